This is an optimization exercise on Yosys and OpenROAD, whose aim is small area, a short achievable clock period and few clock cycles per item, not a production implementation.
Where RTL was checked, it was by simulation tests only, not by an equivalence proof against the original.
Order is by start time. A run may have started before the one above it ended, and the first run may already hold edits.
Some runs may be left out. An edit can pass the tests and still lose a function that they never use.
Only the layout flow was run in runs 2 to 5, 7 to 9, 13, 15, 18, 19, 21, 24, 25, 28, 29, 33, 35 and 36; the RTL was not checked for function there.
Power figures rest on the tool's default switching activity, not on a simulated workload.

### design/flow/design.v
package iacl_pkg;
  localparam int SPEED_W      = 16;
  localparam int ADV_W        = 12;
  localparam int LIMIT_W      = 16;
  localparam int CURVE_POINTS = 16;
  localparam int SEGMENTS     = CURVE_POINTS - 1;
  localparam int SEG_W        = $clog2(CURVE_POINTS);
  localparam int TOP_SPEED    = 16000;
  localparam int FRAC_W              = 17;
  localparam int DIV_STEPS_PER_STAGE = 2;
  localparam int DIV_STAGES = (FRAC_W + DIV_STEPS_PER_STAGE - 1) / DIV_STEPS_PER_STAGE;
  localparam int PROD_W     = ADV_W + FRAC_W;
  localparam int CFG_INDEX_W = 2;
  localparam int CFG_DATA_W  = 16;
  localparam logic [CFG_INDEX_W-1:0] CFG_CRANKING_ADVANCE     = 2'd0;
  localparam logic [CFG_INDEX_W-1:0] CFG_TOP_ADVANCE          = 2'd1;
  localparam logic [CFG_INDEX_W-1:0] CFG_CRANKING_SPEED_LIMIT = 2'd2;
  localparam logic [ADV_W-1:0]   CRANKING_ADVANCE_RESET = 12'd50;
  localparam logic [ADV_W-1:0]   TOP_ADVANCE_RESET      = 12'd350;
  localparam logic [LIMIT_W-1:0] CRANKING_LIMIT_RESET   = 16'd500;
  localparam logic [CURVE_POINTS*ADV_W-1:0] ADVANCE_CURVE = {
    12'd350, 12'd350, 12'd345, 12'd335, 12'd320, 12'd300, 12'd280, 12'd250,
    12'd220, 12'd190, 12'd160, 12'd130, 12'd100, 12'd80,  12'd60,  12'd50
  };
  localparam logic [1:0] REGION_CRANK = 2'd0;
  localparam logic [1:0] REGION_CURVE = 2'd1;
  localparam logic [1:0] REGION_TOP   = 2'd2;
  localparam int SIDE_W    = 2 + 2 * ADV_W;
  localparam int SIDE_DIFF = 0;
  localparam int SIDE_LO   = ADV_W;
  localparam int SIDE_REG  = 2 * ADV_W;
endpackage
module iacl_seg (
  input  logic                        clk,
  input  logic                        rst,
  input  logic                        en,
  input  logic                        in_valid,
  input  logic [iacl_pkg::SPEED_W-1:0] speed,
  input  logic [iacl_pkg::LIMIT_W-1:0] crank_limit,
  output logic                        out_valid,
  output logic [iacl_pkg::SIDE_W-1:0]  out_side,
  output logic [iacl_pkg::SPEED_W-1:0] out_delta,
  output logic [iacl_pkg::SPEED_W-1:0] out_width
);
  localparam int SPEED_W      = iacl_pkg::SPEED_W;
  localparam int ADV_W        = iacl_pkg::ADV_W;
  localparam int SEGMENTS     = iacl_pkg::SEGMENTS;
  localparam int CURVE_POINTS = iacl_pkg::CURVE_POINTS;
  localparam int SEG_W        = iacl_pkg::SEG_W;
  localparam int TOP_SPEED    = iacl_pkg::TOP_SPEED;
  localparam int SIDE_W       = iacl_pkg::SIDE_W;
  localparam logic [CURVE_POINTS*ADV_W-1:0] CURVE = iacl_pkg::ADVANCE_CURVE;
  logic [SPEED_W-1:0] thresh [SEGMENTS];
  logic [SPEED_W-1:0] bound  [CURVE_POINTS];
  assign thresh[0] = '0;
  for (genvar g = 1; g < SEGMENTS; g++) begin : g_thresh
    localparam int Thr = (g * TOP_SPEED + SEGMENTS - 1) / SEGMENTS;
    assign thresh[g] = SPEED_W'(Thr);
  end
  for (genvar g = 0; g < CURVE_POINTS; g++) begin : g_bound
    localparam int Bnd = (g * TOP_SPEED) / SEGMENTS;
    assign bound[g] = SPEED_W'(Bnd);
  end
  logic                  a_valid;
  logic [1:0]            a_region;
  logic [SEGMENTS-1:1]   a_therm;
  logic [SPEED_W-1:0]    a_speed;
  logic [1:0]            a_region_next;
  logic [SEGMENTS-1:1]   a_therm_next;
  always_comb begin
    if (speed < crank_limit) begin
      a_region_next = iacl_pkg::REGION_CRANK;
    end else if (speed >= SPEED_W'(TOP_SPEED)) begin
      a_region_next = iacl_pkg::REGION_TOP;
    end else begin
      a_region_next = iacl_pkg::REGION_CURVE;
    end
    for (int i = 1; i < SEGMENTS; i++) begin
      a_therm_next[i] = (speed >= thresh[i]);
    end
  end
  always_ff @(posedge clk) begin
    if (rst) begin
      a_valid <= 1'b0;
    end else if (en) begin
      a_valid <= in_valid;
    end
  end
  always_ff @(posedge clk) begin
    if (en) begin
      a_region <= a_region_next;
      a_therm  <= a_therm_next;
      a_speed  <= speed;
    end
  end
  logic [SEG_W-1:0]   seg;
  logic [SEG_W-1:0]   nxt;
  logic [SPEED_W-1:0] lo;
  logic [SPEED_W-1:0] width_next;
  logic [ADV_W-1:0]   lo_adv;
  logic [ADV_W-1:0]   hi_adv;
  logic [ADV_W-1:0]   diff;
  logic [SIDE_W-1:0]  side_next;
  always_comb begin
    seg = '0;
    for (int i = 1; i < SEGMENTS; i++) begin
      if (a_therm[i]) begin
        seg = SEG_W'(i);
      end
    end
    nxt        = seg + 1'b1;
    lo         = bound[seg];
    width_next = bound[nxt] - lo;
    lo_adv     = CURVE[seg*ADV_W +: ADV_W];
    hi_adv     = CURVE[nxt*ADV_W +: ADV_W];
    if (hi_adv >= lo_adv && width_next != '0) begin
      diff = hi_adv - lo_adv;
    end else begin
      diff = '0;
    end
    side_next = {a_region, lo_adv, diff};
  end
  always_ff @(posedge clk) begin
    if (rst) begin
      out_valid <= 1'b0;
    end else if (en) begin
      out_valid <= a_valid;
    end
  end
  always_ff @(posedge clk) begin
    if (en) begin
      out_side  <= side_next;
      out_delta <= a_speed - lo;
      out_width <= width_next;
    end
  end
endmodule
module iacl_div (
  input  logic                        clk,
  input  logic                        rst,
  input  logic                        en,
  input  logic                        in_valid,
  input  logic [iacl_pkg::SIDE_W-1:0]  in_side,
  input  logic [iacl_pkg::SPEED_W-1:0] delta,
  input  logic [iacl_pkg::SPEED_W-1:0] width,
  output logic                        out_valid,
  output logic [iacl_pkg::SIDE_W-1:0]  out_side,
  output logic [iacl_pkg::FRAC_W-1:0]  quot
);
  localparam int SPEED_W             = iacl_pkg::SPEED_W;
  localparam int FRAC_W              = iacl_pkg::FRAC_W;
  localparam int SIDE_W              = iacl_pkg::SIDE_W;
  localparam int DIV_STAGES          = iacl_pkg::DIV_STAGES;
  localparam int DIV_STEPS_PER_STAGE = iacl_pkg::DIV_STEPS_PER_STAGE;
  logic               stg_valid [DIV_STAGES];
  logic [SIDE_W-1:0]  stg_side  [DIV_STAGES];
  logic [SPEED_W:0]   stg_rem   [DIV_STAGES];
  logic [FRAC_W-1:0]  stg_quo   [DIV_STAGES];
  logic [SPEED_W-1:0] stg_div   [DIV_STAGES];
  for (genvar s = 0; s < DIV_STAGES; s++) begin : g_stage
    logic               prev_valid;
    logic [SIDE_W-1:0]  prev_side;
    logic [SPEED_W:0]   prev_rem;
    logic [FRAC_W-1:0]  prev_quo;
    logic [SPEED_W-1:0] prev_div;
    logic [SPEED_W:0]   rem_next;
    logic [FRAC_W-1:0]  quo_next;
    if (s == 0) begin : g_first
      assign prev_valid = in_valid;
      assign prev_side  = in_side;
      assign prev_rem   = {1'b0, delta};
      assign prev_quo   = '0;
      assign prev_div   = width;
    end else begin : g_rest
      assign prev_valid = stg_valid[s-1];
      assign prev_side  = stg_side[s-1];
      assign prev_rem   = stg_rem[s-1];
      assign prev_quo   = stg_quo[s-1];
      assign prev_div   = stg_div[s-1];
    end
    always_comb begin
      int j;
      rem_next = prev_rem;
      quo_next = prev_quo;
      for (int k = 0; k < DIV_STEPS_PER_STAGE; k++) begin
        j = s * DIV_STEPS_PER_STAGE + k;
        if (j < FRAC_W) begin
          if (j != 0) begin
            rem_next = {rem_next[SPEED_W-1:0], 1'b0};
          end
          if (rem_next >= {1'b0, prev_div}) begin
            rem_next = rem_next - {1'b0, prev_div};
            quo_next = {quo_next[FRAC_W-2:0], 1'b1};
          end else begin
            quo_next = {quo_next[FRAC_W-2:0], 1'b0};
          end
        end
      end
    end
    always_ff @(posedge clk) begin
      if (rst) begin
        stg_valid[s] <= 1'b0;
      end else if (en) begin
        stg_valid[s] <= prev_valid;
      end
    end
    always_ff @(posedge clk) begin
      if (en) begin
        stg_side[s] <= prev_side;
        stg_rem[s]  <= rem_next;
        stg_quo[s]  <= quo_next;
        stg_div[s]  <= prev_div;
      end
    end
  end
  assign out_valid = stg_valid[DIV_STAGES-1];
  assign out_side  = stg_side[DIV_STAGES-1];
  assign quot      = stg_quo[DIV_STAGES-1];
endmodule
module iacl_blend (
  input  logic                       clk,
  input  logic                       rst,
  input  logic                       en,
  input  logic                       in_valid,
  input  logic [iacl_pkg::SIDE_W-1:0] in_side,
  input  logic [iacl_pkg::FRAC_W-1:0] quot,
  input  logic [iacl_pkg::ADV_W-1:0]  crank_adv,
  input  logic [iacl_pkg::ADV_W-1:0]  top_adv,
  output logic                       out_valid,
  output logic [iacl_pkg::ADV_W-1:0]  spark_advance,
  output logic [1:0]                 speed_region
);
  localparam int ADV_W  = iacl_pkg::ADV_W;
  localparam int FRAC_W = iacl_pkg::FRAC_W;
  localparam int PROD_W = iacl_pkg::PROD_W;
  logic              m_valid;
  logic [1:0]        m_region;
  logic [ADV_W-1:0]  m_lo_adv;
  logic [PROD_W-1:0] m_prod;
  logic [ADV_W-1:0]  adv_next;
  always_ff @(posedge clk) begin
    if (rst) begin
      m_valid <= 1'b0;
    end else if (en) begin
      m_valid <= in_valid;
    end
  end
  always_ff @(posedge clk) begin
    if (en) begin
      m_region <= in_side[iacl_pkg::SIDE_REG +: 2];
      m_lo_adv <= in_side[iacl_pkg::SIDE_LO +: ADV_W];
      m_prod   <= PROD_W'(in_side[iacl_pkg::SIDE_DIFF +: ADV_W]) * PROD_W'(quot);
    end
  end
  always_comb begin
    case (m_region)
      iacl_pkg::REGION_CRANK: adv_next = crank_adv;
      iacl_pkg::REGION_TOP:   adv_next = top_adv;
      iacl_pkg::REGION_CURVE: adv_next = m_lo_adv + m_prod[FRAC_W-1+ADV_W-1:FRAC_W-1];
      default:                adv_next = m_lo_adv;
    endcase
  end
  always_ff @(posedge clk) begin
    if (rst) begin
      out_valid <= 1'b0;
    end else if (en) begin
      out_valid <= m_valid;
    end
  end
  always_ff @(posedge clk) begin
    if (en) begin
      spark_advance <= adv_next;
      speed_region  <= m_region;
    end
  end
endmodule
module ignition_advance_curve_lookup (
  input  logic        clk,
  input  logic        rst,
  input  logic        write_enable,
  input  logic [1:0]  write_index,
  input  logic [15:0] write_data,
  input  logic        in_valid,
  output logic        in_stall,
  input  logic [15:0] engine_speed,
  output logic        out_valid,
  input  logic        out_stall,
  output logic [11:0] spark_advance,
  output logic [1:0]  speed_region
);
  localparam int SPEED_W = iacl_pkg::SPEED_W;
  localparam int ADV_W   = iacl_pkg::ADV_W;
  localparam int LIMIT_W = iacl_pkg::LIMIT_W;
  localparam int FRAC_W  = iacl_pkg::FRAC_W;
  localparam int SIDE_W  = iacl_pkg::SIDE_W;
  logic [ADV_W-1:0]   cranking_advance;
  logic [ADV_W-1:0]   top_advance;
  logic [LIMIT_W-1:0] cranking_speed_limit;
  always_ff @(posedge clk) begin
    if (rst) begin
      cranking_advance     <= iacl_pkg::CRANKING_ADVANCE_RESET;
      top_advance          <= iacl_pkg::TOP_ADVANCE_RESET;
      cranking_speed_limit <= iacl_pkg::CRANKING_LIMIT_RESET;
    end else if (write_enable) begin
      case (write_index)
        iacl_pkg::CFG_CRANKING_ADVANCE:     cranking_advance     <= write_data[ADV_W-1:0];
        iacl_pkg::CFG_TOP_ADVANCE:          top_advance          <= write_data[ADV_W-1:0];
        iacl_pkg::CFG_CRANKING_SPEED_LIMIT: cranking_speed_limit <= write_data[LIMIT_W-1:0];
        default: ;
      endcase
    end
  end
  logic               en;
  logic               skid_full;
  logic [SPEED_W-1:0] skid_speed;
  logic               accept;
  logic               src_valid;
  logic [SPEED_W-1:0] src_speed;
  assign en        = !(out_valid && out_stall);
  assign in_stall  = skid_full;
  assign accept    = in_valid && !skid_full;
  assign src_valid = skid_full || in_valid;
  assign src_speed = skid_full ? skid_speed : engine_speed;
  always_ff @(posedge clk) begin
    if (rst) begin
      skid_full <= 1'b0;
    end else if (en) begin
      skid_full <= 1'b0;
    end else if (accept) begin
      skid_full <= 1'b1;
    end
  end
  always_ff @(posedge clk) begin
    if (!en && accept) begin
      skid_speed <= engine_speed;
    end
  end
  logic               seg_valid;
  logic [SIDE_W-1:0]  seg_side;
  logic [SPEED_W-1:0] seg_delta;
  logic [SPEED_W-1:0] seg_width;
  logic               div_valid;
  logic [SIDE_W-1:0]  div_side;
  logic [FRAC_W-1:0]  div_quot;
  iacl_seg u_seg (
    .clk        (clk),
    .rst        (rst),
    .en         (en),
    .in_valid   (src_valid),
    .speed      (src_speed),
    .crank_limit(cranking_speed_limit),
    .out_valid  (seg_valid),
    .out_side   (seg_side),
    .out_delta  (seg_delta),
    .out_width  (seg_width)
  );
  iacl_div u_div (
    .clk      (clk),
    .rst      (rst),
    .en       (en),
    .in_valid (seg_valid),
    .in_side  (seg_side),
    .delta    (seg_delta),
    .width    (seg_width),
    .out_valid(div_valid),
    .out_side (div_side),
    .quot     (div_quot)
  );
  iacl_blend u_blend (
    .clk          (clk),
    .rst          (rst),
    .en           (en),
    .in_valid     (div_valid),
    .in_side      (div_side),
    .quot         (div_quot),
    .crank_adv    (cranking_advance),
    .top_adv      (top_advance),
    .out_valid    (out_valid),
    .spark_advance(spark_advance),
    .speed_region (speed_region)
  );
endmodule
### design/flow/run.sh
#!/bin/bash
# synth_recipe.tcl (not shown) runs the flow's synth.tcl, then flattens the netlist and writes it again
# the make line also repeats each setting of config.mk as NAME=value (left out here)
make -C /OpenROAD-flow-scripts/flow DESIGN_CONFIG=/design/flow/config.mk WORK_HOME=/design/flow/orfs CLKGATE_MAP_FILE= SYNTH_SCRIPT=/design/flow/synth_recipe.tcl finish
### design/flow/config.mk
export PLATFORM = sky130hd
export DESIGN_NAME = ignition_advance_curve_lookup
export DESIGN_NICKNAME = ignition_advance_curve_lookup
export VERILOG_FILES = /design/flow/design.v
export SDC_FILE = /design/flow/constraint.sdc
export NUM_CORES = 4
export LEC_CHECK = 0
export CAP_MARGIN = 20
export CORE_MARGIN = 2
export CORE_UTILIZATION = 40
export SLEW_MARGIN = 20
### design/flow/constraint.sdc
create_clock -name core_clock -period 7.0 [get_ports {clk}]
set_input_delay 1.4000 -clock core_clock [delete_from_list [all_inputs] [get_ports {clk}]]
set_output_delay 1.4000 -clock core_clock [all_outputs]
set_load 0.01 [all_outputs]
==> impl_metrics.tcl, run 1 <==
set metrics [dict create \
    status "finished clean" \
    via_per_inst 5.175 \
    route.met2.wl_mm 43.69 \
    path_clk_slew_ns 0.06 \
    dp_hpwl_mm 70.20 \
    fillerInstances 10520 \
    synth_comb_area_leader "adder cells" \
    tightestPinTransition_ns 1.079 \
    final-hold-violation-count 0 \
    cp-startpoint "u_div.stg_quo[8][3]" \
    setup_tns_ns 0 \
    crit_path_end_kind "flop" \
    synth.yosys.seq_area_share 0.4627 \
    cts_tree "built" \
    synth_ff_type "edfxtp_1" \
    drive_above_1_share 0.07260 \
    drtIter0Drc 1820 \
    slew_headroom 0.2810 \
    synth_area_per_cell_sq_um 10.88 \
    area_growth_pct 10.94 \
    yosys_warnings 11 \
    grt_usage 0.1603 \
    slew_violations 0 \
    cts_buffers 78 \
    clock_sinks 719 \
    synthDistinctLibCells 106 \
    routed_wl_mm 93.60 \
    worst_path_max_delay_cell "edfxtp_1" \
    final_antenna_net_count 0 \
    io_buffers 54 \
    synthAdderAreaFrac 0.1685 \
    synth-compound-area-share 0.1237 \
    cp_common_cell "fa_1" \
    worstPathMaxFanout 12 \
    multi_input_area_sq_um 22520 \
    cp-endpoint "u_blend.m_prod[27]" \
    yosys.area_share.simple 0.1296 \
    cts_root_buf "clkbuf_16" \
    r2r-start "u_div.stg_quo[8][3]" \
    grt_overflow 0 \
    synth_seq_cells 719 \
    postSynthCellCount 4181 \
    cpPeakStageDelay_ns 0.60 \
    wl_per_cell_um 16.11 \
    synth-xor-area-share 0.04331 \
    clk_latency_ns 0.66 \
    die_w_um 341.3 \
    vias 30070 \
    critPathArrivalTime_ns 6.87 \
    synth_area_sq_um 45500 \
    reg2reg_to "u_blend.m_prod[27]" \
    grt_pass1_vias 29730 \
    cts_resized 0 \
    die_area_sq_um 116500 \
    seqCellArea_sq_um 21050 \
    firstDrtPassIters 5 \
    rsz0062_at_grt "false" \
    synth-edff-count 665 \
    setup_viol 0 \
    coreArea_sq_um 112700 \
    rows 123 \
    whs_ns 0.3951 \
    cts.htree.levels 3 \
    n_antenna_cell 0 \
    r2r_cells 18 \
    top_layer_used "met4" \
    clockBufferDepth 3 \
    synth_fp_nets 4736 \
    ioPinCount 55 \
    max_cap_viol_count 0 \
    fmax_mhz 154.5 \
    die_h_um 341.3 \
    crit_chain "nand2_1 > fa_1 > inv_1 > fa_1 > fa_1 > fa_1 > fa_1 > ha_1 > or4_1 > a221oi_1 > inv_1 > o311ai_1 > a21oi_1 > o211ai_1 > a21boi_0 > o21a_1 > nor2_1 > xnor2_1" \
    grt_pass1_wl_mm 153.6 \
    gp_congestion 0.8712 \
    grt_max_degree 195 \
    wl_met1_mm 44.89 \
    drc_errors 0 \
    finalCritPeriodShare 0.9244 \
    dr_wl_met3_mm 3.033 \
    skew_ns 0.03875 \
    min_path_type "flop to flop" \
    start_kind "flop" \
    rrSetupSlack_ns 0.53 \
    synthMuxAreaShare 0.02967 \
    fin_nets 4803 \
    critical_path_class "flop to flop" \
    critPathRequiredTime_ns 7.39 \
    async_flop_share 0 \
    final_core_util 0.4481 \
    initial_core_util 0.4039 \
    final.min_clock_period_ns 6.471 \
    antenna_found_initial 0 \
]
==> repair_timing <==
| item | 4_1_cts | 5_1_grt |
|---|---|---|
| setup buffers | 0 | 6 |
| hold buffers | 0 | 0 |
| endpoints found under the setup margin | 0 | 2 |
==> worst min path at each step <==
stage / from / to / depth (start not counted)
floorplan: u_div.stg_side[8][12] / u_blend.m_lo_adv[0] / 0
global placement: u_div.stg_side[5][2] / u_div.stg_side[6][2] / 0
detailed placement: u_div.stg_quo[1][1] / u_div.stg_quo[2][3] / 0
CTS: u_div.stg_side[6][9] / u_div.stg_side[7][9] / 0
global route: u_div.stg_side[3][4] / u_div.stg_side[4][4] / 0
finish: u_div.stg_side[6][9] / u_div.stg_side[7][9] / 0
==> state kept, by name (all words and copies together), names as in the netlist, 2 cells and up <==
name and cells:
u_div.stg_side 207, u_div.stg_rem 128, u_div.stg_div 104, u_div.stg_quo 89, u_seg.out_side 23, cranking_speed_limit 16, skid_speed 16, u_seg.a_speed 16
u_seg.out_delta 16, u_seg.a_therm 14, u_seg.out_width 13, cranking_advance 12, top_advance 12, u_blend.m_prod 12, u_blend.spark_advance 12, u_blend.m_lo_adv 9
u_div.stg_valid 9, u_blend.m_region 2, u_blend.speed_region 2, u_seg.a_region 2
==> critical path: cells and delay by family, from the launching register on <==
family	cells	cell delay, ns
DFF	1	0.60
AOI/OAI and AO/OA	6	1.77
buffers and inverters	2	0.12
and+or+nand+nor	3	0.78
adders and majority gates	6	2.84
xor gates and xnor gates	1	0.07
==> logic make-up after synthesis <==
kind of cell	after synthesis
DFF	719
adders and majority gates	516
and+or+nand+nor	1239
buffers and inverters	504
xor gates and xnor gates	225
muxes	113
AOI/OAI and AO/OA	865
==> layout by cell type (no fill, tap or decap), types with 17 or more instances in the layout <==
cell type	netlist	routed
mux2i_1	19	19
mux2_1	20	20
a31oi_1	26	26
clkdlybuf4s50_1	0	54
nand4_1	38	38
nand2_1	463	463
o31ai_1	25	25
nor3_1	86	86
and2_1	91	91
o21ai_0	203	203
mux2_2	65	65
a211oi_1	23	23
edfxtp_1	665	665
o21a_1	53	53
buf_4	3	44
xor2_1	77	77
fa_1	161	161
dfxtp_1	54	54
ha_1	355	355
o211ai_1	21	21
nand3b_1	20	20
a21oi_1	246	246
a21o_1	58	58
nand2b_1	40	40
xnor2_1	148	148
nand3_1	59	59
nor4_1	21	21
nor2_1	265	265
o21bai_1	32	32
inv_1	381	380
nor2b_1	44	44
a211o_1	17	17
or3_1	34	34
clkbuf_16	0	79
==> routing by layer <==
metal	global-route usage	up-vias
met2	0.2613	492
met3	0.02128	123
li1	-	15120
met4	0.04084	0
met5	0	-
met1	0.2257	14340
==> Yosys cell counts, drive strengths merged, types with 22 or more instances <==
master	n	area [sq um]
clkbuf	88	330.3
nand4	38	237.7
nand2	463	1738
nor4	24	168.9
ha	355	4442
a31oi	29	200.2
nand2b	40	250.2
o21bai	32	240.2
xor2	77	674.4
a21o	59	444.2
nor2	265	994.7
fa	161	3223
or3	34	212.7
xnor2	148	1296
nor2b	44	275.3
o211ai	22	170.2
a211oi	25	197.7
o31ai	26	200.2
nor3	88	456.7
dfxtp	54	1081
mux2	85	957.2
inv	386	1451
and2	91	569.3
a21oi	248	1249
edfxtp	665	19970
nand3	59	295.3
buf	26	142.6
o21ai	216	1100
o21a	53	397.9
==> stage by stage <==
step                      instances  setup slack, ns  area (sq um)
final                          5811           0.5291         50480
after global routing           5811          0.01288         50480
after CTS                      5805           0.3050         50430
after global placement         5662           0.3985         47810
after floorplan                4181           0.4883         45510
after detailed placement       5662           0.2984         47810
==> area by class of cell <==
class / count / area share
multi-input combinational: 2958 / 0.4461
sequential: 719 / 0.4170
clock buffer: 93 / 0.04040
tap: 1500 / 0.03718
inverter: 390 / 0.02920
timing repair buffer: 101 / 0.01844
clock inverter: 50 / 0.01160
Testbench counts, summed over its fixed seeds: cycles 9,704, items 9,600.
Power of run 1 is not shown: default switching activity piles up to over one toggle a cycle in this logic, so the estimate is an artifact.
==> run 2: changes to the inputs <==
==> design/flow/design.v (replaced) <==
module ignition_advance_curve_lookup (
  input  logic        clk,
  input  logic        rst,
  input  logic        write_enable,
  input  logic [1:0]  write_index,
  input  logic [15:0] write_data,
  input  logic        in_valid,
  output logic        in_stall,
  input  logic [15:0] engine_speed,
  output logic        out_valid,
  input  logic        out_stall,
  output logic [11:0] spark_advance,
  output logic [1:0]  speed_region
);
  logic [11:0] cranking_advance;
  logic [11:0] top_advance;
  logic [15:0] cranking_speed_limit;
  always_ff @(posedge clk) begin
    if (rst) begin
      cranking_advance     <= 12'd50;
      top_advance          <= 12'd350;
      cranking_speed_limit <= 16'd500;
    end else if (write_enable) begin
      case (write_index)
        2'd0: cranking_advance     <= write_data[11:0];
        2'd1: top_advance          <= write_data[11:0];
        2'd2: cranking_speed_limit <= write_data;
        default: ;
      endcase
    end
  end
  logic en;
  assign en       = !(out_valid && out_stall);
  assign in_stall = !en;
  logic [15:0] s;
  logic [13:0] s14;
  logic [3:0]  seg;
  logic [10:0] lo11;
  logic [1:0]  region;
  assign s   = engine_speed;
  assign s14 = s[13:0];    
  always_comb begin
    seg = 4'd0;
    if (s14 >= 14'd1067) seg = 4'd1;
    if (s14 >= 14'd2134) seg = 4'd2;
    if (s14 >= 14'd3200) seg = 4'd3;
    if (s14 >= 14'd4267) seg = 4'd4;
    if (s14 >= 14'd5334) seg = 4'd5;
    if (s14 >= 14'd6400) seg = 4'd6;
    if (s14 >= 14'd7467) seg = 4'd7;
    if (s14 >= 14'd8534) seg = 4'd8;
    if (s14 >= 14'd9600) seg = 4'd9;
    if (s14 >= 14'd10667) seg = 4'd10;
    if (s14 >= 14'd11734) seg = 4'd11;
    if (s14 >= 14'd12800) seg = 4'd12;
    if (s14 >= 14'd13867) seg = 4'd13;
    if (s14 >= 14'd14934) seg = 4'd14;
  end
  always_comb begin
    case (seg)
      4'd0: lo11 = 11'd0;
      4'd1: lo11 = 11'd1066;
      4'd2: lo11 = 11'd85;
      4'd3: lo11 = 11'd1152;
      4'd4: lo11 = 11'd170;
      4'd5: lo11 = 11'd1237;
      4'd6: lo11 = 11'd256;
      4'd7: lo11 = 11'd1322;
      4'd8: lo11 = 11'd341;
      4'd9: lo11 = 11'd1408;
      4'd10: lo11 = 11'd426;
      4'd11: lo11 = 11'd1493;
      4'd12: lo11 = 11'd512;
      4'd13: lo11 = 11'd1578;
      4'd14: lo11 = 11'd597;
      default: lo11 = 11'd0;
    endcase
  end
  always_comb begin
    if (s < cranking_speed_limit)  region = 2'd0;
    else if (s >= 16'd16000)       region = 2'd2;
    else                           region = 2'd1;
  end
  logic        p_valid;
  logic [3:0]  p_seg;
  logic [10:0] p_delta;
  logic [1:0]  p_region;
  always_ff @(posedge clk) begin
    if (rst)     p_valid <= 1'b0;
    else if (en) p_valid <= in_valid;
  end
  always_ff @(posedge clk) begin
    if (en) begin
      p_seg    <= seg;
      p_delta  <= s[10:0] - lo11;
      p_region <= region;
    end
  end
  logic       w66, bneg;
  logic [2:0] asel;
  logic [3:0] bsel;
  logic [8:0] c_lo;
  always_comb begin
    case (p_seg)
      4'd0: begin w66 = 1'b1; asel = 3'b010; bsel = 4'b0010; bneg = 1'b0; c_lo = 9'd50; end
      4'd1: begin w66 = 1'b0; asel = 3'b100; bsel = 4'b0100; bneg = 1'b1; c_lo = 9'd60; end
      4'd2: begin w66 = 1'b0; asel = 3'b100; bsel = 4'b0100; bneg = 1'b1; c_lo = 9'd80; end
      4'd3: begin w66 = 1'b1; asel = 3'b010; bsel = 4'b1000; bneg = 1'b0; c_lo = 9'd100; end
      4'd4: begin w66 = 1'b0; asel = 3'b010; bsel = 4'b1000; bneg = 1'b1; c_lo = 9'd130; end
      4'd5: begin w66 = 1'b0; asel = 3'b010; bsel = 4'b1000; bneg = 1'b1; c_lo = 9'd160; end
      4'd6: begin w66 = 1'b1; asel = 3'b010; bsel = 4'b1000; bneg = 1'b0; c_lo = 9'd190; end
      4'd7: begin w66 = 1'b0; asel = 3'b010; bsel = 4'b1000; bneg = 1'b1; c_lo = 9'd220; end
      4'd8: begin w66 = 1'b0; asel = 3'b010; bsel = 4'b1000; bneg = 1'b1; c_lo = 9'd250; end
      4'd9: begin w66 = 1'b1; asel = 3'b100; bsel = 4'b0100; bneg = 1'b0; c_lo = 9'd280; end
      4'd10: begin w66 = 1'b0; asel = 3'b100; bsel = 4'b0100; bneg = 1'b1; c_lo = 9'd300; end
      4'd11: begin w66 = 1'b0; asel = 3'b001; bsel = 4'b0100; bneg = 1'b1; c_lo = 9'd320; end
      4'd12: begin w66 = 1'b1; asel = 3'b010; bsel = 4'b0010; bneg = 1'b0; c_lo = 9'd335; end
      4'd13: begin w66 = 1'b0; asel = 3'b001; bsel = 4'b0001; bneg = 1'b0; c_lo = 9'd345; end
      4'd14: begin w66 = 1'b0; asel = 3'b000; bsel = 4'b0000; bneg = 1'b0; c_lo = 9'd350; end
      default: begin w66 = 1'b0; asel = 3'b000; bsel = 4'b0000; bneg = 1'b0; c_lo = 9'd350; end
    endcase
  end
  function automatic logic [4:0] div5(input logic [7:0] y);
    case (y)
      8'd0: div5 = 5'd0;
      8'd1: div5 = 5'd0;
      8'd2: div5 = 5'd0;
      8'd3: div5 = 5'd0;
      8'd4: div5 = 5'd0;
      8'd5: div5 = 5'd1;
      8'd6: div5 = 5'd1;
      8'd7: div5 = 5'd1;
      8'd8: div5 = 5'd1;
      8'd9: div5 = 5'd1;
      8'd10: div5 = 5'd2;
      8'd11: div5 = 5'd2;
      8'd12: div5 = 5'd2;
      8'd13: div5 = 5'd2;
      8'd14: div5 = 5'd2;
      8'd15: div5 = 5'd3;
      8'd16: div5 = 5'd3;
      8'd17: div5 = 5'd3;
      8'd18: div5 = 5'd3;
      8'd19: div5 = 5'd3;
      8'd20: div5 = 5'd4;
      8'd21: div5 = 5'd4;
      8'd22: div5 = 5'd4;
      8'd23: div5 = 5'd4;
      8'd24: div5 = 5'd4;
      8'd25: div5 = 5'd5;
      8'd26: div5 = 5'd5;
      8'd27: div5 = 5'd5;
      8'd28: div5 = 5'd5;
      8'd29: div5 = 5'd5;
      8'd30: div5 = 5'd6;
      8'd31: div5 = 5'd6;
      8'd32: div5 = 5'd6;
      8'd33: div5 = 5'd6;
      8'd34: div5 = 5'd6;
      8'd35: div5 = 5'd7;
      8'd36: div5 = 5'd7;
      8'd37: div5 = 5'd7;
      8'd38: div5 = 5'd7;
      8'd39: div5 = 5'd7;
      8'd40: div5 = 5'd8;
      8'd41: div5 = 5'd8;
      8'd42: div5 = 5'd8;
      8'd43: div5 = 5'd8;
      8'd44: div5 = 5'd8;
      8'd45: div5 = 5'd9;
      8'd46: div5 = 5'd9;
      8'd47: div5 = 5'd9;
      8'd48: div5 = 5'd9;
      8'd49: div5 = 5'd9;
      8'd50: div5 = 5'd10;
      8'd51: div5 = 5'd10;
      8'd52: div5 = 5'd10;
      8'd53: div5 = 5'd10;
      8'd54: div5 = 5'd10;
      8'd55: div5 = 5'd11;
      8'd56: div5 = 5'd11;
      8'd57: div5 = 5'd11;
      8'd58: div5 = 5'd11;
      8'd59: div5 = 5'd11;
      8'd60: div5 = 5'd12;
      8'd61: div5 = 5'd12;
      8'd62: div5 = 5'd12;
      8'd63: div5 = 5'd12;
      8'd64: div5 = 5'd12;
      8'd65: div5 = 5'd13;
      8'd66: div5 = 5'd13;
      8'd67: div5 = 5'd13;
      8'd68: div5 = 5'd13;
      8'd69: div5 = 5'd13;
      8'd70: div5 = 5'd14;
      8'd71: div5 = 5'd14;
      8'd72: div5 = 5'd14;
      8'd73: div5 = 5'd14;
      8'd74: div5 = 5'd14;
      8'd75: div5 = 5'd15;
      8'd76: div5 = 5'd15;
      8'd77: div5 = 5'd15;
      8'd78: div5 = 5'd15;
      8'd79: div5 = 5'd15;
      8'd80: div5 = 5'd16;
      8'd81: div5 = 5'd16;
      8'd82: div5 = 5'd16;
      8'd83: div5 = 5'd16;
      8'd84: div5 = 5'd16;
      8'd85: div5 = 5'd17;
      8'd86: div5 = 5'd17;
      8'd87: div5 = 5'd17;
      8'd88: div5 = 5'd17;
      8'd89: div5 = 5'd17;
      8'd90: div5 = 5'd18;
      8'd91: div5 = 5'd18;
      8'd92: div5 = 5'd18;
      8'd93: div5 = 5'd18;
      8'd94: div5 = 5'd18;
      8'd95: div5 = 5'd19;
      8'd96: div5 = 5'd19;
      8'd97: div5 = 5'd19;
      8'd98: div5 = 5'd19;
      8'd99: div5 = 5'd19;
      8'd100: div5 = 5'd20;
      8'd101: div5 = 5'd20;
      8'd102: div5 = 5'd20;
      8'd103: div5 = 5'd20;
      8'd104: div5 = 5'd20;
      8'd105: div5 = 5'd21;
      8'd106: div5 = 5'd21;
      8'd107: div5 = 5'd21;
      8'd108: div5 = 5'd21;
      8'd109: div5 = 5'd21;
      8'd110: div5 = 5'd22;
      8'd111: div5 = 5'd22;
      8'd112: div5 = 5'd22;
      8'd113: div5 = 5'd22;
      8'd114: div5 = 5'd22;
      8'd115: div5 = 5'd23;
      8'd116: div5 = 5'd23;
      8'd117: div5 = 5'd23;
      8'd118: div5 = 5'd23;
      8'd119: div5 = 5'd23;
      8'd120: div5 = 5'd24;
      8'd121: div5 = 5'd24;
      8'd122: div5 = 5'd24;
      8'd123: div5 = 5'd24;
      8'd124: div5 = 5'd24;
      8'd125: div5 = 5'd25;
      8'd126: div5 = 5'd25;
      8'd127: div5 = 5'd25;
      8'd128: div5 = 5'd25;
      8'd129: div5 = 5'd25;
      8'd130: div5 = 5'd26;
      8'd131: div5 = 5'd26;
      8'd132: div5 = 5'd26;
      8'd133: div5 = 5'd26;
      8'd134: div5 = 5'd26;
      8'd135: div5 = 5'd27;
      8'd136: div5 = 5'd27;
      8'd137: div5 = 5'd27;
      8'd138: div5 = 5'd27;
      8'd139: div5 = 5'd27;
      8'd140: div5 = 5'd28;
      8'd141: div5 = 5'd28;
      8'd142: div5 = 5'd28;
      8'd143: div5 = 5'd28;
      8'd144: div5 = 5'd28;
      8'd145: div5 = 5'd29;
      8'd146: div5 = 5'd29;
      8'd147: div5 = 5'd29;
      8'd148: div5 = 5'd29;
      8'd149: div5 = 5'd29;
      8'd150: div5 = 5'd30;
      8'd151: div5 = 5'd30;
      8'd152: div5 = 5'd30;
      8'd153: div5 = 5'd30;
      8'd154: div5 = 5'd30;
      8'd155: div5 = 5'd31;
      8'd156: div5 = 5'd31;
      8'd157: div5 = 5'd31;
      8'd158: div5 = 5'd31;
      8'd159: div5 = 5'd31;
      8'd160: div5 = 5'd31;
      8'd161: div5 = 5'd31;
      8'd162: div5 = 5'd31;
      8'd163: div5 = 5'd31;
      8'd164: div5 = 5'd31;
      8'd165: div5 = 5'd31;
      8'd166: div5 = 5'd31;
      8'd167: div5 = 5'd31;
      8'd168: div5 = 5'd31;
      8'd169: div5 = 5'd31;
      8'd170: div5 = 5'd31;
      8'd171: div5 = 5'd31;
      8'd172: div5 = 5'd31;
      8'd173: div5 = 5'd31;
      8'd174: div5 = 5'd31;
      8'd175: div5 = 5'd31;
      8'd176: div5 = 5'd31;
      8'd177: div5 = 5'd31;
      8'd178: div5 = 5'd31;
      8'd179: div5 = 5'd31;
      8'd180: div5 = 5'd31;
      8'd181: div5 = 5'd31;
      8'd182: div5 = 5'd31;
      8'd183: div5 = 5'd31;
      8'd184: div5 = 5'd31;
      8'd185: div5 = 5'd31;
      8'd186: div5 = 5'd31;
      8'd187: div5 = 5'd31;
      8'd188: div5 = 5'd31;
      8'd189: div5 = 5'd31;
      8'd190: div5 = 5'd31;
      8'd191: div5 = 5'd31;
      8'd192: div5 = 5'd31;
      8'd193: div5 = 5'd31;
      8'd194: div5 = 5'd31;
      8'd195: div5 = 5'd31;
      8'd196: div5 = 5'd31;
      8'd197: div5 = 5'd31;
      8'd198: div5 = 5'd31;
      8'd199: div5 = 5'd31;
      8'd200: div5 = 5'd31;
      8'd201: div5 = 5'd31;
      8'd202: div5 = 5'd31;
      8'd203: div5 = 5'd31;
      8'd204: div5 = 5'd31;
      8'd205: div5 = 5'd31;
      8'd206: div5 = 5'd31;
      8'd207: div5 = 5'd31;
      8'd208: div5 = 5'd31;
      8'd209: div5 = 5'd31;
      8'd210: div5 = 5'd31;
      8'd211: div5 = 5'd31;
      8'd212: div5 = 5'd31;
      8'd213: div5 = 5'd31;
      8'd214: div5 = 5'd31;
      8'd215: div5 = 5'd31;
      8'd216: div5 = 5'd31;
      8'd217: div5 = 5'd31;
      8'd218: div5 = 5'd31;
      8'd219: div5 = 5'd31;
      8'd220: div5 = 5'd31;
      8'd221: div5 = 5'd31;
      8'd222: div5 = 5'd31;
      8'd223: div5 = 5'd31;
      8'd224: div5 = 5'd31;
      8'd225: div5 = 5'd31;
      8'd226: div5 = 5'd31;
      8'd227: div5 = 5'd31;
      8'd228: div5 = 5'd31;
      8'd229: div5 = 5'd31;
      8'd230: div5 = 5'd31;
      8'd231: div5 = 5'd31;
      8'd232: div5 = 5'd31;
      8'd233: div5 = 5'd31;
      8'd234: div5 = 5'd31;
      8'd235: div5 = 5'd31;
      8'd236: div5 = 5'd31;
      8'd237: div5 = 5'd31;
      8'd238: div5 = 5'd31;
      8'd239: div5 = 5'd31;
      8'd240: div5 = 5'd31;
      8'd241: div5 = 5'd31;
      8'd242: div5 = 5'd31;
      8'd243: div5 = 5'd31;
      8'd244: div5 = 5'd31;
      8'd245: div5 = 5'd31;
      8'd246: div5 = 5'd31;
      8'd247: div5 = 5'd31;
      8'd248: div5 = 5'd31;
      8'd249: div5 = 5'd31;
      8'd250: div5 = 5'd31;
      8'd251: div5 = 5'd31;
      8'd252: div5 = 5'd31;
      8'd253: div5 = 5'd31;
      8'd254: div5 = 5'd31;
      8'd255: div5 = 5'd31;
    endcase
  endfunction
  logic [14:0] pa, pb, prod;
  logic [16:0] v;
  logic [7:0]  y;
  logic [11:0] curve_adv;
  logic [11:0] adv;
  assign pa = ({15{asel[0]}} & 15'(p_delta)) | ({15{asel[1]}} & (15'(p_delta) << 1)) | ({15{asel[2]}} & (15'(p_delta) << 2));
  assign pb = ({15{bsel[0]}} & (15'(p_delta) << 1)) | ({15{bsel[1]}} & (15'(p_delta) << 2))
            | ({15{bsel[2]}} & (15'(p_delta) << 3)) | ({15{bsel[3]}} & (15'(p_delta) << 4));
  assign prod = pa + pb;
  assign v = w66 ? {prod, 2'b00} + 17'(prod[14:9]) + 17'(prod[14:10])
                 : {prod, 2'b00} - 17'(prod[14:10]) - (bneg ? 17'd3 : 17'd0);
  assign y = v[16:9];
  assign curve_adv = 12'(c_lo) + 12'(div5(y));
  always_comb begin
    case (p_region)
      2'd0:    adv = cranking_advance;
      2'd2:    adv = top_advance;
      default: adv = curve_adv;
    endcase
  end
  always_ff @(posedge clk) begin
    if (rst)     out_valid <= 1'b0;
    else if (en) out_valid <= p_valid;
  end
  always_ff @(posedge clk) begin
    if (en) begin
      spark_advance <= adv;
      speed_region  <= p_region;
    end
  end
endmodule
==> run 2 against run 1 <==
  * Now fails the layout checks on negative setup slack
  * Wire length down 79%
  * Sequential share of layout area down 21 points
  * Maximum frequency down 12%
  * Worst hold slack better by 0.059 ns
  * First-iteration DRC count down 76%
  * Die area down 83%
  * Global-route usage up 3.4 points
  * Largest cell class unchanged
  * Critical endpoint is now spark_advance[5]
  * Worst setup slack worse by 0.90 ns
==> impl_metrics.tcl, run 2 <==
set metrics [dict create \
    yosys.area_share.simple 0.1673 \
    largest_reg_flops 16 \
    setup_viol 8 \
    ioPinCount 55 \
    netlist.area_leader.share 0.1642 \
    synth_fp_nets 963 \
    synth_area_sq_um 7316 \
    multi_input_area_sq_um 5314 \
    yosys.area.top_type "dfxtp_1" \
    cpPeakStageDelay_ns 0.51 \
    fillerInstances 1624 \
    synth-edff-count 31 \
    final.min_clock_period_ns 7.366 \
    skew_ns 0.008938 \
    critPathRequiredTime_ns 7.05 \
    wl_per_cell_um 15.64 \
    grt_usage 0.1943 \
    coreArea_sq_um 17960 \
    clk_latency_ns 0.34 \
    grt_pass1_vias 6576 \
    routed_wl_mm 20.04 \
    rsz0062_at_grt "true" \
    reg2reg_to "spark_advance[5]" \
    critical_path_class "flop to flop" \
    top_register "cranking_speed_limit" \
    drtIter0Drc 431 \
    synthDistinctLibCells 94 \
    die_h_um 139.2 \
    path_clk_slew_ns 0.07 \
    finalNonFillerCells 1281 \
    timing.final.ws_setup_ns -0.3662 \
    synth-xor-area-share 0.05285 \
    dp_hpwl_mm 14.36 \
    cp_common_cell "o21ai_1" \
    slew_headroom 0.3019 \
    cts_root_buf "clkbuf_16" \
    gp_congestion 0.8645 \
    final_core_util 0.5675 \
    synthMuxAreaShare 0.02258 \
    initial_core_util 0.4073 \
    cts_buffers 9 \
    crit_path_end_kind "flop" \
    drive_above_1_share 0.2814 \
    firstDrtPassIters 5 \
    final-hold-violation-count 0 \
    final_antenna_net_count 0 \
    async_flop_share 0 \
    grt_overflow 0 \
    via_per_inst 5.397 \
    worstPathMaxFanout 5 \
    fin_nets 1162 \
    die_area_sq_um 19390 \
    rows 49 \
    slew_violations 0 \
    grt_max_degree 43 \
    synth.yosys.seq_area_share 0.2914 \
    postSynthCellCount 848 \
    cp-endpoint "spark_advance[5]" \
    yosys_warnings 1 \
    critPathArrivalTime_ns 7.42 \
    synth.top_cells.by_area "dfxtp_1, edfxtp_1, ha_1, nand2_1, a21oi_1" \
    clock_sinks 91 \
    cts_tree "built" \
    layout_common_cells "buf_4, nand2_1, inv_1, ha_1, dfxtp_1" \
    vias 6914 \
    max_cap_viol_count 0 \
    min_path_type "flop to flop" \
    drc_errors 0 \
    cts.htree.levels 3 \
    area_growth_pct 39.35 \
    synth.most_common_cell "nand2_1" \
    antenna_found_initial 0 \
    synth_comb_area_leader "compound AO/OA/AOI/OAI gates" \
    cp-startpoint "p_delta[1]" \
    dp_cells 1229 \
    r2r_cells 35 \
    synthAdderAreaFrac 0.1351 \
    clockBufferDepth 2 \
    synth_ff_type "dfxtp_1" \
    r2r-start "p_delta[1]" \
    die_w_um 139.2 \
    fmax_mhz 135.8 \
    status "complete, but fails checks" \
    so_faults "negative setup slack" \
    synth_area_per_cell_sq_um 8.627 \
    seqCellArea_sq_um 2135 \
    start_kind "flop" \
    n_antenna_cell 0 \
    synth_seq_cells 91 \
    mostFrequentLayoutCell "buf_4" \
    grt_pass1_wl_mm 31.72 \
    worst_path_max_delay_cell "fa_1" \
    tightestPinTransition_ns 1.042 \
    yosys-top-cells-count "nand2_1, ha_1, a21oi_1, inv_1, dfxtp_1" \
    finalCritPeriodShare 1.052 \
    synth-compound-area-share 0.2754 \
    io_buffers 54 \
    rrSetupSlack_ns -0.37 \
]
run 2: cell count changes after synthesis, sizes merged, moves of 180 or more:
cell,change
nor2,-223
edfxtp,-634
a21oi,-180
ha,-284
nand2,-332
inv,-319
run 2: area by class of cell:
class / count / area share
clock buffers: 9 / 0.02209
clock inverters: 7 / 0.006136
inverters: 67 / 0.02467
multi-input cells: 654 / 0.5212
flip-flops and latches: 91 / 0.2094
well taps: 229 / 0.02811
repair buffers: 224 / 0.1884
run 2: through the flow:
| step | area [sq um] | hold WS [ns] | TNS (ns) | worst slack [ns] |
|---|---|---|---|---|
| finish | 10190 | 0.4542 | -2.090 | -0.3662 |
| CTS | 9713 | 0.4573 | -1.291 | -0.2417 |
| floorplan | 7427 | 0.4322 | -1.205 | -0.2802 |
| detailed placement | 9149 | 0.4468 | -2.783 | -0.4725 |
| global placement | 9149 | 0.4427 | -2.100 | -0.3846 |
| global route | 10190 | 0.4762 | -5.693 | -0.8087 |
run 2: worst min-delay path by stage:
stage / depth (start not counted) / end / slack, ns / from
after floorplan: 2 / p_valid / 0.43 / p_valid
after global placement: 2 / cranking_advance[6] / 0.44 / cranking_advance[6]
after detailed placement: 2 / top_advance[11] / 0.45 / top_advance[11]
after CTS: 2 / top_advance[11] / 0.46 / top_advance[11]
after global routing: 2 / cranking_advance[10] / 0.48 / cranking_advance[10]
final: 2 / cranking_speed_limit[12] / 0.45 / cranking_speed_limit[12]
run 2: layer usage:
layer,part of all wire,vias up,track usage,routed length [um]
met5,0,-,0,0
met2,0.50,155,0.3372,9991
met4,0.013,0,0.04997,265
met1,0.46,3250,0.2606,9169
met3,0.030,26,0.01789,609
li1,-,3483,-,-
run 2: kinds of logic (layout without fill, tap and decap cells):
| family | count (synthesis) | after routing |
|---|---|---|
| adders and majority gates | 76 | 76 |
| muxes | 16 | 16 |
| AOI/OAI and AO/OA | 273 | 274 |
| and+or+nand+nor | 249 | 249 |
| DFF | 91 | 91 |
| xor gates and xnor gates | 39 | 39 |
| buffers and inverters | 104 | 307 |
run 2: critical path, delay by kind of cell, from the launching register on:
family,cells,cell delay (ns)
buffers and inverters,3,0.38
AO/OA/AOI/OAI,18,3.39
AND/OR/NAND/NOR,6,0.82
flip-flops,1,0.44
adder cells (fa/ha/maj),5,1.62
XOR/XNOR,3,0.42
run 2: timing repair:
action                     4_1_cts  5_1_grt
gates cloned                     1        0
hold buffers                     0        0
setup buffers                   21       15
setup endpoints to repair        8        9
pin swaps                       38       37
resized for setup               26       62
Power of run 2 is not shown: the default activity estimate is doubtful for this run.
==> run 3: changes to the inputs <==
--- a/design/flow/design.v
+++ b/design/flow/design.v
@@ -30,13 +30,24 @@
     end
   end
-  logic en;
-  assign en       = !(out_valid && out_stall);
-  assign in_stall = !en;
+  logic        en;
+  logic        skid_full;
+  logic [15:0] skid_speed;
+  logic        src_valid;
   logic [15:0] s;
+  assign en        = !(out_valid && out_stall);
+  assign in_stall  = skid_full;
+  assign src_valid = skid_full || in_valid;
+  assign s         = skid_full ? skid_speed : engine_speed;
+  always_ff @(posedge clk) begin
+    if (rst)                        skid_full <= 1'b0;
+    else if (en)                    skid_full <= 1'b0;
+    else if (in_valid && !skid_full) skid_full <= 1'b1;
+  end
+  always_ff @(posedge clk) begin
+    if (!en && !skid_full) skid_speed <= engine_speed;
+  end
   logic [13:0] s14;
   logic [3:0]  seg;
-  logic [10:0] lo11;
   logic [1:0]  region;
-  assign s   = engine_speed;
   assign s14 = s[13:0];    
   always_comb begin
@@ -58,5 +69,26 @@
   end
   always_comb begin
-    case (seg)
+    if (s < cranking_speed_limit)  region = 2'd0;
+    else if (s >= 16'd16000)       region = 2'd2;
+    else                           region = 2'd1;
+  end
+  logic        a_valid;
+  logic [3:0]  a_seg;
+  logic [10:0] a_s;
+  logic [1:0]  a_region;
+  always_ff @(posedge clk) begin
+    if (rst)     a_valid <= 1'b0;
+    else if (en) a_valid <= src_valid;
+  end
+  always_ff @(posedge clk) begin
+    if (en) begin
+      a_seg    <= seg;
+      a_s      <= s[10:0];
+      a_region <= region;
+    end
+  end
+  logic [10:0] lo11;
+  always_comb begin
+    case (a_seg)
       4'd0: lo11 = 11'd0;
       4'd1: lo11 = 11'd1066;
@@ -77,46 +109,120 @@
     endcase
   end
+  logic        b_valid;
+  logic [3:0]  b_seg;
+  logic [10:0] b_delta;
+  logic [1:0]  b_region;
+  always_ff @(posedge clk) begin
+    if (rst)     b_valid <= 1'b0;
+    else if (en) b_valid <= a_valid;
+  end
+  always_ff @(posedge clk) begin
+    if (en) begin
+      b_seg    <= a_seg;
+      b_delta  <= a_s - lo11;
+      b_region <= a_region;
+    end
+  end
+  logic [2:0]  asel;
+  logic [3:0]  bsel;
+  logic [14:0] pa, pb;
+  always_comb begin
+    case (b_seg)
+      4'd0: begin asel = 3'b010; bsel = 4'b0010; end
+      4'd1: begin asel = 3'b100; bsel = 4'b0100; end
+      4'd2: begin asel = 3'b100; bsel = 4'b0100; end
+      4'd3: begin asel = 3'b010; bsel = 4'b1000; end
+      4'd4: begin asel = 3'b010; bsel = 4'b1000; end
+      4'd5: begin asel = 3'b010; bsel = 4'b1000; end
+      4'd6: begin asel = 3'b010; bsel = 4'b1000; end
+      4'd7: begin asel = 3'b010; bsel = 4'b1000; end
+      4'd8: begin asel = 3'b010; bsel = 4'b1000; end
+      4'd9: begin asel = 3'b100; bsel = 4'b0100; end
+      4'd10: begin asel = 3'b100; bsel = 4'b0100; end
+      4'd11: begin asel = 3'b001; bsel = 4'b0100; end
+      4'd12: begin asel = 3'b010; bsel = 4'b0010; end
+      4'd13: begin asel = 3'b001; bsel = 4'b0001; end
+      4'd14: begin asel = 3'b000; bsel = 4'b0000; end
+      default: begin asel = 3'b000; bsel = 4'b0000; end
+    endcase
+  end
+  assign pa = ({15{asel[0]}} & 15'(b_delta)) | ({15{asel[1]}} & (15'(b_delta) << 1))
+            | ({15{asel[2]}} & (15'(b_delta) << 2));
+  assign pb = ({15{bsel[0]}} & (15'(b_delta) << 1)) | ({15{bsel[1]}} & (15'(b_delta) << 2))
+            | ({15{bsel[2]}} & (15'(b_delta) << 3)) | ({15{bsel[3]}} & (15'(b_delta) << 4));
+  logic        c_valid;
+  logic [3:0]  c_seg;
+  logic [14:0] c_p;
+  logic [1:0]  c_region;
+  always_ff @(posedge clk) begin
+    if (rst)     c_valid <= 1'b0;
+    else if (en) c_valid <= b_valid;
+  end
+  always_ff @(posedge clk) begin
+    if (en) begin
+      c_seg    <= b_seg;
+      c_p      <= pa + pb;
+      c_region <= b_region;
+    end
+  end
+  logic        w66, bneg;
+  logic [16:0] v;
   always_comb begin
-    if (s < cranking_speed_limit)  region = 2'd0;
-    else if (s >= 16'd16000)       region = 2'd2;
-    else                           region = 2'd1;
+    case (c_seg)
+      4'd0: begin w66 = 1'b1; bneg = 1'b0; end
+      4'd1: begin w66 = 1'b0; bneg = 1'b1; end
+      4'd2: begin w66 = 1'b0; bneg = 1'b1; end
+      4'd3: begin w66 = 1'b1; bneg = 1'b0; end
+      4'd4: begin w66 = 1'b0; bneg = 1'b1; end
+      4'd5: begin w66 = 1'b0; bneg = 1'b1; end
+      4'd6: begin w66 = 1'b1; bneg = 1'b0; end
+      4'd7: begin w66 = 1'b0; bneg = 1'b1; end
+      4'd8: begin w66 = 1'b0; bneg = 1'b1; end
+      4'd9: begin w66 = 1'b1; bneg = 1'b0; end
+      4'd10: begin w66 = 1'b0; bneg = 1'b1; end
+      4'd11: begin w66 = 1'b0; bneg = 1'b1; end
+      4'd12: begin w66 = 1'b1; bneg = 1'b0; end
+      4'd13: begin w66 = 1'b0; bneg = 1'b0; end
+      4'd14: begin w66 = 1'b0; bneg = 1'b0; end
+      default: begin w66 = 1'b0; bneg = 1'b0; end
+    endcase
   end
-  logic        p_valid;
-  logic [3:0]  p_seg;
-  logic [10:0] p_delta;
-  logic [1:0]  p_region;
+  assign v = w66 ? {c_p, 2'b00} + 17'(c_p[14:9]) + 17'(c_p[14:10])
+                 : {c_p, 2'b00} - 17'(c_p[14:10]) - (bneg ? 17'd3 : 17'd0);
+  logic        d_valid;
+  logic [3:0]  d_seg;
+  logic [7:0]  d_y;
+  logic [1:0]  d_region;
   always_ff @(posedge clk) begin
-    if (rst)     p_valid <= 1'b0;
-    else if (en) p_valid <= in_valid;
+    if (rst)     d_valid <= 1'b0;
+    else if (en) d_valid <= c_valid;
   end
   always_ff @(posedge clk) begin
     if (en) begin
-      p_seg    <= seg;
-      p_delta  <= s[10:0] - lo11;
-      p_region <= region;
+      d_seg    <= c_seg;
+      d_y      <= v[16:9];
+      d_region <= c_region;
     end
   end
-  logic       w66, bneg;
-  logic [2:0] asel;
-  logic [3:0] bsel;
-  logic [8:0] c_lo;
+  logic [8:0]  c_lo;
+  logic [11:0] adv;
   always_comb begin
-    case (p_seg)
-      4'd0: begin w66 = 1'b1; asel = 3'b010; bsel = 4'b0010; bneg = 1'b0; c_lo = 9'd50; end
-      4'd1: begin w66 = 1'b0; asel = 3'b100; bsel = 4'b0100; bneg = 1'b1; c_lo = 9'd60; end
-      4'd2: begin w66 = 1'b0; asel = 3'b100; bsel = 4'b0100; bneg = 1'b1; c_lo = 9'd80; end
-      4'd3: begin w66 = 1'b1; asel = 3'b010; bsel = 4'b1000; bneg = 1'b0; c_lo = 9'd100; end
-      4'd4: begin w66 = 1'b0; asel = 3'b010; bsel = 4'b1000; bneg = 1'b1; c_lo = 9'd130; end
-      4'd5: begin w66 = 1'b0; asel = 3'b010; bsel = 4'b1000; bneg = 1'b1; c_lo = 9'd160; end
-      4'd6: begin w66 = 1'b1; asel = 3'b010; bsel = 4'b1000; bneg = 1'b0; c_lo = 9'd190; end
-      4'd7: begin w66 = 1'b0; asel = 3'b010; bsel = 4'b1000; bneg = 1'b1; c_lo = 9'd220; end
-      4'd8: begin w66 = 1'b0; asel = 3'b010; bsel = 4'b1000; bneg = 1'b1; c_lo = 9'd250; end
-      4'd9: begin w66 = 1'b1; asel = 3'b100; bsel = 4'b0100; bneg = 1'b0; c_lo = 9'd280; end
-      4'd10: begin w66 = 1'b0; asel = 3'b100; bsel = 4'b0100; bneg = 1'b1; c_lo = 9'd300; end
-      4'd11: begin w66 = 1'b0; asel = 3'b001; bsel = 4'b0100; bneg = 1'b1; c_lo = 9'd320; end
-      4'd12: begin w66 = 1'b1; asel = 3'b010; bsel = 4'b0010; bneg = 1'b0; c_lo = 9'd335; end
-      4'd13: begin w66 = 1'b0; asel = 3'b001; bsel = 4'b0001; bneg = 1'b0; c_lo = 9'd345; end
-      4'd14: begin w66 = 1'b0; asel = 3'b000; bsel = 4'b0000; bneg = 1'b0; c_lo = 9'd350; end
-      default: begin w66 = 1'b0; asel = 3'b000; bsel = 4'b0000; bneg = 1'b0; c_lo = 9'd350; end
+    case (d_seg)
+      4'd0: c_lo = 9'd50;
+      4'd1: c_lo = 9'd60;
+      4'd2: c_lo = 9'd80;
+      4'd3: c_lo = 9'd100;
+      4'd4: c_lo = 9'd130;
+      4'd5: c_lo = 9'd160;
+      4'd6: c_lo = 9'd190;
+      4'd7: c_lo = 9'd220;
+      4'd8: c_lo = 9'd250;
+      4'd9: c_lo = 9'd280;
+      4'd10: c_lo = 9'd300;
+      4'd11: c_lo = 9'd320;
+      4'd12: c_lo = 9'd335;
+      4'd13: c_lo = 9'd345;
+      4'd14: c_lo = 9'd350;
+      default: c_lo = 9'd350;
     endcase
   end
@@ -381,32 +487,19 @@
     endcase
   endfunction
-  logic [14:0] pa, pb, prod;
-  logic [16:0] v;
-  logic [7:0]  y;
-  logic [11:0] curve_adv;
-  logic [11:0] adv;
-  assign pa = ({15{asel[0]}} & 15'(p_delta)) | ({15{asel[1]}} & (15'(p_delta) << 1)) | ({15{asel[2]}} & (15'(p_delta) << 2));
-  assign pb = ({15{bsel[0]}} & (15'(p_delta) << 1)) | ({15{bsel[1]}} & (15'(p_delta) << 2))
-            | ({15{bsel[2]}} & (15'(p_delta) << 3)) | ({15{bsel[3]}} & (15'(p_delta) << 4));
-  assign prod = pa + pb;
-  assign v = w66 ? {prod, 2'b00} + 17'(prod[14:9]) + 17'(prod[14:10])
-                 : {prod, 2'b00} - 17'(prod[14:10]) - (bneg ? 17'd3 : 17'd0);
-  assign y = v[16:9];
-  assign curve_adv = 12'(c_lo) + 12'(div5(y));
   always_comb begin
-    case (p_region)
+    case (d_region)
       2'd0:    adv = cranking_advance;
       2'd2:    adv = top_advance;
-      default: adv = curve_adv;
+      default: adv = 12'(c_lo) + 12'(div5(d_y));
     endcase
   end
   always_ff @(posedge clk) begin
     if (rst)     out_valid <= 1'b0;
-    else if (en) out_valid <= p_valid;
+    else if (en) out_valid <= d_valid;
   end
   always_ff @(posedge clk) begin
     if (en) begin
       spark_advance <= adv;
-      speed_region  <= p_region;
+      speed_region  <= d_region;
     end
   end
==> run 3 against run 2 <==
  * Now clean on timing, DRC and antenna
  * Die area grew 37%
  * Via count increased by 10%
  * Maximum frequency up 74%
==> impl_metrics.tcl, run 3 <==
set metrics [dict create \
    status "finished clean" \
    firstDrtPassIters 5 \
    mostFrequentLayoutCell "nand2_1" \
    p_total_mw 3.959 \
    async_flop_share 0 \
    routed_wl_mm 20.97 \
    vias 7638 \
    clk_latency_ns 0.43 \
    final_core_util 0.4608 \
    worstPathMaxFanout 14 \
    synth-edff-count 99 \
    clock_sinks 168 \
    area_growth_pct 14.02 \
    max_cap_viol_count 0 \
    cts_resized 0 \
    fmax_mhz 236.3 \
    cpPeakStageDelay_ns 0.61 \
    drtIter0Drc 572 \
    yosys_warnings 1 \
    crit_path_end_kind "flop" \
    synth_fp_nets 1180 \
    via_per_inst 5.334 \
    cts_tree "built" \
    antenna_found_initial 0 \
    postSynthCellCount 1057 \
    top_regs "cranking_speed_limit x16, skid_speed x16, c_p x15" \
    grt_usage 0.1640 \
    p_int_mw 2.495 \
    min_path_type "flop to flop" \
    grt_pass1_vias 7032 \
    peakVddDrop_mv 0.1631 \
    worst-path-buf-inv 0 \
    setup_viol 0 \
    clockBufferDepth 2 \
    final.min_clock_period_ns 4.232 \
    die_area_sq_um 26580 \
    synth_area_sq_um 10120 \
    netSwitchingPower_mw 1.463 \
    placed_area_sq_um 10930 \
    yosys-top-cells-count "nand2_1, edfxtp_1, inv_1, ha_1, nor2_1" \
    clock_power_share 0.241 \
    finalCritPeriodShare 0.6045 \
    synth_ff_type "edfxtp_1" \
    netlist.area_leader.share 0.2938 \
    wl_per_cell_um 14.64 \
    rsz0062_at_grt "false" \
    die_w_um 163.0 \
    slew_violations 0 \
    cp_common_cell "a21oi_1" \
    synth_area_per_cell_sq_um 9.573 \
    critPathRequiredTime_ns 7.29 \
    ioPinCount 55 \
    fillerInstances 2403 \
    die_h_um 163.0 \
    coreArea_sq_um 25040 \
    io_buffers 54 \
    tightestPinTransition_ns 0.9574 \
    grt_overflow 0 \
    final_antenna_net_count 0 \
    layout_common_cells "nand2_1, edfxtp_1, inv_1" \
    grt_pass1_wl_mm 35.55 \
    start_kind "flop" \
    drc_errors 0 \
    crit_chain "fa_1 > ha_1 > nand4_1 > a21boi_1 > a21oi_1 > o21ai_2 > a2111o_1 > nand3_1 > maj3_1 > a21oi_1 > nor4b_1 > a2111oi_2" \
    critical_path_class "flop to flop" \
    worst_path_max_delay_cell "edfxtp_1" \
    seqPwrFrac 0.375 \
    finalNonFillerCells 1432 \
    n_antenna_cell 0 \
    powerDensity_nw_per_um2 343.1 \
    p_comb_frac 0.383 \
    initial_core_util 0.4041 \
    slew_headroom 0.3435 \
    rows 58 \
    synthDistinctLibCells 83 \
    cts_root_buf "clkbuf_16" \
    switching_share 0.3697 \
    cts_hold_buffers 0 \
    critPathArrivalTime_ns 4.53 \
    dp_cells 1400 \
    cts_setup_buffers 0 \
    synth_seq_cells 168 \
    setup_tns_ns 0 \
    synth.yosys.seq_area_share 0.4303 \
    synth.most_common_cell "nand2_1" \
    final-hold-violation-count 0 \
    dp_hpwl_mm 15.04 \
    fin_nets 1212 \
    fin_area_sq_um 11540 \
    gp_congestion 0.8592 \
    cts.htree.levels 4 \
    path_clk_slew_ns 0.07 \
    skew_ns 0.01488 \
    p_leak_nw 4.571 \
    yosys.area.top_type "edfxtp_1" \
    cts_buffers 17 \
    grt_max_degree 68 \
    synth.top_cells.by_area "edfxtp_1, dfxtp_1, ha_1, nand2_1, a21oi_1" \
    drive_above_1_share 0.06443 \
    cp_top_family "compound AO/OA/AOI/OAI gates" \
]
==> run 3: cell types whose count changed in the layout (fill, tap and decap cells not counted), sizes merged, moves of 8 or more <==
| cell | previous run | this run |
|---|---|---|
| dfxtp | 60 | 69 |
| nor2 | 42 | 75 |
| xor2 | 15 | 7 |
| nand2 | 131 | 148 |
| o21bai | 10 | 2 |
| o21ai | 38 | 52 |
| buf | 170 | 5 |
| inv | 73 | 89 |
| a21o | 27 | 10 |
| mux2i | 15 | 37 |
| edfxtp | 31 | 99 |
| clkbuf | 9 | 21 |
==> run 3: power groups by stage <==
stage	Sequential (mW)	Combinational [mW]	Clock, mW
after global routing	1.52	1.73	1.01
after detailed placement	1.51	1.51	0
after global placement	1.51	1.49	0
after CTS	1.49	1.52	0.975
after floorplan	1.41	1.27	0
final	1.49	1.52	0.955
==> run 3: cell families (layout without fill, tap and decap cells) <==
kind of cell | Yosys count | in the layout | synth area share
buf+inv | 127 | 172 | 0.04835
mux | 45 | 45 | 0.04674
xor+xnor | 31 | 31 | 0.02758
flops | 168 | 168 | 0.4303
simple gates | 328 | 328 | 0.1504
compound gates | 273 | 273 | 0.1873
fa+ha+maj | 85 | 85 | 0.1093
==> run 3: worst paths after layout <==
path                                  start          end  slack, ns  cells past startpoint
worst max-delay path                c_p[12]         flop       2.77                     12
worst min-delay path            c_region[0]  d_region[0]       0.44                      0
worst max register to register      c_p[12]         flop       2.77                     12
worst min register to register  c_region[0]  d_region[0]       0.44                      0
==> run 3: area by class of cell <==
| class | count | area [sq um] | share of cell area |
|---|---|---|---|
| multi-input combinational | 762 | 5280 | 0.4577 |
| sequential | 168 | 4354 | 0.3774 |
| timing repair buffer | 59 | 578.1 | 0.05010 |
| clock buffer | 21 | 514.2 | 0.04457 |
| tap | 330 | 412.9 | 0.03579 |
| inverter | 81 | 306.5 | 0.02657 |
| clock inverter | 11 | 91.34 | 0.007917 |
==> run 3: stage by stage <==
step,hold WS (ns),setup WS [ns]
after floorplan,0.4003,0.6832
after global placement,0.4040,2.395
after detailed placement,0.4116,2.315
after CTS,0.4380,2.752
after global routing,0.4554,2.398
final,0.4407,2.768
==> run 3: metal layers <==
metal | global-route usage | vias to the layer above | routed length (um)
li1 | - | 3881 | -
met5 | 0 | - | 0
met3 | 0.02768 | 22 | 624
met2 | 0.2698 | 136 | 10010
met1 | 0.2245 | 3599 | 10050
met4 | 0.04264 | 0 | 289
==> run 4: changes to the inputs <==
--- a/design/flow/config.mk
+++ b/design/flow/config.mk
@@ -6,6 +6,8 @@
 export NUM_CORES = 4
 export LEC_CHECK = 0
+export ABC_CLOCK_PERIOD_IN_PS = 2000
 export CAP_MARGIN = 20
 export CORE_MARGIN = 2
 export CORE_UTILIZATION = 40
+export SETUP_SLACK_MARGIN = 4.5
 export SLEW_MARGIN = 20
==> run 4 against run 3 <==
  * Still clean on timing, DRC and antenna
  * Sequential share of layout area is 6.6 points lower
  * First-iteration DRC count is 8.2% higher
  * Clock power is 3.4% lower
  * Maximum frequency is 19% higher
  * Global-route usage is 2.4 points higher
  * Sequential power hardly changed
  * Worst setup slack better by 0.69 ns
  * Register-to-register slack better by 0.69 ns
  * Critical path type unchanged
  * Largest cell class unchanged
==> impl_metrics.tcl, run 4 <==
set metrics [dict create \
    slew_violations 0 \
    cts_buffers 17 \
    postSynthCellCount 1057 \
    yosys.area.top_type "edfxtp_1" \
    die_w_um 163.0 \
    placed_area_sq_um 11390 \
    max_cap_viol_count 0 \
    via_per_inst 5.338 \
    grt_max_degree 47 \
    die_h_um 163.0 \
    final_core_util 0.5601 \
    slew_headroom 0.5119 \
    setup_tns_ns 0 \
    routed_wl_mm 24.89 \
    layout_common_cells "nand2_1, edfxtp_1, buf_4" \
    synthDistinctLibCells 83 \
    synth.yosys.seq_area_share 0.4303 \
    netlist.area_leader.share 0.2938 \
    setup_viol 0 \
    cts.htree.levels 4 \
    die_area_sq_um 26580 \
    final_antenna_net_count 0 \
    synth_area_per_cell_sq_um 9.573 \
    antenna_found_initial 0 \
    grt_usage 0.1881 \
    io_buffers 54 \
    vias 8338 \
    synth_seq_cells 168 \
    timing.final.ws_setup_ns 3.453 \
    cts_tree "built" \
    n_antenna_cell 0 \
    critPathArrivalTime_ns 3.87 \
    grt_pass1_vias 8097 \
    yosys_warnings 1 \
    critPathRequiredTime_ns 7.32 \
    firstDrtPassIters 6 \
    drtIter0Drc 619 \
    final-hold-violation-count 0 \
    clockBufferDepth 2 \
    drive_above_1_share 0.3166 \
    mostFrequentLayoutCell "nand2_1" \
    drc_errors 0 \
    crit_chain "fa_1 > ha_4 > o21ai_4 > nand2b_4 > a21oi_4 > o21ai_4 > buf_12 > o41ai_4 > buf_4 > buf_6 > o211ai_1 > nand4b_1 > buf_4 > o31ai_2 > a2111oi_2" \
    gp_congestion 0.9044 \
    clock_sinks 168 \
    grt_pass1_wl_mm 40.05 \
    min_path_type "flop to flop" \
    fmax_mhz 282.0 \
    initial_core_util 0.4041 \
    critical_path_class "flop to flop" \
    clk_latency_ns 0.43 \
    cpPeakStageDelay_ns 0.62 \
    synth.most_common_cell "nand2_1" \
    powerDensity_nw_per_um2 347.0 \
    synth_area_sq_um 10120 \
    p_leak_nw 5.576 \
    synth-edff-count 99 \
    fillerInstances 2148 \
    dp_hpwl_mm 15.41 \
    grt_overflow 0 \
    cts_root_buf "clkbuf_16" \
    finalNonFillerCells 1562 \
    peakVddDrop_mv 0.2297 \
    coreArea_sq_um 25040 \
    dp_slack_ns 2.472 \
    rsz0062_at_grt "true" \
    worst_path_max_delay_cell "fa_1" \
    final.min_clock_period_ns 3.547 \
    fin_area_sq_um 14020 \
    crit_path_end_kind "flop" \
    synth_ff_type "edfxtp_1" \
    whs_ns 0.4140 \
    async_flop_share 0 \
    cp_top_family "compound AO/OA/AOI/OAI gates" \
    worstPathMaxFanout 4 \
    worst-path-buf-inv 4 \
    path_clk_slew_ns 0.07 \
    finalCritPeriodShare 0.5067 \
    fin_nets 1342 \
    wl_per_cell_um 15.93 \
    ioPinCount 55 \
    status "finished clean" \
    synth_fp_nets 1180 \
    yosys-top-cells-count "nand2_1, edfxtp_1, inv_1, ha_1, nor2_1" \
    p_total_mw 4.867 \
    synth.top_cells.by_area "edfxtp_1, dfxtp_1, ha_1, nand2_1, a21oi_1" \
    area_growth_pct 38.59 \
    top_regs "cranking_speed_limit x16, skid_speed x16, c_p x15" \
    start_kind "flop" \
    skew_ns 0.01147 \
    tightestPinTransition_ns 0.7321 \
    dp_cells 1399 \
    rows 58 \
]
-- run 4: kinds of logic (layout without fill, tap and decap cells) --
logic type | count (synthesis) | in the layout | share of synthesized area
simple gates | 328 | 329 | 0.1504
compound gates | 273 | 273 | 0.1873
flops | 168 | 168 | 0.4303
buf+inv | 127 | 301 | 0.04835
fa+ha+maj | 85 | 85 | 0.1093
mux | 45 | 45 | 0.04674
xor+xnor | 31 | 31 | 0.02758
-- run 4: final timing paths --
check / start / end / slack [ns] / cells past startpoint
hold reg to reg: c_region[0] / d_region[0] / 0.41 / 0
setup / recovery: c_p[12] / flop / 3.45 / 15
hold / removal: c_region[0] / d_region[0] / 0.41 / 0
setup reg to reg: c_p[12] / flop / 3.45 / 15
-- run 4: repair_timing --
| item | 4_1_cts | 5_1_grt |
|---|---|---|
| setup endpoints to repair | 186 | 64 |
| gates resized for setup | 190 | 95 |
| hold buffers | 0 | 0 |
| setup buffers | 103 | 22 |
| pin swaps | 61 | 66 |
| cloned | 6 | 0 |
-- run 4: worst reg2reg max path, delay by kind of cell, from the launching register on --
family / cells / cell delay [ns]
buf+inv: 4 / 0.58
compound gates: 7 / 1.31
simple gates: 2 / 0.24
fa+ha+maj: 2 / 0.84
flops: 1 / 0.48
-- run 4: report_power, final --
group,internal (mW),switching (mW),total (mW)
clock,0.483,0.439,0.923
combinational,1.23,1.24,2.47
sequential,1.27,0.201,1.48
-- run 4: per-layer routing --
layer | GRT usage | vias to the layer above | routed length, um
li1 | - | 4152 | -
met1 | 0.2433 | 3959 | 11110
met2 | 0.3207 | 191 | 12450
met3 | 0.02971 | 36 | 851
met4 | 0.06476 | 0 | 474
met5 | 0 | - | 0
-- run 4: cell type report --
cell class,instances,area (sq um),area share
clock buffer,18,439.2,0.03132
clock inverter,14,132.6,0.009458
inverter,81,340.3,0.02427
multi-input combinational,763,6491,0.4629
sequential,168,4364,0.3112
tap,330,412.9,0.02944
timing repair buffer,186,1827,0.1303
timing repair inverter,2,16.27,0.001160
==> run 5: changes to the inputs <==
--- a/design/flow/config.mk
+++ b/design/flow/config.mk
@@ -6,5 +6,4 @@
 export NUM_CORES = 4
 export LEC_CHECK = 0
-export ABC_CLOCK_PERIOD_IN_PS = 2000
 export CAP_MARGIN = 20
 export CORE_MARGIN = 2
==> run 5 against run 4 <==
  * Still clean
  * Non-clock buffer count is the same
  * Synthesized cell count is the same
  * Final area is the same
  * Worst hold slack is the same
  * Combinational power is essentially flat
  * Synthesized area is the same
==> impl_metrics.tcl, run 5 <==
set metrics [dict create \
    drc_errors 0 \
    setup_tns_ns 0 \
    synth_area_sq_um 10120 \
    coreArea_sq_um 25040 \
    tightestPinTransition_ns 0.7321 \
    max_cap_viol_count 0 \
    cts.htree.levels 4 \
    synthDistinctLibCells 83 \
    netlist.area_leader.share 0.2938 \
    critPathArrivalTime_ns 3.87 \
    synth_ff_type "edfxtp_1" \
    worst_path_max_delay_cell "fa_1" \
    layout_common_cells "nand2_1, edfxtp_1, buf_4" \
    ioPinCount 55 \
    async_flop_share 0 \
    fmax_mhz 282.0 \
    antenna_found_initial 0 \
    path_clk_slew_ns 0.07 \
    seqCellArea_sq_um 4364 \
    hold_depth 0 \
    cts_root_buf "clkbuf_16" \
    slew_violations 0 \
    die_h_um 163.0 \
    rsz0062_at_grt "true" \
    area_growth_pct 38.59 \
    io_buffers 54 \
    min_path_type "flop to flop" \
    multi_input_area_sq_um 6491 \
    wl_per_cell_um 15.93 \
    cts_buffers 17 \
    final-hold-violation-count 0 \
    start_kind "flop" \
    drive_above_1_share 0.3166 \
    drtIter0Drc 619 \
    rrSetupSlack_ns 3.45 \
    setup_viol 0 \
    fin_nets 1342 \
    synth_comb_area_leader "compound AO/OA/AOI/OAI gates" \
    clockBufferDepth 2 \
    slew_headroom 0.5119 \
    cts_tree "built" \
    status "finished clean" \
    yosys.area.top_type "edfxtp_1" \
    n_antenna_cell 0 \
    grt_max_degree 47 \
    powerDensity_nw_per_um2 347.0 \
    cts_hold_buffers 0 \
    fillerInstances 2148 \
    dp_hpwl_mm 15.41 \
    synthAdderAreaFrac 0.1093 \
    yosys-top-cells-count "nand2_1, edfxtp_1, inv_1, ha_1, nor2_1" \
    worstPathMaxFanout 4 \
    via_per_inst 5.338 \
    peakVddDrop_mv 0.2297 \
    min_from "c_region[0]" \
    grt_usage 0.1881 \
    die_w_um 163.0 \
    whs_endpoint "d_region[0]" \
    synth_fp_nets 1180 \
    synth.yosys.seq_area_share 0.4303 \
    critical_path_class "flop to flop" \
    clock_sinks 168 \
    final.min_clock_period_ns 3.547 \
    fin_area_sq_um 14020 \
    crit_path_end_kind "flop" \
    synth.most_common_cell "nand2_1" \
    p_leak_nw 5.576 \
    critPathRequiredTime_ns 7.32 \
    grt_pass1_vias 8097 \
    r2r_cells 15 \
    synth-xor-area-share 0.02758 \
    die_area_sq_um 26580 \
    initial_core_util 0.4041 \
    rows 58 \
    yosys_warnings 1 \
    yosys.area_share.simple 0.1504 \
    clk_latency_ns 0.43 \
    skew_ns 0.01147 \
    routed_wl_mm 24.89 \
    final_antenna_net_count 0 \
    postSynthCellCount 1057 \
    crit_chain "fa_1 > ha_4 > o21ai_4 > nand2b_4 > a21oi_4 > o21ai_4 > buf_12 > o41ai_4 > buf_4 > buf_6 > o211ai_1 > nand4b_1 > buf_4 > o31ai_2 > a2111oi_2" \
    grt_pass1_wl_mm 40.05 \
    grt_overflow 0 \
    mostFrequentLayoutCell "nand2_1" \
    r2r-start "c_p[12]" \
    dp_cells 1399 \
    synth_seq_cells 168 \
    gp_congestion 0.9044 \
    cp_num_cells 15 \
    vias 8338 \
    finalNonFillerCells 1562 \
    synth_area_per_cell_sq_um 9.573 \
    synthMuxAreaShare 0.04674 \
    cpPeakStageDelay_ns 0.62 \
    placed_area_sq_um 11390 \
    firstDrtPassIters 6 \
    synth.top_cells.by_area "edfxtp_1, dfxtp_1, ha_1, nand2_1, a21oi_1" \
    synth-edff-count 99 \
    worst-path-buf-inv 4 \
    synth-compound-area-share 0.1873 \
    finalCritPeriodShare 0.5067 \
    cp_top_family "compound AO/OA/AOI/OAI gates" \
    top_regs "cranking_speed_limit x16, skid_speed x16, c_p x15" \
]
run 5: cell counts after synthesis:
No cell type changed its count.
run 5: layer usage:
metal / vias to the layer above / share of wire / GRT usage
li1: 4152 / - / -
met2: 191 / 0.50 / 0.3207
met1: 3959 / 0.45 / 0.2433
met4: 0 / 0.019 / 0.06476
met3: 36 / 0.034 / 0.02971
met5: - / 0 / 0
run 5: area by class of cell:
| class | count | area share |
|---|---|---|
| multi-input cells | 763 | 0.4629 |
| flip-flops and latches | 168 | 0.3112 |
| repair buffers | 186 | 0.1303 |
| clock buffers | 18 | 0.03132 |
| well taps | 330 | 0.02944 |
| inverters | 81 | 0.02427 |
| clock inverters | 14 | 0.009458 |
| repair inverters | 2 | 0.001160 |
run 5: logic make-up after synthesis:
group                      after synthesis
xor gates and xnor gates                31
muxes                                   45
buffers and inverters                  127
AOI/OAI and AO/OA                      273
DFF                                    168
and+or+nand+nor                        328
adders and majority gates               85
run 5: worst reg2reg max path, stage by stage (launching register included):
cell	delay (ns)
edfxtp_1	0.48
fa_1	0.62
ha_4	0.22
o21ai_4	0.17
nand2b_4	0.09
a21oi_4	0.24
o21ai_4	0.11
buf_12	0.15
o41ai_4	0.31
buf_4	0.19
buf_6	0.11
o211ai_1	0.10
nand4b_1	0.15
buf_4	0.13
o31ai_2	0.05
a2111oi_2	0.33
run 5: timing repair:
action,4_1_cts,5_1_grt
setup endpoints to repair,186,64
pin swaps,61,66
cloned,6,0
resized for setup,190,95
setup buffers,103,22
run 5: worst max path at each step:
stage	startpoint	endpoint	slack (ns)
final	c_p[12]	flop	3.45
after global routing	c_p[12]	flop	3.30
after CTS	c_p[13]	flop	3.57
after detailed placement	out_stall	flop	2.47
after global placement	out_stall	flop	2.55
after floorplan	engine_speed[1]	a_region[0]	3.72
run 5: where the power goes:
group	internal, mW	total (mW)	switching, mW
sequential	1.27	1.48	0.201
clock	0.483	0.923	0.439
combinational	1.23	2.47	1.24
run 5: through the flow:
step | hold WS [ns] | power [mW] | utilization | setup WS, ns
finish | 0.4140 | 4.867 | 0.5601 | 3.453
global route | 0.4197 | 5.173 | 0.5601 | 3.298
CTS | 0.4194 | 4.556 | 0.5379 | 3.573
detailed placement | 0.4075 | 3.174 | 0.4551 | 2.472
global placement | 0.4033 | 3.166 | 0.4551 | 2.545
floorplan | 0.4003 | 2.843 | - | 3.721
==> run 6: changes to the inputs <==
--- a/design/flow/design.v
+++ b/design/flow/design.v
@@ -31,20 +31,9 @@
   end
   logic        en;
-  logic        skid_full;
-  logic [15:0] skid_speed;
-  logic        src_valid;
+  logic        o2_full;
   logic [15:0] s;
-  assign en        = !(out_valid && out_stall);
-  assign in_stall  = skid_full;
-  assign src_valid = skid_full || in_valid;
-  assign s         = skid_full ? skid_speed : engine_speed;
-  always_ff @(posedge clk) begin
-    if (rst)                        skid_full <= 1'b0;
-    else if (en)                    skid_full <= 1'b0;
-    else if (in_valid && !skid_full) skid_full <= 1'b1;
-  end
-  always_ff @(posedge clk) begin
-    if (!en && !skid_full) skid_speed <= engine_speed;
-  end
+  assign en       = !o2_full;
+  assign in_stall = o2_full;
+  assign s        = engine_speed;
   logic [13:0] s14;
   logic [3:0]  seg;
@@ -79,5 +68,5 @@
   always_ff @(posedge clk) begin
     if (rst)     a_valid <= 1'b0;
-    else if (en) a_valid <= src_valid;
+    else if (en) a_valid <= in_valid;
   end
   always_ff @(posedge clk) begin
@@ -494,12 +483,29 @@
     endcase
   end
+  logic        o_free;
+  logic [11:0] o2_adv;
+  logic [1:0]  o2_region;
+  assign o_free = !out_valid || !out_stall;
+  always_ff @(posedge clk) begin
+    if (rst) begin
+      out_valid <= 1'b0;
+      o2_full   <= 1'b0;
+    end else if (o_free) begin
+      out_valid <= o2_full || d_valid;
+      o2_full   <= 1'b0;
+    end else if (!o2_full) begin
+      o2_full   <= d_valid;
+    end
+  end
   always_ff @(posedge clk) begin
-    if (rst)     out_valid <= 1'b0;
-    else if (en) out_valid <= d_valid;
+    if (o_free) begin
+      spark_advance <= o2_full ? o2_adv : adv;
+      speed_region  <= o2_full ? o2_region : d_region;
+    end
   end
   always_ff @(posedge clk) begin
-    if (en) begin
-      spark_advance <= adv;
-      speed_region  <= d_region;
+    if (!o_free && !o2_full) begin
+      o2_adv    <= adv;
+      o2_region <= d_region;
     end
   end
--- a/design/flow/config.mk
+++ b/design/flow/config.mk
@@ -9,4 +9,3 @@
 export CORE_MARGIN = 2
 export CORE_UTILIZATION = 40
-export SETUP_SLACK_MARGIN = 4.5
 export SLEW_MARGIN = 20
==> run 6 against run 5 <==
  * Still clean
  * Clock power is 7.0% higher
  * Die area shrank 1.3%
  * First-iteration DRC count down 18%
  * Final area fell by 19%
  * Synthesized area is 1.4% lower
  * Core utilization down 9.2 points
  * Global-route usage shrank 2.6 points
  * Sequential power barely moved
  * Combinational power shrank about 40%
  * Worst hold slack better by 0.0091 ns
  * Worst setup slack got worse by 0.51 ns
  * Largest cell class unchanged
==> impl_metrics.tcl, run 6 <==
set metrics [dict create \
    via_per_inst 5.303 \
    clock_sinks 166 \
    initial_core_util 0.4092 \
    fin_nets 1175 \
    drive_above_1_share 0.08075 \
    synth_ff_type "edfxtp_1" \
    slew_headroom 0.3744 \
    synth-edff-count 97 \
    fmax_mhz 246.7 \
    p_comb_frac 0.376 \
    r2r-start "c_p[14]" \
    max_cap_viol_count 0 \
    synth_seq_cells 166 \
    wl_per_cell_um 14.80 \
    grt_usage 0.1622 \
    grt_max_degree 59 \
    dp_hpwl_mm 14.79 \
    multi_input_area_sq_um 5206 \
    cts.htree.levels 4 \
    path_clk_slew_ns 0.08 \
    p_total_mw 3.899 \
    largest_reg_flops 16 \
    min_path_type "flop to flop" \
    final.min_clock_period_ns 4.053 \
    synth.yosys.seq_area_share 0.4302 \
    grt_pass1_vias 7015 \
    start_kind "flop" \
    whs_ns 0.4230 \
    clockBufferDepth 2 \
    antenna_found_initial 0 \
    die_area_sq_um 26230 \
    cts_tree "built" \
    skew_ns 0.01590 \
    rows 57 \
    postSynthCellCount 1023 \
    seqCellArea_sq_um 4295 \
    mostFrequentLayoutCell "nand2_1" \
    rsz0062_at_grt "false" \
    synth_fp_nets 1146 \
    worst_path_max_delay_cell "a211oi_2" \
    async_flop_share 0 \
    final-hold-violation-count 0 \
    cts_hold_buffers 0 \
    layout_common_cells "nand2_1, edfxtp_1, ha_1" \
    io_buffers 54 \
    critPathArrivalTime_ns 4.37 \
    synth_area_per_cell_sq_um 9.756 \
    switching_share 0.3807 \
    gp_congestion 0.8103 \
    min_from "c_region[1]" \
    synth.top_cells.by_area "edfxtp_1, dfxtp_1, ha_1, nand2_1, a21oi_1" \
    ioPinCount 55 \
    crit_path_end_kind "flop" \
    die_w_um 162.0 \
    synth.most_common_cell "nand2_1" \
    synth_area_sq_um 9981 \
    yosys.area.top_type "edfxtp_1" \
    cpPeakStageDelay_ns 0.72 \
    clock_power_share 0.253 \
    grt_pass1_wl_mm 34.75 \
    cts_resized 0 \
    cts_root_buf "clkbuf_16" \
    top_regs "cranking_speed_limit x16, c_p x15" \
    status "finished clean" \
    netlist.area_leader.share 0.2918 \
    yosys-top-cells-count "nand2_1, edfxtp_1, ha_1, inv_1, dfxtp_1" \
    worstPathMaxFanout 11 \
    finalCritPeriodShare 0.5790 \
    routed_wl_mm 20.56 \
    drtIter0Drc 505 \
    yosys_warnings 1 \
    cp-startpoint "c_p[14]" \
    vias 7366 \
    firstDrtPassIters 6 \
    n_antenna_cell 0 \
    grt_overflow 0 \
    drc_errors 0 \
    fillerInstances 2309 \
    critical_path_class "flop to flop" \
    die_h_um 162.0 \
    powerDensity_nw_per_um2 341.6 \
    netSwitchingPower_mw 1.484 \
    final_antenna_net_count 0 \
    p_leak_nw 4.582 \
    top_register "cranking_speed_limit" \
    critPathRequiredTime_ns 7.32 \
    slew_violations 0 \
    synthDistinctLibCells 87 \
    tightestPinTransition_ns 0.9123 \
    p_int_mw 2.415 \
    clk_latency_ns 0.43 \
    setup_viol 0 \
    setup_tns_ns 0 \
    seqPwrFrac 0.371 \
    cts_buffers 17 \
    area_growth_pct 14.35 \
    crit_chain "ha_1 > inv_1 > ha_1 > a21o_1 > a211o_1 > or3_4 > a211oi_2 > a21oi_1 > o21ai_1 > nand2_1 > a21oi_1 > o211ai_1 > o31a_1" \
    peakVddDrop_mv 0.1477 \
    cts_setup_buffers 0 \
    coreArea_sq_um 24390 \
]
-- run 6: cell types whose count changed after synthesis, sizes merged, moves of 6 or more --
| cell | delta |
|---|---|
| nand2 | -10 |
| nor2 | -16 |
| mux2i | -12 |
| a21o | +9 |
| mux2 | +12 |
| nor2b | +6 |
| a21oi | -6 |
-- run 6: worst paths after layout --
check | cells after the start | slack, ns | to
setup / recovery | 13 | 2.95 | flop
hold / removal | 0 | 0.42 | d_region[1]
setup reg to reg | 13 | 2.95 | flop
hold reg to reg | 0 | 0.42 | d_region[1]
-- run 6: logic make-up after synthesis --
| group | synth area share |
|---|---|
| compound gates | 0.1835 |
| xor+xnor | 0.02796 |
| fa+ha+maj | 0.1109 |
| buf+inv | 0.04864 |
| flops | 0.4302 |
| mux | 0.04839 |
| simple gates | 0.1503 |
-- run 6: layout make-up --
cell class,instances,share of cell area
inverters,76,0.02510
clock inverters,15,0.01962
well taps,324,0.03552
flip-flops and latches,166,0.3763
multi-input cells,733,0.4562
repair buffers,58,0.04999
clock buffers,17,0.03727
-- run 6: power by group through the flow --
stage / Sequential, mW / Clock, mW / Combinational, mW
3_3_place_gp: 1.47 / 0 / 1.43
4_1_cts: 1.45 / 1.01 / 1.47
2_1_floorplan: 1.39 / 0 / 1.20
5_1_grt: 1.47 / 1.05 / 1.67
6_report: 1.45 / 0.988 / 1.47
3_5_place_dp: 1.47 / 0 / 1.45
-- run 6: worst max-delay path, delay by kind of cell (launching register included) --
family	cells	cell delay, ns
buffers and inverters	1	0.04
flip-flops	1	0.51
AND/OR/NAND/NOR	2	0.42
AO/OA/AOI/OAI	8	2.32
adder cells (fa/ha/maj)	2	0.64
-- run 6: metal layers --
metal	up-vias	routed length [um]	track usage
li1	3769	-	-
met1	3453	10120	0.2255
met2	131	9556	0.2600
met3	13	688	0.03243
met4	0	197	0.04103
met5	-	0	0
-- run 6: stage by stage --
| step | setup slack (ns) | instance area [sq um] | util | std cells |
|---|---|---|---|---|
| floorplan | 2.420 | 9981 | - | 1023 |
| global placement | 2.979 | 10760 | 0.4410 | 1356 |
| detailed placement | 2.966 | 10760 | 0.4413 | 1357 |
| CTS | 2.973 | 11410 | 0.4679 | 1389 |
| global route | 2.715 | 11410 | 0.4679 | 1389 |
| finish | 2.947 | 11410 | 0.4679 | 1389 |
Testbench counts for the RTL of run 6, summed over its fixed seeds: cycles 9,640, items 9,600.
==> run 7: changes to the inputs <==
--- a/design/flow/design.v
+++ b/design/flow/design.v
@@ -115,5 +115,8 @@
   logic [2:0]  asel;
   logic [3:0]  bsel;
+  logic        w66, bneg;
   logic [14:0] pa, pb;
+  logic [5:0]  s9, s10;
+  logic [16:0] x, v;
   always_comb begin
     case (b_seg)
@@ -136,27 +139,6 @@
     endcase
   end
-  assign pa = ({15{asel[0]}} & 15'(b_delta)) | ({15{asel[1]}} & (15'(b_delta) << 1))
-            | ({15{asel[2]}} & (15'(b_delta) << 2));
-  assign pb = ({15{bsel[0]}} & (15'(b_delta) << 1)) | ({15{bsel[1]}} & (15'(b_delta) << 2))
-            | ({15{bsel[2]}} & (15'(b_delta) << 3)) | ({15{bsel[3]}} & (15'(b_delta) << 4));
-  logic        c_valid;
-  logic [3:0]  c_seg;
-  logic [14:0] c_p;
-  logic [1:0]  c_region;
-  always_ff @(posedge clk) begin
-    if (rst)     c_valid <= 1'b0;
-    else if (en) c_valid <= b_valid;
-  end
-  always_ff @(posedge clk) begin
-    if (en) begin
-      c_seg    <= b_seg;
-      c_p      <= pa + pb;
-      c_region <= b_region;
-    end
-  end
-  logic        w66, bneg;
-  logic [16:0] v;
   always_comb begin
-    case (c_seg)
+    case (b_seg)
       4'd0: begin w66 = 1'b1; bneg = 1'b0; end
       4'd1: begin w66 = 1'b0; bneg = 1'b1; end
@@ -177,6 +159,12 @@
     endcase
   end
-  assign v = w66 ? {c_p, 2'b00} + 17'(c_p[14:9]) + 17'(c_p[14:10])
-                 : {c_p, 2'b00} - 17'(c_p[14:10]) - (bneg ? 17'd3 : 17'd0);
+  assign pa = ({15{asel[0]}} & 15'(b_delta)) | ({15{asel[1]}} & (15'(b_delta) << 1))
+            | ({15{asel[2]}} & (15'(b_delta) << 2));
+  assign pb = ({15{bsel[0]}} & (15'(b_delta) << 1)) | ({15{bsel[1]}} & (15'(b_delta) << 2))
+            | ({15{bsel[2]}} & (15'(b_delta) << 3)) | ({15{bsel[3]}} & (15'(b_delta) << 4));
+  assign s9  = 6'(pa[14:9]) + 6'(pb[14:9]);
+  assign s10 = 6'(pa[14:10]) + 6'(pb[14:10]);
+  assign x   = w66 ? 17'(s9) + 17'(s10) : 17'd0 - 17'(s10) - (bneg ? 17'd4 : 17'd0);
+  assign v   = {pa, 2'b00} + {pb, 2'b00} + x;
   logic        d_valid;
   logic [3:0]  d_seg;
@@ -185,11 +173,11 @@
   always_ff @(posedge clk) begin
     if (rst)     d_valid <= 1'b0;
-    else if (en) d_valid <= c_valid;
+    else if (en) d_valid <= b_valid;
   end
   always_ff @(posedge clk) begin
     if (en) begin
-      d_seg    <= c_seg;
+      d_seg    <= b_seg;
       d_y      <= v[16:9];
-      d_region <= c_region;
+      d_region <= b_region;
     end
   end
==> run 7 against run 6 <==
  * Still clean
  * Non-clock buffer count is 18 higher
  * Synthesized cell count is 1.1% lower
  * Synthesized area is 5.5% lower
==> impl_metrics.tcl, run 7 <==
set metrics [dict create \
    largest_reg_flops 16 \
    postSynthCellCount 1012 \
    synth_seq_cells 144 \
    path_clk_slew_ns 0.07 \
    fmax_mhz 149.8 \
    cts_tree "built" \
    die_w_um 157.5 \
    clockBufferDepth 2 \
    finalCritPeriodShare 0.9537 \
    grt_pass1_vias 7145 \
    start_kind "flop" \
    critPathArrivalTime_ns 6.99 \
    tightestPinTransition_ns 0.9637 \
    synth.most_common_cell "nand2_1" \
    yosys_warnings 1 \
    synth.top_cells.by_area "edfxtp_1, dfxtp_1, ha_1, nand2_1, a21oi_1" \
    clk_latency_ns 0.42 \
    vias 7520 \
    synth_area_sq_um 9430 \
    min_path_type "flop to flop" \
    drive_above_1_share 0.09252 \
    grt_max_degree 71 \
    area_growth_pct 16.58 \
    cts.htree.levels 4 \
    async_flop_share 0 \
    yosys-top-cells-count "nand2_1, edfxtp_1, a21oi_1, ha_1, dfxtp_1" \
    setup_tns_ns 0 \
    max_cap_viol_count 0 \
    antenna_found_initial 1 \
    die_h_um 157.5 \
    netlist.area_leader.share 0.2420 \
    critPathRequiredTime_ns 7.31 \
    die_area_sq_um 24820 \
    yosys.area.top_type "edfxtp_1" \
    grt_pass1_wl_mm 35.11 \
    dp_cells 1349 \
    grt_overflow 0 \
    wl_per_cell_um 15.39 \
    rows 56 \
    clock_sinks 144 \
    final_core_util 0.4712 \
    synth_area_per_cell_sq_um 9.318 \
    final-hold-violation-count 0 \
    firstDrtPassIters 6 \
    status "finished clean" \
    dp_hpwl_mm 15.21 \
    initial_core_util 0.4042 \
    top_register "cranking_speed_limit" \
    coreArea_sq_um 23330 \
    cts_root_buf "clkbuf_16" \
    synth-edff-count 76 \
    gp_congestion 0.8893 \
    via_per_inst 5.414 \
    worstPathMaxFanout 8 \
    mostFrequentLayoutCell "nand2_1" \
    n_antenna_cell 0 \
    layout_common_cells "nand2_1, edfxtp_1, ha_1" \
    slew_violations 0 \
    synth_fp_nets 1138 \
    fin_nets 1183 \
    grt_usage 0.1769 \
    cts_buffers 17 \
    drtIter0Drc 719 \
    routed_wl_mm 21.37 \
    slew_headroom 0.3391 \
    finalNonFillerCells 1389 \
    final.min_clock_period_ns 6.676 \
    drc_errors 0 \
    fillerInstances 2215 \
    synthDistinctLibCells 75 \
    final_antenna_net_count 0 \
    setup_viol 0 \
    crit_path_end_kind "flop" \
    critical_path_class "flop to flop" \
    synth_ff_type "edfxtp_1" \
    skew_ns 0.01009 \
    synth.yosys.seq_area_share 0.3864 \
    io_buffers 54 \
    ioPinCount 55 \
]
-- run 7: cell types whose count changed after synthesis, sizes merged, moves of 7 or more --
cell	delta
a31oi	+9
clkbuf	+7
edfxtp	-21
fa	+10
ha	-7
inv	-10
nand3b	+9
nor2	-11
nor3	+11
-- run 7: metal layers --
layer	share of wire	global-route usage
met5	0.00056	0
met4	0.018	0.06061
met3	0.038	0.03304
met2	0.47	0.2876
met1	0.48	0.2367
-- run 7: final timing paths --
| check | from | end | slack (ns) | cells past startpoint |
|---|---|---|---|---|
| setup / recovery | b_delta[8] | flop | 0.32 | 26 |
| hold / removal | b_region[1] | d_region[1] | 0.42 | 0 |
| setup reg to reg | b_delta[8] | flop | 0.32 | 26 |
| hold reg to reg | b_region[1] | d_region[1] | 0.42 | 0 |
-- run 7: cells by family (layout without fill, tap and decap cells) --
kind of cell               count (synthesis)  after routing  synth area share
DFF                                      144            144            0.3864
buffers and inverters                    117            175           0.04816
xor gates and xnor gates                  38             38           0.03529
AOI/OAI and AO/OA                        277            277            0.1985
and+or+nand+nor                          309            309            0.1587
adders and majority gates                 87             87            0.1282
muxes                                     40             40           0.04484
-- run 7: timing repair --
action,in CTS,in global routing
hold buffers,0,0
endpoints found under the setup margin,0,3
setup buffers,0,8
gates resized for setup,0,11
-- run 7: cell type report --
cell class              count  area (sq um)  area share
multi-input cells         751          5380      0.4894
flip-flops and latches    144          3647      0.3317
repair buffers             76         705.7     0.06419
clock buffers              18         450.4     0.04097
well taps                 319         399.1     0.03630
inverters                  67         251.5     0.02287
clock inverters            14         160.2     0.01457
-- run 7: worst max-delay path, cell delays in order (launching register included) --
cell       delay (ns)
edfxtp_1         0.39
a222oi_1         0.48
inv_1            0.09
ha_1             0.24
fa_1             0.42
xnor2_1          0.22
inv_1            0.06
ha_1             0.32
and4_1           0.19
nor3_2           0.21
nor2b_1          0.07
nor2_1           0.15
nor2b_1          0.07
or3_1            0.30
a31o_2           0.26
fa_1             0.43
ha_1             0.35
o21a_1           0.19
and4_1           0.19
and3_1           0.22
or4_4            0.54
nand3_1          0.31
nand2_1          0.13
o32ai_1          0.13
a2111oi_0        0.11
o31a_1           0.31
a31o_1           0.18
-- run 7: stage by stage --
| step | hold WS [ns] | cell area [sq um] | setup WS [ns] |
|---|---|---|---|
| floorplan | 0.4003 | 9430 | 0.1450 |
| global placement | 0.4063 | 10270 | 0.2801 |
| detailed placement | 0.4066 | 10280 | 0.1443 |
| CTS | 0.4223 | 10890 | 0.1015 |
| global route | 0.4320 | 10990 | -0.01729 |
| finish | 0.4209 | 10990 | 0.3244 |
Power of run 7 is not shown: default switching activity piles up to over one toggle a cycle in this logic, so the estimate is an artifact.
==> run 8: changes to the inputs <==
--- a/design/flow/design.v
+++ b/design/flow/design.v
@@ -30,8 +30,9 @@
     end
   end
-  logic        en;
   logic        o2_full;
+  logic        run;
+  logic        en;
   logic [15:0] s;
-  assign en       = !o2_full;
+  assign en       = run;
   assign in_stall = o2_full;
   assign s        = engine_speed;
@@ -77,25 +78,18 @@
     end
   end
+  logic [14:0] a_oh;
   logic [10:0] lo11;
-  always_comb begin
-    case (a_seg)
-      4'd0: lo11 = 11'd0;
-      4'd1: lo11 = 11'd1066;
-      4'd2: lo11 = 11'd85;
-      4'd3: lo11 = 11'd1152;
-      4'd4: lo11 = 11'd170;
-      4'd5: lo11 = 11'd1237;
-      4'd6: lo11 = 11'd256;
-      4'd7: lo11 = 11'd1322;
-      4'd8: lo11 = 11'd341;
-      4'd9: lo11 = 11'd1408;
-      4'd10: lo11 = 11'd426;
-      4'd11: lo11 = 11'd1493;
-      4'd12: lo11 = 11'd512;
-      4'd13: lo11 = 11'd1578;
-      4'd14: lo11 = 11'd597;
-      default: lo11 = 11'd0;
-    endcase
-  end
+  assign a_oh = 15'(1) << a_seg;
+  assign lo11[0] = |(a_oh & 15'h4924);
+  assign lo11[1] = |(a_oh & 15'h2492);
+  assign lo11[2] = |(a_oh & 15'h4924);
+  assign lo11[3] = |(a_oh & 15'h2492);
+  assign lo11[4] = |(a_oh & 15'h4924);
+  assign lo11[5] = |(a_oh & 15'h2492);
+  assign lo11[6] = |(a_oh & 15'h4924);
+  assign lo11[7] = |(a_oh & 15'h0e38);
+  assign lo11[8] = |(a_oh & 15'h0fc0);
+  assign lo11[9] = |(a_oh & 15'h7000);
+  assign lo11[10] = |(a_oh & 15'h2aaa);
   logic        b_valid;
   logic [3:0]  b_seg;
@@ -113,58 +107,47 @@
     end
   end
+  logic [14:0] b_oh;
   logic [2:0]  asel;
   logic [3:0]  bsel;
-  logic        w66, bneg;
+  logic [0:0]  w66, bneg;
   logic [14:0] pa, pb;
   logic [5:0]  s9, s10;
-  logic [16:0] x, v;
-  always_comb begin
-    case (b_seg)
-      4'd0: begin asel = 3'b010; bsel = 4'b0010; end
-      4'd1: begin asel = 3'b100; bsel = 4'b0100; end
-      4'd2: begin asel = 3'b100; bsel = 4'b0100; end
-      4'd3: begin asel = 3'b010; bsel = 4'b1000; end
-      4'd4: begin asel = 3'b010; bsel = 4'b1000; end
-      4'd5: begin asel = 3'b010; bsel = 4'b1000; end
-      4'd6: begin asel = 3'b010; bsel = 4'b1000; end
-      4'd7: begin asel = 3'b010; bsel = 4'b1000; end
-      4'd8: begin asel = 3'b010; bsel = 4'b1000; end
-      4'd9: begin asel = 3'b100; bsel = 4'b0100; end
-      4'd10: begin asel = 3'b100; bsel = 4'b0100; end
-      4'd11: begin asel = 3'b001; bsel = 4'b0100; end
-      4'd12: begin asel = 3'b010; bsel = 4'b0010; end
-      4'd13: begin asel = 3'b001; bsel = 4'b0001; end
-      4'd14: begin asel = 3'b000; bsel = 4'b0000; end
-      default: begin asel = 3'b000; bsel = 4'b0000; end
-    endcase
-  end
-  always_comb begin
-    case (b_seg)
-      4'd0: begin w66 = 1'b1; bneg = 1'b0; end
-      4'd1: begin w66 = 1'b0; bneg = 1'b1; end
-      4'd2: begin w66 = 1'b0; bneg = 1'b1; end
-      4'd3: begin w66 = 1'b1; bneg = 1'b0; end
-      4'd4: begin w66 = 1'b0; bneg = 1'b1; end
-      4'd5: begin w66 = 1'b0; bneg = 1'b1; end
-      4'd6: begin w66 = 1'b1; bneg = 1'b0; end
-      4'd7: begin w66 = 1'b0; bneg = 1'b1; end
-      4'd8: begin w66 = 1'b0; bneg = 1'b1; end
-      4'd9: begin w66 = 1'b1; bneg = 1'b0; end
-      4'd10: begin w66 = 1'b0; bneg = 1'b1; end
-      4'd11: begin w66 = 1'b0; bneg = 1'b1; end
-      4'd12: begin w66 = 1'b1; bneg = 1'b0; end
-      4'd13: begin w66 = 1'b0; bneg = 1'b0; end
-      4'd14: begin w66 = 1'b0; bneg = 1'b0; end
-      default: begin w66 = 1'b0; bneg = 1'b0; end
-    endcase
-  end
+  logic [6:0]  corr;
+  assign b_oh = 15'(1) << b_seg;
+  assign asel[0] = |(b_oh & 15'h2800);
+  assign asel[1] = |(b_oh & 15'h11f9);
+  assign asel[2] = |(b_oh & 15'h0606);
+  assign bsel[0] = |(b_oh & 15'h2000);
+  assign bsel[1] = |(b_oh & 15'h1001);
+  assign bsel[2] = |(b_oh & 15'h0e06);
+  assign bsel[3] = |(b_oh & 15'h01f8);
+  assign w66[0] = |(b_oh & 15'h1249);
+  assign bneg[0] = |(b_oh & 15'h0db6);
   assign pa = ({15{asel[0]}} & 15'(b_delta)) | ({15{asel[1]}} & (15'(b_delta) << 1))
             | ({15{asel[2]}} & (15'(b_delta) << 2));
   assign pb = ({15{bsel[0]}} & (15'(b_delta) << 1)) | ({15{bsel[1]}} & (15'(b_delta) << 2))
             | ({15{bsel[2]}} & (15'(b_delta) << 3)) | ({15{bsel[3]}} & (15'(b_delta) << 4));
-  assign s9  = 6'(pa[14:9]) + 6'(pb[14:9]);
-  assign s10 = 6'(pa[14:10]) + 6'(pb[14:10]);
-  assign x   = w66 ? 17'(s9) + 17'(s10) : 17'd0 - 17'(s10) - (bneg ? 17'd4 : 17'd0);
-  assign v   = {pa, 2'b00} + {pb, 2'b00} + x;
+  assign s9   = 6'(pa[14:9]) + 6'(pb[14:9]);
+  assign s10  = 6'(pa[14:10]) + 6'(pb[14:10]);
+  assign corr = w66[0] ? 7'(s9) + 7'(s10) : 7'd0 - 7'(s10) - (bneg[0] ? 7'd4 : 7'd0);
+  logic        c_valid;
+  logic [3:0]  c_seg;
+  logic [14:0] c_p;
+  logic [6:0]  c_corr;
+  logic [1:0]  c_region;
+  always_ff @(posedge clk) begin
+    if (rst)     c_valid <= 1'b0;
+    else if (en) c_valid <= b_valid;
+  end
+  always_ff @(posedge clk) begin
+    if (en) begin
+      c_seg    <= b_seg;
+      c_p      <= pa + pb;
+      c_corr   <= corr;
+      c_region <= b_region;
+    end
+  end
+  logic [16:0] v;
+  assign v = {c_p, 2'b00} + {{10{c_corr[6]}}, c_corr};
   logic        d_valid;
   logic [3:0]  d_seg;
@@ -173,35 +156,26 @@
   always_ff @(posedge clk) begin
     if (rst)     d_valid <= 1'b0;
-    else if (en) d_valid <= b_valid;
+    else if (en) d_valid <= c_valid;
   end
   always_ff @(posedge clk) begin
     if (en) begin
-      d_seg    <= b_seg;
+      d_seg    <= c_seg;
       d_y      <= v[16:9];
-      d_region <= b_region;
+      d_region <= c_region;
     end
   end
+  logic [14:0] d_oh;
   logic [8:0]  c_lo;
   logic [11:0] adv;
-  always_comb begin
-    case (d_seg)
-      4'd0: c_lo = 9'd50;
-      4'd1: c_lo = 9'd60;
-      4'd2: c_lo = 9'd80;
-      4'd3: c_lo = 9'd100;
-      4'd4: c_lo = 9'd130;
-      4'd5: c_lo = 9'd160;
-      4'd6: c_lo = 9'd190;
-      4'd7: c_lo = 9'd220;
-      4'd8: c_lo = 9'd250;
-      4'd9: c_lo = 9'd280;
-      4'd10: c_lo = 9'd300;
-      4'd11: c_lo = 9'd320;
-      4'd12: c_lo = 9'd335;
-      4'd13: c_lo = 9'd345;
-      4'd14: c_lo = 9'd350;
-      default: c_lo = 9'd350;
-    endcase
-  end
+  assign d_oh = 15'(1) << d_seg;
+  assign c_lo[0] = |(d_oh & 15'h3000);
+  assign c_lo[1] = |(d_oh & 15'h5151);
+  assign c_lo[2] = |(d_oh & 15'h54ca);
+  assign c_lo[3] = |(d_oh & 15'h77c2);
+  assign c_lo[4] = |(d_oh & 15'h63c7);
+  assign c_lo[5] = |(d_oh & 15'h056b);
+  assign c_lo[6] = |(d_oh & 15'h798c);
+  assign c_lo[7] = |(d_oh & 15'h01f0);
+  assign c_lo[8] = |(d_oh & 15'h7e00);
   function automatic logic [4:0] div5(input logic [7:0] y);
     case (y)
@@ -357,109 +331,5 @@
       8'd149: div5 = 5'd29;
       8'd150: div5 = 5'd30;
-      8'd151: div5 = 5'd30;
-      8'd152: div5 = 5'd30;
-      8'd153: div5 = 5'd30;
-      8'd154: div5 = 5'd30;
-      8'd155: div5 = 5'd31;
-      8'd156: div5 = 5'd31;
-      8'd157: div5 = 5'd31;
-      8'd158: div5 = 5'd31;
-      8'd159: div5 = 5'd31;
-      8'd160: div5 = 5'd31;
-      8'd161: div5 = 5'd31;
-      8'd162: div5 = 5'd31;
-      8'd163: div5 = 5'd31;
-      8'd164: div5 = 5'd31;
-      8'd165: div5 = 5'd31;
-      8'd166: div5 = 5'd31;
-      8'd167: div5 = 5'd31;
-      8'd168: div5 = 5'd31;
-      8'd169: div5 = 5'd31;
-      8'd170: div5 = 5'd31;
-      8'd171: div5 = 5'd31;
-      8'd172: div5 = 5'd31;
-      8'd173: div5 = 5'd31;
-      8'd174: div5 = 5'd31;
-      8'd175: div5 = 5'd31;
-      8'd176: div5 = 5'd31;
-      8'd177: div5 = 5'd31;
-      8'd178: div5 = 5'd31;
-      8'd179: div5 = 5'd31;
-      8'd180: div5 = 5'd31;
-      8'd181: div5 = 5'd31;
-      8'd182: div5 = 5'd31;
-      8'd183: div5 = 5'd31;
-      8'd184: div5 = 5'd31;
-      8'd185: div5 = 5'd31;
-      8'd186: div5 = 5'd31;
-      8'd187: div5 = 5'd31;
-      8'd188: div5 = 5'd31;
-      8'd189: div5 = 5'd31;
-      8'd190: div5 = 5'd31;
-      8'd191: div5 = 5'd31;
-      8'd192: div5 = 5'd31;
-      8'd193: div5 = 5'd31;
-      8'd194: div5 = 5'd31;
-      8'd195: div5 = 5'd31;
-      8'd196: div5 = 5'd31;
-      8'd197: div5 = 5'd31;
-      8'd198: div5 = 5'd31;
-      8'd199: div5 = 5'd31;
-      8'd200: div5 = 5'd31;
-      8'd201: div5 = 5'd31;
-      8'd202: div5 = 5'd31;
-      8'd203: div5 = 5'd31;
-      8'd204: div5 = 5'd31;
-      8'd205: div5 = 5'd31;
-      8'd206: div5 = 5'd31;
-      8'd207: div5 = 5'd31;
-      8'd208: div5 = 5'd31;
-      8'd209: div5 = 5'd31;
-      8'd210: div5 = 5'd31;
-      8'd211: div5 = 5'd31;
-      8'd212: div5 = 5'd31;
-      8'd213: div5 = 5'd31;
-      8'd214: div5 = 5'd31;
-      8'd215: div5 = 5'd31;
-      8'd216: div5 = 5'd31;
-      8'd217: div5 = 5'd31;
-      8'd218: div5 = 5'd31;
-      8'd219: div5 = 5'd31;
-      8'd220: div5 = 5'd31;
-      8'd221: div5 = 5'd31;
-      8'd222: div5 = 5'd31;
-      8'd223: div5 = 5'd31;
-      8'd224: div5 = 5'd31;
-      8'd225: div5 = 5'd31;
-      8'd226: div5 = 5'd31;
-      8'd227: div5 = 5'd31;
-      8'd228: div5 = 5'd31;
-      8'd229: div5 = 5'd31;
-      8'd230: div5 = 5'd31;
-      8'd231: div5 = 5'd31;
-      8'd232: div5 = 5'd31;
-      8'd233: div5 = 5'd31;
-      8'd234: div5 = 5'd31;
-      8'd235: div5 = 5'd31;
-      8'd236: div5 = 5'd31;
-      8'd237: div5 = 5'd31;
-      8'd238: div5 = 5'd31;
-      8'd239: div5 = 5'd31;
-      8'd240: div5 = 5'd31;
-      8'd241: div5 = 5'd31;
-      8'd242: div5 = 5'd31;
-      8'd243: div5 = 5'd31;
-      8'd244: div5 = 5'd31;
-      8'd245: div5 = 5'd31;
-      8'd246: div5 = 5'd31;
-      8'd247: div5 = 5'd31;
-      8'd248: div5 = 5'd31;
-      8'd249: div5 = 5'd31;
-      8'd250: div5 = 5'd31;
-      8'd251: div5 = 5'd31;
-      8'd252: div5 = 5'd31;
-      8'd253: div5 = 5'd31;
-      8'd254: div5 = 5'd31;
-      8'd255: div5 = 5'd31;
+      default: div5 = y[7:3];
     endcase
   endfunction
@@ -479,9 +349,12 @@
       out_valid <= 1'b0;
       o2_full   <= 1'b0;
+      run       <= 1'b1;
     end else if (o_free) begin
       out_valid <= o2_full || d_valid;
       o2_full   <= 1'b0;
+      run       <= 1'b1;
     end else if (!o2_full) begin
       o2_full   <= d_valid;
+      run       <= !d_valid;
     end
   end
==> run 8 against run 7 <==
  * Worst setup slack gained 1.9 ns
  * First-iteration DRC count grew 4.3%
  * Clock-buffer cell count grew 1
  * Wire length shrank 1.7%
  * Core utilization shrank 1.2 points
  * Via count grew 2.8%
  * Register-to-register slack gained 1.9 ns
  * Flip-flop and latch count grew 5
  * Non-clock buffer count shrank 18
  * Die area grew 3.5%
  * Clock skew grew 0.0089 ns
==> impl_metrics.tcl, run 8 <==
set metrics [dict create \
    antenna_found_initial 0 \
    synth-edff-count 102 \
    seqCellArea_sq_um 4008 \
    peakVddDrop_mv 0.1837 \
    grt_pass1_wl_mm 35.14 \
    clk_latency_ns 0.43 \
    tightestPinTransition_ns 0.9974 \
    die_area_sq_um 25690 \
    max_cap_viol_count 0 \
    coreArea_sq_um 24180 \
    top_regs "cranking_speed_limit x16, c_p x15" \
    cts_hold_buffers 0 \
    initial_core_util 0.4040 \
    multi_input_area_sq_um 5293 \
    rsz0062_at_grt "false" \
    die_w_um 160.3 \
    slew_headroom 0.3351 \
    timing.final.ws_setup_ns 2.211 \
    crit_path_end_kind "flop" \
    layout_common_cells "nand2_1, edfxtp_1, a21oi_1" \
    cts_root_buf "clkbuf_16" \
    n_antenna_cell 0 \
    netlist.area_leader.share 0.3136 \
    drtIter0Drc 750 \
    critical_path_class "flop to flop" \
    die_h_um 160.3 \
    rows 57 \
    p_leak_nw 4.418 \
    area_growth_pct 13.60 \
    synthDistinctLibCells 78 \
    dp_slack_ns 2.208 \
    synth_fp_nets 1177 \
    worstPathMaxFanout 14 \
    ioPinCount 55 \
    synth_ff_type "edfxtp_1" \
    finalCritPeriodShare 0.6842 \
    synth.most_common_cell "nand2_1" \
    yosys.area.top_type "edfxtp_1" \
    start_kind "flop" \
    slew_violations 0 \
    grt_usage 0.1664 \
    min_path_type "flop to flop" \
    clockBufferDepth 2 \
    path_clk_slew_ns 0.07 \
    clock_sinks 149 \
    setup_tns_ns 0 \
    final_antenna_net_count 0 \
    firstDrtPassIters 8 \
    synth.top_cells.by_area "edfxtp_1, dfxtp_1, ha_1, nand2_1, a21oi_1" \
    via_per_inst 5.417 \
    grt_overflow 0 \
    routed_wl_mm 21.01 \
    yosys-top-cells-count "nand2_1, edfxtp_1, a21oi_1, nor2_1, ha_1" \
    final-hold-violation-count 0 \
    drc_errors 0 \
    grt_pass1_vias 7035 \
    yosys_warnings 1 \
    mostFrequentLayoutCell "nand2_1" \
    async_flop_share 0 \
    dp_hpwl_mm 15.03 \
    cts_resized 0 \
    gp_congestion 0.8520 \
    drive_above_1_share 0.06165 \
    synth_seq_cells 149 \
    synth_area_sq_um 9768 \
    cts_buffers 17 \
    critPathRequiredTime_ns 7.17 \
    powerDensity_nw_per_um2 398.5 \
    synth.yosys.seq_area_share 0.4099 \
    postSynthCellCount 1072 \
    final.min_clock_period_ns 4.789 \
    fin_nets 1195 \
    largest_reg_flops 16 \
    fillerInstances 2344 \
    setup_viol 0 \
    cts.htree.levels 4 \
    cts_setup_buffers 0 \
    fmax_mhz 208.8 \
    status "finished clean" \
    skew_ns 0.01903 \
    grt_max_degree 80 \
    wl_per_cell_um 14.73 \
    cts_tree "built" \
    critPathArrivalTime_ns 4.96 \
    synth_area_per_cell_sq_um 9.112 \
    io_buffers 54 \
    top_register "cranking_speed_limit" \
    vias 7730 \
]
-- run 8: changes by cell type after synthesis, moves of 9 or more --
cell,previous run,this run
nor2_1,48,79
edfxtp_1,76,102
nand2_1,135,160
dfxtp_1,68,47
buf_2,3,15
fa_1,16,4
a21oi_1,71,82
a22oi_1,15,5
ha_1,71,62
nand2b_1,5,14
-- run 8: layer usage --
metal	wire length (um)	global-route usage
met3	790	0.02883
met5	0	0
met4	420	0.05487
met1	9934	0.2310
met2	9867	0.2643
-- run 8: final timing paths --
| check | start | depth (start not counted) | slack (ns) | endpoint |
|---|---|---|---|---|
| setup / recovery | b_seg[0] | 16 | 2.21 | c_corr[5] |
| hold / removal | a_region[1] | 0 | 0.41 | b_region[1] |
| setup reg to reg | b_seg[0] | 16 | 2.21 | c_corr[5] |
| hold reg to reg | a_region[1] | 0 | 0.41 | b_region[1] |
-- run 8: power by group --
| part | total, mW | internal (mW) | switching (mW) |
|---|---|---|---|
| clock network | 0.910 | 0.514 | 0.396 |
| logic | 2.08 | 0.958 | 1.12 |
| registers | 1.43 | 1.19 | 0.247 |
-- run 8: cells by family (layout without fill, tap and decap cells) --
| logic type | count (synthesis) | in the layout | synth area share |
|---|---|---|---|
| buf+inv | 118 | 149 | 0.04880 |
| mux | 30 | 30 | 0.03215 |
| simple gates | 380 | 380 | 0.1832 |
| flops | 149 | 149 | 0.4099 |
| xor+xnor | 46 | 46 | 0.04317 |
| compound gates | 281 | 281 | 0.1932 |
| fa+ha+maj | 68 | 68 | 0.08966 |
-- run 8: stage by stage --
| stage | cells | utilization | cell area, sq um | power, mW | hold WS [ns] |
|---|---|---|---|---|---|
| finish | 1427 | 0.4590 | 11100 | 4.422 | 0.4141 |
| global route | 1427 | 0.4590 | 11100 | 4.783 | 0.4353 |
| CTS | 1427 | 0.4590 | 11100 | 4.440 | 0.4173 |
| detailed placement | 1395 | 0.4342 | 10500 | 3.518 | 0.4045 |
| global placement | 1395 | 0.4342 | 10500 | 3.501 | 0.4014 |
| floorplan | 1072 | - | 9768 | 3.058 | 0.4003 |
-- run 8: cell type report --
cell class / count / area share
clock buffer: 19 / 0.04285
multi-input combinational: 805 / 0.4769
inverter: 59 / 0.01996
tap: 324 / 0.03653
sequential: 149 / 0.3611
timing repair buffer: 58 / 0.05141
clock inverter: 13 / 0.01116
-- run 8: worst max-delay path, cell delays in order, from the launching register on --
cell and delay [ns]:
edfxtp_1 0.65, nor2_1 0.15, nor3_2 0.54, a222oi_1 0.23
inv_1 0.10, ha_1 0.37, a21o_1 0.24, a31oi_2 0.42
xnor2_4 0.13, ha_1 0.34, nor2_1 0.05, a211oi_1 0.57
maj3_1 0.27, o22ai_1 0.09, a21oi_2 0.17, xnor2_1 0.13
o32ai_1 0.10
==> run 9: changes to the inputs <==
--- a/design/flow/config.mk
+++ b/design/flow/config.mk
@@ -9,3 +9,4 @@
 export CORE_MARGIN = 2
 export CORE_UTILIZATION = 40
+export SETUP_SLACK_MARGIN = 3.6
 export SLEW_MARGIN = 20
==> run 9 against run 8 <==
  * Still clean
  * Register-to-register slack improved by 0.91 ns
  * First-iteration DRC count fell by 3.2%
  * Cell count grew 7.0%
  * Critical path type unchanged
==> impl_metrics.tcl, run 9 <==
set metrics [dict create \
    status "finished clean" \
    setup_tns_ns 0 \
    whs_ns 0.4191 \
    tightestPinTransition_ns 1.004 \
    synth.yosys.seq_area_share 0.4099 \
    p_leak_nw 5.095 \
    drc_errors 0 \
    p_int_mw 3.375 \
    cts_tree "built" \
    netlist.area_leader.share 0.3136 \
    area_growth_pct 29.40 \
    synthDistinctLibCells 78 \
    clock_power_share 0.165 \
    die_area_sq_um 25690 \
    final-hold-violation-count 0 \
    start_kind "flop" \
    dp_cells 1393 \
    synth.most_common_cell "nand2_1" \
    grt_max_degree 80 \
    crit_chain "buf_6 > buf_6 > nor2b_4 > and3_4 > a222oi_1 > nand2_2 > ha_4 > inv_2 > fa_2 > xnor2_2 > ha_4 > nor3_4 > a211oi_4 > maj3_2 > o22ai_2 > a21oi_2 > buf_4 > a211oi_2 > nor2_1" \
    p_comb_frac 0.594 \
    crit_path_end_kind "flop" \
    grt_pass1_wl_mm 38.87 \
    cts.htree.levels 4 \
    fmax_mhz 258.0 \
    initial_core_util 0.4040 \
    slew_violations 0 \
    cts_root_buf "clkbuf_16" \
    critical_path_class "flop to flop" \
    synth_area_sq_um 9768 \
    final.min_clock_period_ns 3.876 \
    path_clk_slew_ns 0.07 \
    finalCritPeriodShare 0.5537 \
    drtIter0Drc 726 \
    critPathArrivalTime_ns 4.05 \
    async_flop_share 0 \
    firstDrtPassIters 10 \
    powerDensity_nw_per_um2 442.7 \
    final_antenna_net_count 0 \
    finalNonFillerCells 1527 \
    worst-path-buf-inv 4 \
    setup_viol 0 \
    peakVddDrop_mv 0.2145 \
    clockBufferDepth 2 \
    dp_hpwl_mm 15.30 \
    clock_sinks 149 \
    worst_path_max_delay_cell "edfxtp_1" \
    ioPinCount 55 \
    mostFrequentLayoutCell "nand2_1" \
    netSwitchingPower_mw 2.220 \
    gp_congestion 0.8387 \
    postSynthCellCount 1072 \
    seqPwrFrac 0.241 \
    wl_per_cell_um 15.58 \
    switching_share 0.3968 \
    largest_reg_flops 16 \
    cts_buffers 17 \
    drive_above_1_share 0.2278 \
    grt_usage 0.1850 \
    via_per_inst 5.518 \
    slew_headroom 0.3304 \
    yosys-top-cells-count "nand2_1, edfxtp_1, a21oi_1, nor2_1, ha_1" \
    die_w_um 160.3 \
    synth-edff-count 102 \
    rows 57 \
    min_path_type "flop to flop" \
    rsz0062_at_grt "true" \
    cts_hold_buffers 0 \
    synth_area_per_cell_sq_um 9.112 \
    grt_pass1_vias 7799 \
    synth_ff_type "edfxtp_1" \
    n_antenna_cell 0 \
    antenna_found_initial 0 \
    synth_fp_nets 1177 \
    io_buffers 54 \
    coreArea_sq_um 24180 \
    yosys_warnings 1 \
    max_cap_viol_count 0 \
    top_register "cranking_speed_limit" \
    synth_seq_cells 149 \
    synth.top_cells.by_area "edfxtp_1, dfxtp_1, ha_1, nand2_1, a21oi_1" \
    fin_nets 1295 \
    cpPeakStageDelay_ns 0.46 \
    p_total_mw 5.596 \
    critPathRequiredTime_ns 7.17 \
    routed_wl_mm 23.79 \
    cp_top_family "adder cells" \
    yosys.area.top_type "edfxtp_1" \
    layout_common_cells "nand2_1, edfxtp_1, buf_4" \
    vias 8426 \
    top_regs "cranking_speed_limit x16, c_p x15" \
    die_h_um 160.3 \
    clk_latency_ns 0.42 \
    worstPathMaxFanout 4 \
    skew_ns 0.01067 \
    grt_overflow 0 \
]
run 9: through the flow:
| step | utilization | cell area (sq um) | setup slack, ns |
|---|---|---|---|
| finish | 0.5228 | 12640 | 3.124 |
| global route | 0.5228 | 12640 | 2.972 |
| CTS | 0.5034 | 12170 | 3.238 |
| detailed placement | 0.4373 | 10570 | 2.482 |
| global placement | 0.4371 | 10570 | 2.581 |
| floorplan | - | 9888 | 3.207 |
run 9: final timing paths:
check / from / end / slack (ns) / cells past startpoint
worst max-delay path: b_seg[0] / c_corr[6] / 3.12 / 19
worst min-delay path: b_region[0] / c_region[0] / 0.42 / 0
worst max register to register: b_seg[0] / c_corr[6] / 3.12 / 19
worst min register to register: b_region[0] / c_region[0] / 0.42 / 0
run 9: worst register-to-register path: cells and delay by family, from the launching register on:
family	cells	cell delay, ns
buf+inv	4	0.50
flops	1	0.46
fa+ha+maj	4	1.04
simple gates	5	0.67
compound gates	5	0.80
xor+xnor	1	0.15
run 9: power groups by stage:
stage / Clock, mW / Sequential [mW] / Combinational, mW
floorplan: 0 / 1.29 / 1.86
global placement: 0 / 1.45 / 2.14
detailed placement: 0 / 1.45 / 2.16
CTS: 0.944 / 1.35 / 2.84
global route: 0.980 / 1.38 / 3.62
finish: 0.922 / 1.35 / 3.32
run 9: layout make-up:
cell class	count	area [sq um]
fillers	2124	11540
multi-input cells	805	5997
flip-flops and latches	149	4008
repair buffers	158	1384
clock buffers	19	475.5
well taps	324	405.4
inverters	59	226.5
clock inverters	13	143.9
run 9: kinds of logic after synthesis:
kind of cell / Yosys count / share of synthesized area
compound gates: 281 / 0.1932
xor+xnor: 46 / 0.04317
fa+ha+maj: 68 / 0.08966
buf+inv: 118 / 0.04880
flops: 149 / 0.4099
mux: 30 / 0.03215
simple gates: 380 / 0.1832
run 9: what timing repair did:
action | CTS | global route
setup buffers | 80 | 21
setup endpoints to repair | 31 | 27
pin swaps | 52 | 51
gates resized for setup | 84 | 70
run 9: layer usage:
| layer | share of wire | GRT usage |
|---|---|---|
| met1 | 0.43 | 0.2406 |
| met2 | 0.50 | 0.3201 |
| met3 | 0.046 | 0.03039 |
| met4 | 0.016 | 0.04955 |
| met5 | 0 | 0 |
==> run 10: changes to the inputs <==
==> design/flow/design.v: back to that of run 6 <==
--- a/design/flow/config.mk
+++ b/design/flow/config.mk
@@ -9,4 +9,4 @@
 export CORE_MARGIN = 2
 export CORE_UTILIZATION = 40
-export SETUP_SLACK_MARGIN = 3.6
+export SETUP_SLACK_MARGIN = 3.3
 export SLEW_MARGIN = 20
==> run 10 against run 9 <==
  * Still clean
  * Power decreased by 27%
  * Clock-buffer cell count decreased by 2
  * Clock skew increased by 0.0018 ns
  * Maximum frequency increased by 7.9%
  * Critical path depth decreased by 8
  * Critical path type is now input port to flop
  * Critical endpoint is now a_region[1]
  * Highest routed layer unchanged
==> impl_metrics.tcl, run 10 <==
set metrics [dict create \
    finalCritPeriodShare 0.5132 \
    antenna_found_initial 0 \
    grt_pass1_vias 6947 \
    setup_tns_ns 0 \
    final.min_clock_period_ns 3.593 \
    die_area_sq_um 26230 \
    peakVddDrop_mv 0.2218 \
    cp_top_family "compound AO/OA/AOI/OAI gates" \
    dp_slack_ns 2.966 \
    min_path_type "flop to flop" \
    rsz0062_at_grt "true" \
    synth.top_cells.by_area "edfxtp_1, dfxtp_1, ha_1, nand2_1, a21oi_1" \
    synth_fp_nets 1146 \
    synth_ff_type "edfxtp_1" \
    critPathArrivalTime_ns 3.79 \
    layout_common_cells "nand2_1, edfxtp_1, ha_1" \
    largest_reg_flops 16 \
    worstPathMaxFanout 4 \
    slew_violations 0 \
    grt_usage 0.1616 \
    synthAdderAreaFrac 0.1109 \
    final-hold-violation-count 0 \
    dp_hpwl_mm 14.74 \
    critical_path_class "input port to flop" \
    slew_headroom 0.3691 \
    top_regs "cranking_speed_limit x16, c_p x15" \
    coreArea_sq_um 24390 \
    max_cap_viol_count 0 \
    mostFrequentLayoutCell "nand2_1" \
    worst-path-buf-inv 1 \
    n_antenna_cell 0 \
    cpPeakStageDelay_ns 0.47 \
    vias 7462 \
    top_register "cranking_speed_limit" \
    routed_wl_mm 20.89 \
    rows 57 \
    drc_errors 0 \
    timing.final.ws_setup_ns 3.407 \
    crit_path_end_kind "flop" \
    clockBufferDepth 2 \
    synth_seq_cells 166 \
    grt_max_degree 69 \
    grt_pass1_wl_mm 34.36 \
    critPathRequiredTime_ns 7.19 \
    yosys.area.top_type "edfxtp_1" \
    synth-xor-area-share 0.02796 \
    ioPinCount 55 \
    grt_overflow 0 \
    die_h_um 162.0 \
    firstDrtPassIters 5 \
    cts_root_buf "clkbuf_16" \
    final_antenna_net_count 0 \
    synth-edff-count 97 \
    crit_chain "clkdlybuf4s50_1 > ha_1 > a21o_1 > a21o_1 > a21o_1 > a21o_1 > a21o_1 > a21o_1 > a21o_1 > a211o_1 > and2_1" \
    synthMuxAreaShare 0.04839 \
    yosys.area_share.simple 0.1503 \
    fin_nets 1200 \
    synth_area_per_cell_sq_um 9.756 \
    wl_per_cell_um 14.77 \
    setup_viol 0 \
    initial_core_util 0.4092 \
    synth_comb_area_leader "compound AO/OA/AOI/OAI gates" \
    worst_path_max_delay_cell "clkdlybuf4s50_1" \
    finalNonFillerCells 1414 \
    io_buffers 54 \
    fmax_mhz 278.3 \
    skew_ns 0.01244 \
    status "finished clean" \
    cts_buffers 17 \
    synth_area_sq_um 9981 \
    drtIter0Drc 479 \
    yosys-top-cells-count "nand2_1, edfxtp_1, ha_1, inv_1, dfxtp_1" \
    via_per_inst 5.277 \
    yosys_warnings 1 \
    tightestPinTransition_ns 0.9200 \
    netlist.area_leader.share 0.2918 \
    dp_cells 1357 \
    cts.htree.levels 4 \
    synth.most_common_cell "nand2_1" \
    gp_congestion 0.7929 \
    postSynthCellCount 1023 \
    clk_latency_ns 0.43 \
    clock_sinks 166 \
    powerDensity_nw_per_um2 347.2 \
    drive_above_1_share 0.1156 \
    die_w_um 162.0 \
    cp_common_cell "a21o_1" \
    path_clk_slew_ns 0.07 \
    synth-compound-area-share 0.1835 \
    async_flop_share 0 \
    synth.yosys.seq_area_share 0.4302 \
    synthDistinctLibCells 87 \
    start_kind "input port" \
    cts_tree "built" \
    p_leak_nw 4.735 \
    area_growth_pct 17.40 \
]
-- run 10: final timing paths --
path	startpoint	endpoint	slack, ns	cells after the start
worst max-delay path	engine_speed[1]	a_region[1]	3.41	11
worst min-delay path	a_region[0]	b_region[0]	0.42	0
worst max register to register	c_p[14]	flop	3.44	13
worst min register to register	a_region[0]	b_region[0]	0.42	0
-- run 10: repair_timing --
item                       4_1_cts  5_1_grt
hold buffers                     0        0
gates cloned                     0        1
setup endpoints to repair        3        6
pin swaps                        1        8
gates resized for setup         13       15
setup buffers                    3       21
-- run 10: per-stage QoR --
stage	util	hold slack [ns]	cell area (sq um)	power (mW)
global placement	0.4410	0.4029	10760	2.897
CTS	0.4699	0.4241	11460	3.925
floorplan	-	0.4003	9988	2.585
detailed placement	0.4413	0.4057	10760	2.911
finish	0.4804	0.4214	11720	4.068
global route	0.4804	0.4267	11720	4.364
-- run 10: power by group --
part / internal (mW) / switching, mW
sequential: 1.25 / 0.197
combinational: 0.802 / 0.878
clock: 0.485 / 0.453
-- run 10: routing by layer --
metal | wire, um | global-route usage
met1 | 10170 | 0.2216
met2 | 9557 | 0.2615
met3 | 805 | 0.03345
met4 | 349 | 0.04183
met5 | 0 | 0
-- run 10: final cells by class --
cell class                      instances  area (sq um)
Sequential cell                       166          4295
Multi-Input combinational cell        734          5375
Fill cell                            2293         12670
Inverter                               76         290.3
Clock inverter                         15         175.2
Timing Repair Buffer                   82         750.7
Tap cell                              324         405.4
Clock buffer                           17         425.4
-- run 10: cell families after synthesis --
group | count (synthesis)
buffers and inverters | 124
muxes | 45
AOI/OAI and AO/OA | 264
xor gates and xnor gates | 31
DFF | 166
adders and majority gates | 85
and+or+nand+nor | 308
Testbench counts for the RTL of run 10, summed over its fixed seeds: cycles 9,640, items 9,600.
==> run 11: changes to the inputs <==
--- a/design/flow/design.v
+++ b/design/flow/design.v
@@ -31,8 +31,7 @@
   end
   logic        en;
-  logic        o2_full;
   logic [15:0] s;
-  assign en       = !o2_full;
-  assign in_stall = o2_full;
+  assign en       = !(out_valid && out_stall);
+  assign in_stall = !en;
   assign s        = engine_speed;
   logic [13:0] s14;
@@ -483,29 +482,12 @@
     endcase
   end
-  logic        o_free;
-  logic [11:0] o2_adv;
-  logic [1:0]  o2_region;
-  assign o_free = !out_valid || !out_stall;
   always_ff @(posedge clk) begin
-    if (rst) begin
-      out_valid <= 1'b0;
-      o2_full   <= 1'b0;
-    end else if (o_free) begin
-      out_valid <= o2_full || d_valid;
-      o2_full   <= 1'b0;
-    end else if (!o2_full) begin
-      o2_full   <= d_valid;
-    end
+    if (rst)     out_valid <= 1'b0;
+    else if (en) out_valid <= d_valid;
   end
   always_ff @(posedge clk) begin
-    if (o_free) begin
-      spark_advance <= o2_full ? o2_adv : adv;
-      speed_region  <= o2_full ? o2_region : d_region;
-    end
-  end
-  always_ff @(posedge clk) begin
-    if (!o_free && !o2_full) begin
-      o2_adv    <= adv;
-      o2_region <= d_region;
+    if (en) begin
+      spark_advance <= adv;
+      speed_region  <= d_region;
     end
   end
--- a/design/flow/config.mk
+++ b/design/flow/config.mk
@@ -9,4 +9,4 @@
 export CORE_MARGIN = 2
 export CORE_UTILIZATION = 40
-export SETUP_SLACK_MARGIN = 3.3
+export SETUP_SLACK_MARGIN = 3.8
 export SLEW_MARGIN = 20
==> run 11 against run 10 <==
  * Clock-buffer cell count is 2 higher
  * Synthesized cell count is 3.3% lower
  * Final area is 3.1% lower
  * Die area is 7.9% lower
  * Core utilization is 2.3 points higher
==> impl_metrics.tcl, run 11 <==
set metrics [dict create \
    synth.top_cells.by_area "edfxtp_1, dfxtp_1, ha_1, nand2_1, a21oi_1" \
    grt_overflow 0 \
    slew_violations 0 \
    p_comb_frac 0.444 \
    worstPathMaxFanout 7 \
    die_area_sq_um 24160 \
    cts_root_buf "clkbuf_16" \
    clk_latency_ns 0.43 \
    synth.most_common_cell "nand2_1" \
    synth_area_sq_um 9171 \
    setup_viol 0 \
    fin_nets 1201 \
    final_antenna_net_count 0 \
    powerDensity_nw_per_um2 356.0 \
    max_cap_viol_count 0 \
    fmax_mhz 275.6 \
    vias 7385 \
    critical_path_class "flop to flop" \
    antenna_found_initial 0 \
    rows 55 \
    coreArea_sq_um 22570 \
    die_w_um 155.4 \
    whs_ns 0.4196 \
    drive_above_1_share 0.1659 \
    die_h_um 155.4 \
    crit_chain "ha_4 > inv_2 > ha_4 > a21o_1 > a211o_1 > or4_4 > and4_4 > or3_4 > nor2_4 > a221oi_2 > or3b_1 > a211oi_2 > nor3_2" \
    io_buffers 54 \
    skew_ns 0.01379 \
    setup_tns_ns 0 \
    netSwitchingPower_mw 1.532 \
    slew_headroom 0.3972 \
    worst_path_max_delay_cell "or4_4" \
    rsz0062_at_grt "true" \
    critPathArrivalTime_ns 3.95 \
    n_antenna_cell 0 \
    seqPwrFrac 0.333 \
    synthDistinctLibCells 69 \
    initial_core_util 0.4063 \
    routed_wl_mm 21.15 \
    wl_per_cell_um 15.37 \
    dp_slack_ns 2.003 \
    clock_power_share 0.223 \
    synth_ff_type "edfxtp_1" \
    synth_seq_cells 151 \
    cts_buffers 17 \
    firstDrtPassIters 6 \
    mostFrequentLayoutCell "nand2_1" \
    cp_common_cell "ha_4" \
    cp_top_family "simple AND/OR/NAND/NOR gates" \
    grt_usage 0.1753 \
    via_per_inst 5.367 \
    cts.htree.levels 4 \
    grt_pass1_vias 6809 \
    yosys.area.top_type "edfxtp_1" \
    async_flop_share 0 \
    min_path_type "flop to flop" \
    synth_area_per_cell_sq_um 9.273 \
    tightestPinTransition_ns 0.8791 \
    top_regs "cranking_speed_limit x16, c_p x15" \
    drtIter0Drc 449 \
    peakVddDrop_mv 0.1616 \
    start_kind "flop" \
    dp_hpwl_mm 13.61 \
    worst-path-buf-inv 1 \
    path_clk_slew_ns 0.07 \
    cts_hold_buffers 0 \
    largest_reg_flops 16 \
    ioPinCount 55 \
    postSynthCellCount 989 \
    area_growth_pct 23.85 \
    grt_pass1_wl_mm 33.89 \
    yosys_warnings 1 \
    final-hold-violation-count 0 \
    netlist.area_leader.share 0.2718 \
    cts_tree "built" \
    fillerInstances 2110 \
    p_int_mw 2.512 \
    status "finished clean" \
    clock_sinks 151 \
    finalCritPeriodShare 0.5184 \
    switching_share 0.3788 \
    synth-edff-count 83 \
    top_register "cranking_speed_limit" \
    crit_path_end_kind "flop" \
    clockBufferDepth 2 \
    synth_fp_nets 1112 \
    gp_congestion 0.8451 \
    p_leak_nw 4.699 \
    grt_max_degree 55 \
    cpPeakStageDelay_ns 0.54 \
    layout_common_cells "nand2_1, edfxtp_1, ha_1" \
    synth.yosys.seq_area_share 0.4202 \
    final.min_clock_period_ns 3.629 \
    drc_errors 0 \
    critPathRequiredTime_ns 7.33 \
    final_core_util 0.5032 \
    yosys-top-cells-count "nand2_1, edfxtp_1, ha_1, a21oi_1, inv_1" \
    timing.final.ws_setup_ns 3.371 \
]
## run 11: cell types whose count changed in the layout (fill, tap and decap cells not counted), moves of 14 or more
| cell | change |
|---|---|
| buf_4 | +25 |
| mux2_2 | -17 |
| o21ai_1 | +16 |
| clkdlybuf4s50_1 | -15 |
| edfxtp_1 | -14 |
## run 11: power groups by stage
stage | combinational [mW] | clock [mW] | sequential (mW)
after floorplan | 1.18 | 0 | 1.30
after global placement | 1.42 | 0 | 1.36
after detailed placement | 1.44 | 0 | 1.36
after CTS | 1.63 | 0.917 | 1.34
after global routing | 2.01 | 0.953 | 1.37
final | 1.80 | 0.901 | 1.35
## run 11: metrics by stage
| stage | cells | total power [mW] | instance area [sq um] |
|---|---|---|---|
| final | 1376 | 4.044 | 11360 |
| after global routing | 1376 | 4.331 | 11360 |
| after CTS | 1346 | 3.888 | 11000 |
| after detailed placement | 1286 | 2.803 | 10010 |
| after global placement | 1285 | 2.783 | 10010 |
| after floorplan | 989 | 2.475 | 9325 |
## run 11: timing repair
| action | 4_1_cts | 5_1_grt |
|---|---|---|
| gates cloned | 4 | 0 |
| pin swaps | 20 | 49 |
| resized for setup | 73 | 76 |
| setup endpoints to repair | 35 | 20 |
| setup buffers | 24 | 30 |
## run 11: kinds of logic (layout without fill, tap and decap cells)
logic type	count (synthesis)	after routing	share of synthesized area
mux	28	28	0.03083
xor+xnor	32	32	0.03056
buf+inv	117	216	0.04884
fa+ha+maj	85	85	0.1206
simple gates	309	312	0.1565
compound gates	267	267	0.1925
flops	151	151	0.4202
## run 11: worst register-to-register path: stages (launching register included)
cell,delay [ns]
edfxtp_1,0.52
ha_4,0.33
inv_2,0.04
ha_4,0.21
a21o_1,0.17
a211o_1,0.29
or4_4,0.54
and4_4,0.22
or3_4,0.39
nor2_4,0.12
a221oi_2,0.07
or3b_1,0.39
a211oi_2,0.18
nor3_2,0.05
## run 11: cell type report
cell class / instances / area (sq um) / area share
Clock buffer: 19 / 454.2 / 0.03999
Clock inverter: 13 / 126.4 / 0.01113
Inverter: 72 / 286.5 / 0.02523
Multi-Input combinational cell: 724 / 5299 / 0.4665
Sequential cell: 151 / 3860 / 0.3398
Tap cell: 285 / 356.6 / 0.03139
Timing Repair Buffer: 111 / 967.2 / 0.08515
Timing Repair inverter: 1 / 8.758 / 0.0007711
## run 11: worst paths after layout
kind	slack, ns	cells after the start	start	to
setup / recovery	3.37	13	c_p[14]	flop
hold / removal	0.42	0	b_region[1]	c_region[1]
setup reg to reg	3.37	13	c_p[14]	flop
hold reg to reg	0.42	0	b_region[1]	c_region[1]
## run 11: per-layer routing
metal  up-vias  GRT usage  share of wire
met5         -          0              0
met4         0    0.06728          0.015
met3        27    0.03538          0.041
li1       3738          -              -
met2       176     0.2861           0.48
met1      3444     0.2296           0.47
Testbench counts for the RTL of run 11, summed over its fixed seeds: cycles 9,640, items 9,600.
==> run 12: changes to the inputs <==
--- a/design/flow/config.mk
+++ b/design/flow/config.mk
@@ -9,4 +9,4 @@
 export CORE_MARGIN = 2
 export CORE_UTILIZATION = 40
-export SETUP_SLACK_MARGIN = 3.8
+export SETUP_SLACK_MARGIN = 3.3
 export SLEW_MARGIN = 20
==> run 12 against run 11 <==
  * Maximum frequency decreased by 0.40%
  * Clock power increased by 4.0%
  * Power decreased by 1.7%
  * Largest power group unchanged
  * Wire length decreased by 4.5%
  * Still clean
  * Register-to-register slack about the same
  * Synthesized area unchanged
  * Core utilization decreased by 1.4 points
  * Final area decreased by 2.8%
  * First-iteration DRC count increased by 18%
  * Synthesized cell count unchanged
  * Combinational power decreased by 6%
  * Via count decreased by 2.3%
==> impl_metrics.tcl, run 12 <==
set metrics [dict create \
    status "finished clean" \
    whs_ns 0.4233 \
    cpPeakStageDelay_ns 0.53 \
    io_buffers 54 \
    top_regs "cranking_speed_limit x16, c_p x15" \
    cp_common_cell "ha_1" \
    worst_path_max_delay_cell "or4_4" \
    drive_above_1_share 0.1115 \
    die_area_sq_um 24160 \
    setup_viol 0 \
    setup_tns_ns 0 \
    mostFrequentLayoutCell "nand2_1" \
    layout_common_cells "nand2_1, edfxtp_1, ha_1" \
    final.min_clock_period_ns 3.643 \
    final_antenna_net_count 0 \
    synth_area_sq_um 9171 \
    p_leak_nw 4.556 \
    synth_area_per_cell_sq_um 9.273 \
    peakVddDrop_mv 0.1799 \
    yosys.area.top_type "edfxtp_1" \
    synth.most_common_cell "nand2_1" \
    slew_violations 0 \
    min_from "a_region[1]" \
    cts_tree "built" \
    firstDrtPassIters 5 \
    via_per_inst 5.334 \
    skew_ns 0.01134 \
    synth-edff-count 83 \
    async_flop_share 0 \
    crit_chain "ha_1 > inv_1 > ha_1 > nor4b_2 > o2111a_1 > or4_4 > and4_4 > or3_4 > nor2_4 > a221oi_2 > or3b_1 > a211oi_2 > nor3_2" \
    rows 55 \
    placed_area_sq_um 9941 \
    fin_area_sq_um 11040 \
    gp_congestion 0.8105 \
    cts_buffers 17 \
    grt_usage 0.1661 \
    grt_max_degree 66 \
    whs_endpoint "b_region[1]" \
    rrSetupSlack_ns 3.36 \
    fmax_mhz 274.5 \
    wl_per_cell_um 14.94 \
    die_w_um 155.4 \
    wl_met1_mm 9.754 \
    worstPathMaxFanout 6 \
    finalCritPeriodShare 0.5205 \
    netlist.area_leader.share 0.2718 \
    critPathArrivalTime_ns 3.96 \
    slew_headroom 0.3844 \
    path_clk_slew_ns 0.07 \
    synthDistinctLibCells 69 \
    ioPinCount 55 \
    crit_path_end_kind "flop" \
    grt_pass1_vias 6542 \
    largest_reg_flops 16 \
    critical_path_class "flop to flop" \
    yosys_warnings 1 \
    route.met2.wl_mm 9.328 \
    clk_latency_ns 0.43 \
    top_register "cranking_speed_limit" \
    rsz0062_at_grt "true" \
    cts_root_buf "clkbuf_16" \
    coreArea_sq_um 22570 \
    drtIter0Drc 530 \
    synth_fp_nets 1112 \
    dr_wl_met3_um 788 \
    top_layer_used "met4" \
    critPathRequiredTime_ns 7.32 \
    routed_wl_mm 20.20 \
    die_h_um 155.4 \
    r2r_cells 13 \
    final-hold-violation-count 0 \
    tightestPinTransition_ns 0.8977 \
    min_path_type "flop to flop" \
    area_growth_pct 20.40 \
    synth.yosys.seq_area_share 0.4202 \
    start_kind "flop" \
    grt_overflow 0 \
    n_antenna_cell 0 \
    vias 7212 \
    initial_core_util 0.4063 \
    r2r-start "c_p[12]" \
    postSynthCellCount 989 \
    dp_hpwl_mm 13.91 \
    yosys-top-cells-count "nand2_1, edfxtp_1, ha_1, a21oi_1, inv_1" \
    grt_pass1_wl_mm 32.33 \
    powerDensity_nw_per_um2 360.1 \
    synth_seq_cells 151 \
    fin_nets 1177 \
    cts.htree.levels 4 \
    cts_hold_buffers 0 \
    synth_ff_type "edfxtp_1" \
    max_cap_viol_count 0 \
    clockBufferDepth 2 \
    antenna_found_initial 0 \
    fillerInstances 2172 \
    hold_depth 0 \
    drc_errors 0 \
    synth.top_cells.by_area "edfxtp_1, dfxtp_1, ha_1, nand2_1, a21oi_1" \
    clock_sinks 151 \
]
-- run 12: worst max-delay path by stage --
stage | start | end
after global placement | out_stall | flop
final | c_p[12] | flop
after CTS | out_stall | in_stall
after global routing | c_p[14] | flop
after detailed placement | out_stall | flop
after floorplan | out_stall | in_stall
-- run 12: critical path, delay by kind of cell, from the launching register on --
| family | cells | cell delay, ns |
|---|---|---|
| compound gates | 3 | 0.50 |
| buf+inv | 1 | 0.04 |
| simple gates | 7 | 1.95 |
| flops | 1 | 0.46 |
| fa+ha+maj | 2 | 0.60 |
-- run 12: cell type report --
type	count	area, sq um	area share
Clock inverter	15	206.4	0.01870
Timing Repair Buffer	90	822.0	0.07445
Clock buffer	17	425.4	0.03853
Sequential cell	151	3854	0.3490
Tap cell	285	356.6	0.03229
Inverter	72	270.3	0.02448
Multi-Input combinational cell	722	5107	0.4626
-- run 12: cells by family (layout without fill, tap and decap cells) --
logic type | Yosys count | count (layout) | synth area share
muxes | 28 | 28 | 0.03083
DFF | 151 | 151 | 0.4202
buffers and inverters | 117 | 194 | 0.04884
adders and majority gates | 85 | 85 | 0.1206
and+or+nand+nor | 309 | 310 | 0.1565
xor gates and xnor gates | 32 | 32 | 0.03056
AOI/OAI and AO/OA | 267 | 267 | 0.1925
-- run 12: repair_timing --
action                     CTS  global route
setup buffers                8            23
setup endpoints to repair   16             7
cloned                       1             0
gates resized for setup     31            24
pin swaps                   14            19
-- run 12: per-layer routing --
layer,global-route usage,vias to the layer above
met5,0,-
met4,0.05199,0
met3,0.03649,25
met2,0.2604,152
met1,0.2294,3337
li1,-,3698
-- run 12: through the flow --
| stage | total power [mW] | cells | setup WS [ns] | utilization |
|---|---|---|---|---|
| after floorplan | 2.424 | 989 | 3.327 | - |
| after global placement | 2.739 | 1287 | 2.240 | 0.4401 |
| after detailed placement | 2.767 | 1288 | 2.180 | 0.4404 |
| after CTS | 3.845 | 1329 | 3.250 | 0.4780 |
| after global routing | 4.259 | 1352 | 3.219 | 0.4892 |
| final | 3.976 | 1352 | 3.357 | 0.4892 |
-- run 12: where the power goes --
part,switching (mW),internal (mW),leakage (nW)
Sequential,0.182,1.16,1.45
Clock,0.445,0.492,0.303
Combinational,0.899,0.796,2.80
==> run 13: changes to the inputs <==
--- a/design/flow/design.v
+++ b/design/flow/design.v
@@ -368,109 +368,5 @@
       8'd149: div5 = 5'd29;
       8'd150: div5 = 5'd30;
-      8'd151: div5 = 5'd30;
-      8'd152: div5 = 5'd30;
-      8'd153: div5 = 5'd30;
-      8'd154: div5 = 5'd30;
-      8'd155: div5 = 5'd31;
-      8'd156: div5 = 5'd31;
-      8'd157: div5 = 5'd31;
-      8'd158: div5 = 5'd31;
-      8'd159: div5 = 5'd31;
-      8'd160: div5 = 5'd31;
-      8'd161: div5 = 5'd31;
-      8'd162: div5 = 5'd31;
-      8'd163: div5 = 5'd31;
-      8'd164: div5 = 5'd31;
-      8'd165: div5 = 5'd31;
-      8'd166: div5 = 5'd31;
-      8'd167: div5 = 5'd31;
-      8'd168: div5 = 5'd31;
-      8'd169: div5 = 5'd31;
-      8'd170: div5 = 5'd31;
-      8'd171: div5 = 5'd31;
-      8'd172: div5 = 5'd31;
-      8'd173: div5 = 5'd31;
-      8'd174: div5 = 5'd31;
-      8'd175: div5 = 5'd31;
-      8'd176: div5 = 5'd31;
-      8'd177: div5 = 5'd31;
-      8'd178: div5 = 5'd31;
-      8'd179: div5 = 5'd31;
-      8'd180: div5 = 5'd31;
-      8'd181: div5 = 5'd31;
-      8'd182: div5 = 5'd31;
-      8'd183: div5 = 5'd31;
-      8'd184: div5 = 5'd31;
-      8'd185: div5 = 5'd31;
-      8'd186: div5 = 5'd31;
-      8'd187: div5 = 5'd31;
-      8'd188: div5 = 5'd31;
-      8'd189: div5 = 5'd31;
-      8'd190: div5 = 5'd31;
-      8'd191: div5 = 5'd31;
-      8'd192: div5 = 5'd31;
-      8'd193: div5 = 5'd31;
-      8'd194: div5 = 5'd31;
-      8'd195: div5 = 5'd31;
-      8'd196: div5 = 5'd31;
-      8'd197: div5 = 5'd31;
-      8'd198: div5 = 5'd31;
-      8'd199: div5 = 5'd31;
-      8'd200: div5 = 5'd31;
-      8'd201: div5 = 5'd31;
-      8'd202: div5 = 5'd31;
-      8'd203: div5 = 5'd31;
-      8'd204: div5 = 5'd31;
-      8'd205: div5 = 5'd31;
-      8'd206: div5 = 5'd31;
-      8'd207: div5 = 5'd31;
-      8'd208: div5 = 5'd31;
-      8'd209: div5 = 5'd31;
-      8'd210: div5 = 5'd31;
-      8'd211: div5 = 5'd31;
-      8'd212: div5 = 5'd31;
-      8'd213: div5 = 5'd31;
-      8'd214: div5 = 5'd31;
-      8'd215: div5 = 5'd31;
-      8'd216: div5 = 5'd31;
-      8'd217: div5 = 5'd31;
-      8'd218: div5 = 5'd31;
-      8'd219: div5 = 5'd31;
-      8'd220: div5 = 5'd31;
-      8'd221: div5 = 5'd31;
-      8'd222: div5 = 5'd31;
-      8'd223: div5 = 5'd31;
-      8'd224: div5 = 5'd31;
-      8'd225: div5 = 5'd31;
-      8'd226: div5 = 5'd31;
-      8'd227: div5 = 5'd31;
-      8'd228: div5 = 5'd31;
-      8'd229: div5 = 5'd31;
-      8'd230: div5 = 5'd31;
-      8'd231: div5 = 5'd31;
-      8'd232: div5 = 5'd31;
-      8'd233: div5 = 5'd31;
-      8'd234: div5 = 5'd31;
-      8'd235: div5 = 5'd31;
-      8'd236: div5 = 5'd31;
-      8'd237: div5 = 5'd31;
-      8'd238: div5 = 5'd31;
-      8'd239: div5 = 5'd31;
-      8'd240: div5 = 5'd31;
-      8'd241: div5 = 5'd31;
-      8'd242: div5 = 5'd31;
-      8'd243: div5 = 5'd31;
-      8'd244: div5 = 5'd31;
-      8'd245: div5 = 5'd31;
-      8'd246: div5 = 5'd31;
-      8'd247: div5 = 5'd31;
-      8'd248: div5 = 5'd31;
-      8'd249: div5 = 5'd31;
-      8'd250: div5 = 5'd31;
-      8'd251: div5 = 5'd31;
-      8'd252: div5 = 5'd31;
-      8'd253: div5 = 5'd31;
-      8'd254: div5 = 5'd31;
-      8'd255: div5 = 5'd31;
+      default: div5 = y[7:3];
     endcase
   endfunction
==> run 13 against run 12 <==
  * Still clean
  * Largest power group unchanged
  * Largest cell class unchanged
  * Combinational power increased by 24%
  * Die area increased by 1.5%
  * Register-to-register slack got worse by 0.096 ns
  * Critical path depth increased by 2
  * Synthesized cell count increased by 2.7%
  * First-iteration DRC count increased by 7.9%
  * Global-route usage increased by 1.5 points
  * Highest routed layer unchanged
  * Final area increased by 1.6%
  * Clock-buffer cell count increased by 2
==> impl_metrics.tcl, run 13 <==
set metrics [dict create \
    p_leak_nw 4.558 \
    coreArea_sq_um 22780 \
    yosys.area.top_type "edfxtp_1" \
    critPathArrivalTime_ns 3.89 \
    synth-xor-area-share 0.03197 \
    dp_hpwl_mm 14.29 \
    synthMuxAreaShare 0.02834 \
    drive_above_1_share 0.1077 \
    critical_path_class "flop to flop" \
    async_flop_share 0 \
    grt_overflow 0 \
    synthAdderAreaFrac 0.1177 \
    netlist.area_leader.share 0.2676 \
    die_w_um 156.6 \
    synthDistinctLibCells 74 \
    cts_buffers 17 \
    clock_sinks 146 \
    synth-compound-area-share 0.2027 \
    finalNonFillerCells 1409 \
    peakVddDrop_mv 0.1845 \
    area_growth_pct 20.40 \
    drtIter0Drc 572 \
    rsz0062_at_grt "true" \
    timing.final.ws_setup_ns 3.261 \
    cts_root_buf "clkbuf_16" \
    ioPinCount 55 \
    yosys-top-cells-count "nand2_1, edfxtp_1, ha_1, a21oi_1, inv_1" \
    fillerInstances 2118 \
    fmax_mhz 267.4 \
    yosys.area_share.simple 0.1640 \
    skew_ns 0.01063 \
    synth_area_sq_um 9315 \
    synth_fp_nets 1139 \
    die_area_sq_um 24530 \
    top_regs "cranking_speed_limit x16, c_p x15" \
    worstPathMaxFanout 7 \
    grt_max_degree 46 \
    synth_area_per_cell_sq_um 9.168 \
    antenna_found_initial 0 \
    synth.yosys.seq_area_share 0.4030 \
    synth.top_cells.by_area "edfxtp_1, dfxtp_1, ha_1, nand2_1, a21oi_1" \
    io_buffers 54 \
    largest_reg_flops 16 \
    slew_headroom 0.3609 \
    tightestPinTransition_ns 0.9320 \
    fin_nets 1206 \
    synth-edff-count 83 \
    gp_congestion 0.8564 \
    postSynthCellCount 1016 \
    synth.most_common_cell "nand2_1" \
    status "finished clean" \
    die_h_um 156.6 \
    critPathRequiredTime_ns 7.15 \
    min_path_type "flop to flop" \
    routed_wl_mm 21.66 \
    clk_latency_ns 0.43 \
    final_antenna_net_count 0 \
    vias 7672 \
    via_per_inst 5.445 \
    grt_pass1_vias 7342 \
    layout_common_cells "nand2_1, edfxtp_1, ha_1" \
    powerDensity_nw_per_um2 387.7 \
    firstDrtPassIters 5 \
    max_cap_viol_count 0 \
    final-hold-violation-count 0 \
    grt_pass1_wl_mm 36.00 \
    synth_comb_area_leader "compound AO/OA/AOI/OAI gates" \
    dp_cells 1332 \
    n_antenna_cell 0 \
    cts_tree "built" \
    wl_per_cell_um 15.37 \
    top_register "cranking_speed_limit" \
    final.min_clock_period_ns 3.739 \
    yosys_warnings 1 \
    setup_viol 0 \
    p_total_mw 4.348 \
    crit_path_end_kind "flop" \
    mostFrequentLayoutCell "nand2_1" \
    initial_core_util 0.4090 \
    cts.htree.levels 4 \
    whs_ns 0.4156 \
    drc_errors 0 \
    final_core_util 0.4924 \
    synth_ff_type "edfxtp_1" \
    grt_usage 0.1816 \
    setup_tns_ns 0 \
    clockBufferDepth 2 \
    rows 55 \
    fin_area_sq_um 11220 \
    start_kind "flop" \
    synth_seq_cells 146 \
    slew_violations 0 \
    finalCritPeriodShare 0.5342 \
    placed_area_sq_um 10060 \
    dp_slack_ns 2.137 \
    path_clk_slew_ns 0.06 \
    cts_hold_buffers 0 \
]
-- run 13: changes by cell type after synthesis, moves of 5 or more --
cell     change
buf_2        +8
nor4_1       +8
nand3_1      +6
xor2_1       +6
dfxtp_1      -5
o22ai_1      +5
-- run 13: layout make-up --
class / count / area, sq um / share of cell area
sequential: 146 / 3754 / 0.3347
clock buffer: 19 / 475.5 / 0.04239
timing repair buffer: 97 / 903.4 / 0.08054
tap: 313 / 391.6 / 0.03492
multi-input combinational: 750 / 5274 / 0.4702
inverter: 71 / 285.3 / 0.02544
clock inverter: 13 / 132.6 / 0.01183
-- run 13: repair_timing --
action                                  CTS  global route
setup buffers                            31            11
gates resized for setup                  21            27
pin swaps                                 9            12
gates cloned                              3             0
endpoints found under the setup margin   15             6
-- run 13: worst paths after layout --
path                     from               end  slack, ns  cells after the start
hold reg to reg   c_region[1]       d_region[1]       0.42                      0
setup / recovery       d_y[6]  spark_advance[8]       3.26                     15
hold / removal    c_region[1]       d_region[1]       0.42                      0
setup reg to reg       d_y[6]  spark_advance[8]       3.26                     15
-- run 13: cells by family after synthesis --
family                     count (synthesis)
xor gates and xnor gates                  34
adders and majority gates                 84
DFF                                      146
AOI/OAI and AO/OA                        281
and+or+nand+nor                          322
buffers and inverters                    123
muxes                                     26
-- run 13: layer usage --
layer | vias to the layer above | wire [um] | track usage
met2 | 177 | 10470 | 0.3033
met5 | - | 0 | 0
met3 | 40 | 807 | 0.03379
met1 | 3601 | 10000 | 0.2388
met4 | 0 | 382 | 0.05679
li1 | 3854 | - | -
-- run 13: power breakdown --
group          total, mW  leakage [nW]  internal, mW  switching [mW]
Combinational       2.10          2.84          1.01            1.10
Clock              0.907         0.303         0.515           0.392
Sequential          1.34          1.41          1.13           0.209
Total               4.35          4.56          2.65            1.70
-- run 13: worst max-delay path: stages, from the launching register on --
cell	delay [ns]
edfxtp_1	0.41
buf_6	0.16
nor4b_4	0.34
a21oi_2	0.07
a2111oi_2	0.43
a2111o_1	0.23
nor3_1	0.08
or3b_4	0.39
ha_4	0.17
fa_2	0.33
a21o_1	0.17
a21oi_2	0.18
nor2b_2	0.08
o2111ai_2	0.17
xor2_1	0.16
a21oi_1	0.08
==> run 14: changes to the inputs <==
==> design/flow/design.v: back to that of run 11 <==
--- a/design/flow/config.mk
+++ b/design/flow/config.mk
@@ -8,5 +8,5 @@
 export CAP_MARGIN = 20
 export CORE_MARGIN = 2
-export CORE_UTILIZATION = 40
+export CORE_UTILIZATION = 60
 export SETUP_SLACK_MARGIN = 3.3
 export SLEW_MARGIN = 20
==> run 14 against run 13 <==
  * Still clean on timing, DRC and antenna
  * Global-route usage increased by 7.6 points
  * Worst setup slack got worse by 0.0012 ns
  * Sequential power about the same
  * Register-to-register slack about the same
==> impl_metrics.tcl, run 14 <==
set metrics [dict create \
    skew_ns 0.01189 \
    cts_tree "built" \
    hold_depth 0 \
    grt_usage 0.2575 \
    start_kind "flop" \
    ioPinCount 55 \
    grt_pass1_vias 7096 \
    peakVddDrop_mv 0.1976 \
    cts_hold_buffers 0 \
    initial_core_util 0.6078 \
    synth_area_per_cell_sq_um 9.273 \
    fmax_mhz 267.4 \
    synth_ff_type "edfxtp_1" \
    synth_fp_nets 1112 \
    die_area_sq_um 16290 \
    io_buffers 54 \
    tightestPinTransition_ns 0.9098 \
    largest_reg_flops 16 \
    grt_pass1_wl_mm 33.73 \
    fin_nets 1183 \
    placed_area_sq_um 9807 \
    min_path_type "flop to flop" \
    postSynthCellCount 989 \
    synth_seq_cells 151 \
    synth.most_common_cell "nand2_1" \
    drc_errors 0 \
    wl_per_cell_um 16.71 \
    synth.yosys.seq_area_share 0.4202 \
    clockBufferDepth 2 \
    critPathRequiredTime_ns 7.36 \
    vias 7538 \
    slew_headroom 0.3761 \
    mostFrequentLayoutCell "nand2_1" \
    synth_area_sq_um 9171 \
    cts.htree.levels 4 \
    synth-edff-count 83 \
    critical_path_class "flop to flop" \
    setup_viol 0 \
    yosys-top-cells-count "nand2_1, edfxtp_1, ha_1, a21oi_1, inv_1" \
    n_antenna_cell 0 \
    synthDistinctLibCells 69 \
    routed_wl_mm 21.07 \
    drtIter0Drc 586 \
    clock_sinks 151 \
    powerDensity_nw_per_um2 365.2 \
    fin_area_sq_um 10920 \
    grt_max_degree 72 \
    critPathArrivalTime_ns 4.10 \
    layout_common_cells "nand2_1, edfxtp_1, ha_1" \
    die_h_um 127.6 \
    cts_buffers 17 \
    die_w_um 127.6 \
    worstPathMaxFanout 7 \
    final-hold-violation-count 0 \
    rows 45 \
    setup_tns_ns 0 \
    r2r_cells 15 \
    max_cap_viol_count 0 \
    status "finished clean" \
    yosys_warnings 1 \
    drive_above_1_share 0.1146 \
    gp_congestion 0.8609 \
    cts_root_buf "clkbuf_16" \
    clk_latency_ns 0.43 \
    via_per_inst 5.978 \
    finalCritPeriodShare 0.5343 \
    slew_violations 0 \
    synth.top_cells.by_area "edfxtp_1, dfxtp_1, ha_1, nand2_1, a21oi_1" \
    final_antenna_net_count 0 \
    top_register "cranking_speed_limit" \
    grt_overflow 0 \
    firstDrtPassIters 6 \
    netlist.area_leader.share 0.2718 \
    antenna_found_initial 0 \
    yosys.area.top_type "edfxtp_1" \
    rsz0062_at_grt "true" \
    final.min_clock_period_ns 3.740 \
    dp_hpwl_mm 14.41 \
    area_growth_pct 19.06 \
    async_flop_share 0 \
    crit_path_end_kind "flop" \
    p_leak_nw 4.543 \
    coreArea_sq_um 15090 \
    top_regs "cranking_speed_limit x16, c_p x15" \
    path_clk_slew_ns 0.07 \
]
[run 14: cell types whose count changed in the layout (fill, tap and decap cells not counted), sizes merged, moves of 5 or more]
cell	previous run	this run
dfxtp	63	68
nand3	18	12
xor2	14	8
nor4	9	1
o22ai	6	1
o21ai	53	61
[run 14: cell families (layout without fill, tap and decap cells)]
family	Yosys count	after routing	share of synthesized area
flops	151	151	0.4202
xor+xnor	32	32	0.03056
buf+inv	117	199	0.04884
simple gates	309	311	0.1565
mux	28	28	0.03083
compound gates	267	267	0.1925
fa+ha+maj	85	85	0.1206
[run 14: cell type report]
class | count | area (sq um)
multi-input combinational | 723 | 5117
fill | 1092 | 4170
timing repair buffer | 95 | 878.3
sequential | 151 | 3854
clock inverter | 15 | 138.9
inverter | 72 | 270.3
clock buffer | 17 | 425.4
tap | 188 | 235.2
[run 14: worst paths after layout]
check / start / endpoint / slack (ns)
setup reg to reg: c_p[2] / flop / 3.26
setup / recovery: c_p[2] / flop / 3.26
hold / removal: a_region[0] / b_region[0] / 0.43
hold reg to reg: a_region[0] / b_region[0] / 0.43
[run 14: worst max-delay path: stages, from the launching register on]
cell and delay (ns):
edfxtp_1 0.41, inv_1 0.08, ha_1 0.22, inv_1 0.12, ha_4 0.23, a21o_1 0.17
a211o_1 0.27, or4_4 0.53, and4_4 0.23, or3_4 0.43, buf_4 0.18, a21oi_1 0.20
nor2_1 0.11, o21ai_0 0.25, nor2_1 0.10, a21oi_1 0.13
[run 14: repair_timing]
item	CTS	global route
cloned	1	1
setup endpoints to repair	11	9
gates resized for setup	28	30
setup buffers	8	29
pin swaps	2	20
[run 14: per-stage QoR]
step           utilization  hold WS [ns]  power (mW)  cells  setup WS, ns
6_report            0.7236        0.4272       3.988   1261         3.260
5_1_grt             0.7236        0.4278       4.255   1261         3.178
4_1_cts             0.6987        0.4287       3.737   1231         3.264
3_5_place_dp        0.6499        0.4072       2.786   1190         2.203
3_3_place_gp        0.6499        0.4045       2.714   1190         2.333
2_1_floorplan            -        0.4003       2.424    989         3.327
[run 14: metal layers]
metal / GRT usage / part of all wire / routed length [um]
met5: 0 / 0 / 0
met4: 0.09373 / 0.023 / 488
met3: 0.05151 / 0.047 / 985
met2: 0.4407 / 0.51 / 10770
met1: 0.3244 / 0.42 / 8826
[run 14: report_power, final]
part / internal [mW] / switching (mW)
combinational: 0.816 / 0.956
sequential: 1.16 / 0.180
clock: 0.468 / 0.403
total: 2.45 / 1.54
Testbench counts for the RTL of run 14, summed over its fixed seeds: cycles 9,640, items 9,600.
==> run 15: changes to the inputs <==
--- a/design/flow/design.v
+++ b/design/flow/design.v
@@ -139,23 +139,9 @@
   assign pb = ({15{bsel[0]}} & (15'(b_delta) << 1)) | ({15{bsel[1]}} & (15'(b_delta) << 2))
             | ({15{bsel[2]}} & (15'(b_delta) << 3)) | ({15{bsel[3]}} & (15'(b_delta) << 4));
-  logic        c_valid;
-  logic [3:0]  c_seg;
-  logic [14:0] c_p;
-  logic [1:0]  c_region;
-  always_ff @(posedge clk) begin
-    if (rst)     c_valid <= 1'b0;
-    else if (en) c_valid <= b_valid;
-  end
-  always_ff @(posedge clk) begin
-    if (en) begin
-      c_seg    <= b_seg;
-      c_p      <= pa + pb;
-      c_region <= b_region;
-    end
-  end
   logic        w66, bneg;
-  logic [16:0] v;
+  logic [5:0]  s9, s10;
+  logic [6:0]  corr;
   always_comb begin
-    case (c_seg)
+    case (b_seg)
       4'd0: begin w66 = 1'b1; bneg = 1'b0; end
       4'd1: begin w66 = 1'b0; bneg = 1'b1; end
@@ -176,6 +162,26 @@
     endcase
   end
-  assign v = w66 ? {c_p, 2'b00} + 17'(c_p[14:9]) + 17'(c_p[14:10])
-                 : {c_p, 2'b00} - 17'(c_p[14:10]) - (bneg ? 17'd3 : 17'd0);
+  assign s9   = 6'(pa[14:9]) + 6'(pb[14:9]);
+  assign s10  = 6'(pa[14:10]) + 6'(pb[14:10]);
+  assign corr = w66 ? 7'(s9) + 7'(s10) : 7'd0 - 7'(s10) - (bneg ? 7'd4 : 7'd0);
+  logic        c_valid;
+  logic [3:0]  c_seg;
+  logic [14:0] c_p;
+  logic [6:0]  c_corr;
+  logic [1:0]  c_region;
+  always_ff @(posedge clk) begin
+    if (rst)     c_valid <= 1'b0;
+    else if (en) c_valid <= b_valid;
+  end
+  always_ff @(posedge clk) begin
+    if (en) begin
+      c_seg    <= b_seg;
+      c_p      <= pa + pb;
+      c_corr   <= corr;
+      c_region <= b_region;
+    end
+  end
+  logic [16:0] v;
+  assign v = {c_p, 2'b00} + {{10{c_corr[6]}}, c_corr};
   logic        d_valid;
   logic [3:0]  d_seg;
--- a/design/flow/config.mk
+++ b/design/flow/config.mk
@@ -8,5 +8,5 @@
 export CAP_MARGIN = 20
 export CORE_MARGIN = 2
-export CORE_UTILIZATION = 60
+export CORE_UTILIZATION = 40
 export SETUP_SLACK_MARGIN = 3.3
 export SLEW_MARGIN = 20
==> run 15 against run 14 <==
  * Still clean
  * Maximum frequency rose by 2.5%
  * First-iteration DRC count fell by 28%
  * Power rose by 34%
==> impl_metrics.tcl, run 15 <==
set metrics [dict create \
    status "finished clean" \
    finalCritPeriodShare 0.5211 \
    clock_sinks 156 \
    via_per_inst 5.201 \
    slew_violations 0 \
    fin_area_sq_um 11370 \
    reg2reg_to "c_corr[6]" \
    placed_area_sq_um 10500 \
    worstPathMaxFanout 19 \
    die_w_um 160.2 \
    grt_pass1_vias 7028 \
    wl_per_cell_um 14.50 \
    largest_reg_flops 16 \
    firstDrtPassIters 7 \
    io_buffers 54 \
    initial_core_util 0.4047 \
    synth_fp_nets 1182 \
    n_antenna_cell 0 \
    die_h_um 160.2 \
    postSynthCellCount 1056 \
    grt_usage 0.1650 \
    synth-edff-count 88 \
    powerDensity_nw_per_um2 471.3 \
    cts_buffers 17 \
    seqPwrFrac 0.260 \
    final-hold-violation-count 0 \
    cp-endpoint "in_stall" \
    netlist.area_leader.share 0.2709 \
    yosys-top-cells-count "nand2_1, edfxtp_1, ha_1, a21oi_1, inv_1" \
    clk_latency_ns 0.42 \
    area_growth_pct 16.53 \
    synth_seq_cells 156 \
    synth.top_cells.by_area "edfxtp_1, dfxtp_1, ha_1, nand2_1, a21oi_1" \
    gp_congestion 0.8422 \
    rrSetupSlack_ns 3.49 \
    tightestPinTransition_ns 1.060 \
    clock_power_share 0.173 \
    crit_path_end_kind "output port" \
    cp-startpoint "out_stall" \
    yosys_warnings 1 \
    r2r_cells 14 \
    min_path_type "flop to flop" \
    synth.most_common_cell "nand2_1" \
    netSwitchingPower_mw 2.282 \
    cts_hold_buffers 0 \
    coreArea_sq_um 24110 \
    dp_cells 1388 \
    synthDistinctLibCells 80 \
    p_comb_frac 0.567 \
    skew_ns 0.01287 \
    routed_wl_mm 20.88 \
    synth.yosys.seq_area_share 0.4104 \
    rsz0062_at_grt "true" \
    start_kind "input port" \
    cts_root_buf "clkbuf_16" \
    critPathArrivalTime_ns 2.25 \
    worst_path_max_delay_cell "dlygate4sd2_1" \
    cpPeakStageDelay_ns 0.29 \
    layout_common_cells "nand2_1, edfxtp_1, ha_1" \
    antenna_found_initial 0 \
    drive_above_1_share 0.08871 \
    final_antenna_net_count 0 \
    path_clk_slew_ns 0.06 \
    p_int_mw 3.076 \
    drc_errors 0 \
    switching_share 0.4258 \
    die_area_sq_um 25650 \
    critical_path_class "input port to output port" \
    hold_depth 0 \
    ioPinCount 55 \
    r2r-start "b_delta[8]" \
    critPathRequiredTime_ns 5.60 \
    cts.htree.levels 4 \
    finalNonFillerCells 1440 \
    crit_chain "buf_4 > nand2_8 > inv_4 > buf_12 > dlygate4sd2_1" \
    clockBufferDepth 2 \
    final_core_util 0.4716 \
    fin_nets 1229 \
    vias 7489 \
    top_register "cranking_speed_limit" \
    setup_tns_ns 0 \
    peakVddDrop_mv 0.2198 \
    synth_area_sq_um 9756 \
    grt_pass1_wl_mm 34.91 \
    yosys.area.top_type "edfxtp_1" \
    slew_headroom 0.2909 \
    synth_ff_type "edfxtp_1" \
    synth_area_per_cell_sq_um 9.238 \
    top_regs "cranking_speed_limit x16, c_p x15" \
    setup_viol 0 \
    max_cap_viol_count 0 \
    dp_hpwl_mm 14.88 \
    async_flop_share 0 \
    final.min_clock_period_ns 3.648 \
    mostFrequentLayoutCell "nand2_1" \
    grt_max_degree 80 \
    cts_tree "built" \
    rows 57 \
    fmax_mhz 274.1 \
    p_leak_nw 4.740 \
    grt_overflow 0 \
    drtIter0Drc 419 \
]
## run 15: cell count changes after synthesis, sizes merged, moves of 5 or more
cell    before  now
edfxtp      83   88
o221ai       6    1
o21ai       61   66
a211o        8    2
a21oi       74   82
nand2      147  163
xnor2       24   34
o211a        0    5
o211ai       8    2
nand3b      11   16
## run 15: final cells by class
type | instances | area [sq um]
flip-flops and latches | 156 | 4006
well taps | 324 | 405.4
clock inverters | 11 | 113.9
multi-input cells | 774 | 5305
inverters | 76 | 287.8
clock buffers | 21 | 493.0
repair buffers | 78 | 757.0
fillers | 2356 | 12740
## run 15: power groups by stage
stage	combinational [mW]	sequential [mW]	clock (mW)
after floorplan	2.42	1.35	0
after global placement	2.90	1.42	0
after detailed placement	2.92	1.42	0
after CTS	2.95	1.40	0.944
after global routing	3.42	1.42	0.984
final	3.04	1.39	0.927
## run 15: layer usage
metal  global-route usage  wire, um  up-vias
li1                     -         -     3874
met1               0.2293     10150     3456
met2               0.2712      9746      145
met3              0.02961       797       14
met4              0.03317       184        0
met5                    0         0        -
## run 15: stage by stage
step	worst slack [ns]	hold WS, ns	power, mW
4_1_cts	3.301	0.4201	5.291
2_1_floorplan	3.312	0.4003	3.778
6_report	3.352	0.4186	5.358
3_3_place_gp	2.273	0.4065	4.318
3_5_place_dp	2.262	0.4045	4.340
5_1_grt	3.238	0.4274	5.822
## run 15: how the worst min path moves through the flow
stage	start	endpoint	slack, ns
floorplan	a_region[0]	b_region[0]	0.40
global placement	c_region[0]	d_region[0]	0.41
detailed placement	c_region[1]	d_region[1]	0.40
CTS	c_region[1]	d_region[1]	0.42
global route	c_region[0]	d_region[0]	0.43
finish	c_region[1]	d_region[1]	0.42
## run 15: kinds of logic after synthesis
kind of cell               count (synthesis)  synth area share
and+or+nand+nor                          332            0.1569
AOI/OAI and AO/OA                        286            0.1987
DFF                                      156            0.4104
buffers and inverters                    127           0.05438
adders and majority gates                 88            0.1165
xor gates and xnor gates                  44           0.03950
muxes                                     23           0.02373
## run 15: repair_timing
action / CTS / global route
endpoints found under the setup margin: 22 / 10
cloned: 2 / 0
gates resized for setup: 16 / 16
setup buffers: 1 / 17
pin swaps: 2 / 5
## run 15: worst max-delay path: cells and delay by family
kind	cells	cell delay, ns
buffers and inverters	4	0.72
AND/OR/NAND/NOR	1	0.12
==> run 16: changes to the inputs <==
--- a/design/flow/design.v
+++ b/design/flow/design.v
@@ -139,9 +139,23 @@
   assign pb = ({15{bsel[0]}} & (15'(b_delta) << 1)) | ({15{bsel[1]}} & (15'(b_delta) << 2))
             | ({15{bsel[2]}} & (15'(b_delta) << 3)) | ({15{bsel[3]}} & (15'(b_delta) << 4));
+  logic        c_valid;
+  logic [3:0]  c_seg;
+  logic [14:0] c_p;
+  logic [1:0]  c_region;
+  always_ff @(posedge clk) begin
+    if (rst)     c_valid <= 1'b0;
+    else if (en) c_valid <= b_valid;
+  end
+  always_ff @(posedge clk) begin
+    if (en) begin
+      c_seg    <= b_seg;
+      c_p      <= pa + pb;
+      c_region <= b_region;
+    end
+  end
   logic        w66, bneg;
-  logic [5:0]  s9, s10;
-  logic [6:0]  corr;
+  logic [16:0] v;
   always_comb begin
-    case (b_seg)
+    case (c_seg)
       4'd0: begin w66 = 1'b1; bneg = 1'b0; end
       4'd1: begin w66 = 1'b0; bneg = 1'b1; end
@@ -162,26 +176,6 @@
     endcase
   end
-  assign s9   = 6'(pa[14:9]) + 6'(pb[14:9]);
-  assign s10  = 6'(pa[14:10]) + 6'(pb[14:10]);
-  assign corr = w66 ? 7'(s9) + 7'(s10) : 7'd0 - 7'(s10) - (bneg ? 7'd4 : 7'd0);
-  logic        c_valid;
-  logic [3:0]  c_seg;
-  logic [14:0] c_p;
-  logic [6:0]  c_corr;
-  logic [1:0]  c_region;
-  always_ff @(posedge clk) begin
-    if (rst)     c_valid <= 1'b0;
-    else if (en) c_valid <= b_valid;
-  end
-  always_ff @(posedge clk) begin
-    if (en) begin
-      c_seg    <= b_seg;
-      c_p      <= pa + pb;
-      c_corr   <= corr;
-      c_region <= b_region;
-    end
-  end
-  logic [16:0] v;
-  assign v = {c_p, 2'b00} + {{10{c_corr[6]}}, c_corr};
+  assign v = w66 ? {c_p, 2'b00} + 17'(c_p[14:9]) + 17'(c_p[14:10])
+                 : {c_p, 2'b00} - 17'(c_p[14:10]) - (bneg ? 17'd3 : 17'd0);
   logic        d_valid;
   logic [3:0]  d_seg;
--- a/design/flow/config.mk
+++ b/design/flow/config.mk
@@ -9,4 +9,6 @@
 export CORE_MARGIN = 2
 export CORE_UTILIZATION = 40
+export CTS_BUF_LIST = sky130_fd_sc_hd__clkbuf_4 sky130_fd_sc_hd__clkbuf_8
+export CTS_CLUSTER_SIZE = 40
 export SETUP_SLACK_MARGIN = 3.3
 export SLEW_MARGIN = 20
==> run 16 against run 15 <==
  * Die area down 5.8%
  * Non-clock buffer count up 16
  * Combinational power down 41%
  * Wire length down 0.74%
  * Worst hold slack better by 0.011 ns
  * Clock-buffer cell count down 4
  * Critical path depth up 10
  * Core utilization up 1.4 points
  * Largest power group unchanged
  * Highest routed layer unchanged
==> impl_metrics.tcl, run 16 <==
set metrics [dict create \
    start_kind "flop" \
    async_flop_share 0 \
    final_core_util 0.4861 \
    n_antenna_cell 0 \
    yosys-top-cells-count "nand2_1, edfxtp_1, ha_1, a21oi_1, inv_1" \
    initial_core_util 0.4063 \
    top_register "cranking_speed_limit" \
    fmax_mhz 267.2 \
    status "finished clean" \
    synth.top_cells.by_area "edfxtp_1, dfxtp_1, ha_1, nand2_1, a21oi_1" \
    netlist.area_leader.share 0.2718 \
    whs_ns 0.4294 \
    layout_common_cells "nand2_1, edfxtp_1, ha_1" \
    via_per_inst 5.409 \
    synth_area_sq_um 9171 \
    yosys.area.top_type "edfxtp_1" \
    timing.final.ws_setup_ns 3.257 \
    tightestPinTransition_ns 0.8935 \
    final-hold-violation-count 0 \
    wl_per_cell_um 15.27 \
    drc_errors 0 \
    synth.most_common_cell "nand2_1" \
    fin_nets 1182 \
    synth_seq_cells 151 \
    worst_path_max_delay_cell "edfxtp_1" \
    grt_pass1_wl_mm 32.35 \
    cts_tree "built" \
    largest_reg_flops 16 \
    top_regs "cranking_speed_limit x16, c_p x15" \
    cp_common_cell "a21oi_1" \
    clockBufferDepth 2 \
    p_leak_nw 4.493 \
    setup_viol 0 \
    critPathArrivalTime_ns 4.10 \
    grt_pass1_vias 6583 \
    dp_hpwl_mm 13.91 \
    critical_path_class "flop to flop" \
    postSynthCellCount 989 \
    dp_slack_ns 2.180 \
    synth_ff_type "edfxtp_1" \
    slew_violations 0 \
    worstPathMaxFanout 6 \
    die_area_sq_um 24160 \
    cts_hold_buffers 0 \
    peakVddDrop_mv 0.1716 \
    rsz0062_at_grt "true" \
    ioPinCount 55 \
    coreArea_sq_um 22570 \
    rows 55 \
    drive_above_1_share 0.1241 \
    synth.yosys.seq_area_share 0.4202 \
    crit_chain "ha_1 > inv_2 > ha_4 > a21o_1 > a211o_1 > or4_4 > and4_4 > or3_4 > buf_6 > buf_4 > a21oi_2 > a21oi_1 > xnor2_1 > a21oi_1 > nor3_2" \
    grt_overflow 0 \
    crit_path_end_kind "flop" \
    skew_ns 0.01479 \
    io_buffers 54 \
    antenna_found_initial 0 \
    cts.htree.levels 4 \
    p_total_mw 3.845 \
    clock_sinks 151 \
    clk_latency_ns 0.46 \
    synthDistinctLibCells 69 \
    gp_congestion 0.8105 \
    area_growth_pct 19.63 \
    mostFrequentLayoutCell "nand2_1" \
    grt_max_degree 66 \
    vias 7340 \
    routed_wl_mm 20.73 \
    cts_buffers 17 \
    cpPeakStageDelay_ns 0.50 \
    final.min_clock_period_ns 3.743 \
    cts_root_buf "clkbuf_8" \
    die_w_um 155.4 \
    fin_area_sq_um 10970 \
    max_cap_viol_count 0 \
    grt_usage 0.1657 \
    min_path_type "flop to flop" \
    drtIter0Drc 532 \
    fillerInstances 2179 \
    synth-edff-count 83 \
    yosys_warnings 1 \
    synth_fp_nets 1112 \
    firstDrtPassIters 6 \
    critPathRequiredTime_ns 7.35 \
    placed_area_sq_um 9941 \
    path_clk_slew_ns 0.10 \
    finalCritPeriodShare 0.5347 \
    dp_cells 1288 \
    slew_headroom 0.3873 \
    final_antenna_net_count 0 \
    powerDensity_nw_per_um2 350.4 \
    die_h_um 155.4 \
    synth_area_per_cell_sq_um 9.273 \
    setup_tns_ns 0 \
    finalNonFillerCells 1357 \
]
run 16: cell types whose count changed in the layout (fill, tap and decap cells not counted), moves of 6 or more:
cell       before  now
buf_4          23   36
nand2_1       162  144
clkbuf_8        1   17
xnor2_1        34   24
o211ai_1        1    8
clkbuf_16      19    0
a21oi_1        78   69
a211o_1         0    8
clkinv_8        1    7
ha_1           80   74
o21ai_0        59   50
run 16: critical path: cells and delay by family, from the launching register on:
| kind | cells | cell delay [ns] |
|---|---|---|
| buffers and inverters | 3 | 0.35 |
| adder cells (fa/ha/maj) | 2 | 0.59 |
| flip-flops | 1 | 0.50 |
| AO/OA/AOI/OAI | 5 | 0.86 |
| XOR/XNOR | 1 | 0.15 |
| AND/OR/NAND/NOR | 4 | 1.19 |
run 16: timing repair:
action	4_1_cts	5_1_grt
setup buffers	11	24
resized for setup	35	32
hold endpoints to repair	0	0
cloned	1	1
endpoints found under the setup margin	12	6
pin swaps	14	34
run 16: cell families after synthesis:
kind of cell / count (synthesis) / share of synthesized area
AOI/OAI and AO/OA: 267 / 0.1925
xor gates and xnor gates: 32 / 0.03056
adders and majority gates: 85 / 0.1206
buffers and inverters: 117 / 0.04884
DFF: 151 / 0.4202
muxes: 28 / 0.03083
and+or+nand+nor: 309 / 0.1565
run 16: where the power goes:
part           internal, mW  leakage [nW]  switching (mW)  total, mW
registers              1.16          1.45           0.183       1.34
clock network         0.282         0.216           0.416      0.698
logic                 0.843          2.82           0.958       1.80
run 16: cell type report:
class	count	area, sq um	area share
Timing Repair Buffer	94	857.1	0.07812
Inverter	72	270.3	0.02463
Clock inverter	15	206.4	0.01882
Clock buffer	17	234.0	0.02133
Sequential cell	151	3854	0.3512
Tap cell	285	356.6	0.03250
Multi-Input combinational cell	723	5194	0.4734
run 16: path summary, 6_finish.rpt:
path,startpoint,endpoint,slack (ns),cells past startpoint
setup / recovery,c_p[14],flop,3.26,15
hold reg to reg,a_region[1],b_region[1],0.43,0
setup reg to reg,c_p[14],flop,3.26,15
hold / removal,a_region[1],b_region[1],0.43,0
run 16: per-layer routing:
layer,track usage,routed length (um)
met1,0.2283,9827
met2,0.2613,9545
met3,0.03538,908
met4,0.05155,446
met5,0,0
Testbench counts for the RTL of run 16, summed over its fixed seeds: cycles 9,640, items 9,600.
==> run 17: changes to the inputs <==
--- a/design/flow/config.mk
+++ b/design/flow/config.mk
@@ -6,9 +6,8 @@
 export NUM_CORES = 4
 export LEC_CHECK = 0
+export ABC_AREA = 1
 export CAP_MARGIN = 20
 export CORE_MARGIN = 2
 export CORE_UTILIZATION = 40
-export CTS_BUF_LIST = sky130_fd_sc_hd__clkbuf_4 sky130_fd_sc_hd__clkbuf_8
-export CTS_CLUSTER_SIZE = 40
 export SETUP_SLACK_MARGIN = 3.3
 export SLEW_MARGIN = 20
==> run 17 against run 16 <==
  * Final area rose by 0.32%
  * Worst setup slack improved by 0.23 ns
  * Synthesized area rose by 3.3%
  * Critical path depth rose by 5
  * Cell count rose by 17%
  * Die area rose by 3.2%
  * Synthesized cell count rose by 21%
  * Sequential share of layout area fell by 0.11 points
==> impl_metrics.tcl, run 17 <==
set metrics [dict create \
    cts_tree "built" \
    clk_latency_ns 0.42 \
    synth.most_common_cell "nand2_1" \
    die_h_um 157.9 \
    r2r-start "a_seg[1]" \
    yosys.area.top_type "edfxtp_1" \
    cts_root_buf "clkbuf_16" \
    p_total_mw 4.068 \
    fin_nets 1374 \
    start_kind "flop" \
    finalCritPeriodShare 0.5012 \
    wl_per_cell_um 13.47 \
    peakVddDrop_mv 0.1539 \
    postSynthCellCount 1193 \
    largest_reg_flops 16 \
    fin_area_sq_um 11010 \
    slew_violations 0 \
    yosys_warnings 1 \
    die_w_um 157.9 \
    cts.htree.levels 4 \
    routed_wl_mm 21.32 \
    fillerInstances 2318 \
    yosys-top-cells-count "nand2_1, inv_1, nor2_1, o21ai_0, edfxtp_1" \
    grt_overflow 0 \
    firstDrtPassIters 5 \
    setup_tns_ns 0 \
    ioPinCount 55 \
    yosys.area_share.simple 0.2242 \
    drc_errors 0 \
    synthMuxAreaShare 0 \
    skew_ns 0.01103 \
    synth.yosys.seq_area_share 0.4068 \
    synthAdderAreaFrac 0.1157 \
    synth_comb_area_leader "simple AND/OR/NAND/NOR gates" \
    synthDistinctLibCells 51 \
    path_clk_slew_ns 0.07 \
    via_per_inst 5.004 \
    p_leak_nw 5.111 \
    n_antenna_cell 0 \
    critPathRequiredTime_ns 7.17 \
    clockBufferDepth 2 \
    antenna_found_initial 1 \
    synth_seq_cells 151 \
    dp_hpwl_mm 15.57 \
    fmax_mhz 285.0 \
    final_core_util 0.4717 \
    vias 7921 \
    grt_pass1_wl_mm 35.42 \
    drtIter0Drc 477 \
    dp_slack_ns 2.051 \
    synth_fp_nets 1316 \
    critPathArrivalTime_ns 3.68 \
    synth_area_sq_um 9474 \
    rsz0062_at_grt "true" \
    top_register "cranking_speed_limit" \
    final-hold-violation-count 0 \
    synth-xor-area-share 0.02219 \
    grt_pass1_vias 7460 \
    synth-edff-count 83 \
    async_flop_share 0 \
    slew_headroom 0.4388 \
    cts_buffers 17 \
    hold_depth 0 \
    min_path_type "flop to flop" \
    io_buffers 54 \
    timing.final.ws_setup_ns 3.491 \
    synth_ff_type "edfxtp_1" \
    whs_ns 0.4183 \
    layout_common_cells "nand2_1, inv_1, nor2_1" \
    top_regs "cranking_speed_limit x16, c_p x15" \
    mostFrequentLayoutCell "nand2_1" \
    coreArea_sq_um 23330 \
    area_growth_pct 16.18 \
    grt_max_degree 58 \
    critical_path_class "flop to flop" \
    initial_core_util 0.4060 \
    synth.top_cells.by_area "edfxtp_1, dfxtp_1, nand2_1, ha_1, inv_1" \
    worstPathMaxFanout 4 \
    dp_cells 1546 \
    final.min_clock_period_ns 3.509 \
    cp-startpoint "a_seg[1]" \
    synth_area_per_cell_sq_um 7.941 \
    max_cap_viol_count 0 \
    final_antenna_net_count 0 \
    die_area_sq_um 24930 \
    placed_area_sq_um 10340 \
    drive_above_1_share 0.07437 \
    grt_usage 0.1772 \
    setup_viol 0 \
    synth-compound-area-share 0.1495 \
    r2r_cells 20 \
    finalNonFillerCells 1583 \
    min_from "a_region[1]" \
    netlist.area_leader.share 0.2631 \
    clock_sinks 151 \
    powerDensity_nw_per_um2 369.6 \
    crit_path_end_kind "flop" \
    rows 56 \
    tightestPinTransition_ns 0.8386 \
    status "finished clean" \
    gp_congestion 0.8894 \
]
## run 17: changes by cell type after synthesis, sizes merged, moves of 12 or more
cell / previous run / this run
nand2: 147 / 278
xor2: 8 / 20
a22oi: 20 / 1
nand3: 12 / 71
nor2: 59 / 106
xnor2: 24 / 4
clkbuf: 39 / 18
o21ai: 61 / 96
inv: 72 / 172
mux2i: 26 / 0
a21o: 20 / 1
o22ai: 1 / 14
## run 17: what timing repair did
item / CTS / global route
setup buffers: 1 / 2
resized for setup: 10 / 5
setup endpoints to repair: 13 / 4
endpoints found under the hold margin: 0 / 0
cloned: 2 / 0
hold buffers: 0 / 0
pin swaps: 1 / 0
## run 17: cells by family (layout without fill, tap and decap cells)
kind of cell / count (synthesis) / count (layout)
buf+inv: 201 / 270
flops: 151 / 151
xor+xnor: 24 / 24
simple gates: 495 / 497
fa+ha+maj: 84 / 84
compound gates: 238 / 238
## run 17: worst paths after layout
kind / end / slack [ns]
worst max-delay path: b_delta[10] / 3.49
worst min register to register: b_region[1] / 0.42
worst min-delay path: b_region[1] / 0.42
worst max register to register: b_delta[10] / 3.49
## run 17: final cells by class
type                       count  area (sq um)  share of cell area
clock buffer                  18         439.2             0.03990
clock inverter                14         151.4             0.01375
inverter                     177         668.1             0.06070
multi-input combinational    843          4896              0.4448
sequential                   151          3854              0.3501
tap                          319         399.1             0.03626
timing repair buffer          61         599.3             0.05445
## run 17: critical path: stages, from the launching register on
cell and delay [ns]:
edfxtp_1 0.43, inv_1 0.15, ha_1 0.22, nand2_1 0.06, o21ai_0 0.12, nor2_1 0.08, a221oi_2 0.24, ha_1 0.22
inv_1 0.07, fa_1 0.39, nand3_1 0.08, nand2_1 0.09, a21oi_1 0.12, o21ai_0 0.10, nand2_1 0.07, inv_1 0.04
or2_2 0.28, a21oi_2 0.15, o21ai_0 0.10, a21oi_1 0.16, xor2_1 0.08
## run 17: report_power, final
part	leakage (nW)	switching [mW]	total [mW]	internal, mW
Clock	0.287	0.414	0.900	0.486
Sequential	1.46	0.159	1.35	1.19
Combinational	3.37	1.13	1.82	0.695
Total	5.11	1.70	4.07	2.37
## run 17: routing by layer
metal / track usage / up-vias / wire, um / part of all wire
met5: 0 / - / 16 / 0.00075
met4: 0.04026 / 2 / 180 / 0.0084
met3: 0.03504 / 21 / 855 / 0.040
met2: 0.2938 / 191 / 9897 / 0.46
met1: 0.2390 / 3570 / 10370 / 0.49
li1: - / 4137 / - / -
==> run 18: changes to the inputs <==
--- a/design/flow/design.v
+++ b/design/flow/design.v
@@ -30,13 +30,22 @@
     end
   end
-  logic        en;
-  logic [15:0] s;
-  assign en       = !(out_valid && out_stall);
-  assign in_stall = !en;
-  assign s        = engine_speed;
+  logic o2_full;
+  logic run;
+  logic en;
+  assign en       = run;
+  assign in_stall = o2_full;
+  logic        r_valid;
+  logic [15:0] r_s;
+  always_ff @(posedge clk) begin
+    if (rst)     r_valid <= 1'b0;
+    else if (en) r_valid <= in_valid;
+  end
+  always_ff @(posedge clk) begin
+    if (en) r_s <= engine_speed;
+  end
   logic [13:0] s14;
   logic [3:0]  seg;
   logic [1:0]  region;
-  assign s14 = s[13:0];    
+  assign s14 = r_s[13:0];    
   always_comb begin
     seg = 4'd0;
@@ -57,7 +66,7 @@
   end
   always_comb begin
-    if (s < cranking_speed_limit)  region = 2'd0;
-    else if (s >= 16'd16000)       region = 2'd2;
-    else                           region = 2'd1;
+    if (r_s < cranking_speed_limit)  region = 2'd0;
+    else if (r_s >= 16'd16000)       region = 2'd2;
+    else                             region = 2'd1;
   end
   logic        a_valid;
@@ -67,10 +76,10 @@
   always_ff @(posedge clk) begin
     if (rst)     a_valid <= 1'b0;
-    else if (en) a_valid <= in_valid;
+    else if (en) a_valid <= r_valid;
   end
   always_ff @(posedge clk) begin
     if (en) begin
       a_seg    <= seg;
-      a_s      <= s[10:0];
+      a_s      <= r_s[10:0];
       a_region <= region;
     end
@@ -114,5 +123,8 @@
   logic [2:0]  asel;
   logic [3:0]  bsel;
+  logic        w66, bneg;
   logic [14:0] pa, pb;
+  logic [5:0]  s9, s10;
+  logic [6:0]  corr;
   always_comb begin
     case (b_seg)
@@ -135,11 +147,35 @@
     endcase
   end
+  always_comb begin
+    case (b_seg)
+      4'd0: begin w66 = 1'b1; bneg = 1'b0; end
+      4'd1: begin w66 = 1'b0; bneg = 1'b1; end
+      4'd2: begin w66 = 1'b0; bneg = 1'b1; end
+      4'd3: begin w66 = 1'b1; bneg = 1'b0; end
+      4'd4: begin w66 = 1'b0; bneg = 1'b1; end
+      4'd5: begin w66 = 1'b0; bneg = 1'b1; end
+      4'd6: begin w66 = 1'b1; bneg = 1'b0; end
+      4'd7: begin w66 = 1'b0; bneg = 1'b1; end
+      4'd8: begin w66 = 1'b0; bneg = 1'b1; end
+      4'd9: begin w66 = 1'b1; bneg = 1'b0; end
+      4'd10: begin w66 = 1'b0; bneg = 1'b1; end
+      4'd11: begin w66 = 1'b0; bneg = 1'b1; end
+      4'd12: begin w66 = 1'b1; bneg = 1'b0; end
+      4'd13: begin w66 = 1'b0; bneg = 1'b0; end
+      4'd14: begin w66 = 1'b0; bneg = 1'b0; end
+      default: begin w66 = 1'b0; bneg = 1'b0; end
+    endcase
+  end
   assign pa = ({15{asel[0]}} & 15'(b_delta)) | ({15{asel[1]}} & (15'(b_delta) << 1))
             | ({15{asel[2]}} & (15'(b_delta) << 2));
   assign pb = ({15{bsel[0]}} & (15'(b_delta) << 1)) | ({15{bsel[1]}} & (15'(b_delta) << 2))
             | ({15{bsel[2]}} & (15'(b_delta) << 3)) | ({15{bsel[3]}} & (15'(b_delta) << 4));
+  assign s9   = 6'(pa[14:9]) + 6'(pb[14:9]);
+  assign s10  = 6'(pa[14:10]) + 6'(pb[14:10]);
+  assign corr = w66 ? 7'(s9) + 7'(s10) : 7'd0 - 7'(s10) - (bneg ? 7'd4 : 7'd0);
   logic        c_valid;
   logic [3:0]  c_seg;
   logic [14:0] c_p;
+  logic [6:0]  c_corr;
   logic [1:0]  c_region;
   always_ff @(posedge clk) begin
@@ -151,31 +187,10 @@
       c_seg    <= b_seg;
       c_p      <= pa + pb;
+      c_corr   <= corr;
       c_region <= b_region;
     end
   end
-  logic        w66, bneg;
   logic [16:0] v;
-  always_comb begin
-    case (c_seg)
-      4'd0: begin w66 = 1'b1; bneg = 1'b0; end
-      4'd1: begin w66 = 1'b0; bneg = 1'b1; end
-      4'd2: begin w66 = 1'b0; bneg = 1'b1; end
-      4'd3: begin w66 = 1'b1; bneg = 1'b0; end
-      4'd4: begin w66 = 1'b0; bneg = 1'b1; end
-      4'd5: begin w66 = 1'b0; bneg = 1'b1; end
-      4'd6: begin w66 = 1'b1; bneg = 1'b0; end
-      4'd7: begin w66 = 1'b0; bneg = 1'b1; end
-      4'd8: begin w66 = 1'b0; bneg = 1'b1; end
-      4'd9: begin w66 = 1'b1; bneg = 1'b0; end
-      4'd10: begin w66 = 1'b0; bneg = 1'b1; end
-      4'd11: begin w66 = 1'b0; bneg = 1'b1; end
-      4'd12: begin w66 = 1'b1; bneg = 1'b0; end
-      4'd13: begin w66 = 1'b0; bneg = 1'b0; end
-      4'd14: begin w66 = 1'b0; bneg = 1'b0; end
-      default: begin w66 = 1'b0; bneg = 1'b0; end
-    endcase
-  end
-  assign v = w66 ? {c_p, 2'b00} + 17'(c_p[14:9]) + 17'(c_p[14:10])
-                 : {c_p, 2'b00} - 17'(c_p[14:10]) - (bneg ? 17'd3 : 17'd0);
+  assign v = {c_p, 2'b00} + {{10{c_corr[6]}}, c_corr};
   logic        d_valid;
   logic [3:0]  d_seg;
@@ -193,26 +208,4 @@
     end
   end
-  logic [8:0]  c_lo;
-  logic [11:0] adv;
-  always_comb begin
-    case (d_seg)
-      4'd0: c_lo = 9'd50;
-      4'd1: c_lo = 9'd60;
-      4'd2: c_lo = 9'd80;
-      4'd3: c_lo = 9'd100;
-      4'd4: c_lo = 9'd130;
-      4'd5: c_lo = 9'd160;
-      4'd6: c_lo = 9'd190;
-      4'd7: c_lo = 9'd220;
-      4'd8: c_lo = 9'd250;
-      4'd9: c_lo = 9'd280;
-      4'd10: c_lo = 9'd300;
-      4'd11: c_lo = 9'd320;
-      4'd12: c_lo = 9'd335;
-      4'd13: c_lo = 9'd345;
-      4'd14: c_lo = 9'd350;
-      default: c_lo = 9'd350;
-    endcase
-  end
   function automatic logic [4:0] div5(input logic [7:0] y);
     case (y)
@@ -368,126 +361,79 @@
       8'd149: div5 = 5'd29;
       8'd150: div5 = 5'd30;
-      8'd151: div5 = 5'd30;
-      8'd152: div5 = 5'd30;
-      8'd153: div5 = 5'd30;
-      8'd154: div5 = 5'd30;
-      8'd155: div5 = 5'd31;
-      8'd156: div5 = 5'd31;
-      8'd157: div5 = 5'd31;
-      8'd158: div5 = 5'd31;
-      8'd159: div5 = 5'd31;
-      8'd160: div5 = 5'd31;
-      8'd161: div5 = 5'd31;
-      8'd162: div5 = 5'd31;
-      8'd163: div5 = 5'd31;
-      8'd164: div5 = 5'd31;
-      8'd165: div5 = 5'd31;
-      8'd166: div5 = 5'd31;
-      8'd167: div5 = 5'd31;
-      8'd168: div5 = 5'd31;
-      8'd169: div5 = 5'd31;
-      8'd170: div5 = 5'd31;
-      8'd171: div5 = 5'd31;
-      8'd172: div5 = 5'd31;
-      8'd173: div5 = 5'd31;
-      8'd174: div5 = 5'd31;
-      8'd175: div5 = 5'd31;
-      8'd176: div5 = 5'd31;
-      8'd177: div5 = 5'd31;
-      8'd178: div5 = 5'd31;
-      8'd179: div5 = 5'd31;
-      8'd180: div5 = 5'd31;
-      8'd181: div5 = 5'd31;
-      8'd182: div5 = 5'd31;
-      8'd183: div5 = 5'd31;
-      8'd184: div5 = 5'd31;
-      8'd185: div5 = 5'd31;
-      8'd186: div5 = 5'd31;
-      8'd187: div5 = 5'd31;
-      8'd188: div5 = 5'd31;
-      8'd189: div5 = 5'd31;
-      8'd190: div5 = 5'd31;
-      8'd191: div5 = 5'd31;
-      8'd192: div5 = 5'd31;
-      8'd193: div5 = 5'd31;
-      8'd194: div5 = 5'd31;
-      8'd195: div5 = 5'd31;
-      8'd196: div5 = 5'd31;
-      8'd197: div5 = 5'd31;
-      8'd198: div5 = 5'd31;
-      8'd199: div5 = 5'd31;
-      8'd200: div5 = 5'd31;
-      8'd201: div5 = 5'd31;
-      8'd202: div5 = 5'd31;
-      8'd203: div5 = 5'd31;
-      8'd204: div5 = 5'd31;
-      8'd205: div5 = 5'd31;
-      8'd206: div5 = 5'd31;
-      8'd207: div5 = 5'd31;
-      8'd208: div5 = 5'd31;
-      8'd209: div5 = 5'd31;
-      8'd210: div5 = 5'd31;
-      8'd211: div5 = 5'd31;
-      8'd212: div5 = 5'd31;
-      8'd213: div5 = 5'd31;
-      8'd214: div5 = 5'd31;
-      8'd215: div5 = 5'd31;
-      8'd216: div5 = 5'd31;
-      8'd217: div5 = 5'd31;
-      8'd218: div5 = 5'd31;
-      8'd219: div5 = 5'd31;
-      8'd220: div5 = 5'd31;
-      8'd221: div5 = 5'd31;
-      8'd222: div5 = 5'd31;
-      8'd223: div5 = 5'd31;
-      8'd224: div5 = 5'd31;
-      8'd225: div5 = 5'd31;
-      8'd226: div5 = 5'd31;
-      8'd227: div5 = 5'd31;
-      8'd228: div5 = 5'd31;
-      8'd229: div5 = 5'd31;
-      8'd230: div5 = 5'd31;
-      8'd231: div5 = 5'd31;
-      8'd232: div5 = 5'd31;
-      8'd233: div5 = 5'd31;
-      8'd234: div5 = 5'd31;
-      8'd235: div5 = 5'd31;
-      8'd236: div5 = 5'd31;
-      8'd237: div5 = 5'd31;
-      8'd238: div5 = 5'd31;
-      8'd239: div5 = 5'd31;
-      8'd240: div5 = 5'd31;
-      8'd241: div5 = 5'd31;
-      8'd242: div5 = 5'd31;
-      8'd243: div5 = 5'd31;
-      8'd244: div5 = 5'd31;
-      8'd245: div5 = 5'd31;
-      8'd246: div5 = 5'd31;
-      8'd247: div5 = 5'd31;
-      8'd248: div5 = 5'd31;
-      8'd249: div5 = 5'd31;
-      8'd250: div5 = 5'd31;
-      8'd251: div5 = 5'd31;
-      8'd252: div5 = 5'd31;
-      8'd253: div5 = 5'd31;
-      8'd254: div5 = 5'd31;
-      8'd255: div5 = 5'd31;
+      default: div5 = y[7:3];
     endcase
   endfunction
+  logic        e_valid;
+  logic [3:0]  e_seg;
+  logic [4:0]  e_q;
+  logic [1:0]  e_region;
+  always_ff @(posedge clk) begin
+    if (rst)     e_valid <= 1'b0;
+    else if (en) e_valid <= d_valid;
+  end
+  always_ff @(posedge clk) begin
+    if (en) begin
+      e_seg    <= d_seg;
+      e_q      <= div5(d_y);
+      e_region <= d_region;
+    end
+  end
+  logic [8:0]  c_lo;
+  logic [11:0] adv;
   always_comb begin
-    case (d_region)
+    case (e_seg)
+      4'd0: c_lo = 9'd50;
+      4'd1: c_lo = 9'd60;
+      4'd2: c_lo = 9'd80;
+      4'd3: c_lo = 9'd100;
+      4'd4: c_lo = 9'd130;
+      4'd5: c_lo = 9'd160;
+      4'd6: c_lo = 9'd190;
+      4'd7: c_lo = 9'd220;
+      4'd8: c_lo = 9'd250;
+      4'd9: c_lo = 9'd280;
+      4'd10: c_lo = 9'd300;
+      4'd11: c_lo = 9'd320;
+      4'd12: c_lo = 9'd335;
+      4'd13: c_lo = 9'd345;
+      4'd14: c_lo = 9'd350;
+      default: c_lo = 9'd350;
+    endcase
+  end
+  always_comb begin
+    case (e_region)
       2'd0:    adv = cranking_advance;
       2'd2:    adv = top_advance;
-      default: adv = 12'(c_lo) + 12'(div5(d_y));
+      default: adv = 12'(c_lo) + 12'(e_q);
     endcase
   end
+  logic        o_free;
+  logic [11:0] o2_adv;
+  logic [1:0]  o2_region;
+  assign o_free = !out_valid || !out_stall;
   always_ff @(posedge clk) begin
-    if (rst)     out_valid <= 1'b0;
-    else if (en) out_valid <= d_valid;
+    if (rst) begin
+      out_valid <= 1'b0;
+      o2_full   <= 1'b0;
+      run       <= 1'b1;
+    end else if (o_free) begin
+      out_valid <= o2_full || e_valid;
+      o2_full   <= 1'b0;
+      run       <= 1'b1;
+    end else if (!o2_full) begin
+      o2_full   <= e_valid;
+      run       <= !e_valid;
+    end
   end
   always_ff @(posedge clk) begin
-    if (en) begin
-      spark_advance <= adv;
-      speed_region  <= d_region;
+    if (o_free) begin
+      spark_advance <= o2_full ? o2_adv : adv;
+      speed_region  <= o2_full ? o2_region : e_region;
+    end
+  end
+  always_ff @(posedge clk) begin
+    if (!o_free && !o2_full) begin
+      o2_adv    <= adv;
+      o2_region <= e_region;
     end
   end
--- a/design/flow/config.mk
+++ b/design/flow/config.mk
@@ -10,4 +10,4 @@
 export CORE_MARGIN = 2
 export CORE_UTILIZATION = 40
-export SETUP_SLACK_MARGIN = 3.3
+export SETUP_SLACK_MARGIN = 4.1
 export SLEW_MARGIN = 20
==> run 18 against run 17 <==
  * Highest routed layer is now met4
  * Clock power is 13% higher
  * Worst hold slack better by 0.0028 ns
  * Worst setup slack better by 0.38 ns
  * Register-to-register slack better by 0.38 ns
==> impl_metrics.tcl, run 18 <==
set metrics [dict create \
    io_buffers 54 \
    mostFrequentLayoutCell "nand2_1" \
    cp-startpoint "b_delta[8]" \
    setup_viol 0 \
    routed_wl_mm 24.97 \
    final.min_clock_period_ns 3.127 \
    synthDistinctLibCells 60 \
    fin_area_sq_um 13170 \
    cts_buffers 17 \
    finalNonFillerCells 1716 \
    grt_usage 0.1706 \
    yosys-top-cells-count "nand2_1, inv_1, nor2_1, edfxtp_1, o21ai_0" \
    antenna_found_initial 0 \
    finalCritPeriodShare 0.4468 \
    drive_above_1_share 0.1215 \
    coreArea_sq_um 27030 \
    skew_ns 0.01247 \
    async_flop_share 0 \
    synth_ff_type "edfxtp_1" \
    synth_area_per_cell_sq_um 8.658 \
    final_core_util 0.4873 \
    synth.top_cells.by_area "edfxtp_1, dfxtp_1, ha_1, nand2_1, inv_1" \
    drc_errors 0 \
    yosys.area.top_type "edfxtp_1" \
    fillerInstances 2540 \
    cts.htree.levels 4 \
    multi_input_area_sq_um 5294 \
    gp_congestion 0.9040 \
    firstDrtPassIters 5 \
    synth-edff-count 129 \
    layout_common_cells "nand2_1, inv_1, nor2_1" \
    top_regs "cranking_speed_limit x16, r_s x16, c_p x15" \
    fin_nets 1488 \
    worstPathMaxFanout 4 \
    drtIter0Drc 603 \
    tightestPinTransition_ns 0.8635 \
    min_path_type "flop to flop" \
    path_clk_slew_ns 0.07 \
    final-hold-violation-count 0 \
    rows 60 \
    die_w_um 170.3 \
    powerDensity_nw_per_um2 360.7 \
    critPathRequiredTime_ns 7.16 \
    via_per_inst 5.137 \
    yosys_warnings 1 \
    dp_cells 1649 \
    clockBufferDepth 2 \
    n_antenna_cell 0 \
    critPathArrivalTime_ns 3.29 \
    max_cap_viol_count 0 \
    grt_pass1_vias 8181 \
    netlist.area_leader.share 0.3503 \
    p_leak_nw 5.743 \
    dp_hpwl_mm 17.95 \
    status "finished clean" \
    fmax_mhz 319.8 \
    hold_depth 0 \
    ioPinCount 55 \
    rsz0062_at_grt "true" \
    grt_pass1_wl_mm 39.56 \
    postSynthCellCount 1277 \
    r2r_cells 18 \
    synth.most_common_cell "nand2_1" \
    initial_core_util 0.4091 \
    placed_area_sq_um 11970 \
    slew_headroom 0.4222 \
    slew_violations 0 \
    cts_root_buf "clkbuf_16" \
    die_h_um 170.3 \
    cts_tree "built" \
    wl_per_cell_um 14.55 \
    area_growth_pct 19.11 \
    seqCellArea_sq_um 5236 \
    final_antenna_net_count 0 \
    clock_sinks 196 \
    synth.yosys.seq_area_share 0.4717 \
    vias 8815 \
    grt_max_degree 86 \
    r2r-start "b_delta[8]" \
    cts_hold_buffers 0 \
    crit_path_end_kind "flop" \
    synth_fp_nets 1403 \
    synth_seq_cells 196 \
    die_area_sq_um 28990 \
    grt_overflow 0 \
    start_kind "flop" \
    synth_area_sq_um 11060 \
    clk_latency_ns 0.43 \
    min_from "d_region[1]" \
    setup_tns_ns 0 \
    peakVddDrop_mv 0.1604 \
    whs_ns 0.4211 \
    critical_path_class "flop to flop" \
]
[run 18: logic make-up (layout without fill, tap and decap cells)]
logic type / after synthesis / count (layout) / synth area share
simple gates: 473 / 473 / 0.1789
compound gates: 271 / 271 / 0.1428
buf+inv: 212 / 310 / 0.07468
flops: 196 / 196 / 0.4717
fa+ha+maj: 87 / 87 / 0.1018
xor+xnor: 38 / 38 / 0.03010
[run 18: what timing repair did]
item	4_1_cts	5_1_grt
resized for setup	43	48
setup endpoints to repair	26	11
pin swaps	10	20
setup buffers	22	13
gates cloned	0	0
[run 18: layer usage]
layer | track usage | share of wire | vias to the layer above
met2 | 0.2907 | 0.49 | 223
li1 | - | - | 4493
met1 | 0.2181 | 0.44 | 4058
met5 | 0 | 0 | -
met4 | 0.06615 | 0.024 | 0
met3 | 0.02605 | 0.039 | 41
[run 18: power breakdown]
group          switching [mW]  leakage (nW)  total [mW]  internal, mW
registers               0.156          1.92        1.69          1.54
clock network           0.447         0.312        1.02         0.570
logic                    1.21          3.51        2.04         0.835
[run 18: area by class of cell]
| cell class | instances | area share |
|---|---|---|
| Clock buffer | 21 | 0.03829 |
| Clock inverter | 11 | 0.009405 |
| Inverter | 185 | 0.05482 |
| Multi-Input combinational cell | 869 | 0.4020 |
| Sequential cell | 196 | 0.3976 |
| Tap cell | 341 | 0.03240 |
| Timing Repair Buffer | 93 | 0.06555 |
[run 18: final timing paths]
path | endpoint | slack [ns]
setup reg to reg | c_corr[6] | 3.87
setup / recovery | c_corr[6] | 3.87
hold / removal | e_region[1] | 0.42
hold reg to reg | e_region[1] | 0.42
[run 18: per-stage QoR]
stage | setup WS, ns | power (mW)
floorplan | 4.079 | 3.067
global placement | 3.394 | 3.518
detailed placement | 3.351 | 3.529
CTS | 3.906 | 4.646
global route | 3.721 | 5.124
finish | 3.873 | 4.751
[run 18: critical path, cell delays in order (launching register included)]
cell and delay (ns):
edfxtp_1 0.40, inv_2 0.08, buf_6 0.12, o221ai_2 0.17
ha_2 0.22, inv_2 0.05, fa_1 0.48, inv_1 0.04
ha_1 0.26, a31o_1 0.19, inv_1 0.07, nor2_1 0.03
or2_1 0.23, nand2_2 0.09, nand2_2 0.06, nand2_2 0.10
nand2_4 0.06, a21oi_4 0.13, a32oi_1 0.06
==> run 19: changes to the inputs <==
--- a/design/flow/config.mk
+++ b/design/flow/config.mk
@@ -10,4 +10,4 @@
 export CORE_MARGIN = 2
 export CORE_UTILIZATION = 40
-export SETUP_SLACK_MARGIN = 4.1
+export SETUP_SLACK_MARGIN = 3.7
 export SLEW_MARGIN = 20
==> run 19 against run 18 <==
  * Still clean on timing, DRC and antenna
  * Combinational power decreased by 4%
  * Synthesized cell count unchanged
  * Largest cell class is now registers
  * Highest routed layer unchanged
  * Flip-flop and latch count unchanged
  * Worst setup slack got worse by 0.071 ns
  * Cell count decreased by 1.5%
  * Worst hold slack got worse by 0.0015 ns
  * Sequential power about the same
  * Power decreased by 2.9%
  * Maximum frequency decreased by 2.2%
  * Global-route usage decreased by 0.13 points
==> impl_metrics.tcl, run 19 <==
set metrics [dict create \
    status "finished clean" \
    netSwitchingPower_mw 1.810 \
    grt_max_degree 69 \
    setup_viol 0 \
    mostFrequentLayoutCell "nand2_1" \
    die_w_um 170.3 \
    io_buffers 54 \
    grt_pass1_vias 8229 \
    synth.top_cells.by_area "edfxtp_1, dfxtp_1, ha_1, nand2_1, inv_1" \
    fmax_mhz 312.7 \
    cpPeakStageDelay_ns 0.49 \
    synth_fp_nets 1403 \
    rsz0062_at_grt "true" \
    switching_share 0.3923 \
    cts_hold_buffers 0 \
    synth-edff-count 129 \
    r2r_cells 17 \
    critical_path_class "flop to flop" \
    p_int_mw 2.803 \
    seqPwrFrac 0.367 \
    drive_above_1_share 0.09111 \
    max_cap_viol_count 0 \
    vias 8602 \
    path_clk_slew_ns 0.07 \
    wl_per_cell_um 14.06 \
    critPathArrivalTime_ns 3.37 \
    die_h_um 170.3 \
    synth_area_sq_um 11060 \
    clockBufferDepth 2 \
    cts_tree "built" \
    layout_common_cells "nand2_1, inv_1, nor2_1" \
    hold_depth 0 \
    powerDensity_nw_per_um2 362.0 \
    drtIter0Drc 493 \
    clock_power_share 0.210 \
    worst_path_max_delay_cell "fa_1" \
    worstPathMaxFanout 8 \
    synth_ff_type "edfxtp_1" \
    cts_buffers 17 \
    fin_nets 1463 \
    cts.htree.levels 4 \
    critPathRequiredTime_ns 7.17 \
    tightestPinTransition_ns 0.8029 \
    slew_headroom 0.4591 \
    skew_ns 0.01902 \
    via_per_inst 5.087 \
    coreArea_sq_um 27030 \
    area_growth_pct 15.25 \
    yosys.area.top_type "edfxtp_1" \
    synth_area_per_cell_sq_um 8.658 \
    finalCritPeriodShare 0.4569 \
    synth.yosys.seq_area_share 0.4717 \
    p_leak_nw 5.561 \
    grt_usage 0.1692 \
    n_antenna_cell 0 \
    final_antenna_net_count 0 \
    drc_errors 0 \
    gp_congestion 0.8990 \
    antenna_found_initial 0 \
    cp_common_cell "nand2_2" \
    timing.final.ws_setup_ns 3.802 \
    clk_latency_ns 0.44 \
    top_regs "cranking_speed_limit x16, r_s x16, c_p x15" \
    whs_ns 0.4196 \
    async_flop_share 0 \
    setup_tns_ns 0 \
    crit_path_end_kind "flop" \
    synth.most_common_cell "nand2_1" \
    final-hold-violation-count 0 \
    postSynthCellCount 1277 \
    peakVddDrop_mv 0.1643 \
    start_kind "flop" \
    ioPinCount 55 \
    routed_wl_mm 23.77 \
    die_area_sq_um 28990 \
    p_comb_frac 0.423 \
    grt_pass1_wl_mm 39.54 \
    firstDrtPassIters 5 \
    placed_area_sq_um 11910 \
    rows 60 \
    synth_seq_cells 196 \
    dp_slack_ns 3.283 \
    slew_violations 0 \
    min_path_type "flop to flop" \
    clock_sinks 196 \
    final_core_util 0.4715 \
    initial_core_util 0.4091 \
    fin_area_sq_um 12740 \
    cts_root_buf "clkbuf_16" \
    yosys_warnings 1 \
    dp_hpwl_mm 17.67 \
    grt_overflow 0 \
    final.min_clock_period_ns 3.198 \
    yosys-top-cells-count "nand2_1, inv_1, nor2_1, edfxtp_1, o21ai_0" \
    netlist.area_leader.share 0.3503 \
    crit_chain "inv_1 > o221ai_1 > ha_2 > inv_2 > fa_1 > inv_2 > ha_4 > a31o_1 > inv_1 > nor2_1 > or2_1 > nand2_2 > nand2_2 > nand2_2 > nand2_2 > a21oi_2 > a32oi_1" \
    synthDistinctLibCells 60 \
]
run 19: cell counts after synthesis:
Identical to the previous run, type by type.
run 19: power groups by stage:
| stage | clock network, mW | registers [mW] | logic, mW |
|---|---|---|---|
| after floorplan | 0 | 1.66 | 1.40 |
| after global placement | 0 | 1.71 | 1.79 |
| after detailed placement | 0 | 1.71 | 1.81 |
| after CTS | 0.987 | 1.69 | 1.83 |
| after global routing | 1.04 | 1.72 | 2.26 |
| final | 0.970 | 1.69 | 1.95 |
run 19: area by class of cell:
class	count	area, sq um
clock buffer	17	425.4
tap	341	426.7
inverter	185	701.9
multi-input combinational	869	5134
timing repair buffer	68	645.6
clock inverter	15	183.9
fill	2610	14280
sequential	196	5226
run 19: path summary, 6_finish.rpt:
path              slack, ns  startpoint         to
setup / recovery       3.80     asel[2]  c_corr[6]
hold reg to reg        0.42    c_seg[3]   d_seg[3]
hold / removal         0.42    c_seg[3]   d_seg[3]
setup reg to reg       3.80     asel[2]  c_corr[6]
run 19: metrics by stage:
step | power (mW) | instances
finish | 4.613 | 1691
floorplan | 3.055 | 1277
detailed placement | 3.517 | 1647
global placement | 3.505 | 1647
global route | 5.013 | 1691
CTS | 4.503 | 1679
run 19: kinds of logic (layout without fill, tap and decap cells):
kind of cell,after synthesis,after routing,synth area share
buffers and inverters,212,285,0.07468
AND/OR/NAND/NOR,473,473,0.1789
XOR/XNOR,38,38,0.03010
flip-flops,196,196,0.4717
adder cells (fa/ha/maj),87,87,0.1018
AO/OA/AOI/OAI,271,271,0.1428
run 19: repair_timing:
item / CTS / global route
setup endpoints to repair: 4 / 7
pin swaps: 0 / 14
endpoints found under the hold margin: 0 / 0
gates resized for setup: 9 / 46
gates cloned: 0 / 0
setup buffers: 0 / 12
run 19: routing by layer:
| layer | GRT usage | part of all wire |
|---|---|---|
| met1 | 0.2163 | 0.45 |
| met5 | 0 | 0 |
| met2 | 0.2876 | 0.49 |
| met4 | 0.06355 | 0.027 |
| met3 | 0.02837 | 0.033 |
run 19: worst max-delay path: cells and delay by family (launching register included):
kind	cells	cell delay, ns
fa+ha+maj	3	0.96
compound gates	4	0.69
simple gates	6	0.58
flops	1	0.38
buf+inv	4	0.34
==> run 20: changes to the inputs <==
==> design/flow/design.v: back to that of run 11 <==
--- a/design/flow/config.mk
+++ b/design/flow/config.mk
@@ -10,4 +10,4 @@
 export CORE_MARGIN = 2
 export CORE_UTILIZATION = 40
-export SETUP_SLACK_MARGIN = 3.7
+export SETUP_SLACK_MARGIN = 3.0
 export SLEW_MARGIN = 20
==> run 20 against run 19 <==
  * Still clean on timing, DRC and antenna
  * Synthesized cell count shrank 6.6%
  * Clock-buffer cell count is the same
  * Register-to-register slack lost 0.38 ns
==> impl_metrics.tcl, run 20 <==
set metrics [dict create \
    status "finished clean" \
    dp_hpwl_mm 15.52 \
    vias 7891 \
    synthAdderAreaFrac 0.1157 \
    wl_per_cell_um 13.42 \
    peakVddDrop_mv 0.1671 \
    cts_root_buf "clkbuf_16" \
    synth-xor-area-share 0.02219 \
    n_antenna_cell 0 \
    grt_pass1_vias 7521 \
    p_leak_nw 5.086 \
    clock_sinks 151 \
    mostFrequentLayoutCell "nand2_1" \
    slew_headroom 0.4179 \
    worst_path_max_delay_cell "clkdlybuf4s50_1" \
    drive_above_1_share 0.07132 \
    die_h_um 157.9 \
    reg2reg_to "b_delta[10]" \
    die_w_um 157.9 \
    clk_latency_ns 0.43 \
    cts_tree "built" \
    routed_wl_mm 21.22 \
    gp_congestion 0.8992 \
    synth_fp_nets 1316 \
    max_cap_viol_count 0 \
    synth.yosys.seq_area_share 0.4068 \
    clockBufferDepth 2 \
    async_flop_share 0 \
    synth_ff_type "edfxtp_1" \
    synth-compound-area-share 0.1495 \
    synthMuxAreaShare 0 \
    yosys.area.top_type "edfxtp_1" \
    finalCritPeriodShare 0.5612 \
    yosys-top-cells-count "nand2_1, inv_1, nor2_1, o21ai_0, edfxtp_1" \
    drtIter0Drc 454 \
    rows 56 \
    rrSetupSlack_ns 3.42 \
    layout_common_cells "nand2_1, inv_1, nor2_1" \
    largest_reg_flops 16 \
    fmax_mhz 254.6 \
    cts_buffers 17 \
    r2r-start "a_seg[0]" \
    grt_overflow 0 \
    final_antenna_net_count 0 \
    setup_tns_ns 0 \
    final.min_clock_period_ns 3.928 \
    coreArea_sq_um 23330 \
    die_area_sq_um 24930 \
    synth_area_per_cell_sq_um 7.941 \
    fin_nets 1372 \
    antenna_found_initial 0 \
    drc_errors 0 \
    yosys_warnings 1 \
    placed_area_sq_um 10340 \
    netlist.area_leader.share 0.2631 \
    synth.most_common_cell "nand2_1" \
    crit_chain "clkdlybuf4s15_2 > nand2_8 > clkinvlp_4 > clkdlybuf4s50_1" \
    top_register "cranking_speed_limit" \
    synthDistinctLibCells 51 \
    synth_area_sq_um 9474 \
    whs_endpoint "d_region[1]" \
    critPathRequiredTime_ns 5.60 \
    cpPeakStageDelay_ns 0.52 \
    critical_path_class "input port to output port" \
    hold_depth 0 \
    ioPinCount 55 \
    initial_core_util 0.4060 \
    synth_comb_area_leader "simple AND/OR/NAND/NOR gates" \
    yosys.area_share.simple 0.2242 \
    worstPathMaxFanout 15 \
    synth.top_cells.by_area "edfxtp_1, dfxtp_1, nand2_1, ha_1, inv_1" \
    synth_seq_cells 151 \
    min_path_type "flop to flop" \
    setup_viol 0 \
    skew_ns 0.01361 \
    tightestPinTransition_ns 0.8700 \
    final-hold-violation-count 0 \
    grt_max_degree 66 \
    r2r_cells 20 \
    slew_violations 0 \
    critPathArrivalTime_ns 2.53 \
    top_regs "cranking_speed_limit x16, c_p x15" \
    cts.htree.levels 4 \
    min_from "c_region[1]" \
    powerDensity_nw_per_um2 370.8 \
    io_buffers 54 \
    area_growth_pct 16.18 \
    via_per_inst 4.991 \
    grt_pass1_wl_mm 35.56 \
    path_clk_slew_ns 0.07 \
    synth-edff-count 83 \
    grt_usage 0.1773 \
    start_kind "input port" \
    crit_path_end_kind "output port" \
    postSynthCellCount 1193 \
    fin_area_sq_um 11010 \
    rsz0062_at_grt "false" \
    firstDrtPassIters 5 \
    final_core_util 0.4717 \
]
[run 20: cell count changes in the layout (fill, tap and decap cells not counted), moves of 8 or more]
cell | previous run | this run
nand3_1 | 33 | 68
nand2_1 | 242 | 262
inv_2 | 19 | 5
buf_4 | 14 | 5
or2_2 | 4 | 12
nor2_1 | 136 | 101
xor2_1 | 29 | 20
a21oi_1 | 72 | 63
edfxtp_1 | 129 | 83
[run 20: worst max-delay path by stage]
stage	depth (start not counted)	startpoint	to	slack (ns)
after floorplan	10	out_stall	bsel[2]	3.26
after global placement	4	out_stall	in_stall	2.18
after detailed placement	4	out_stall	in_stall	2.16
after CTS	4	out_stall	in_stall	3.03
after global routing	4	out_stall	in_stall	3.02
final	4	out_stall	in_stall	3.07
[run 20: metrics by stage]
step | hold WS [ns] | std cells | setup slack [ns] | power (mW)
after detailed placement | 0.4045 | 1546 | 2.155 | 3.154
final | 0.4215 | 1581 | 3.072 | 4.081
after CTS | 0.4215 | 1580 | 3.027 | 4.102
after floorplan | 0.4003 | 1193 | 3.256 | 2.719
after global placement | 0.4061 | 1546 | 2.176 | 3.138
after global routing | 0.4286 | 1581 | 3.018 | 4.456
[run 20: power by group]
group / internal, mW / switching, mW / total, mW / leakage (nW)
clock: 0.490 / 0.437 / 0.928 / 0.300
combinational: 0.691 / 1.11 / 1.80 / 3.33
sequential: 1.19 / 0.162 / 1.35 / 1.46
[run 20: cell families after synthesis]
family | Yosys count
AND/OR/NAND/NOR | 495
AO/OA/AOI/OAI | 238
buffers and inverters | 201
flip-flops | 151
adder cells (fa/ha/maj) | 84
XOR/XNOR | 24
[run 20: area by class of cell]
| cell class | instances | area (sq um) |
|---|---|---|
| clock buffers | 17 | 425.4 |
| clock inverters | 15 | 188.9 |
| fillers | 2304 | 12330 |
| inverters | 177 | 668.1 |
| multi-input cells | 843 | 4892 |
| flip-flops and latches | 151 | 3854 |
| well taps | 319 | 399.1 |
| repair buffers | 59 | 579.3 |
[run 20: critical path, delay by kind of cell]
kind / cells / cell delay (ns)
buf+inv: 3 / 0.99
simple gates: 1 / 0.13
[run 20: timing repair]
| action | 4_1_cts | 5_1_grt |
|---|---|---|
| gates cloned | 1 | 1 |
| setup buffers | 1 | 0 |
| setup endpoints to repair | 7 | 2 |
| hold buffers | 0 | 0 |
| pin swaps | 1 | 0 |
| gates resized for setup | 5 | 1 |
[run 20: per-layer routing]
metal	up-vias	GRT usage	share of wire
met5	-	0	0
met4	0	0.05022	0.014
met3	28	0.02929	0.038
met2	172	0.2938	0.46
met1	3570	0.2391	0.48
li1	4121	-	-
Testbench counts for the RTL of run 20, summed over its fixed seeds: cycles 9,640, items 9,600.
==> run 21: changes to the inputs <==
--- a/design/flow/design.v
+++ b/design/flow/design.v
@@ -178,41 +178,4 @@
   assign v = w66 ? {c_p, 2'b00} + 17'(c_p[14:9]) + 17'(c_p[14:10])
                  : {c_p, 2'b00} - 17'(c_p[14:10]) - (bneg ? 17'd3 : 17'd0);
-  logic        d_valid;
-  logic [3:0]  d_seg;
-  logic [7:0]  d_y;
-  logic [1:0]  d_region;
-  always_ff @(posedge clk) begin
-    if (rst)     d_valid <= 1'b0;
-    else if (en) d_valid <= c_valid;
-  end
-  always_ff @(posedge clk) begin
-    if (en) begin
-      d_seg    <= c_seg;
-      d_y      <= v[16:9];
-      d_region <= c_region;
-    end
-  end
-  logic [8:0]  c_lo;
-  logic [11:0] adv;
-  always_comb begin
-    case (d_seg)
-      4'd0: c_lo = 9'd50;
-      4'd1: c_lo = 9'd60;
-      4'd2: c_lo = 9'd80;
-      4'd3: c_lo = 9'd100;
-      4'd4: c_lo = 9'd130;
-      4'd5: c_lo = 9'd160;
-      4'd6: c_lo = 9'd190;
-      4'd7: c_lo = 9'd220;
-      4'd8: c_lo = 9'd250;
-      4'd9: c_lo = 9'd280;
-      4'd10: c_lo = 9'd300;
-      4'd11: c_lo = 9'd320;
-      4'd12: c_lo = 9'd335;
-      4'd13: c_lo = 9'd345;
-      4'd14: c_lo = 9'd350;
-      default: c_lo = 9'd350;
-    endcase
-  end
   function automatic logic [4:0] div5(input logic [7:0] y);
     case (y)
@@ -368,119 +331,36 @@
       8'd149: div5 = 5'd29;
       8'd150: div5 = 5'd30;
-      8'd151: div5 = 5'd30;
-      8'd152: div5 = 5'd30;
-      8'd153: div5 = 5'd30;
-      8'd154: div5 = 5'd30;
-      8'd155: div5 = 5'd31;
-      8'd156: div5 = 5'd31;
-      8'd157: div5 = 5'd31;
-      8'd158: div5 = 5'd31;
-      8'd159: div5 = 5'd31;
-      8'd160: div5 = 5'd31;
-      8'd161: div5 = 5'd31;
-      8'd162: div5 = 5'd31;
-      8'd163: div5 = 5'd31;
-      8'd164: div5 = 5'd31;
-      8'd165: div5 = 5'd31;
-      8'd166: div5 = 5'd31;
-      8'd167: div5 = 5'd31;
-      8'd168: div5 = 5'd31;
-      8'd169: div5 = 5'd31;
-      8'd170: div5 = 5'd31;
-      8'd171: div5 = 5'd31;
-      8'd172: div5 = 5'd31;
-      8'd173: div5 = 5'd31;
-      8'd174: div5 = 5'd31;
-      8'd175: div5 = 5'd31;
-      8'd176: div5 = 5'd31;
-      8'd177: div5 = 5'd31;
-      8'd178: div5 = 5'd31;
-      8'd179: div5 = 5'd31;
-      8'd180: div5 = 5'd31;
-      8'd181: div5 = 5'd31;
-      8'd182: div5 = 5'd31;
-      8'd183: div5 = 5'd31;
-      8'd184: div5 = 5'd31;
-      8'd185: div5 = 5'd31;
-      8'd186: div5 = 5'd31;
-      8'd187: div5 = 5'd31;
-      8'd188: div5 = 5'd31;
-      8'd189: div5 = 5'd31;
-      8'd190: div5 = 5'd31;
-      8'd191: div5 = 5'd31;
-      8'd192: div5 = 5'd31;
-      8'd193: div5 = 5'd31;
-      8'd194: div5 = 5'd31;
-      8'd195: div5 = 5'd31;
-      8'd196: div5 = 5'd31;
-      8'd197: div5 = 5'd31;
-      8'd198: div5 = 5'd31;
-      8'd199: div5 = 5'd31;
-      8'd200: div5 = 5'd31;
-      8'd201: div5 = 5'd31;
-      8'd202: div5 = 5'd31;
-      8'd203: div5 = 5'd31;
-      8'd204: div5 = 5'd31;
-      8'd205: div5 = 5'd31;
-      8'd206: div5 = 5'd31;
-      8'd207: div5 = 5'd31;
-      8'd208: div5 = 5'd31;
-      8'd209: div5 = 5'd31;
-      8'd210: div5 = 5'd31;
-      8'd211: div5 = 5'd31;
-      8'd212: div5 = 5'd31;
-      8'd213: div5 = 5'd31;
-      8'd214: div5 = 5'd31;
-      8'd215: div5 = 5'd31;
-      8'd216: div5 = 5'd31;
-      8'd217: div5 = 5'd31;
-      8'd218: div5 = 5'd31;
-      8'd219: div5 = 5'd31;
-      8'd220: div5 = 5'd31;
-      8'd221: div5 = 5'd31;
-      8'd222: div5 = 5'd31;
-      8'd223: div5 = 5'd31;
-      8'd224: div5 = 5'd31;
-      8'd225: div5 = 5'd31;
-      8'd226: div5 = 5'd31;
-      8'd227: div5 = 5'd31;
-      8'd228: div5 = 5'd31;
-      8'd229: div5 = 5'd31;
-      8'd230: div5 = 5'd31;
-      8'd231: div5 = 5'd31;
-      8'd232: div5 = 5'd31;
-      8'd233: div5 = 5'd31;
-      8'd234: div5 = 5'd31;
-      8'd235: div5 = 5'd31;
-      8'd236: div5 = 5'd31;
-      8'd237: div5 = 5'd31;
-      8'd238: div5 = 5'd31;
-      8'd239: div5 = 5'd31;
-      8'd240: div5 = 5'd31;
-      8'd241: div5 = 5'd31;
-      8'd242: div5 = 5'd31;
-      8'd243: div5 = 5'd31;
-      8'd244: div5 = 5'd31;
-      8'd245: div5 = 5'd31;
-      8'd246: div5 = 5'd31;
-      8'd247: div5 = 5'd31;
-      8'd248: div5 = 5'd31;
-      8'd249: div5 = 5'd31;
-      8'd250: div5 = 5'd31;
-      8'd251: div5 = 5'd31;
-      8'd252: div5 = 5'd31;
-      8'd253: div5 = 5'd31;
-      8'd254: div5 = 5'd31;
-      8'd255: div5 = 5'd31;
+      default: div5 = y[7:3];
     endcase
   endfunction
-  always_comb begin
-    case (d_region)
-      2'd0:    adv = cranking_advance;
-      2'd2:    adv = top_advance;
-      default: adv = 12'(c_lo) + 12'(div5(d_y));
-    endcase
+  logic        d_valid;
+  logic [3:0]  d_seg;
+  logic [4:0]  d_q;
+  logic [1:0]  d_region;
+  always_ff @(posedge clk) begin
+    if (rst)     d_valid <= 1'b0;
+    else if (en) d_valid <= c_valid;
   end
   always_ff @(posedge clk) begin
+    if (en) begin
+      d_seg    <= c_seg;
+      d_q      <= div5(v[16:9]);
+      d_region <= c_region;
+    end
+  end
+  logic [14:0] d_oh;
+  logic [8:0]  c_lo;
+  assign d_oh = 15'(1) << d_seg;
+  assign c_lo[0] = |(d_oh & 15'h3000);
+  assign c_lo[1] = |(d_oh & 15'h5151);
+  assign c_lo[2] = |(d_oh & 15'h54ca);
+  assign c_lo[3] = |(d_oh & 15'h77c2);
+  assign c_lo[4] = |(d_oh & 15'h63c7);
+  assign c_lo[5] = |(d_oh & 15'h056b);
+  assign c_lo[6] = |(d_oh & 15'h798c);
+  assign c_lo[7] = |(d_oh & 15'h01f0);
+  assign c_lo[8] = |(d_oh & 15'h7e00);
+  logic [8:0] o_curve;
+  always_ff @(posedge clk) begin
     if (rst)     out_valid <= 1'b0;
     else if (en) out_valid <= d_valid;
@@ -488,7 +368,14 @@
   always_ff @(posedge clk) begin
     if (en) begin
-      spark_advance <= adv;
-      speed_region  <= d_region;
+      o_curve      <= c_lo + 9'(d_q);
+      speed_region <= d_region;
     end
   end
+  always_comb begin
+    case (speed_region)
+      2'd0:    spark_advance = cranking_advance;
+      2'd2:    spark_advance = top_advance;
+      default: spark_advance = 12'(o_curve);
+    endcase
+  end
 endmodule
--- a/design/flow/config.mk
+++ b/design/flow/config.mk
@@ -10,4 +10,4 @@
 export CORE_MARGIN = 2
 export CORE_UTILIZATION = 40
-export SETUP_SLACK_MARGIN = 3.0
+export SETUP_SLACK_MARGIN = 3.3
 export SLEW_MARGIN = 20
==> run 21 against run 20 <==
  * Still clean on timing, DRC and antenna
  * Clock-buffer cell count is the same
  * Sequential share of layout area decreased by 4.4 points
  * Die area down 0.99%
  * Worst hold slack lost 0.00065 ns
  * Combinational power up 18%
  * Synthesized area shrank 1.0%
  * Cell count up 7.3%
  * Non-clock buffer count increased by 7
  * Final area grew 0.82%
  * Critical path type is now flop to output port
  * Critical endpoint is now spark_advance[11]
==> impl_metrics.tcl, run 21 <==
set metrics [dict create \
    netSwitchingPower_mw 1.868 \
    cp-endpoint "spark_advance[11]" \
    drc_errors 0 \
    multi_input_area_sq_um 5386 \
    yosys.area.top_type "edfxtp_1" \
    p_int_mw 2.365 \
    fin_nets 1480 \
    clockBufferDepth 2 \
    layout_common_cells "nand2_1, inv_1, nor2_1" \
    finalCritPeriodShare 0.5089 \
    min_from "b_region[0]" \
    cts_hold_buffers 0 \
    slew_violations 0 \
    mostFrequentLayoutCell "nand2_1" \
    rsz0062_at_grt "false" \
    die_h_um 157.1 \
    synth_fp_nets 1417 \
    r2r_cells 20 \
    use_met1 0.2420 \
    max_cap_viol_count 0 \
    rrSetupSlack_ns 3.52 \
    synthDistinctLibCells 47 \
    p_total_mw 4.233 \
    cts_root_buf "clkbuf_16" \
    synth_seq_cells 131 \
    yosys_warnings 1 \
    via_per_inst 5.059 \
    fin_area_sq_um 11100 \
    die_w_um 157.1 \
    fmax_mhz 280.7 \
    synth.yosys.seq_area_share 0.3618 \
    grt_pass1_vias 7951 \
    synth_area_per_cell_sq_um 7.208 \
    n_antenna_cell 0 \
    seqPwrFrac 0.289 \
    gr-max-usage-layer "met2" \
    grt_overflow 0 \
    routed_wl_mm 23.41 \
    synth_ff_type "edfxtp_1" \
    synth.most_common_cell "nand2_1" \
    grt_max_degree 54 \
    final.min_clock_period_ns 3.562 \
    worst-path-buf-inv 1 \
    use_met2 0.3400 \
    p_comb_frac 0.501 \
    critPathRequiredTime_ns 5.60 \
    start_kind "flop" \
    wl_per_cell_um 13.80 \
    skew_ns 0.009554 \
    clock_power_share 0.210 \
    synth.top_cells.by_area "edfxtp_1, nand2_1, dfxtp_1, ha_1, inv_1" \
    seqCellArea_sq_um 3393 \
    die_area_sq_um 24690 \
    cts.htree.levels 4 \
    reg2reg_to "b_delta[10]" \
    postSynthCellCount 1301 \
    clk_latency_ns 0.42 \
    cp_num_cells 3 \
    rows 56 \
    io_buffers 54 \
    powerDensity_nw_per_um2 381.5 \
    drtIter0Drc 530 \
    grt_usage 0.1928 \
    critPathArrivalTime_ns 2.16 \
    top_register "cranking_speed_limit" \
    antenna_found_initial 0 \
    cpPeakStageDelay_ns 0.61 \
    placed_area_sq_um 10250 \
    initial_core_util 0.4031 \
    drive_above_1_share 0.07916 \
    crit_path_end_kind "output port" \
    synth_area_sq_um 9378 \
    netlist.area_leader.share 0.2466 \
    slew_headroom 0.6121 \
    dp_hpwl_mm 17.48 \
    area_growth_pct 18.33 \
    vias 8580 \
    tightestPinTransition_ns 0.5802 \
    coreArea_sq_um 23260 \
    final-hold-violation-count 0 \
    peakVddDrop_mv 0.1655 \
    top_regs "cranking_speed_limit x16, c_p x15" \
    cts_tree "built" \
    worst_path_max_delay_cell "edfxtp_1" \
    clock_sinks 131 \
    yosys-top-cells-count "nand2_1, inv_1, nor2_1, nand3_1, o21ai_0" \
    firstDrtPassIters 8 \
    largest_reg_flops 16 \
    switching_share 0.4413 \
    setup_viol 0 \
    synth-edff-count 77 \
    grt_pass1_wl_mm 38.18 \
    async_flop_share 0 \
    p_leak_nw 5.242 \
    fillerInstances 2340 \
    ioPinCount 55 \
    final_antenna_net_count 0 \
    cp-startpoint "speed_region[0]" \
    gp_congestion 0.9449 \
    worstPathMaxFanout 12 \
    path_clk_slew_ns 0.06 \
    cp_top_family "flip-flops" \
    min_path_type "flop to flop" \
    cts_buffers 17 \
    status "finished clean" \
    setup_tns_ns 0 \
    crit_chain "nor2_4 > a22o_1 > clkdlybuf4s50_1" \
    r2r-start "a_seg[0]" \
    critical_path_class "flop to output port" \
    grtUsageMet3 0.03166 \
]
[run 21: routing by layer]
metal | wire (um) | vias up | part of all wire
met3 | 1022 | 33 | 0.044
met1 | 10550 | 3882 | 0.45
met2 | 11440 | 219 | 0.49
met4 | 395 | 0 | 0.017
met5 | 0 | - | 0
li1 | - | 4446 | -
[run 21: worst min path at each step]
stage / to / slack, ns / cells after the start
after floorplan: b_region[0] / 0.40 / 0
after global routing: d_region[0] / 0.43 / 0
final: c_region[0] / 0.42 / 0
after CTS: d_region[0] / 0.42 / 0
after detailed placement: c_region[0] / 0.41 / 0
after global placement: speed_region[1] / 0.40 / 0
[run 21: power by group through the flow]
stage / registers (mW) / clock network (mW) / logic (mW)
after floorplan: 1.15 / 0 / 1.55
after global placement: 1.25 / 0 / 1.96
after detailed placement: 1.25 / 0 / 1.95
after CTS: 1.23 / 0.907 / 1.99
after global routing: 1.25 / 0.937 / 2.43
final: 1.22 / 0.888 / 2.12
[run 21: cells by family after synthesis]
kind of cell	after synthesis	share of synthesized area
buf+inv	209	0.08512
flops	131	0.3618
fa+ha+maj	77	0.1075
xor+xnor	27	0.02522
simple gates	643	0.2885
compound gates	213	0.1308
mux	1	0.001067
[run 21: area by class of cell]
type	count	area share
clock buffers	17	0.03834
inverters	185	0.06258
flip-flops and latches	131	0.3058
well taps	319	0.03597
clock inverters	15	0.01545
multi-input cells	963	0.4854
repair buffers	66	0.05649
[run 21: timing repair]
item / 4_1_cts / 5_1_grt
setup endpoints to repair: 15 / 7
gates cloned: 2 / 0
pin swaps: 1 / 5
hold endpoints to repair: 0 / 0
setup buffers: 1 / 7
resized for setup: 16 / 41
[run 21: worst register-to-register path: stages (launching register included)]
cell	delay, ns
edfxtp_1	0.44
inv_1	0.15
ha_1	0.16
inv_1	0.06
o21ai_1	0.15
nor2_1	0.07
a221oi_2	0.24
ha_1	0.21
inv_1	0.06
fa_1	0.40
nand3_1	0.13
a21oi_1	0.08
o21ai_1	0.14
nand2_1	0.08
nand2_1	0.06
inv_1	0.04
or2_2	0.28
a21oi_2	0.15
o21ai_0	0.09
a21oi_1	0.16
xor2_1	0.08
[run 21: metrics by stage]
| stage | std cells | hold WS [ns] | util | setup WS (ns) |
|---|---|---|---|---|
| finish | 1696 | 0.4208 | 0.4770 | 3.438 |
| global placement | 1654 | 0.4023 | 0.4407 | 2.506 |
| CTS | 1689 | 0.4232 | 0.4690 | 3.352 |
| global route | 1696 | 0.4301 | 0.4770 | 3.237 |
| floorplan | 1301 | 0.4003 | - | 3.557 |
| detailed placement | 1654 | 0.4056 | 0.4407 | 2.479 |
==> run 22: changes to the inputs <==
==> design/flow/design.v: back to that of run 11 <==
--- a/design/flow/config.mk
+++ b/design/flow/config.mk
@@ -10,4 +10,4 @@
 export CORE_MARGIN = 2
 export CORE_UTILIZATION = 40
-export SETUP_SLACK_MARGIN = 3.3
+export SETUP_SLACK_MARGIN = 3.9
 export SLEW_MARGIN = 20
==> run 22 against run 21 <==
  * Sequential power is 11% higher
  * Combinational power is 13% higher
  * Clock skew is 0.0094 ns higher
  * Power is 9.9% higher
  * Clock power is 2.8% higher
  * Critical path depth is 14 higher
  * Clock-buffer cell count stayed put
  * First-iteration DRC count is 16% lower
  * Highest routed layer unchanged
==> impl_metrics.tcl, run 22 <==
set metrics [dict create \
    status "finished clean" \
    cts_buffers 17 \
    area_growth_pct 28.12 \
    routed_wl_mm 23.27 \
    fin_nets 1439 \
    netSwitchingPower_mw 1.972 \
    grt_pass1_wl_mm 37.43 \
    finalCritPeriodShare 0.4761 \
    cp_top_family "buffers and inverters" \
    worstPathMaxFanout 4 \
    die_area_sq_um 24930 \
    postSynthCellCount 1193 \
    die_h_um 157.9 \
    fin_area_sq_um 12140 \
    skew_ns 0.01899 \
    clock_power_share 0.196 \
    crit_path_end_kind "flop" \
    path_clk_slew_ns 0.07 \
    synth.most_common_cell "nand2_1" \
    drive_above_1_share 0.1904 \
    wl_per_cell_um 14.12 \
    whs_ns 0.4195 \
    fillerInstances 2179 \
    final_antenna_net_count 0 \
    reg2reg_to "b_delta[4]" \
    yosys-top-cells-count "nand2_1, inv_1, nor2_1, o21ai_0, edfxtp_1" \
    cts_hold_buffers 0 \
    slew_headroom 0.4452 \
    synthDistinctLibCells 51 \
    dp_hpwl_mm 15.60 \
    coreArea_sq_um 23330 \
    grt_overflow 0 \
    switching_share 0.4238 \
    cts.htree.levels 4 \
    vias 8333 \
    yosys.area.top_type "edfxtp_1" \
    crit_chain "inv_2 > ha_1 > o211ai_1 > o21ai_4 > ha_1 > a21oi_1 > nand2_2 > buf_4 > buf_6 > buf_6 > buf_6 > buf_4 > buf_4 > buf_6 > buf_6 > buf_6 > xor2_1" \
    clock_sinks 151 \
    rsz0062_at_grt "true" \
    critical_path_class "flop to flop" \
    drtIter0Drc 445 \
    seqPwrFrac 0.290 \
    netlist.area_leader.share 0.2631 \
    setup_tns_ns 0 \
    start_kind "flop" \
    min_path_type "flop to flop" \
    hold_depth 0 \
    rrSetupSlack_ns 3.67 \
    ioPinCount 55 \
    clockBufferDepth 2 \
    top_regs "cranking_speed_limit x16, c_p x15" \
    via_per_inst 5.056 \
    grt_pass1_vias 7839 \
    synth_ff_type "edfxtp_1" \
    p_comb_frac 0.514 \
    initial_core_util 0.4060 \
    synth_area_per_cell_sq_um 7.941 \
    worst_path_max_delay_cell "edfxtp_1" \
    top_register "cranking_speed_limit" \
    drc_errors 0 \
    final-hold-violation-count 0 \
    p_leak_nw 5.608 \
    n_antenna_cell 0 \
    max_cap_viol_count 0 \
    slew_violations 0 \
    critPathArrivalTime_ns 3.52 \
    setup_viol 0 \
    min_from "a_region[1]" \
    die_w_um 157.9 \
    r2r_cells 17 \
    synth.yosys.seq_area_share 0.4068 \
    cts_root_buf "clkbuf_16" \
    cp_common_cell "buf_6" \
    synth_area_sq_um 9474 \
    cpPeakStageDelay_ns 0.44 \
    fmax_mhz 300.1 \
    tightestPinTransition_ns 0.8292 \
    clk_latency_ns 0.44 \
    p_int_mw 2.682 \
    critPathRequiredTime_ns 7.19 \
    r2r-start "a_seg[0]" \
    powerDensity_nw_per_um2 383.4 \
    firstDrtPassIters 5 \
    gp_congestion 0.9290 \
    grt_max_degree 79 \
    synth_seq_cells 151 \
    largest_reg_flops 16 \
    cts_tree "built" \
    final.min_clock_period_ns 3.333 \
    synth.top_cells.by_area "edfxtp_1, dfxtp_1, nand2_1, ha_1, inv_1" \
    yosys_warnings 1 \
    whs_endpoint "b_region[1]" \
    final_core_util 0.5202 \
    rows 56 \
    synth-edff-count 83 \
    seqCellArea_sq_um 3855 \
    multi_input_area_sq_um 5433 \
    antenna_found_initial 0 \
    layout_common_cells "nand2_1, inv_1, nor2_1" \
    synth_fp_nets 1316 \
    peakVddDrop_mv 0.1723 \
    io_buffers 54 \
    placed_area_sq_um 10380 \
    worst-path-buf-inv 10 \
    mostFrequentLayoutCell "nand2_1" \
    async_flop_share 0 \
    grt_usage 0.1869 \
]
-- run 22: logic make-up (layout without fill, tap and decap cells) --
kind of cell	after synthesis	in the layout	synth area share
adder cells (fa/ha/maj)	84	84	0.1157
buffers and inverters	201	333	0.08162
XOR/XNOR	24	24	0.02219
AND/OR/NAND/NOR	495	499	0.2242
flip-flops	151	151	0.4068
AO/OA/AOI/OAI	238	238	0.1495
-- run 22: metrics by stage --
step / power, mW / worst slack (ns) / cells
floorplan: 2.725 / 3.905 / 1193
global placement: 3.148 / 2.415 / 1545
detailed placement: 3.157 / 2.387 / 1546
CTS: 4.164 / 3.717 / 1618
global route: 5.020 / 3.557 / 1648
finish: 4.654 / 3.667 / 1648
-- run 22: routing by layer --
metal  GRT usage  up-vias  wire length, um
met3     0.03641       23              957
met1      0.2407     3841            10430
met4     0.04805        0              297
li1            -     4265                -
met5           0        -                0
met2      0.3215      204            11580
-- run 22: how the worst max path moves through the flow --
stage / cells after the start / slack [ns] / start / endpoint
after detailed placement: 4 / 2.39 / out_stall / in_stall
after CTS: 20 / 3.72 / a_seg[0] / b_delta[10]
after global routing: 21 / 3.56 / a_seg[0] / b_delta[4]
after floorplan: 20 / 3.90 / a_seg[0] / b_delta[10]
after global placement: 4 / 2.41 / out_stall / in_stall
final: 17 / 3.67 / a_seg[0] / b_delta[4]
-- run 22: power by group through the flow --
stage	registers, mW	clock network [mW]	logic [mW]
CTS	1.35	0.924	1.89
global route	1.38	0.963	2.68
finish	1.35	0.913	2.39
floorplan	1.32	0	1.41
detailed placement	1.37	0	1.78
global placement	1.37	0	1.78
-- run 22: timing repair --
item	in CTS	in global routing
setup buffers	38	28
cloned	2	2
resized for setup	47	140
pin swaps	14	53
endpoints found under the setup margin	27	21
-- run 22: final cells by class --
cell class                 instances  area share
clock buffer                      17     0.03505
clock inverter                    15     0.01423
inverter                         177     0.05700
multi-input combinational        845      0.4476
sequential                       151      0.3176
tap                              319     0.03288
timing repair buffer             124     0.09566
Testbench counts for the RTL of run 22, summed over its fixed seeds: cycles 9,640, items 9,600.
==> run 23: changes to the inputs <==
--- a/design/flow/config.mk
+++ b/design/flow/config.mk
@@ -10,4 +10,4 @@
 export CORE_MARGIN = 2
 export CORE_UTILIZATION = 40
-export SETUP_SLACK_MARGIN = 3.9
+export SETUP_SLACK_MARGIN = 3.6
 export SLEW_MARGIN = 20
==> run 23 against run 22 <==
  * Still clean on timing, DRC and antenna
  * Core utilization fell by 4.1 points
  * Wire length decreased by 7.8%
  * Cell count shrank 3.4%
  * Flip-flop and latch count stayed put
  * Worst hold slack worse by 0.0014 ns
  * Die area is the same
  * First-iteration DRC count fell by 8.5%
  * Largest power group unchanged
  * Highest routed layer is now met5
==> impl_metrics.tcl, run 23 <==
set metrics [dict create \
    drc_errors 0 \
    final-hold-violation-count 0 \
    rows 56 \
    die_area_sq_um 24930 \
    start_kind "input port" \
    grt_max_degree 58 \
    antenna_found_initial 1 \
    top_register "cranking_speed_limit" \
    critPathArrivalTime_ns 1.97 \
    slew_headroom 0.4405 \
    p_int_mw 2.409 \
    io_buffers 54 \
    worst_path_max_delay_cell "dlygate4sd2_1" \
    synth_area_per_cell_sq_um 7.941 \
    cts_root_buf "clkbuf_16" \
    drtIter0Drc 407 \
    clock_sinks 151 \
    vias 8023 \
    synth_seq_cells 151 \
    setup_tns_ns 0 \
    largest_reg_flops 16 \
    r2r_cells 20 \
    final_antenna_net_count 0 \
    area_growth_pct 18.07 \
    grt_usage 0.1763 \
    initial_core_util 0.4060 \
    cts_tree "built" \
    synth-edff-count 83 \
    powerDensity_nw_per_um2 366.8 \
    critical_path_class "input port to output port" \
    rrSetupSlack_ns 3.69 \
    synth.yosys.seq_area_share 0.4068 \
    hold_depth 0 \
    firstDrtPassIters 5 \
    clockBufferDepth 2 \
    crit_chain "buf_6 > nand2_8 > clkinvlp_4 > dlygate4sd2_1" \
    min_path_type "flop to flop" \
    finalCritPeriodShare 0.4814 \
    skew_ns 0.009936 \
    seqCellArea_sq_um 3854 \
    grt_pass1_wl_mm 35.49 \
    die_h_um 157.9 \
    synth_area_sq_um 9474 \
    gp_congestion 0.8953 \
    multi_input_area_sq_um 4991 \
    synth_ff_type "edfxtp_1" \
    p_leak_nw 5.190 \
    final_core_util 0.4794 \
    path_clk_slew_ns 0.07 \
    p_comb_frac 0.449 \
    grt_overflow 0 \
    crit_path_end_kind "output port" \
    clk_latency_ns 0.43 \
    tightestPinTransition_ns 0.8361 \
    drive_above_1_share 0.09505 \
    fin_nets 1383 \
    critPathRequiredTime_ns 5.60 \
    max_cap_viol_count 0 \
    synth.most_common_cell "nand2_1" \
    seqPwrFrac 0.329 \
    rsz0062_at_grt "true" \
    top_regs "cranking_speed_limit x16, c_p x15" \
    postSynthCellCount 1193 \
    worstPathMaxFanout 3 \
    yosys-top-cells-count "nand2_1, inv_1, nor2_1, o21ai_0, edfxtp_1" \
    n_antenna_cell 0 \
    yosys_warnings 1 \
    ioPinCount 55 \
    cts_buffers 17 \
    via_per_inst 5.040 \
    setup_viol 0 \
    coreArea_sq_um 23330 \
    fillerInstances 2270 \
    dp_hpwl_mm 15.48 \
    async_flop_share 0 \
    clock_power_share 0.222 \
    netlist.area_leader.share 0.2631 \
    synth_fp_nets 1316 \
    mostFrequentLayoutCell "nand2_1" \
    r2r-start "a_seg[1]" \
    grt_pass1_vias 7555 \
    status "finished clean" \
    die_w_um 157.9 \
    min_from "b_region[1]" \
    synth.top_cells.by_area "edfxtp_1, dfxtp_1, nand2_1, ha_1, inv_1" \
    cpPeakStageDelay_ns 0.28 \
    reg2reg_to "b_delta[10]" \
    slew_violations 0 \
    wl_per_cell_um 13.48 \
    peakVddDrop_mv 0.1844 \
    yosys.area.top_type "edfxtp_1" \
    layout_common_cells "nand2_1, inv_1, nor2_1" \
    routed_wl_mm 21.46 \
    fmax_mhz 296.7 \
    netSwitchingPower_mw 1.694 \
    synthDistinctLibCells 51 \
    final.min_clock_period_ns 3.370 \
    cts.htree.levels 4 \
    whs_endpoint "c_region[1]" \
    switching_share 0.4129 \
]
run 23: cell counts after synthesis:
No cell type changed its count.
run 23: kinds of logic (layout without fill, tap and decap cells):
group | Yosys count | in the layout | share of synthesized area
XOR/XNOR | 24 | 24 | 0.02219
AO/OA/AOI/OAI | 238 | 238 | 0.1495
AND/OR/NAND/NOR | 495 | 497 | 0.2242
adder cells (fa/ha/maj) | 84 | 84 | 0.1157
flip-flops | 151 | 151 | 0.4068
buffers and inverters | 201 | 279 | 0.08162
run 23: area by class of cell:
type	count	area share
well taps	319	0.03568
clock buffers	18	0.03837
repair buffers	70	0.06119
flip-flops and latches	151	0.3445
clock inverters	14	0.01432
inverters	177	0.05973
multi-input cells	843	0.4462
run 23: worst max-delay path, delay by kind of cell:
family | cells | cell delay (ns)
buffers and inverters | 3 | 0.49
AND/OR/NAND/NOR | 1 | 0.08
run 23: layer usage:
layer,vias to the layer above,track usage,share of wire
met5,-,0,0.00047
met2,173,0.2923,0.46
met3,23,0.03559,0.042
li1,4144,-,-
met4,2,0.03636,0.0096
met1,3681,0.2387,0.49
run 23: through the flow:
step | setup WS [ns] | cell area [sq um] | power (mW) | std cells | hold slack [ns]
5_1_grt | 3.485 | 11190 | 4.459 | 1592 | 0.4221
3_5_place_dp | 2.067 | 10340 | 3.155 | 1546 | 0.4045
6_report | 3.630 | 11190 | 4.103 | 1592 | 0.4180
3_3_place_gp | 2.087 | 10340 | 3.139 | 1546 | 0.4033
4_1_cts | 3.612 | 11060 | 4.088 | 1587 | 0.4155
2_1_floorplan | 3.651 | 9490 | 2.719 | 1193 | 0.4003
run 23: worst max path at each step:
stage                   start     endpoint  depth (start not counted)
CTS                  a_seg[1]  b_delta[10]                         20
detailed placement  out_stall     in_stall                          4
global placement    out_stall     in_stall                          4
floorplan           out_stall      bsel[2]                         11
finish              out_stall     in_stall                          4
global route         a_seg[1]  b_delta[10]                         20
run 23: what timing repair did:
action	CTS	global route
setup buffers	7	5
setup endpoints to repair	24	10
gates resized for setup	21	26
cloned	2	0
endpoints found under the hold margin	0	0
hold buffers	0	0
pin swaps	4	6
run 23: power by group through the flow:
| stage | sequential (mW) | clock (mW) | combinational [mW] |
|---|---|---|---|
| 5_1_grt | 1.37 | 0.962 | 2.12 |
| 2_1_floorplan | 1.31 | 0 | 1.40 |
| 3_5_place_dp | 1.37 | 0 | 1.79 |
| 3_3_place_gp | 1.37 | 0 | 1.77 |
| 4_1_cts | 1.35 | 0.926 | 1.81 |
| 6_report | 1.35 | 0.911 | 1.84 |
==> run 24: changes to the inputs <==
--- a/design/flow/design.v
+++ b/design/flow/design.v
@@ -139,23 +139,9 @@
   assign pb = ({15{bsel[0]}} & (15'(b_delta) << 1)) | ({15{bsel[1]}} & (15'(b_delta) << 2))
             | ({15{bsel[2]}} & (15'(b_delta) << 3)) | ({15{bsel[3]}} & (15'(b_delta) << 4));
-  logic        c_valid;
-  logic [3:0]  c_seg;
-  logic [14:0] c_p;
-  logic [1:0]  c_region;
-  always_ff @(posedge clk) begin
-    if (rst)     c_valid <= 1'b0;
-    else if (en) c_valid <= b_valid;
-  end
-  always_ff @(posedge clk) begin
-    if (en) begin
-      c_seg    <= b_seg;
-      c_p      <= pa + pb;
-      c_region <= b_region;
-    end
-  end
   logic        w66, bneg;
-  logic [16:0] v;
+  logic [5:0]  s9, s10;
+  logic [6:0]  corr;
   always_comb begin
-    case (c_seg)
+    case (b_seg)
       4'd0: begin w66 = 1'b1; bneg = 1'b0; end
       4'd1: begin w66 = 1'b0; bneg = 1'b1; end
@@ -176,6 +162,26 @@
     endcase
   end
-  assign v = w66 ? {c_p, 2'b00} + 17'(c_p[14:9]) + 17'(c_p[14:10])
-                 : {c_p, 2'b00} - 17'(c_p[14:10]) - (bneg ? 17'd3 : 17'd0);
+  assign s9   = 6'(pa[14:9]) + 6'(pb[14:9]);
+  assign s10  = 6'(pa[14:10]) + 6'(pb[14:10]);
+  assign corr = w66 ? 7'(s9) + 7'(s10) : 7'd0 - 7'(s10) - (bneg ? 7'd4 : 7'd0);
+  logic        c_valid;
+  logic [3:0]  c_seg;
+  logic [14:0] c_p;
+  logic [6:0]  c_corr;
+  logic [1:0]  c_region;
+  always_ff @(posedge clk) begin
+    if (rst)     c_valid <= 1'b0;
+    else if (en) c_valid <= b_valid;
+  end
+  always_ff @(posedge clk) begin
+    if (en) begin
+      c_seg    <= b_seg;
+      c_p      <= pa + pb;
+      c_corr   <= corr;
+      c_region <= b_region;
+    end
+  end
+  logic [16:0] v;
+  assign v = {c_p, 2'b00} + {{10{c_corr[6]}}, c_corr};
   logic        d_valid;
   logic [3:0]  d_seg;
==> run 24 against run 23 <==
  * Clock-buffer cell count is the same
  * Synthesized area rose by 2.0%
  * Largest cell class unchanged
  * Critical path depth unchanged
==> impl_metrics.tcl, run 24 <==
set metrics [dict create \
    status "finished clean" \
    use_met1 0.2242 \
    cts.htree.levels 4 \
    start_kind "input port" \
    cp-startpoint "out_stall" \
    fillerInstances 2321 \
    tightestPinTransition_ns 0.9522 \
    fin_area_sq_um 11580 \
    cts_tree "built" \
    critical_path_class "input port to output port" \
    skew_ns 0.01435 \
    ioPinCount 55 \
    firstDrtPassIters 5 \
    synth.yosys.seq_area_share 0.4142 \
    rsz0062_at_grt "true" \
    synth.most_common_cell "nand2_1" \
    clock_sinks 156 \
    min_path_type "flop to flop" \
    drive_above_1_share 0.1319 \
    clk_latency_ns 0.44 \
    r2r-start "b_delta[9]" \
    cp_top_family "buffers and inverters" \
    synth_seq_cells 156 \
    die_w_um 159.5 \
    synth_ff_type "edfxtp_1" \
    finalCritPeriodShare 0.4688 \
    setup_tns_ns 0 \
    clock_power_share 0.169 \
    worst_path_max_delay_cell "buf_4" \
    fin_nets 1409 \
    dp_hpwl_mm 15.72 \
    powerDensity_nw_per_um2 470.7 \
    coreArea_sq_um 23610 \
    die_h_um 159.5 \
    p_int_mw 2.972 \
    postSynthCellCount 1194 \
    largest_reg_flops 16 \
    final-hold-violation-count 0 \
    seqPwrFrac 0.254 \
    switching_share 0.4548 \
    seqCellArea_sq_um 4016 \
    slew_headroom 0.3628 \
    whs_ns 0.4281 \
    cpPeakStageDelay_ns 0.16 \
    synth_area_sq_um 9667 \
    crit_chain "buf_4 > nand2_8 > clkinvlp_4 > clkbuf_2" \
    peakVddDrop_mv 0.2332 \
    drc_errors 0 \
    clockBufferDepth 2 \
    final_antenna_net_count 0 \
    grt_pass1_wl_mm 35.97 \
    cts_root_buf "clkbuf_16" \
    wl_per_cell_um 13.48 \
    grt_pass1_vias 7531 \
    die_area_sq_um 25430 \
    setup_viol 0 \
    worst-path-buf-inv 3 \
    p_total_mw 5.451 \
    vias 8012 \
    final.min_clock_period_ns 3.281 \
    reg2reg_to "c_corr[6]" \
    grt_max_degree 72 \
    yosys_warnings 1 \
    antenna_found_initial 0 \
    rrSetupSlack_ns 3.74 \
    io_buffers 54 \
    hold_depth 0 \
    worstPathMaxFanout 4 \
    fmax_mhz 304.8 \
    crit_path_end_kind "output port" \
    yosys-top-cells-count "nand2_1, inv_1, nor2_1, o21ai_0, edfxtp_1" \
    synth.top_cells.by_area "edfxtp_1, dfxtp_1, ha_1, nand2_1, inv_1" \
    use_met2 0.2917 \
    min_from "c_region[0]" \
    r2r_cells 19 \
    p_comb_frac 0.577 \
    mostFrequentLayoutCell "nand2_1" \
    slew_violations 0 \
    max_cap_viol_count 0 \
    critPathArrivalTime_ns 1.88 \
    top_register "cranking_speed_limit" \
    synth-edff-count 88 \
    n_antenna_cell 0 \
    routed_wl_mm 21.77 \
    netlist.area_leader.share 0.2734 \
    rows 56 \
    yosys.area.top_type "edfxtp_1" \
    synth_area_per_cell_sq_um 8.096 \
    critPathRequiredTime_ns 5.60 \
    gr-max-usage-layer "met2" \
    synthDistinctLibCells 60 \
    p_leak_nw 5.368 \
    gp_congestion 0.9440 \
    grt_overflow 0 \
    top_regs "cranking_speed_limit x16, c_p x15" \
    synth_fp_nets 1320 \
    path_clk_slew_ns 0.06 \
    via_per_inst 4.961 \
    grtUsageMet3 0.02917 \
    layout_common_cells "nand2_1, inv_1, nor2_1" \
    netSwitchingPower_mw 2.479 \
    async_flop_share 0 \
    area_growth_pct 19.80 \
    whs_endpoint "d_region[0]" \
    grt_usage 0.1727 \
    initial_core_util 0.4094 \
    drtIter0Drc 393 \
    placed_area_sq_um 10530 \
    multi_input_area_sq_um 5076 \
    cts_buffers 17 \
]
[run 24: worst register-to-register path, cell delays in order, from the launching register on]
cell and delay [ns]:
edfxtp_1 0.40, buf_4 0.16, nand2_1 0.06, nand3_1 0.13, ha_2 0.24, fa_2 0.40
nand2_2 0.09, inv_1 0.06, nor2_2 0.11, inv_1 0.05, ha_1 0.20, ha_4 0.28
inv_1 0.06, o31ai_2 0.22, and2_1 0.19, nor2_1 0.05, nor2_1 0.11, nor2_1 0.06
nand2_1 0.05, a32oi_1 0.10
[run 24: stage by stage]
step / worst slack, ns / std cells / util
global route: 3.505 / 1615 / 0.4905
floorplan: 3.683 / 1194 / -
detailed placement: 2.166 / 1549 / 0.4458
finish: 3.719 / 1615 / 0.4905
global placement: 2.187 / 1549 / 0.4458
CTS: 3.563 / 1595 / 0.4778
[run 24: area by class of cell]
type,instances,share of cell area
multi-input cells,845,0.4383
clock buffers,18,0.03889
clock inverters,14,0.01394
repair buffers,90,0.07033
inverters,173,0.05726
flip-flops and latches,156,0.3468
well taps,319,0.03446
[run 24: how the worst max path moves through the flow]
stage                      to  cells after the start
floorplan             bsel[2]                     10
global placement     in_stall                      4
detailed placement   in_stall                      4
CTS                  in_stall                      4
global route        c_corr[6]                     23
finish               in_stall                      4
[run 24: repair_timing]
action / CTS / global route
setup buffers: 12 / 20
pin swaps: 3 / 21
gates resized for setup: 24 / 59
hold buffers: 0 / 0
endpoints found under the setup margin: 25 / 16
gates cloned: 2 / 0
[run 24: power by group through the flow]
stage               combinational [mW]  sequential, mW  clock (mW)
floorplan                         2.31            1.37           0
detailed placement                2.90            1.40           0
CTS                               2.97            1.39       0.943
global route                      3.59            1.41       0.979
global placement                  2.87            1.40           0
finish                            3.14            1.38       0.922
[run 24: layer usage]
layer / share of wire / wire (um)
met1: 0.47 / 10190
met3: 0.033 / 710
met2: 0.48 / 10460
met5: 0 / 0
met4: 0.019 / 405
[run 24: cells by family after synthesis]
group	synth area share
AND/OR/NAND/NOR	0.2110
AO/OA/AOI/OAI	0.1509
buffers and inverters	0.07947
flip-flops	0.4142
adder cells (fa/ha/maj)	0.1165
XOR/XNOR	0.02796
==> run 25: changes to the inputs <==
--- a/design/flow/design.v
+++ b/design/flow/design.v
@@ -139,9 +139,23 @@
   assign pb = ({15{bsel[0]}} & (15'(b_delta) << 1)) | ({15{bsel[1]}} & (15'(b_delta) << 2))
             | ({15{bsel[2]}} & (15'(b_delta) << 3)) | ({15{bsel[3]}} & (15'(b_delta) << 4));
+  logic        c_valid;
+  logic [3:0]  c_seg;
+  logic [14:0] c_p;
+  logic [1:0]  c_region;
+  always_ff @(posedge clk) begin
+    if (rst)     c_valid <= 1'b0;
+    else if (en) c_valid <= b_valid;
+  end
+  always_ff @(posedge clk) begin
+    if (en) begin
+      c_seg    <= b_seg;
+      c_p      <= pa + pb;
+      c_region <= b_region;
+    end
+  end
   logic        w66, bneg;
-  logic [5:0]  s9, s10;
-  logic [6:0]  corr;
+  logic [16:0] v;
   always_comb begin
-    case (b_seg)
+    case (c_seg)
       4'd0: begin w66 = 1'b1; bneg = 1'b0; end
       4'd1: begin w66 = 1'b0; bneg = 1'b1; end
@@ -162,63 +176,6 @@
     endcase
   end
-  assign s9   = 6'(pa[14:9]) + 6'(pb[14:9]);
-  assign s10  = 6'(pa[14:10]) + 6'(pb[14:10]);
-  assign corr = w66 ? 7'(s9) + 7'(s10) : 7'd0 - 7'(s10) - (bneg ? 7'd4 : 7'd0);
-  logic        c_valid;
-  logic [3:0]  c_seg;
-  logic [14:0] c_p;
-  logic [6:0]  c_corr;
-  logic [1:0]  c_region;
-  always_ff @(posedge clk) begin
-    if (rst)     c_valid <= 1'b0;
-    else if (en) c_valid <= b_valid;
-  end
-  always_ff @(posedge clk) begin
-    if (en) begin
-      c_seg    <= b_seg;
-      c_p      <= pa + pb;
-      c_corr   <= corr;
-      c_region <= b_region;
-    end
-  end
-  logic [16:0] v;
-  assign v = {c_p, 2'b00} + {{10{c_corr[6]}}, c_corr};
-  logic        d_valid;
-  logic [3:0]  d_seg;
-  logic [7:0]  d_y;
-  logic [1:0]  d_region;
-  always_ff @(posedge clk) begin
-    if (rst)     d_valid <= 1'b0;
-    else if (en) d_valid <= c_valid;
-  end
-  always_ff @(posedge clk) begin
-    if (en) begin
-      d_seg    <= c_seg;
-      d_y      <= v[16:9];
-      d_region <= c_region;
-    end
-  end
-  logic [8:0]  c_lo;
-  logic [11:0] adv;
-  always_comb begin
-    case (d_seg)
-      4'd0: c_lo = 9'd50;
-      4'd1: c_lo = 9'd60;
-      4'd2: c_lo = 9'd80;
-      4'd3: c_lo = 9'd100;
-      4'd4: c_lo = 9'd130;
-      4'd5: c_lo = 9'd160;
-      4'd6: c_lo = 9'd190;
-      4'd7: c_lo = 9'd220;
-      4'd8: c_lo = 9'd250;
-      4'd9: c_lo = 9'd280;
-      4'd10: c_lo = 9'd300;
-      4'd11: c_lo = 9'd320;
-      4'd12: c_lo = 9'd335;
-      4'd13: c_lo = 9'd345;
-      4'd14: c_lo = 9'd350;
-      default: c_lo = 9'd350;
-    endcase
-  end
+  assign v = w66 ? {c_p, 2'b00} + 17'(c_p[14:9]) + 17'(c_p[14:10])
+                 : {c_p, 2'b00} - 17'(c_p[14:10]) - (bneg ? 17'd3 : 17'd0);
   function automatic logic [4:0] div5(input logic [7:0] y);
     case (y)
@@ -374,116 +331,40 @@
       8'd149: div5 = 5'd29;
       8'd150: div5 = 5'd30;
-      8'd151: div5 = 5'd30;
-      8'd152: div5 = 5'd30;
-      8'd153: div5 = 5'd30;
-      8'd154: div5 = 5'd30;
-      8'd155: div5 = 5'd31;
-      8'd156: div5 = 5'd31;
-      8'd157: div5 = 5'd31;
-      8'd158: div5 = 5'd31;
-      8'd159: div5 = 5'd31;
-      8'd160: div5 = 5'd31;
-      8'd161: div5 = 5'd31;
-      8'd162: div5 = 5'd31;
-      8'd163: div5 = 5'd31;
-      8'd164: div5 = 5'd31;
-      8'd165: div5 = 5'd31;
-      8'd166: div5 = 5'd31;
-      8'd167: div5 = 5'd31;
-      8'd168: div5 = 5'd31;
-      8'd169: div5 = 5'd31;
-      8'd170: div5 = 5'd31;
-      8'd171: div5 = 5'd31;
-      8'd172: div5 = 5'd31;
-      8'd173: div5 = 5'd31;
-      8'd174: div5 = 5'd31;
-      8'd175: div5 = 5'd31;
-      8'd176: div5 = 5'd31;
-      8'd177: div5 = 5'd31;
-      8'd178: div5 = 5'd31;
-      8'd179: div5 = 5'd31;
-      8'd180: div5 = 5'd31;
-      8'd181: div5 = 5'd31;
-      8'd182: div5 = 5'd31;
-      8'd183: div5 = 5'd31;
-      8'd184: div5 = 5'd31;
-      8'd185: div5 = 5'd31;
-      8'd186: div5 = 5'd31;
-      8'd187: div5 = 5'd31;
-      8'd188: div5 = 5'd31;
-      8'd189: div5 = 5'd31;
-      8'd190: div5 = 5'd31;
-      8'd191: div5 = 5'd31;
-      8'd192: div5 = 5'd31;
-      8'd193: div5 = 5'd31;
-      8'd194: div5 = 5'd31;
-      8'd195: div5 = 5'd31;
-      8'd196: div5 = 5'd31;
-      8'd197: div5 = 5'd31;
-      8'd198: div5 = 5'd31;
-      8'd199: div5 = 5'd31;
-      8'd200: div5 = 5'd31;
-      8'd201: div5 = 5'd31;
-      8'd202: div5 = 5'd31;
-      8'd203: div5 = 5'd31;
-      8'd204: div5 = 5'd31;
-      8'd205: div5 = 5'd31;
-      8'd206: div5 = 5'd31;
-      8'd207: div5 = 5'd31;
-      8'd208: div5 = 5'd31;
-      8'd209: div5 = 5'd31;
-      8'd210: div5 = 5'd31;
-      8'd211: div5 = 5'd31;
-      8'd212: div5 = 5'd31;
-      8'd213: div5 = 5'd31;
-      8'd214: div5 = 5'd31;
-      8'd215: div5 = 5'd31;
-      8'd216: div5 = 5'd31;
-      8'd217: div5 = 5'd31;
-      8'd218: div5 = 5'd31;
-      8'd219: div5 = 5'd31;
-      8'd220: div5 = 5'd31;
-      8'd221: div5 = 5'd31;
-      8'd222: div5 = 5'd31;
-      8'd223: div5 = 5'd31;
-      8'd224: div5 = 5'd31;
-      8'd225: div5 = 5'd31;
-      8'd226: div5 = 5'd31;
-      8'd227: div5 = 5'd31;
-      8'd228: div5 = 5'd31;
-      8'd229: div5 = 5'd31;
-      8'd230: div5 = 5'd31;
-      8'd231: div5 = 5'd31;
-      8'd232: div5 = 5'd31;
-      8'd233: div5 = 5'd31;
-      8'd234: div5 = 5'd31;
-      8'd235: div5 = 5'd31;
-      8'd236: div5 = 5'd31;
-      8'd237: div5 = 5'd31;
-      8'd238: div5 = 5'd31;
-      8'd239: div5 = 5'd31;
-      8'd240: div5 = 5'd31;
-      8'd241: div5 = 5'd31;
-      8'd242: div5 = 5'd31;
-      8'd243: div5 = 5'd31;
-      8'd244: div5 = 5'd31;
-      8'd245: div5 = 5'd31;
-      8'd246: div5 = 5'd31;
-      8'd247: div5 = 5'd31;
-      8'd248: div5 = 5'd31;
-      8'd249: div5 = 5'd31;
-      8'd250: div5 = 5'd31;
-      8'd251: div5 = 5'd31;
-      8'd252: div5 = 5'd31;
-      8'd253: div5 = 5'd31;
-      8'd254: div5 = 5'd31;
-      8'd255: div5 = 5'd31;
+      default: div5 = y[7:3];
     endcase
   endfunction
+  logic        d_valid;
+  logic [3:0]  d_seg;
+  logic [4:0]  d_q;
+  logic [1:0]  d_region;
+  always_ff @(posedge clk) begin
+    if (rst)     d_valid <= 1'b0;
+    else if (en) d_valid <= c_valid;
+  end
+  always_ff @(posedge clk) begin
+    if (en) begin
+      d_seg    <= c_seg;
+      d_q      <= div5(v[16:9]);
+      d_region <= c_region;
+    end
+  end
+  logic [14:0] d_oh;
+  logic [8:0]  c_lo;
+  assign d_oh = 15'(1) << d_seg;
+  assign c_lo[0] = |(d_oh & 15'h3000);
+  assign c_lo[1] = |(d_oh & 15'h5151);
+  assign c_lo[2] = |(d_oh & 15'h54ca);
+  assign c_lo[3] = |(d_oh & 15'h77c2);
+  assign c_lo[4] = |(d_oh & 15'h63c7);
+  assign c_lo[5] = |(d_oh & 15'h056b);
+  assign c_lo[6] = |(d_oh & 15'h798c);
+  assign c_lo[7] = |(d_oh & 15'h01f0);
+  assign c_lo[8] = |(d_oh & 15'h7e00);
+  logic [11:0] adv;
   always_comb begin
     case (d_region)
       2'd0:    adv = cranking_advance;
       2'd2:    adv = top_advance;
-      default: adv = 12'(c_lo) + 12'(div5(d_y));
+      default: adv = 12'(c_lo) + 12'(d_q);
     endcase
   end
==> run 25 against run 24 <==
  * Still clean
  * Clock skew shrank 0.0036 ns
  * Flip-flop and latch count shrank 22
  * Wire length grew 8.0%
  * Via count grew 8.7%
  * Maximum frequency shrank 2.7%
  * Cell count grew 6.1%
  * Sequential share of layout area shrank 4.8 points
  * Worst hold slack lost 0.0098 ns
  * Largest cell class unchanged
  * Largest power group unchanged
==> impl_metrics.tcl, run 25 <==
set metrics [dict create \
    dp_hpwl_mm 17.24 \
    status "finished clean" \
    synthDistinctLibCells 55 \
    start_kind "input port" \
    final_core_util 0.4975 \
    wl_per_cell_um 13.71 \
    drc_errors 0 \
    yosys.area.top_type "edfxtp_1" \
    grt_pass1_vias 7977 \
    switching_share 0.4524 \
    cts.htree.levels 4 \
    coreArea_sq_um 23400 \
    ioPinCount 55 \
    final-hold-violation-count 0 \
    crit_path_end_kind "output port" \
    clock_sinks 134 \
    io_buffers 54 \
    fin_nets 1497 \
    tightestPinTransition_ns 0.9416 \
    p_leak_nw 5.474 \
    drive_above_1_share 0.1563 \
    rows 56 \
    synth_area_sq_um 9509 \
    synth_ff_type "edfxtp_1" \
    gp_congestion 0.8855 \
    worstPathMaxFanout 3 \
    cts_root_buf "clkbuf_16" \
    layout_common_cells "nand2_1, inv_1, nor2_1" \
    finalCritPeriodShare 0.4819 \
    synth.most_common_cell "nand2_1" \
    path_clk_slew_ns 0.06 \
    critPathArrivalTime_ns 1.97 \
    top_register "cranking_speed_limit" \
    clock_power_share 0.189 \
    skew_ns 0.01074 \
    die_w_um 158.2 \
    largest_reg_flops 16 \
    initial_core_util 0.4063 \
    min_from "a_region[1]" \
    max_cap_viol_count 0 \
    powerDensity_nw_per_um2 396.1 \
    cts_tree "built" \
    synth.yosys.seq_area_share 0.3663 \
    postSynthCellCount 1303 \
    netSwitchingPower_mw 2.086 \
    p_int_mw 2.525 \
    yosys_warnings 1 \
    min_path_type "flop to flop" \
    netlist.area_leader.share 0.2526 \
    r2r-start "c_p[11]" \
    top_regs "cranking_speed_limit x16, c_p x15" \
    via_per_inst 5.081 \
    firstDrtPassIters 5 \
    drtIter0Drc 504 \
    peakVddDrop_mv 0.1811 \
    vias 8709 \
    routed_wl_mm 23.51 \
    final_antenna_net_count 0 \
    dp_cells 1652 \
    async_flop_share 0 \
    n_antenna_cell 0 \
    synth-edff-count 80 \
    setup_tns_ns 0 \
    cp-startpoint "out_stall" \
    grt_overflow 0 \
    slew_headroom 0.3699 \
    yosys-top-cells-count "nand2_1, inv_1, nor2_1, o21ai_0, nand3_1" \
    placed_area_sq_um 10350 \
    cts_buffers 17 \
    synth_area_per_cell_sq_um 7.298 \
    grt_max_degree 55 \
    synth.top_cells.by_area "edfxtp_1, nand2_1, dfxtp_1, ha_1, inv_1" \
    die_area_sq_um 25020 \
    mostFrequentLayoutCell "nand2_1" \
    clk_latency_ns 0.42 \
    grt_pass1_wl_mm 37.44 \
    slew_violations 0 \
    fmax_mhz 296.5 \
    synth_seq_cells 134 \
    rsz0062_at_grt "true" \
    synth_fp_nets 1418 \
    critPathRequiredTime_ns 5.60 \
    final.min_clock_period_ns 3.373 \
    area_growth_pct 22.43 \
    grt_usage 0.1882 \
    setup_viol 0 \
    finalNonFillerCells 1714 \
    die_h_um 158.2 \
    antenna_found_initial 0 \
    p_comb_frac 0.544 \
    seqPwrFrac 0.267 \
    clockBufferDepth 2 \
    fin_area_sq_um 11640 \
    critical_path_class "input port to output port" \
]
run 25: cell types whose count changed after synthesis, sizes merged, moves of 14 or more:
cell / change
nand2: +81
nor2: +36
inv: +21
o21ai: -21
nand3: +16
nand4: +15
dfxtp: -14
run 25: power groups by stage:
stage	clock network (mW)	logic, mW	registers (mW)
floorplan	0	1.63	1.17
global placement	0	2.03	1.25
detailed placement	0	2.03	1.25
CTS	0.888	2.11	1.22
global route	0.921	2.84	1.25
finish	0.872	2.51	1.23
run 25: stage by stage:
step	worst slack [ns]	power [mW]	hold WS, ns
6_report	3.627	4.611	0.4184
5_1_grt	3.551	5.008	0.4243
4_1_cts	3.575	4.218	0.4197
3_5_place_dp	2.486	3.285	0.4045
3_3_place_gp	2.524	3.280	0.4029
2_1_floorplan	3.694	2.799	0.4003
run 25: metal layers:
layer | GRT usage | share of wire | vias to the layer above
met5 | 0 | 0 | -
met4 | 0.04976 | 0.011 | 0
met1 | 0.2356 | 0.44 | 3982
met3 | 0.03750 | 0.053 | 25
li1 | - | - | 4476
met2 | 0.3306 | 0.49 | 226
run 25: cells by family (layout without fill, tap and decap cells):
kind of cell | Yosys count | count (layout) | synth area share
AO/OA/AOI/OAI | 216 | 216 | 0.1314
XOR/XNOR | 22 | 22 | 0.02026
adder cells (fa/ha/maj) | 76 | 76 | 0.1047
buffers and inverters | 224 | 314 | 0.09145
flip-flops | 134 | 134 | 0.3663
multiplexers | 1 | 1 | 0.001053
AND/OR/NAND/NOR | 630 | 632 | 0.2847
run 25: area by class of cell:
cell class / count / area, sq um
clock buffers: 17 / 425.4
clock inverters: 15 / 161.4
fillers: 2380 / 11760
inverters: 197 / 757.0
multi-input cells: 947 / 5625
flip-flops and latches: 134 / 3483
well taps: 319 / 399.1
repair buffers: 85 / 790.8
run 25: repair_timing:
action | in CTS | in global routing
gates resized for setup | 23 | 120
setup buffers | 5 | 23
hold buffers | 0 | 0
endpoints found under the setup margin | 9 | 9
pin swaps | 1 | 40
gates cloned | 2 | 0
run 25: final timing paths:
check / endpoint / slack (ns) / depth (start not counted)
max: in_stall / 3.63 / 4
min: b_region[1] / 0.42 / 0
max reg2reg: d_q[2] / 3.70 / 19
min reg2reg: b_region[1] / 0.42 / 0
run 25: critical path, cell delays in order:
cell           delay (ns)
buf_6                0.13
nand2_8              0.06
clkinvlp_4           0.09
dlygate4sd2_1        0.29
==> run 26: changes to the inputs <==
==> design/flow/design.v: back to that of run 11 <==
--- a/design/flow/config.mk
+++ b/design/flow/config.mk
@@ -10,4 +10,5 @@
 export CORE_MARGIN = 2
 export CORE_UTILIZATION = 40
+export PLACE_DENSITY = 0.7
 export SETUP_SLACK_MARGIN = 3.6
 export SLEW_MARGIN = 20
==> run 26 against run 25 <==
  * Non-clock buffer count fell by 13
  * Die area shrank 0.36%
  * Still clean
  * Synthesized cell count is 8.4% lower
  * Synthesized area down 0.37%
  * Worst setup slack improved by 0.0023 ns
  * Cell count shrank 7.0%
  * Combinational power decreased by 27%
  * Largest cell class unchanged
  * First-iteration DRC count increased by 9.9%
  * Power is 11% lower
==> impl_metrics.tcl, run 26 <==
set metrics [dict create \
    hold_depth 0 \
    fmax_mhz 296.7 \
    layout_common_cells "nand2_1, inv_1, nor2_1" \
    netSwitchingPower_mw 1.715 \
    firstDrtPassIters 5 \
    p_leak_nw 5.198 \
    worst_path_max_delay_cell "edfxtp_1" \
    ioPinCount 55 \
    critPathArrivalTime_ns 3.54 \
    crit_chain "inv_2 > buf_4 > ha_1 > a221oi_2 > ha_2 > inv_1 > fa_2 > nand3_1 > nand2_2 > a21oi_2 > o21ai_1 > nand2_1 > inv_1 > or2_2 > a21oi_2 > o21ai_0 > a21oi_1 > xor2_1" \
    die_w_um 157.9 \
    yosys.area.top_type "edfxtp_1" \
    grt_pass1_wl_mm 35.65 \
    path_clk_slew_ns 0.07 \
    dp_hpwl_mm 15.22 \
    p_comb_frac 0.446 \
    critPathRequiredTime_ns 7.17 \
    skew_ns 0.01516 \
    slew_headroom 0.4891 \
    via_per_inst 5.079 \
    yosys_warnings 1 \
    synthDistinctLibCells 51 \
    setup_tns_ns 0 \
    die_area_sq_um 24930 \
    grt_usage 0.1760 \
    critical_path_class "flop to flop" \
    setup_viol 0 \
    drive_above_1_share 0.09341 \
    rows 56 \
    top_regs "cranking_speed_limit x16, c_p x15" \
    r2r_cells 18 \
    tightestPinTransition_ns 0.7635 \
    finalNonFillerCells 1594 \
    crit_path_end_kind "flop" \
    p_int_mw 2.397 \
    synth-edff-count 83 \
    powerDensity_nw_per_um2 368.4 \
    drtIter0Drc 554 \
    clock_power_share 0.224 \
    grt_max_degree 87 \
    initial_core_util 0.4060 \
    rrSetupSlack_ns 3.63 \
    synth_ff_type "edfxtp_1" \
    area_growth_pct 17.80 \
    finalCritPeriodShare 0.4815 \
    synth_seq_cells 151 \
    async_flop_share 0 \
    cts_buffers 17 \
    cts_root_buf "clkbuf_16" \
    seqPwrFrac 0.329 \
    synth.most_common_cell "nand2_1" \
    fin_nets 1384 \
    routed_wl_mm 21.02 \
    netlist.area_leader.share 0.2631 \
    clockBufferDepth 2 \
    status "finished clean" \
    io_buffers 54 \
    die_h_um 157.9 \
    synth_fp_nets 1316 \
    yosys-top-cells-count "nand2_1, inv_1, nor2_1, o21ai_0, edfxtp_1" \
    wl_per_cell_um 13.19 \
    grt_overflow 0 \
    mostFrequentLayoutCell "nand2_1" \
    postSynthCellCount 1193 \
    peakVddDrop_mv 0.1823 \
    rsz0062_at_grt "true" \
    final.min_clock_period_ns 3.371 \
    cts_tree "built" \
    final_antenna_net_count 0 \
    synth.top_cells.by_area "edfxtp_1, dfxtp_1, nand2_1, ha_1, inv_1" \
    cts.htree.levels 4 \
    synth_area_per_cell_sq_um 7.941 \
    synth_area_sq_um 9474 \
    gp_congestion 0.8999 \
    vias 8096 \
    slew_violations 0 \
    synth.yosys.seq_area_share 0.4068 \
    start_kind "flop" \
    min_path_type "flop to flop" \
    worstPathMaxFanout 3 \
    clock_sinks 151 \
    drc_errors 0 \
    switching_share 0.4172 \
    max_cap_viol_count 0 \
    grt_pass1_vias 7760 \
    top_register "cranking_speed_limit" \
    antenna_found_initial 1 \
    clk_latency_ns 0.44 \
    largest_reg_flops 16 \
    coreArea_sq_um 23330 \
    cpPeakStageDelay_ns 0.37 \
    final-hold-violation-count 0 \
    dp_cells 1545 \
]
## run 26: cell count changes after synthesis, sizes merged, moves of 10 or more
cell / previous run / this run
dfxtp: 54 / 68
inv: 193 / 172
nand2: 349 / 278
nand3: 83 / 71
nor2: 151 / 106
o21ai: 86 / 96
or2: 2 / 12
## run 26: final timing paths
path / start / to
worst max-delay path: a_seg[0] / b_delta[10]
worst min-delay path: c_region[0] / d_region[0]
worst max register to register: a_seg[0] / b_delta[10]
worst min register to register: c_region[0] / d_region[0]
## run 26: timing repair
item                                    CTS  global route
endpoints found under the setup margin   27            10
pin swaps                                 4             4
hold buffers                              0             0
resized for setup                        23            18
setup buffers                             5            10
cloned                                    1             0
## run 26: kinds of logic after synthesis
kind of cell / Yosys count / share of synthesized area
simple gates: 495 / 0.2242
buf+inv: 201 / 0.08162
fa+ha+maj: 84 / 0.1157
flops: 151 / 0.4068
xor+xnor: 24 / 0.02219
compound gates: 238 / 0.1495
## run 26: final cells by class
cell class | instances | area [sq um]
Multi-Input combinational cell | 842 | 4926
Antenna cell | 1 | 2.502
Clock buffer | 18 | 450.4
Timing Repair Buffer | 72 | 693.2
Tap cell | 319 | 399.1
Sequential cell | 151 | 3854
Clock inverter | 14 | 167.7
Fill cell | 2242 | 12170
Inverter | 177 | 668.1
## run 26: layer usage
layer / track usage / vias to the layer above / routed length, um
met2: 0.2911 / 216 / 9997
met1: 0.2306 / 3697 / 9636
met5: 0 / - / 0
met4: 0.04632 / 0 / 284
li1: - / 4149 / -
met3: 0.04243 / 34 / 1104
## run 26: power by group through the flow
| stage | clock network [mW] | logic (mW) | registers (mW) |
|---|---|---|---|
| 2_1_floorplan | 0 | 1.40 | 1.31 |
| 3_3_place_gp | 0 | 1.76 | 1.37 |
| 3_5_place_dp | 0 | 1.79 | 1.37 |
| 4_1_cts | 0.936 | 1.82 | 1.35 |
| 5_1_grt | 0.977 | 2.11 | 1.38 |
| 6_report | 0.922 | 1.84 | 1.35 |
## run 26: worst max-delay path, delay by kind of cell (launching register included)
kind	cells	cell delay [ns]
AOI/OAI and AO/OA	6	0.97
adders and majority gates	3	0.90
and+or+nand+nor	4	0.50
DFF	1	0.37
buffers and inverters	4	0.29
xor gates and xnor gates	1	0.08
## run 26: stage by stage
step	cell area, sq um	util	worst slack, ns	hold WS, ns	total power, mW
final	11160	0.4783	3.629	0.4157	4.112
after global routing	11160	0.4782	3.382	0.4266	4.472
after CTS	11050	0.4734	3.499	0.4199	4.106
after detailed placement	10330	0.4429	2.324	0.4057	3.157
after global placement	10330	0.4429	2.345	0.4011	3.121
after floorplan	9490	-	3.651	0.4003	2.719
Testbench counts for the RTL of run 26, summed over its fixed seeds: cycles 9,640, items 9,600.
==> run 27: changes to the inputs <==
--- a/design/flow/config.mk
+++ b/design/flow/config.mk
@@ -9,6 +9,5 @@
 export CAP_MARGIN = 20
 export CORE_MARGIN = 2
-export CORE_UTILIZATION = 40
-export PLACE_DENSITY = 0.7
+export CORE_UTILIZATION = 55
 export SETUP_SLACK_MARGIN = 3.6
 export SLEW_MARGIN = 20
==> run 27 against run 26 <==
  * Worst hold slack improved by 0.0031 ns
  * Sequential share of layout area increased by 0.74 points
  * First-iteration DRC count decreased by 19%
  * Via count decreased by 2.1%
  * Synthesized cell count unchanged
  * Core utilization increased by 18 points
  * Critical path type unchanged
  * Highest routed layer unchanged
==> impl_metrics.tcl, run 27 <==
set metrics [dict create \
    synth_comb_area_leader "simple AND/OR/NAND/NOR gates" \
    critical_path_class "flop to flop" \
    powerDensity_nw_per_um2 369.8 \
    synthAdderAreaFrac 0.1157 \
    slew_violations 0 \
    min_path_type "flop to flop" \
    cp_top_family "compound AO/OA/AOI/OAI gates" \
    final-hold-violation-count 0 \
    rsz0062_at_grt "true" \
    setup_tns_ns 0 \
    grt_usage 0.2384 \
    p_leak_nw 5.147 \
    gp_congestion 0.8853 \
    layout_common_cells "nand2_1, inv_1, nor2_1" \
    vias 7924 \
    die_area_sq_um 18290 \
    critPathRequiredTime_ns 7.17 \
    cts_tree "built" \
    synth_area_sq_um 9474 \
    max_cap_viol_count 0 \
    synth_seq_cells 151 \
    finalCritPeriodShare 0.4880 \
    yosys.area_share.simple 0.2242 \
    top_regs "cranking_speed_limit x16, c_p x15" \
    clock_sinks 151 \
    worst-path-buf-inv 3 \
    final.min_clock_period_ns 3.416 \
    area_growth_pct 15.35 \
    ioPinCount 55 \
    async_flop_share 0 \
    initial_core_util 0.5673 \
    p_total_mw 4.041 \
    clk_latency_ns 0.43 \
    synth.yosys.seq_area_share 0.4068 \
    synth-xor-area-share 0.02219 \
    worstPathMaxFanout 4 \
    synth_ff_type "edfxtp_1" \
    start_kind "flop" \
    rows 47 \
    drive_above_1_share 0.08589 \
    grt_pass1_wl_mm 34.80 \
    timing.final.ws_setup_ns 3.584 \
    worst_path_max_delay_cell "edfxtp_1" \
    die_w_um 135.2 \
    fin_nets 1379 \
    fmax_mhz 292.7 \
    synth_area_per_cell_sq_um 7.941 \
    synthMuxAreaShare 0 \
    wl_per_cell_um 13.99 \
    final_antenna_net_count 0 \
    synth.top_cells.by_area "edfxtp_1, dfxtp_1, nand2_1, ha_1, inv_1" \
    tightestPinTransition_ns 0.8582 \
    crit_chain "inv_2 > ha_2 > nand2_1 > o21ai_2 > nor2_1 > a221oi_2 > ha_2 > inv_1 > fa_2 > nand3_1 > nand2_1 > a21oi_2 > o21ai_1 > nand2_1 > inv_1 > or2_2 > a21oi_2 > o21ai_0 > a21oi_1 > xor2_1" \
    cts.htree.levels 4 \
    n_antenna_cell 0 \
    cts_root_buf "clkbuf_16" \
    die_h_um 135.2 \
    cp_common_cell "nand2_1" \
    yosys_warnings 1 \
    coreArea_sq_um 16700 \
    yosys.area.top_type "edfxtp_1" \
    grt_overflow 0 \
    antenna_found_initial 0 \
    netlist.area_leader.share 0.2631 \
    mostFrequentLayoutCell "nand2_1" \
    drtIter0Drc 447 \
    setup_viol 0 \
    synth_fp_nets 1316 \
    largest_reg_flops 16 \
    grt_pass1_vias 7414 \
    fillerInstances 1470 \
    status "finished clean" \
    cpPeakStageDelay_ns 0.45 \
    dp_hpwl_mm 15.12 \
    routed_wl_mm 20.84 \
    via_per_inst 5.322 \
    slew_headroom 0.4257 \
    peakVddDrop_mv 0.2345 \
    yosys-top-cells-count "nand2_1, inv_1, nor2_1, o21ai_0, edfxtp_1" \
    crit_path_end_kind "flop" \
    synth-edff-count 83 \
    postSynthCellCount 1193 \
    clockBufferDepth 2 \
    dp_slack_ns 2.283 \
    firstDrtPassIters 5 \
    synth-compound-area-share 0.1495 \
    synth.most_common_cell "nand2_1" \
    grt_max_degree 87 \
    drc_errors 0 \
    skew_ns 0.01067 \
    critPathArrivalTime_ns 3.59 \
    top_register "cranking_speed_limit" \
    path_clk_slew_ns 0.06 \
    io_buffers 54 \
    cts_buffers 17 \
    synthDistinctLibCells 51 \
]
[run 27: cell counts after synthesis]
No cell type changed its count.
[run 27: worst reg2reg max path, delay by kind of cell, from the launching register on]
kind / cells / cell delay [ns]
buf+inv: 3 / 0.24
flops: 1 / 0.45
fa+ha+maj: 3 / 0.77
xor+xnor: 1 / 0.08
compound gates: 7 / 0.97
simple gates: 6 / 0.66
[run 27: report_power, final]
group / internal [mW] / leakage, nW / total, mW / switching, mW
Sequential: 1.19 / 1.46 / 1.35 / 0.162
Combinational: 0.697 / 3.41 / 1.82 / 1.13
Clock: 0.485 / 0.280 / 0.867 / 0.382
[run 27: layout make-up]
type / count / area [sq um] / share of cell area
clock buffers: 19 / 454.2 / 0.04156
clock inverters: 13 / 107.6 / 0.009847
inverters: 177 / 668.1 / 0.06114
multi-input cells: 842 / 4915 / 0.4497
flip-flops and latches: 151 / 3854 / 0.3526
well taps: 220 / 275.3 / 0.02519
repair buffers: 67 / 654.4 / 0.05988
[run 27: per-stage QoR]
step / util / hold WS (ns) / area, sq um / instances
final: 0.6543 / 0.4189 / 10930 / 1489
after global routing: 0.6543 / 0.4306 / 10930 / 1489
after CTS: 0.6512 / 0.4196 / 10880 / 1487
after detailed placement: 0.6114 / 0.4045 / 10210 / 1446
after global placement: 0.6114 / 0.4018 / 10210 / 1446
after floorplan: - / 0.4003 / 9490 / 1193
[run 27: kinds of logic after synthesis]
logic type | count (synthesis)
flip-flops | 151
XOR/XNOR | 24
buffers and inverters | 201
adder cells (fa/ha/maj) | 84
AO/OA/AOI/OAI | 238
AND/OR/NAND/NOR | 495
[run 27: routing by layer]
metal / track usage / share of wire / routed length [um]
met2: 0.4050 / 0.49 / 10140
met3: 0.04489 / 0.044 / 911
met1: 0.3133 / 0.46 / 9564
met4: 0.06539 / 0.011 / 225
met5: 0 / 0 / 0
[run 27: final timing paths]
kind / end / cells after the start / slack [ns] / from
setup / recovery: b_delta[10] / 20 / 3.58 / a_seg[1]
hold / removal: c_region[0] / 0 / 0.42 / b_region[0]
setup reg to reg: b_delta[10] / 20 / 3.58 / a_seg[1]
hold reg to reg: c_region[0] / 0 / 0.42 / b_region[0]
[run 27: timing repair]
item,CTS,global route
hold buffers,0,0
cloned,1,0
pin swaps,4,3
setup buffers,8,2
gates resized for setup,21,13
endpoints found under the setup margin,25,11
==> run 28: changes to the inputs <==
--- a/design/flow/design.v
+++ b/design/flow/design.v
@@ -36,24 +36,25 @@
   assign s        = engine_speed;
   logic [13:0] s14;
-  logic [3:0]  seg;
+  logic [15:0] therm;
+  logic [14:0] oh;
   logic [1:0]  region;
   assign s14 = s[13:0];    
-  always_comb begin
-    seg = 4'd0;
-    if (s14 >= 14'd1067) seg = 4'd1;
-    if (s14 >= 14'd2134) seg = 4'd2;
-    if (s14 >= 14'd3200) seg = 4'd3;
-    if (s14 >= 14'd4267) seg = 4'd4;
-    if (s14 >= 14'd5334) seg = 4'd5;
-    if (s14 >= 14'd6400) seg = 4'd6;
-    if (s14 >= 14'd7467) seg = 4'd7;
-    if (s14 >= 14'd8534) seg = 4'd8;
-    if (s14 >= 14'd9600) seg = 4'd9;
-    if (s14 >= 14'd10667) seg = 4'd10;
-    if (s14 >= 14'd11734) seg = 4'd11;
-    if (s14 >= 14'd12800) seg = 4'd12;
-    if (s14 >= 14'd13867) seg = 4'd13;
-    if (s14 >= 14'd14934) seg = 4'd14;
-  end
+  assign therm[0] = 1'b1;
+  assign therm[1] = (s14 >= 14'd1067);
+  assign therm[2] = (s14 >= 14'd2134);
+  assign therm[3] = (s14 >= 14'd3200);
+  assign therm[4] = (s14 >= 14'd4267);
+  assign therm[5] = (s14 >= 14'd5334);
+  assign therm[6] = (s14 >= 14'd6400);
+  assign therm[7] = (s14 >= 14'd7467);
+  assign therm[8] = (s14 >= 14'd8534);
+  assign therm[9] = (s14 >= 14'd9600);
+  assign therm[10] = (s14 >= 14'd10667);
+  assign therm[11] = (s14 >= 14'd11734);
+  assign therm[12] = (s14 >= 14'd12800);
+  assign therm[13] = (s14 >= 14'd13867);
+  assign therm[14] = (s14 >= 14'd14934);
+  assign therm[15] = 1'b0;
+  assign oh = therm[14:0] & ~therm[15:1];
   always_comb begin
     if (s < cranking_speed_limit)  region = 2'd0;
@@ -62,5 +63,5 @@
   end
   logic        a_valid;
-  logic [3:0]  a_seg;
+  logic [14:0] a_oh;
   logic [10:0] a_s;
   logic [1:0]  a_region;
@@ -71,5 +72,5 @@
   always_ff @(posedge clk) begin
     if (en) begin
-      a_seg    <= seg;
+      a_oh     <= oh;
       a_s      <= s[10:0];
       a_region <= region;
@@ -77,24 +78,20 @@
   end
   logic [10:0] lo11;
-  always_comb begin
-    case (a_seg)
-      4'd0: lo11 = 11'd0;
-      4'd1: lo11 = 11'd1066;
-      4'd2: lo11 = 11'd85;
-      4'd3: lo11 = 11'd1152;
-      4'd4: lo11 = 11'd170;
-      4'd5: lo11 = 11'd1237;
-      4'd6: lo11 = 11'd256;
-      4'd7: lo11 = 11'd1322;
-      4'd8: lo11 = 11'd341;
-      4'd9: lo11 = 11'd1408;
-      4'd10: lo11 = 11'd426;
-      4'd11: lo11 = 11'd1493;
-      4'd12: lo11 = 11'd512;
-      4'd13: lo11 = 11'd1578;
-      4'd14: lo11 = 11'd597;
-      default: lo11 = 11'd0;
-    endcase
-  end
+  logic [3:0]  a_seg;
+  assign lo11[0] = |(a_oh & 15'h4924);
+  assign lo11[1] = |(a_oh & 15'h2492);
+  assign lo11[2] = |(a_oh & 15'h4924);
+  assign lo11[3] = |(a_oh & 15'h2492);
+  assign lo11[4] = |(a_oh & 15'h4924);
+  assign lo11[5] = |(a_oh & 15'h2492);
+  assign lo11[6] = |(a_oh & 15'h4924);
+  assign lo11[7] = |(a_oh & 15'h0e38);
+  assign lo11[8] = |(a_oh & 15'h0fc0);
+  assign lo11[9] = |(a_oh & 15'h7000);
+  assign lo11[10] = |(a_oh & 15'h2aaa);
+  assign a_seg[0] = |(a_oh & 15'h2aaa);
+  assign a_seg[1] = |(a_oh & 15'h4ccc);
+  assign a_seg[2] = |(a_oh & 15'h70f0);
+  assign a_seg[3] = |(a_oh & 15'h7f00);
   logic        b_valid;
   logic [3:0]  b_seg;
--- a/design/flow/config.mk
+++ b/design/flow/config.mk
@@ -9,5 +9,5 @@
 export CAP_MARGIN = 20
 export CORE_MARGIN = 2
-export CORE_UTILIZATION = 55
+export CORE_UTILIZATION = 40
 export SETUP_SLACK_MARGIN = 3.6
 export SLEW_MARGIN = 20
==> run 28 against run 27 <==
  * Flip-flop and latch count grew 10
  * Synthesized area grew 3.6%
  * Sequential power grew 4%
  * Wire length grew 5.4%
  * Clock-buffer cell count shrank 1
  * Still clean on timing, DRC and antenna
  * Worst hold slack gained 0.0043 ns
  * Critical path type is now input port to output port
  * Synthesized cell count grew 2.2%
  * Via count grew 2.9%
  * Core utilization shrank 18 points
  * Worst setup slack lost 0.042 ns
==> impl_metrics.tcl, run 28 <==
set metrics [dict create \
    synth_area_sq_um 9811 \
    worst_path_max_delay_cell "clkdlybuf4s15_1" \
    worstPathMaxFanout 3 \
    layout_common_cells "nand2_1, inv_1, nor2_1" \
    yosys_warnings 1 \
    final_core_util 0.4715 \
    fmax_mhz 289.2 \
    crit_chain "buf_4 > nand2_8 > clkinvlp_4 > clkdlybuf4s15_1" \
    fin_nets 1397 \
    top_regs "cranking_speed_limit x16, c_p x15, a_oh x14" \
    tightestPinTransition_ns 0.8731 \
    slew_headroom 0.4158 \
    cts.htree.levels 4 \
    initial_core_util 0.4058 \
    p_leak_nw 5.229 \
    clk_latency_ns 0.43 \
    p_int_mw 2.352 \
    critPathArrivalTime_ns 2.06 \
    cpPeakStageDelay_ns 0.26 \
    skew_ns 0.01243 \
    gp_congestion 0.8966 \
    synth.most_common_cell "nand2_1" \
    via_per_inst 5.050 \
    synth.yosys.seq_area_share 0.4234 \
    yosys.area.top_type "edfxtp_1" \
    setup_tns_ns 0 \
    powerDensity_nw_per_um2 346.9 \
    cp_top_family "buffers and inverters" \
    grt_max_degree 97 \
    status "finished clean" \
    synth_area_per_cell_sq_um 8.048 \
    seqPwrFrac 0.354 \
    critPathRequiredTime_ns 5.60 \
    synth.top_cells.by_area "edfxtp_1, dfxtp_1, ha_1, nand2_1, inv_1" \
    yosys-top-cells-count "nand2_1, inv_1, nor2_1, edfxtp_1, o21ai_0" \
    synth-edff-count 93 \
    rsz0062_at_grt "true" \
    crit_path_end_kind "output port" \
    top_register "cranking_speed_limit" \
    dp_hpwl_mm 16.12 \
    final.min_clock_period_ns 3.458 \
    drtIter0Drc 392 \
    finalCritPeriodShare 0.4940 \
    clockBufferDepth 2 \
    postSynthCellCount 1219 \
    peakVddDrop_mv 0.1445 \
    critical_path_class "input port to output port" \
    antenna_found_initial 0 \
    final_antenna_net_count 0 \
    async_flop_share 0 \
    coreArea_sq_um 24180 \
    setup_viol 0 \
    io_buffers 54 \
    cts_buffers 17 \
    area_growth_pct 16.18 \
    min_path_type "flop to flop" \
    fillerInstances 2372 \
    n_antenna_cell 0 \
    rows 57 \
    synth_fp_nets 1338 \
    mostFrequentLayoutCell "nand2_1" \
    largest_reg_flops 16 \
    cts_tree "built" \
    synthDistinctLibCells 54 \
    slew_violations 0 \
    final-hold-violation-count 0 \
    drive_above_1_share 0.07823 \
    path_clk_slew_ns 0.07 \
    grt_overflow 0 \
    netlist.area_leader.share 0.2847 \
    grt_pass1_wl_mm 36.74 \
    max_cap_viol_count 0 \
    drc_errors 0 \
    synth_ff_type "edfxtp_1" \
    grt_usage 0.1745 \
    whs_ns 0.4232 \
    ioPinCount 55 \
    firstDrtPassIters 5 \
    grt_pass1_vias 7640 \
    clock_sinks 161 \
    p_comb_frac 0.404 \
    switching_share 0.4053 \
    synth_seq_cells 161 \
    routed_wl_mm 21.96 \
    cts_root_buf "clkbuf_16" \
    netSwitchingPower_mw 1.603 \
    start_kind "input port" \
    wl_per_cell_um 13.60 \
    clock_power_share 0.242 \
    worst-path-buf-inv 3 \
    vias 8156 \
    die_w_um 160.6 \
    die_h_um 160.6 \
    die_area_sq_um 25800 \
]
-- run 28: cell count changes after synthesis, moves of 3 or more --
cell and delta:
o211ai_1 -6, edfxtp_1 +10, or2_2 -3, nand4_1 +3, inv_2 +4, nand2_2 +7
ha_1 -4, and2_1 +3, nor3_1 +5, nand2_1 -22, nor2_1 +25, inv_1 +4
-- run 28: logic make-up after synthesis --
group                    Yosys count  synth area share
buffers and inverters            211           0.08264
AND/OR/NAND/NOR                  512            0.2259
adder cells (fa/ha/maj)           80            0.1066
XOR/XNOR                          24           0.02143
AO/OA/AOI/OAI                    231            0.1400
flip-flops                       161            0.4234
-- run 28: power groups by stage --
| stage | clock [mW] | sequential [mW] | combinational [mW] |
|---|---|---|---|
| floorplan | 0 | 1.36 | 1.25 |
| global placement | 0 | 1.42 | 1.57 |
| detailed placement | 0 | 1.42 | 1.58 |
| CTS | 0.977 | 1.40 | 1.60 |
| global route | 1.01 | 1.43 | 1.85 |
| finish | 0.955 | 1.40 | 1.60 |
-- run 28: metal layers --
layer	vias to the layer above	part of all wire	GRT usage
li1	4205	-	-
met1	3764	0.49	0.2385
met2	164	0.46	0.2866
met3	23	0.035	0.02815
met4	0	0.015	0.05078
met5	-	0	0
-- run 28: area by class of cell --
type | count | area [sq um] | area share
Multi-Input combinational cell | 848 | 4873 | 0.4276
Sequential cell | 161 | 4154 | 0.3644
Inverter | 185 | 698.2 | 0.06125
Timing Repair Buffer | 64 | 636.9 | 0.05587
Clock buffer | 18 | 450.4 | 0.03952
Tap cell | 324 | 405.4 | 0.03557
Clock inverter | 14 | 175.2 | 0.01537
Timing Repair inverter | 1 | 5.005 | 0.0004391
-- run 28: metrics by stage --
stage               instance area (sq um)  power, mW  instances  worst slack (ns)
finish                              11400      3.954       1615             3.542
global route                        11400      4.290       1615             3.520
CTS                                 11400      3.977       1615             3.493
detailed placement                  10710      3.002       1576             2.101
global placement                    10680      2.992       1575             2.092
floorplan                            9834      2.602       1219             3.669
-- run 28: timing repair --
action / CTS / global route
hold buffers: 0 / 0
setup buffers: 5 / 0
endpoints found under the setup margin: 24 / 4
gates cloned: 2 / 0
hold endpoints to repair: 0 / 0
pin swaps: 1 / 0
resized for setup: 11 / 2
-- run 28: worst paths after layout --
check | from | end | slack [ns] | cells past startpoint
setup / recovery | out_stall | in_stall | 3.54 | 4
hold / removal | b_region[1] | c_region[1] | 0.42 | 0
setup reg to reg | c_p[12] | flop | 3.95 | 18
hold reg to reg | b_region[1] | c_region[1] | 0.42 | 0
-- run 28: worst reg2reg max path: stages, from the launching register on --
cell	delay, ns
edfxtp_1	0.53
fa_1	0.52
ha_1	0.34
a21oi_1	0.14
o21ai_1	0.09
nand2_1	0.08
nand2_2	0.07
nand2_2	0.08
nand3_1	0.15
nand3_2	0.11
nand2_2	0.18
nand2_2	0.16
inv_2	0.04
nor2_1	0.11
nand2_1	0.07
nand3_1	0.08
nand3_1	0.07
nand3_1	0.08
nand2_1	0.05
==> run 29: changes to the inputs <==
--- a/design/flow/config.mk
+++ b/design/flow/config.mk
@@ -10,4 +10,4 @@
 export CORE_MARGIN = 2
 export CORE_UTILIZATION = 40
-export SETUP_SLACK_MARGIN = 3.6
+export SETUP_SLACK_MARGIN = 3.8
 export SLEW_MARGIN = 20
==> run 29 against run 28 <==
  * Clock-buffer cell count decreased by 1
  * Register-to-register slack better by 0.08 ns
  * Worst setup slack improved by 0.12 ns
  * Die area did not move
  * Synthesized area unchanged
  * First-iteration DRC count increased by 10%
  * Clock skew increased by 0.0019 ns
  * Critical path depth stayed put
  * Worst hold slack worse by 0.00061 ns
  * Cell count stayed put
  * Highest routed layer unchanged
==> impl_metrics.tcl, run 29 <==
set metrics [dict create \
    synth_comb_area_leader "simple AND/OR/NAND/NOR gates" \
    p_total_mw 3.998 \
    synthDistinctLibCells 54 \
    r2r_cells 19 \
    synthMuxAreaShare 0 \
    synthAdderAreaFrac 0.1066 \
    p_leak_nw 5.248 \
    die_h_um 160.6 \
    r2r-start "c_p[13]" \
    synth_seq_cells 161 \
    rows 57 \
    cts.htree.levels 4 \
    start_kind "input port" \
    die_w_um 160.6 \
    vias 8054 \
    fmax_mhz 299.5 \
    layout_common_cells "nand2_1, inv_1, nor2_1" \
    min_path_type "flop to flop" \
    cpPeakStageDelay_ns 0.16 \
    fillerInstances 2337 \
    grt_max_degree 91 \
    finalCritPeriodShare 0.4770 \
    yosys.area_share.simple 0.2259 \
    synth_area_sq_um 9811 \
    grt_usage 0.1789 \
    path_clk_slew_ns 0.07 \
    antenna_found_initial 0 \
    postSynthCellCount 1219 \
    final-hold-violation-count 0 \
    grt_pass1_wl_mm 37.64 \
    clock_sinks 161 \
    clockBufferDepth 2 \
    drtIter0Drc 432 \
    cp-endpoint "in_stall" \
    rsz0062_at_grt "true" \
    synth-edff-count 93 \
    cp-startpoint "out_stall" \
    cp_num_cells 4 \
    min_from "a_region[1]" \
    cts_buffers 17 \
    cp_top_family "buffers and inverters" \
    cts_tree "built" \
    async_flop_share 0 \
    drive_above_1_share 0.09063 \
    mostFrequentLayoutCell "nand2_1" \
    cts_root_buf "clkbuf_16" \
    final_antenna_net_count 0 \
    coreArea_sq_um 24180 \
    ioPinCount 55 \
    rrSetupSlack_ns 4.03 \
    whs_ns 0.4226 \
    top_regs "cranking_speed_limit x16, c_p x15, a_oh x14" \
    slew_headroom 0.4284 \
    drc_errors 0 \
    critPathRequiredTime_ns 5.60 \
    initial_core_util 0.4058 \
    synth.yosys.seq_area_share 0.4234 \
    synth.most_common_cell "nand2_1" \
    io_buffers 54 \
    clk_latency_ns 0.43 \
    yosys-top-cells-count "nand2_1, inv_1, nor2_1, edfxtp_1, o21ai_0" \
    powerDensity_nw_per_um2 348.4 \
    max_cap_viol_count 0 \
    critical_path_class "input port to output port" \
    skew_ns 0.01434 \
    slew_violations 0 \
    multi_input_area_sq_um 4971 \
    grt_overflow 0 \
    crit_path_end_kind "output port" \
    largest_reg_flops 16 \
    top_register "cranking_speed_limit" \
    n_antenna_cell 0 \
    synth_ff_type "edfxtp_1" \
    die_area_sq_um 25800 \
    dp_hpwl_mm 15.94 \
    setup_tns_ns 0 \
    synth-compound-area-share 0.1400 \
    yosys_warnings 1 \
    worst_path_max_delay_cell "buf_4" \
    crit_chain "buf_4 > nand2_8 > inv_12 > clkbuf_2" \
    wl_per_cell_um 13.67 \
    fin_nets 1397 \
    yosys.area.top_type "edfxtp_1" \
    worstPathMaxFanout 11 \
    tightestPinTransition_ns 0.8542 \
    seqCellArea_sq_um 4154 \
    area_growth_pct 16.97 \
    via_per_inst 4.987 \
    gp_congestion 0.8897 \
    grt_pass1_vias 7796 \
    synth_fp_nets 1338 \
    critPathArrivalTime_ns 1.94 \
    peakVddDrop_mv 0.1453 \
    firstDrtPassIters 7 \
    synth_area_per_cell_sq_um 8.048 \
    worst-path-buf-inv 3 \
    routed_wl_mm 22.08 \
    status "finished clean" \
    netlist.area_leader.share 0.2847 \
    final.min_clock_period_ns 3.339 \
    cts_hold_buffers 0 \
    synth.top_cells.by_area "edfxtp_1, dfxtp_1, ha_1, nand2_1, inv_1" \
    synth-xor-area-share 0.02143 \
    setup_viol 0 \
]
==> run 29: worst min path at each step <==
| stage | end | slack, ns | depth (start not counted) |
|---|---|---|---|
| 2_1_floorplan | b_region[0] | 0.40 | 0 |
| 3_3_place_gp | b_region[1] | 0.40 | 0 |
| 3_5_place_dp | b_region[0] | 0.40 | 0 |
| 4_1_cts | b_region[0] | 0.42 | 0 |
| 5_1_grt | b_region[0] | 0.43 | 0 |
| 6_report | b_region[1] | 0.42 | 0 |
==> run 29: report_power, final <==
part           internal [mW]  switching [mW]
Sequential              1.24           0.159
Combinational          0.639            1.04
Clock                  0.486           0.439
Total                   2.36            1.64
==> run 29: stage by stage <==
step                utilization  cell area, sq um  setup slack, ns  instances
floorplan                     -              9851            3.801       1219
detailed placement       0.4417             10680            2.308       1575
CTS                      0.4696             11350            3.543       1611
global route             0.4747             11480            3.639       1615
finish                   0.4747             11480            3.661       1615
global placement         0.4417             10680            2.315       1575
==> run 29: cell type report <==
cell class	count	share of cell area
clock buffer	17	0.03707
tap	324	0.03532
timing repair buffer	63	0.05277
clock inverter	15	0.01603
inverter	185	0.06291
multi-input combinational	849	0.4332
sequential	161	0.3620
timing repair inverter	1	0.0007632
==> run 29: repair_timing <==
| item | in CTS | in global routing |
|---|---|---|
| pin swaps | 1 | 0 |
| gates resized for setup | 18 | 26 |
| hold endpoints to repair | 0 | 0 |
| setup endpoints to repair | 23 | 18 |
| cloned | 3 | 0 |
| setup buffers | 1 | 4 |
==> run 29: worst reg2reg max path, stage by stage, from the launching register on <==
cell and delay (ns):
edfxtp_1 0.50, fa_1 0.52, ha_4 0.30, nand2_1 0.05, o21ai_1 0.22, nand2_1 0.10
nand2_2 0.11, nand2_2 0.07, nand2_1 0.08, nand2_1 0.08, nand3_2 0.09, nand2_4 0.12
nand2_2 0.12, inv_2 0.05, nor2_2 0.10, nand2_1 0.06, nand3_1 0.08, nand3_1 0.08
nand3_1 0.08, nand2_1 0.05
==> run 29: cell families (layout without fill, tap and decap cells) <==
logic type,Yosys count,count (layout)
simple gates,512,514
flops,161,161
buf+inv,211,281
compound gates,231,231
xor+xnor,24,24
fa+ha+maj,80,80
==> run 29: routing by layer <==
layer,GRT usage,vias up,routed length (um)
li1,-,4202,-
met1,0.2459,3672,10900
met4,0.04464,0,225
met2,0.2957,162,10190
met3,0.02893,18,760
met5,0,-,0
==> run 30: changes to the inputs <==
--- a/design/flow/design.v
+++ b/design/flow/design.v
@@ -30,8 +30,10 @@
     end
   end
+  logic        o2_full;
+  logic        run;
   logic        en;
   logic [15:0] s;
-  assign en       = !(out_valid && out_stall);
-  assign in_stall = !en;
+  assign en       = run;
+  assign in_stall = o2_full;
   assign s        = engine_speed;
   logic [13:0] s14;
@@ -479,12 +481,32 @@
     endcase
   end
+  logic        o_free;
+  logic [11:0] o2_adv;
+  logic [1:0]  o2_region;
+  assign o_free = !out_valid || !out_stall;
   always_ff @(posedge clk) begin
-    if (rst)     out_valid <= 1'b0;
-    else if (en) out_valid <= d_valid;
+    if (rst) begin
+      out_valid <= 1'b0;
+      o2_full   <= 1'b0;
+      run       <= 1'b1;
+    end else if (o_free) begin
+      out_valid <= o2_full || d_valid;
+      o2_full   <= 1'b0;
+      run       <= 1'b1;
+    end else if (!o2_full) begin
+      o2_full   <= d_valid;
+      run       <= !d_valid;
+    end
   end
   always_ff @(posedge clk) begin
-    if (en) begin
-      spark_advance <= adv;
-      speed_region  <= d_region;
+    if (o_free) begin
+      spark_advance <= o2_full ? o2_adv : adv;
+      speed_region  <= o2_full ? o2_region : d_region;
+    end
+  end
+  always_ff @(posedge clk) begin
+    if (!o_free && !o2_full) begin
+      o2_adv    <= adv;
+      o2_region <= d_region;
     end
   end
==> run 30 against run 29 <==
  * Synthesized area increased by 5.2%
  * Clock skew rose by 0.00093 ns
  * Flip-flop and latch count is 16 higher
  * Combinational power is 14% lower
  * Non-clock buffer count unchanged
  * First-iteration DRC count is 27% higher
  * Worst hold slack improved by 0.0036 ns
  * Clock power up 9%
  * Power is 2.7% lower
  * Register-to-register slack worse by 0.17 ns
  * Worst setup slack improved by 0.19 ns
==> impl_metrics.tcl, run 30 <==
set metrics [dict create \
    status "finished clean" \
    rsz0062_at_grt "true" \
    critPathArrivalTime_ns 3.31 \
    synth_ff_type "edfxtp_1" \
    cts_hold_buffers 0 \
    ioPinCount 55 \
    path_clk_slew_ns 0.08 \
    cts_tree "built" \
    route.met2.wl_mm 10.52 \
    dp_hpwl_mm 17.22 \
    yosys-top-cells-count "nand2_1, inv_1, nor2_1, edfxtp_1, nand3_1" \
    layout_common_cells "nand2_1, inv_1, nor2_1" \
    grt_overflow 0 \
    slew_violations 0 \
    synth.yosys.seq_area_share 0.4472 \
    antenna_found_initial 1 \
    die_h_um 164.6 \
    powerDensity_nw_per_um2 325.3 \
    firstDrtPassIters 5 \
    largest_reg_flops 16 \
    critical_path_class "flop to flop" \
    top_regs "cranking_speed_limit x16, c_p x15, a_oh x14" \
    cts.htree.levels 4 \
    top_layer_used "met5" \
    clockBufferDepth 2 \
    via_per_inst 5.024 \
    die_area_sq_um 27090 \
    final.min_clock_period_ns 3.144 \
    seqPwrFrac 0.371 \
    cp-startpoint "asel[0]" \
    placed_area_sq_um 11200 \
    postSynthCellCount 1234 \
    r2r-start "asel[0]" \
    routed_wl_mm 22.79 \
    setup_tns_ns 0 \
    netlist.area_leader.share 0.3114 \
    peakVddDrop_mv 0.1627 \
    p_leak_nw 5.412 \
    max_cap_viol_count 0 \
    synth-edff-count 107 \
    slew_headroom 0.4172 \
    clk_latency_ns 0.44 \
    wl_met1_mm 10.96 \
    coreArea_sq_um 25250 \
    synth_area_per_cell_sq_um 8.361 \
    gp_congestion 0.8726 \
    clock_power_share 0.259 \
    grt_max_degree 70 \
    clock_sinks 177 \
    n_antenna_cell 0 \
    wl_per_cell_um 13.95 \
    start_kind "flop" \
    finalCritPeriodShare 0.4492 \
    tightestPinTransition_ns 0.8710 \
    drc_errors 0 \
    skew_ns 0.01527 \
    crit_path_end_kind "flop" \
    final_antenna_net_count 0 \
    synth.top_cells.by_area "edfxtp_1, dfxtp_1, nand2_1, ha_1, inv_1" \
    drtIter0Drc 548 \
    top_register "cranking_speed_limit" \
    yosys.area.top_type "edfxtp_1" \
    critPathRequiredTime_ns 7.17 \
    cts_buffers 17 \
    mostFrequentLayoutCell "nand2_1" \
    initial_core_util 0.4085 \
    final-hold-violation-count 0 \
    min_from "c_region[1]" \
    drive_above_1_share 0.08442 \
    synth_area_sq_um 10320 \
    grt_pass1_vias 7828 \
    io_buffers 54 \
    fin_area_sq_um 11960 \
    fmax_mhz 318.0 \
    dr_wl_met3_um 986 \
    switching_share 0.3903 \
    async_flop_share 0 \
    yosys_warnings 1 \
    synthDistinctLibCells 57 \
    netSwitchingPower_mw 1.518 \
    rows 58 \
    synth.most_common_cell "nand2_1" \
    p_comb_frac 0.369 \
    fin_nets 1409 \
    worstPathMaxFanout 9 \
    vias 8205 \
    grt_usage 0.1737 \
    grt_pass1_wl_mm 37.75 \
    synth_fp_nets 1353 \
    p_int_mw 2.372 \
    area_growth_pct 15.91 \
    min_path_type "flop to flop" \
    die_w_um 164.6 \
    synth_seq_cells 177 \
    setup_viol 0 \
    cts_root_buf "clkbuf_16" \
]
run 30: repair_timing:
| item | CTS | global route |
|---|---|---|
| resized for setup | 3 | 12 |
| setup buffers | 0 | 6 |
| pin swaps | 0 | 2 |
| hold endpoints to repair | 0 | 0 |
| setup endpoints to repair | 25 | 14 |
run 30: routing by layer:
layer	GRT usage	vias to the layer above
met3	0.03717	22
met1	0.2376	3739
met2	0.2800	173
li1	-	4269
met4	0.04585	2
met5	0	-
run 30: final cells by class:
class / instances / area [sq um]
clock buffers: 17 / 425.4
clock inverters: 15 / 224.0
fillers: 2465 / 13300
inverters: 172 / 658.1
multi-input cells: 859 / 5002
flip-flops and latches: 177 / 4621
well taps: 330 / 412.9
repair buffers: 63 / 615.6
run 30: critical path, cell delays in order (launching register included):
cell and delay [ns]:
dfxtp_1 0.43, clkinvlp_4 0.23, o22ai_1 0.19, ha_1 0.18, inv_1 0.07, fa_1 0.40
nand3b_1 0.16, and2_1 0.20, o221ai_1 0.25, a21oi_1 0.11, o21ai_0 0.27, a21oi_1 0.10
nor2_1 0.10, nor2_1 0.06, xnor2_1 0.13
run 30: power by group through the flow:
stage          clock network [mW]  logic (mW)  registers, mW
2_1_floorplan                   0        1.06           1.42
3_3_place_gp                    0        1.37           1.47
3_5_place_dp                    0        1.38           1.47
4_1_cts                      1.03        1.39           1.45
5_1_grt                      1.08        1.64           1.47
6_report                     1.01        1.44           1.45
run 30: final timing paths:
check / cells after the start / to / slack, ns
max: 14 / c_p[13] / 3.86
min reg2reg: 0 / d_region[1] / 0.43
max reg2reg: 14 / c_p[13] / 3.86
min: 0 / d_region[1] / 0.43
run 30: logic make-up (layout without fill, tap and decap cells):
logic type | after synthesis | count (layout) | share of synthesized area
AND/OR/NAND/NOR | 537 | 537 | 0.2297
adder cells (fa/ha/maj) | 80 | 80 | 0.1014
buffers and inverters | 198 | 267 | 0.07264
AO/OA/AOI/OAI | 218 | 218 | 0.1279
XOR/XNOR | 24 | 24 | 0.02110
flip-flops | 177 | 177 | 0.4472
run 30: stage by stage:
stage               setup slack (ns)  hold WS (ns)  std cells    util  power, mW
floorplan                      4.073        0.4003       1234       -      2.484
CTS                            3.825        0.4270       1627  0.4695      3.870
detailed placement             3.140        0.4070       1595  0.4434      2.849
global placement               3.187        0.4041       1595  0.4434      2.837
finish                         3.856        0.4262       1633  0.4735      3.891
global route                   3.582        0.4395       1633  0.4735      4.186
Testbench counts for the RTL of run 30, summed over its fixed seeds: cycles 9,640, items 9,600.
==> run 31: changes to the inputs <==
--- a/design/flow/config.mk
+++ b/design/flow/config.mk
@@ -10,4 +10,4 @@
 export CORE_MARGIN = 2
 export CORE_UTILIZATION = 40
-export SETUP_SLACK_MARGIN = 3.8
+export SETUP_SLACK_MARGIN = 4.4
 export SLEW_MARGIN = 20
==> run 31 against run 30 <==
  * Still clean
  * Sequential share of layout area shrank 3.0 points
  * Core utilization grew 4.1 points
  * First-iteration DRC count grew 7.8%
  * Non-clock buffer count grew 57
  * Combinational power grew 23%
  * Cell count grew 3.6%
  * Worst hold slack lost 0.013 ns
  * Wire length grew 7.4%
  * Synthesized area is the same
  * Critical path type unchanged
  * Largest cell class unchanged
==> impl_metrics.tcl, run 31 <==
set metrics [dict create \
    r2r-start "c_p[13]" \
    tightestPinTransition_ns 0.8099 \
    netSwitchingPower_mw 1.664 \
    die_h_um 164.6 \
    cts_tree "built" \
    rows 58 \
    yosys.area.top_type "edfxtp_1" \
    final.min_clock_period_ns 2.924 \
    synth.yosys.seq_area_share 0.4472 \
    switching_share 0.3953 \
    max_cap_viol_count 0 \
    p_total_mw 4.209 \
    routed_wl_mm 24.47 \
    clk_latency_ns 0.44 \
    cts_buffers 17 \
    drtIter0Drc 591 \
    path_clk_slew_ns 0.08 \
    min_from "a_region[0]" \
    slew_violations 0 \
    yosys-top-cells-count "nand2_1, inv_1, nor2_1, edfxtp_1, nand3_1" \
    p_comb_frac 0.420 \
    drc_errors 0 \
    largest_reg_flops 16 \
    synth_area_sq_um 10320 \
    area_growth_pct 25.92 \
    io_buffers 54 \
    r2r_cells 22 \
    die_area_sq_um 27090 \
    initial_core_util 0.4085 \
    rsz0062_at_grt "true" \
    synthDistinctLibCells 57 \
    grt_pass1_vias 7873 \
    powerDensity_nw_per_um2 324.0 \
    grt_usage 0.1777 \
    whs_ns 0.4133 \
    finalCritPeriodShare 0.4177 \
    critPathArrivalTime_ns 3.25 \
    n_antenna_cell 0 \
    setup_tns_ns 0 \
    grt_max_degree 65 \
    p_int_mw 2.545 \
    top_register "cranking_speed_limit" \
    synth.top_cells.by_area "edfxtp_1, dfxtp_1, nand2_1, ha_1, inv_1" \
    synth_area_per_cell_sq_um 8.361 \
    synth.most_common_cell "nand2_1" \
    final-hold-violation-count 0 \
    skew_ns 0.01717 \
    cts_hold_buffers 0 \
    layout_common_cells "nand2_1, inv_1, nor2_1" \
    drive_above_1_share 0.2129 \
    critPathRequiredTime_ns 7.32 \
    top_regs "cranking_speed_limit x16, c_p x15, a_oh x14" \
    die_w_um 164.6 \
    async_flop_share 0 \
    coreArea_sq_um 25250 \
    vias 8557 \
    cts_root_buf "clkbuf_16" \
    setup_viol 0 \
    wl_per_cell_um 14.46 \
    synth_fp_nets 1353 \
    mostFrequentLayoutCell "nand2_1" \
    slew_headroom 0.4581 \
    gp_congestion 0.8544 \
    min_path_type "flop to flop" \
    clock_power_share 0.236 \
    dp_hpwl_mm 17.28 \
    yosys_warnings 1 \
    dp_cells 1596 \
    final_antenna_net_count 0 \
    cp-startpoint "c_p[13]" \
    grt_pass1_wl_mm 38.51 \
    firstDrtPassIters 5 \
    peakVddDrop_mv 0.1548 \
    seqPwrFrac 0.344 \
    critical_path_class "flop to flop" \
    p_leak_nw 5.836 \
    via_per_inst 5.057 \
    synth_seq_cells 177 \
    placed_area_sq_um 11300 \
    finalNonFillerCells 1692 \
    start_kind "flop" \
    worstPathMaxFanout 8 \
    clockBufferDepth 2 \
    ioPinCount 55 \
    fin_nets 1468 \
    synth_ff_type "edfxtp_1" \
    netlist.area_leader.share 0.3114 \
    clock_sinks 177 \
    postSynthCellCount 1234 \
    hold_depth 0 \
    cts.htree.levels 4 \
    antenna_found_initial 0 \
    synth-edff-count 107 \
    status "finished clean" \
    fin_area_sq_um 12990 \
    grt_overflow 0 \
    crit_path_end_kind "flop" \
    fmax_mhz 342.0 \
]
run 31: cell counts after synthesis:
Identical to the previous run, type by type.
run 31: cells by family after synthesis:
| kind of cell | count (synthesis) | share of synthesized area |
|---|---|---|
| AO/OA/AOI/OAI | 218 | 0.1279 |
| adder cells (fa/ha/maj) | 80 | 0.1014 |
| buffers and inverters | 198 | 0.07264 |
| XOR/XNOR | 24 | 0.02110 |
| AND/OR/NAND/NOR | 537 | 0.2297 |
| flip-flops | 177 | 0.4472 |
run 31: what timing repair did:
item,4_1_cts,5_1_grt
pin swaps,37,64
setup buffers,27,35
endpoints found under the setup margin,73,49
gates resized for setup,109,109
gates cloned,0,2
run 31: critical path, stage by stage (launching register included):
cell and delay [ns]:
edfxtp_1 0.46, buf_6 0.16, fa_1 0.44, ha_1 0.29, nand2_1 0.05, inv_1 0.05, nand2_1 0.06, inv_1 0.05
nand2_1 0.05, nand2_2 0.12, nand3_2 0.12, nand2_2 0.09, nand2_2 0.07, nand3_4 0.12, nand2_8 0.10, inv_8 0.10
nand2_1 0.09, nand2_1 0.07, nand3_1 0.06, nand3_1 0.08, nand2_1 0.06, nand2_1 0.05, nand2_1 0.05
run 31: power by group through the flow:
stage,clock network [mW],registers [mW],logic [mW]
floorplan,0,1.43,1.07
global placement,0,1.47,1.38
detailed placement,0,1.47,1.39
CTS,1.02,1.45,1.55
global route,1.05,1.47,1.99
finish,0.993,1.45,1.77
run 31: stage by stage:
step                      setup WS [ns]  utilization
after global placement            3.457       0.4469
after global routing              3.834       0.5144
after CTS                         4.080       0.4875
after detailed placement          3.426       0.4475
after floorplan                   4.234            -
final                             4.076       0.5144
run 31: layout make-up:
class,instances,area (sq um)
clock buffers,17,425.4
clock inverters,15,216.5
fillers,2395,12260
inverters,172,689.4
multi-input cells,860,5532
flip-flops and latches,177,4628
well taps,330,412.9
repair buffers,120,1080
repair inverters,1,7.507
run 31: routing by layer:
metal / share of wire / global-route usage / vias to the layer above
met5: 0 / 0 / -
met4: 0.011 / 0.04387 / 0
met3: 0.036 / 0.02988 / 20
met2: 0.48 / 0.2948 / 180
met1: 0.47 / 0.2426 / 3957
li1: - / - / 4400
run 31: worst paths after layout:
path,endpoint,slack [ns]
hold reg to reg,b_region[0],0.41
hold / removal,b_region[0],0.41
setup reg to reg,flop,4.08
setup / recovery,flop,4.08
==> run 32: changes to the inputs <==
--- a/design/flow/config.mk
+++ b/design/flow/config.mk
@@ -10,4 +10,4 @@
 export CORE_MARGIN = 2
 export CORE_UTILIZATION = 40
-export SETUP_SLACK_MARGIN = 4.4
+export SETUP_SLACK_MARGIN = 4.1
 export SLEW_MARGIN = 20
==> run 32 against run 31 <==
  * Clock skew down 0.0028 ns
  * Wire length down 3.8%
  * Flip-flop and latch count unchanged
  * Final area down 4.6%
  * Sequential share of layout area up 1.7 points
  * Non-clock buffer count down 32
  * Largest cell class unchanged
  * Combinational power down 9%
  * Cell count down 2.0%
  * Die area unchanged
==> impl_metrics.tcl, run 32 <==
set metrics [dict create \
    fillerInstances 2424 \
    yosys-top-cells-count "nand2_1, inv_1, nor2_1, edfxtp_1, nand3_1" \
    fmax_mhz 342.4 \
    slew_headroom 0.4114 \
    rrSetupSlack_ns 4.08 \
    crit_path_end_kind "flop" \
    finalCritPeriodShare 0.4172 \
    min_from "b_region[0]" \
    r2r_cells 17 \
    clockBufferDepth 2 \
    drtIter0Drc 623 \
    dp_slack_ns 3.046 \
    grt_pass1_wl_mm 37.75 \
    grt_max_degree 65 \
    rows 58 \
    cpPeakStageDelay_ns 0.55 \
    dr_wl_met3_um 873 \
    postSynthCellCount 1234 \
    seqPwrFrac 0.354 \
    path_clk_slew_ns 0.08 \
    worst_path_max_delay_cell "fa_1" \
    mostFrequentLayoutCell "nand2_1" \
    p_int_mw 2.471 \
    die_h_um 164.6 \
    critPathArrivalTime_ns 3.24 \
    peakVddDrop_mv 0.1595 \
    wl_per_cell_um 14.19 \
    status "finished clean" \
    die_area_sq_um 27090 \
    critPathRequiredTime_ns 7.32 \
    layout_common_cells "nand2_1, inv_1, nor2_1" \
    drive_above_1_share 0.1384 \
    r2r-start "c_p[13]" \
    cts_tree "built" \
    top_layer_used "met5" \
    yosys.area.top_type "edfxtp_1" \
    crit_chain "fa_1 > ha_4 > nand2_1 > inv_1 > nand2_2 > inv_2 > nand2_2 > nand2_4 > nand4_1 > nand3_1 > nand2_2 > nand2_2 > nand2_4 > nor2_4 > inv_2 > o311ai_2 > nand2_1" \
    antenna_found_initial 1 \
    rsz0062_at_grt "true" \
    coreArea_sq_um 25250 \
    drc_errors 0 \
    final_antenna_net_count 0 \
    clk_latency_ns 0.45 \
    ioPinCount 55 \
    die_w_um 164.6 \
    finalNonFillerCells 1659 \
    dp_hpwl_mm 17.14 \
    whs_endpoint "c_region[0]" \
    synth-edff-count 107 \
    p_comb_frac 0.396 \
    wl_met1_mm 11.30 \
    final-hold-violation-count 0 \
    netlist.area_leader.share 0.3114 \
    area_growth_pct 20.08 \
    start_kind "flop" \
    synth.top_cells.by_area "edfxtp_1, dfxtp_1, nand2_1, ha_1, inv_1" \
    p_leak_nw 5.635 \
    max_cap_viol_count 0 \
    grt_usage 0.1759 \
    top_regs "cranking_speed_limit x16, c_p x15, a_oh x14" \
    initial_core_util 0.4085 \
    firstDrtPassIters 5 \
    tightestPinTransition_ns 0.8797 \
    synth_fp_nets 1353 \
    cts_buffers 17 \
    skew_ns 0.01442 \
    clock_power_share 0.250 \
    seqCellArea_sq_um 4626 \
    async_flop_share 0 \
    cts_hold_buffers 0 \
    synth_ff_type "edfxtp_1" \
    fin_nets 1435 \
    top_register "cranking_speed_limit" \
    grt_overflow 0 \
    cts_root_buf "clkbuf_16" \
    powerDensity_nw_per_um2 328.8 \
    hold_depth 0 \
    setup_viol 0 \
    synth.yosys.seq_area_share 0.4472 \
    netSwitchingPower_mw 1.602 \
    critical_path_class "flop to flop" \
    synth_area_sq_um 10320 \
    largest_reg_flops 16 \
    switching_share 0.3934 \
    vias 8307 \
    synth.most_common_cell "nand2_1" \
    io_buffers 54 \
    n_antenna_cell 0 \
    synth_seq_cells 177 \
    synthDistinctLibCells 57 \
    gp_congestion 0.8839 \
    via_per_inst 5.007 \
    timing.final.ws_setup_ns 4.080 \
    slew_violations 0 \
    synth_area_per_cell_sq_um 8.361 \
    cp_top_family "simple AND/OR/NAND/NOR gates" \
    route.met2.wl_mm 11.12 \
    clock_sinks 177 \
    cp_common_cell "nand2_2" \
    min_path_type "flop to flop" \
    routed_wl_mm 23.54 \
    yosys_warnings 1 \
    final.min_clock_period_ns 2.920 \
    worstPathMaxFanout 5 \
    worst-path-buf-inv 3 \
    setup_tns_ns 0 \
    grt_pass1_vias 7715 \
    multi_input_area_sq_um 5180 \
    dp_cells 1596 \
    cts.htree.levels 4 \
]
## run 32: cell counts after synthesis
No cell type changed its count.
## run 32: per-layer routing
layer  vias to the layer above  global-route usage
met5                         -                   0
met4                         2             0.04427
met3                        17             0.03139
met2                       178              0.2893
met1                      3785              0.2406
li1                       4325                   -
## run 32: how the worst max path moves through the flow
stage / from / endpoint / slack (ns) / depth (start not counted)
3_3_place_gp: write_index[1] / cranking_speed_limit[13] / 3.17 / 6
5_1_grt: c_p[13] / flop / 3.92 / 17
6_report: c_p[13] / flop / 4.08 / 17
4_1_cts: c_p[13] / flop / 4.10 / 20
2_1_floorplan: asel[1] / c_p[13] / 4.14 / 15
3_5_place_dp: write_index[1] / cranking_speed_limit[13] / 3.05 / 6
## run 32: kinds of logic after synthesis
family	synth area share
compound gates	0.1279
xor+xnor	0.02110
fa+ha+maj	0.1014
buf+inv	0.07264
flops	0.4472
simple gates	0.2297
## run 32: cell type report
type / instances / area share
repair inverters: 1 / 0.0006059
inverters: 172 / 0.05403
well taps: 330 / 0.03333
clock inverters: 15 / 0.01767
repair buffers: 88 / 0.06857
multi-input cells: 859 / 0.4181
flip-flops and latches: 177 / 0.3734
clock buffers: 17 / 0.03434
## run 32: worst register-to-register path, stage by stage (launching register included)
cell	delay (ns)
edfxtp_1	0.47
fa_1	0.55
ha_4	0.30
nand2_1	0.04
inv_1	0.06
nand2_2	0.05
inv_2	0.05
nand2_2	0.06
nand2_4	0.11
nand4_1	0.12
nand3_1	0.12
nand2_2	0.09
nand2_2	0.09
nand2_4	0.09
nor2_4	0.17
inv_2	0.07
o311ai_2	0.27
nand2_1	0.10
## run 32: through the flow
step	cell area, sq um	hold WS (ns)	power, mW	utilization
after floorplan	10330	0.4003	2.484	-
after global placement	11200	0.4012	2.833	0.4434
after detailed placement	11220	0.4056	2.843	0.4444
after CTS	12000	0.4263	3.910	0.4753
after global routing	12390	0.4394	4.372	0.4906
final	12390	0.4232	4.073	0.4906
## run 32: power groups by stage
stage / Clock, mW / Combinational, mW / Sequential [mW]
6_report: 1.02 / 1.61 / 1.44
5_1_grt: 1.08 / 1.82 / 1.47
2_1_floorplan: 0 / 1.06 / 1.42
4_1_cts: 1.04 / 1.43 / 1.44
3_5_place_dp: 0 / 1.37 / 1.47
3_3_place_gp: 0 / 1.36 / 1.47
## run 32: timing repair
item | in CTS | in global routing
hold endpoints to repair | 0 | 0
pin swaps | 3 | 37
cloned | 0 | 2
gates resized for setup | 23 | 71
setup buffers | 10 | 19
setup endpoints to repair | 37 | 18
==> run 33: changes to the inputs <==
--- a/design/flow/design.v
+++ b/design/flow/design.v
@@ -154,5 +154,10 @@
   end
   logic        w66, bneg;
-  logic [16:0] v;
+  logic [6:0]  corr;
+  logic [10:0] low;
+  logic [7:0]  yh;
+  logic [4:0]  qh;
+  logic [2:0]  rh;
+  logic        t_pos, t_neg;
   always_comb begin
     case (c_seg)
@@ -175,43 +180,4 @@
     endcase
   end
-  assign v = w66 ? {c_p, 2'b00} + 17'(c_p[14:9]) + 17'(c_p[14:10])
-                 : {c_p, 2'b00} - 17'(c_p[14:10]) - (bneg ? 17'd3 : 17'd0);
-  logic        d_valid;
-  logic [3:0]  d_seg;
-  logic [7:0]  d_y;
-  logic [1:0]  d_region;
-  always_ff @(posedge clk) begin
-    if (rst)     d_valid <= 1'b0;
-    else if (en) d_valid <= c_valid;
-  end
-  always_ff @(posedge clk) begin
-    if (en) begin
-      d_seg    <= c_seg;
-      d_y      <= v[16:9];
-      d_region <= c_region;
-    end
-  end
-  logic [8:0]  c_lo;
-  logic [11:0] adv;
-  always_comb begin
-    case (d_seg)
-      4'd0: c_lo = 9'd50;
-      4'd1: c_lo = 9'd60;
-      4'd2: c_lo = 9'd80;
-      4'd3: c_lo = 9'd100;
-      4'd4: c_lo = 9'd130;
-      4'd5: c_lo = 9'd160;
-      4'd6: c_lo = 9'd190;
-      4'd7: c_lo = 9'd220;
-      4'd8: c_lo = 9'd250;
-      4'd9: c_lo = 9'd280;
-      4'd10: c_lo = 9'd300;
-      4'd11: c_lo = 9'd320;
-      4'd12: c_lo = 9'd335;
-      4'd13: c_lo = 9'd345;
-      4'd14: c_lo = 9'd350;
-      default: c_lo = 9'd350;
-    endcase
-  end
   function automatic logic [4:0] div5(input logic [7:0] y);
     case (y)
@@ -367,116 +333,213 @@
       8'd149: div5 = 5'd29;
       8'd150: div5 = 5'd30;
-      8'd151: div5 = 5'd30;
-      8'd152: div5 = 5'd30;
-      8'd153: div5 = 5'd30;
-      8'd154: div5 = 5'd30;
-      8'd155: div5 = 5'd31;
-      8'd156: div5 = 5'd31;
-      8'd157: div5 = 5'd31;
-      8'd158: div5 = 5'd31;
-      8'd159: div5 = 5'd31;
-      8'd160: div5 = 5'd31;
-      8'd161: div5 = 5'd31;
-      8'd162: div5 = 5'd31;
-      8'd163: div5 = 5'd31;
-      8'd164: div5 = 5'd31;
-      8'd165: div5 = 5'd31;
-      8'd166: div5 = 5'd31;
-      8'd167: div5 = 5'd31;
-      8'd168: div5 = 5'd31;
-      8'd169: div5 = 5'd31;
-      8'd170: div5 = 5'd31;
-      8'd171: div5 = 5'd31;
-      8'd172: div5 = 5'd31;
-      8'd173: div5 = 5'd31;
-      8'd174: div5 = 5'd31;
-      8'd175: div5 = 5'd31;
-      8'd176: div5 = 5'd31;
-      8'd177: div5 = 5'd31;
-      8'd178: div5 = 5'd31;
-      8'd179: div5 = 5'd31;
-      8'd180: div5 = 5'd31;
-      8'd181: div5 = 5'd31;
-      8'd182: div5 = 5'd31;
-      8'd183: div5 = 5'd31;
-      8'd184: div5 = 5'd31;
-      8'd185: div5 = 5'd31;
-      8'd186: div5 = 5'd31;
-      8'd187: div5 = 5'd31;
-      8'd188: div5 = 5'd31;
-      8'd189: div5 = 5'd31;
-      8'd190: div5 = 5'd31;
-      8'd191: div5 = 5'd31;
-      8'd192: div5 = 5'd31;
-      8'd193: div5 = 5'd31;
-      8'd194: div5 = 5'd31;
-      8'd195: div5 = 5'd31;
-      8'd196: div5 = 5'd31;
-      8'd197: div5 = 5'd31;
-      8'd198: div5 = 5'd31;
-      8'd199: div5 = 5'd31;
-      8'd200: div5 = 5'd31;
-      8'd201: div5 = 5'd31;
-      8'd202: div5 = 5'd31;
-      8'd203: div5 = 5'd31;
-      8'd204: div5 = 5'd31;
-      8'd205: div5 = 5'd31;
-      8'd206: div5 = 5'd31;
-      8'd207: div5 = 5'd31;
-      8'd208: div5 = 5'd31;
-      8'd209: div5 = 5'd31;
-      8'd210: div5 = 5'd31;
-      8'd211: div5 = 5'd31;
-      8'd212: div5 = 5'd31;
-      8'd213: div5 = 5'd31;
-      8'd214: div5 = 5'd31;
-      8'd215: div5 = 5'd31;
-      8'd216: div5 = 5'd31;
-      8'd217: div5 = 5'd31;
-      8'd218: div5 = 5'd31;
-      8'd219: div5 = 5'd31;
-      8'd220: div5 = 5'd31;
-      8'd221: div5 = 5'd31;
-      8'd222: div5 = 5'd31;
-      8'd223: div5 = 5'd31;
-      8'd224: div5 = 5'd31;
-      8'd225: div5 = 5'd31;
-      8'd226: div5 = 5'd31;
-      8'd227: div5 = 5'd31;
-      8'd228: div5 = 5'd31;
-      8'd229: div5 = 5'd31;
-      8'd230: div5 = 5'd31;
-      8'd231: div5 = 5'd31;
-      8'd232: div5 = 5'd31;
-      8'd233: div5 = 5'd31;
-      8'd234: div5 = 5'd31;
-      8'd235: div5 = 5'd31;
-      8'd236: div5 = 5'd31;
-      8'd237: div5 = 5'd31;
-      8'd238: div5 = 5'd31;
-      8'd239: div5 = 5'd31;
-      8'd240: div5 = 5'd31;
-      8'd241: div5 = 5'd31;
-      8'd242: div5 = 5'd31;
-      8'd243: div5 = 5'd31;
-      8'd244: div5 = 5'd31;
-      8'd245: div5 = 5'd31;
-      8'd246: div5 = 5'd31;
-      8'd247: div5 = 5'd31;
-      8'd248: div5 = 5'd31;
-      8'd249: div5 = 5'd31;
-      8'd250: div5 = 5'd31;
-      8'd251: div5 = 5'd31;
-      8'd252: div5 = 5'd31;
-      8'd253: div5 = 5'd31;
-      8'd254: div5 = 5'd31;
-      8'd255: div5 = 5'd31;
+      default: div5 = y[7:3];
     endcase
   endfunction
+  function automatic logic [2:0] mod5(input logic [7:0] y);
+    case (y)
+      8'd0: mod5 = 3'd0;
+      8'd1: mod5 = 3'd1;
+      8'd2: mod5 = 3'd2;
+      8'd3: mod5 = 3'd3;
+      8'd4: mod5 = 3'd4;
+      8'd5: mod5 = 3'd0;
+      8'd6: mod5 = 3'd1;
+      8'd7: mod5 = 3'd2;
+      8'd8: mod5 = 3'd3;
+      8'd9: mod5 = 3'd4;
+      8'd10: mod5 = 3'd0;
+      8'd11: mod5 = 3'd1;
+      8'd12: mod5 = 3'd2;
+      8'd13: mod5 = 3'd3;
+      8'd14: mod5 = 3'd4;
+      8'd15: mod5 = 3'd0;
+      8'd16: mod5 = 3'd1;
+      8'd17: mod5 = 3'd2;
+      8'd18: mod5 = 3'd3;
+      8'd19: mod5 = 3'd4;
+      8'd20: mod5 = 3'd0;
+      8'd21: mod5 = 3'd1;
+      8'd22: mod5 = 3'd2;
+      8'd23: mod5 = 3'd3;
+      8'd24: mod5 = 3'd4;
+      8'd25: mod5 = 3'd0;
+      8'd26: mod5 = 3'd1;
+      8'd27: mod5 = 3'd2;
+      8'd28: mod5 = 3'd3;
+      8'd29: mod5 = 3'd4;
+      8'd30: mod5 = 3'd0;
+      8'd31: mod5 = 3'd1;
+      8'd32: mod5 = 3'd2;
+      8'd33: mod5 = 3'd3;
+      8'd34: mod5 = 3'd4;
+      8'd35: mod5 = 3'd0;
+      8'd36: mod5 = 3'd1;
+      8'd37: mod5 = 3'd2;
+      8'd38: mod5 = 3'd3;
+      8'd39: mod5 = 3'd4;
+      8'd40: mod5 = 3'd0;
+      8'd41: mod5 = 3'd1;
+      8'd42: mod5 = 3'd2;
+      8'd43: mod5 = 3'd3;
+      8'd44: mod5 = 3'd4;
+      8'd45: mod5 = 3'd0;
+      8'd46: mod5 = 3'd1;
+      8'd47: mod5 = 3'd2;
+      8'd48: mod5 = 3'd3;
+      8'd49: mod5 = 3'd4;
+      8'd50: mod5 = 3'd0;
+      8'd51: mod5 = 3'd1;
+      8'd52: mod5 = 3'd2;
+      8'd53: mod5 = 3'd3;
+      8'd54: mod5 = 3'd4;
+      8'd55: mod5 = 3'd0;
+      8'd56: mod5 = 3'd1;
+      8'd57: mod5 = 3'd2;
+      8'd58: mod5 = 3'd3;
+      8'd59: mod5 = 3'd4;
+      8'd60: mod5 = 3'd0;
+      8'd61: mod5 = 3'd1;
+      8'd62: mod5 = 3'd2;
+      8'd63: mod5 = 3'd3;
+      8'd64: mod5 = 3'd4;
+      8'd65: mod5 = 3'd0;
+      8'd66: mod5 = 3'd1;
+      8'd67: mod5 = 3'd2;
+      8'd68: mod5 = 3'd3;
+      8'd69: mod5 = 3'd4;
+      8'd70: mod5 = 3'd0;
+      8'd71: mod5 = 3'd1;
+      8'd72: mod5 = 3'd2;
+      8'd73: mod5 = 3'd3;
+      8'd74: mod5 = 3'd4;
+      8'd75: mod5 = 3'd0;
+      8'd76: mod5 = 3'd1;
+      8'd77: mod5 = 3'd2;
+      8'd78: mod5 = 3'd3;
+      8'd79: mod5 = 3'd4;
+      8'd80: mod5 = 3'd0;
+      8'd81: mod5 = 3'd1;
+      8'd82: mod5 = 3'd2;
+      8'd83: mod5 = 3'd3;
+      8'd84: mod5 = 3'd4;
+      8'd85: mod5 = 3'd0;
+      8'd86: mod5 = 3'd1;
+      8'd87: mod5 = 3'd2;
+      8'd88: mod5 = 3'd3;
+      8'd89: mod5 = 3'd4;
+      8'd90: mod5 = 3'd0;
+      8'd91: mod5 = 3'd1;
+      8'd92: mod5 = 3'd2;
+      8'd93: mod5 = 3'd3;
+      8'd94: mod5 = 3'd4;
+      8'd95: mod5 = 3'd0;
+      8'd96: mod5 = 3'd1;
+      8'd97: mod5 = 3'd2;
+      8'd98: mod5 = 3'd3;
+      8'd99: mod5 = 3'd4;
+      8'd100: mod5 = 3'd0;
+      8'd101: mod5 = 3'd1;
+      8'd102: mod5 = 3'd2;
+      8'd103: mod5 = 3'd3;
+      8'd104: mod5 = 3'd4;
+      8'd105: mod5 = 3'd0;
+      8'd106: mod5 = 3'd1;
+      8'd107: mod5 = 3'd2;
+      8'd108: mod5 = 3'd3;
+      8'd109: mod5 = 3'd4;
+      8'd110: mod5 = 3'd0;
+      8'd111: mod5 = 3'd1;
+      8'd112: mod5 = 3'd2;
+      8'd113: mod5 = 3'd3;
+      8'd114: mod5 = 3'd4;
+      8'd115: mod5 = 3'd0;
+      8'd116: mod5 = 3'd1;
+      8'd117: mod5 = 3'd2;
+      8'd118: mod5 = 3'd3;
+      8'd119: mod5 = 3'd4;
+      8'd120: mod5 = 3'd0;
+      8'd121: mod5 = 3'd1;
+      8'd122: mod5 = 3'd2;
+      8'd123: mod5 = 3'd3;
+      8'd124: mod5 = 3'd4;
+      8'd125: mod5 = 3'd0;
+      8'd126: mod5 = 3'd1;
+      8'd127: mod5 = 3'd2;
+      8'd128: mod5 = 3'd3;
+      8'd129: mod5 = 3'd4;
+      8'd130: mod5 = 3'd0;
+      8'd131: mod5 = 3'd1;
+      8'd132: mod5 = 3'd2;
+      8'd133: mod5 = 3'd3;
+      8'd134: mod5 = 3'd4;
+      8'd135: mod5 = 3'd0;
+      8'd136: mod5 = 3'd1;
+      8'd137: mod5 = 3'd2;
+      8'd138: mod5 = 3'd3;
+      8'd139: mod5 = 3'd4;
+      8'd140: mod5 = 3'd0;
+      8'd141: mod5 = 3'd1;
+      8'd142: mod5 = 3'd2;
+      8'd143: mod5 = 3'd3;
+      8'd144: mod5 = 3'd4;
+      8'd145: mod5 = 3'd0;
+      8'd146: mod5 = 3'd1;
+      8'd147: mod5 = 3'd2;
+      8'd148: mod5 = 3'd3;
+      8'd149: mod5 = 3'd4;
+      8'd150: mod5 = 3'd0;
+      default: mod5 = y[2:0];
+    endcase
+  endfunction
+  assign corr  = w66 ? 7'(c_p[14:9]) + 7'(c_p[14:10])
+                     : 7'd0 - 7'(c_p[14:10]) - (bneg ? 7'd3 : 7'd0);
+  assign low   = 11'({c_p[6:0], 2'b00}) + {{4{corr[6]}}, corr};
+  assign t_neg = low[10];
+  assign t_pos = !low[10] && low[9];
+  assign yh    = c_p[14:7];
+  assign qh    = div5(yh);
+  assign rh    = mod5(yh);
+  logic        d_valid;
+  logic [3:0]  d_seg;
+  logic [4:0]  d_q;
+  logic [1:0]  d_region;
+  always_ff @(posedge clk) begin
+    if (rst)     d_valid <= 1'b0;
+    else if (en) d_valid <= c_valid;
+  end
+  always_ff @(posedge clk) begin
+    if (en) begin
+      d_seg    <= c_seg;
+      d_q      <= qh + 5'(t_pos && rh == 3'd4) - 5'(t_neg && rh == 3'd0);
+      d_region <= c_region;
+    end
+  end
+  logic [8:0]  c_lo;
+  logic [11:0] adv;
+  always_comb begin
+    case (d_seg)
+      4'd0: c_lo = 9'd50;
+      4'd1: c_lo = 9'd60;
+      4'd2: c_lo = 9'd80;
+      4'd3: c_lo = 9'd100;
+      4'd4: c_lo = 9'd130;
+      4'd5: c_lo = 9'd160;
+      4'd6: c_lo = 9'd190;
+      4'd7: c_lo = 9'd220;
+      4'd8: c_lo = 9'd250;
+      4'd9: c_lo = 9'd280;
+      4'd10: c_lo = 9'd300;
+      4'd11: c_lo = 9'd320;
+      4'd12: c_lo = 9'd335;
+      4'd13: c_lo = 9'd345;
+      4'd14: c_lo = 9'd350;
+      default: c_lo = 9'd350;
+    endcase
+  end
   always_comb begin
     case (d_region)
       2'd0:    adv = cranking_advance;
       2'd2:    adv = top_advance;
-      default: adv = 12'(c_lo) + 12'(div5(d_y));
+      default: adv = 12'(c_lo) + 12'(d_q);
     endcase
   end
==> run 33 against run 32 <==
  * Still clean on timing, DRC and antenna
  * Worst hold slack worse by 0.0062 ns
  * Non-clock buffer count shrank 10
  * Via count rose by 28%
  * Worst setup slack got worse by 1.1 ns
  * Clock power barely moved
  * Synthesized cell count grew 25%
  * Flip-flop and latch count decreased by 8
  * Maximum frequency decreased by 27%
  * Combinational power rose by 82%
  * Clock skew is 0.0013 ns lower
  * Highest routed layer is now met4
==> impl_metrics.tcl, run 33 <==
set metrics [dict create \
    clockBufferDepth 2 \
    largest_reg_flops 16 \
    setup_tns_ns 0 \
    firstDrtPassIters 6 \
    drc_errors 0 \
    multi_input_area_sq_um 6554 \
    p_leak_nw 6.366 \
    wl_per_cell_um 15.95 \
    whs_ns 0.4170 \
    critPathArrivalTime_ns 4.18 \
    drive_above_1_share 0.1130 \
    clock_sinks 169 \
    p_total_mw 5.331 \
    grt_max_degree 86 \
    seqCellArea_sq_um 4428 \
    die_area_sq_um 30680 \
    synth_area_per_cell_sq_um 7.615 \
    coreArea_sq_um 28780 \
    critPathRequiredTime_ns 7.17 \
    cts_root_buf "clkbuf_16" \
    worst-path-buf-inv 6 \
    top_regs "cranking_speed_limit x16, c_p x15, a_oh x14" \
    clock_power_share 0.185 \
    cts_buffers 17 \
    grt_pass1_wl_mm 51.69 \
    p_comb_frac 0.549 \
    cts.htree.levels 4 \
    synth_area_sq_um 11720 \
    p_int_mw 2.971 \
    yosys_warnings 1 \
    path_clk_slew_ns 0.07 \
    powerDensity_nw_per_um2 391.3 \
    cpPeakStageDelay_ns 0.43 \
    worstPathMaxFanout 3 \
    skew_ns 0.01312 \
    finalCritPeriodShare 0.5724 \
    io_buffers 54 \
    ioPinCount 55 \
    min_path_type "flop to flop" \
    cp-startpoint "c_p[10]" \
    grt_overflow 0 \
    top_register "cranking_speed_limit" \
    gp_congestion 0.9999 \
    rrSetupSlack_ns 2.99 \
    synth.most_common_cell "nand2_1" \
    synth.yosys.seq_area_share 0.3775 \
    fmax_mhz 249.6 \
    fin_nets 1734 \
    synth_ff_type "edfxtp_1" \
    synth.top_cells.by_area "edfxtp_1, nand2_1, dfxtp_1, ha_1, inv_1" \
    max_cap_viol_count 0 \
    worst_path_max_delay_cell "edfxtp_1" \
    seqPwrFrac 0.266 \
    final.min_clock_period_ns 4.007 \
    rows 62 \
    clk_latency_ns 0.42 \
    grt_usage 0.2093 \
    start_kind "flop" \
    dp_hpwl_mm 24.06 \
    async_flop_share 0 \
    initial_core_util 0.4072 \
    cts_hold_buffers 0 \
    netlist.area_leader.share 0.2665 \
    routed_wl_mm 31.96 \
    yosys.area.top_type "edfxtp_1" \
    cp_top_family "adder cells" \
    setup_viol 0 \
    switching_share 0.4428 \
    fillerInstances 2828 \
    die_h_um 175.2 \
    slew_headroom 0.3599 \
    min_from "b_region[1]" \
    postSynthCellCount 1539 \
    rsz0062_at_grt "true" \
    drtIter0Drc 1051 \
    r2r-start "c_p[10]" \
    antenna_found_initial 0 \
    yosys-top-cells-count "nand2_1, inv_1, nor2_1, edfxtp_1, o21ai_0" \
    synth_fp_nets 1667 \
    final_antenna_net_count 0 \
    synthDistinctLibCells 56 \
    vias 10660 \
    synth_seq_cells 169 \
    grt_pass1_vias 10150 \
    area_growth_pct 16.26 \
    slew_violations 0 \
    crit_path_end_kind "flop" \
    tightestPinTransition_ns 0.9602 \
    final-hold-violation-count 0 \
    cts_tree "built" \
    via_per_inst 5.324 \
    synth-edff-count 104 \
    final_core_util 0.4734 \
    critical_path_class "flop to flop" \
    netSwitchingPower_mw 2.361 \
    die_w_um 175.2 \
    status "finished clean" \
    mostFrequentLayoutCell "nand2_1" \
    layout_common_cells "nand2_1, inv_1, nor2_1" \
    peakVddDrop_mv 0.2545 \
    n_antenna_cell 0 \
    cp_common_cell "nand2_1" \
]
-- run 33: worst reg2reg max path: cells and delay by family, from the launching register on --
family,cells,cell delay (ns)
DFF,1,0.43
adders and majority gates,6,1.40
AOI/OAI and AO/OA,3,0.30
and+or+nand+nor,17,1.23
buffers and inverters,6,0.42
-- run 33: cell type report --
type / instances / area share
Inverter: 197 / 0.05721
Sequential cell: 169 / 0.3250
Timing Repair Buffer: 78 / 0.05546
Timing Repair inverter: 1 / 0.0003673
Tap cell: 384 / 0.03526
Multi-Input combinational cell: 1142 / 0.4810
Clock inverter: 14 / 0.01350
Clock buffer: 18 / 0.03223
-- run 33: stage by stage --
step	std cells	setup slack, ns	cell area [sq um]
after detailed placement	1951	2.301	12660
after global routing	2003	2.712	13630
after global placement	1951	2.405	12660
after floorplan	1539	3.155	11780
final	2003	2.993	13630
after CTS	1995	2.983	13460
-- run 33: final timing paths --
| kind | to | cells after the start |
|---|---|---|
| worst max-delay path | d_q[4] | 32 |
| worst min-delay path | c_region[1] | 0 |
| worst max register to register | d_q[4] | 32 |
| worst min register to register | c_region[1] | 0 |
-- run 33: kinds of logic after synthesis --
group,count (synthesis),share of synthesized area
XOR/XNOR,29,0.02167
buffers and inverters,228,0.08082
flip-flops,169,0.3775
AO/OA/AOI/OAI,279,0.1359
adder cells (fa/ha/maj),89,0.09758
AND/OR/NAND/NOR,745,0.2865
-- run 33: repair_timing --
item,CTS,global route
setup buffers,12,7
endpoints found under the setup margin,10,16
cloned,0,1
pin swaps,18,12
gates resized for setup,23,31
-- run 33: power by group through the flow --
| stage | sequential (mW) | combinational [mW] | clock, mW |
|---|---|---|---|
| 3_5_place_dp | 1.50 | 2.53 | 0 |
| 2_1_floorplan | 1.39 | 2.05 | 0 |
| 4_1_cts | 1.42 | 2.73 | 1.01 |
| 6_report | 1.42 | 2.93 | 0.986 |
| 3_3_place_gp | 1.49 | 2.53 | 0 |
| 5_1_grt | 1.44 | 3.26 | 1.05 |
-- run 33: routing by layer --
layer,vias up,GRT usage,share of wire
met1,4858,0.2845,0.45
met4,0,0.08368,0.035
li1,5299,-,-
met5,-,0,0
met2,407,0.3355,0.45
met3,99,0.02937,0.057
==> run 34: changes to the inputs <==
--- a/design/flow/design.v
+++ b/design/flow/design.v
@@ -154,10 +154,5 @@
   end
   logic        w66, bneg;
-  logic [6:0]  corr;
-  logic [10:0] low;
-  logic [7:0]  yh;
-  logic [4:0]  qh;
-  logic [2:0]  rh;
-  logic        t_pos, t_neg;
+  logic [16:0] v;
   always_comb begin
     case (c_seg)
@@ -180,4 +175,43 @@
     endcase
   end
+  assign v = w66 ? {c_p, 2'b00} + 17'(c_p[14:9]) + 17'(c_p[14:10])
+                 : {c_p, 2'b00} - 17'(c_p[14:10]) - (bneg ? 17'd3 : 17'd0);
+  logic        d_valid;
+  logic [3:0]  d_seg;
+  logic [7:0]  d_y;
+  logic [1:0]  d_region;
+  always_ff @(posedge clk) begin
+    if (rst)     d_valid <= 1'b0;
+    else if (en) d_valid <= c_valid;
+  end
+  always_ff @(posedge clk) begin
+    if (en) begin
+      d_seg    <= c_seg;
+      d_y      <= v[16:9];
+      d_region <= c_region;
+    end
+  end
+  logic [8:0]  c_lo;
+  logic [11:0] adv;
+  always_comb begin
+    case (d_seg)
+      4'd0: c_lo = 9'd50;
+      4'd1: c_lo = 9'd60;
+      4'd2: c_lo = 9'd80;
+      4'd3: c_lo = 9'd100;
+      4'd4: c_lo = 9'd130;
+      4'd5: c_lo = 9'd160;
+      4'd6: c_lo = 9'd190;
+      4'd7: c_lo = 9'd220;
+      4'd8: c_lo = 9'd250;
+      4'd9: c_lo = 9'd280;
+      4'd10: c_lo = 9'd300;
+      4'd11: c_lo = 9'd320;
+      4'd12: c_lo = 9'd335;
+      4'd13: c_lo = 9'd345;
+      4'd14: c_lo = 9'd350;
+      default: c_lo = 9'd350;
+    endcase
+  end
   function automatic logic [4:0] div5(input logic [7:0] y);
     case (y)
@@ -333,213 +367,116 @@
       8'd149: div5 = 5'd29;
       8'd150: div5 = 5'd30;
-      default: div5 = y[7:3];
+      8'd151: div5 = 5'd30;
+      8'd152: div5 = 5'd30;
+      8'd153: div5 = 5'd30;
+      8'd154: div5 = 5'd30;
+      8'd155: div5 = 5'd31;
+      8'd156: div5 = 5'd31;
+      8'd157: div5 = 5'd31;
+      8'd158: div5 = 5'd31;
+      8'd159: div5 = 5'd31;
+      8'd160: div5 = 5'd31;
+      8'd161: div5 = 5'd31;
+      8'd162: div5 = 5'd31;
+      8'd163: div5 = 5'd31;
+      8'd164: div5 = 5'd31;
+      8'd165: div5 = 5'd31;
+      8'd166: div5 = 5'd31;
+      8'd167: div5 = 5'd31;
+      8'd168: div5 = 5'd31;
+      8'd169: div5 = 5'd31;
+      8'd170: div5 = 5'd31;
+      8'd171: div5 = 5'd31;
+      8'd172: div5 = 5'd31;
+      8'd173: div5 = 5'd31;
+      8'd174: div5 = 5'd31;
+      8'd175: div5 = 5'd31;
+      8'd176: div5 = 5'd31;
+      8'd177: div5 = 5'd31;
+      8'd178: div5 = 5'd31;
+      8'd179: div5 = 5'd31;
+      8'd180: div5 = 5'd31;
+      8'd181: div5 = 5'd31;
+      8'd182: div5 = 5'd31;
+      8'd183: div5 = 5'd31;
+      8'd184: div5 = 5'd31;
+      8'd185: div5 = 5'd31;
+      8'd186: div5 = 5'd31;
+      8'd187: div5 = 5'd31;
+      8'd188: div5 = 5'd31;
+      8'd189: div5 = 5'd31;
+      8'd190: div5 = 5'd31;
+      8'd191: div5 = 5'd31;
+      8'd192: div5 = 5'd31;
+      8'd193: div5 = 5'd31;
+      8'd194: div5 = 5'd31;
+      8'd195: div5 = 5'd31;
+      8'd196: div5 = 5'd31;
+      8'd197: div5 = 5'd31;
+      8'd198: div5 = 5'd31;
+      8'd199: div5 = 5'd31;
+      8'd200: div5 = 5'd31;
+      8'd201: div5 = 5'd31;
+      8'd202: div5 = 5'd31;
+      8'd203: div5 = 5'd31;
+      8'd204: div5 = 5'd31;
+      8'd205: div5 = 5'd31;
+      8'd206: div5 = 5'd31;
+      8'd207: div5 = 5'd31;
+      8'd208: div5 = 5'd31;
+      8'd209: div5 = 5'd31;
+      8'd210: div5 = 5'd31;
+      8'd211: div5 = 5'd31;
+      8'd212: div5 = 5'd31;
+      8'd213: div5 = 5'd31;
+      8'd214: div5 = 5'd31;
+      8'd215: div5 = 5'd31;
+      8'd216: div5 = 5'd31;
+      8'd217: div5 = 5'd31;
+      8'd218: div5 = 5'd31;
+      8'd219: div5 = 5'd31;
+      8'd220: div5 = 5'd31;
+      8'd221: div5 = 5'd31;
+      8'd222: div5 = 5'd31;
+      8'd223: div5 = 5'd31;
+      8'd224: div5 = 5'd31;
+      8'd225: div5 = 5'd31;
+      8'd226: div5 = 5'd31;
+      8'd227: div5 = 5'd31;
+      8'd228: div5 = 5'd31;
+      8'd229: div5 = 5'd31;
+      8'd230: div5 = 5'd31;
+      8'd231: div5 = 5'd31;
+      8'd232: div5 = 5'd31;
+      8'd233: div5 = 5'd31;
+      8'd234: div5 = 5'd31;
+      8'd235: div5 = 5'd31;
+      8'd236: div5 = 5'd31;
+      8'd237: div5 = 5'd31;
+      8'd238: div5 = 5'd31;
+      8'd239: div5 = 5'd31;
+      8'd240: div5 = 5'd31;
+      8'd241: div5 = 5'd31;
+      8'd242: div5 = 5'd31;
+      8'd243: div5 = 5'd31;
+      8'd244: div5 = 5'd31;
+      8'd245: div5 = 5'd31;
+      8'd246: div5 = 5'd31;
+      8'd247: div5 = 5'd31;
+      8'd248: div5 = 5'd31;
+      8'd249: div5 = 5'd31;
+      8'd250: div5 = 5'd31;
+      8'd251: div5 = 5'd31;
+      8'd252: div5 = 5'd31;
+      8'd253: div5 = 5'd31;
+      8'd254: div5 = 5'd31;
+      8'd255: div5 = 5'd31;
     endcase
   endfunction
-  function automatic logic [2:0] mod5(input logic [7:0] y);
-    case (y)
-      8'd0: mod5 = 3'd0;
-      8'd1: mod5 = 3'd1;
-      8'd2: mod5 = 3'd2;
-      8'd3: mod5 = 3'd3;
-      8'd4: mod5 = 3'd4;
-      8'd5: mod5 = 3'd0;
-      8'd6: mod5 = 3'd1;
-      8'd7: mod5 = 3'd2;
-      8'd8: mod5 = 3'd3;
-      8'd9: mod5 = 3'd4;
-      8'd10: mod5 = 3'd0;
-      8'd11: mod5 = 3'd1;
-      8'd12: mod5 = 3'd2;
-      8'd13: mod5 = 3'd3;
-      8'd14: mod5 = 3'd4;
-      8'd15: mod5 = 3'd0;
-      8'd16: mod5 = 3'd1;
-      8'd17: mod5 = 3'd2;
-      8'd18: mod5 = 3'd3;
-      8'd19: mod5 = 3'd4;
-      8'd20: mod5 = 3'd0;
-      8'd21: mod5 = 3'd1;
-      8'd22: mod5 = 3'd2;
-      8'd23: mod5 = 3'd3;
-      8'd24: mod5 = 3'd4;
-      8'd25: mod5 = 3'd0;
-      8'd26: mod5 = 3'd1;
-      8'd27: mod5 = 3'd2;
-      8'd28: mod5 = 3'd3;
-      8'd29: mod5 = 3'd4;
-      8'd30: mod5 = 3'd0;
-      8'd31: mod5 = 3'd1;
-      8'd32: mod5 = 3'd2;
-      8'd33: mod5 = 3'd3;
-      8'd34: mod5 = 3'd4;
-      8'd35: mod5 = 3'd0;
-      8'd36: mod5 = 3'd1;
-      8'd37: mod5 = 3'd2;
-      8'd38: mod5 = 3'd3;
-      8'd39: mod5 = 3'd4;
-      8'd40: mod5 = 3'd0;
-      8'd41: mod5 = 3'd1;
-      8'd42: mod5 = 3'd2;
-      8'd43: mod5 = 3'd3;
-      8'd44: mod5 = 3'd4;
-      8'd45: mod5 = 3'd0;
-      8'd46: mod5 = 3'd1;
-      8'd47: mod5 = 3'd2;
-      8'd48: mod5 = 3'd3;
-      8'd49: mod5 = 3'd4;
-      8'd50: mod5 = 3'd0;
-      8'd51: mod5 = 3'd1;
-      8'd52: mod5 = 3'd2;
-      8'd53: mod5 = 3'd3;
-      8'd54: mod5 = 3'd4;
-      8'd55: mod5 = 3'd0;
-      8'd56: mod5 = 3'd1;
-      8'd57: mod5 = 3'd2;
-      8'd58: mod5 = 3'd3;
-      8'd59: mod5 = 3'd4;
-      8'd60: mod5 = 3'd0;
-      8'd61: mod5 = 3'd1;
-      8'd62: mod5 = 3'd2;
-      8'd63: mod5 = 3'd3;
-      8'd64: mod5 = 3'd4;
-      8'd65: mod5 = 3'd0;
-      8'd66: mod5 = 3'd1;
-      8'd67: mod5 = 3'd2;
-      8'd68: mod5 = 3'd3;
-      8'd69: mod5 = 3'd4;
-      8'd70: mod5 = 3'd0;
-      8'd71: mod5 = 3'd1;
-      8'd72: mod5 = 3'd2;
-      8'd73: mod5 = 3'd3;
-      8'd74: mod5 = 3'd4;
-      8'd75: mod5 = 3'd0;
-      8'd76: mod5 = 3'd1;
-      8'd77: mod5 = 3'd2;
-      8'd78: mod5 = 3'd3;
-      8'd79: mod5 = 3'd4;
-      8'd80: mod5 = 3'd0;
-      8'd81: mod5 = 3'd1;
-      8'd82: mod5 = 3'd2;
-      8'd83: mod5 = 3'd3;
-      8'd84: mod5 = 3'd4;
-      8'd85: mod5 = 3'd0;
-      8'd86: mod5 = 3'd1;
-      8'd87: mod5 = 3'd2;
-      8'd88: mod5 = 3'd3;
-      8'd89: mod5 = 3'd4;
-      8'd90: mod5 = 3'd0;
-      8'd91: mod5 = 3'd1;
-      8'd92: mod5 = 3'd2;
-      8'd93: mod5 = 3'd3;
-      8'd94: mod5 = 3'd4;
-      8'd95: mod5 = 3'd0;
-      8'd96: mod5 = 3'd1;
-      8'd97: mod5 = 3'd2;
-      8'd98: mod5 = 3'd3;
-      8'd99: mod5 = 3'd4;
-      8'd100: mod5 = 3'd0;
-      8'd101: mod5 = 3'd1;
-      8'd102: mod5 = 3'd2;
-      8'd103: mod5 = 3'd3;
-      8'd104: mod5 = 3'd4;
-      8'd105: mod5 = 3'd0;
-      8'd106: mod5 = 3'd1;
-      8'd107: mod5 = 3'd2;
-      8'd108: mod5 = 3'd3;
-      8'd109: mod5 = 3'd4;
-      8'd110: mod5 = 3'd0;
-      8'd111: mod5 = 3'd1;
-      8'd112: mod5 = 3'd2;
-      8'd113: mod5 = 3'd3;
-      8'd114: mod5 = 3'd4;
-      8'd115: mod5 = 3'd0;
-      8'd116: mod5 = 3'd1;
-      8'd117: mod5 = 3'd2;
-      8'd118: mod5 = 3'd3;
-      8'd119: mod5 = 3'd4;
-      8'd120: mod5 = 3'd0;
-      8'd121: mod5 = 3'd1;
-      8'd122: mod5 = 3'd2;
-      8'd123: mod5 = 3'd3;
-      8'd124: mod5 = 3'd4;
-      8'd125: mod5 = 3'd0;
-      8'd126: mod5 = 3'd1;
-      8'd127: mod5 = 3'd2;
-      8'd128: mod5 = 3'd3;
-      8'd129: mod5 = 3'd4;
-      8'd130: mod5 = 3'd0;
-      8'd131: mod5 = 3'd1;
-      8'd132: mod5 = 3'd2;
-      8'd133: mod5 = 3'd3;
-      8'd134: mod5 = 3'd4;
-      8'd135: mod5 = 3'd0;
-      8'd136: mod5 = 3'd1;
-      8'd137: mod5 = 3'd2;
-      8'd138: mod5 = 3'd3;
-      8'd139: mod5 = 3'd4;
-      8'd140: mod5 = 3'd0;
-      8'd141: mod5 = 3'd1;
-      8'd142: mod5 = 3'd2;
-      8'd143: mod5 = 3'd3;
-      8'd144: mod5 = 3'd4;
-      8'd145: mod5 = 3'd0;
-      8'd146: mod5 = 3'd1;
-      8'd147: mod5 = 3'd2;
-      8'd148: mod5 = 3'd3;
-      8'd149: mod5 = 3'd4;
-      8'd150: mod5 = 3'd0;
-      default: mod5 = y[2:0];
-    endcase
-  endfunction
-  assign corr  = w66 ? 7'(c_p[14:9]) + 7'(c_p[14:10])
-                     : 7'd0 - 7'(c_p[14:10]) - (bneg ? 7'd3 : 7'd0);
-  assign low   = 11'({c_p[6:0], 2'b00}) + {{4{corr[6]}}, corr};
-  assign t_neg = low[10];
-  assign t_pos = !low[10] && low[9];
-  assign yh    = c_p[14:7];
-  assign qh    = div5(yh);
-  assign rh    = mod5(yh);
-  logic        d_valid;
-  logic [3:0]  d_seg;
-  logic [4:0]  d_q;
-  logic [1:0]  d_region;
-  always_ff @(posedge clk) begin
-    if (rst)     d_valid <= 1'b0;
-    else if (en) d_valid <= c_valid;
-  end
-  always_ff @(posedge clk) begin
-    if (en) begin
-      d_seg    <= c_seg;
-      d_q      <= qh + 5'(t_pos && rh == 3'd4) - 5'(t_neg && rh == 3'd0);
-      d_region <= c_region;
-    end
-  end
-  logic [8:0]  c_lo;
-  logic [11:0] adv;
-  always_comb begin
-    case (d_seg)
-      4'd0: c_lo = 9'd50;
-      4'd1: c_lo = 9'd60;
-      4'd2: c_lo = 9'd80;
-      4'd3: c_lo = 9'd100;
-      4'd4: c_lo = 9'd130;
-      4'd5: c_lo = 9'd160;
-      4'd6: c_lo = 9'd190;
-      4'd7: c_lo = 9'd220;
-      4'd8: c_lo = 9'd250;
-      4'd9: c_lo = 9'd280;
-      4'd10: c_lo = 9'd300;
-      4'd11: c_lo = 9'd320;
-      4'd12: c_lo = 9'd335;
-      4'd13: c_lo = 9'd345;
-      4'd14: c_lo = 9'd350;
-      default: c_lo = 9'd350;
-    endcase
-  end
   always_comb begin
     case (d_region)
       2'd0:    adv = cranking_advance;
       2'd2:    adv = top_advance;
-      default: adv = 12'(c_lo) + 12'(d_q);
+      default: adv = 12'(c_lo) + 12'(div5(d_y));
     endcase
   end
@@ -569,5 +506,5 @@
   end
   always_ff @(posedge clk) begin
-    if (!o_free && !o2_full) begin
+    if (!o2_full) begin
       o2_adv    <= adv;
       o2_region <= d_region;
==> run 34 against run 33 <==
  * Still clean
  * Synthesized cell count down 19%
  * Worst setup slack better by 1.1 ns
  * Non-clock buffer count up 8
  * Wire length down 30%
  * Cell count down 16%
  * Register-to-register slack better by 1.1 ns
  * Worst hold slack better by 0.0058 ns
  * Flip-flop and latch count up 8
  * Critical path type unchanged
  * Largest cell class unchanged
==> impl_metrics.tcl, run 34 <==
set metrics [dict create \
    firstDrtPassIters 5 \
    critPathArrivalTime_ns 3.27 \
    ioPinCount 55 \
    synth.yosys.seq_area_share 0.4363 \
    setup_viol 0 \
    die_area_sq_um 26930 \
    via_per_inst 4.990 \
    grt_pass1_wl_mm 37.24 \
    async_flop_share 0 \
    start_kind "flop" \
    fillerInstances 2389 \
    skew_ns 0.01818 \
    drive_above_1_share 0.1243 \
    grt_overflow 0 \
    critPathRequiredTime_ns 7.34 \
    cp_common_cell "nand2_1" \
    cts_root_buf "clkbuf_16" \
    final_antenna_net_count 0 \
    routed_wl_mm 22.36 \
    top_regs "cranking_speed_limit x16, c_p x15, a_oh x14" \
    cpPeakStageDelay_ns 0.54 \
    worst-path-buf-inv 2 \
    crit_chain "fa_1 > ha_4 > nand2_4 > inv_4 > nand2_2 > nor2_1 > nand2_1 > nand2_2 > nand3_2 > nand2_1 > nand2_1 > nand2_2 > nand2_2 > nand2_4 > nor2_4 > buf_6 > nand2_2 > nand2_1 > nor2_1 > nand2_1 > nand3_1 > nand2_1" \
    mostFrequentLayoutCell "nand2_1" \
    tightestPinTransition_ns 0.8760 \
    path_clk_slew_ns 0.08 \
    final.min_clock_period_ns 2.934 \
    worst_path_max_delay_cell "fa_1" \
    clk_latency_ns 0.44 \
    fin_nets 1449 \
    gp_congestion 0.8725 \
    synth_area_sq_um 10250 \
    slew_headroom 0.4139 \
    yosys.area.top_type "edfxtp_1" \
    synth_ff_type "edfxtp_1" \
    layout_common_cells "nand2_1, inv_1, nor2_1" \
    netlist.area_leader.share 0.2723 \
    n_antenna_cell 0 \
    critical_path_class "flop to flop" \
    io_buffers 54 \
    vias 8348 \
    postSynthCellCount 1254 \
    grt_max_degree 76 \
    final_core_util 0.4842 \
    worstPathMaxFanout 8 \
    drtIter0Drc 558 \
    synth.most_common_cell "nand2_1" \
    synthDistinctLibCells 57 \
    wl_per_cell_um 13.37 \
    finalCritPeriodShare 0.4191 \
    initial_core_util 0.4072 \
    grt_pass1_vias 7799 \
    synth.top_cells.by_area "edfxtp_1, dfxtp_1, ha_1, nand2_1, inv_1" \
    finalNonFillerCells 1673 \
    largest_reg_flops 16 \
    grt_usage 0.1706 \
    status "finished clean" \
    seqCellArea_sq_um 4483 \
    cts_tree "built" \
    crit_path_end_kind "flop" \
    dp_cells 1611 \
    rows 58 \
    multi_input_area_sq_um 5137 \
    synth_area_per_cell_sq_um 8.178 \
    p_leak_nw 5.576 \
    max_cap_viol_count 0 \
    drc_errors 0 \
    clockBufferDepth 2 \
    fmax_mhz 340.9 \
    antenna_found_initial 0 \
    powerDensity_nw_per_um2 345.0 \
    rsz0062_at_grt "true" \
    die_w_um 164.1 \
    area_growth_pct 18.91 \
    die_h_um 164.1 \
    cts_hold_buffers 0 \
    cts.htree.levels 4 \
    coreArea_sq_um 25180 \
    clock_sinks 177 \
    min_path_type "flop to flop" \
    setup_tns_ns 0 \
    peakVddDrop_mv 0.1420 \
    cp_top_family "simple AND/OR/NAND/NOR gates" \
    yosys-top-cells-count "nand2_1, inv_1, nor2_1, edfxtp_1, dfxtp_1" \
    synth_fp_nets 1373 \
    slew_violations 0 \
    cts_buffers 17 \
    synth_seq_cells 177 \
    dp_hpwl_mm 16.47 \
    final-hold-violation-count 0 \
    top_register "cranking_speed_limit" \
    synth-edff-count 93 \
    yosys_warnings 1 \
]
## run 34: routing by layer
| layer | wire [um] | up-vias | global-route usage |
|---|---|---|---|
| li1 | - | 4352 | - |
| met1 | 10720 | 3799 | 0.2347 |
| met2 | 10550 | 171 | 0.2760 |
| met3 | 736 | 26 | 0.02652 |
| met4 | 353 | 0 | 0.05343 |
| met5 | 0 | - | 0 |
## run 34: area by class of cell
cell class | count | share of cell area
Sequential cell | 177 | 0.3676
Clock buffer | 17 | 0.03489
Inverter | 186 | 0.05859
Multi-Input combinational cell | 862 | 0.4213
Clock inverter | 15 | 0.01816
Timing Repair Buffer | 86 | 0.06557
Tap cell | 330 | 0.03386
## run 34: timing repair
action                                  4_1_cts  5_1_grt
pin swaps                                     6       29
gates resized for setup                      19       62
setup buffers                                11       19
endpoints found under the setup margin       25       22
## run 34: path summary, 6_finish.rpt
path	startpoint	cells after the start	slack, ns	to
worst max-delay path	c_p[13]	22	4.07	flop
worst min-delay path	b_region[0]	0	0.42	c_region[0]
worst max register to register	c_p[13]	22	4.07	flop
worst min register to register	b_region[0]	0	0.42	c_region[0]
## run 34: worst register-to-register path: cells and delay by family, from the launching register on
family	cells	cell delay, ns
adder cells (fa/ha/maj)	2	0.87
buffers and inverters	2	0.16
flip-flops	1	0.47
AND/OR/NAND/NOR	18	1.36
## run 34: where the power goes
group / internal, mW / switching [mW]
Clock: 0.509 / 0.500
Sequential: 1.32 / 0.140
Combinational: 0.718 / 1.02
Total: 2.54 / 1.66
## run 34: cells by family (layout without fill, tap and decap cells)
family	count (synthesis)	after routing	share of synthesized area
and+or+nand+nor	522	522	0.2213
xor gates and xnor gates	25	25	0.02208
DFF	177	177	0.4363
buffers and inverters	215	304	0.08138
adders and majority gates	80	80	0.1020
AOI/OAI and AO/OA	235	235	0.1369
## run 34: per-stage QoR
step,total power [mW],setup WS (ns),hold WS (ns),cell area (sq um)
4_1_cts,4.057,4.104,0.4232,11890
6_report,4.208,4.066,0.4229,12190
2_1_floorplan,2.619,4.203,0.4003,10260
3_5_place_dp,2.968,3.107,0.4045,11100
5_1_grt,4.536,3.886,0.4289,12190
3_3_place_gp,2.962,3.188,0.4017,11100
Testbench counts for the RTL of run 34, summed over its fixed seeds: cycles 9,640, items 9,600.
==> run 35: changes to the inputs <==
--- a/design/flow/design.v
+++ b/design/flow/design.v
@@ -138,23 +138,9 @@
   assign pb = ({15{bsel[0]}} & (15'(b_delta) << 1)) | ({15{bsel[1]}} & (15'(b_delta) << 2))
             | ({15{bsel[2]}} & (15'(b_delta) << 3)) | ({15{bsel[3]}} & (15'(b_delta) << 4));
-  logic        c_valid;
-  logic [3:0]  c_seg;
-  logic [14:0] c_p;
-  logic [1:0]  c_region;
-  always_ff @(posedge clk) begin
-    if (rst)     c_valid <= 1'b0;
-    else if (en) c_valid <= b_valid;
-  end
-  always_ff @(posedge clk) begin
-    if (en) begin
-      c_seg    <= b_seg;
-      c_p      <= pa + pb;
-      c_region <= b_region;
-    end
-  end
   logic        w66, bneg;
-  logic [16:0] v;
+  logic [5:0]  s9, s10;
+  logic [6:0]  corr;
   always_comb begin
-    case (c_seg)
+    case (b_seg)
       4'd0: begin w66 = 1'b1; bneg = 1'b0; end
       4'd1: begin w66 = 1'b0; bneg = 1'b1; end
@@ -175,6 +161,26 @@
     endcase
   end
-  assign v = w66 ? {c_p, 2'b00} + 17'(c_p[14:9]) + 17'(c_p[14:10])
-                 : {c_p, 2'b00} - 17'(c_p[14:10]) - (bneg ? 17'd3 : 17'd0);
+  assign s9   = 6'(pa[14:9]) + 6'(pb[14:9]);
+  assign s10  = 6'(pa[14:10]) + 6'(pb[14:10]);
+  assign corr = w66 ? 7'(s9) + 7'(s10) : 7'd0 - 7'(s10) - (bneg ? 7'd4 : 7'd0);
+  logic        c_valid;
+  logic [3:0]  c_seg;
+  logic [14:0] c_p;
+  logic [6:0]  c_corr;
+  logic [1:0]  c_region;
+  always_ff @(posedge clk) begin
+    if (rst)     c_valid <= 1'b0;
+    else if (en) c_valid <= b_valid;
+  end
+  always_ff @(posedge clk) begin
+    if (en) begin
+      c_seg    <= b_seg;
+      c_p      <= pa + pb;
+      c_corr   <= corr;
+      c_region <= b_region;
+    end
+  end
+  logic [16:0] v;
+  assign v = {c_p, 2'b00} + {{10{c_corr[6]}}, c_corr};
   logic        d_valid;
   logic [3:0]  d_seg;
==> run 35 against run 34 <==
  * Still clean on timing, DRC and antenna
  * Power grew 23%
  * Register-to-register slack worse by 0.06 ns
  * Core utilization down 0.56 points
  * First-iteration DRC count fell by 12%
  * Critical path type unchanged
  * Largest cell class unchanged
==> impl_metrics.tcl, run 35 <==
set metrics [dict create \
    status "finished clean" \
    final.min_clock_period_ns 2.992 \
    drtIter0Drc 491 \
    gp_congestion 0.8449 \
    peakVddDrop_mv 0.2890 \
    coreArea_sq_um 25840 \
    start_kind "flop" \
    layout_common_cells "nand2_1, inv_1, nor2_1" \
    cts_tree "built" \
    seqCellArea_sq_um 4647 \
    drc_errors 0 \
    yosys.area.top_type "edfxtp_1" \
    grt_max_degree 53 \
    critical_path_class "flop to flop" \
    synth_seq_cells 182 \
    initial_core_util 0.4029 \
    mostFrequentLayoutCell "nand2_1" \
    die_area_sq_um 27330 \
    fmax_mhz 334.2 \
    synth_area_sq_um 10410 \
    async_flop_share 0 \
    clockBufferDepth 2 \
    clk_latency_ns 0.43 \
    vias 8500 \
    reg2reg_to "c_corr[5]" \
    ioPinCount 55 \
    cts_root_buf "clkbuf_16" \
    rows 59 \
    grt_pass1_wl_mm 38.23 \
    netlist.area_leader.share 0.2827 \
    rsz0062_at_grt "true" \
    synth.yosys.seq_area_share 0.4443 \
    grt_overflow 0 \
    rrSetupSlack_ns 4.01 \
    yosys_warnings 1 \
    tightestPinTransition_ns 0.7532 \
    crit_path_end_kind "flop" \
    p_leak_nw 5.587 \
    area_growth_pct 18.81 \
    firstDrtPassIters 5 \
    worstPathMaxFanout 9 \
    synth.top_cells.by_area "edfxtp_1, dfxtp_1, ha_1, nand2_1, inv_1" \
    powerDensity_nw_per_um2 417.4 \
    setup_tns_ns 0 \
    grt_pass1_vias 7774 \
    p_total_mw 5.162 \
    top_register "cranking_speed_limit" \
    drive_above_1_share 0.1237 \
    die_h_um 165.3 \
    min_from "a_region[0]" \
    largest_reg_flops 16 \
    path_clk_slew_ns 0.07 \
    max_cap_viol_count 0 \
    synth_ff_type "edfxtp_1" \
    setup_viol 0 \
    critPathRequiredTime_ns 7.19 \
    multi_input_area_sq_um 5221 \
    via_per_inst 5.045 \
    slew_headroom 0.4960 \
    final-hold-violation-count 0 \
    whs_endpoint "b_region[0]" \
    top_regs "cranking_speed_limit x16, c_p x15, a_oh x14" \
    skew_ns 0.01532 \
    synth-edff-count 98 \
    routed_wl_mm 23.58 \
    postSynthCellCount 1260 \
    r2r-start "bsel[2]" \
    hold_depth 0 \
    yosys-top-cells-count "nand2_1, inv_1, nor2_1, edfxtp_1, o21ai_0" \
    synth.most_common_cell "nand2_1" \
    fillerInstances 2533 \
    dp_hpwl_mm 17.11 \
    die_w_um 165.3 \
    synth_area_per_cell_sq_um 8.261 \
    cts_buffers 17 \
    cts.htree.levels 4 \
    wl_per_cell_um 14.00 \
    n_antenna_cell 0 \
    io_buffers 54 \
    critPathArrivalTime_ns 3.18 \
    r2r_cells 22 \
    slew_violations 0 \
    clock_sinks 182 \
    min_path_type "flop to flop" \
    final_antenna_net_count 0 \
    grt_usage 0.1754 \
    antenna_found_initial 1 \
    finalCritPeriodShare 0.4274 \
    fin_nets 1455 \
    synthDistinctLibCells 59 \
    synth_fp_nets 1378 \
    cts_hold_buffers 0 \
]
-- run 35: metal layers --
layer	track usage	vias to the layer above	wire length [um]
met2	0.2975	163	11560
li1	-	4408	-
met5	0	-	0
met4	0.04976	0	408
met1	0.2312	3899	10860
met3	0.02922	30	760
-- run 35: cells by family after synthesis --
kind of cell / synth area share
AO/OA/AOI/OAI: 0.1464
adder cells (fa/ha/maj): 0.09857
flip-flops: 0.4443
AND/OR/NAND/NOR: 0.2063
XOR/XNOR: 0.03017
buffers and inverters: 0.07429
-- run 35: report_power, final --
group	switching (mW)	internal (mW)	total, mW
clock network	0.463	0.503	0.966
registers	0.104	1.40	1.50
logic	1.69	1.00	2.69
total	2.26	2.90	5.16
-- run 35: final cells by class --
class / instances / share of cell area
clock buffer: 19 / 0.03662
timing repair buffer: 83 / 0.06384
tap: 335 / 0.03389
inverter: 178 / 0.05524
clock inverter: 13 / 0.01244
sequential: 182 / 0.3758
multi-input combinational: 875 / 0.4222
-- run 35: worst max-delay path by stage --
stage / slack [ns] / cells past startpoint / startpoint / end
after floorplan: 4.10 / 22 / bsel[0] / c_corr[5]
after global placement: 3.52 / 6 / write_enable / cranking_advance[5]
after detailed placement: 3.45 / 6 / write_enable / cranking_advance[4]
after CTS: 4.00 / 22 / b_delta[8] / c_corr[5]
after global routing: 3.84 / 22 / b_delta[6] / c_corr[5]
final: 4.01 / 22 / bsel[2] / c_corr[5]
-- run 35: worst max-delay path, stage by stage, from the launching register on --
cell and delay [ns]:
dfxtp_2 0.39, inv_4 0.09, o22ai_2 0.13, nor2_2 0.07, inv_1 0.06, ha_2 0.16, inv_2 0.05, fa_2 0.56
inv_2 0.05, ha_4 0.23, a21o_1 0.17, inv_2 0.05, nor2_1 0.03, nor2_1 0.07, inv_1 0.05, nand2_1 0.07
inv_2 0.05, nor2_4 0.12, inv_2 0.04, a21oi_2 0.13, xnor2_1 0.07, nand2_1 0.06, nand2_1 0.04
-- run 35: stage by stage --
step	util	area (sq um)	std cells	hold WS [ns]	setup slack, ns
2_1_floorplan	-	10430	1260	0.4003	4.100
3_3_place_gp	0.4374	11300	1626	0.4040	3.521
3_5_place_dp	0.4374	11300	1626	0.4063	3.453
4_1_cts	0.4685	12110	1673	0.4242	3.996
5_1_grt	0.4786	12370	1685	0.4338	3.841
6_report	0.4786	12370	1685	0.4222	4.008
-- run 35: repair_timing --
| item | CTS | global route |
|---|---|---|
| resized for setup | 29 | 48 |
| setup endpoints to repair | 41 | 25 |
| pin swaps | 10 | 18 |
| setup buffers | 15 | 12 |
==> run 36: changes to the inputs <==
--- a/design/flow/design.v
+++ b/design/flow/design.v
@@ -138,9 +138,23 @@
   assign pb = ({15{bsel[0]}} & (15'(b_delta) << 1)) | ({15{bsel[1]}} & (15'(b_delta) << 2))
             | ({15{bsel[2]}} & (15'(b_delta) << 3)) | ({15{bsel[3]}} & (15'(b_delta) << 4));
+  logic        c_valid;
+  logic [3:0]  c_seg;
+  logic [14:0] c_p;
+  logic [1:0]  c_region;
+  always_ff @(posedge clk) begin
+    if (rst)     c_valid <= 1'b0;
+    else if (en) c_valid <= b_valid;
+  end
+  always_ff @(posedge clk) begin
+    if (en) begin
+      c_seg    <= b_seg;
+      c_p      <= pa + pb;
+      c_region <= b_region;
+    end
+  end
   logic        w66, bneg;
-  logic [5:0]  s9, s10;
-  logic [6:0]  corr;
+  logic [16:0] v;
   always_comb begin
-    case (b_seg)
+    case (c_seg)
       4'd0: begin w66 = 1'b1; bneg = 1'b0; end
       4'd1: begin w66 = 1'b0; bneg = 1'b1; end
@@ -161,26 +175,11 @@
     endcase
   end
-  assign s9   = 6'(pa[14:9]) + 6'(pb[14:9]);
-  assign s10  = 6'(pa[14:10]) + 6'(pb[14:10]);
-  assign corr = w66 ? 7'(s9) + 7'(s10) : 7'd0 - 7'(s10) - (bneg ? 7'd4 : 7'd0);
-  logic        c_valid;
-  logic [3:0]  c_seg;
-  logic [14:0] c_p;
-  logic [6:0]  c_corr;
-  logic [1:0]  c_region;
-  always_ff @(posedge clk) begin
-    if (rst)     c_valid <= 1'b0;
-    else if (en) c_valid <= b_valid;
-  end
-  always_ff @(posedge clk) begin
-    if (en) begin
-      c_seg    <= b_seg;
-      c_p      <= pa + pb;
-      c_corr   <= corr;
-      c_region <= b_region;
-    end
-  end
-  logic [16:0] v;
-  assign v = {c_p, 2'b00} + {{10{c_corr[6]}}, c_corr};
+  logic [16:0] x0, x1, x2, vs, vc;
+  assign x0 = {c_p, 2'b00};
+  assign x1 = w66 ? 17'(c_p[14:9]) : (bneg ? 17'h1fffe : 17'd1);
+  assign x2 = w66 ? 17'(c_p[14:10]) : ~(17'(c_p[14:10]));
+  assign vs = x0 ^ x1 ^ x2;
+  assign vc = ((x0 & x1) | (x0 & x2) | (x1 & x2)) << 1;
+  assign v  = vs + vc;
   logic        d_valid;
   logic [3:0]  d_seg;
==> run 36 against run 35 <==
  * Still clean on timing, DRC and antenna
  * Register-to-register slack worse by 0.25 ns
  * Sequential share of layout area down 2.8 points
  * Worst setup slack worse by 0.25 ns
  * Non-clock buffer count up 18
  * Largest cell class unchanged
  * Synthesized area up 1.4%
==> impl_metrics.tcl, run 36 <==
set metrics [dict create \
    status "finished clean" \
    critPathRequiredTime_ns 7.33 \
    fin_nets 1488 \
    layout_common_cells "nand2_1, inv_1, nor2_1" \
    top_register "cranking_speed_limit" \
    multi_input_area_sq_um 5758 \
    final_core_util 0.4975 \
    area_growth_pct 22.44 \
    wl_per_cell_um 14.41 \
    synth.top_cells.by_area "edfxtp_1, dfxtp_1, ha_1, nand2_1, inv_1" \
    synth_area_sq_um 10560 \
    setup_viol 0 \
    clockBufferDepth 2 \
    slew_violations 0 \
    grt_usage 0.1773 \
    io_buffers 54 \
    path_clk_slew_ns 0.07 \
    die_area_sq_um 27710 \
    drc_errors 0 \
    fillerInstances 2532 \
    yosys_warnings 1 \
    synth_fp_nets 1397 \
    cts_tree "built" \
    die_h_um 166.5 \
    synth_ff_type "edfxtp_1" \
    cts_buffers 17 \
    cpPeakStageDelay_ns 0.51 \
    yosys-top-cells-count "nand2_1, inv_1, nor2_1, edfxtp_1" \
    top_regs "cranking_speed_limit x16, c_p x15, a_oh x14" \
    critical_path_class "flop to flop" \
    min_path_type "flop to flop" \
    worst_path_max_delay_cell "fa_1" \
    largest_reg_flops 16 \
    synth.yosys.seq_area_share 0.4237 \
    routed_wl_mm 24.60 \
    worst-path-buf-inv 5 \
    vias 8647 \
    drive_above_1_share 0.1684 \
    netlist.area_leader.share 0.2645 \
    n_antenna_cell 0 \
    async_flop_share 0 \
    cts.htree.levels 4 \
    crit_path_end_kind "flop" \
    grt_pass1_wl_mm 40.90 \
    cts_hold_buffers 0 \
    cp_num_cells 25 \
    worstPathMaxFanout 6 \
    r2r_cells 25 \
    via_per_inst 5.066 \
    synth-edff-count 93 \
    dp_hpwl_mm 17.66 \
    yosys.area.top_type "edfxtp_1" \
    grt_overflow 0 \
    tightestPinTransition_ns 0.8799 \
    ioPinCount 55 \
    final.min_clock_period_ns 3.245 \
    final-hold-violation-count 0 \
    timing.final.ws_setup_ns 3.755 \
    hold_depth 0 \
    postSynthCellCount 1268 \
    coreArea_sq_um 25980 \
    gp_congestion 0.9149 \
    grt_pass1_vias 8592 \
    seqCellArea_sq_um 4492 \
    synth_area_per_cell_sq_um 8.327 \
    synth_seq_cells 177 \
    start_kind "flop" \
    clk_latency_ns 0.43 \
    clock_sinks 177 \
    cp_top_family "simple AND/OR/NAND/NOR gates" \
    firstDrtPassIters 7 \
    critPathArrivalTime_ns 3.57 \
    final_antenna_net_count 0 \
    synth.most_common_cell "nand2_1" \
    grt_max_degree 66 \
    rsz0062_at_grt "true" \
    setup_tns_ns 0 \
    drtIter0Drc 472 \
    cp_common_cell "nand2_1" \
    antenna_found_initial 0 \
    rows 59 \
    dp_slack_ns 3.034 \
    die_w_um 166.5 \
    synthDistinctLibCells 60 \
    slew_headroom 0.4112 \
    skew_ns 0.02092 \
    initial_core_util 0.4063 \
    mostFrequentLayoutCell "nand2_1" \
    max_cap_viol_count 0 \
    fmax_mhz 308.1 \
    cts_root_buf "clkbuf_16" \
    finalCritPeriodShare 0.4636 \
]
[run 36: changes by cell type in the layout (fill, tap and decap cells not counted), moves of 14 or more]
cell	change
a21oi_2	+14
inv_1	+14
nand2_1	-34
nand3_1	-15
nand2_2	+18
buf_4	+14
[run 36: what timing repair did]
action                                  CTS  global route
setup buffers                            23            21
resized for setup                        62            66
cloned                                    1             0
endpoints found under the setup margin   35            27
pin swaps                                28            37
[run 36: per-stage QoR]
step	hold WS, ns	cells	instance area (sq um)
global route	0.4293	1707	12930
detailed placement	0.4054	1630	11480
floorplan	0.4003	1268	10660
global placement	0.4075	1630	11480
finish	0.4211	1707	12930
CTS	0.4229	1686	12520
[run 36: final timing paths]
kind	to	start	slack (ns)
setup / recovery	flop	w66	3.75
hold / removal	c_region[0]	b_region[0]	0.42
setup reg to reg	flop	w66	3.75
hold reg to reg	c_region[0]	b_region[0]	0.42
[run 36: final cells by class]
cell class              count  share of cell area
well taps                 335             0.03242
repair buffers            101             0.07200
flip-flops and latches    177              0.3474
clock inverters            15             0.01403
multi-input cells         876              0.4454
clock buffers              17             0.03290
inverters                 186             0.05584
[run 36: cells by family after synthesis]
| family | share of synthesized area |
|---|---|
| xor+xnor | 0.03401 |
| buf+inv | 0.07868 |
| flops | 0.4237 |
| compound gates | 0.1529 |
| simple gates | 0.1991 |
| fa+ha+maj | 0.1116 |
[run 36: layer usage]
metal / up-vias / routed length, um / global-route usage
li1: 4459 / - / -
met1: 4016 / 11200 / 0.2286
met2: 153 / 12410 / 0.3148
met3: 19 / 682 / 0.02353
met4: 0 / 314 / 0.04423
met5: - / 0 / 0
Power of run 36 is not shown: the default activity estimate is doubtful for this run.
==> run 37: changes to the inputs <==
--- a/design/flow/design.v
+++ b/design/flow/design.v
@@ -175,11 +175,6 @@
     endcase
   end
-  logic [16:0] x0, x1, x2, vs, vc;
-  assign x0 = {c_p, 2'b00};
-  assign x1 = w66 ? 17'(c_p[14:9]) : (bneg ? 17'h1fffe : 17'd1);
-  assign x2 = w66 ? 17'(c_p[14:10]) : ~(17'(c_p[14:10]));
-  assign vs = x0 ^ x1 ^ x2;
-  assign vc = ((x0 & x1) | (x0 & x2) | (x1 & x2)) << 1;
-  assign v  = vs + vc;
+  assign v = w66 ? {c_p, 2'b00} + 17'(c_p[14:9]) + 17'(c_p[14:10])
+                 : {c_p, 2'b00} - 17'(c_p[14:10]) - (bneg ? 17'd3 : 17'd0);
   logic        d_valid;
   logic [3:0]  d_seg;
--- a/design/flow/config.mk
+++ b/design/flow/config.mk
@@ -10,4 +10,4 @@
 export CORE_MARGIN = 2
 export CORE_UTILIZATION = 40
-export SETUP_SLACK_MARGIN = 4.1
+export SETUP_SLACK_MARGIN = 4.3
 export SLEW_MARGIN = 20
==> run 37 against run 36 <==
  * Critical path depth down 6
  * Sequential share of layout area up 0.93 points
  * Wire length down 4.6%
  * Register-to-register slack better by 0.33 ns
  * Still clean on timing, DRC and antenna
==> impl_metrics.tcl, run 37 <==
set metrics [dict create \
    cts_tree "built" \
    tightestPinTransition_ns 0.9309 \
    setup_viol 0 \
    start_kind "flop" \
    synth_area_per_cell_sq_um 8.178 \
    final-hold-violation-count 0 \
    critical_path_class "flop to flop" \
    crit_path_end_kind "flop" \
    via_per_inst 5.091 \
    p_leak_nw 5.676 \
    coreArea_sq_um 25180 \
    status "finished clean" \
    finalNonFillerCells 1691 \
    ioPinCount 55 \
    area_growth_pct 22.71 \
    grt_usage 0.1776 \
    die_h_um 164.1 \
    die_area_sq_um 26930 \
    cts_root_buf "clkbuf_16" \
    critPathRequiredTime_ns 7.33 \
    synth_comb_area_leader "simple AND/OR/NAND/NOR gates" \
    fmax_mhz 343.5 \
    synth.most_common_cell "nand2_1" \
    synth.top_cells.by_area "edfxtp_1, dfxtp_1, ha_1, nand2_1, inv_1" \
    firstDrtPassIters 5 \
    async_flop_share 0 \
    dp_cells 1613 \
    skew_ns 0.01629 \
    wl_per_cell_um 13.88 \
    path_clk_slew_ns 0.08 \
    yosys-top-cells-count "nand2_1, inv_1, nor2_1, edfxtp_1, dfxtp_1" \
    synthAdderAreaFrac 0.1020 \
    die_w_um 164.1 \
    synth_seq_cells 177 \
    synth_area_sq_um 10250 \
    synth-edff-count 93 \
    synth_ff_type "edfxtp_1" \
    grt_max_degree 77 \
    grt_pass1_vias 8042 \
    cts_buffers 17 \
    cts.htree.levels 4 \
    drive_above_1_share 0.1801 \
    slew_headroom 0.3771 \
    routed_wl_mm 23.48 \
    clk_latency_ns 0.44 \
    clockBufferDepth 2 \
    finalCritPeriodShare 0.4159 \
    setup_tns_ns 0 \
    min_path_type "flop to flop" \
    slew_violations 0 \
    yosys.area.top_type "edfxtp_1" \
    largest_reg_flops 16 \
    gr-max-usage-layer "met2" \
    final_antenna_net_count 0 \
    grtUsageMet3 0.02753 \
    mostFrequentLayoutCell "nand2_1" \
    top_register "cranking_speed_limit" \
    vias 8609 \
    yosys_warnings 1 \
    io_buffers 54 \
    postSynthCellCount 1254 \
    clock_sinks 177 \
    layout_common_cells "nand2_1, inv_1, nor2_1" \
    rsz0062_at_grt "true" \
    initial_core_util 0.4072 \
    netlist.area_leader.share 0.2723 \
    use_met2 0.2961 \
    top_regs "cranking_speed_limit x16, c_p x15, a_oh x14" \
    synthDistinctLibCells 57 \
    grt_pass1_wl_mm 38.45 \
    gp_congestion 0.8493 \
    synth.yosys.seq_area_share 0.4363 \
    yosys.area_share.simple 0.2213 \
    worstPathMaxFanout 5 \
    drtIter0Drc 612 \
    synth_fp_nets 1373 \
    critPathArrivalTime_ns 3.24 \
    use_met1 0.2364 \
    rows 58 \
    peakVddDrop_mv 0.1335 \
    max_cap_viol_count 0 \
    synthMuxAreaShare 0 \
    p_total_mw 4.377 \
    synth-compound-area-share 0.1369 \
    synth-xor-area-share 0.02208 \
    fin_nets 1466 \
    grt_overflow 0 \
    antenna_found_initial 1 \
    final_core_util 0.4997 \
    drc_errors 0 \
    final.min_clock_period_ns 2.911 \
    powerDensity_nw_per_um2 347.8 \
    dp_hpwl_mm 16.97 \
    cts_hold_buffers 0 \
]
==> run 37: changes by cell type in the layout (fill, tap and decap cells not counted), moves of 8 or more <==
| cell | previous run | this run |
|---|---|---|
| a21oi_1 | 70 | 51 |
| xor2_1 | 27 | 19 |
| clkdlybuf4s50_1 | 47 | 24 |
| ha_1 | 73 | 59 |
| nand2_1 | 205 | 223 |
| o21ai_0 | 84 | 72 |
| nor2_1 | 120 | 137 |
| dlygate4sd2_1 | 2 | 18 |
==> run 37: cell families (layout without fill, tap and decap cells) <==
family	count (synthesis)	after routing
AO/OA/AOI/OAI	235	235
XOR/XNOR	25	25
adder cells (fa/ha/maj)	80	80
buffers and inverters	215	320
flip-flops	177	177
other	0	1
AND/OR/NAND/NOR	522	523
==> run 37: repair_timing <==
item                                    in CTS  in global routing
endpoints found under the hold margin        0                  0
gates cloned                                 1                  0
pin swaps                                   34                 54
endpoints found under the setup margin      52                 25
resized for setup                           89                 94
setup buffers                               28                 16
==> run 37: where the power goes <==
group          switching [mW]  internal [mW]
Sequential              0.143           1.32
Combinational            1.11          0.789
Clock                   0.508          0.512
Total                    1.76           2.62
==> run 37: path summary, 6_finish.rpt <==
path,start,endpoint,slack (ns),cells after the start
worst max-delay path,c_p[14],flop,4.09,19
worst min-delay path,b_region[0],c_region[0],0.43,0
worst max register to register,c_p[14],flop,4.09,19
worst min register to register,b_region[0],c_region[0],0.43,0
==> run 37: critical path: stages, from the launching register on <==
cell	delay (ns)
edfxtp_1	0.44
fa_1	0.54
ha_4	0.31
nand2_4	0.05
inv_2	0.06
nand2_2	0.05
nor2_2	0.09
nand2_1	0.07
nand2_2	0.14
nand3_2	0.11
o211ai_2	0.12
nand2_2	0.09
nand2_2	0.08
nand2_4	0.08
buf_4	0.14
nand2_1	0.07
o21ai_1	0.08
nand3_1	0.09
nand2_1	0.05
a21o_1	0.15
==> run 37: cell type report <==
cell class                      count  area, sq um
Multi-Input combinational cell    863         5428
Clock buffer                       17        425.4
Sequential cell                   177         4489
Antenna cell                        1        2.502
Timing Repair Buffer              102        884.6
Clock inverter                     15        222.7
Inverter                          186        718.2
Tap cell                          330        412.9
Fill cell                        2424        12600
==> run 37: layer usage <==
metal  wire length [um]  up-vias
met5                  0        -
met1              11020     3988
met4                391        0
met3                945       36
li1                   -     4394
met2              11120      191
==> run 37: through the flow <==
step	area, sq um	hold WS [ns]	worst slack, ns
floorplan	10290	0.4003	4.233
global placement	11130	0.4014	3.487
detailed placement	11140	0.4061	3.446
CTS	12210	0.4293	4.157
global route	12580	0.4393	3.888
finish	12580	0.4256	4.089
Testbench counts for the RTL of run 37, summed over its fixed seeds: cycles 9,640, items 9,600.
==> run 38: changes to the inputs <==
--- a/design/flow/config.mk
+++ b/design/flow/config.mk
@@ -10,4 +10,4 @@
 export CORE_MARGIN = 2
 export CORE_UTILIZATION = 40
-export SETUP_SLACK_MARGIN = 4.3
+export SETUP_SLACK_MARGIN = 3.9
 export SLEW_MARGIN = 20
==> run 38 against run 37 <==
  * Clock power about the same
  * Wire length shrank 4.5%
  * Global-route usage down 0.59 points
  * Highest routed layer unchanged
==> impl_metrics.tcl, run 38 <==
set metrics [dict create \
    powerDensity_nw_per_um2 342.0 \
    clk_latency_ns 0.45 \
    drive_above_1_share 0.09398 \
    cp_common_cell "o211ai_1" \
    netlist.area_leader.share 0.2723 \
    grt_max_degree 72 \
    coreArea_sq_um 25180 \
    max_cap_viol_count 0 \
    final_antenna_net_count 0 \
    clock_sinks 177 \
    rows 58 \
    peakVddDrop_mv 0.1402 \
    finalCritPeriodShare 0.4202 \
    firstDrtPassIters 8 \
    fmax_mhz 340.0 \
    path_clk_slew_ns 0.08 \
    top_register "cranking_speed_limit" \
    largest_reg_flops 16 \
    placed_area_sq_um 11120 \
    area_growth_pct 17.44 \
    p_leak_nw 5.489 \
    finalNonFillerCells 1660 \
    fin_area_sq_um 12040 \
    whs_ns 0.4252 \
    synth.most_common_cell "nand2_1" \
    synth_ff_type "edfxtp_1" \
    slew_violations 0 \
    clock_power_share 0.248 \
    synthDistinctLibCells 57 \
    r2r_cells 14 \
    use_met2 0.2916 \
    hold_depth 0 \
    p_int_mw 2.480 \
    grt_pass1_vias 7894 \
    wl_per_cell_um 13.51 \
    io_buffers 54 \
    status "finished clean" \
    critPathRequiredTime_ns 7.18 \
    mostFrequentLayoutCell "nand2_1" \
    grt_pass1_wl_mm 37.34 \
    dp_hpwl_mm 16.72 \
    cts.htree.levels 4 \
    cpPeakStageDelay_ns 0.61 \
    rsz0062_at_grt "true" \
    yosys_warnings 1 \
    yosys.area.top_type "edfxtp_1" \
    cts_buffers 17 \
    r2r-start "asel[1]" \
    grt_usage 0.1717 \
    tightestPinTransition_ns 0.9154 \
    antenna_found_initial 0 \
    p_comb_frac 0.399 \
    worst_path_max_delay_cell "clkdlybuf4s50_1" \
    seqPwrFrac 0.353 \
    synth-edff-count 93 \
    clockBufferDepth 2 \
    crit_path_end_kind "flop" \
    grtUsageMet3 0.02879 \
    top_regs "cranking_speed_limit x16, c_p x15, a_oh x14" \
    synth_fp_nets 1373 \
    final.min_clock_period_ns 2.941 \
    setup_tns_ns 0 \
    drtIter0Drc 460 \
    fin_nets 1436 \
    ioPinCount 55 \
    gp_congestion 0.8695 \
    postSynthCellCount 1254 \
    synth.top_cells.by_area "edfxtp_1, dfxtp_1, ha_1, nand2_1, inv_1" \
    min_from "b_region[0]" \
    die_area_sq_um 26930 \
    routed_wl_mm 22.42 \
    final_core_util 0.4782 \
    die_h_um 164.1 \
    die_w_um 164.1 \
    worstPathMaxFanout 5 \
    cts_hold_buffers 0 \
    n_antenna_cell 0 \
    cp-startpoint "engine_speed[6]" \
    synth_area_sq_um 10250 \
    drc_errors 0 \
    cts_root_buf "clkbuf_16" \
    critical_path_class "input port to flop" \
    critPathArrivalTime_ns 3.12 \
    final-hold-violation-count 0 \
    netSwitchingPower_mw 1.639 \
    async_flop_share 0 \
    layout_common_cells "nand2_1, inv_1, nor2_1" \
    use_met1 0.2264 \
    gr-max-usage-layer "met2" \
    initial_core_util 0.4072 \
    skew_ns 0.01879 \
    min_path_type "flop to flop" \
    switching_share 0.3979 \
    setup_viol 0 \
    crit_chain "clkdlybuf4s50_1 > ha_1 > nand2_1 > inv_1 > nand4_1 > o211ai_1 > a21oi_1 > nor2_1 > o211ai_1 > a21boi_0" \
    vias 8331 \
    dp_cells 1612 \
    synth_seq_cells 177 \
    cts_tree "built" \
    synth_area_per_cell_sq_um 8.178 \
    grt_overflow 0 \
    start_kind "input port" \
    slew_headroom 0.3875 \
    synth.yosys.seq_area_share 0.4363 \
    via_per_inst 5.019 \
    yosys-top-cells-count "nand2_1, inv_1, nor2_1, edfxtp_1, dfxtp_1" \
]
[run 38: cell counts after synthesis]
Identical to the previous run, type by type.
[run 38: area by class of cell]
type | count | area (sq um)
flip-flops and latches | 177 | 4479
repair buffers | 73 | 718.2
clock inverters | 15 | 226.5
well taps | 330 | 412.9
clock buffers | 17 | 425.4
multi-input cells | 862 | 5070
fillers | 2390 | 13140
inverters | 186 | 710.7
[run 38: power by group through the flow]
stage               combinational (mW)  clock (mW)  sequential, mW
floorplan                         1.19           0            1.43
CTS                               1.53        1.04            1.46
detailed placement                1.49           0            1.49
global placement                  1.48           0            1.49
finish                            1.64        1.02            1.45
global route                      1.89        1.08            1.48
[run 38: logic make-up (layout without fill, tap and decap cells)]
group | count (synthesis) | after routing | synth area share
flip-flops | 177 | 177 | 0.4363
XOR/XNOR | 25 | 25 | 0.02208
AO/OA/AOI/OAI | 235 | 235 | 0.1369
adder cells (fa/ha/maj) | 80 | 80 | 0.1020
buffers and inverters | 215 | 291 | 0.08138
AND/OR/NAND/NOR | 522 | 522 | 0.2213
[run 38: layer usage]
| layer | part of all wire | up-vias |
|---|---|---|
| li1 | - | 4325 |
| met1 | 0.48 | 3799 |
| met2 | 0.47 | 182 |
| met3 | 0.036 | 25 |
| met4 | 0.012 | 0 |
| met5 | 0 | - |
[run 38: stage by stage]
step	setup slack [ns]	power (mW)
after CTS	3.902	4.030
after floorplan	3.903	2.619
final	4.059	4.119
after global routing	3.843	4.451
after global placement	3.174	2.965
after detailed placement	3.026	2.978
[run 38: critical path: cells and delay by family]
kind                       cells  cell delay, ns
AOI/OAI and AO/OA              4            0.56
adders and majority gates      1            0.28
buffers and inverters          2            0.65
and+or+nand+nor                3            0.22
[run 38: path summary, 6_finish.rpt]
kind / end / slack [ns]
max reg2reg: c_p[13] / 4.08
min reg2reg: c_region[0] / 0.43
max: a_region[1] / 4.06
min: c_region[0] / 0.43
[run 38: what timing repair did]
action,4_1_cts,5_1_grt
pin swaps,0,16
gates resized for setup,5,28
setup endpoints to repair,18,19
setup buffers,3,13
==> run 39: changes to the inputs <==
--- a/design/flow/config.mk
+++ b/design/flow/config.mk
@@ -10,4 +10,4 @@
 export CORE_MARGIN = 2
 export CORE_UTILIZATION = 40
-export SETUP_SLACK_MARGIN = 3.9
+export SETUP_SLACK_MARGIN = 3.7
 export SLEW_MARGIN = 20
==> run 39 against run 38 <==
  * Critical path depth grew 1
  * Worst setup slack lost 0.18 ns
  * First-iteration DRC count grew 2.2%
  * Register-to-register slack lost 0.18 ns
  * Combinational power shrank 7%
  * Synthesized cell count is the same
  * Sequential power is essentially flat
  * Critical path type unchanged
  * Highest routed layer unchanged
==> impl_metrics.tcl, run 39 <==
set metrics [dict create \
    start_kind "input port" \
    synth_area_per_cell_sq_um 8.178 \
    netSwitchingPower_mw 1.597 \
    die_area_sq_um 26930 \
    synth-edff-count 93 \
    die_w_um 164.1 \
    finalNonFillerCells 1649 \
    drive_above_1_share 0.07430 \
    p_leak_nw 5.357 \
    layout_common_cells "nand2_1, inv_1, nor2_1" \
    dp_cells 1612 \
    synth.yosys.seq_area_share 0.4363 \
    slew_violations 0 \
    synth.most_common_cell "nand2_1" \
    netlist.area_leader.share 0.2723 \
    dp_hpwl_mm 16.72 \
    cp_common_cell "o211ai_1" \
    final_antenna_net_count 0 \
    p_comb_frac 0.383 \
    via_per_inst 5.027 \
    firstDrtPassIters 5 \
    synth_fp_nets 1373 \
    finalCritPeriodShare 0.4453 \
    die_h_um 164.1 \
    grt_overflow 0 \
    antenna_found_initial 0 \
    setup_viol 0 \
    path_clk_slew_ns 0.08 \
    seqPwrFrac 0.363 \
    slew_headroom 0.3842 \
    synth_ff_type "edfxtp_1" \
    synth_seq_cells 177 \
    fin_nets 1425 \
    ioPinCount 55 \
    gp_congestion 0.8695 \
    drtIter0Drc 470 \
    top_regs "cranking_speed_limit x16, c_p x15, a_oh x14" \
    critPathRequiredTime_ns 7.17 \
    initial_core_util 0.4072 \
    cts_root_buf "clkbuf_16" \
    cts_buffers 17 \
    min_path_type "flop to flop" \
    clock_power_share 0.254 \
    cts.htree.levels 4 \
    crit_chain "clkdlybuf4s50_1 > ha_1 > o21a_1 > o211ai_1 > nand2_1 > nand4_1 > o211ai_1 > a21oi_1 > nor2_1 > o211ai_1 > a21boi_0" \
    clk_latency_ns 0.44 \
    top_register "cranking_speed_limit" \
    synthDistinctLibCells 57 \
    p_total_mw 4.009 \
    worst-path-buf-inv 1 \
    max_cap_viol_count 0 \
    async_flop_share 0 \
    peakVddDrop_mv 0.1398 \
    cpPeakStageDelay_ns 0.50 \
    clockBufferDepth 2 \
    switching_share 0.3983 \
    yosys.area.top_type "edfxtp_1" \
    clock_sinks 177 \
    worst_path_max_delay_cell "clkdlybuf4s50_1" \
    rows 58 \
    setup_tns_ns 0 \
    rsz0062_at_grt "true" \
    grt_pass1_wl_mm 37.29 \
    powerDensity_nw_per_um2 338.4 \
    critical_path_class "input port to flop" \
    grt_pass1_vias 7877 \
    vias 8290 \
    cts_tree "built" \
    skew_ns 0.01732 \
    grt_max_degree 72 \
    cts_hold_buffers 0 \
    routed_wl_mm 22.20 \
    io_buffers 54 \
    cp_top_family "compound AO/OA/AOI/OAI gates" \
    grt_usage 0.1714 \
    yosys_warnings 1 \
    mostFrequentLayoutCell "nand2_1" \
    fmax_mhz 320.8 \
    critPathArrivalTime_ns 3.29 \
    synth_area_sq_um 10250 \
    n_antenna_cell 0 \
    final-hold-violation-count 0 \
    crit_path_end_kind "flop" \
    coreArea_sq_um 25180 \
    largest_reg_flops 16 \
    worstPathMaxFanout 4 \
    postSynthCellCount 1254 \
    p_int_mw 2.412 \
    tightestPinTransition_ns 0.9202 \
    wl_per_cell_um 13.46 \
    status "finished clean" \
    yosys-top-cells-count "nand2_1, inv_1, nor2_1, edfxtp_1, dfxtp_1" \
    final.min_clock_period_ns 3.117 \
    area_growth_pct 15.51 \
    drc_errors 0 \
    synth.top_cells.by_area "edfxtp_1, dfxtp_1, ha_1, nand2_1, inv_1" \
]
-- run 39: final timing paths --
check	startpoint	endpoint	slack (ns)	cells past startpoint
min	b_region[0]	c_region[0]	0.42	0
max reg2reg	asel[0]	c_p[13]	3.90	14
max	engine_speed[1]	a_region[1]	3.88	11
min reg2reg	b_region[0]	c_region[0]	0.42	0
-- run 39: repair_timing --
action | in CTS | in global routing
setup buffers | 0 | 5
gates resized for setup | 2 | 4
setup endpoints to repair | 11 | 9
-- run 39: logic make-up after synthesis --
| logic type | synth area share |
|---|---|
| flip-flops | 0.4363 |
| XOR/XNOR | 0.02208 |
| buffers and inverters | 0.08138 |
| AND/OR/NAND/NOR | 0.2213 |
| AO/OA/AOI/OAI | 0.1369 |
| adder cells (fa/ha/maj) | 0.1020 |
-- run 39: power groups by stage --
stage               combinational (mW)  sequential [mW]  clock, mW
floorplan                         1.19             1.43          0
global placement                  1.48             1.49          0
detailed placement                1.49             1.49          0
CTS                               1.51             1.47       1.04
global route                      1.77             1.48       1.08
finish                            1.53             1.46       1.02
-- run 39: final cells by class --
| cell class | count | area (sq um) |
|---|---|---|
| timing repair buffer | 62 | 620.6 |
| fill | 2403 | 13340 |
| inverter | 186 | 704.4 |
| tap | 330 | 412.9 |
| multi-input combinational | 862 | 4977 |
| clock inverter | 15 | 226.5 |
| sequential | 177 | 4478 |
| clock buffer | 17 | 425.4 |
-- run 39: per-layer routing --
layer  track usage  vias to the layer above  part of all wire
met1        0.2258                     3782              0.48
met2        0.2912                      180              0.47
met4       0.04545                        0            0.0098
li1              -                     4308                 -
met3       0.02879                       20             0.033
met5             0                        -                 0
-- run 39: per-stage QoR --
stage	util	instance area [sq um]	setup WS (ns)	hold WS [ns]
finish	0.4704	11850	3.883	0.4248
global route	0.4704	11850	3.603	0.4439
CTS	0.4680	11780	3.856	0.4252
detailed placement	0.4416	11120	3.026	0.4065
global placement	0.4405	11090	3.174	0.4063
floorplan	-	10260	3.903	0.4003

==> static timing again, ports no longer ideal <==
Ports are ideal in the flow. The routed layouts listed here were re-timed in OpenROAD. Step 1 sets driving cells, clkbuf_16 on the clock port and buf_2 on the other inputs (assumed; they add their load-dependent delay and slew). Step 2, shift: input delay + t, output delay - t, t = (earliest + latest rising clock arrival at the registers) / 2. This alone moves slack from input paths to output paths. a / b / c = ideal ports / drivers / drivers and shift; a / b = the first two.
run	shift t [ns]	setup WS [ns]	slew at the worst register clock pin (ns)
run 1	0.697	0.529 / 0.529 / 0.529	0.06 / 0.06
run 2	0.374	-0.366 / -0.366 / -0.366	0.07 / 0.07
run 3	0.464	2.768 / 2.768 / 2.339	0.07 / 0.07
run 4	0.469	3.453 / 3.453 / 3.437	0.08 / 0.08
run 5	0.469	3.453 / 3.453 / 3.437	0.08 / 0.08
run 6	0.474	2.947 / 2.947 / 2.947	0.09 / 0.09
run 7	0.466	0.324 / 0.324 / 0.324	0.07 / 0.07
run 8	0.465	2.211 / 2.211 / 2.211	0.07 / 0.07
run 9	0.466	3.124 / 3.124 / 3.124	0.07 / 0.07
run 10	0.476	3.407 / 3.435 / 2.959	0.08 / 0.08
run 11	0.476	3.371 / 3.371 / 3.371	0.07 / 0.07
run 12	0.476	3.357 / 3.357 / 3.002	0.08 / 0.08
run 13	0.469	3.261 / 3.261 / 3.228	0.07 / 0.07
run 14	0.471	3.260 / 3.260 / 2.943	0.07 / 0.07
run 15	0.462	3.352 / 3.324 / 3.034	0.07 / 0.07
run 16	0.498	3.257 / 3.257 / 2.877	0.11 / 0.11
run 17	0.464	3.491 / 3.491 / 3.073	0.07 / 0.07
run 18	0.470	3.873 / 3.873 / 3.818	0.08 / 0.08
run 19	0.479	3.802 / 3.802 / 3.655	0.08 / 0.08
run 20	0.466	3.072 / 3.046 / 2.903	0.08 / 0.08
run 21	0.459	3.438 / 3.395 / 3.196	0.06 / 0.06
run 22	0.479	3.667 / 3.667 / 3.582	0.08 / 0.08
run 23	0.465	3.630 / 3.598 / 3.396	0.07 / 0.07
run 24	0.476	3.719 / 3.694 / 3.448	0.08 / 0.08
run 25	0.462	3.627 / 3.596 / 3.394	0.07 / 0.07
run 26	0.471	3.629 / 3.629 / 3.351	0.08 / 0.08
run 27	0.465	3.584 / 3.584 / 3.319	0.07 / 0.07
run 28	0.467	3.542 / 3.517 / 3.324	0.08 / 0.08
run 29	0.467	3.661 / 3.634 / 3.459	0.08 / 0.08
run 30	0.481	3.856 / 3.856 / 3.502	0.09 / 0.09
run 31	0.479	4.076 / 4.076 / 3.968	0.09 / 0.09
run 32	0.486	4.080 / 4.080 / 3.743	0.09 / 0.09
run 33	0.466	2.993 / 2.993 / 2.993	0.07 / 0.07
run 34	0.479	4.066 / 4.066 / 3.783	0.09 / 0.09
run 35	0.473	4.008 / 4.008 / 3.732	0.08 / 0.08
run 36	0.478	3.755 / 3.755 / 3.721	0.09 / 0.09
run 37	0.479	4.089 / 4.089 / 3.961	0.09 / 0.09
run 38	0.479	4.059 / 4.046 / 3.597	0.09 / 0.09
run 39	0.477	3.883 / 3.885 / 3.430	0.09 / 0.09
The setup slack of run 38, which loses most, moves by -0.013 ns with the drivers and by -0.462 ns with both steps.
